Source: an optimization exercise on an open RTL-to-GDS flow (aim: small area, a short achievable clock period and few clock cycles per item). Production flows keep margins and buffers that such runs may drop. At most, simulation tests tie the RTL to the original design; equivalence was not proved. The runs stand in the order in which they began. Some may have run side by side, so a run need not build on the results above it, and the first need not be the original design. The series may have gaps, and a smaller design here may also do less where the tests do not look. The RTL of runs 2 to 6, 8 and 12 to 15 was laid out without a check of its function.

**flow/run.sh**
```bash
#!/bin/bash
# synth_recipe.tcl (not shown) runs the flow's synth.tcl, then flattens the netlist and writes it again
# the make line also repeats each setting of config.mk as NAME=value (left out here)
make -C /OpenROAD-flow-scripts/flow DESIGN_CONFIG=/design/flow/config.mk WORK_HOME=/design/flow/orfs CLKGATE_MAP_FILE= SYNTH_SCRIPT=/design/flow/synth_recipe.tcl finish
```
**flow/config.mk**
```make
export PLATFORM = sky130hd
export DESIGN_NAME = ekf_top
export DESIGN_NICKNAME = ekf_top
export VERILOG_FILES = /design/flow/design.v
export SDC_FILE = /design/flow/constraint.sdc
export NUM_CORES = 4
export LEC_CHECK = 0
export CAP_MARGIN = 20
export CORE_MARGIN = 2
export CORE_UTILIZATION = 40
export SLEW_MARGIN = 20
```
**flow/constraint.sdc**
```tcl
create_clock -name core_clock -period 22.0 [get_ports {clk}]
set_input_delay 4.4000 -clock core_clock [delete_from_list [all_inputs] [get_ports {clk}]]
set_output_delay 4.4000 -clock core_clock [all_outputs]
set_load 0.01 [all_outputs]
```
**flow/design.v**
```verilog
package ekf_fixed_pkg;
    localparam int word_w    = 24;
    localparam int current_w = 5;
    localparam int soc_frac  = 16;
    localparam int vrc_frac  = 23;
    localparam int volt_frac = 20;
    localparam int coef_frac = 23;
    localparam int ocv_frac  = 21;
    typedef logic signed [word_w-1:0] soc_t;
    typedef logic signed [word_w-1:0] vrc_t;
    typedef logic signed [word_w-1:0] volt_t;
    typedef logic signed [word_w-1:0] coef_t;
    typedef logic signed [word_w-1:0] ocv_off_t;
    typedef logic signed [current_w-1:0] current_t;
    typedef struct packed {
        coef_t b_1;
        coef_t b_2;
        coef_t a_4;
        coef_t r_series;
    } coef_set_t;
endpackage
package ekf_io_pkg;
    typedef struct packed {
        logic               init;
        logic signed [4:0]  i_b;
        logic signed [23:0] v_t;
    } meas_t;
    typedef struct packed {
        logic signed [23:0] soc;
        logic signed [23:0] vrc;
    } estimate_t;
    typedef struct packed {
        logic signed [23:0] soc_p;
        logic signed [23:0] vrc_p;
        logic signed [23:0] vt_hat;
    } pred_t;
endpackage
`timescale 1ns/10ps
module meas_port (
    input  logic              clk,
    input  logic              n_rst,
    input  logic              meas_req,
    input  ekf_io_pkg::meas_t meas,
    output logic              meas_ack,
    input  logic              ready,
    output logic              take,
    output ekf_io_pkg::meas_t captured
);
    assign take = meas_req && !meas_ack && ready;
    always_ff @(posedge clk or negedge n_rst) begin
        if (!n_rst) begin
            meas_ack <= 1'b0;
        end else if (take) begin
            meas_ack <= 1'b1;
        end else if (!meas_req) begin
            meas_ack <= 1'b0;
        end
    end
    always_ff @(posedge clk) begin
        if (take) begin
            captured <= meas;
        end
    end
endmodule
`timescale 1ns/10ps
module result_port (
    input  logic                  clk,
    input  logic                  n_rst,
    input  logic                  publish,
    input  ekf_io_pkg::estimate_t state,
    output logic                  result_req,
    output ekf_io_pkg::estimate_t result,
    input  logic                  result_ack,
    output logic                  idle
);
    always_ff @(posedge clk) begin
        if (publish) begin
            result <= state;
        end
    end
    always_ff @(posedge clk or negedge n_rst) begin
        if (!n_rst) begin
            result_req <= 1'b0;
            idle       <= 1'b1;
        end else if (publish) begin
            result_req <= 1'b1;
            idle       <= 1'b0;
        end else if (result_req && result_ack) begin
            result_req <= 1'b0;
        end else if (!idle && !result_req && !result_ack) begin
            idle <= 1'b1;
        end
    end
endmodule
`timescale 1ns/10ps
module ekf_sequencer (
    input  logic clk,
    input  logic n_rst,
    input  logic take,
    input  logic out_idle,
    output logic ready,
    output logic predict_en,
    output logic correct_en,
    output logic publish
);
    typedef enum logic [1:0] {
        st_wait,
        st_predict,
        st_correct,
        st_publish
    } phase_t;
    phase_t phase;
    phase_t phase_n;
    always_ff @(posedge clk or negedge n_rst) begin
        if (!n_rst) begin
            phase <= st_wait;
        end else begin
            phase <= phase_n;
        end
    end
    always_comb begin
        case (phase)
            st_wait:    phase_n = take ? st_predict : st_wait;
            st_predict: phase_n = st_correct;
            st_correct: phase_n = st_publish;
            st_publish: phase_n = st_wait;
            default:    phase_n = st_wait;
        endcase
    end
    assign ready      = (phase == st_wait) && out_idle;
    assign predict_en = (phase == st_predict);
    assign correct_en = (phase == st_correct);
    assign publish    = (phase == st_publish);
endmodule
`timescale 1ns/10ps
module ekf_predict (
    input  logic                  clk,
    input  logic                  n_rst,
    input  logic                  predict_en,
    input  ekf_io_pkg::meas_t     captured,
    input  ekf_io_pkg::estimate_t state,
    output ekf_io_pkg::pred_t     pred
);
    localparam logic [4*ekf_fixed_pkg::word_w-1:0] set_short = {
        24'shFF463E,
        24'sh00B729,
        24'sh6AFF26,
        24'sh03EA03
    };
    localparam logic [4*ekf_fixed_pkg::word_w-1:0] set_long = {
        24'shF8BE67,
        24'sh0727A3,
        24'shADF77E,
        24'sh0A5753
    };
    ekf_fixed_pkg::soc_t                                soc_src;
    ekf_fixed_pkg::vrc_t                                vrc_src;
    logic signed [ekf_fixed_pkg::word_w-ekf_fixed_pkg::soc_frac-1:0]   soc_int;
    logic signed [ekf_fixed_pkg::word_w-ekf_fixed_pkg::soc_frac-1:0]   soc_p_int;
    ekf_fixed_pkg::coef_set_t                           coef;
    ekf_fixed_pkg::coef_t                               theta4;
    ekf_fixed_pkg::ocv_off_t                            theta5;
    logic signed [ekf_fixed_pkg::word_w+ekf_fixed_pkg::current_w-1:0]  prod_b1;
    logic signed [ekf_fixed_pkg::word_w+ekf_fixed_pkg::current_w-1:0]  prod_b2;
    logic signed [ekf_fixed_pkg::word_w+ekf_fixed_pkg::current_w-1:0]  prod_r;
    logic signed [2*ekf_fixed_pkg::word_w-1:0]          prod_a4;
    logic signed [2*ekf_fixed_pkg::word_w-1:0]          prod_th4;
    ekf_fixed_pkg::soc_t                                soc_p;
    ekf_fixed_pkg::vrc_t                                vrc_p;
    ekf_fixed_pkg::volt_t                               v_ocv;
    ekf_fixed_pkg::volt_t                               v_off;
    ekf_fixed_pkg::volt_t                               v_rc;
    ekf_fixed_pkg::volt_t                               v_ser;
    always_comb begin
        if (captured.init) begin
            soc_src = 24'sh640000;
            vrc_src = 24'sh000000;
        end else begin
            soc_src = state.soc;
            vrc_src = state.vrc;
        end
    end
    assign soc_int = soc_src[ekf_fixed_pkg::word_w-1:ekf_fixed_pkg::soc_frac];
    assign coef    = (soc_int < 32) ? set_short : set_long;
    assign prod_b1 = coef.b_1 * captured.i_b;
    assign prod_b2 = coef.b_2 * captured.i_b;
    assign prod_a4 = coef.a_4 * vrc_src;
    assign soc_p = soc_src + ekf_fixed_pkg::soc_t'(prod_b1 >>> (ekf_fixed_pkg::coef_frac - ekf_fixed_pkg::soc_frac));
    assign vrc_p = ekf_fixed_pkg::vrc_t'(prod_a4 >>> ekf_fixed_pkg::coef_frac)
                 + ekf_fixed_pkg::vrc_t'(prod_b2 >>> (ekf_fixed_pkg::coef_frac - ekf_fixed_pkg::vrc_frac));
    assign soc_p_int = soc_p[ekf_fixed_pkg::word_w-1:ekf_fixed_pkg::soc_frac];
    always_comb begin
        if (soc_p_int < 20) begin
            theta4 = 24'sh03645A;
            theta5 = 24'sh5D2474;
        end else if (soc_p_int <= 95) begin
            theta4 = 24'sh011D14;
            theta5 = 24'sh688659;
        end else begin
            theta4 = 24'sh01FBE7;
            theta5 = 24'sh53D3C3;
        end
    end
    assign prod_th4 = theta4 * soc_p;
    assign prod_r   = coef.r_series * captured.i_b;
    assign v_ocv = ekf_fixed_pkg::volt_t'(prod_th4 >>> (ekf_fixed_pkg::coef_frac + ekf_fixed_pkg::soc_frac - ekf_fixed_pkg::volt_frac));
    assign v_off = ekf_fixed_pkg::volt_t'(theta5 >>> (ekf_fixed_pkg::ocv_frac - ekf_fixed_pkg::volt_frac));
    assign v_rc  = ekf_fixed_pkg::volt_t'(vrc_p >>> (ekf_fixed_pkg::vrc_frac - ekf_fixed_pkg::volt_frac));
    assign v_ser = ekf_fixed_pkg::volt_t'(prod_r >>> (ekf_fixed_pkg::coef_frac - ekf_fixed_pkg::volt_frac));
    always_ff @(posedge clk or negedge n_rst) begin
        if (!n_rst) begin
            pred <= '0;
        end else if (predict_en) begin
            pred.soc_p  <= soc_p;
            pred.vrc_p  <= vrc_p;
            pred.vt_hat <= v_ocv + v_off - v_rc - v_ser;
        end
    end
endmodule
`timescale 1ns/10ps
module ekf_correct (
    input  logic                  clk,
    input  logic                  n_rst,
    input  logic                  correct_en,
    input  ekf_io_pkg::meas_t     captured,
    input  ekf_io_pkg::pred_t     pred,
    output ekf_io_pkg::estimate_t state
);
    localparam ekf_fixed_pkg::soc_t  k_soc = 24'sh020000;
    localparam ekf_fixed_pkg::coef_t k_rc  = 24'sh080000;
    ekf_fixed_pkg::volt_t                      innov;
    logic signed [2*ekf_fixed_pkg::word_w-1:0] prod_soc;
    logic signed [2*ekf_fixed_pkg::word_w-1:0] prod_rc;
    ekf_fixed_pkg::soc_t                       soc_n;
    ekf_fixed_pkg::vrc_t                       vrc_n;
    assign innov = captured.v_t - pred.vt_hat;
    assign prod_soc = k_soc * innov;
    assign prod_rc  = k_rc * innov;
    assign soc_n = pred.soc_p + ekf_fixed_pkg::soc_t'(prod_soc >>> ekf_fixed_pkg::volt_frac);
    assign vrc_n = pred.vrc_p + ekf_fixed_pkg::vrc_t'(prod_rc >>> ekf_fixed_pkg::volt_frac);
    always_ff @(posedge clk or negedge n_rst) begin
        if (!n_rst) begin
            state.soc <= 24'sh640000;
            state.vrc <= 24'sh000000;
        end else if (correct_en) begin
            state.soc <= soc_n;
            state.vrc <= vrc_n;
        end
    end
endmodule
`timescale 1ns/10ps
module ekf_top (
    input  logic                  clk,
    input  logic                  n_rst,
    input  logic                  meas_req,
    input  logic [29:0]           meas,
    output logic                  meas_ack,
    output logic                  result_req,
    output logic [47:0]           result,
    input  logic                  result_ack
);
    logic      ready;
    logic      take;
    logic      predict_en;
    logic      correct_en;
    logic      publish;
    logic      out_idle;
    ekf_io_pkg::meas_t     captured;
    ekf_io_pkg::pred_t     pred;
    ekf_io_pkg::estimate_t state;
    ekf_io_pkg::meas_t     meas_s;
    ekf_io_pkg::estimate_t result_s;
    assign meas_s = meas;
    assign result = result_s;
    meas_port u_meas_port (
        .clk      (clk),
        .n_rst    (n_rst),
        .meas_req (meas_req),
        .meas     (meas_s),
        .meas_ack (meas_ack),
        .ready    (ready),
        .take     (take),
        .captured (captured)
    );
    ekf_sequencer u_sequencer (
        .clk        (clk),
        .n_rst      (n_rst),
        .take       (take),
        .out_idle   (out_idle),
        .ready      (ready),
        .predict_en (predict_en),
        .correct_en (correct_en),
        .publish    (publish)
    );
    ekf_predict u_predict (
        .clk        (clk),
        .n_rst      (n_rst),
        .predict_en (predict_en),
        .captured   (captured),
        .state      (state),
        .pred       (pred)
    );
    ekf_correct u_correct (
        .clk        (clk),
        .n_rst      (n_rst),
        .correct_en (correct_en),
        .captured   (captured),
        .pred       (pred),
        .state      (state)
    );
    result_port u_result_port (
        .clk        (clk),
        .n_rst      (n_rst),
        .publish    (publish),
        .state      (state),
        .result_req (result_req),
        .result     (result_s),
        .result_ack (result_ack),
        .idle       (out_idle)
    );
endmodule
```
==> results of run 1 <==
## worst min path at each step
stage / from / endpoint / cells after the start
floorplan: u_correct.state[9] / u_result_port.result[9] / 0
global placement: u_correct.state[9] / u_result_port.result[9] / 0
detailed placement: u_correct.state[9] / u_result_port.result[9] / 0
CTS: u_correct.state[9] / u_result_port.result[9] / 0
global route: u_correct.state[9] / u_result_port.result[9] / 0
finish: u_correct.state[9] / u_result_port.result[9] / 0
## stage by stage
step | area, um^2 | cells | worst slack [ps] | util (%)
2_1_floorplan | 49000 | 4921 | 4020 | -
3_3_place_gp | 51800 | 6571 | 2840 | 42.6
3_5_place_dp | 51800 | 6571 | 2470 | 42.6
4_1_cts | 52700 | 6616 | 2390 | 43.3
5_1_grt | 52700 | 6616 | 871 | 43.4
6_report | 52700 | 6616 | 2180 | 43.4
## cell families (layout without fill, tap and decap cells)
kind of cell,after synthesis,count (layout)
xor gates and xnor gates,215,215
adders and majority gates,1624,1624
and+or+nand+nor,764,764
other,2,28
muxes,68,68
DFF,203,203
buffers and inverters,1401,1471
AOI/OAI and AO/OA,618,618
## area by class of cell
class                      instances  share of cell area, %
inverter                        1299                   9.25
clock buffer                      30                   1.32
multi-input combinational       3317                   72.6
tap                             1625                   3.86
sequential                       203                   10.4
timing repair buffer             127                   2.21
clock inverter                    15                  0.347
## cell usage in the layout, fill, tap and decap left out, types with 19 or more instances in the layout
cell type        Yosys  layout
ha_1               614     610
dfrtp_1            121     121
xnor2_1            144     144
xor2_1              69      69
clkdlybuf4s50_1      0      82
and2_1              20      20
nand2_1            206     206
nor2b_1             50      50
edfxtp_1            78      78
fa_1              1010    1010
clkbuf_16            0      26
nor3_1              44      44
o21bai_1            19      19
o21ai_0            169     169
inv_1             1297    1296
nor2_1             243     241
conb_1               2      28
nand3_1             45      45
and3_1              19      19
nand2b_1            47      47
or2_2               25      25
a31oi_1             21      21
buf_4                1      44
o21a_1              32      32
mux2_2              60      60
a21oi_1            166     165
a21o_1              85      85
## metal layers
metal	track usage (%)	up-vias
met3	3.58	133
li1	-	15300
met5	0	-
met1	33.3	17100
met4	4.92	2
met2	36.3	1035
## registers in the layout, summed over array words and instances (netlist names)
| register | cells |
|---|---|
| u_predict.pred | 72 |
| u_correct.state | 48 |
| u_result_port.result | 48 |
| u_meas_port.captured | 30 |
| u_sequencer.phase | 2 |
| u_meas_port.meas_ack | 1 |
| u_result_port.idle | 1 |
| u_result_port.result_req | 1 |
## worst max-delay path, delay by kind of cell (launching register included)
| kind | cells | cell delay [ps] |
|---|---|---|
| AOI/OAI and AO/OA | 26 | 5210 |
| xor gates and xnor gates | 4 | 790 |
| buffers and inverters | 12 | 1660 |
| and+or+nand+nor | 19 | 4020 |
| muxes | 2 | 650 |
| DFF | 1 | 560 |
| adders and majority gates | 16 | 6770 |
==> summary.txt, run 1 <==
- Status: no timing/DRC/antenna violations
- Worst-case clock skew: 15.2 ps
- Cell area after synthesis: 48900 um^2
- Met2 wire length: 63200 um
- DIE HEIGHT: 354 um
- FF-to-FF setup slack: 2180 ps
- Initial DRC count: 2597
- Initial Utilization: 40.2%
- Compound-cell area share of the yosys netlist: 8.03%
- Hold slack: 455 ps
- # clock sinks: 203
- CP Capture Type: flip-flop
- Congestion Overflow GR: 0
- First-pass GRT wire length: 217000 um
- Longest Clk Path Bufs: 3
- Max FO, Critical Path: 28
- H-tree levels: 1
- Final setup violation count: 0
- Shortest period the worst path allows: 19820 ps
- Largest family of logic cells by synthesized area: adder cells
- Cell taking the most area after synthesis: fa_1
- Setup tns final: 0 ps
- Simple-Gate Fraction of Synth Area: 7.41%
- Sequential share of the synthesized area: 11.2%
- Area of the multi-input gates: 38300 um^2
- Worst skew pair latency: 590 ps
- DRC: 0
- Share of synthesized flip-flops with an asynchronous set or reset: 61.6%
- FF/Latch Area: 5480 um^2
- Cells after Synth: 4895
- Least-Margin Pin Slew: 1180 ps
- Reg2reg end: u_predict.pred[23]
- Row count: 128
- Count leader, synth: inv_1
- Metal-1 WL: 63000 um
- Die width: 354 um
- Die area: 125000 um^2
- Post-synth EDFFs: 78
- Launch point of the worst reg-to-reg path: u_correct.state[45]
- R2R depth: 79
- Core footprint: 122000 um^2
- Total Wirelength: 140000 um
- Top Layer Used: met5
- Root Driver: clkbuf_16
- Clock slew at reported path FFs: 70 ps
- Yosys cell types: 87
- Top_reg_cell synth: dfrtp_1
- # fillers: 11800
- Postcts setup bufs: 0
- Area Overhead vs Synth: 7.82%
- Post_cts resized: 0
- Layout cell share with drive strength beyond 1: 4.21%
- Largest cells by area after synthesis: fa_1 (41%), ha_1 (16%), inv_1 (10%)
- Most used cell, CP: fa_1
- Number of global-route vias before repair: 35800
- WP data required: 22470 ps
- Critical path type: reg2reg
- Nature of the critical path startpoint: flip-flop
- Yosys warns: 5
- TritonCTS Buffers: 25
- Crit path from: u_correct.state[45]
- Max frequency: 0.0505 GHz
- Avg Cell Area, Syn: 9.99 um^2
- RSZ-0062 raised after global routing: no
- Max-cap violations: 0
- Cts hold-fix bufs: 0
- DR vias: 33600
- Arr. time, crit path: 20290 ps
- Slew margin rel.: 20.7%
- Post-DP HPWL: 124000 um
- Inserted Diodes: 0
- Hold WC Path Type: reg2reg
- Final Cycle Share: 90.1%
- Seq cells post-synth: 203
- Max incr delay on CP: 590 ps
- Top cell type's share of synthesized area: 41.4%
- Top cells by count, synth: inv_1 (1297), fa_1 (1010), ha_1 (614)
- Worst path slowest cell: nor3_2
- # IOs: 84
- Met3 wire len: 10200 um
- Count of input and output buffers: 83
- Crit path capture: u_predict.pred[23]
- Nets: 6631
- Mux cell area share after synthesis: 1.56%
- Pre-Repair DR Iteration Count: 6
- Final RePlAce weighted congestion: 0.952
- Total track usage: 22.9%
- WL/cell: 21.1 um
- Antenna violations before repair: 7
- DRT antenna net count: 0
- Post-synthesis adder-cell area fraction: 57.1%
- CTS tree: done
- Via-to-Cell Ratio: 5.08
- Xor/xnor share of the synthesized area: 3.90%
- Max-slew violation total from the final report: 0
- Largest net degree at the start of global routing: 76
- Final Hold Vio Count: 0
Testbench counts, summed over its fixed seeds: cycles 12,280, items 2,048.
Power of run 1 is left out: the tool's default activity adds up to more than one toggle a clock period on the data nets, which glitch-free logic cannot reach.
==> run 2: changes to the inputs <==
==> flow/design.v (replaced) <==
`timescale 1ns/10ps
module ekf_top (
    input  logic        clk,
    input  logic        n_rst,
    input  logic        meas_req,
    input  logic [29:0] meas,
    output logic        meas_ack,
    output logic        result_req,
    output logic [47:0] result,
    input  logic        result_ack
);
    logic        s1, s2, s3;      
    logic        out_idle;        
    logic        wr;              
    logic        accept;          
    logic        take;
    logic [29:0] cap;
    logic signed [23:0] soc, vrc;
    assign wr     = s3 && out_idle;
    assign accept = !(s1 || s2 || s3) || wr;
    assign take   = meas_req && !meas_ack && accept;
    always_ff @(posedge clk or negedge n_rst) begin
        if (!n_rst) begin
            meas_ack   <= 1'b0;
            s1         <= 1'b0;
            s2         <= 1'b0;
            s3         <= 1'b0;
            result_req <= 1'b0;
            out_idle   <= 1'b1;
        end else begin
            if (take)
                meas_ack <= 1'b1;
            else if (!meas_req)
                meas_ack <= 1'b0;
            s1 <= take;
            s2 <= s1;
            s3 <= s2 || (s3 && !out_idle);
            if (wr) begin
                result_req <= 1'b1;
                out_idle   <= 1'b0;
            end else if (result_req && result_ack) begin
                result_req <= 1'b0;
            end else if (!out_idle && !result_req && !result_ack) begin
                out_idle <= 1'b1;
            end
        end
    end
    always_ff @(posedge clk) begin
        if (accept)
            cap <= meas;
    end
    logic               c_init;
    logic [4:0]         ti;
    logic signed [23:0] c_v;
    assign c_init = cap[29];
    assign ti     = cap[28:24];
    assign c_v    = cap[23:0];
    logic signed [23:0] s_src, r_src;
    logic               tsel;         
    assign s_src = c_init ? 24'sh640000 : soc;
    assign r_src = c_init ? 24'sh000000 : vrc;
    assign tsel  = $signed(s_src[23:16]) < 8'sd32;
    logic [23:0] c1, c2t, vst;
    always_comb begin
        case ({tsel, ti})
            6'd32: c1 = 24'h0;
            6'd33: c1 = 24'hfffe8c;
            6'd34: c1 = 24'hfffd18;
            6'd35: c1 = 24'hfffba5;
            6'd36: c1 = 24'hfffa31;
            6'd37: c1 = 24'hfff8be;
            6'd38: c1 = 24'hfff74a;
            6'd39: c1 = 24'hfff5d7;
            6'd40: c1 = 24'hfff463;
            6'd41: c1 = 24'hfff2f0;
            6'd42: c1 = 24'hfff17c;
            6'd43: c1 = 24'hfff009;
            6'd44: c1 = 24'hffee95;
            6'd45: c1 = 24'hffed22;
            6'd46: c1 = 24'hffebae;
            6'd47: c1 = 24'hffea3b;
            6'd48: c1 = 24'h1738;
            6'd49: c1 = 24'h15c4;
            6'd50: c1 = 24'h1451;
            6'd51: c1 = 24'h12dd;
            6'd52: c1 = 24'h116a;
            6'd53: c1 = 24'hff6;
            6'd54: c1 = 24'he83;
            6'd55: c1 = 24'hd0f;
            6'd56: c1 = 24'hb9c;
            6'd57: c1 = 24'ha28;
            6'd58: c1 = 24'h8b5;
            6'd59: c1 = 24'h741;
            6'd60: c1 = 24'h5ce;
            6'd61: c1 = 24'h45a;
            6'd62: c1 = 24'h2e7;
            6'd63: c1 = 24'h173;
            6'd0: c1 = 24'h0;
            6'd1: c1 = 24'hfff17c;
            6'd2: c1 = 24'hffe2f9;
            6'd3: c1 = 24'hffd476;
            6'd4: c1 = 24'hffc5f3;
            6'd5: c1 = 24'hffb770;
            6'd6: c1 = 24'hffa8ec;
            6'd7: c1 = 24'hff9a69;
            6'd8: c1 = 24'hff8be6;
            6'd9: c1 = 24'hff7d63;
            6'd10: c1 = 24'hff6ee0;
            6'd11: c1 = 24'hff605c;
            6'd12: c1 = 24'hff51d9;
            6'd13: c1 = 24'hff4356;
            6'd14: c1 = 24'hff34d3;
            6'd15: c1 = 24'hff2650;
            6'd16: c1 = 24'he833;
            6'd17: c1 = 24'hd9af;
            6'd18: c1 = 24'hcb2c;
            6'd19: c1 = 24'hbca9;
            6'd20: c1 = 24'hae26;
            6'd21: c1 = 24'h9fa3;
            6'd22: c1 = 24'h911f;
            6'd23: c1 = 24'h829c;
            6'd24: c1 = 24'h7419;
            6'd25: c1 = 24'h6596;
            6'd26: c1 = 24'h5713;
            6'd27: c1 = 24'h488f;
            6'd28: c1 = 24'h3a0c;
            6'd29: c1 = 24'h2b89;
            6'd30: c1 = 24'h1d06;
            6'd31: c1 = 24'he83;
            default: c1 = '0;
        endcase
    end
    always_comb begin
        case ({tsel, ti})
            6'd32: c2t = 24'h0;
            6'd33: c2t = 24'hb729;
            6'd34: c2t = 24'h16e52;
            6'd35: c2t = 24'h2257b;
            6'd36: c2t = 24'h2dca4;
            6'd37: c2t = 24'h393cd;
            6'd38: c2t = 24'h44af6;
            6'd39: c2t = 24'h5021f;
            6'd40: c2t = 24'h5b948;
            6'd41: c2t = 24'h67071;
            6'd42: c2t = 24'h7279a;
            6'd43: c2t = 24'h7dec3;
            6'd44: c2t = 24'h895ec;
            6'd45: c2t = 24'h94d15;
            6'd46: c2t = 24'ha043e;
            6'd47: c2t = 24'habb67;
            6'd48: c2t = 24'hf48d70;
            6'd49: c2t = 24'hf54499;
            6'd50: c2t = 24'hf5fbc2;
            6'd51: c2t = 24'hf6b2eb;
            6'd52: c2t = 24'hf76a14;
            6'd53: c2t = 24'hf8213d;
            6'd54: c2t = 24'hf8d866;
            6'd55: c2t = 24'hf98f8f;
            6'd56: c2t = 24'hfa46b8;
            6'd57: c2t = 24'hfafde1;
            6'd58: c2t = 24'hfbb50a;
            6'd59: c2t = 24'hfc6c33;
            6'd60: c2t = 24'hfd235c;
            6'd61: c2t = 24'hfdda85;
            6'd62: c2t = 24'hfe91ae;
            6'd63: c2t = 24'hff48d7;
            6'd0: c2t = 24'h0;
            6'd1: c2t = 24'h727a3;
            6'd2: c2t = 24'he4f46;
            6'd3: c2t = 24'h1576e9;
            6'd4: c2t = 24'h1c9e8c;
            6'd5: c2t = 24'h23c62f;
            6'd6: c2t = 24'h2aedd2;
            6'd7: c2t = 24'h321575;
            6'd8: c2t = 24'h393d18;
            6'd9: c2t = 24'h4064bb;
            6'd10: c2t = 24'h478c5e;
            6'd11: c2t = 24'h4eb401;
            6'd12: c2t = 24'h55dba4;
            6'd13: c2t = 24'h5d0347;
            6'd14: c2t = 24'h642aea;
            6'd15: c2t = 24'h6b528d;
            6'd16: c2t = 24'h8d85d0;
            6'd17: c2t = 24'h94ad73;
            6'd18: c2t = 24'h9bd516;
            6'd19: c2t = 24'ha2fcb9;
            6'd20: c2t = 24'haa245c;
            6'd21: c2t = 24'hb14bff;
            6'd22: c2t = 24'hb873a2;
            6'd23: c2t = 24'hbf9b45;
            6'd24: c2t = 24'hc6c2e8;
            6'd25: c2t = 24'hcdea8b;
            6'd26: c2t = 24'hd5122e;
            6'd27: c2t = 24'hdc39d1;
            6'd28: c2t = 24'he36174;
            6'd29: c2t = 24'hea8917;
            6'd30: c2t = 24'hf1b0ba;
            6'd31: c2t = 24'hf8d85d;
            default: c2t = '0;
        endcase
    end
    always_comb begin
        case ({tsel, ti})
            6'd32: vst = 24'h0;
            6'd33: vst = 24'h7d40;
            6'd34: vst = 24'hfa80;
            6'd35: vst = 24'h177c1;
            6'd36: vst = 24'h1f501;
            6'd37: vst = 24'h27241;
            6'd38: vst = 24'h2ef82;
            6'd39: vst = 24'h36cc2;
            6'd40: vst = 24'h3ea03;
            6'd41: vst = 24'h46743;
            6'd42: vst = 24'h4e483;
            6'd43: vst = 24'h561c4;
            6'd44: vst = 24'h5df04;
            6'd45: vst = 24'h65c44;
            6'd46: vst = 24'h6d985;
            6'd47: vst = 24'h756c5;
            6'd48: vst = 24'hf82bfa;
            6'd49: vst = 24'hf8a93a;
            6'd50: vst = 24'hf9267a;
            6'd51: vst = 24'hf9a3bb;
            6'd52: vst = 24'hfa20fb;
            6'd53: vst = 24'hfa9e3b;
            6'd54: vst = 24'hfb1b7c;
            6'd55: vst = 24'hfb98bc;
            6'd56: vst = 24'hfc15fd;
            6'd57: vst = 24'hfc933d;
            6'd58: vst = 24'hfd107d;
            6'd59: vst = 24'hfd8dbe;
            6'd60: vst = 24'hfe0afe;
            6'd61: vst = 24'hfe883e;
            6'd62: vst = 24'hff057f;
            6'd63: vst = 24'hff82bf;
            6'd0: vst = 24'h0;
            6'd1: vst = 24'h14aea;
            6'd2: vst = 24'h295d4;
            6'd3: vst = 24'h3e0bf;
            6'd4: vst = 24'h52ba9;
            6'd5: vst = 24'h67693;
            6'd6: vst = 24'h7c17e;
            6'd7: vst = 24'h90c68;
            6'd8: vst = 24'ha5753;
            6'd9: vst = 24'hba23d;
            6'd10: vst = 24'hced27;
            6'd11: vst = 24'he3812;
            6'd12: vst = 24'hf82fc;
            6'd13: vst = 24'h10cde6;
            6'd14: vst = 24'h1218d1;
            6'd15: vst = 24'h1363bb;
            6'd16: vst = 24'heb515a;
            6'd17: vst = 24'hec9c44;
            6'd18: vst = 24'hede72e;
            6'd19: vst = 24'hef3219;
            6'd20: vst = 24'hf07d03;
            6'd21: vst = 24'hf1c7ed;
            6'd22: vst = 24'hf312d8;
            6'd23: vst = 24'hf45dc2;
            6'd24: vst = 24'hf5a8ad;
            6'd25: vst = 24'hf6f397;
            6'd26: vst = 24'hf83e81;
            6'd27: vst = 24'hf9896c;
            6'd28: vst = 24'hfad456;
            6'd29: vst = 24'hfc1f40;
            6'd30: vst = 24'hfd6a2b;
            6'd31: vst = 24'hfeb515;
            default: vst = '0;
        endcase
    end
    logic signed [23:0] soc_p_n, soc_p;
    logic               band_lo, band_hi;
    assign soc_p_n = s_src + c1;
    always_ff @(posedge clk) begin
        soc_p   <= soc_p_n;
        band_lo <= $signed(soc_p_n[23:16]) < 8'sd20;
        band_hi <= $signed(soc_p_n[23:16]) > 8'sd95;
    end
    logic cf_a4s, cf_a4l, cf_lo, cf_mid, cf_hi;
    assign cf_a4s = s1 && tsel;
    assign cf_a4l = s1 && !tsel;
    assign cf_lo  = !s1 && band_lo;
    assign cf_hi  = !s1 && band_hi;
    assign cf_mid = !s1 && !band_lo && !band_hi;
    logic [23:0] xx;
    logic [24:0] lrow;
    logic [23:0] vrow;
    logic [20:0] qrow;
    logic signed [23:0] vrc_p, e;
    logic [24-1:0] rp, rn;
    assign xx   = s1 ? r_src : soc_p;
    assign lrow = s1 ? {c2t, 1'b0} : {1'b0, vst};
    assign vrow = s1 ? 24'd0 : c_v;
    assign qrow = s1 ? 21'd0 : vrc_p[23:3];
    assign rp[1] = '0;
    assign rn[1] = cf_a4s | cf_a4l;
    assign rp[3] = cf_a4s | cf_hi;
    assign rn[3] = '0;
    assign rp[4] = '0;
    assign rn[4] = cf_lo;
    assign rp[5] = '0;
    assign rn[5] = cf_a4s | cf_mid;
    assign rp[6] = cf_hi;
    assign rn[6] = cf_a4s | cf_lo;
    assign rp[7] = cf_hi;
    assign rn[7] = cf_a4s | cf_a4l | cf_lo | cf_mid;
    assign rp[9] = '0;
    assign rn[9] = cf_lo;
    assign rp[11] = '0;
    assign rn[11] = cf_a4l | cf_mid;
    assign rp[13] = cf_mid | cf_hi;
    assign rn[13] = cf_lo;
    assign rp[16] = cf_a4s;
    assign rn[16] = cf_lo | cf_mid;
    assign rp[17] = cf_a4s;
    assign rn[17] = cf_a4l | cf_lo;
    assign rp[19] = '0;
    assign rn[19] = cf_a4s | cf_lo | cf_mid;
    assign rp[20] = '0;
    assign rn[20] = cf_a4s | cf_a4l | cf_lo | cf_hi;
    assign rp[22] = '0;
    assign rn[22] = cf_a4l;
    assign rp[23] = cf_a4s;
    assign rn[23] = '0;
    logic pb0;
    assign pb0 = (xx[0] & rp[1]) | (~xx[0] & rn[1]);
    logic pb1;
    assign pb1 = (xx[1] & rp[1]) | (~xx[1] & rn[1]);
    logic pb2;
    assign pb2 = (xx[2] & rp[1]) | (~xx[2] & rn[1]);
    logic pb3;
    assign pb3 = (xx[3] & rp[1]) | (~xx[3] & rn[1]);
    logic pb4;
    assign pb4 = (xx[4] & rp[1]) | (~xx[4] & rn[1]);
    logic pb5;
    assign pb5 = (xx[5] & rp[1]) | (~xx[5] & rn[1]);
    logic pb6;
    assign pb6 = (xx[6] & rp[1]) | (~xx[6] & rn[1]);
    logic pb7;
    assign pb7 = (xx[7] & rp[1]) | (~xx[7] & rn[1]);
    logic pb8;
    assign pb8 = (xx[8] & rp[1]) | (~xx[8] & rn[1]);
    logic pb9;
    assign pb9 = (xx[9] & rp[1]) | (~xx[9] & rn[1]);
    logic pb10;
    assign pb10 = (xx[10] & rp[1]) | (~xx[10] & rn[1]);
    logic pb11;
    assign pb11 = (xx[11] & rp[1]) | (~xx[11] & rn[1]);
    logic pb12;
    assign pb12 = (xx[12] & rp[1]) | (~xx[12] & rn[1]);
    logic pb13;
    assign pb13 = (xx[13] & rp[1]) | (~xx[13] & rn[1]);
    logic pb14;
    assign pb14 = (xx[14] & rp[1]) | (~xx[14] & rn[1]);
    logic pb15;
    assign pb15 = (xx[15] & rp[1]) | (~xx[15] & rn[1]);
    logic pb16;
    assign pb16 = (xx[16] & rp[1]) | (~xx[16] & rn[1]);
    logic pb17;
    assign pb17 = (xx[17] & rp[1]) | (~xx[17] & rn[1]);
    logic pb18;
    assign pb18 = (xx[18] & rp[1]) | (~xx[18] & rn[1]);
    logic pb19;
    assign pb19 = (xx[19] & rp[1]) | (~xx[19] & rn[1]);
    logic pb20;
    assign pb20 = (xx[20] & rp[1]) | (~xx[20] & rn[1]);
    logic pb21;
    assign pb21 = (xx[21] & rp[1]) | (~xx[21] & rn[1]);
    logic pb22;
    assign pb22 = (xx[22] & rp[1]) | (~xx[22] & rn[1]);
    logic pb23;
    assign pb23 = ~((xx[23] & rp[1]) | (~xx[23] & rn[1]));
    logic pb24;
    assign pb24 = (xx[0] & rp[3]) | (~xx[0] & rn[3]);
    logic pb25;
    assign pb25 = (xx[1] & rp[3]) | (~xx[1] & rn[3]);
    logic pb26;
    assign pb26 = (xx[2] & rp[3]) | (~xx[2] & rn[3]);
    logic pb27;
    assign pb27 = (xx[3] & rp[3]) | (~xx[3] & rn[3]);
    logic pb28;
    assign pb28 = (xx[4] & rp[3]) | (~xx[4] & rn[3]);
    logic pb29;
    assign pb29 = (xx[5] & rp[3]) | (~xx[5] & rn[3]);
    logic pb30;
    assign pb30 = (xx[6] & rp[3]) | (~xx[6] & rn[3]);
    logic pb31;
    assign pb31 = (xx[7] & rp[3]) | (~xx[7] & rn[3]);
    logic pb32;
    assign pb32 = (xx[8] & rp[3]) | (~xx[8] & rn[3]);
    logic pb33;
    assign pb33 = (xx[9] & rp[3]) | (~xx[9] & rn[3]);
    logic pb34;
    assign pb34 = (xx[10] & rp[3]) | (~xx[10] & rn[3]);
    logic pb35;
    assign pb35 = (xx[11] & rp[3]) | (~xx[11] & rn[3]);
    logic pb36;
    assign pb36 = (xx[12] & rp[3]) | (~xx[12] & rn[3]);
    logic pb37;
    assign pb37 = (xx[13] & rp[3]) | (~xx[13] & rn[3]);
    logic pb38;
    assign pb38 = (xx[14] & rp[3]) | (~xx[14] & rn[3]);
    logic pb39;
    assign pb39 = (xx[15] & rp[3]) | (~xx[15] & rn[3]);
    logic pb40;
    assign pb40 = (xx[16] & rp[3]) | (~xx[16] & rn[3]);
    logic pb41;
    assign pb41 = (xx[17] & rp[3]) | (~xx[17] & rn[3]);
    logic pb42;
    assign pb42 = (xx[18] & rp[3]) | (~xx[18] & rn[3]);
    logic pb43;
    assign pb43 = (xx[19] & rp[3]) | (~xx[19] & rn[3]);
    logic pb44;
    assign pb44 = (xx[20] & rp[3]) | (~xx[20] & rn[3]);
    logic pb45;
    assign pb45 = (xx[21] & rp[3]) | (~xx[21] & rn[3]);
    logic pb46;
    assign pb46 = (xx[22] & rp[3]) | (~xx[22] & rn[3]);
    logic pb47;
    assign pb47 = ~((xx[23] & rp[3]) | (~xx[23] & rn[3]));
    logic pb48;
    assign pb48 = (xx[0] & rp[4]) | (~xx[0] & rn[4]);
    logic pb49;
    assign pb49 = (xx[1] & rp[4]) | (~xx[1] & rn[4]);
    logic pb50;
    assign pb50 = (xx[2] & rp[4]) | (~xx[2] & rn[4]);
    logic pb51;
    assign pb51 = (xx[3] & rp[4]) | (~xx[3] & rn[4]);
    logic pb52;
    assign pb52 = (xx[4] & rp[4]) | (~xx[4] & rn[4]);
    logic pb53;
    assign pb53 = (xx[5] & rp[4]) | (~xx[5] & rn[4]);
    logic pb54;
    assign pb54 = (xx[6] & rp[4]) | (~xx[6] & rn[4]);
    logic pb55;
    assign pb55 = (xx[7] & rp[4]) | (~xx[7] & rn[4]);
    logic pb56;
    assign pb56 = (xx[8] & rp[4]) | (~xx[8] & rn[4]);
    logic pb57;
    assign pb57 = (xx[9] & rp[4]) | (~xx[9] & rn[4]);
    logic pb58;
    assign pb58 = (xx[10] & rp[4]) | (~xx[10] & rn[4]);
    logic pb59;
    assign pb59 = (xx[11] & rp[4]) | (~xx[11] & rn[4]);
    logic pb60;
    assign pb60 = (xx[12] & rp[4]) | (~xx[12] & rn[4]);
    logic pb61;
    assign pb61 = (xx[13] & rp[4]) | (~xx[13] & rn[4]);
    logic pb62;
    assign pb62 = (xx[14] & rp[4]) | (~xx[14] & rn[4]);
    logic pb63;
    assign pb63 = (xx[15] & rp[4]) | (~xx[15] & rn[4]);
    logic pb64;
    assign pb64 = (xx[16] & rp[4]) | (~xx[16] & rn[4]);
    logic pb65;
    assign pb65 = (xx[17] & rp[4]) | (~xx[17] & rn[4]);
    logic pb66;
    assign pb66 = (xx[18] & rp[4]) | (~xx[18] & rn[4]);
    logic pb67;
    assign pb67 = (xx[19] & rp[4]) | (~xx[19] & rn[4]);
    logic pb68;
    assign pb68 = (xx[20] & rp[4]) | (~xx[20] & rn[4]);
    logic pb69;
    assign pb69 = (xx[21] & rp[4]) | (~xx[21] & rn[4]);
    logic pb70;
    assign pb70 = (xx[22] & rp[4]) | (~xx[22] & rn[4]);
    logic pb71;
    assign pb71 = ~((xx[23] & rp[4]) | (~xx[23] & rn[4]));
    logic pb72;
    assign pb72 = (xx[0] & rp[5]) | (~xx[0] & rn[5]);
    logic pb73;
    assign pb73 = (xx[1] & rp[5]) | (~xx[1] & rn[5]);
    logic pb74;
    assign pb74 = (xx[2] & rp[5]) | (~xx[2] & rn[5]);
    logic pb75;
    assign pb75 = (xx[3] & rp[5]) | (~xx[3] & rn[5]);
    logic pb76;
    assign pb76 = (xx[4] & rp[5]) | (~xx[4] & rn[5]);
    logic pb77;
    assign pb77 = (xx[5] & rp[5]) | (~xx[5] & rn[5]);
    logic pb78;
    assign pb78 = (xx[6] & rp[5]) | (~xx[6] & rn[5]);
    logic pb79;
    assign pb79 = (xx[7] & rp[5]) | (~xx[7] & rn[5]);
    logic pb80;
    assign pb80 = (xx[8] & rp[5]) | (~xx[8] & rn[5]);
    logic pb81;
    assign pb81 = (xx[9] & rp[5]) | (~xx[9] & rn[5]);
    logic pb82;
    assign pb82 = (xx[10] & rp[5]) | (~xx[10] & rn[5]);
    logic pb83;
    assign pb83 = (xx[11] & rp[5]) | (~xx[11] & rn[5]);
    logic pb84;
    assign pb84 = (xx[12] & rp[5]) | (~xx[12] & rn[5]);
    logic pb85;
    assign pb85 = (xx[13] & rp[5]) | (~xx[13] & rn[5]);
    logic pb86;
    assign pb86 = (xx[14] & rp[5]) | (~xx[14] & rn[5]);
    logic pb87;
    assign pb87 = (xx[15] & rp[5]) | (~xx[15] & rn[5]);
    logic pb88;
    assign pb88 = (xx[16] & rp[5]) | (~xx[16] & rn[5]);
    logic pb89;
    assign pb89 = (xx[17] & rp[5]) | (~xx[17] & rn[5]);
    logic pb90;
    assign pb90 = (xx[18] & rp[5]) | (~xx[18] & rn[5]);
    logic pb91;
    assign pb91 = (xx[19] & rp[5]) | (~xx[19] & rn[5]);
    logic pb92;
    assign pb92 = (xx[20] & rp[5]) | (~xx[20] & rn[5]);
    logic pb93;
    assign pb93 = (xx[21] & rp[5]) | (~xx[21] & rn[5]);
    logic pb94;
    assign pb94 = (xx[22] & rp[5]) | (~xx[22] & rn[5]);
    logic pb95;
    assign pb95 = ~((xx[23] & rp[5]) | (~xx[23] & rn[5]));
    logic pb96;
    assign pb96 = (xx[0] & rp[6]) | (~xx[0] & rn[6]);
    logic pb97;
    assign pb97 = (xx[1] & rp[6]) | (~xx[1] & rn[6]);
    logic pb98;
    assign pb98 = (xx[2] & rp[6]) | (~xx[2] & rn[6]);
    logic pb99;
    assign pb99 = (xx[3] & rp[6]) | (~xx[3] & rn[6]);
    logic pb100;
    assign pb100 = (xx[4] & rp[6]) | (~xx[4] & rn[6]);
    logic pb101;
    assign pb101 = (xx[5] & rp[6]) | (~xx[5] & rn[6]);
    logic pb102;
    assign pb102 = (xx[6] & rp[6]) | (~xx[6] & rn[6]);
    logic pb103;
    assign pb103 = (xx[7] & rp[6]) | (~xx[7] & rn[6]);
    logic pb104;
    assign pb104 = (xx[8] & rp[6]) | (~xx[8] & rn[6]);
    logic pb105;
    assign pb105 = (xx[9] & rp[6]) | (~xx[9] & rn[6]);
    logic pb106;
    assign pb106 = (xx[10] & rp[6]) | (~xx[10] & rn[6]);
    logic pb107;
    assign pb107 = (xx[11] & rp[6]) | (~xx[11] & rn[6]);
    logic pb108;
    assign pb108 = (xx[12] & rp[6]) | (~xx[12] & rn[6]);
    logic pb109;
    assign pb109 = (xx[13] & rp[6]) | (~xx[13] & rn[6]);
    logic pb110;
    assign pb110 = (xx[14] & rp[6]) | (~xx[14] & rn[6]);
    logic pb111;
    assign pb111 = (xx[15] & rp[6]) | (~xx[15] & rn[6]);
    logic pb112;
    assign pb112 = (xx[16] & rp[6]) | (~xx[16] & rn[6]);
    logic pb113;
    assign pb113 = (xx[17] & rp[6]) | (~xx[17] & rn[6]);
    logic pb114;
    assign pb114 = (xx[18] & rp[6]) | (~xx[18] & rn[6]);
    logic pb115;
    assign pb115 = (xx[19] & rp[6]) | (~xx[19] & rn[6]);
    logic pb116;
    assign pb116 = (xx[20] & rp[6]) | (~xx[20] & rn[6]);
    logic pb117;
    assign pb117 = (xx[21] & rp[6]) | (~xx[21] & rn[6]);
    logic pb118;
    assign pb118 = (xx[22] & rp[6]) | (~xx[22] & rn[6]);
    logic pb119;
    assign pb119 = ~((xx[23] & rp[6]) | (~xx[23] & rn[6]));
    logic pb120;
    assign pb120 = (xx[0] & rp[7]) | (~xx[0] & rn[7]);
    logic pb121;
    assign pb121 = (xx[1] & rp[7]) | (~xx[1] & rn[7]);
    logic pb122;
    assign pb122 = (xx[2] & rp[7]) | (~xx[2] & rn[7]);
    logic pb123;
    assign pb123 = (xx[3] & rp[7]) | (~xx[3] & rn[7]);
    logic pb124;
    assign pb124 = (xx[4] & rp[7]) | (~xx[4] & rn[7]);
    logic pb125;
    assign pb125 = (xx[5] & rp[7]) | (~xx[5] & rn[7]);
    logic pb126;
    assign pb126 = (xx[6] & rp[7]) | (~xx[6] & rn[7]);
    logic pb127;
    assign pb127 = (xx[7] & rp[7]) | (~xx[7] & rn[7]);
    logic pb128;
    assign pb128 = (xx[8] & rp[7]) | (~xx[8] & rn[7]);
    logic pb129;
    assign pb129 = (xx[9] & rp[7]) | (~xx[9] & rn[7]);
    logic pb130;
    assign pb130 = (xx[10] & rp[7]) | (~xx[10] & rn[7]);
    logic pb131;
    assign pb131 = (xx[11] & rp[7]) | (~xx[11] & rn[7]);
    logic pb132;
    assign pb132 = (xx[12] & rp[7]) | (~xx[12] & rn[7]);
    logic pb133;
    assign pb133 = (xx[13] & rp[7]) | (~xx[13] & rn[7]);
    logic pb134;
    assign pb134 = (xx[14] & rp[7]) | (~xx[14] & rn[7]);
    logic pb135;
    assign pb135 = (xx[15] & rp[7]) | (~xx[15] & rn[7]);
    logic pb136;
    assign pb136 = (xx[16] & rp[7]) | (~xx[16] & rn[7]);
    logic pb137;
    assign pb137 = (xx[17] & rp[7]) | (~xx[17] & rn[7]);
    logic pb138;
    assign pb138 = (xx[18] & rp[7]) | (~xx[18] & rn[7]);
    logic pb139;
    assign pb139 = (xx[19] & rp[7]) | (~xx[19] & rn[7]);
    logic pb140;
    assign pb140 = (xx[20] & rp[7]) | (~xx[20] & rn[7]);
    logic pb141;
    assign pb141 = (xx[21] & rp[7]) | (~xx[21] & rn[7]);
    logic pb142;
    assign pb142 = (xx[22] & rp[7]) | (~xx[22] & rn[7]);
    logic pb143;
    assign pb143 = ~((xx[23] & rp[7]) | (~xx[23] & rn[7]));
    logic pb144;
    assign pb144 = (xx[0] & rp[9]) | (~xx[0] & rn[9]);
    logic pb145;
    assign pb145 = (xx[1] & rp[9]) | (~xx[1] & rn[9]);
    logic pb146;
    assign pb146 = (xx[2] & rp[9]) | (~xx[2] & rn[9]);
    logic pb147;
    assign pb147 = (xx[3] & rp[9]) | (~xx[3] & rn[9]);
    logic pb148;
    assign pb148 = (xx[4] & rp[9]) | (~xx[4] & rn[9]);
    logic pb149;
    assign pb149 = (xx[5] & rp[9]) | (~xx[5] & rn[9]);
    logic pb150;
    assign pb150 = (xx[6] & rp[9]) | (~xx[6] & rn[9]);
    logic pb151;
    assign pb151 = (xx[7] & rp[9]) | (~xx[7] & rn[9]);
    logic pb152;
    assign pb152 = (xx[8] & rp[9]) | (~xx[8] & rn[9]);
    logic pb153;
    assign pb153 = (xx[9] & rp[9]) | (~xx[9] & rn[9]);
    logic pb154;
    assign pb154 = (xx[10] & rp[9]) | (~xx[10] & rn[9]);
    logic pb155;
    assign pb155 = (xx[11] & rp[9]) | (~xx[11] & rn[9]);
    logic pb156;
    assign pb156 = (xx[12] & rp[9]) | (~xx[12] & rn[9]);
    logic pb157;
    assign pb157 = (xx[13] & rp[9]) | (~xx[13] & rn[9]);
    logic pb158;
    assign pb158 = (xx[14] & rp[9]) | (~xx[14] & rn[9]);
    logic pb159;
    assign pb159 = (xx[15] & rp[9]) | (~xx[15] & rn[9]);
    logic pb160;
    assign pb160 = (xx[16] & rp[9]) | (~xx[16] & rn[9]);
    logic pb161;
    assign pb161 = (xx[17] & rp[9]) | (~xx[17] & rn[9]);
    logic pb162;
    assign pb162 = (xx[18] & rp[9]) | (~xx[18] & rn[9]);
    logic pb163;
    assign pb163 = (xx[19] & rp[9]) | (~xx[19] & rn[9]);
    logic pb164;
    assign pb164 = (xx[20] & rp[9]) | (~xx[20] & rn[9]);
    logic pb165;
    assign pb165 = (xx[21] & rp[9]) | (~xx[21] & rn[9]);
    logic pb166;
    assign pb166 = (xx[22] & rp[9]) | (~xx[22] & rn[9]);
    logic pb167;
    assign pb167 = ~((xx[23] & rp[9]) | (~xx[23] & rn[9]));
    logic pb168;
    assign pb168 = (xx[0] & rp[11]) | (~xx[0] & rn[11]);
    logic pb169;
    assign pb169 = (xx[1] & rp[11]) | (~xx[1] & rn[11]);
    logic pb170;
    assign pb170 = (xx[2] & rp[11]) | (~xx[2] & rn[11]);
    logic pb171;
    assign pb171 = (xx[3] & rp[11]) | (~xx[3] & rn[11]);
    logic pb172;
    assign pb172 = (xx[4] & rp[11]) | (~xx[4] & rn[11]);
    logic pb173;
    assign pb173 = (xx[5] & rp[11]) | (~xx[5] & rn[11]);
    logic pb174;
    assign pb174 = (xx[6] & rp[11]) | (~xx[6] & rn[11]);
    logic pb175;
    assign pb175 = (xx[7] & rp[11]) | (~xx[7] & rn[11]);
    logic pb176;
    assign pb176 = (xx[8] & rp[11]) | (~xx[8] & rn[11]);
    logic pb177;
    assign pb177 = (xx[9] & rp[11]) | (~xx[9] & rn[11]);
    logic pb178;
    assign pb178 = (xx[10] & rp[11]) | (~xx[10] & rn[11]);
    logic pb179;
    assign pb179 = (xx[11] & rp[11]) | (~xx[11] & rn[11]);
    logic pb180;
    assign pb180 = (xx[12] & rp[11]) | (~xx[12] & rn[11]);
    logic pb181;
    assign pb181 = (xx[13] & rp[11]) | (~xx[13] & rn[11]);
    logic pb182;
    assign pb182 = (xx[14] & rp[11]) | (~xx[14] & rn[11]);
    logic pb183;
    assign pb183 = (xx[15] & rp[11]) | (~xx[15] & rn[11]);
    logic pb184;
    assign pb184 = (xx[16] & rp[11]) | (~xx[16] & rn[11]);
    logic pb185;
    assign pb185 = (xx[17] & rp[11]) | (~xx[17] & rn[11]);
    logic pb186;
    assign pb186 = (xx[18] & rp[11]) | (~xx[18] & rn[11]);
    logic pb187;
    assign pb187 = (xx[19] & rp[11]) | (~xx[19] & rn[11]);
    logic pb188;
    assign pb188 = (xx[20] & rp[11]) | (~xx[20] & rn[11]);
    logic pb189;
    assign pb189 = (xx[21] & rp[11]) | (~xx[21] & rn[11]);
    logic pb190;
    assign pb190 = (xx[22] & rp[11]) | (~xx[22] & rn[11]);
    logic pb191;
    assign pb191 = ~((xx[23] & rp[11]) | (~xx[23] & rn[11]));
    logic pb192;
    assign pb192 = (xx[0] & rp[13]) | (~xx[0] & rn[13]);
    logic pb193;
    assign pb193 = (xx[1] & rp[13]) | (~xx[1] & rn[13]);
    logic pb194;
    assign pb194 = (xx[2] & rp[13]) | (~xx[2] & rn[13]);
    logic pb195;
    assign pb195 = (xx[3] & rp[13]) | (~xx[3] & rn[13]);
    logic pb196;
    assign pb196 = (xx[4] & rp[13]) | (~xx[4] & rn[13]);
    logic pb197;
    assign pb197 = (xx[5] & rp[13]) | (~xx[5] & rn[13]);
    logic pb198;
    assign pb198 = (xx[6] & rp[13]) | (~xx[6] & rn[13]);
    logic pb199;
    assign pb199 = (xx[7] & rp[13]) | (~xx[7] & rn[13]);
    logic pb200;
    assign pb200 = (xx[8] & rp[13]) | (~xx[8] & rn[13]);
    logic pb201;
    assign pb201 = (xx[9] & rp[13]) | (~xx[9] & rn[13]);
    logic pb202;
    assign pb202 = (xx[10] & rp[13]) | (~xx[10] & rn[13]);
    logic pb203;
    assign pb203 = (xx[11] & rp[13]) | (~xx[11] & rn[13]);
    logic pb204;
    assign pb204 = (xx[12] & rp[13]) | (~xx[12] & rn[13]);
    logic pb205;
    assign pb205 = (xx[13] & rp[13]) | (~xx[13] & rn[13]);
    logic pb206;
    assign pb206 = (xx[14] & rp[13]) | (~xx[14] & rn[13]);
    logic pb207;
    assign pb207 = (xx[15] & rp[13]) | (~xx[15] & rn[13]);
    logic pb208;
    assign pb208 = (xx[16] & rp[13]) | (~xx[16] & rn[13]);
    logic pb209;
    assign pb209 = (xx[17] & rp[13]) | (~xx[17] & rn[13]);
    logic pb210;
    assign pb210 = (xx[18] & rp[13]) | (~xx[18] & rn[13]);
    logic pb211;
    assign pb211 = (xx[19] & rp[13]) | (~xx[19] & rn[13]);
    logic pb212;
    assign pb212 = (xx[20] & rp[13]) | (~xx[20] & rn[13]);
    logic pb213;
    assign pb213 = (xx[21] & rp[13]) | (~xx[21] & rn[13]);
    logic pb214;
    assign pb214 = (xx[22] & rp[13]) | (~xx[22] & rn[13]);
    logic pb215;
    assign pb215 = ~((xx[23] & rp[13]) | (~xx[23] & rn[13]));
    logic pb216;
    assign pb216 = (xx[0] & rp[16]) | (~xx[0] & rn[16]);
    logic pb217;
    assign pb217 = (xx[1] & rp[16]) | (~xx[1] & rn[16]);
    logic pb218;
    assign pb218 = (xx[2] & rp[16]) | (~xx[2] & rn[16]);
    logic pb219;
    assign pb219 = (xx[3] & rp[16]) | (~xx[3] & rn[16]);
    logic pb220;
    assign pb220 = (xx[4] & rp[16]) | (~xx[4] & rn[16]);
    logic pb221;
    assign pb221 = (xx[5] & rp[16]) | (~xx[5] & rn[16]);
    logic pb222;
    assign pb222 = (xx[6] & rp[16]) | (~xx[6] & rn[16]);
    logic pb223;
    assign pb223 = (xx[7] & rp[16]) | (~xx[7] & rn[16]);
    logic pb224;
    assign pb224 = (xx[8] & rp[16]) | (~xx[8] & rn[16]);
    logic pb225;
    assign pb225 = (xx[9] & rp[16]) | (~xx[9] & rn[16]);
    logic pb226;
    assign pb226 = (xx[10] & rp[16]) | (~xx[10] & rn[16]);
    logic pb227;
    assign pb227 = (xx[11] & rp[16]) | (~xx[11] & rn[16]);
    logic pb228;
    assign pb228 = (xx[12] & rp[16]) | (~xx[12] & rn[16]);
    logic pb229;
    assign pb229 = (xx[13] & rp[16]) | (~xx[13] & rn[16]);
    logic pb230;
    assign pb230 = (xx[14] & rp[16]) | (~xx[14] & rn[16]);
    logic pb231;
    assign pb231 = (xx[15] & rp[16]) | (~xx[15] & rn[16]);
    logic pb232;
    assign pb232 = (xx[16] & rp[16]) | (~xx[16] & rn[16]);
    logic pb233;
    assign pb233 = (xx[17] & rp[16]) | (~xx[17] & rn[16]);
    logic pb234;
    assign pb234 = (xx[18] & rp[16]) | (~xx[18] & rn[16]);
    logic pb235;
    assign pb235 = (xx[19] & rp[16]) | (~xx[19] & rn[16]);
    logic pb236;
    assign pb236 = (xx[20] & rp[16]) | (~xx[20] & rn[16]);
    logic pb237;
    assign pb237 = (xx[21] & rp[16]) | (~xx[21] & rn[16]);
    logic pb238;
    assign pb238 = (xx[22] & rp[16]) | (~xx[22] & rn[16]);
    logic pb239;
    assign pb239 = ~((xx[23] & rp[16]) | (~xx[23] & rn[16]));
    logic pb240;
    assign pb240 = (xx[0] & rp[17]) | (~xx[0] & rn[17]);
    logic pb241;
    assign pb241 = (xx[1] & rp[17]) | (~xx[1] & rn[17]);
    logic pb242;
    assign pb242 = (xx[2] & rp[17]) | (~xx[2] & rn[17]);
    logic pb243;
    assign pb243 = (xx[3] & rp[17]) | (~xx[3] & rn[17]);
    logic pb244;
    assign pb244 = (xx[4] & rp[17]) | (~xx[4] & rn[17]);
    logic pb245;
    assign pb245 = (xx[5] & rp[17]) | (~xx[5] & rn[17]);
    logic pb246;
    assign pb246 = (xx[6] & rp[17]) | (~xx[6] & rn[17]);
    logic pb247;
    assign pb247 = (xx[7] & rp[17]) | (~xx[7] & rn[17]);
    logic pb248;
    assign pb248 = (xx[8] & rp[17]) | (~xx[8] & rn[17]);
    logic pb249;
    assign pb249 = (xx[9] & rp[17]) | (~xx[9] & rn[17]);
    logic pb250;
    assign pb250 = (xx[10] & rp[17]) | (~xx[10] & rn[17]);
    logic pb251;
    assign pb251 = (xx[11] & rp[17]) | (~xx[11] & rn[17]);
    logic pb252;
    assign pb252 = (xx[12] & rp[17]) | (~xx[12] & rn[17]);
    logic pb253;
    assign pb253 = (xx[13] & rp[17]) | (~xx[13] & rn[17]);
    logic pb254;
    assign pb254 = (xx[14] & rp[17]) | (~xx[14] & rn[17]);
    logic pb255;
    assign pb255 = (xx[15] & rp[17]) | (~xx[15] & rn[17]);
    logic pb256;
    assign pb256 = (xx[16] & rp[17]) | (~xx[16] & rn[17]);
    logic pb257;
    assign pb257 = (xx[17] & rp[17]) | (~xx[17] & rn[17]);
    logic pb258;
    assign pb258 = (xx[18] & rp[17]) | (~xx[18] & rn[17]);
    logic pb259;
    assign pb259 = (xx[19] & rp[17]) | (~xx[19] & rn[17]);
    logic pb260;
    assign pb260 = (xx[20] & rp[17]) | (~xx[20] & rn[17]);
    logic pb261;
    assign pb261 = (xx[21] & rp[17]) | (~xx[21] & rn[17]);
    logic pb262;
    assign pb262 = (xx[22] & rp[17]) | (~xx[22] & rn[17]);
    logic pb263;
    assign pb263 = ~((xx[23] & rp[17]) | (~xx[23] & rn[17]));
    logic pb264;
    assign pb264 = (xx[0] & rp[19]) | (~xx[0] & rn[19]);
    logic pb265;
    assign pb265 = (xx[1] & rp[19]) | (~xx[1] & rn[19]);
    logic pb266;
    assign pb266 = (xx[2] & rp[19]) | (~xx[2] & rn[19]);
    logic pb267;
    assign pb267 = (xx[3] & rp[19]) | (~xx[3] & rn[19]);
    logic pb268;
    assign pb268 = (xx[4] & rp[19]) | (~xx[4] & rn[19]);
    logic pb269;
    assign pb269 = (xx[5] & rp[19]) | (~xx[5] & rn[19]);
    logic pb270;
    assign pb270 = (xx[6] & rp[19]) | (~xx[6] & rn[19]);
    logic pb271;
    assign pb271 = (xx[7] & rp[19]) | (~xx[7] & rn[19]);
    logic pb272;
    assign pb272 = (xx[8] & rp[19]) | (~xx[8] & rn[19]);
    logic pb273;
    assign pb273 = (xx[9] & rp[19]) | (~xx[9] & rn[19]);
    logic pb274;
    assign pb274 = (xx[10] & rp[19]) | (~xx[10] & rn[19]);
    logic pb275;
    assign pb275 = (xx[11] & rp[19]) | (~xx[11] & rn[19]);
    logic pb276;
    assign pb276 = (xx[12] & rp[19]) | (~xx[12] & rn[19]);
    logic pb277;
    assign pb277 = (xx[13] & rp[19]) | (~xx[13] & rn[19]);
    logic pb278;
    assign pb278 = (xx[14] & rp[19]) | (~xx[14] & rn[19]);
    logic pb279;
    assign pb279 = (xx[15] & rp[19]) | (~xx[15] & rn[19]);
    logic pb280;
    assign pb280 = (xx[16] & rp[19]) | (~xx[16] & rn[19]);
    logic pb281;
    assign pb281 = (xx[17] & rp[19]) | (~xx[17] & rn[19]);
    logic pb282;
    assign pb282 = (xx[18] & rp[19]) | (~xx[18] & rn[19]);
    logic pb283;
    assign pb283 = (xx[19] & rp[19]) | (~xx[19] & rn[19]);
    logic pb284;
    assign pb284 = (xx[20] & rp[19]) | (~xx[20] & rn[19]);
    logic pb285;
    assign pb285 = (xx[21] & rp[19]) | (~xx[21] & rn[19]);
    logic pb286;
    assign pb286 = (xx[22] & rp[19]) | (~xx[22] & rn[19]);
    logic pb287;
    assign pb287 = ~((xx[23] & rp[19]) | (~xx[23] & rn[19]));
    logic pb288;
    assign pb288 = (xx[0] & rp[20]) | (~xx[0] & rn[20]);
    logic pb289;
    assign pb289 = (xx[1] & rp[20]) | (~xx[1] & rn[20]);
    logic pb290;
    assign pb290 = (xx[2] & rp[20]) | (~xx[2] & rn[20]);
    logic pb291;
    assign pb291 = (xx[3] & rp[20]) | (~xx[3] & rn[20]);
    logic pb292;
    assign pb292 = (xx[4] & rp[20]) | (~xx[4] & rn[20]);
    logic pb293;
    assign pb293 = (xx[5] & rp[20]) | (~xx[5] & rn[20]);
    logic pb294;
    assign pb294 = (xx[6] & rp[20]) | (~xx[6] & rn[20]);
    logic pb295;
    assign pb295 = (xx[7] & rp[20]) | (~xx[7] & rn[20]);
    logic pb296;
    assign pb296 = (xx[8] & rp[20]) | (~xx[8] & rn[20]);
    logic pb297;
    assign pb297 = (xx[9] & rp[20]) | (~xx[9] & rn[20]);
    logic pb298;
    assign pb298 = (xx[10] & rp[20]) | (~xx[10] & rn[20]);
    logic pb299;
    assign pb299 = (xx[11] & rp[20]) | (~xx[11] & rn[20]);
    logic pb300;
    assign pb300 = (xx[12] & rp[20]) | (~xx[12] & rn[20]);
    logic pb301;
    assign pb301 = (xx[13] & rp[20]) | (~xx[13] & rn[20]);
    logic pb302;
    assign pb302 = (xx[14] & rp[20]) | (~xx[14] & rn[20]);
    logic pb303;
    assign pb303 = (xx[15] & rp[20]) | (~xx[15] & rn[20]);
    logic pb304;
    assign pb304 = (xx[16] & rp[20]) | (~xx[16] & rn[20]);
    logic pb305;
    assign pb305 = (xx[17] & rp[20]) | (~xx[17] & rn[20]);
    logic pb306;
    assign pb306 = (xx[18] & rp[20]) | (~xx[18] & rn[20]);
    logic pb307;
    assign pb307 = (xx[19] & rp[20]) | (~xx[19] & rn[20]);
    logic pb308;
    assign pb308 = (xx[20] & rp[20]) | (~xx[20] & rn[20]);
    logic pb309;
    assign pb309 = (xx[21] & rp[20]) | (~xx[21] & rn[20]);
    logic pb310;
    assign pb310 = (xx[22] & rp[20]) | (~xx[22] & rn[20]);
    logic pb311;
    assign pb311 = ~((xx[23] & rp[20]) | (~xx[23] & rn[20]));
    logic pb312;
    assign pb312 = (xx[0] & rp[22]) | (~xx[0] & rn[22]);
    logic pb313;
    assign pb313 = (xx[1] & rp[22]) | (~xx[1] & rn[22]);
    logic pb314;
    assign pb314 = (xx[2] & rp[22]) | (~xx[2] & rn[22]);
    logic pb315;
    assign pb315 = (xx[3] & rp[22]) | (~xx[3] & rn[22]);
    logic pb316;
    assign pb316 = (xx[4] & rp[22]) | (~xx[4] & rn[22]);
    logic pb317;
    assign pb317 = (xx[5] & rp[22]) | (~xx[5] & rn[22]);
    logic pb318;
    assign pb318 = (xx[6] & rp[22]) | (~xx[6] & rn[22]);
    logic pb319;
    assign pb319 = (xx[7] & rp[22]) | (~xx[7] & rn[22]);
    logic pb320;
    assign pb320 = (xx[8] & rp[22]) | (~xx[8] & rn[22]);
    logic pb321;
    assign pb321 = (xx[9] & rp[22]) | (~xx[9] & rn[22]);
    logic pb322;
    assign pb322 = (xx[10] & rp[22]) | (~xx[10] & rn[22]);
    logic pb323;
    assign pb323 = (xx[11] & rp[22]) | (~xx[11] & rn[22]);
    logic pb324;
    assign pb324 = (xx[12] & rp[22]) | (~xx[12] & rn[22]);
    logic pb325;
    assign pb325 = (xx[13] & rp[22]) | (~xx[13] & rn[22]);
    logic pb326;
    assign pb326 = (xx[14] & rp[22]) | (~xx[14] & rn[22]);
    logic pb327;
    assign pb327 = (xx[15] & rp[22]) | (~xx[15] & rn[22]);
    logic pb328;
    assign pb328 = (xx[16] & rp[22]) | (~xx[16] & rn[22]);
    logic pb329;
    assign pb329 = (xx[17] & rp[22]) | (~xx[17] & rn[22]);
    logic pb330;
    assign pb330 = (xx[18] & rp[22]) | (~xx[18] & rn[22]);
    logic pb331;
    assign pb331 = (xx[19] & rp[22]) | (~xx[19] & rn[22]);
    logic pb332;
    assign pb332 = (xx[20] & rp[22]) | (~xx[20] & rn[22]);
    logic pb333;
    assign pb333 = (xx[21] & rp[22]) | (~xx[21] & rn[22]);
    logic pb334;
    assign pb334 = (xx[22] & rp[22]) | (~xx[22] & rn[22]);
    logic pb335;
    assign pb335 = ~((xx[23] & rp[22]) | (~xx[23] & rn[22]));
    logic pb336;
    assign pb336 = (xx[0] & rp[23]) | (~xx[0] & rn[23]);
    logic pb337;
    assign pb337 = (xx[1] & rp[23]) | (~xx[1] & rn[23]);
    logic pb338;
    assign pb338 = (xx[2] & rp[23]) | (~xx[2] & rn[23]);
    logic pb339;
    assign pb339 = (xx[3] & rp[23]) | (~xx[3] & rn[23]);
    logic pb340;
    assign pb340 = (xx[4] & rp[23]) | (~xx[4] & rn[23]);
    logic pb341;
    assign pb341 = (xx[5] & rp[23]) | (~xx[5] & rn[23]);
    logic pb342;
    assign pb342 = (xx[6] & rp[23]) | (~xx[6] & rn[23]);
    logic pb343;
    assign pb343 = (xx[7] & rp[23]) | (~xx[7] & rn[23]);
    logic pb344;
    assign pb344 = (xx[8] & rp[23]) | (~xx[8] & rn[23]);
    logic pb345;
    assign pb345 = (xx[9] & rp[23]) | (~xx[9] & rn[23]);
    logic pb346;
    assign pb346 = (xx[10] & rp[23]) | (~xx[10] & rn[23]);
    logic pb347;
    assign pb347 = (xx[11] & rp[23]) | (~xx[11] & rn[23]);
    logic pb348;
    assign pb348 = (xx[12] & rp[23]) | (~xx[12] & rn[23]);
    logic pb349;
    assign pb349 = (xx[13] & rp[23]) | (~xx[13] & rn[23]);
    logic pb350;
    assign pb350 = (xx[14] & rp[23]) | (~xx[14] & rn[23]);
    logic pb351;
    assign pb351 = (xx[15] & rp[23]) | (~xx[15] & rn[23]);
    logic pb352;
    assign pb352 = (xx[16] & rp[23]) | (~xx[16] & rn[23]);
    logic pb353;
    assign pb353 = (xx[17] & rp[23]) | (~xx[17] & rn[23]);
    logic pb354;
    assign pb354 = (xx[18] & rp[23]) | (~xx[18] & rn[23]);
    logic pb355;
    assign pb355 = (xx[19] & rp[23]) | (~xx[19] & rn[23]);
    logic pb356;
    assign pb356 = (xx[20] & rp[23]) | (~xx[20] & rn[23]);
    logic pb357;
    assign pb357 = (xx[21] & rp[23]) | (~xx[21] & rn[23]);
    logic pb358;
    assign pb358 = (xx[22] & rp[23]) | (~xx[22] & rn[23]);
    logic pb359;
    assign pb359 = ~((xx[23] & rp[23]) | (~xx[23] & rn[23]));
    logic pb360;
    assign pb360 = lrow[0];
    logic pb361;
    assign pb361 = lrow[1];
    logic pb362;
    assign pb362 = lrow[2];
    logic pb363;
    assign pb363 = lrow[3];
    logic pb364;
    assign pb364 = lrow[4];
    logic pb365;
    assign pb365 = lrow[5];
    logic pb366;
    assign pb366 = lrow[6];
    logic pb367;
    assign pb367 = lrow[7];
    logic pb368;
    assign pb368 = lrow[8];
    logic pb369;
    assign pb369 = lrow[9];
    logic pb370;
    assign pb370 = lrow[10];
    logic pb371;
    assign pb371 = lrow[11];
    logic pb372;
    assign pb372 = lrow[12];
    logic pb373;
    assign pb373 = lrow[13];
    logic pb374;
    assign pb374 = lrow[14];
    logic pb375;
    assign pb375 = lrow[15];
    logic pb376;
    assign pb376 = lrow[16];
    logic pb377;
    assign pb377 = lrow[17];
    logic pb378;
    assign pb378 = lrow[18];
    logic pb379;
    assign pb379 = lrow[19];
    logic pb380;
    assign pb380 = lrow[20];
    logic pb381;
    assign pb381 = lrow[21];
    logic pb382;
    assign pb382 = lrow[22];
    logic pb383;
    assign pb383 = lrow[23];
    logic pb384;
    assign pb384 = lrow[24];
    logic pb385;
    assign pb385 = vrow[0];
    logic pb386;
    assign pb386 = vrow[1];
    logic pb387;
    assign pb387 = vrow[2];
    logic pb388;
    assign pb388 = vrow[3];
    logic pb389;
    assign pb389 = vrow[4];
    logic pb390;
    assign pb390 = vrow[5];
    logic pb391;
    assign pb391 = vrow[6];
    logic pb392;
    assign pb392 = vrow[7];
    logic pb393;
    assign pb393 = vrow[8];
    logic pb394;
    assign pb394 = vrow[9];
    logic pb395;
    assign pb395 = vrow[10];
    logic pb396;
    assign pb396 = vrow[11];
    logic pb397;
    assign pb397 = vrow[12];
    logic pb398;
    assign pb398 = vrow[13];
    logic pb399;
    assign pb399 = vrow[14];
    logic pb400;
    assign pb400 = vrow[15];
    logic pb401;
    assign pb401 = vrow[16];
    logic pb402;
    assign pb402 = vrow[17];
    logic pb403;
    assign pb403 = vrow[18];
    logic pb404;
    assign pb404 = vrow[19];
    logic pb405;
    assign pb405 = vrow[20];
    logic pb406;
    assign pb406 = vrow[21];
    logic pb407;
    assign pb407 = vrow[22];
    logic pb408;
    assign pb408 = vrow[23];
    logic pb409;
    assign pb409 = qrow[0];
    logic pb410;
    assign pb410 = qrow[1];
    logic pb411;
    assign pb411 = qrow[2];
    logic pb412;
    assign pb412 = qrow[3];
    logic pb413;
    assign pb413 = qrow[4];
    logic pb414;
    assign pb414 = qrow[5];
    logic pb415;
    assign pb415 = qrow[6];
    logic pb416;
    assign pb416 = qrow[7];
    logic pb417;
    assign pb417 = qrow[8];
    logic pb418;
    assign pb418 = qrow[9];
    logic pb419;
    assign pb419 = qrow[10];
    logic pb420;
    assign pb420 = qrow[11];
    logic pb421;
    assign pb421 = qrow[12];
    logic pb422;
    assign pb422 = qrow[13];
    logic pb423;
    assign pb423 = qrow[14];
    logic pb424;
    assign pb424 = qrow[15];
    logic pb425;
    assign pb425 = qrow[16];
    logic pb426;
    assign pb426 = qrow[17];
    logic pb427;
    assign pb427 = qrow[18];
    logic pb428;
    assign pb428 = qrow[19];
    logic pb429;
    assign pb429 = ~qrow[20];
    logic pb430;
    assign pb430 = (cf_lo | cf_mid | cf_hi);
    logic pb431;
    assign pb431 = (cf_lo | cf_mid | cf_hi);
    logic pb432;
    assign pb432 = (cf_lo | cf_mid | cf_hi);
    logic pb433;
    assign pb433 = (cf_mid | cf_hi);
    logic pb434;
    assign pb434 = (cf_a4s | cf_hi);
    logic pb435;
    assign pb435 = (cf_a4s | cf_lo | cf_hi);
    logic pb436;
    assign pb436 = (cf_hi);
    logic pb437;
    assign pb437 = (cf_lo | cf_hi);
    logic pb438;
    assign pb438 = (cf_hi);
    logic pb439;
    assign pb439 = (cf_a4l | cf_mid | cf_hi);
    logic pb440;
    assign pb440 = (cf_hi);
    logic pb441;
    assign pb441 = (cf_lo | cf_hi);
    logic pb442;
    assign pb442 = (cf_hi);
    logic pb443;
    assign pb443 = (cf_hi);
    logic pb444;
    assign pb444 = (cf_lo | cf_mid | cf_hi);
    logic pb445;
    assign pb445 = (cf_a4l | cf_lo | cf_hi);
    logic pb446;
    assign pb446 = (cf_hi);
    logic pb447;
    assign pb447 = (cf_a4s | cf_lo | cf_mid | cf_hi);
    logic pb448;
    assign pb448 = (cf_a4s | cf_a4l | cf_lo);
    logic pb449;
    assign pb449 = (cf_a4l | cf_lo | cf_mid);
    logic pb450;
    assign pb450 = (cf_lo);
    logic pb451;
    assign pb451 = (cf_a4s | cf_a4l | cf_hi);
    logic pb452;
    assign pb452 = (cf_a4s | cf_a4l | cf_hi);
    logic pb453;
    assign pb453 = (cf_lo);
    logic pb454;
    assign pb454 = (cf_mid | cf_hi);
    logic pb455;
    assign pb455 = (cf_lo | cf_mid);
    logic pb456;
    assign pb456 = (cf_lo | cf_mid);
    logic pb457;
    assign pb457 = (cf_lo);
    logic pb458;
    assign pb458 = (cf_a4s | cf_a4l | cf_lo | cf_mid);
    logic pb459;
    assign pb459 = (cf_lo | cf_mid);
    logic pb460;
    assign pb460 = (cf_a4s | cf_a4l);
    logic pb461;
    assign pb461 = (cf_lo);
    logic pb462;
    assign pb462 = (cf_a4s | cf_a4l | cf_mid);
    logic pb463;
    assign pb463 = (cf_mid | cf_hi);
    logic pb464;
    assign pb464 = (cf_a4s | cf_a4l | cf_hi);
    logic pb465;
    assign pb465 = (cf_lo | cf_hi);
    logic pb466;
    assign pb466 = (cf_mid | cf_hi);
    logic pb467;
    assign pb467 = (cf_a4s | cf_a4l | cf_lo | cf_hi);
    logic pb468;
    assign pb468 = (cf_a4s | cf_a4l);
    logic pb469;
    assign pb469 = (cf_a4s | cf_a4l);
    logic one1;
    assign one1 = 1'b1;
    logic one7;
    assign one7 = 1'b1;
    logic one38;
    assign one38 = 1'b1;
    logic ts1, tc2;
    ekf_ha u_ts1 (pb432, pb2, ts1, tc2);
    logic ts3, tc4;
    ekf_fa u_ts3 (pb433, pb3, pb25, ts3, tc4);
    logic ts5, tc6;
    ekf_ha u_ts5 (pb48, tc2, ts5, tc6);
    logic ts7, tc8;
    ekf_fa u_ts7 (pb434, pb4, pb26, ts7, tc8);
    logic ts9, tc10;
    ekf_fa u_ts9 (pb49, pb72, tc4, ts9, tc10);
    logic ts11, tc12;
    ekf_ha u_ts11 (tc6, ts7, ts11, tc12);
    logic ts13, tc14;
    ekf_fa u_ts13 (pb435, pb5, pb27, ts13, tc14);
    logic ts15, tc16;
    ekf_fa u_ts15 (pb50, pb73, pb96, ts15, tc16);
    logic ts17, tc18;
    ekf_fa u_ts17 (tc8, ts13, ts15, ts17, tc18);
    logic ts19, tc20;
    ekf_ha u_ts19 (tc12, tc10, ts19, tc20);
    logic ts21, tc22;
    ekf_fa u_ts21 (one7, pb6, pb28, ts21, tc22);
    logic ts23, tc24;
    ekf_fa u_ts23 (pb51, pb74, pb97, ts23, tc24);
    logic ts25, tc26;
    ekf_fa u_ts25 (pb120, tc14, tc16, ts25, tc26);
    logic ts27, tc28;
    ekf_fa u_ts27 (ts21, ts23, tc18, ts27, tc28);
    logic ts29, tc30;
    ekf_ha u_ts29 (ts25, tc20, ts29, tc30);
    logic ts31, tc32;
    ekf_fa u_ts31 (pb436, pb7, pb29, ts31, tc32);
    logic ts33, tc34;
    ekf_fa u_ts33 (pb52, pb75, pb98, ts33, tc34);
    logic ts35, tc36;
    ekf_fa u_ts35 (pb121, tc22, tc24, ts35, tc36);
    logic ts37, tc38;
    ekf_fa u_ts37 (ts31, ts33, tc26, ts37, tc38);
    logic ts39, tc40;
    ekf_fa u_ts39 (ts35, tc30, tc28, ts39, tc40);
    logic ts41, tc42;
    ekf_fa u_ts41 (pb437, pb8, pb30, ts41, tc42);
    logic ts43, tc44;
    ekf_fa u_ts43 (pb53, pb76, pb99, ts43, tc44);
    logic ts45, tc46;
    ekf_fa u_ts45 (pb122, pb144, tc32, ts45, tc46);
    logic ts47, tc48;
    ekf_fa u_ts47 (tc34, ts41, ts43, ts47, tc48);
    logic ts49, tc50;
    ekf_fa u_ts49 (tc36, ts45, ts47, ts49, tc50);
    logic ts51, tc52;
    ekf_ha u_ts51 (tc38, ts49, ts51, tc52);
    logic ts53, tc54;
    ekf_fa u_ts53 (pb438, pb9, pb31, ts53, tc54);
    logic ts55, tc56;
    ekf_fa u_ts55 (pb54, pb77, pb100, ts55, tc56);
    logic ts57, tc58;
    ekf_fa u_ts57 (pb123, pb145, tc42, ts57, tc58);
    logic ts59, tc60;
    ekf_fa u_ts59 (tc44, ts53, ts55, ts59, tc60);
    logic ts61, tc62;
    ekf_fa u_ts61 (tc46, tc48, ts57, ts61, tc62);
    logic ts63, tc64;
    ekf_fa u_ts63 (ts59, tc50, ts61, ts63, tc64);
    logic ts65, tc66;
    ekf_fa u_ts65 (pb439, pb10, pb32, ts65, tc66);
    logic ts67, tc68;
    ekf_fa u_ts67 (pb55, pb78, pb101, ts67, tc68);
    logic ts69, tc70;
    ekf_fa u_ts69 (pb124, pb146, pb168, ts69, tc70);
    logic ts71, tc72;
    ekf_fa u_ts71 (tc54, tc56, ts65, ts71, tc72);
    logic ts73, tc74;
    ekf_fa u_ts73 (ts67, ts69, tc58, ts73, tc74);
    logic ts75, tc76;
    ekf_fa u_ts75 (tc60, ts71, tc62, ts75, tc76);
    logic ts77, tc78;
    ekf_ha u_ts77 (ts73, tc64, ts77, tc78);
    logic ts79, tc80;
    ekf_fa u_ts79 (pb440, pb11, pb33, ts79, tc80);
    logic ts81, tc82;
    ekf_fa u_ts81 (pb56, pb79, pb102, ts81, tc82);
    logic ts83, tc84;
    ekf_fa u_ts83 (pb125, pb147, pb169, ts83, tc84);
    logic ts85, tc86;
    ekf_fa u_ts85 (tc66, tc68, tc70, ts85, tc86);
    logic ts87, tc88;
    ekf_fa u_ts87 (ts79, ts81, ts83, ts87, tc88);
    logic ts89, tc90;
    ekf_fa u_ts89 (tc72, ts85, ts87, ts89, tc90);
    logic ts91, tc92;
    ekf_fa u_ts91 (tc74, ts89, tc76, ts91, tc92);
    logic ts93, tc94;
    ekf_fa u_ts93 (pb441, pb12, pb34, ts93, tc94);
    logic ts95, tc96;
    ekf_fa u_ts95 (pb57, pb80, pb103, ts95, tc96);
    logic ts97, tc98;
    ekf_fa u_ts97 (pb126, pb148, pb170, ts97, tc98);
    logic ts99, tc100;
    ekf_fa u_ts99 (pb192, tc80, tc82, ts99, tc100);
    logic ts101, tc102;
    ekf_fa u_ts101 (tc84, ts93, ts95, ts101, tc102);
    logic ts103, tc104;
    ekf_fa u_ts103 (ts97, tc86, tc88, ts103, tc104);
    logic ts105, tc106;
    ekf_fa u_ts105 (ts99, ts101, tc90, ts105, tc106);
    logic ts107, tc108;
    ekf_ha u_ts107 (ts103, ts105, ts107, tc108);
    logic ts109, tc110;
    ekf_fa u_ts109 (pb442, pb13, pb35, ts109, tc110);
    logic ts111, tc112;
    ekf_fa u_ts111 (pb58, pb81, pb104, ts111, tc112);
    logic ts113, tc114;
    ekf_fa u_ts113 (pb127, pb149, pb171, ts113, tc114);
    logic ts115, tc116;
    ekf_fa u_ts115 (pb193, tc94, tc96, ts115, tc116);
    logic ts117, tc118;
    ekf_fa u_ts117 (tc98, ts109, ts111, ts117, tc118);
    logic ts119, tc120;
    ekf_fa u_ts119 (ts113, tc100, tc102, ts119, tc120);
    logic ts121, tc122;
    ekf_fa u_ts121 (ts115, ts117, tc104, ts121, tc122);
    logic ts123, tc124;
    ekf_fa u_ts123 (ts119, tc106, ts121, ts123, tc124);
    logic ts125, tc126;
    ekf_fa u_ts125 (pb443, pb14, pb36, ts125, tc126);
    logic ts127, tc128;
    ekf_fa u_ts127 (pb59, pb82, pb105, ts127, tc128);
    logic ts129, tc130;
    ekf_fa u_ts129 (pb128, pb150, pb172, ts129, tc130);
    logic ts131, tc132;
    ekf_fa u_ts131 (pb194, tc110, tc112, ts131, tc132);
    logic ts133, tc134;
    ekf_fa u_ts133 (tc114, ts125, ts127, ts133, tc134);
    logic ts135, tc136;
    ekf_fa u_ts135 (ts129, tc116, tc118, ts135, tc136);
    logic ts137, tc138;
    ekf_fa u_ts137 (ts131, ts133, tc120, ts137, tc138);
    logic ts139, tc140;
    ekf_fa u_ts139 (ts135, tc122, ts137, ts139, tc140);
    logic ts141, tc142;
    ekf_fa u_ts141 (pb444, pb15, pb37, ts141, tc142);
    logic ts143, tc144;
    ekf_fa u_ts143 (pb60, pb83, pb106, ts143, tc144);
    logic ts145, tc146;
    ekf_fa u_ts145 (pb129, pb151, pb173, ts145, tc146);
    logic ts147, tc148;
    ekf_fa u_ts147 (pb195, pb216, tc126, ts147, tc148);
    logic ts149, tc150;
    ekf_fa u_ts149 (tc128, tc130, ts141, ts149, tc150);
    logic ts151, tc152;
    ekf_fa u_ts151 (ts143, ts145, tc132, ts151, tc152);
    logic ts153, tc154;
    ekf_fa u_ts153 (tc134, ts147, ts149, ts153, tc154);
    logic ts155, tc156;
    ekf_fa u_ts155 (tc136, ts151, ts153, ts155, tc156);
    logic ts157, tc158;
    ekf_ha u_ts157 (tc138, ts155, ts157, tc158);
    logic ts159, tc160;
    ekf_fa u_ts159 (pb445, pb16, pb38, ts159, tc160);
    logic ts161, tc162;
    ekf_fa u_ts161 (pb61, pb84, pb107, ts161, tc162);
    logic ts163, tc164;
    ekf_fa u_ts163 (pb130, pb152, pb174, ts163, tc164);
    logic ts165, tc166;
    ekf_fa u_ts165 (pb196, pb217, pb240, ts165, tc166);
    logic ts167, tc168;
    ekf_fa u_ts167 (tc142, tc144, tc146, ts167, tc168);
    logic ts169, tc170;
    ekf_fa u_ts169 (ts159, ts161, ts163, ts169, tc170);
    logic ts171, tc172;
    ekf_fa u_ts171 (ts165, tc148, tc150, ts171, tc172);
    logic ts173, tc174;
    ekf_fa u_ts173 (ts167, ts169, tc152, ts173, tc174);
    logic ts175, tc176;
    ekf_fa u_ts175 (tc154, ts171, ts173, ts175, tc176);
    logic ts177, tc178;
    ekf_ha u_ts177 (tc156, tc158, ts177, tc178);
    logic ts179, tc180;
    ekf_fa u_ts179 (pb446, pb17, pb39, ts179, tc180);
    logic ts181, tc182;
    ekf_fa u_ts181 (pb62, pb85, pb108, ts181, tc182);
    logic ts183, tc184;
    ekf_fa u_ts183 (pb131, pb153, pb175, ts183, tc184);
    logic ts185, tc186;
    ekf_fa u_ts185 (pb197, pb218, pb241, ts185, tc186);
    logic ts187, tc188;
    ekf_fa u_ts187 (tc160, tc162, tc164, ts187, tc188);
    logic ts189, tc190;
    ekf_fa u_ts189 (tc166, ts179, ts181, ts189, tc190);
    logic ts191, tc192;
    ekf_fa u_ts191 (ts183, ts185, tc168, ts191, tc192);
    logic ts193, tc194;
    ekf_fa u_ts193 (tc170, ts187, ts189, ts193, tc194);
    logic ts195, tc196;
    ekf_fa u_ts195 (tc172, ts191, ts193, ts195, tc196);
    logic ts197, tc198;
    ekf_fa u_ts197 (tc174, ts195, tc176, ts197, tc198);
    logic ts199, tc200;
    ekf_fa u_ts199 (pb447, pb18, pb40, ts199, tc200);
    logic ts201, tc202;
    ekf_fa u_ts201 (pb63, pb86, pb109, ts201, tc202);
    logic ts203, tc204;
    ekf_fa u_ts203 (pb132, pb154, pb176, ts203, tc204);
    logic ts205, tc206;
    ekf_fa u_ts205 (pb198, pb219, pb242, ts205, tc206);
    logic ts207, tc208;
    ekf_fa u_ts207 (pb264, tc180, tc182, ts207, tc208);
    logic ts209, tc210;
    ekf_fa u_ts209 (tc184, tc186, ts199, ts209, tc210);
    logic ts211, tc212;
    ekf_fa u_ts211 (ts201, ts203, ts205, ts211, tc212);
    logic ts213, tc214;
    ekf_fa u_ts213 (tc188, tc190, ts207, ts213, tc214);
    logic ts215, tc216;
    ekf_fa u_ts215 (ts209, ts211, tc192, ts215, tc216);
    logic ts217, tc218;
    ekf_fa u_ts217 (tc194, ts213, ts215, ts217, tc218);
    logic ts219, tc220;
    ekf_ha u_ts219 (tc196, ts217, ts219, tc220);
    logic ts221, tc222;
    ekf_fa u_ts221 (pb448, pb19, pb41, ts221, tc222);
    logic ts223, tc224;
    ekf_fa u_ts223 (pb64, pb87, pb110, ts223, tc224);
    logic ts225, tc226;
    ekf_fa u_ts225 (pb133, pb155, pb177, ts225, tc226);
    logic ts227, tc228;
    ekf_fa u_ts227 (pb199, pb220, pb243, ts227, tc228);
    logic ts229, tc230;
    ekf_fa u_ts229 (pb265, pb288, tc200, ts229, tc230);
    logic ts231, tc232;
    ekf_fa u_ts231 (tc202, tc204, tc206, ts231, tc232);
    logic ts233, tc234;
    ekf_fa u_ts233 (ts221, ts223, ts225, ts233, tc234);
    logic ts235, tc236;
    ekf_fa u_ts235 (ts227, tc208, tc210, ts235, tc236);
    logic ts237, tc238;
    ekf_fa u_ts237 (tc212, ts229, ts231, ts237, tc238);
    logic ts239, tc240;
    ekf_fa u_ts239 (ts233, tc214, ts235, ts239, tc240);
    logic ts241, tc242;
    ekf_fa u_ts241 (ts237, tc216, ts239, ts241, tc242);
    logic ts243, tc244;
    ekf_ha u_ts243 (tc218, ts241, ts243, tc244);
    logic ts245, tc246;
    ekf_fa u_ts245 (pb20, pb42, pb65, ts245, tc246);
    logic ts247, tc248;
    ekf_fa u_ts247 (pb88, pb111, pb134, ts247, tc248);
    logic ts249, tc250;
    ekf_fa u_ts249 (pb156, pb178, pb200, ts249, tc250);
    logic ts251, tc252;
    ekf_fa u_ts251 (pb221, pb244, pb266, ts251, tc252);
    logic ts253, tc254;
    ekf_fa u_ts253 (pb289, tc222, tc224, ts253, tc254);
    logic ts255, tc256;
    ekf_fa u_ts255 (tc226, tc228, ts245, ts255, tc256);
    logic ts257, tc258;
    ekf_fa u_ts257 (ts247, ts249, ts251, ts257, tc258);
    logic ts259, tc260;
    ekf_fa u_ts259 (tc230, tc232, tc234, ts259, tc260);
    logic ts261, tc262;
    ekf_fa u_ts261 (ts253, ts255, ts257, ts261, tc262);
    logic ts263, tc264;
    ekf_fa u_ts263 (tc236, tc238, ts259, ts263, tc264);
    logic ts265, tc266;
    ekf_fa u_ts265 (ts261, tc240, ts263, ts265, tc266);
    logic ts267, tc268;
    ekf_ha u_ts267 (tc242, ts265, ts267, tc268);
    logic ts269, tc270;
    ekf_fa u_ts269 (pb385, pb409, pb449, ts269, tc270);
    logic ts271, tc272;
    ekf_fa u_ts271 (pb21, pb43, pb66, ts271, tc272);
    logic ts273, tc274;
    ekf_fa u_ts273 (pb89, pb112, pb135, ts273, tc274);
    logic ts275, tc276;
    ekf_fa u_ts275 (pb157, pb179, pb201, ts275, tc276);
    logic ts277, tc278;
    ekf_fa u_ts277 (pb222, pb245, pb267, ts277, tc278);
    logic ts279, tc280;
    ekf_fa u_ts279 (pb290, pb312, ts269, ts279, tc280);
    logic ts281, tc282;
    ekf_fa u_ts281 (tc246, tc248, tc250, ts281, tc282);
    logic ts283, tc284;
    ekf_fa u_ts283 (tc252, ts271, ts273, ts283, tc284);
    logic ts285, tc286;
    ekf_fa u_ts285 (ts275, ts277, ts279, ts285, tc286);
    logic ts287, tc288;
    ekf_fa u_ts287 (tc254, tc256, tc258, ts287, tc288);
    logic ts289, tc290;
    ekf_fa u_ts289 (ts281, pb360, ts283, ts289, tc290);
    logic ts291, tc292;
    ekf_fa u_ts291 (ts285, tc260, tc262, ts291, tc292);
    logic ts293, tc294;
    ekf_fa u_ts293 (ts287, ts289, tc264, ts293, tc294);
    logic ts295, tc296;
    ekf_fa u_ts295 (ts291, tc266, ts293, ts295, tc296);
    logic ts297, tc298;
    ekf_fa u_ts297 (pb386, pb410, pb450, ts297, tc298);
    logic ts299, tc300;
    ekf_fa u_ts299 (pb22, pb44, pb67, ts299, tc300);
    logic ts301, tc302;
    ekf_fa u_ts301 (pb90, pb113, pb136, ts301, tc302);
    logic ts303, tc304;
    ekf_fa u_ts303 (pb158, pb180, pb202, ts303, tc304);
    logic ts305, tc306;
    ekf_fa u_ts305 (pb223, pb246, pb268, ts305, tc306);
    logic ts307, tc308;
    ekf_fa u_ts307 (pb291, pb313, pb336, ts307, tc308);
    logic ts309, tc310;
    ekf_fa u_ts309 (tc270, ts297, tc272, ts309, tc310);
    logic ts311, tc312;
    ekf_fa u_ts311 (tc274, tc276, tc278, ts311, tc312);
    logic ts313, tc314;
    ekf_fa u_ts313 (ts299, ts301, ts303, ts313, tc314);
    logic ts315, tc316;
    ekf_fa u_ts315 (ts305, ts307, tc280, ts315, tc316);
    logic ts317, tc318;
    ekf_fa u_ts317 (tc282, tc284, ts309, ts317, tc318);
    logic ts319, tc320;
    ekf_fa u_ts319 (ts311, pb361, ts313, ts319, tc320);
    logic ts321, tc322;
    ekf_fa u_ts321 (ts315, tc286, tc288, ts321, tc322);
    logic ts323, tc324;
    ekf_fa u_ts323 (tc290, ts317, ts319, ts323, tc324);
    logic ts325, tc326;
    ekf_fa u_ts325 (tc292, ts321, ts323, ts325, tc326);
    logic ts327, tc328;
    ekf_ha u_ts327 (tc294, ts325, ts327, tc328);
    logic ts329, tc330;
    ekf_fa u_ts329 (pb387, pb411, pb451, ts329, tc330);
    logic ts331, tc332;
    ekf_fa u_ts331 (pb23, pb45, pb68, ts331, tc332);
    logic ts333, tc334;
    ekf_fa u_ts333 (pb91, pb114, pb137, ts333, tc334);
    logic ts335, tc336;
    ekf_fa u_ts335 (pb159, pb181, pb203, ts335, tc336);
    logic ts337, tc338;
    ekf_fa u_ts337 (pb224, pb247, pb269, ts337, tc338);
    logic ts339, tc340;
    ekf_fa u_ts339 (pb292, pb314, pb337, ts339, tc340);
    logic ts341, tc342;
    ekf_fa u_ts341 (tc298, ts329, tc300, ts341, tc342);
    logic ts343, tc344;
    ekf_fa u_ts343 (tc302, tc304, tc306, ts343, tc344);
    logic ts345, tc346;
    ekf_fa u_ts345 (tc308, ts331, ts333, ts345, tc346);
    logic ts347, tc348;
    ekf_fa u_ts347 (ts335, ts337, ts339, ts347, tc348);
    logic ts349, tc350;
    ekf_fa u_ts349 (tc310, tc312, tc314, ts349, tc350);
    logic ts351, tc352;
    ekf_fa u_ts351 (ts341, ts343, pb362, ts351, tc352);
    logic ts353, tc354;
    ekf_fa u_ts353 (ts345, ts347, tc316, ts353, tc354);
    logic ts355, tc356;
    ekf_fa u_ts355 (tc318, tc320, ts349, ts355, tc356);
    logic ts357, tc358;
    ekf_fa u_ts357 (ts351, ts353, tc322, ts357, tc358);
    logic ts359, tc360;
    ekf_fa u_ts359 (tc324, ts355, ts357, ts359, tc360);
    logic ts361, tc362;
    ekf_ha u_ts361 (tc326, tc328, ts361, tc362);
    logic ts363, tc364;
    ekf_fa u_ts363 (pb388, pb412, pb452, ts363, tc364);
    logic ts365, tc366;
    ekf_fa u_ts365 (pb46, pb69, pb92, ts365, tc366);
    logic ts367, tc368;
    ekf_fa u_ts367 (pb115, pb138, pb160, ts367, tc368);
    logic ts369, tc370;
    ekf_fa u_ts369 (pb182, pb204, pb225, ts369, tc370);
    logic ts371, tc372;
    ekf_fa u_ts371 (pb248, pb270, pb293, ts371, tc372);
    logic ts373, tc374;
    ekf_fa u_ts373 (pb315, pb338, tc330, ts373, tc374);
    logic ts375, tc376;
    ekf_fa u_ts375 (ts363, tc332, tc334, ts375, tc376);
    logic ts377, tc378;
    ekf_fa u_ts377 (tc336, tc338, tc340, ts377, tc378);
    logic ts379, tc380;
    ekf_fa u_ts379 (ts365, ts367, ts369, ts379, tc380);
    logic ts381, tc382;
    ekf_fa u_ts381 (ts371, ts373, tc342, ts381, tc382);
    logic ts383, tc384;
    ekf_fa u_ts383 (tc344, tc346, tc348, ts383, tc384);
    logic ts385, tc386;
    ekf_fa u_ts385 (ts375, ts377, pb363, ts385, tc386);
    logic ts387, tc388;
    ekf_fa u_ts387 (ts379, tc350, ts381, ts387, tc388);
    logic ts389, tc390;
    ekf_fa u_ts389 (tc352, ts383, ts385, ts389, tc390);
    logic ts391, tc392;
    ekf_fa u_ts391 (tc354, tc356, ts387, ts391, tc392);
    logic ts393, tc394;
    ekf_fa u_ts393 (ts389, tc358, ts391, ts393, tc394);
    logic ts395, tc396;
    ekf_ha u_ts395 (tc360, ts393, ts395, tc396);
    logic ts397, tc398;
    ekf_fa u_ts397 (pb389, pb413, pb453, ts397, tc398);
    logic ts399, tc400;
    ekf_fa u_ts399 (pb47, pb70, pb93, ts399, tc400);
    logic ts401, tc402;
    ekf_fa u_ts401 (pb116, pb139, pb161, ts401, tc402);
    logic ts403, tc404;
    ekf_fa u_ts403 (pb183, pb205, pb226, ts403, tc404);
    logic ts405, tc406;
    ekf_fa u_ts405 (pb249, pb271, pb294, ts405, tc406);
    logic ts407, tc408;
    ekf_fa u_ts407 (pb316, pb339, tc364, ts407, tc408);
    logic ts409, tc410;
    ekf_fa u_ts409 (ts397, tc366, tc368, ts409, tc410);
    logic ts411, tc412;
    ekf_fa u_ts411 (tc370, tc372, ts399, ts411, tc412);
    logic ts413, tc414;
    ekf_fa u_ts413 (ts401, ts403, ts405, ts413, tc414);
    logic ts415, tc416;
    ekf_fa u_ts415 (tc374, ts407, tc376, ts415, tc416);
    logic ts417, tc418;
    ekf_fa u_ts417 (tc378, tc380, ts409, ts417, tc418);
    logic ts419, tc420;
    ekf_fa u_ts419 (pb364, ts411, ts413, ts419, tc420);
    logic ts421, tc422;
    ekf_fa u_ts421 (tc382, tc384, ts415, ts421, tc422);
    logic ts423, tc424;
    ekf_fa u_ts423 (tc386, ts417, ts419, ts423, tc424);
    logic ts425, tc426;
    ekf_fa u_ts425 (tc388, ts421, tc390, ts425, tc426);
    logic ts427, tc428;
    ekf_fa u_ts427 (ts423, tc392, ts425, ts427, tc428);
    logic ts429, tc430;
    ekf_ha u_ts429 (tc394, ts427, ts429, tc430);
    logic ts431, tc432;
    ekf_fa u_ts431 (pb390, pb414, pb454, ts431, tc432);
    logic ts433, tc434;
    ekf_fa u_ts433 (pb71, pb94, pb117, ts433, tc434);
    logic ts435, tc436;
    ekf_fa u_ts435 (pb140, pb162, pb184, ts435, tc436);
    logic ts437, tc438;
    ekf_fa u_ts437 (pb206, pb227, pb250, ts437, tc438);
    logic ts439, tc440;
    ekf_fa u_ts439 (pb272, pb295, pb317, ts439, tc440);
    logic ts441, tc442;
    ekf_fa u_ts441 (pb340, tc398, ts431, ts441, tc442);
    logic ts443, tc444;
    ekf_fa u_ts443 (tc400, tc402, tc404, ts443, tc444);
    logic ts445, tc446;
    ekf_fa u_ts445 (tc406, ts433, ts435, ts445, tc446);
    logic ts447, tc448;
    ekf_fa u_ts447 (ts437, ts439, tc408, ts447, tc448);
    logic ts449, tc450;
    ekf_fa u_ts449 (ts441, tc410, tc412, ts449, tc450);
    logic ts451, tc452;
    ekf_fa u_ts451 (tc414, ts443, pb365, ts451, tc452);
    logic ts453, tc454;
    ekf_fa u_ts453 (ts445, ts447, tc416, ts453, tc454);
    logic ts455, tc456;
    ekf_fa u_ts455 (tc418, tc420, ts449, ts455, tc456);
    logic ts457, tc458;
    ekf_fa u_ts457 (ts451, tc422, ts453, ts457, tc458);
    logic ts459, tc460;
    ekf_fa u_ts459 (tc424, ts455, ts457, ts459, tc460);
    logic ts461, tc462;
    ekf_fa u_ts461 (tc426, ts459, tc428, ts461, tc462);
    logic ts463, tc464;
    ekf_fa u_ts463 (pb391, pb415, pb455, ts463, tc464);
    logic ts465, tc466;
    ekf_fa u_ts465 (pb95, pb118, pb141, ts465, tc466);
    logic ts467, tc468;
    ekf_fa u_ts467 (pb163, pb185, pb207, ts467, tc468);
    logic ts469, tc470;
    ekf_fa u_ts469 (pb228, pb251, pb273, ts469, tc470);
    logic ts471, tc472;
    ekf_fa u_ts471 (pb296, pb318, pb341, ts471, tc472);
    logic ts473, tc474;
    ekf_fa u_ts473 (tc432, ts463, tc434, ts473, tc474);
    logic ts475, tc476;
    ekf_fa u_ts475 (tc436, tc438, tc440, ts475, tc476);
    logic ts477, tc478;
    ekf_fa u_ts477 (ts465, ts467, ts469, ts477, tc478);
    logic ts479, tc480;
    ekf_fa u_ts479 (ts471, tc442, tc444, ts479, tc480);
    logic ts481, tc482;
    ekf_fa u_ts481 (tc446, ts473, ts475, ts481, tc482);
    logic ts483, tc484;
    ekf_fa u_ts483 (pb366, ts477, tc448, ts483, tc484);
    logic ts485, tc486;
    ekf_fa u_ts485 (tc450, ts479, tc452, ts485, tc486);
    logic ts487, tc488;
    ekf_fa u_ts487 (ts481, ts483, tc454, ts487, tc488);
    logic ts489, tc490;
    ekf_fa u_ts489 (tc456, ts485, tc458, ts489, tc490);
    logic ts491, tc492;
    ekf_fa u_ts491 (ts487, tc460, ts489, ts491, tc492);
    logic ts493, tc494;
    ekf_fa u_ts493 (pb392, pb416, pb456, ts493, tc494);
    logic ts495, tc496;
    ekf_fa u_ts495 (pb119, pb142, pb164, ts495, tc496);
    logic ts497, tc498;
    ekf_fa u_ts497 (pb186, pb208, pb229, ts497, tc498);
    logic ts499, tc500;
    ekf_fa u_ts499 (pb252, pb274, pb297, ts499, tc500);
    logic ts501, tc502;
    ekf_fa u_ts501 (pb319, pb342, tc464, ts501, tc502);
    logic ts503, tc504;
    ekf_fa u_ts503 (ts493, tc466, tc468, ts503, tc504);
    logic ts505, tc506;
    ekf_fa u_ts505 (tc470, tc472, ts495, ts505, tc506);
    logic ts507, tc508;
    ekf_fa u_ts507 (ts497, ts499, ts501, ts507, tc508);
    logic ts509, tc510;
    ekf_fa u_ts509 (tc474, tc476, tc478, ts509, tc510);
    logic ts511, tc512;
    ekf_fa u_ts511 (ts503, pb367, ts505, ts511, tc512);
    logic ts513, tc514;
    ekf_fa u_ts513 (ts507, tc480, tc482, ts513, tc514);
    logic ts515, tc516;
    ekf_fa u_ts515 (ts509, tc484, ts511, ts515, tc516);
    logic ts517, tc518;
    ekf_fa u_ts517 (tc486, ts513, ts515, ts517, tc518);
    logic ts519, tc520;
    ekf_fa u_ts519 (tc488, ts517, tc490, ts519, tc520);
    logic ts521, tc522;
    ekf_fa u_ts521 (pb393, pb417, pb457, ts521, tc522);
    logic ts523, tc524;
    ekf_fa u_ts523 (pb143, pb165, pb187, ts523, tc524);
    logic ts525, tc526;
    ekf_fa u_ts525 (pb209, pb230, pb253, ts525, tc526);
    logic ts527, tc528;
    ekf_fa u_ts527 (pb275, pb298, pb320, ts527, tc528);
    logic ts529, tc530;
    ekf_fa u_ts529 (pb343, tc494, ts521, ts529, tc530);
    logic ts531, tc532;
    ekf_fa u_ts531 (tc496, tc498, tc500, ts531, tc532);
    logic ts533, tc534;
    ekf_fa u_ts533 (ts523, ts525, ts527, ts533, tc534);
    logic ts535, tc536;
    ekf_fa u_ts535 (tc502, ts529, tc504, ts535, tc536);
    logic ts537, tc538;
    ekf_fa u_ts537 (tc506, ts531, pb368, ts537, tc538);
    logic ts539, tc540;
    ekf_fa u_ts539 (ts533, tc508, tc510, ts539, tc540);
    logic ts541, tc542;
    ekf_fa u_ts541 (ts535, tc512, ts537, ts541, tc542);
    logic ts543, tc544;
    ekf_fa u_ts543 (tc514, ts539, tc516, ts543, tc544);
    logic ts545, tc546;
    ekf_fa u_ts545 (ts541, tc518, ts543, ts545, tc546);
    logic ts547, tc548;
    ekf_fa u_ts547 (pb394, pb418, pb458, ts547, tc548);
    logic ts549, tc550;
    ekf_fa u_ts549 (pb166, pb188, pb210, ts549, tc550);
    logic ts551, tc552;
    ekf_fa u_ts551 (pb231, pb254, pb276, ts551, tc552);
    logic ts553, tc554;
    ekf_fa u_ts553 (pb299, pb321, pb344, ts553, tc554);
    logic ts555, tc556;
    ekf_fa u_ts555 (tc522, ts547, tc524, ts555, tc556);
    logic ts557, tc558;
    ekf_fa u_ts557 (tc526, tc528, ts549, ts557, tc558);
    logic ts559, tc560;
    ekf_fa u_ts559 (ts551, ts553, tc530, ts559, tc560);
    logic ts561, tc562;
    ekf_fa u_ts561 (tc532, tc534, ts555, ts561, tc562);
    logic ts563, tc564;
    ekf_fa u_ts563 (pb369, ts557, ts559, ts563, tc564);
    logic ts565, tc566;
    ekf_fa u_ts565 (tc536, tc538, ts561, ts565, tc566);
    logic ts567, tc568;
    ekf_fa u_ts567 (ts563, tc540, tc542, ts567, tc568);
    logic ts569, tc570;
    ekf_fa u_ts569 (ts565, tc544, ts567, ts569, tc570);
    logic ts571, tc572;
    ekf_fa u_ts571 (pb395, pb419, pb459, ts571, tc572);
    logic ts573, tc574;
    ekf_fa u_ts573 (pb167, pb189, pb211, ts573, tc574);
    logic ts575, tc576;
    ekf_fa u_ts575 (pb232, pb255, pb277, ts575, tc576);
    logic ts577, tc578;
    ekf_fa u_ts577 (pb300, pb322, pb345, ts577, tc578);
    logic ts579, tc580;
    ekf_fa u_ts579 (tc548, ts571, tc550, ts579, tc580);
    logic ts581, tc582;
    ekf_fa u_ts581 (tc552, tc554, ts573, ts581, tc582);
    logic ts583, tc584;
    ekf_fa u_ts583 (ts575, ts577, tc556, ts583, tc584);
    logic ts585, tc586;
    ekf_fa u_ts585 (tc558, ts579, pb370, ts585, tc586);
    logic ts587, tc588;
    ekf_fa u_ts587 (ts581, tc560, tc562, ts587, tc588);
    logic ts589, tc590;
    ekf_fa u_ts589 (ts583, ts585, tc564, ts589, tc590);
    logic ts591, tc592;
    ekf_fa u_ts591 (tc566, ts587, ts589, ts591, tc592);
    logic ts593, tc594;
    ekf_ha u_ts593 (tc568, ts591, ts593, tc594);
    logic ts595, tc596;
    ekf_fa u_ts595 (pb396, pb420, pb460, ts595, tc596);
    logic ts597, tc598;
    ekf_fa u_ts597 (pb190, pb212, pb233, ts597, tc598);
    logic ts599, tc600;
    ekf_fa u_ts599 (pb256, pb278, pb301, ts599, tc600);
    logic ts601, tc602;
    ekf_fa u_ts601 (pb323, pb346, tc572, ts601, tc602);
    logic ts603, tc604;
    ekf_fa u_ts603 (ts595, tc574, tc576, ts603, tc604);
    logic ts605, tc606;
    ekf_fa u_ts605 (tc578, ts597, ts599, ts605, tc606);
    logic ts607, tc608;
    ekf_fa u_ts607 (ts601, tc580, tc582, ts607, tc608);
    logic ts609, tc610;
    ekf_fa u_ts609 (ts603, pb371, ts605, ts609, tc610);
    logic ts611, tc612;
    ekf_fa u_ts611 (tc584, tc586, ts607, ts611, tc612);
    logic ts613, tc614;
    ekf_fa u_ts613 (ts609, tc588, ts611, ts613, tc614);
    logic ts615, tc616;
    ekf_fa u_ts615 (tc590, ts613, tc592, ts615, tc616);
    logic ts617, tc618;
    ekf_fa u_ts617 (pb397, pb421, pb461, ts617, tc618);
    logic ts619, tc620;
    ekf_fa u_ts619 (pb191, pb213, pb234, ts619, tc620);
    logic ts621, tc622;
    ekf_fa u_ts621 (pb257, pb279, pb302, ts621, tc622);
    logic ts623, tc624;
    ekf_fa u_ts623 (pb324, pb347, tc596, ts623, tc624);
    logic ts625, tc626;
    ekf_fa u_ts625 (ts617, tc598, tc600, ts625, tc626);
    logic ts627, tc628;
    ekf_fa u_ts627 (ts619, ts621, tc602, ts627, tc628);
    logic ts629, tc630;
    ekf_fa u_ts629 (ts623, tc604, tc606, ts629, tc630);
    logic ts631, tc632;
    ekf_fa u_ts631 (ts625, pb372, ts627, ts631, tc632);
    logic ts633, tc634;
    ekf_fa u_ts633 (tc608, tc610, ts629, ts633, tc634);
    logic ts635, tc636;
    ekf_fa u_ts635 (ts631, tc612, ts633, ts635, tc636);
    logic ts637, tc638;
    ekf_ha u_ts637 (tc614, ts635, ts637, tc638);
    logic ts639, tc640;
    ekf_fa u_ts639 (pb398, pb422, pb462, ts639, tc640);
    logic ts641, tc642;
    ekf_fa u_ts641 (pb214, pb235, pb258, ts641, tc642);
    logic ts643, tc644;
    ekf_fa u_ts643 (pb280, pb303, pb325, ts643, tc644);
    logic ts645, tc646;
    ekf_fa u_ts645 (pb348, tc618, ts639, ts645, tc646);
    logic ts647, tc648;
    ekf_fa u_ts647 (tc620, tc622, ts641, ts647, tc648);
    logic ts649, tc650;
    ekf_fa u_ts649 (ts643, tc624, ts645, ts649, tc650);
    logic ts651, tc652;
    ekf_fa u_ts651 (tc626, pb373, ts647, ts651, tc652);
    logic ts653, tc654;
    ekf_fa u_ts653 (tc628, ts649, tc630, ts653, tc654);
    logic ts655, tc656;
    ekf_fa u_ts655 (ts651, tc632, tc634, ts655, tc656);
    logic ts657, tc658;
    ekf_fa u_ts657 (ts653, tc636, ts655, ts657, tc658);
    logic ts659, tc660;
    ekf_fa u_ts659 (pb399, pb423, pb463, ts659, tc660);
    logic ts661, tc662;
    ekf_fa u_ts661 (pb215, pb236, pb259, ts661, tc662);
    logic ts663, tc664;
    ekf_fa u_ts663 (pb281, pb304, pb326, ts663, tc664);
    logic ts665, tc666;
    ekf_fa u_ts665 (pb349, tc640, ts659, ts665, tc666);
    logic ts667, tc668;
    ekf_fa u_ts667 (tc642, tc644, ts661, ts667, tc668);
    logic ts669, tc670;
    ekf_fa u_ts669 (ts663, tc646, ts665, ts669, tc670);
    logic ts671, tc672;
    ekf_fa u_ts671 (tc648, pb374, ts667, ts671, tc672);
    logic ts673, tc674;
    ekf_fa u_ts673 (tc650, ts669, tc652, ts673, tc674);
    logic ts675, tc676;
    ekf_fa u_ts675 (ts671, tc654, ts673, ts675, tc676);
    logic ts677, tc678;
    ekf_ha u_ts677 (tc656, ts675, ts677, tc678);
    logic ts679, tc680;
    ekf_fa u_ts679 (pb400, pb424, pb464, ts679, tc680);
    logic ts681, tc682;
    ekf_fa u_ts681 (pb237, pb260, pb282, ts681, tc682);
    logic ts683, tc684;
    ekf_fa u_ts683 (pb305, pb327, pb350, ts683, tc684);
    logic ts685, tc686;
    ekf_fa u_ts685 (tc660, ts679, tc662, ts685, tc686);
    logic ts687, tc688;
    ekf_fa u_ts687 (tc664, ts681, ts683, ts687, tc688);
    logic ts689, tc690;
    ekf_fa u_ts689 (tc666, tc668, ts685, ts689, tc690);
    logic ts691, tc692;
    ekf_fa u_ts691 (pb375, ts687, tc670, ts691, tc692);
    logic ts693, tc694;
    ekf_fa u_ts693 (tc672, ts689, ts691, ts693, tc694);
    logic ts695, tc696;
    ekf_fa u_ts695 (tc674, ts693, tc676, ts695, tc696);
    logic ts697, tc698;
    ekf_fa u_ts697 (one38, pb401, pb425, ts697, tc698);
    logic ts699, tc700;
    ekf_fa u_ts699 (pb238, pb261, pb283, ts699, tc700);
    logic ts701, tc702;
    ekf_fa u_ts701 (pb306, pb328, pb351, ts701, tc702);
    logic ts703, tc704;
    ekf_fa u_ts703 (ts697, tc680, tc682, ts703, tc704);
    logic ts705, tc706;
    ekf_fa u_ts705 (tc684, ts699, ts701, ts705, tc706);
    logic ts707, tc708;
    ekf_fa u_ts707 (tc686, tc688, ts703, ts707, tc708);
    logic ts709, tc710;
    ekf_fa u_ts709 (pb376, ts705, tc690, ts709, tc710);
    logic ts711, tc712;
    ekf_fa u_ts711 (ts707, tc692, ts709, ts711, tc712);
    logic ts713, tc714;
    ekf_ha u_ts713 (tc694, ts711, ts713, tc714);
    logic ts715, tc716;
    ekf_fa u_ts715 (pb402, pb426, pb465, ts715, tc716);
    logic ts717, tc718;
    ekf_fa u_ts717 (tc698, pb239, pb262, ts717, tc718);
    logic ts719, tc720;
    ekf_fa u_ts719 (pb284, pb307, pb329, ts719, tc720);
    logic ts721, tc722;
    ekf_fa u_ts721 (pb352, ts715, tc700, ts721, tc722);
    logic ts723, tc724;
    ekf_fa u_ts723 (tc702, ts717, ts719, ts723, tc724);
    logic ts725, tc726;
    ekf_fa u_ts725 (tc704, tc706, ts721, ts725, tc726);
    logic ts727, tc728;
    ekf_fa u_ts727 (pb377, ts723, tc708, ts727, tc728);
    logic ts729, tc730;
    ekf_fa u_ts729 (ts725, tc710, ts727, ts729, tc730);
    logic ts731, tc732;
    ekf_ha u_ts731 (tc712, ts729, ts731, tc732);
    logic ts733, tc734;
    ekf_fa u_ts733 (pb403, pb427, pb466, ts733, tc734);
    logic ts735, tc736;
    ekf_fa u_ts735 (pb263, pb285, pb308, ts735, tc736);
    logic ts737, tc738;
    ekf_fa u_ts737 (pb330, pb353, tc716, ts737, tc738);
    logic ts739, tc740;
    ekf_fa u_ts739 (ts733, tc718, tc720, ts739, tc740);
    logic ts741, tc742;
    ekf_fa u_ts741 (ts735, ts737, tc722, ts741, tc742);
    logic ts743, tc744;
    ekf_fa u_ts743 (tc724, ts739, pb378, ts743, tc744);
    logic ts745, tc746;
    ekf_fa u_ts745 (tc726, ts741, ts743, ts745, tc746);
    logic ts747, tc748;
    ekf_fa u_ts747 (tc728, ts745, tc730, ts747, tc748);
    logic ts749, tc750;
    ekf_fa u_ts749 (pb404, pb428, pb467, ts749, tc750);
    logic ts751, tc752;
    ekf_fa u_ts751 (pb286, pb309, pb331, ts751, tc752);
    logic ts753, tc754;
    ekf_fa u_ts753 (pb354, tc734, ts749, ts753, tc754);
    logic ts755, tc756;
    ekf_fa u_ts755 (tc736, ts751, tc738, ts755, tc756);
    logic ts757, tc758;
    ekf_fa u_ts757 (ts753, tc740, pb379, ts757, tc758);
    logic ts759, tc760;
    ekf_fa u_ts759 (ts755, tc742, tc744, ts759, tc760);
    logic ts761, tc762;
    ekf_fa u_ts761 (ts757, tc746, ts759, ts761, tc762);
    logic ts763, tc764;
    ekf_fa u_ts763 (pb405, pb429, pb468, ts763, tc764);
    logic ts765, tc766;
    ekf_fa u_ts765 (pb287, pb310, pb332, ts765, tc766);
    logic ts767, tc768;
    ekf_fa u_ts767 (pb355, tc750, ts763, ts767, tc768);
    logic ts769, tc770;
    ekf_fa u_ts769 (tc752, ts765, tc754, ts769, tc770);
    logic ts771, tc772;
    ekf_fa u_ts771 (ts767, pb380, tc756, ts771, tc772);
    logic ts773, tc774;
    ekf_fa u_ts773 (ts769, tc758, ts771, ts773, tc774);
    logic ts775, tc776;
    ekf_ha u_ts775 (tc760, ts773, ts775, tc776);
    logic ts777, tc778;
    ekf_fa u_ts777 (pb406, pb469, pb311, ts777, tc778);
    logic ts779, tc780;
    ekf_fa u_ts779 (pb333, pb356, tc764, ts779, tc780);
    logic ts781, tc782;
    ekf_fa u_ts781 (tc766, ts777, tc768, ts781, tc782);
    logic ts783, tc784;
    ekf_fa u_ts783 (ts779, pb381, tc770, ts783, tc784);
    logic ts785, tc786;
    ekf_fa u_ts785 (ts781, tc772, ts783, ts785, tc786);
    logic ts787, tc788;
    ekf_ha u_ts787 (tc774, ts785, ts787, tc788);
    logic ts789, tc790;
    ekf_fa u_ts789 (pb407, pb334, pb357, ts789, tc790);
    logic ts791, tc792;
    ekf_fa u_ts791 (tc778, ts789, tc780, ts791, tc792);
    logic ts793, tc794;
    ekf_fa u_ts793 (pb382, ts791, tc782, ts793, tc794);
    logic ts795, tc796;
    ekf_fa u_ts795 (tc784, ts793, tc786, ts795, tc796);
    logic ts797, tc798;
    ekf_fa u_ts797 (pb408, pb335, pb358, ts797, tc798);
    logic ts799, tc800;
    ekf_fa u_ts799 (tc790, ts797, pb383, ts799, tc800);
    logic ts801, tc802;
    ekf_fa u_ts801 (tc792, ts799, tc794, ts801, tc802);
    logic ts803, tc804;
    ekf_fa u_ts803 (pb359, tc798, pb384, ts803, tc804);
    logic ts805, tc806;
    ekf_ha u_ts805 (tc800, ts803, ts805, tc806);
    logic [46:0] ra, rb, msum;
    assign ra   = {tc802, tc796, tc788, tc776, tc762, tc748, tc732, tc714, tc696, tc678, tc658, tc638, tc616, tc594, tc570, tc546, tc520, tc492, tc462, tc430, tc396, tc362, ts359, tc296, tc268, tc244, tc220, tc198, tc178, ts175, tc140, tc124, tc108, tc92, tc78, ts75, tc52, tc40, ts37, ts27, ts17, ts9, ts3, pb24, pb1, pb0, pb430};
    assign rb   = {ts805, ts801, ts795, ts787, ts775, ts761, ts747, ts731, ts713, ts695, ts677, ts657, ts637, ts615, ts593, ts569, ts545, ts519, ts491, ts461, ts429, ts395, ts361, ts327, ts295, ts267, ts243, ts219, ts197, ts177, ts157, ts139, ts123, ts107, ts91, ts77, ts63, ts51, ts39, ts29, ts19, ts11, ts5, ts1, pb431, one1, 1'b0};
    assign msum = ra + rb;
    always_ff @(posedge clk) begin
        if (s1)
            vrc_p <= msum[46:23];
        e <= msum[45:22];
    end
    always_ff @(posedge clk or negedge n_rst) begin
        if (!n_rst) begin
            soc <= 24'sh640000;
            vrc <= 24'sh000000;
        end else if (wr) begin
            soc <= soc_p + (e >>> 3);
            vrc <= vrc_p + (e >>> 1);
        end
    end
    assign result = {soc, vrc};
endmodule
module ekf_fa (
    input  logic a,
    input  logic b,
    input  logic c,
    output logic s,
    output logic co
);
    assign {co, s} = a + b + c;
endmodule
module ekf_ha (
    input  logic a,
    input  logic b,
    output logic s,
    output logic co
);
    assign {co, s} = a + b;
endmodule
--- a/flow/config.mk
+++ b/flow/config.mk
@@ -8,4 +8,6 @@
 export CAP_MARGIN = 20
 export CORE_MARGIN = 2
-export CORE_UTILIZATION = 40
+export CORE_UTILIZATION = 50
 export SLEW_MARGIN = 20
+export SYNTH_HIERARCHICAL = 1
+export SYNTH_MINIMUM_KEEP_SIZE = 0
==> summary.txt, run 2 <==
- Top cell type's share of synthesized area: 32.7%
- Layout cell share with drive strength beyond 1: 4.82%
- Total track usage: 40.7%
- Clock slew at reported path FFs: 70 ps
- Pre-Repair DR Iteration Count: 6
- Largest net degree at the start of global routing: 96
- WP data required: 22230 ps
- Worst skew pair latency: 480 ps
- Max frequency: 0.109 GHz
- Nature of the critical path startpoint: flip-flop
- # fillers: 4239
- Number of global-route vias before repair: 20800
- Status: no timing/DRC/antenna violations
- Max-cap violations: 0
- Min-delay src: soc[18]
- Initial DRC count: 2464
- Top_reg_cell synth: edfxtp_1
- Hold slack: 479 ps
- Count of input and output buffers: 83
- Yosys cell types: 77
- DRT antenna net count: 0
- Hold Crit Depth: 2
- Die width: 220 um
- Max-slew violation total from the final report: 0
- Share of synthesized flip-flops with an asynchronous set or reset: 34.4%
- Antenna violations before repair: 0
- Final RePlAce weighted congestion: 1.05
- Cell area after synthesis: 23300 um^2
- Crit path from: s1
- Post_cts resized: 0
- Row count: 79
- CP Capture Type: flip-flop
- Met3 wire len: 9850 um
- Launch point of the worst reg-to-reg path: s1
- WL/cell: 30.5 um
- Cell taking the most area after synthesis: fa_1
- Top Layer Used: met4
- Met2 wire length: 41900 um
- Shortest period the worst path allows: 9200 ps
- Core footprint: 46300 um^2
- Top cells by count, synth: fa_1 (381), nor2_1 (248), nand2_1 (234)
- Postcts setup bufs: 0
- Area Overhead vs Synth: 8.72%
- Die area: 48300 um^2
- Metal-1 WL: 35300 um
- # IOs: 84
- Top reg by flops: cap
- Total Wirelength: 95000 um
- Max FO, Critical Path: 44
- DR vias: 20500
- TritonCTS Buffers: 17
- Final Cycle Share: 41.8%
- Congestion Overflow GR: 0
- Sequential share of the synthesized area: 17.0%
- DIE HEIGHT: 220 um
- Hold WC Path Type: reg2reg
- Root Driver: clkbuf_16
- Final Hold Vio Count: 0
- Avg Cell Area, Syn: 9.32 um^2
- Cells after Synth: 2501
- Post-DP HPWL: 74000 um
- CTS tree: done
- Post-synth EDFFs: 54
- Cts hold-fix bufs: 0
- Critical path type: reg2reg
- Commonest cells after routing, fill and taps aside: fa_1 (381), nor2_1 (243), nand2_1 (233), o21ai_0 (220), a21oi_1 (196)
- Arr. time, crit path: 9430 ps
- Inserted Diodes: 0
- Largest cells by area after synthesis: fa_1 (33%), ha_1 (8.6%), edfxtp_1 (7.0%)
- Slew margin rel.: 25.3%
- First-pass GRT wire length: 139000 um
- Least-Margin Pin Slew: 1110 ps
- Leading cell type in the layout, fill and taps excluded: fa_1
- Count leader, synth: fa_1
- # clock sinks: 157
- Via-to-Cell Ratio: 6.59
- Max FFs per register: 30
- Nets: 3074
- Initial Utilization: 50.4%
- Yosys warns: 7
- Seq cells post-synth: 157
- R2R depth: 24
- Longest Clk Path Bufs: 2
- H-tree levels: 4
- Final setup violation count: 0
- DRC: 0
- Setup tns final: 0 ps
- RSZ-0062 raised after global routing: no
- Worst-case clock skew: 18.1 ps
-- run 2: cell types whose count changed after synthesis, moves of 57 or more --
cell	change
fa_1	-629
inv_1	-1216
ha_1	-454
mux2_2	-57
dfrtp_1	-71
xnor2_1	-93
-- run 2: cell families after synthesis --
family / after synthesis / share of synthesized area (%)
mux: 22 / 1.28
xor+xnor: 83 / 3.12
fa+ha+maj: 541 / 41.3
simple gates: 711 / 13.7
compound gates: 751 / 19.8
buf+inv: 235 / 3.79
flops: 157 / 17.0
other cells: 1 / 0.0161
-- run 2: area by class of cell --
cell class	instances	area, um^2	share of cell area (%)
Clock buffer	17	425	1.68
Inverter	89	334	1.32
Clock inverter	15	193	0.761
Sequential cell	157	3960	15.6
Multi-Input combinational cell	2110	18500	73.1
Timing Repair Buffer	124	1130	4.48
Tap cell	607	759	3.00
-- run 2: path summary, 6_finish.rpt --
path                            slack (ps)         to
worst min register to register         480    soc[18]
min in group asynchronous             4050     vrc[2]
max in group asynchronous            17340         s1
worst min-delay path                   480    soc[18]
worst max-delay path                 12800  vrc_p[23]
worst max register to register       12800  vrc_p[23]
-- run 2: Yosys stat by module, one instance, submodules excluded --
module   copies in the design  flip-flops and latches  cells  area, um^2
ekf_fa                    378                       0      1        20.0
ekf_ha                     25                       0      1        12.5
ekf_top                     1                     157   2098       15400
-- run 2: routing by layer --
layer	vias up	track usage, %
li1	8751	-
met4	0	28.3
met3	339	11.7
met2	1277	61.4
met1	10200	50.4
met5	-	0
-- run 2: stage by stage --
stage | setup WS [ps] | instances | utilization (%) | instance area (um^2)
4_1_cts | 13010 | 3119 | 54.8 | 25300
2_1_floorplan | 14750 | 2502 | - | 23300
5_1_grt | 12410 | 3119 | 54.8 | 25300
3_3_place_gp | 13010 | 3087 | 53.4 | 24700
6_report | 12800 | 3119 | 54.8 | 25300
3_5_place_dp | 13020 | 3087 | 53.4 | 24700
-- run 2: critical path, stage by stage, from the launching register on --
cell and delay (ps):
dfrtp_4 760, inv_2 450, buf_4 370, nor2_1 490, inv_2 130, nand2_1 830
o21ai_0 280, fa_1 500, fa_1 530, fa_1 470, fa_1 450, fa_1 550
fa_1 420, ha_1 290, ha_1 370, a21oi_1 150, o21ai_1 130, and3_1 210
o21ai_0 160, o21ai_1 130, o2111ai_1 470, a21oi_1 200, o31a_1 330, nor2_1 110
xnor2_1 70
Power of run 2 is left out for the same reason.
==> run 3: changes to the inputs <==
--- a/flow/config.mk
+++ b/flow/config.mk
@@ -6,8 +6,8 @@
 export NUM_CORES = 4
 export LEC_CHECK = 0
-export CAP_MARGIN = 20
+export CAP_MARGIN = 80
 export CORE_MARGIN = 2
 export CORE_UTILIZATION = 50
-export SLEW_MARGIN = 20
+export SLEW_MARGIN = 80
 export SYNTH_HIERARCHICAL = 1
 export SYNTH_MINIMUM_KEEP_SIZE = 0
==> summary.txt, run 3 <==
- Worst-case clock skew: 10.5 ps
- Critical Path Stages: 34
- Cells after Synth: 2501
- Initial DRC count: 2287
- Max FO, Critical Path: 23
- Core footprint: 46300 um^2
- Met1 Use GR: 50.8%
- Congestion Overflow GR: 0
- Via-to-Cell Ratio: 6.59
- Antenna violations before repair: 1
- WP data required: 22230 ps
- FF-to-FF setup slack: 12730 ps
- FF/Latch Area: 4050 um^2
- DRT antenna net count: 0
- Crit path from: s1
- Yosys cell types: 77
- Critical path type: reg2reg
- Max-slew violation total from the final report: 0
- Post_cts resized: 0
- Crit path capture: vrc_p[17]
- Max-cap violations: 0
- Worst path top cell family by delay: buffers and inverters
- Inserted Diodes: 0
- Layout cell share with drive strength beyond 1: 19.8%
- Nature of the critical path startpoint: flip-flop
- Cell area after synthesis: 23300 um^2
- GR peak layer: met2
- Yosys warns: 7
- Top_reg_cell synth: edfxtp_1
- Worst path slowest cell: clkdlybuf4s50_1
- H-tree levels: 4
- Total Wirelength: 96800 um
- Max FFs per register: 30
- Root Driver: clkbuf_16
- Row count: 79
- Initial Utilization: 50.4%
- Post-DP HPWL: 77300 um
- Top reg by flops: cap
- Final setup violation count: 0
- CP Buf/Inv Count: 14
- First-pass GRT wire length: 142000 um
- Shortest period the worst path allows: 9270 ps
- Count of input and output buffers: 83
- # clock sinks: 157
- # fillers: 3880
- CP Capture Type: flip-flop
- Setup tns final: 0 ps
- Cts hold-fix bufs: 0
- Largest cells by area after synthesis: fa_1 (33%), ha_1 (8.6%), edfxtp_1 (7.0%)
- Postcts setup bufs: 0
- Leading cell type in the layout, fill and taps excluded: fa_1
- Most used cell, CP: fa_1
- Number of global-route vias before repair: 21400
- Max frequency: 0.108 GHz
- Final Cycle Share: 42.1%
- Count leader, synth: fa_1
- Arr. time, crit path: 9490 ps
- WL/cell: 30.2 um
- Area of the multi-input gates: 20500 um^2
- Avg Cell Area, Syn: 9.32 um^2
- Final RePlAce weighted congestion: 1.05
- Pre-Repair DR Iteration Count: 5
- Top cells by count, synth: fa_1 (381), nor2_1 (248), nand2_1 (234)
- DR vias: 21100
- Top cell type's share of synthesized area: 32.7%
- R2R depth: 34
- Total track usage: 41.3%
- Hold Crit Depth: 2
- DRC: 0
- Area Overhead vs Synth: 22.7%
- Reg2reg end: vrc_p[17]
- Max incr delay on CP: 560 ps
- RSZ-0062 raised after global routing: no
- Die width: 220 um
- TritonCTS Buffers: 17
- Longest Clk Path Bufs: 2
- Clock slew at reported path FFs: 80 ps
- Hold WC Path Type: reg2reg
- Status: no timing/DRC/antenna violations
- Share of synthesized flip-flops with an asynchronous set or reset: 34.4%
- Commonest cells after routing, fill and taps aside: fa_1 (380), nand2_1 (217), nor2_1 (190), a21oi_1 (163), ha_1 (147)
- Nets: 3157
- DIE HEIGHT: 220 um
- # IOs: 84
- Seq cells post-synth: 157
- Final Hold Vio Count: 0
- Largest net degree at the start of global routing: 38
- Post-synth EDFFs: 54
- Worst skew pair latency: 480 ps
- Met3 GRT Util: 10.9%
- Launch point of the worst reg-to-reg path: s1
- Met2 Usage GRT: 63.5%
- Sequential share of the synthesized area: 17.0%
- CTS tree: done
- Cell taking the most area after synthesis: fa_1
- Die area: 48300 um^2
## run 3: cell counts after synthesis
No cell type changed its count.
## run 3: Yosys stat by module, one instance, submodules excluded
module | cells | copies in the design | area (um^2) | flip-flops and latches
ekf_top | 2098 | 1 | 15400 | 157
ekf_fa | 1 | 378 | 20.0 | 0
ekf_ha | 1 | 25 | 12.5 | 0
## run 3: how the worst min path moves through the flow
| stage | start | end |
|---|---|---|
| CTS | soc[18] | soc[18] |
| global placement | soc[18] | soc[18] |
| global route | soc[18] | soc[18] |
| finish | soc[18] | soc[18] |
| floorplan | s2 | s3 |
| detailed placement | soc[18] | soc[18] |
## run 3: worst register-to-register path: cells and delay by family, from the launching register on
kind            cells  cell delay (ps)
buf+inv            14             3340
fa+ha+maj           7             2970
compound gates      7             1310
simple gates        5              740
flops               1              510
xor+xnor            1              150
## run 3: layer usage
metal,wire (um),vias to the layer above
met4,8060,2
met1,36000,10600
met2,43600,1267
met5,14,-
met3,9090,347
li1,-,8941
## run 3: area by class of cell
class                           instances  share of cell area (%)
Tap cell                              607                    2.66
Inverter                               89                    1.27
Multi-Input combinational cell       2110                    71.6
Clock buffer                           18                    1.50
Timing Repair Buffer                  207                    8.23
Clock inverter                         14                   0.609
Sequential cell                       157                    14.2
## run 3: per-stage QoR
step	setup slack (ps)	utilization (%)	hold WS, ps	cell area [um^2]	instances
after floorplan	14750	-	430	23300	2502
after global placement	13010	53.4	463	24700	3087
after detailed placement	12980	59.3	473	27400	3154
after CTS	12940	60.6	483	28000	3186
after global routing	12490	61.8	511	28600	3202
final	12730	61.8	478	28600	3202
## run 3: kinds of logic after synthesis
group | after synthesis | share of synthesized area [%]
AND/OR/NAND/NOR | 711 | 13.7
XOR/XNOR | 83 | 3.12
AO/OA/AOI/OAI | 751 | 19.8
adder cells (fa/ha/maj) | 541 | 41.3
flip-flops | 157 | 17.0
multiplexers | 22 | 1.28
other | 1 | 0.0161
buffers and inverters | 235 | 3.79
Power of run 3 is left out for the same reason.
==> run 4: changes to the inputs <==
--- a/flow/design.v
+++ b/flow/design.v
@@ -56,10 +56,10 @@
     assign ti     = cap[28:24];
     assign c_v    = cap[23:0];
-    logic signed [23:0] s_src, r_src;
+    logic signed [23:0] s_src;
     logic               tsel;         
     assign s_src = c_init ? 24'sh640000 : soc;
-    assign r_src = c_init ? 24'sh000000 : vrc;
-    assign tsel  = $signed(s_src[23:16]) < 8'sd32;
-    logic [23:0] c1, c2t, vst;
+    assign tsel  = !c_init && (soc[23] || !(soc[22] || soc[21]));
+    logic [23:0] c1;
+    logic [24:0] lrow;
     always_comb begin
         case ({tsel, ti})
@@ -132,195 +132,198 @@
     end
     always_comb begin
-        case ({tsel, ti})
-            6'd32: c2t = 24'h0;
-            6'd33: c2t = 24'hb729;
-            6'd34: c2t = 24'h16e52;
-            6'd35: c2t = 24'h2257b;
-            6'd36: c2t = 24'h2dca4;
-            6'd37: c2t = 24'h393cd;
-            6'd38: c2t = 24'h44af6;
-            6'd39: c2t = 24'h5021f;
-            6'd40: c2t = 24'h5b948;
-            6'd41: c2t = 24'h67071;
-            6'd42: c2t = 24'h7279a;
-            6'd43: c2t = 24'h7dec3;
-            6'd44: c2t = 24'h895ec;
-            6'd45: c2t = 24'h94d15;
-            6'd46: c2t = 24'ha043e;
-            6'd47: c2t = 24'habb67;
-            6'd48: c2t = 24'hf48d70;
-            6'd49: c2t = 24'hf54499;
-            6'd50: c2t = 24'hf5fbc2;
-            6'd51: c2t = 24'hf6b2eb;
-            6'd52: c2t = 24'hf76a14;
-            6'd53: c2t = 24'hf8213d;
-            6'd54: c2t = 24'hf8d866;
-            6'd55: c2t = 24'hf98f8f;
-            6'd56: c2t = 24'hfa46b8;
-            6'd57: c2t = 24'hfafde1;
-            6'd58: c2t = 24'hfbb50a;
-            6'd59: c2t = 24'hfc6c33;
-            6'd60: c2t = 24'hfd235c;
-            6'd61: c2t = 24'hfdda85;
-            6'd62: c2t = 24'hfe91ae;
-            6'd63: c2t = 24'hff48d7;
-            6'd0: c2t = 24'h0;
-            6'd1: c2t = 24'h727a3;
-            6'd2: c2t = 24'he4f46;
-            6'd3: c2t = 24'h1576e9;
-            6'd4: c2t = 24'h1c9e8c;
-            6'd5: c2t = 24'h23c62f;
-            6'd6: c2t = 24'h2aedd2;
-            6'd7: c2t = 24'h321575;
-            6'd8: c2t = 24'h393d18;
-            6'd9: c2t = 24'h4064bb;
-            6'd10: c2t = 24'h478c5e;
-            6'd11: c2t = 24'h4eb401;
-            6'd12: c2t = 24'h55dba4;
-            6'd13: c2t = 24'h5d0347;
-            6'd14: c2t = 24'h642aea;
-            6'd15: c2t = 24'h6b528d;
-            6'd16: c2t = 24'h8d85d0;
-            6'd17: c2t = 24'h94ad73;
-            6'd18: c2t = 24'h9bd516;
-            6'd19: c2t = 24'ha2fcb9;
-            6'd20: c2t = 24'haa245c;
-            6'd21: c2t = 24'hb14bff;
-            6'd22: c2t = 24'hb873a2;
-            6'd23: c2t = 24'hbf9b45;
-            6'd24: c2t = 24'hc6c2e8;
-            6'd25: c2t = 24'hcdea8b;
-            6'd26: c2t = 24'hd5122e;
-            6'd27: c2t = 24'hdc39d1;
-            6'd28: c2t = 24'he36174;
-            6'd29: c2t = 24'hea8917;
-            6'd30: c2t = 24'hf1b0ba;
-            6'd31: c2t = 24'hf8d85d;
-            default: c2t = '0;
+        case ({s1, tsel, ti})
+            7'd96: lrow = 25'h0;
+            7'd97: lrow = 25'h16e52;
+            7'd98: lrow = 25'h2dca4;
+            7'd99: lrow = 25'h44af6;
+            7'd100: lrow = 25'h5b948;
+            7'd101: lrow = 25'h7279a;
+            7'd102: lrow = 25'h895ec;
+            7'd103: lrow = 25'ha043e;
+            7'd104: lrow = 25'hb7290;
+            7'd105: lrow = 25'hce0e2;
+            7'd106: lrow = 25'he4f34;
+            7'd107: lrow = 25'hfbd86;
+            7'd108: lrow = 25'h112bd8;
+            7'd109: lrow = 25'h129a2a;
+            7'd110: lrow = 25'h14087c;
+            7'd111: lrow = 25'h1576ce;
+            7'd112: lrow = 25'h1e91ae0;
+            7'd113: lrow = 25'h1ea8932;
+            7'd114: lrow = 25'h1ebf784;
+            7'd115: lrow = 25'h1ed65d6;
+            7'd116: lrow = 25'h1eed428;
+            7'd117: lrow = 25'h1f0427a;
+            7'd118: lrow = 25'h1f1b0cc;
+            7'd119: lrow = 25'h1f31f1e;
+            7'd120: lrow = 25'h1f48d70;
+            7'd121: lrow = 25'h1f5fbc2;
+            7'd122: lrow = 25'h1f76a14;
+            7'd123: lrow = 25'h1f8d866;
+            7'd124: lrow = 25'h1fa46b8;
+            7'd125: lrow = 25'h1fbb50a;
+            7'd126: lrow = 25'h1fd235c;
+            7'd127: lrow = 25'h1fe91ae;
+            7'd64: lrow = 25'h0;
+            7'd65: lrow = 25'he4f46;
+            7'd66: lrow = 25'h1c9e8c;
+            7'd67: lrow = 25'h2aedd2;
+            7'd68: lrow = 25'h393d18;
+            7'd69: lrow = 25'h478c5e;
+            7'd70: lrow = 25'h55dba4;
+            7'd71: lrow = 25'h642aea;
+            7'd72: lrow = 25'h727a30;
+            7'd73: lrow = 25'h80c976;
+            7'd74: lrow = 25'h8f18bc;
+            7'd75: lrow = 25'h9d6802;
+            7'd76: lrow = 25'habb748;
+            7'd77: lrow = 25'hba068e;
+            7'd78: lrow = 25'hc855d4;
+            7'd79: lrow = 25'hd6a51a;
+            7'd80: lrow = 25'h11b0ba0;
+            7'd81: lrow = 25'h1295ae6;
+            7'd82: lrow = 25'h137aa2c;
+            7'd83: lrow = 25'h145f972;
+            7'd84: lrow = 25'h15448b8;
+            7'd85: lrow = 25'h16297fe;
+            7'd86: lrow = 25'h170e744;
+            7'd87: lrow = 25'h17f368a;
+            7'd88: lrow = 25'h18d85d0;
+            7'd89: lrow = 25'h19bd516;
+            7'd90: lrow = 25'h1aa245c;
+            7'd91: lrow = 25'h1b873a2;
+            7'd92: lrow = 25'h1c6c2e8;
+            7'd93: lrow = 25'h1d5122e;
+            7'd94: lrow = 25'h1e36174;
+            7'd95: lrow = 25'h1f1b0ba;
+            7'd32: lrow = 25'h0;
+            7'd33: lrow = 25'h7d40;
+            7'd34: lrow = 25'hfa80;
+            7'd35: lrow = 25'h177c1;
+            7'd36: lrow = 25'h1f501;
+            7'd37: lrow = 25'h27241;
+            7'd38: lrow = 25'h2ef82;
+            7'd39: lrow = 25'h36cc2;
+            7'd40: lrow = 25'h3ea03;
+            7'd41: lrow = 25'h46743;
+            7'd42: lrow = 25'h4e483;
+            7'd43: lrow = 25'h561c4;
+            7'd44: lrow = 25'h5df04;
+            7'd45: lrow = 25'h65c44;
+            7'd46: lrow = 25'h6d985;
+            7'd47: lrow = 25'h756c5;
+            7'd48: lrow = 25'hf82bfa;
+            7'd49: lrow = 25'hf8a93a;
+            7'd50: lrow = 25'hf9267a;
+            7'd51: lrow = 25'hf9a3bb;
+            7'd52: lrow = 25'hfa20fb;
+            7'd53: lrow = 25'hfa9e3b;
+            7'd54: lrow = 25'hfb1b7c;
+            7'd55: lrow = 25'hfb98bc;
+            7'd56: lrow = 25'hfc15fd;
+            7'd57: lrow = 25'hfc933d;
+            7'd58: lrow = 25'hfd107d;
+            7'd59: lrow = 25'hfd8dbe;
+            7'd60: lrow = 25'hfe0afe;
+            7'd61: lrow = 25'hfe883e;
+            7'd62: lrow = 25'hff057f;
+            7'd63: lrow = 25'hff82bf;
+            7'd0: lrow = 25'h0;
+            7'd1: lrow = 25'h14aea;
+            7'd2: lrow = 25'h295d4;
+            7'd3: lrow = 25'h3e0bf;
+            7'd4: lrow = 25'h52ba9;
+            7'd5: lrow = 25'h67693;
+            7'd6: lrow = 25'h7c17e;
+            7'd7: lrow = 25'h90c68;
+            7'd8: lrow = 25'ha5753;
+            7'd9: lrow = 25'hba23d;
+            7'd10: lrow = 25'hced27;
+            7'd11: lrow = 25'he3812;
+            7'd12: lrow = 25'hf82fc;
+            7'd13: lrow = 25'h10cde6;
+            7'd14: lrow = 25'h1218d1;
+            7'd15: lrow = 25'h1363bb;
+            7'd16: lrow = 25'heb515a;
+            7'd17: lrow = 25'hec9c44;
+            7'd18: lrow = 25'hede72e;
+            7'd19: lrow = 25'hef3219;
+            7'd20: lrow = 25'hf07d03;
+            7'd21: lrow = 25'hf1c7ed;
+            7'd22: lrow = 25'hf312d8;
+            7'd23: lrow = 25'hf45dc2;
+            7'd24: lrow = 25'hf5a8ad;
+            7'd25: lrow = 25'hf6f397;
+            7'd26: lrow = 25'hf83e81;
+            7'd27: lrow = 25'hf9896c;
+            7'd28: lrow = 25'hfad456;
+            7'd29: lrow = 25'hfc1f40;
+            7'd30: lrow = 25'hfd6a2b;
+            7'd31: lrow = 25'hfeb515;
+            default: lrow = '0;
         endcase
     end
-    always_comb begin
-        case ({tsel, ti})
-            6'd32: vst = 24'h0;
-            6'd33: vst = 24'h7d40;
-            6'd34: vst = 24'hfa80;
-            6'd35: vst = 24'h177c1;
-            6'd36: vst = 24'h1f501;
-            6'd37: vst = 24'h27241;
-            6'd38: vst = 24'h2ef82;
-            6'd39: vst = 24'h36cc2;
-            6'd40: vst = 24'h3ea03;
-            6'd41: vst = 24'h46743;
-            6'd42: vst = 24'h4e483;
-            6'd43: vst = 24'h561c4;
-            6'd44: vst = 24'h5df04;
-            6'd45: vst = 24'h65c44;
-            6'd46: vst = 24'h6d985;
-            6'd47: vst = 24'h756c5;
-            6'd48: vst = 24'hf82bfa;
-            6'd49: vst = 24'hf8a93a;
-            6'd50: vst = 24'hf9267a;
-            6'd51: vst = 24'hf9a3bb;
-            6'd52: vst = 24'hfa20fb;
-            6'd53: vst = 24'hfa9e3b;
-            6'd54: vst = 24'hfb1b7c;
-            6'd55: vst = 24'hfb98bc;
-            6'd56: vst = 24'hfc15fd;
-            6'd57: vst = 24'hfc933d;
-            6'd58: vst = 24'hfd107d;
-            6'd59: vst = 24'hfd8dbe;
-            6'd60: vst = 24'hfe0afe;
-            6'd61: vst = 24'hfe883e;
-            6'd62: vst = 24'hff057f;
-            6'd63: vst = 24'hff82bf;
-            6'd0: vst = 24'h0;
-            6'd1: vst = 24'h14aea;
-            6'd2: vst = 24'h295d4;
-            6'd3: vst = 24'h3e0bf;
-            6'd4: vst = 24'h52ba9;
-            6'd5: vst = 24'h67693;
-            6'd6: vst = 24'h7c17e;
-            6'd7: vst = 24'h90c68;
-            6'd8: vst = 24'ha5753;
-            6'd9: vst = 24'hba23d;
-            6'd10: vst = 24'hced27;
-            6'd11: vst = 24'he3812;
-            6'd12: vst = 24'hf82fc;
-            6'd13: vst = 24'h10cde6;
-            6'd14: vst = 24'h1218d1;
-            6'd15: vst = 24'h1363bb;
-            6'd16: vst = 24'heb515a;
-            6'd17: vst = 24'hec9c44;
-            6'd18: vst = 24'hede72e;
-            6'd19: vst = 24'hef3219;
-            6'd20: vst = 24'hf07d03;
-            6'd21: vst = 24'hf1c7ed;
-            6'd22: vst = 24'hf312d8;
-            6'd23: vst = 24'hf45dc2;
-            6'd24: vst = 24'hf5a8ad;
-            6'd25: vst = 24'hf6f397;
-            6'd26: vst = 24'hf83e81;
-            6'd27: vst = 24'hf9896c;
-            6'd28: vst = 24'hfad456;
-            6'd29: vst = 24'hfc1f40;
-            6'd30: vst = 24'hfd6a2b;
-            6'd31: vst = 24'hfeb515;
-            default: vst = '0;
-        endcase
-    end
-    logic signed [23:0] soc_p_n, soc_p;
-    logic               band_lo, band_hi;
+    logic signed [23:0] soc_p_n;
+    logic               blo_n, bhi_n;
     assign soc_p_n = s_src + c1;
+    assign blo_n   = $signed(soc_p_n[23:16]) < 8'sd20;
+    assign bhi_n   = $signed(soc_p_n[23:16]) > 8'sd95;
+    logic signed [23:0] soc_n, vrc_n;
+    logic               tsel_n;
+    logic [5:0]         cf_d, cf;
+    logic signed [23:0] xx;
+    assign tsel_n = wr ? (soc_n[23] || !(soc_n[22] || soc_n[21]))
+                       : (soc[23] || !(soc[22] || soc[21]));
+    assign cf_d[0] = accept && !meas[29] && tsel_n;
+    assign cf_d[1] = accept && !meas[29] && !tsel_n;
+    assign cf_d[2] = accept && meas[29];
+    assign cf_d[3] = !accept && blo_n;
+    assign cf_d[4] = !accept && !blo_n && !bhi_n;
+    assign cf_d[5] = !accept && bhi_n;
     always_ff @(posedge clk) begin
-        soc_p   <= soc_p_n;
-        band_lo <= $signed(soc_p_n[23:16]) < 8'sd20;
-        band_hi <= $signed(soc_p_n[23:16]) > 8'sd95;
+        cf <= cf_d;
+        if (accept)
+            xx <= wr ? vrc_n : vrc;
+        else
+            xx <= soc_p_n;
     end
-    logic cf_a4s, cf_a4l, cf_lo, cf_mid, cf_hi;
-    assign cf_a4s = s1 && tsel;
-    assign cf_a4l = s1 && !tsel;
-    assign cf_lo  = !s1 && band_lo;
-    assign cf_hi  = !s1 && band_hi;
-    assign cf_mid = !s1 && !band_lo && !band_hi;
-    logic [23:0] xx;
-    logic [24:0] lrow;
     logic [23:0] vrow;
     logic [20:0] qrow;
     logic signed [23:0] vrc_p, e;
     logic [24-1:0] rp, rn;
-    assign xx   = s1 ? r_src : soc_p;
-    assign lrow = s1 ? {c2t, 1'b0} : {1'b0, vst};
     assign vrow = s1 ? 24'd0 : c_v;
     assign qrow = s1 ? 21'd0 : vrc_p[23:3];
-    assign rp[1] = '0;
-    assign rn[1] = cf_a4s | cf_a4l;
-    assign rp[3] = cf_a4s | cf_hi;
-    assign rn[3] = '0;
-    assign rp[4] = '0;
-    assign rn[4] = cf_lo;
-    assign rp[5] = '0;
-    assign rn[5] = cf_a4s | cf_mid;
-    assign rp[6] = cf_hi;
-    assign rn[6] = cf_a4s | cf_lo;
-    assign rp[7] = cf_hi;
-    assign rn[7] = cf_a4s | cf_a4l | cf_lo | cf_mid;
-    assign rp[9] = '0;
-    assign rn[9] = cf_lo;
-    assign rp[11] = '0;
-    assign rn[11] = cf_a4l | cf_mid;
-    assign rp[13] = cf_mid | cf_hi;
-    assign rn[13] = cf_lo;
-    assign rp[16] = cf_a4s;
-    assign rn[16] = cf_lo | cf_mid;
-    assign rp[17] = cf_a4s;
-    assign rn[17] = cf_a4l | cf_lo;
-    assign rp[19] = '0;
-    assign rn[19] = cf_a4s | cf_lo | cf_mid;
-    assign rp[20] = '0;
-    assign rn[20] = cf_a4s | cf_a4l | cf_lo | cf_hi;
-    assign rp[22] = '0;
-    assign rn[22] = cf_a4l;
-    assign rp[23] = cf_a4s;
-    assign rn[23] = '0;
+    always_ff @(posedge clk) begin
+        rp[1] <= '0;
+        rn[1] <= cf_d[0] | cf_d[1];
+        rp[3] <= cf_d[0] | cf_d[5];
+        rn[3] <= '0;
+        rp[4] <= '0;
+        rn[4] <= cf_d[3];
+        rp[5] <= '0;
+        rn[5] <= cf_d[0] | cf_d[4];
+        rp[6] <= cf_d[5];
+        rn[6] <= cf_d[0] | cf_d[3];
+        rp[7] <= cf_d[5];
+        rn[7] <= cf_d[0] | cf_d[1] | cf_d[3] | cf_d[4];
+        rp[9] <= '0;
+        rn[9] <= cf_d[3];
+        rp[11] <= '0;
+        rn[11] <= cf_d[1] | cf_d[4];
+        rp[13] <= cf_d[4] | cf_d[5];
+        rn[13] <= cf_d[3];
+        rp[16] <= cf_d[0];
+        rn[16] <= cf_d[3] | cf_d[4];
+        rp[17] <= cf_d[0];
+        rn[17] <= cf_d[1] | cf_d[3];
+        rp[19] <= '0;
+        rn[19] <= cf_d[0] | cf_d[3] | cf_d[4];
+        rp[20] <= '0;
+        rn[20] <= cf_d[0] | cf_d[1] | cf_d[3] | cf_d[5];
+        rp[22] <= '0;
+        rn[22] <= cf_d[1];
+        rp[23] <= cf_d[0];
+        rn[23] <= '0;
+    end
     logic pb0;
     assign pb0 = (xx[0] & rp[1]) | (~xx[0] & rn[1]);
@@ -1184,97 +1187,97 @@
     assign pb429 = ~qrow[20];
     logic pb430;
-    assign pb430 = (cf_lo | cf_mid | cf_hi);
+    assign pb430 = (cf[3] | cf[4] | cf[5]);
     logic pb431;
-    assign pb431 = (cf_lo | cf_mid | cf_hi);
+    assign pb431 = (cf[0] | cf[1] | cf[3] | cf[4] | cf[5]);
     logic pb432;
-    assign pb432 = (cf_lo | cf_mid | cf_hi);
+    assign pb432 = (cf[3] | cf[4] | cf[5]);
     logic pb433;
-    assign pb433 = (cf_mid | cf_hi);
+    assign pb433 = (cf[3] | cf[4] | cf[5]);
     logic pb434;
-    assign pb434 = (cf_a4s | cf_hi);
+    assign pb434 = (cf[4] | cf[5]);
     logic pb435;
-    assign pb435 = (cf_a4s | cf_lo | cf_hi);
+    assign pb435 = (cf[0] | cf[5]);
     logic pb436;
-    assign pb436 = (cf_hi);
+    assign pb436 = (cf[0] | cf[3] | cf[5]);
     logic pb437;
-    assign pb437 = (cf_lo | cf_hi);
+    assign pb437 = (cf[0] | cf[1] | cf[3] | cf[4] | cf[5]);
     logic pb438;
-    assign pb438 = (cf_hi);
+    assign pb438 = (cf[5]);
     logic pb439;
-    assign pb439 = (cf_a4l | cf_mid | cf_hi);
+    assign pb439 = (cf[3] | cf[5]);
     logic pb440;
-    assign pb440 = (cf_hi);
+    assign pb440 = (cf[5]);
     logic pb441;
-    assign pb441 = (cf_lo | cf_hi);
+    assign pb441 = (cf[1] | cf[4] | cf[5]);
     logic pb442;
-    assign pb442 = (cf_hi);
+    assign pb442 = (cf[5]);
     logic pb443;
-    assign pb443 = (cf_hi);
+    assign pb443 = (cf[3] | cf[5]);
     logic pb444;
-    assign pb444 = (cf_lo | cf_mid | cf_hi);
+    assign pb444 = (cf[5]);
     logic pb445;
-    assign pb445 = (cf_a4l | cf_lo | cf_hi);
+    assign pb445 = (cf[5]);
     logic pb446;
-    assign pb446 = (cf_hi);
+    assign pb446 = (cf[3] | cf[4] | cf[5]);
     logic pb447;
-    assign pb447 = (cf_a4s | cf_lo | cf_mid | cf_hi);
+    assign pb447 = (cf[1] | cf[3] | cf[5]);
     logic pb448;
-    assign pb448 = (cf_a4s | cf_a4l | cf_lo);
+    assign pb448 = (cf[5]);
     logic pb449;
-    assign pb449 = (cf_a4l | cf_lo | cf_mid);
+    assign pb449 = (cf[0] | cf[3] | cf[4] | cf[5]);
     logic pb450;
-    assign pb450 = (cf_lo);
+    assign pb450 = (cf[0] | cf[1] | cf[3]);
     logic pb451;
-    assign pb451 = (cf_a4s | cf_a4l | cf_hi);
+    assign pb451 = (cf[1] | cf[3] | cf[4]);
     logic pb452;
-    assign pb452 = (cf_a4s | cf_a4l | cf_hi);
+    assign pb452 = (cf[3]);
     logic pb453;
-    assign pb453 = (cf_lo);
+    assign pb453 = (cf[0] | cf[1] | cf[2] | cf[5]);
     logic pb454;
-    assign pb454 = (cf_mid | cf_hi);
+    assign pb454 = (cf[0] | cf[1] | cf[2] | cf[5]);
     logic pb455;
-    assign pb455 = (cf_lo | cf_mid);
+    assign pb455 = (cf[3]);
     logic pb456;
-    assign pb456 = (cf_lo | cf_mid);
+    assign pb456 = (cf[4] | cf[5]);
     logic pb457;
-    assign pb457 = (cf_lo);
+    assign pb457 = (cf[3] | cf[4]);
     logic pb458;
-    assign pb458 = (cf_a4s | cf_a4l | cf_lo | cf_mid);
+    assign pb458 = (cf[3] | cf[4]);
     logic pb459;
-    assign pb459 = (cf_lo | cf_mid);
+    assign pb459 = (cf[3]);
     logic pb460;
-    assign pb460 = (cf_a4s | cf_a4l);
+    assign pb460 = (cf[0] | cf[1] | cf[2] | cf[3] | cf[4]);
     logic pb461;
-    assign pb461 = (cf_lo);
+    assign pb461 = (cf[3] | cf[4]);
     logic pb462;
-    assign pb462 = (cf_a4s | cf_a4l | cf_mid);
+    assign pb462 = (cf[0] | cf[1] | cf[2]);
     logic pb463;
-    assign pb463 = (cf_mid | cf_hi);
+    assign pb463 = (cf[3]);
     logic pb464;
-    assign pb464 = (cf_a4s | cf_a4l | cf_hi);
+    assign pb464 = (cf[0] | cf[1] | cf[2] | cf[4]);
     logic pb465;
-    assign pb465 = (cf_lo | cf_hi);
+    assign pb465 = (cf[4] | cf[5]);
     logic pb466;
-    assign pb466 = (cf_mid | cf_hi);
+    assign pb466 = (cf[0] | cf[1] | cf[2] | cf[5]);
     logic pb467;
-    assign pb467 = (cf_a4s | cf_a4l | cf_lo | cf_hi);
+    assign pb467 = (cf[3] | cf[5]);
     logic pb468;
-    assign pb468 = (cf_a4s | cf_a4l);
+    assign pb468 = (cf[4] | cf[5]);
     logic pb469;
-    assign pb469 = (cf_a4s | cf_a4l);
-    logic one1;
-    assign one1 = 1'b1;
-    logic one7;
-    assign one7 = 1'b1;
+    assign pb469 = (cf[0] | cf[1] | cf[2] | cf[3] | cf[5]);
+    logic pb470;
+    assign pb470 = (cf[0] | cf[1] | cf[2]);
+    logic pb471;
+    assign pb471 = (cf[0] | cf[1] | cf[2]);
     logic one38;
     assign one38 = 1'b1;
     logic ts1, tc2;
-    ekf_ha u_ts1 (pb432, pb2, ts1, tc2);
+    ekf_ha u_ts1 (pb433, pb2, ts1, tc2);
     logic ts3, tc4;
-    ekf_fa u_ts3 (pb433, pb3, pb25, ts3, tc4);
+    ekf_fa u_ts3 (pb434, pb3, pb25, ts3, tc4);
     logic ts5, tc6;
     ekf_ha u_ts5 (pb48, tc2, ts5, tc6);
     logic ts7, tc8;
-    ekf_fa u_ts7 (pb434, pb4, pb26, ts7, tc8);
+    ekf_fa u_ts7 (pb435, pb4, pb26, ts7, tc8);
     logic ts9, tc10;
     ekf_fa u_ts9 (pb49, pb72, tc4, ts9, tc10);
@@ -1282,5 +1285,5 @@
     ekf_ha u_ts11 (tc6, ts7, ts11, tc12);
     logic ts13, tc14;
-    ekf_fa u_ts13 (pb435, pb5, pb27, ts13, tc14);
+    ekf_fa u_ts13 (pb436, pb5, pb27, ts13, tc14);
     logic ts15, tc16;
     ekf_fa u_ts15 (pb50, pb73, pb96, ts15, tc16);
@@ -1290,5 +1293,5 @@
     ekf_ha u_ts19 (tc12, tc10, ts19, tc20);
     logic ts21, tc22;
-    ekf_fa u_ts21 (one7, pb6, pb28, ts21, tc22);
+    ekf_fa u_ts21 (pb437, pb6, pb28, ts21, tc22);
     logic ts23, tc24;
     ekf_fa u_ts23 (pb51, pb74, pb97, ts23, tc24);
@@ -1300,5 +1303,5 @@
     ekf_ha u_ts29 (ts25, tc20, ts29, tc30);
     logic ts31, tc32;
-    ekf_fa u_ts31 (pb436, pb7, pb29, ts31, tc32);
+    ekf_fa u_ts31 (pb438, pb7, pb29, ts31, tc32);
     logic ts33, tc34;
     ekf_fa u_ts33 (pb52, pb75, pb98, ts33, tc34);
@@ -1308,7 +1311,7 @@
     ekf_fa u_ts37 (ts31, ts33, tc26, ts37, tc38);
     logic ts39, tc40;
-    ekf_fa u_ts39 (ts35, tc30, tc28, ts39, tc40);
+    ekf_fa u_ts39 (ts35, tc30, ts37, ts39, tc40);
     logic ts41, tc42;
-    ekf_fa u_ts41 (pb437, pb8, pb30, ts41, tc42);
+    ekf_fa u_ts41 (pb439, pb8, pb30, ts41, tc42);
     logic ts43, tc44;
     ekf_fa u_ts43 (pb53, pb76, pb99, ts43, tc44);
@@ -1322,5 +1325,5 @@
     ekf_ha u_ts51 (tc38, ts49, ts51, tc52);
     logic ts53, tc54;
-    ekf_fa u_ts53 (pb438, pb9, pb31, ts53, tc54);
+    ekf_fa u_ts53 (pb440, pb9, pb31, ts53, tc54);
     logic ts55, tc56;
     ekf_fa u_ts55 (pb54, pb77, pb100, ts55, tc56);
@@ -1332,7 +1335,7 @@
     ekf_fa u_ts61 (tc46, tc48, ts57, ts61, tc62);
     logic ts63, tc64;
-    ekf_fa u_ts63 (ts59, tc50, ts61, ts63, tc64);
+    ekf_fa u_ts63 (ts59, ts61, tc50, ts63, tc64);
     logic ts65, tc66;
-    ekf_fa u_ts65 (pb439, pb10, pb32, ts65, tc66);
+    ekf_fa u_ts65 (pb441, pb10, pb32, ts65, tc66);
     logic ts67, tc68;
     ekf_fa u_ts67 (pb55, pb78, pb101, ts67, tc68);
@@ -1344,9 +1347,9 @@
     ekf_fa u_ts73 (ts67, ts69, tc58, ts73, tc74);
     logic ts75, tc76;
-    ekf_fa u_ts75 (tc60, ts71, tc62, ts75, tc76);
+    ekf_fa u_ts75 (tc60, ts71, ts73, ts75, tc76);
     logic ts77, tc78;
-    ekf_ha u_ts77 (ts73, tc64, ts77, tc78);
+    ekf_ha u_ts77 (tc62, ts75, ts77, tc78);
     logic ts79, tc80;
-    ekf_fa u_ts79 (pb440, pb11, pb33, ts79, tc80);
+    ekf_fa u_ts79 (pb442, pb11, pb33, ts79, tc80);
     logic ts81, tc82;
     ekf_fa u_ts81 (pb56, pb79, pb102, ts81, tc82);
@@ -1362,5 +1365,5 @@
     ekf_fa u_ts91 (tc74, ts89, tc76, ts91, tc92);
     logic ts93, tc94;
-    ekf_fa u_ts93 (pb441, pb12, pb34, ts93, tc94);
+    ekf_fa u_ts93 (pb443, pb12, pb34, ts93, tc94);
     logic ts95, tc96;
     ekf_fa u_ts95 (pb57, pb80, pb103, ts95, tc96);
@@ -1374,9 +1377,9 @@
     ekf_fa u_ts103 (ts97, tc86, tc88, ts103, tc104);
     logic ts105, tc106;
-    ekf_fa u_ts105 (ts99, ts101, tc90, ts105, tc106);
+    ekf_fa u_ts105 (ts99, ts101, ts103, ts105, tc106);
     logic ts107, tc108;
-    ekf_ha u_ts107 (ts103, ts105, ts107, tc108);
+    ekf_ha u_ts107 (tc90, ts105, ts107, tc108);
     logic ts109, tc110;
-    ekf_fa u_ts109 (pb442, pb13, pb35, ts109, tc110);
+    ekf_fa u_ts109 (pb444, pb13, pb35, ts109, tc110);
     logic ts111, tc112;
     ekf_fa u_ts111 (pb58, pb81, pb104, ts111, tc112);
@@ -1394,5 +1397,5 @@
     ekf_fa u_ts123 (ts119, tc106, ts121, ts123, tc124);
     logic ts125, tc126;
-    ekf_fa u_ts125 (pb443, pb14, pb36, ts125, tc126);
+    ekf_fa u_ts125 (pb445, pb14, pb36, ts125, tc126);
     logic ts127, tc128;
     ekf_fa u_ts127 (pb59, pb82, pb105, ts127, tc128);
@@ -1410,5 +1413,5 @@
     ekf_fa u_ts139 (ts135, tc122, ts137, ts139, tc140);
     logic ts141, tc142;
-    ekf_fa u_ts141 (pb444, pb15, pb37, ts141, tc142);
+    ekf_fa u_ts141 (pb446, pb15, pb37, ts141, tc142);
     logic ts143, tc144;
     ekf_fa u_ts143 (pb60, pb83, pb106, ts143, tc144);
@@ -1424,9 +1427,9 @@
     ekf_fa u_ts153 (tc134, ts147, ts149, ts153, tc154);
     logic ts155, tc156;
-    ekf_fa u_ts155 (tc136, ts151, ts153, ts155, tc156);
+    ekf_fa u_ts155 (ts151, tc136, ts153, ts155, tc156);
     logic ts157, tc158;
     ekf_ha u_ts157 (tc138, ts155, ts157, tc158);
     logic ts159, tc160;
-    ekf_fa u_ts159 (pb445, pb16, pb38, ts159, tc160);
+    ekf_fa u_ts159 (pb447, pb16, pb38, ts159, tc160);
     logic ts161, tc162;
     ekf_fa u_ts161 (pb61, pb84, pb107, ts161, tc162);
@@ -1444,9 +1447,9 @@
     ekf_fa u_ts173 (ts167, ts169, tc152, ts173, tc174);
     logic ts175, tc176;
-    ekf_fa u_ts175 (tc154, ts171, ts173, ts175, tc176);
+    ekf_fa u_ts175 (ts171, tc154, ts173, ts175, tc176);
     logic ts177, tc178;
     ekf_ha u_ts177 (tc156, tc158, ts177, tc178);
     logic ts179, tc180;
-    ekf_fa u_ts179 (pb446, pb17, pb39, ts179, tc180);
+    ekf_fa u_ts179 (pb448, pb17, pb39, ts179, tc180);
     logic ts181, tc182;
     ekf_fa u_ts181 (pb62, pb85, pb108, ts181, tc182);
@@ -1464,9 +1467,9 @@
     ekf_fa u_ts193 (tc170, ts187, ts189, ts193, tc194);
     logic ts195, tc196;
-    ekf_fa u_ts195 (tc172, ts191, ts193, ts195, tc196);
+    ekf_fa u_ts195 (ts191, tc172, ts193, ts195, tc196);
     logic ts197, tc198;
     ekf_fa u_ts197 (tc174, ts195, tc176, ts197, tc198);
     logic ts199, tc200;
-    ekf_fa u_ts199 (pb447, pb18, pb40, ts199, tc200);
+    ekf_fa u_ts199 (pb449, pb18, pb40, ts199, tc200);
     logic ts201, tc202;
     ekf_fa u_ts201 (pb63, pb86, pb109, ts201, tc202);
@@ -1486,9 +1489,9 @@
     ekf_fa u_ts215 (ts209, ts211, tc192, ts215, tc216);
     logic ts217, tc218;
-    ekf_fa u_ts217 (tc194, ts213, ts215, ts217, tc218);
+    ekf_fa u_ts217 (ts213, tc194, ts215, ts217, tc218);
     logic ts219, tc220;
     ekf_ha u_ts219 (tc196, ts217, ts219, tc220);
     logic ts221, tc222;
-    ekf_fa u_ts221 (pb448, pb19, pb41, ts221, tc222);
+    ekf_fa u_ts221 (pb450, pb19, pb41, ts221, tc222);
     logic ts223, tc224;
     ekf_fa u_ts223 (pb64, pb87, pb110, ts223, tc224);
@@ -1538,5 +1541,5 @@
     ekf_ha u_ts267 (tc242, ts265, ts267, tc268);
     logic ts269, tc270;
-    ekf_fa u_ts269 (pb385, pb409, pb449, ts269, tc270);
+    ekf_fa u_ts269 (pb385, pb409, pb451, ts269, tc270);
     logic ts271, tc272;
     ekf_fa u_ts271 (pb21, pb43, pb66, ts271, tc272);
@@ -1558,13 +1561,13 @@
     ekf_fa u_ts287 (tc254, tc256, tc258, ts287, tc288);
     logic ts289, tc290;
-    ekf_fa u_ts289 (ts281, pb360, ts283, ts289, tc290);
+    ekf_fa u_ts289 (ts281, ts283, pb360, ts289, tc290);
     logic ts291, tc292;
-    ekf_fa u_ts291 (ts285, tc260, tc262, ts291, tc292);
+    ekf_fa u_ts291 (ts285, tc260, ts287, ts291, tc292);
     logic ts293, tc294;
-    ekf_fa u_ts293 (ts287, ts289, tc264, ts293, tc294);
+    ekf_fa u_ts293 (tc262, ts289, tc264, ts293, tc294);
     logic ts295, tc296;
     ekf_fa u_ts295 (ts291, tc266, ts293, ts295, tc296);
     logic ts297, tc298;
-    ekf_fa u_ts297 (pb386, pb410, pb450, ts297, tc298);
+    ekf_fa u_ts297 (pb386, pb410, pb452, ts297, tc298);
     logic ts299, tc300;
     ekf_fa u_ts299 (pb22, pb44, pb67, ts299, tc300);
@@ -1588,9 +1591,9 @@
     ekf_fa u_ts317 (tc282, tc284, ts309, ts317, tc318);
     logic ts319, tc320;
-    ekf_fa u_ts319 (ts311, pb361, ts313, ts319, tc320);
+    ekf_fa u_ts319 (ts311, ts313, pb361, ts319, tc320);
     logic ts321, tc322;
-    ekf_fa u_ts321 (ts315, tc286, tc288, ts321, tc322);
+    ekf_fa u_ts321 (tc286, ts315, tc288, ts321, tc322);
     logic ts323, tc324;
-    ekf_fa u_ts323 (tc290, ts317, ts319, ts323, tc324);
+    ekf_fa u_ts323 (ts317, tc290, ts319, ts323, tc324);
     logic ts325, tc326;
     ekf_fa u_ts325 (tc292, ts321, ts323, ts325, tc326);
@@ -1598,5 +1601,5 @@
     ekf_ha u_ts327 (tc294, ts325, ts327, tc328);
     logic ts329, tc330;
-    ekf_fa u_ts329 (pb387, pb411, pb451, ts329, tc330);
+    ekf_fa u_ts329 (pb387, pb411, pb453, ts329, tc330);
     logic ts331, tc332;
     ekf_fa u_ts331 (pb23, pb45, pb68, ts331, tc332);
@@ -1620,17 +1623,17 @@
     ekf_fa u_ts349 (tc310, tc312, tc314, ts349, tc350);
     logic ts351, tc352;
-    ekf_fa u_ts351 (ts341, ts343, pb362, ts351, tc352);
+    ekf_fa u_ts351 (ts341, ts343, ts345, ts351, tc352);
     logic ts353, tc354;
-    ekf_fa u_ts353 (ts345, ts347, tc316, ts353, tc354);
+    ekf_fa u_ts353 (ts347, tc316, pb362, ts353, tc354);
     logic ts355, tc356;
-    ekf_fa u_ts355 (tc318, tc320, ts349, ts355, tc356);
+    ekf_fa u_ts355 (tc318, ts349, ts351, ts355, tc356);
     logic ts357, tc358;
-    ekf_fa u_ts357 (ts351, ts353, tc322, ts357, tc358);
+    ekf_fa u_ts357 (tc320, ts353, tc322, ts357, tc358);
     logic ts359, tc360;
-    ekf_fa u_ts359 (tc324, ts355, ts357, ts359, tc360);
+    ekf_fa u_ts359 (ts355, tc324, ts357, ts359, tc360);
     logic ts361, tc362;
-    ekf_ha u_ts361 (tc326, tc328, ts361, tc362);
+    ekf_ha u_ts361 (tc326, ts359, ts361, tc362);
     logic ts363, tc364;
-    ekf_fa u_ts363 (pb388, pb412, pb452, ts363, tc364);
+    ekf_fa u_ts363 (pb388, pb412, pb454, ts363, tc364);
     logic ts365, tc366;
     ekf_fa u_ts365 (pb46, pb69, pb92, ts365, tc366);
@@ -1654,11 +1657,11 @@
     ekf_fa u_ts383 (tc344, tc346, tc348, ts383, tc384);
     logic ts385, tc386;
-    ekf_fa u_ts385 (ts375, ts377, pb363, ts385, tc386);
+    ekf_fa u_ts385 (ts375, ts377, ts379, ts385, tc386);
     logic ts387, tc388;
-    ekf_fa u_ts387 (ts379, tc350, ts381, ts387, tc388);
+    ekf_fa u_ts387 (pb363, ts381, tc350, ts387, tc388);
     logic ts389, tc390;
-    ekf_fa u_ts389 (tc352, ts383, ts385, ts389, tc390);
+    ekf_fa u_ts389 (ts383, tc352, ts385, ts389, tc390);
     logic ts391, tc392;
-    ekf_fa u_ts391 (tc354, tc356, ts387, ts391, tc392);
+    ekf_fa u_ts391 (tc354, ts387, tc356, ts391, tc392);
     logic ts393, tc394;
     ekf_fa u_ts393 (ts389, tc358, ts391, ts393, tc394);
@@ -1666,5 +1669,5 @@
     ekf_ha u_ts395 (tc360, ts393, ts395, tc396);
     logic ts397, tc398;
-    ekf_fa u_ts397 (pb389, pb413, pb453, ts397, tc398);
+    ekf_fa u_ts397 (pb389, pb413, pb455, ts397, tc398);
     logic ts399, tc400;
     ekf_fa u_ts399 (pb47, pb70, pb93, ts399, tc400);
@@ -1688,9 +1691,9 @@
     ekf_fa u_ts417 (tc378, tc380, ts409, ts417, tc418);
     logic ts419, tc420;
-    ekf_fa u_ts419 (pb364, ts411, ts413, ts419, tc420);
+    ekf_fa u_ts419 (ts411, ts413, pb364, ts419, tc420);
     logic ts421, tc422;
-    ekf_fa u_ts421 (tc382, tc384, ts415, ts421, tc422);
+    ekf_fa u_ts421 (tc382, ts415, tc384, ts421, tc422);
     logic ts423, tc424;
-    ekf_fa u_ts423 (tc386, ts417, ts419, ts423, tc424);
+    ekf_fa u_ts423 (ts417, tc386, ts419, ts423, tc424);
     logic ts425, tc426;
     ekf_fa u_ts425 (tc388, ts421, tc390, ts425, tc426);
@@ -1700,5 +1703,5 @@
     ekf_ha u_ts429 (tc394, ts427, ts429, tc430);
     logic ts431, tc432;
-    ekf_fa u_ts431 (pb390, pb414, pb454, ts431, tc432);
+    ekf_fa u_ts431 (pb390, pb414, pb456, ts431, tc432);
     logic ts433, tc434;
     ekf_fa u_ts433 (pb71, pb94, pb117, ts433, tc434);
@@ -1720,17 +1723,17 @@
     ekf_fa u_ts449 (ts441, tc410, tc412, ts449, tc450);
     logic ts451, tc452;
-    ekf_fa u_ts451 (tc414, ts443, pb365, ts451, tc452);
+    ekf_fa u_ts451 (tc414, ts443, ts445, ts451, tc452);
     logic ts453, tc454;
-    ekf_fa u_ts453 (ts445, ts447, tc416, ts453, tc454);
+    ekf_fa u_ts453 (ts447, pb365, tc416, ts453, tc454);
     logic ts455, tc456;
-    ekf_fa u_ts455 (tc418, tc420, ts449, ts455, tc456);
+    ekf_fa u_ts455 (tc418, ts449, ts451, ts455, tc456);
     logic ts457, tc458;
-    ekf_fa u_ts457 (ts451, tc422, ts453, ts457, tc458);
+    ekf_fa u_ts457 (tc420, tc422, ts453, ts457, tc458);
     logic ts459, tc460;
-    ekf_fa u_ts459 (tc424, ts455, ts457, ts459, tc460);
+    ekf_fa u_ts459 (ts455, tc424, ts457, ts459, tc460);
     logic ts461, tc462;
     ekf_fa u_ts461 (tc426, ts459, tc428, ts461, tc462);
     logic ts463, tc464;
-    ekf_fa u_ts463 (pb391, pb415, pb455, ts463, tc464);
+    ekf_fa u_ts463 (pb391, pb415, pb457, ts463, tc464);
     logic ts465, tc466;
     ekf_fa u_ts465 (pb95, pb118, pb141, ts465, tc466);
@@ -1752,9 +1755,9 @@
     ekf_fa u_ts481 (tc446, ts473, ts475, ts481, tc482);
     logic ts483, tc484;
-    ekf_fa u_ts483 (pb366, ts477, tc448, ts483, tc484);
+    ekf_fa u_ts483 (ts477, tc448, pb366, ts483, tc484);
     logic ts485, tc486;
-    ekf_fa u_ts485 (tc450, ts479, tc452, ts485, tc486);
+    ekf_fa u_ts485 (ts479, tc450, ts481, ts485, tc486);
     logic ts487, tc488;
-    ekf_fa u_ts487 (ts481, ts483, tc454, ts487, tc488);
+    ekf_fa u_ts487 (tc452, tc454, ts483, ts487, tc488);
     logic ts489, tc490;
     ekf_fa u_ts489 (tc456, ts485, tc458, ts489, tc490);
@@ -1762,5 +1765,5 @@
     ekf_fa u_ts491 (ts487, tc460, ts489, ts491, tc492);
     logic ts493, tc494;
-    ekf_fa u_ts493 (pb392, pb416, pb456, ts493, tc494);
+    ekf_fa u_ts493 (pb392, pb416, pb458, ts493, tc494);
     logic ts495, tc496;
     ekf_fa u_ts495 (pb119, pb142, pb164, ts495, tc496);
@@ -1780,5 +1783,5 @@
     ekf_fa u_ts509 (tc474, tc476, tc478, ts509, tc510);
     logic ts511, tc512;
-    ekf_fa u_ts511 (ts503, pb367, ts505, ts511, tc512);
+    ekf_fa u_ts511 (ts503, ts505, pb367, ts511, tc512);
     logic ts513, tc514;
     ekf_fa u_ts513 (ts507, tc480, tc482, ts513, tc514);
@@ -1786,9 +1789,9 @@
     ekf_fa u_ts515 (ts509, tc484, ts511, ts515, tc516);
     logic ts517, tc518;
-    ekf_fa u_ts517 (tc486, ts513, ts515, ts517, tc518);
+    ekf_fa u_ts517 (tc486, ts513, tc488, ts517, tc518);
     logic ts519, tc520;
-    ekf_fa u_ts519 (tc488, ts517, tc490, ts519, tc520);
+    ekf_fa u_ts519 (ts515, tc490, ts517, ts519, tc520);
     logic ts521, tc522;
-    ekf_fa u_ts521 (pb393, pb417, pb457, ts521, tc522);
+    ekf_fa u_ts521 (pb393, pb417, pb459, ts521, tc522);
     logic ts523, tc524;
     ekf_fa u_ts523 (pb143, pb165, pb187, ts523, tc524);
@@ -1806,9 +1809,9 @@
     ekf_fa u_ts535 (tc502, ts529, tc504, ts535, tc536);
     logic ts537, tc538;
-    ekf_fa u_ts537 (tc506, ts531, pb368, ts537, tc538);
+    ekf_fa u_ts537 (tc506, ts531, ts533, ts537, tc538);
     logic ts539, tc540;
-    ekf_fa u_ts539 (ts533, tc508, tc510, ts539, tc540);
+    ekf_fa u_ts539 (tc508, pb368, ts535, ts539, tc540);
     logic ts541, tc542;
-    ekf_fa u_ts541 (ts535, tc512, ts537, ts541, tc542);
+    ekf_fa u_ts541 (tc510, ts537, tc512, ts541, tc542);
     logic ts543, tc544;
     ekf_fa u_ts543 (tc514, ts539, tc516, ts543, tc544);
@@ -1816,5 +1819,5 @@
     ekf_fa u_ts545 (ts541, tc518, ts543, ts545, tc546);
     logic ts547, tc548;
-    ekf_fa u_ts547 (pb394, pb418, pb458, ts547, tc548);
+    ekf_fa u_ts547 (pb394, pb418, pb460, ts547, tc548);
     logic ts549, tc550;
     ekf_fa u_ts549 (pb166, pb188, pb210, ts549, tc550);
@@ -1832,13 +1835,13 @@
     ekf_fa u_ts561 (tc532, tc534, ts555, ts561, tc562);
     logic ts563, tc564;
-    ekf_fa u_ts563 (pb369, ts557, ts559, ts563, tc564);
+    ekf_fa u_ts563 (ts557, pb369, ts559, ts563, tc564);
     logic ts565, tc566;
-    ekf_fa u_ts565 (tc536, tc538, ts561, ts565, tc566);
+    ekf_fa u_ts565 (tc536, ts561, tc538, ts565, tc566);
     logic ts567, tc568;
-    ekf_fa u_ts567 (ts563, tc540, tc542, ts567, tc568);
+    ekf_fa u_ts567 (ts563, tc540, ts565, ts567, tc568);
     logic ts569, tc570;
-    ekf_fa u_ts569 (ts565, tc544, ts567, ts569, tc570);
+    ekf_fa u_ts569 (tc542, ts567, tc544, ts569, tc570);
     logic ts571, tc572;
-    ekf_fa u_ts571 (pb395, pb419, pb459, ts571, tc572);
+    ekf_fa u_ts571 (pb395, pb419, pb461, ts571, tc572);
     logic ts573, tc574;
     ekf_fa u_ts573 (pb167, pb189, pb211, ts573, tc574);
@@ -1854,15 +1857,15 @@
     ekf_fa u_ts583 (ts575, ts577, tc556, ts583, tc584);
     logic ts585, tc586;
-    ekf_fa u_ts585 (tc558, ts579, pb370, ts585, tc586);
+    ekf_fa u_ts585 (tc558, ts579, ts581, ts585, tc586);
     logic ts587, tc588;
-    ekf_fa u_ts587 (ts581, tc560, tc562, ts587, tc588);
+    ekf_fa u_ts587 (tc560, pb370, ts583, ts587, tc588);
     logic ts589, tc590;
-    ekf_fa u_ts589 (ts583, ts585, tc564, ts589, tc590);
+    ekf_fa u_ts589 (tc562, ts585, tc564, ts589, tc590);
     logic ts591, tc592;
-    ekf_fa u_ts591 (tc566, ts587, ts589, ts591, tc592);
+    ekf_fa u_ts591 (ts587, tc566, ts589, ts591, tc592);
     logic ts593, tc594;
     ekf_ha u_ts593 (tc568, ts591, ts593, tc594);
     logic ts595, tc596;
-    ekf_fa u_ts595 (pb396, pb420, pb460, ts595, tc596);
+    ekf_fa u_ts595 (pb396, pb420, pb462, ts595, tc596);
     logic ts597, tc598;
     ekf_fa u_ts597 (pb190, pb212, pb233, ts597, tc598);
@@ -1878,7 +1881,7 @@
     ekf_fa u_ts607 (ts601, tc580, tc582, ts607, tc608);
     logic ts609, tc610;
-    ekf_fa u_ts609 (ts603, pb371, ts605, ts609, tc610);
+    ekf_fa u_ts609 (ts603, ts605, pb371, ts609, tc610);
     logic ts611, tc612;
-    ekf_fa u_ts611 (tc584, tc586, ts607, ts611, tc612);
+    ekf_fa u_ts611 (tc584, ts607, tc586, ts611, tc612);
     logic ts613, tc614;
     ekf_fa u_ts613 (ts609, tc588, ts611, ts613, tc614);
@@ -1886,5 +1889,5 @@
     ekf_fa u_ts615 (tc590, ts613, tc592, ts615, tc616);
     logic ts617, tc618;
-    ekf_fa u_ts617 (pb397, pb421, pb461, ts617, tc618);
+    ekf_fa u_ts617 (pb397, pb421, pb463, ts617, tc618);
     logic ts619, tc620;
     ekf_fa u_ts619 (pb191, pb213, pb234, ts619, tc620);
@@ -1900,7 +1903,7 @@
     ekf_fa u_ts629 (ts623, tc604, tc606, ts629, tc630);
     logic ts631, tc632;
-    ekf_fa u_ts631 (ts625, pb372, ts627, ts631, tc632);
+    ekf_fa u_ts631 (ts625, ts627, pb372, ts631, tc632);
     logic ts633, tc634;
-    ekf_fa u_ts633 (tc608, tc610, ts629, ts633, tc634);
+    ekf_fa u_ts633 (tc608, ts629, tc610, ts633, tc634);
     logic ts635, tc636;
     ekf_fa u_ts635 (ts631, tc612, ts633, ts635, tc636);
@@ -1908,5 +1911,5 @@
     ekf_ha u_ts637 (tc614, ts635, ts637, tc638);
     logic ts639, tc640;
-    ekf_fa u_ts639 (pb398, pb422, pb462, ts639, tc640);
+    ekf_fa u_ts639 (pb398, pb422, pb464, ts639, tc640);
     logic ts641, tc642;
     ekf_fa u_ts641 (pb214, pb235, pb258, ts641, tc642);
@@ -1920,13 +1923,13 @@
     ekf_fa u_ts649 (ts643, tc624, ts645, ts649, tc650);
     logic ts651, tc652;
-    ekf_fa u_ts651 (tc626, pb373, ts647, ts651, tc652);
+    ekf_fa u_ts651 (tc626, ts647, tc628, ts651, tc652);
     logic ts653, tc654;
-    ekf_fa u_ts653 (tc628, ts649, tc630, ts653, tc654);
+    ekf_fa u_ts653 (pb373, ts649, tc630, ts653, tc654);
     logic ts655, tc656;
-    ekf_fa u_ts655 (ts651, tc632, tc634, ts655, tc656);
+    ekf_fa u_ts655 (ts651, tc632, ts653, ts655, tc656);
     logic ts657, tc658;
-    ekf_fa u_ts657 (ts653, tc636, ts655, ts657, tc658);
+    ekf_fa u_ts657 (tc634, ts655, tc636, ts657, tc658);
     logic ts659, tc660;
-    ekf_fa u_ts659 (pb399, pb423, pb463, ts659, tc660);
+    ekf_fa u_ts659 (pb399, pb423, pb465, ts659, tc660);
     logic ts661, tc662;
     ekf_fa u_ts661 (pb215, pb236, pb259, ts661, tc662);
@@ -1940,5 +1943,5 @@
     ekf_fa u_ts669 (ts663, tc646, ts665, ts669, tc670);
     logic ts671, tc672;
-    ekf_fa u_ts671 (tc648, pb374, ts667, ts671, tc672);
+    ekf_fa u_ts671 (tc648, ts667, pb374, ts671, tc672);
     logic ts673, tc674;
     ekf_fa u_ts673 (tc650, ts669, tc652, ts673, tc674);
@@ -1948,5 +1951,5 @@
     ekf_ha u_ts677 (tc656, ts675, ts677, tc678);
     logic ts679, tc680;
-    ekf_fa u_ts679 (pb400, pb424, pb464, ts679, tc680);
+    ekf_fa u_ts679 (pb400, pb424, pb466, ts679, tc680);
     logic ts681, tc682;
     ekf_fa u_ts681 (pb237, pb260, pb282, ts681, tc682);
@@ -1960,7 +1963,7 @@
     ekf_fa u_ts689 (tc666, tc668, ts685, ts689, tc690);
     logic ts691, tc692;
-    ekf_fa u_ts691 (pb375, ts687, tc670, ts691, tc692);
+    ekf_fa u_ts691 (ts687, pb375, tc670, ts691, tc692);
     logic ts693, tc694;
-    ekf_fa u_ts693 (tc672, ts689, ts691, ts693, tc694);
+    ekf_fa u_ts693 (ts689, tc672, ts691, ts693, tc694);
     logic ts695, tc696;
     ekf_fa u_ts695 (tc674, ts693, tc676, ts695, tc696);
@@ -1972,5 +1975,5 @@
     ekf_fa u_ts701 (pb306, pb328, pb351, ts701, tc702);
     logic ts703, tc704;
-    ekf_fa u_ts703 (ts697, tc680, tc682, ts703, tc704);
+    ekf_fa u_ts703 (tc680, ts697, tc682, ts703, tc704);
     logic ts705, tc706;
     ekf_fa u_ts705 (tc684, ts699, ts701, ts705, tc706);
@@ -1978,5 +1981,5 @@
     ekf_fa u_ts707 (tc686, tc688, ts703, ts707, tc708);
     logic ts709, tc710;
-    ekf_fa u_ts709 (pb376, ts705, tc690, ts709, tc710);
+    ekf_fa u_ts709 (ts705, pb376, tc690, ts709, tc710);
     logic ts711, tc712;
     ekf_fa u_ts711 (ts707, tc692, ts709, ts711, tc712);
@@ -1984,11 +1987,11 @@
     ekf_ha u_ts713 (tc694, ts711, ts713, tc714);
     logic ts715, tc716;
-    ekf_fa u_ts715 (pb402, pb426, pb465, ts715, tc716);
+    ekf_fa u_ts715 (pb402, pb426, pb467, ts715, tc716);
     logic ts717, tc718;
-    ekf_fa u_ts717 (tc698, pb239, pb262, ts717, tc718);
+    ekf_fa u_ts717 (pb239, pb262, pb284, ts717, tc718);
     logic ts719, tc720;
-    ekf_fa u_ts719 (pb284, pb307, pb329, ts719, tc720);
+    ekf_fa u_ts719 (pb307, pb329, pb352, ts719, tc720);
     logic ts721, tc722;
-    ekf_fa u_ts721 (pb352, ts715, tc700, ts721, tc722);
+    ekf_fa u_ts721 (tc698, ts715, tc700, ts721, tc722);
     logic ts723, tc724;
     ekf_fa u_ts723 (tc702, ts717, ts719, ts723, tc724);
@@ -1996,5 +1999,5 @@
     ekf_fa u_ts725 (tc704, tc706, ts721, ts725, tc726);
     logic ts727, tc728;
-    ekf_fa u_ts727 (pb377, ts723, tc708, ts727, tc728);
+    ekf_fa u_ts727 (ts723, pb377, tc708, ts727, tc728);
     logic ts729, tc730;
     ekf_fa u_ts729 (ts725, tc710, ts727, ts729, tc730);
@@ -2002,5 +2005,5 @@
     ekf_ha u_ts731 (tc712, ts729, ts731, tc732);
     logic ts733, tc734;
-    ekf_fa u_ts733 (pb403, pb427, pb466, ts733, tc734);
+    ekf_fa u_ts733 (pb403, pb427, pb468, ts733, tc734);
     logic ts735, tc736;
     ekf_fa u_ts735 (pb263, pb285, pb308, ts735, tc736);
@@ -2014,9 +2017,9 @@
     ekf_fa u_ts743 (tc724, ts739, pb378, ts743, tc744);
     logic ts745, tc746;
-    ekf_fa u_ts745 (tc726, ts741, ts743, ts745, tc746);
+    ekf_fa u_ts745 (ts741, tc726, ts743, ts745, tc746);
     logic ts747, tc748;
     ekf_fa u_ts747 (tc728, ts745, tc730, ts747, tc748);
     logic ts749, tc750;
-    ekf_fa u_ts749 (pb404, pb428, pb467, ts749, tc750);
+    ekf_fa u_ts749 (pb404, pb428, pb469, ts749, tc750);
     logic ts751, tc752;
     ekf_fa u_ts751 (pb286, pb309, pb331, ts751, tc752);
@@ -2026,11 +2029,11 @@
     ekf_fa u_ts755 (tc736, ts751, tc738, ts755, tc756);
     logic ts757, tc758;
-    ekf_fa u_ts757 (ts753, tc740, pb379, ts757, tc758);
+    ekf_fa u_ts757 (ts753, tc740, ts755, ts757, tc758);
     logic ts759, tc760;
-    ekf_fa u_ts759 (ts755, tc742, tc744, ts759, tc760);
+    ekf_fa u_ts759 (pb379, tc742, tc744, ts759, tc760);
     logic ts761, tc762;
     ekf_fa u_ts761 (ts757, tc746, ts759, ts761, tc762);
     logic ts763, tc764;
-    ekf_fa u_ts763 (pb405, pb429, pb468, ts763, tc764);
+    ekf_fa u_ts763 (pb405, pb429, pb470, ts763, tc764);
     logic ts765, tc766;
     ekf_fa u_ts765 (pb287, pb310, pb332, ts765, tc766);
@@ -2040,5 +2043,5 @@
     ekf_fa u_ts769 (tc752, ts765, tc754, ts769, tc770);
     logic ts771, tc772;
-    ekf_fa u_ts771 (ts767, pb380, tc756, ts771, tc772);
+    ekf_fa u_ts771 (ts767, tc756, pb380, ts771, tc772);
     logic ts773, tc774;
     ekf_fa u_ts773 (ts769, tc758, ts771, ts773, tc774);
@@ -2046,5 +2049,5 @@
     ekf_ha u_ts775 (tc760, ts773, ts775, tc776);
     logic ts777, tc778;
-    ekf_fa u_ts777 (pb406, pb469, pb311, ts777, tc778);
+    ekf_fa u_ts777 (pb406, pb471, pb311, ts777, tc778);
     logic ts779, tc780;
     ekf_fa u_ts779 (pb333, pb356, tc764, ts779, tc780);
@@ -2052,5 +2055,5 @@
     ekf_fa u_ts781 (tc766, ts777, tc768, ts781, tc782);
     logic ts783, tc784;
-    ekf_fa u_ts783 (ts779, pb381, tc770, ts783, tc784);
+    ekf_fa u_ts783 (ts779, tc770, pb381, ts783, tc784);
     logic ts785, tc786;
     ekf_fa u_ts785 (ts781, tc772, ts783, ts785, tc786);
@@ -2062,5 +2065,5 @@
     ekf_fa u_ts791 (tc778, ts789, tc780, ts791, tc792);
     logic ts793, tc794;
-    ekf_fa u_ts793 (pb382, ts791, tc782, ts793, tc794);
+    ekf_fa u_ts793 (tc782, ts791, pb382, ts793, tc794);
     logic ts795, tc796;
     ekf_fa u_ts795 (tc784, ts793, tc786, ts795, tc796);
@@ -2068,7 +2071,7 @@
     ekf_fa u_ts797 (pb408, pb335, pb358, ts797, tc798);
     logic ts799, tc800;
-    ekf_fa u_ts799 (tc790, ts797, pb383, ts799, tc800);
+    ekf_fa u_ts799 (tc790, ts797, tc792, ts799, tc800);
     logic ts801, tc802;
-    ekf_fa u_ts801 (tc792, ts799, tc794, ts801, tc802);
+    ekf_fa u_ts801 (pb383, ts799, tc794, ts801, tc802);
     logic ts803, tc804;
     ekf_fa u_ts803 (pb359, tc798, pb384, ts803, tc804);
@@ -2076,6 +2079,6 @@
     ekf_ha u_ts805 (tc800, ts803, ts805, tc806);
     logic [46:0] ra, rb, msum;
-    assign ra   = {tc802, tc796, tc788, tc776, tc762, tc748, tc732, tc714, tc696, tc678, tc658, tc638, tc616, tc594, tc570, tc546, tc520, tc492, tc462, tc430, tc396, tc362, ts359, tc296, tc268, tc244, tc220, tc198, tc178, ts175, tc140, tc124, tc108, tc92, tc78, ts75, tc52, tc40, ts37, ts27, ts17, ts9, ts3, pb24, pb1, pb0, pb430};
-    assign rb   = {ts805, ts801, ts795, ts787, ts775, ts761, ts747, ts731, ts713, ts695, ts677, ts657, ts637, ts615, ts593, ts569, ts545, ts519, ts491, ts461, ts429, ts395, ts361, ts327, ts295, ts267, ts243, ts219, ts197, ts177, ts157, ts139, ts123, ts107, ts91, ts77, ts63, ts51, ts39, ts29, ts19, ts11, ts5, ts1, pb431, one1, 1'b0};
+    assign ra   = {tc802, tc796, tc788, tc776, tc762, tc748, tc732, tc714, tc696, tc678, tc658, tc638, tc616, tc594, tc570, tc546, tc520, tc492, tc462, tc430, tc396, tc362, tc328, tc296, tc268, tc244, tc220, tc198, tc178, ts175, tc140, tc124, tc108, tc92, tc78, tc64, tc52, tc40, tc28, ts27, ts17, ts9, ts3, pb24, pb1, pb0, pb430};
+    assign rb   = {ts805, ts801, ts795, ts787, ts775, ts761, ts747, ts731, ts713, ts695, ts677, ts657, ts637, ts615, ts593, ts569, ts545, ts519, ts491, ts461, ts429, ts395, ts361, ts327, ts295, ts267, ts243, ts219, ts197, ts177, ts157, ts139, ts123, ts107, ts91, ts77, ts63, ts51, ts39, ts29, ts19, ts11, ts5, ts1, pb432, pb431, 1'b0};
     assign msum = ra + rb;
     always_ff @(posedge clk) begin
@@ -2089,8 +2092,10 @@
             vrc <= 24'sh000000;
         end else if (wr) begin
-            soc <= soc_p + (e >>> 3);
-            vrc <= vrc_p + (e >>> 1);
+            soc <= soc_n;
+            vrc <= vrc_n;
         end
     end
+    assign soc_n = xx + (e >>> 3);
+    assign vrc_n = vrc_p + (e >>> 1);
     assign result = {soc, vrc};
 endmodule
--- a/flow/config.mk
+++ b/flow/config.mk
@@ -6,8 +6,8 @@
 export NUM_CORES = 4
 export LEC_CHECK = 0
-export CAP_MARGIN = 80
+export CAP_MARGIN = 20
 export CORE_MARGIN = 2
 export CORE_UTILIZATION = 50
-export SLEW_MARGIN = 80
+export SLEW_MARGIN = 20
 export SYNTH_HIERARCHICAL = 1
 export SYNTH_MINIMUM_KEEP_SIZE = 0
==> summary.txt, run 4 <==
- Sequential share of the synthesized area: 17.4%
- Antenna violations before repair: 0
- Hold WC Path Type: reg2reg
- # fillers: 4490
- Worst path top cell family by delay: adder cells
- DRT antenna net count: 0
- Crit-path cells: clkinv_1, ha_1, nand2_1, a21boi_0, o211ai_1, o21ai_0, mux4_2, fa_1, fa_1, fa_1, ha_1, ha_1, nand4_1, a21o_1, o21ai_0, o21ai_2, a2111oi_4, o2111ai_2, nand3_1, a31oi_1, xnor2_1
- Via-to-Cell Ratio: 6.32
- Clock slew at reported path FFs: 80 ps
- Worst path slowest cell: ha_1
- Top_reg_cell synth: dfxtp_1
- Avg Cell Area, Syn: 9.37 um^2
- Arr. time, crit path: 8970 ps
- Worst slack, placed: 13510 ps
- Die area: 50700 um^2
- Congestion Overflow GR: 0
- Max FFs per register: 30
- Commonest cells after routing, fill and taps aside: fa_1 (382), nand2_1 (251), o21ai_0 (241), nor2b_1 (240), a21oi_1 (186)
- Layout cell share with drive strength beyond 1: 5.08%
- Root Driver: clkbuf_16
- Leading cell type in the layout, fill and taps excluded: fa_1
- Largest net degree at the start of global routing: 77
- Final Hold Vio Count: 0
- Longest Clk Path Bufs: 2
- TritonCTS Buffers: 17
- Largest cells by area after synthesis: fa_1 (31%), ha_1 (8.1%), edfxtp_1 (6.6%)
- Post-synth EDFFs: 54
- Final setup violation count: 0
- Post_cts resized: 0
- Top cells by count, synth: fa_1 (382), nand2_1 (252), o21ai_0 (241)
- Status: no timing/DRC/antenna violations
- Nature of the critical path startpoint: flip-flop
- WP data required: 22210 ps
- Seq cells post-synth: 172
- DIE HEIGHT: 225 um
- # IOs: 84
- Shortest period the worst path allows: 8760 ps
- Post-DP HPWL: 67700 um
- Max frequency: 0.114 GHz
- CP Buf/Inv Count: 1
- Row count: 81
- Top reg by flops: cap
- WL/cell: 26.6 um
- Top cell type's share of synthesized area: 31.3%
- RSZ-0062 raised after global routing: no
- Setup tns final: 0 ps
- Worst-case clock skew: 14.0 ps
- Worst skew pair latency: 460 ps
- Yosys cell types: 76
- Max-slew violation total from the final report: 0
- Final worst slack: 13240 ps
- Area Overhead vs Synth: 8.23%
- Pre-Repair DR Iteration Count: 6
- Critical path type: reg2reg
- Max-cap violations: 0
- Share of synthesized flip-flops with an asynchronous set or reset: 31.4%
- Cell area after synthesis: 24500 um^2
- DRC: 0
- Die width: 225 um
- Total track usage: 34.9%
- DR vias: 20500
- Max incr delay on CP: 1010 ps
- Max FO, Critical Path: 19
- Final RePlAce weighted congestion: 0.992
- Postcts setup bufs: 0
- Inserted Diodes: 0
- CP Capture Type: flip-flop
- Core footprint: 48600 um^2
- H-tree levels: 4
- Count leader, synth: fa_1
- Count of input and output buffers: 83
- Yosys warns: 7
- Cell taking the most area after synthesis: fa_1
- CTS tree: done
- Number of global-route vias before repair: 20900
- Cells after Synth: 2610
- Nets: 3181
- Initial Utilization: 50.3%
- FF/Latch Area: 4260 um^2
- Area of the multi-input gates: 19300 um^2
- Cts hold-fix bufs: 0
- # clock sinks: 172
- First-pass GRT wire length: 131000 um
- Total Wirelength: 86400 um
- Initial DRC count: 2115
- Least-Margin Pin Slew: 1180 ps
- Final Cycle Share: 39.8%
- Slew margin rel.: 21.0%
-- run 4: cell count changes after synthesis, sizes merged, moves of 13 or more --
cell | previous run | this run
a21o | 63 | 91
a22o | 22 | 2
and2 | 10 | 38
and3 | 24 | 10
dfxtp | 49 | 64
nand2 | 234 | 253
nand2b | 17 | 32
nor2 | 248 | 135
nor2b | 76 | 240
nor3 | 35 | 22
o21ai | 265 | 250
o22ai | 28 | 11
-- run 4: cells by family after synthesis --
kind of cell / count (synthesis) / share of synthesized area [%]
buf+inv: 234 / 3.61
flops: 172 / 17.4
xor+xnor: 83 / 2.97
compound gates: 733 / 18.5
fa+ha+maj: 540 / 39.3
simple gates: 822 / 16.9
mux: 25 / 1.26
other cells: 1 / 0.0153
-- run 4: modules after synthesis (local to each module, per instance) --
module	cells	times used
ekf_top	2207	1
ekf_fa	1	378
ekf_ha	1	25
-- run 4: worst paths after layout --
check	start	end	slack, ps	cells after the start
min in group asynchronous	n_rst	vrc[22]	4080	2
max	cap[25]	vrc_p[23]	13240	21
min	meas_ack	s1	460	1
max reg2reg	cap[25]	vrc_p[23]	13240	21
max in group asynchronous	n_rst	s1	17340	2
min reg2reg	meas_ack	s1	460	1
-- run 4: final cells by class --
class                           instances  area share, %
Clock buffer                           17           1.61
Clock inverter                         15          0.610
Inverter                               77           1.09
Multi-Input combinational cell       2204           73.1
Sequential cell                       172           16.1
Tap cell                              622           2.94
Timing Repair Buffer                  135           4.59
-- run 4: routing by layer --
metal | up-vias | global-route usage [%] | routed length (um)
met5 | - | 0 | 0
met4 | 0 | 13.4 | 3630
met3 | 166 | 6.26 | 6320
met2 | 953 | 55.5 | 39900
met1 | 10400 | 47.8 | 36500
li1 | 8995 | - | -
-- run 4: through the flow --
stage          hold slack [ps]  std cells  util [%]  cell area, um^2
2_1_floorplan              442       2610         -            24500
3_3_place_gp               444       3210      53.2            25900
3_5_place_dp               450       3210      53.2            25900
4_1_cts                    465       3242      54.4            26500
5_1_grt                    494       3242      54.4            26500
6_report                   465       3242      54.4            26500
Power of run 4 is left out for the same reason.
==> run 5: changes to the inputs <==
==> flow/flow/run.sh (new file) <==
#!/bin/bash
# the standard flow, with timing repair aiming 15 ns below the clock period
bash standard.sh SETUP_SLACK_MARGIN=15 finish > standard.log 2>&1
==> flow/standard.sh (new file) <==
#!/bin/bash
# synth_recipe.tcl (not shown) runs the flow's synth.tcl, then flattens the netlist and writes it again
# the make line also repeats each setting of config.mk as NAME=value (left out here)
make -C /OpenROAD-flow-scripts/flow DESIGN_CONFIG=/design/flow/config.mk WORK_HOME=/design/flow/orfs CLKGATE_MAP_FILE= SYNTH_SCRIPT=/design/flow/synth_recipe.tcl "${@:-finish}"
removed: flow/run.sh
==> summary.txt, run 5 <==
- Yosys warns: 7
- Core footprint: 48600 um^2
- Final setup violation count: 0
- Yosys cell types: 76
- Largest cells by area after synthesis: fa_1 (31%), ha_1 (8.1%), edfxtp_1 (6.6%)
- Total track usage: 35.1%
- Crit-path cells: buf_4, buf_4, ha_2, o21ai_0, o2bb2ai_1, o21ai_0, o211ai_1, o21ai_0, o21a_1, fa_1, fa_1, fa_1, ha_1, a21o_1, a21o_1, a21o_1, a31oi_1, o21ai_1, a221o_1, o2111ai_2, nand3_1, a31oi_1, xnor2_1
- Setup tns final: 0 ps
- Critical path type: reg2reg
- DRT antenna net count: 0
- Max-cap violations: 0
- Slew margin rel.: 33.7%
- FF-to-FF setup slack: 15160 ps
- R2R depth: 23
- WP data required: 22200 ps
- Count of input and output buffers: 83
- Cells after Synth: 2610
- # fillers: 4451
- Nature of the critical path startpoint: flip-flop
- Worst skew pair latency: 460 ps
- Shortest period the worst path allows: 6840 ps
- Area Overhead vs Synth: 10.6%
- Pre-Repair DR Iteration Count: 8
- Longest Clk Path Bufs: 2
- Leading cell type in the layout, fill and taps excluded: fa_1
- Crit path from: cap[24]
- Worst slack, placed: 13510 ps
- Largest net degree at the start of global routing: 77
- Count leader, synth: fa_1
- Max FFs per register: 30
- Number of global-route vias before repair: 20900
- Top cells by count, synth: fa_1 (382), nand2_1 (252), o21ai_0 (241)
- Seq cells post-synth: 172
- Worst-case clock skew: 15.1 ps
- Post-DP HPWL: 67700 um
- Via-to-Cell Ratio: 6.32
- Cell area after synthesis: 24500 um^2
- Reg2reg end: vrc_p[23]
- Top cell type's share of synthesized area: 31.3%
- Final Cell Area: 27100 um^2
- Least-Margin Pin Slew: 993 ps
- WL/cell: 26.9 um
- CTS tree: done
- DR vias: 20700
- # clock sinks: 172
- Final Hold Vio Count: 0
- Initial Utilization: 50.3%
- Max-slew violation total from the final report: 0
- Hold WC Path Type: reg2reg
- Total placed instance area: 25900 um^2
- RSZ-0062 raised after global routing: yes
- Cell taking the most area after synthesis: fa_1
- Launch point of the worst reg-to-reg path: cap[24]
- Status: no timing/DRC/antenna violations
- H-tree levels: 4
- Sequential share of the synthesized area: 17.4%
- Final RePlAce weighted congestion: 0.992
- Min-delay src: meas_ack
- Row count: 81
- First-pass GRT wire length: 131000 um
- Final Cycle Share: 31.1%
- TritonCTS Buffers: 17
- Avg Cell Area, Syn: 9.37 um^2
- CP Capture Type: flip-flop
- Root Driver: clkbuf_16
- Initial DRC count: 2159
- Max incr delay on CP: 630 ps
- Die width: 225 um
- Layout cell share with drive strength beyond 1: 7.91%
- Max frequency: 0.146 GHz
- Final worst slack: 15160 ps
- Die area: 50700 um^2
- Share of synthesized flip-flops with an asynchronous set or reset: 31.4%
- DRC: 0
- # IOs: 84
- Antenna violations before repair: 1
- Nets: 3215
- Post-synth EDFFs: 54
- Arr. time, crit path: 7050 ps
- Top reg by flops: cap
- Commonest cells after routing, fill and taps aside: fa_1 (382), nand2_1 (250), o21ai_0 (233), nor2b_1 (229), a21oi_1 (184)
- Top_reg_cell synth: dfxtp_1
- Clock slew at reported path FFs: 80 ps
- Max FO, Critical Path: 16
- Total Wirelength: 88100 um
- DIE HEIGHT: 225 um
- Congestion Overflow GR: 0
- Crit path capture: vrc_p[23]
- Worst path slowest cell: fa_1
-- run 5: cell counts after synthesis --
Identical to the previous run, type by type.
-- run 5: cell type report --
| class | instances | area (um^2) | share of cell area (%) |
|---|---|---|---|
| well taps | 622 | 778 | 2.88 |
| clock buffers | 17 | 425 | 1.57 |
| inverters | 77 | 318 | 1.17 |
| clock inverters | 15 | 161 | 0.596 |
| multi-input cells | 2204 | 19500 | 72.1 |
| diodes | 1 | 2.50 | 0.00925 |
| flip-flops and latches | 172 | 4270 | 15.8 |
| repair buffers | 165 | 1570 | 5.80 |
| repair inverters | 4 | 22.5 | 0.0832 |
-- run 5: layer usage --
layer / global-route usage (%) / vias up / wire, um
met3: 6.32 / 181 / 6880
li1: - / 9069 / -
met2: 55.9 / 914 / 40800
met4: 13.1 / 0 / 3840
met1: 48.0 / 10600 / 36600
met5: 0 / - / 0
-- run 5: per-module statistics from Yosys (local to each module, per instance) --
module | flip-flops and latches | cell area, um^2
ekf_ha | 0 | 12.5
ekf_fa | 0 | 20.0
ekf_top | 172 | 16600
-- run 5: worst min-delay path by stage --
stage / to / slack, ps / cells after the start
after global placement: s1 / 440 / 1
final: s1 / 470 / 1
after floorplan: s3 / 440 / 1
after detailed placement: s1 / 450 / 1
after CTS: s1 / 460 / 1
after global routing: s1 / 490 / 1
-- run 5: critical path: cells and delay by family (launching register included) --
family                   cells  cell delay (ps)
AO/OA/AOI/OAI               14             3180
adder cells (fa/ha/maj)      5             2210
flip-flops                   1              510
buffers and inverters        2              420
AND/OR/NAND/NOR              1              130
XOR/XNOR                     1               90
-- run 5: cells by family after synthesis --
logic type | share of synthesized area, %
simple gates | 16.9
compound gates | 18.5
fa+ha+maj | 39.3
buf+inv | 3.61
flops | 17.4
xor+xnor | 2.97
mux | 1.26
other cells | 0.0153
-- run 5: timing repair --
item,CTS,global route
setup endpoints to repair,49,18
cloned,0,5
hold endpoints to repair,0,0
hold buffers,0,0
pin swaps,0,5
gates resized for setup,26,61
setup buffers,7,22
-- run 5: metrics by stage --
| stage | utilization [%] | instances | hold WS (ps) |
|---|---|---|---|
| 6_report | 55.6 | 3277 | 469 |
| 3_3_place_gp | 53.2 | 3210 | 444 |
| 3_5_place_dp | 53.2 | 3210 | 450 |
| 5_1_grt | 55.6 | 3276 | 494 |
| 4_1_cts | 54.8 | 3249 | 465 |
| 2_1_floorplan | - | 2610 | 442 |
Power of run 5 is left out for the same reason.
==> run 6: changes to the inputs <==
==> flow/flow/run.sh (replaced) <==
#!/bin/bash
# the standard flow, with timing repair aiming 16.5 ns below the clock period
bash standard.sh SETUP_SLACK_MARGIN=16.5 finish > standard.log 2>&1
==> summary.txt, run 6 <==
- WP data required: 22210 ps
- Top_reg_cell synth: dfxtp_1
- Hold WC Path Type: reg2reg
- Initial Utilization: 50.3%
- Largest cells by area after synthesis: fa_1 (31%), ha_1 (8.1%), edfxtp_1 (6.6%)
- Core footprint: 48600 um^2
- Post-layout util: 60.3%
- Status: no timing/DRC/antenna violations
- Worst path top cell family by delay: compound AO/OA/AOI/OAI gates
- Sequential share of the synthesized area: 17.4%
- Hold Path End: soc[7]
- Yosys warns: 7
- Layout cell share with drive strength beyond 1: 20.2%
- Max-slew violation total from the final report: 0
- Count of input and output buffers: 83
- Max incr delay on CP: 610 ps
- Max frequency: 0.157 GHz
- Cells after Synth: 2610
- Final setup violation count: 0
- First-pass GRT wire length: 142000 um
- Die area: 50700 um^2
- Antenna violations before repair: 4
- Yosys cell types: 76
- Pre-Repair DR Iteration Count: 5
- Final Cycle Share: 28.9%
- Max FO, Critical Path: 10
- Top cells by count, synth: fa_1 (382), nand2_1 (252), o21ai_0 (241)
- CTS tree: done
- Least-Margin Pin Slew: 968 ps
- Number of global-route vias before repair: 22000
- Top reg by flops: cap
- Via-to-Cell Ratio: 6.36
- Critical path type: reg2reg
- Arr. time, crit path: 6580 ps
- Largest net degree at the start of global routing: 66
- CP Capture Type: flip-flop
- Final Cell Area: 29300 um^2
- Max FFs per register: 30
- FF-to-FF setup slack: 15630 ps
- Cell taking the most area after synthesis: fa_1
- Cts hold-fix bufs: 0
- # fillers: 4179
- WL/cell: 28.1 um
- R2R depth: 26
- Launch point of the worst reg-to-reg path: cap[25]
- Hold Crit Depth: 2
- Cell area after synthesis: 24500 um^2
- Total Wirelength: 95500 um
- Total track usage: 38.4%
- Total placed instance area: 26000 um^2
- Shortest period the worst path allows: 6370 ps
- Final Hold Vio Count: 0
- Setup tns final: 0 ps
- Nature of the critical path startpoint: flip-flop
- Congestion Overflow GR: 0
- RSZ-0062 raised after global routing: yes
- Avg Cell Area, Syn: 9.37 um^2
- Min-delay src: soc[7]
- Seq cells post-synth: 172
- DRT antenna net count: 0
- Share of synthesized flip-flops with an asynchronous set or reset: 31.4%
- Commonest cells after routing, fill and taps aside: fa_1 (346), nand2_1 (241), o21ai_0 (208), nor2b_1 (205), a21oi_1 (163)
- Worst path slowest cell: fa_1
- Count leader, synth: fa_1
- DIE HEIGHT: 225 um
- Worst skew pair latency: 460 ps
- # IOs: 84
- Root Driver: clkbuf_16
- CP Buf/Inv Count: 4
- TritonCTS Buffers: 17
- Max-cap violations: 0
- Clock slew at reported path FFs: 80 ps
- Row count: 81
- Top cell type's share of synthesized area: 31.3%
- Initial DRC count: 2254
- DRC: 0
- Post-synth EDFFs: 54
- # clock sinks: 172
- Nets: 3334
- Die width: 225 um
- Worst-case clock skew: 14.8 ps
- DR vias: 21600
- Leading cell type in the layout, fill and taps excluded: fa_1
- Critical Path Stages: 26
- Longest Clk Path Bufs: 2
- Post-DP HPWL: 70000 um
- H-tree levels: 4
- Reg2reg end: vrc_p[21]
- Slew margin rel.: 34.8%
- Final RePlAce weighted congestion: 0.968
- Area Overhead vs Synth: 19.8%
## run 6: tightest hold or removal path, stage by stage, from the launching register on
cell	delay (ps)
dfrtp_1	370
nand2_1	50
o21ai_0	60
## run 6: worst max path at each step
stage	from	slack [ps]	to
global placement	cf[1]	14450	vrc_p[14]
detailed placement	cap[25]	14260	vrc_p[23]
CTS	cf[0]	15640	vrc_p[23]
global route	cf[0]	15490	e[22]
floorplan	s1	15950	vrc_p[21]
finish	cap[25]	15630	vrc_p[21]
## run 6: stage by stage
| stage | setup WS (ps) | cells | hold slack (ps) |
|---|---|---|---|
| after global placement | 14450 | 3202 | 462 |
| after floorplan | 15950 | 2610 | 442 |
| final | 15630 | 3399 | 513 |
| after CTS | 15640 | 3356 | 478 |
| after global routing | 15490 | 3396 | 527 |
| after detailed placement | 14260 | 3203 | 468 |
## run 6: cell type report
class                      instances  area, um^2  share of cell area, %
inverter                          77         334                   1.14
tap                              622         778                   2.66
timing repair buffer             283        2690                   9.17
sequential                       172        4310                   14.7
timing repair inverter             5        37.5                  0.128
clock buffer                      19         475                   1.62
antenna                            4        10.0                 0.0341
clock inverter                    13         171                  0.585
multi-input combinational       2204       20500                   70.0
## run 6: modules after synthesis, one instance, submodules excluded
module | area [um^2] | cells | flops+latches | copies in the design
ekf_ha | 12.5 | 1 | 0 | 25
ekf_top | 16600 | 2207 | 172 | 1
ekf_fa | 20.0 | 1 | 0 | 378
## run 6: repair_timing
item / CTS / global route
cloned: 11 / 1
endpoints found under the setup margin: 126 / 70
resized for setup: 445 / 91
setup buffers: 110 / 38
hold endpoints to repair: 0 / 0
pin swaps: 57 / 54
## run 6: cells by family (layout without fill, tap and decap cells)
group | count (synthesis) | count (layout) | synth area share, %
flops | 172 | 172 | 17.4
buf+inv | 234 | 397 | 3.61
simple gates | 822 | 822 | 16.9
other cells | 1 | 5 | 0.0153
xor+xnor | 83 | 83 | 2.97
fa+ha+maj | 540 | 540 | 39.3
mux | 25 | 25 | 1.26
compound gates | 733 | 733 | 18.5
## run 6: per-layer routing
metal	vias up	routed length, um	GRT usage [%]
met5	-	0	0
met1	11000	39100	51.6
li1	9305	-	-
met2	1111	43300	60.1
met4	0	4860	17.5
met3	226	8280	7.68
Power of run 6 is left out for the same reason.
==> run 7: changes to the inputs <==
--- a/flow/design.v
+++ b/flow/design.v
@@ -265,8 +265,10 @@
     end
     logic signed [23:0] soc_p_n;
+    logic signed [7:0]  p_int;
     logic               blo_n, bhi_n;
     assign soc_p_n = s_src + c1;
-    assign blo_n   = $signed(soc_p_n[23:16]) < 8'sd20;
-    assign bhi_n   = $signed(soc_p_n[23:16]) > 8'sd95;
+    assign p_int   = soc_p_n[23:16];
+    assign blo_n   = p_int < 8'sd20;
+    assign bhi_n   = p_int > 8'sd95;
     logic signed [23:0] soc_n, vrc_n;
     logic               tsel_n;
==> flow/flow/run.sh (replaced) <==
#!/bin/bash
# the standard flow, with timing repair aiming 15 ns below the clock period
bash standard.sh SETUP_SLACK_MARGIN=15 finish > standard.log 2>&1
==> summary.txt, run 7 <==
- Post-synth EDFFs: 54
- Launch point of the worst reg-to-reg path: rn[6]
- # IOs: 84
- Total Wirelength: 87400 um
- Worst path slowest cell: clkinvlp_2
- Root Driver: clkbuf_16
- Initial DRC count: 2234
- Clock slew at reported path FFs: 70 ps
- GR peak layer: met2
- Met2 Usage GRT: 55.9%
- Total placed instance area: 25900 um^2
- Cell taking the most area after synthesis: fa_1
- Number of global-route vias before repair: 20800
- Congestion Overflow GR: 0
- Nature of the critical path startpoint: flip-flop
- Pre-Repair DR Iteration Count: 5
- Die area: 50700 um^2
- Cts hold-fix bufs: 0
- Nets: 3205
- Shortest period the worst path allows: 6810 ps
- Layout cell share with drive strength beyond 1: 7.56%
- Total track usage: 34.7%
- Area Overhead vs Synth: 10.3%
- FF-to-FF setup slack: 15190 ps
- DRC: 0
- Worst skew pair latency: 450 ps
- Worst-case clock skew: 13.0 ps
- Row count: 81
- Count of input and output buffers: 83
- Final Hold Vio Count: 0
- # clock sinks: 172
- Final RePlAce weighted congestion: 0.976
- Top cells by count, synth: fa_1 (382), nand2_1 (252), o21ai_0 (241)
- CP Capture Type: flip-flop
- Top reg by flops: cap
- Max FFs per register: 30
- Reg2reg end: vrc_p[23]
- Initial Utilization: 50.3%
- Min-delay src: meas_ack
- Hold slack: 488 ps
- Seq cells post-synth: 172
- Max-slew violation total from the final report: 0
- Max frequency: 0.147 GHz
- Met1 Use GR: 46.8%
- Final Cell Area: 27000 um^2
- Least-Margin Pin Slew: 1040 ps
- Max-cap violations: 0
- # fillers: 4382
- Share of synthesized flip-flops with an asynchronous set or reset: 31.4%
- WL/cell: 26.7 um
- Via-to-Cell Ratio: 6.30
- R2R depth: 19
- Met3 GRT Util: 6.66%
- DR vias: 20600
- Hold Path End: s1
- Largest cells by area after synthesis: fa_1 (31%), ha_1 (8.1%), edfxtp_1 (6.6%)
- Max FO, Critical Path: 11
- Post-layout util: 55.5%
- Sequential share of the synthesized area: 17.4%
- Hold WC Path Type: reg2reg
- Final Cycle Share: 31.0%
- DIE HEIGHT: 225 um
- Crit path from: rn[6]
- Largest net degree at the start of global routing: 95
- Yosys cell types: 76
- Status: no timing/DRC/antenna violations
- Max incr delay on CP: 580 ps
- Final setup violation count: 0
- DRT antenna net count: 0
- Critical path type: reg2reg
- RSZ-0062 raised after global routing: yes
- Arr. time, crit path: 7020 ps
- Most used cell, CP: fa_1
- Longest Clk Path Bufs: 2
- Post-DP HPWL: 67300 um
- Top_reg_cell synth: dfxtp_1
- Crit-path cells: clkinvlp_2, o21ai_0, fa_1, fa_1, fa_1, fa_1, fa_1, ha_1, nand4_1, or2_1, or3_4, a2111oi_4, buf_4, o21ai_4, a2111oi_4, o2111ai_2, nand3_1, a31oi_1, xnor2_1
- Yosys warns: 7
- Commonest cells after routing, fill and taps aside: fa_1 (382), nand2_1 (250), o21ai_0 (236), nor2b_1 (229), a21oi_1 (184)
- Cell area after synthesis: 24500 um^2
- Leading cell type in the layout, fill and taps excluded: fa_1
- TritonCTS Buffers: 17
- Die width: 225 um
- Setup tns final: 0 ps
- Count leader, synth: fa_1
- Avg Cell Area, Syn: 9.37 um^2
- Hold Crit Depth: 1
- H-tree levels: 4
- Core footprint: 48600 um^2
- WP data required: 22210 ps
- First-pass GRT wire length: 130000 um
- Inserted Diodes: 0
- Cells after Synth: 2610
- Slew margin rel.: 30.2%
- Top cell type's share of synthesized area: 31.3%
- Antenna violations before repair: 1
- CTS tree: done
run 7: per-layer routing:
| layer | routed length [um] | up-vias |
|---|---|---|
| met5 | 0 | - |
| met4 | 3560 | 0 |
| met3 | 6930 | 189 |
| met2 | 40600 | 968 |
| met1 | 36200 | 10400 |
| li1 | - | 9043 |
run 7: final cells by class:
type	count	area [um^2]	share of cell area (%)
clock buffer	19	464	1.72
clock inverter	13	125	0.464
inverter	77	309	1.15
multi-input combinational	2204	19500	72.3
sequential	172	4270	15.8
tap	622	778	2.88
timing repair buffer	157	1530	5.67
timing repair inverter	2	10.0	0.0371
run 7: per-stage QoR:
step | instances | setup WS [ps]
global placement | 3211 | 13630
finish | 3266 | 15190
floorplan | 2610 | 15070
CTS | 3247 | 15000
detailed placement | 3211 | 13410
global route | 3266 | 14960
run 7: repair_timing:
action / in CTS / in global routing
pin swaps: 0 / 5
gates cloned: 0 / 3
setup buffers: 4 / 16
gates resized for setup: 26 / 57
endpoints found under the setup margin: 50 / 22
run 7: cells by family (layout without fill, tap and decap cells):
family,Yosys count,count (layout),synth area share (%)
adder cells (fa/ha/maj),540,540,39.3
other,1,1,0.0153
AND/OR/NAND/NOR,822,822,16.9
AO/OA/AOI/OAI,733,733,18.5
multiplexers,25,25,1.26
buffers and inverters,234,268,3.61
XOR/XNOR,83,83,2.97
flip-flops,172,172,17.4
run 7: worst max-delay path by stage:
stage                            to  slack, ps  cells past startpoint
final                     vrc_p[23]      15190                     19
after CTS                 vrc_p[23]      15000                     23
after floorplan           vrc_p[13]      15070                     19
after detailed placement  vrc_p[23]      13410                     21
after global routing      vrc_p[23]      14960                     23
after global placement    vrc_p[23]      13630                     21
run 7: Yosys stat by module (local to each module, per instance):
module | copies in the design | area, um^2 | cells inside | flip-flops and latches
ekf_ha | 25 | 12.5 | 1 | 0
ekf_fa | 378 | 20.0 | 1 | 0
ekf_top | 1 | 16600 | 2207 | 172
run 7: critical path: cells and delay by family, from the launching register on:
family | cells | cell delay [ps]
xor gates and xnor gates | 1 | 130
DFF | 1 | 550
and+or+nand+nor | 4 | 960
AOI/OAI and AO/OA | 6 | 1500
buffers and inverters | 2 | 790
adders and majority gates | 6 | 2610
Testbench counts for the RTL of run 7, summed over its fixed seeds: cycles 6,160, items 2,048.
Power of run 7 is left out for the same reason.
==> run 8: changes to the inputs <==
--- a/flow/design.v
+++ b/flow/design.v
@@ -13,4 +13,5 @@
     logic        out_idle;        
     logic        wr;              
+    logic        adv2;            
     logic        accept;          
     logic        take;
@@ -18,4 +19,5 @@
     logic signed [23:0] soc, vrc;
     assign wr     = s3 && out_idle;
+    assign adv2   = s2 && !result_req;
     assign accept = !(s1 || s2 || s3) || wr;
     assign take   = meas_req && !meas_ack && accept;
@@ -34,6 +36,6 @@
                 meas_ack <= 1'b0;
             s1 <= take;
-            s2 <= s1;
-            s3 <= s2 || (s3 && !out_idle);
+            s2 <= s1 || (s2 && result_req);
+            s3 <= adv2 || (s3 && !out_idle);
             if (wr) begin
                 result_req <= 1'b1;
@@ -292,8 +294,8 @@
     logic [23:0] vrow;
     logic [20:0] qrow;
-    logic signed [23:0] vrc_p, e;
+    logic signed [23:0] vrc_pr, e;
     logic [24-1:0] rp, rn;
     assign vrow = s1 ? 24'd0 : c_v;
-    assign qrow = s1 ? 21'd0 : vrc_p[23:3];
+    assign qrow = s1 ? 21'd0 : vrc_pr[23:3];
     always_ff @(posedge clk) begin
         rp[1] <= '0;
@@ -1313,5 +1315,5 @@
     ekf_fa u_ts37 (ts31, ts33, tc26, ts37, tc38);
     logic ts39, tc40;
-    ekf_fa u_ts39 (ts35, tc30, ts37, ts39, tc40);
+    ekf_fa u_ts39 (ts35, tc30, tc28, ts39, tc40);
     logic ts41, tc42;
     ekf_fa u_ts41 (pb439, pb8, pb30, ts41, tc42);
@@ -1337,5 +1339,5 @@
     ekf_fa u_ts61 (tc46, tc48, ts57, ts61, tc62);
     logic ts63, tc64;
-    ekf_fa u_ts63 (ts59, ts61, tc50, ts63, tc64);
+    ekf_fa u_ts63 (ts59, tc50, ts61, ts63, tc64);
     logic ts65, tc66;
     ekf_fa u_ts65 (pb441, pb10, pb32, ts65, tc66);
@@ -1349,7 +1351,7 @@
     ekf_fa u_ts73 (ts67, ts69, tc58, ts73, tc74);
     logic ts75, tc76;
-    ekf_fa u_ts75 (tc60, ts71, ts73, ts75, tc76);
+    ekf_fa u_ts75 (tc60, ts71, tc62, ts75, tc76);
     logic ts77, tc78;
-    ekf_ha u_ts77 (tc62, ts75, ts77, tc78);
+    ekf_ha u_ts77 (ts73, tc64, ts77, tc78);
     logic ts79, tc80;
     ekf_fa u_ts79 (pb442, pb11, pb33, ts79, tc80);
@@ -1379,7 +1381,7 @@
     ekf_fa u_ts103 (ts97, tc86, tc88, ts103, tc104);
     logic ts105, tc106;
-    ekf_fa u_ts105 (ts99, ts101, ts103, ts105, tc106);
+    ekf_fa u_ts105 (ts99, ts101, tc90, ts105, tc106);
     logic ts107, tc108;
-    ekf_ha u_ts107 (tc90, ts105, ts107, tc108);
+    ekf_ha u_ts107 (ts103, ts105, ts107, tc108);
     logic ts109, tc110;
     ekf_fa u_ts109 (pb444, pb13, pb35, ts109, tc110);
@@ -1429,5 +1431,5 @@
     ekf_fa u_ts153 (tc134, ts147, ts149, ts153, tc154);
     logic ts155, tc156;
-    ekf_fa u_ts155 (ts151, tc136, ts153, ts155, tc156);
+    ekf_fa u_ts155 (tc136, ts151, ts153, ts155, tc156);
     logic ts157, tc158;
     ekf_ha u_ts157 (tc138, ts155, ts157, tc158);
@@ -1449,5 +1451,5 @@
     ekf_fa u_ts173 (ts167, ts169, tc152, ts173, tc174);
     logic ts175, tc176;
-    ekf_fa u_ts175 (ts171, tc154, ts173, ts175, tc176);
+    ekf_fa u_ts175 (tc154, ts171, ts173, ts175, tc176);
     logic ts177, tc178;
     ekf_ha u_ts177 (tc156, tc158, ts177, tc178);
@@ -1469,5 +1471,5 @@
     ekf_fa u_ts193 (tc170, ts187, ts189, ts193, tc194);
     logic ts195, tc196;
-    ekf_fa u_ts195 (ts191, tc172, ts193, ts195, tc196);
+    ekf_fa u_ts195 (tc172, ts191, ts193, ts195, tc196);
     logic ts197, tc198;
     ekf_fa u_ts197 (tc174, ts195, tc176, ts197, tc198);
@@ -1491,5 +1493,5 @@
     ekf_fa u_ts215 (ts209, ts211, tc192, ts215, tc216);
     logic ts217, tc218;
-    ekf_fa u_ts217 (ts213, tc194, ts215, ts217, tc218);
+    ekf_fa u_ts217 (tc194, ts213, ts215, ts217, tc218);
     logic ts219, tc220;
     ekf_ha u_ts219 (tc196, ts217, ts219, tc220);
@@ -1543,57 +1545,57 @@
     ekf_ha u_ts267 (tc242, ts265, ts267, tc268);
     logic ts269, tc270;
-    ekf_fa u_ts269 (pb385, pb409, pb451, ts269, tc270);
+    ekf_fa u_ts269 (pb385, pb451, pb21, ts269, tc270);
     logic ts271, tc272;
-    ekf_fa u_ts271 (pb21, pb43, pb66, ts271, tc272);
+    ekf_fa u_ts271 (pb43, pb66, pb89, ts271, tc272);
     logic ts273, tc274;
-    ekf_fa u_ts273 (pb89, pb112, pb135, ts273, tc274);
+    ekf_fa u_ts273 (pb112, pb135, pb157, ts273, tc274);
     logic ts275, tc276;
-    ekf_fa u_ts275 (pb157, pb179, pb201, ts275, tc276);
+    ekf_fa u_ts275 (pb179, pb201, pb222, ts275, tc276);
     logic ts277, tc278;
-    ekf_fa u_ts277 (pb222, pb245, pb267, ts277, tc278);
+    ekf_fa u_ts277 (pb245, pb267, pb290, ts277, tc278);
     logic ts279, tc280;
-    ekf_fa u_ts279 (pb290, pb312, ts269, ts279, tc280);
+    ekf_fa u_ts279 (pb312, tc246, tc248, ts279, tc280);
     logic ts281, tc282;
-    ekf_fa u_ts281 (tc246, tc248, tc250, ts281, tc282);
+    ekf_fa u_ts281 (tc250, tc252, ts269, ts281, tc282);
     logic ts283, tc284;
-    ekf_fa u_ts283 (tc252, ts271, ts273, ts283, tc284);
+    ekf_fa u_ts283 (ts271, ts273, ts275, ts283, tc284);
     logic ts285, tc286;
-    ekf_fa u_ts285 (ts275, ts277, ts279, ts285, tc286);
+    ekf_fa u_ts285 (ts277, tc254, tc256, ts285, tc286);
     logic ts287, tc288;
-    ekf_fa u_ts287 (tc254, tc256, tc258, ts287, tc288);
+    ekf_fa u_ts287 (tc258, ts279, pb409, ts287, tc288);
     logic ts289, tc290;
     ekf_fa u_ts289 (ts281, ts283, pb360, ts289, tc290);
     logic ts291, tc292;
-    ekf_fa u_ts291 (ts285, tc260, ts287, ts291, tc292);
+    ekf_fa u_ts291 (tc260, tc262, ts285, ts291, tc292);
     logic ts293, tc294;
-    ekf_fa u_ts293 (tc262, ts289, tc264, ts293, tc294);
+    ekf_fa u_ts293 (ts287, ts289, tc264, ts293, tc294);
     logic ts295, tc296;
     ekf_fa u_ts295 (ts291, tc266, ts293, ts295, tc296);
     logic ts297, tc298;
-    ekf_fa u_ts297 (pb386, pb410, pb452, ts297, tc298);
+    ekf_fa u_ts297 (pb386, pb452, pb22, ts297, tc298);
     logic ts299, tc300;
-    ekf_fa u_ts299 (pb22, pb44, pb67, ts299, tc300);
+    ekf_fa u_ts299 (pb44, pb67, pb90, ts299, tc300);
     logic ts301, tc302;
-    ekf_fa u_ts301 (pb90, pb113, pb136, ts301, tc302);
+    ekf_fa u_ts301 (pb113, pb136, pb158, ts301, tc302);
     logic ts303, tc304;
-    ekf_fa u_ts303 (pb158, pb180, pb202, ts303, tc304);
+    ekf_fa u_ts303 (pb180, pb202, pb223, ts303, tc304);
     logic ts305, tc306;
-    ekf_fa u_ts305 (pb223, pb246, pb268, ts305, tc306);
+    ekf_fa u_ts305 (pb246, pb268, pb291, ts305, tc306);
     logic ts307, tc308;
-    ekf_fa u_ts307 (pb291, pb313, pb336, ts307, tc308);
+    ekf_fa u_ts307 (pb313, pb336, tc270, ts307, tc308);
     logic ts309, tc310;
-    ekf_fa u_ts309 (tc270, ts297, tc272, ts309, tc310);
+    ekf_fa u_ts309 (tc272, tc274, tc276, ts309, tc310);
     logic ts311, tc312;
-    ekf_fa u_ts311 (tc274, tc276, tc278, ts311, tc312);
+    ekf_fa u_ts311 (tc278, ts297, ts299, ts311, tc312);
     logic ts313, tc314;
-    ekf_fa u_ts313 (ts299, ts301, ts303, ts313, tc314);
+    ekf_fa u_ts313 (ts301, ts303, ts305, ts313, tc314);
     logic ts315, tc316;
-    ekf_fa u_ts315 (ts305, ts307, tc280, ts315, tc316);
+    ekf_fa u_ts315 (tc280, tc282, tc284, ts315, tc316);
     logic ts317, tc318;
-    ekf_fa u_ts317 (tc282, tc284, ts309, ts317, tc318);
+    ekf_fa u_ts317 (ts307, ts309, pb410, ts317, tc318);
     logic ts319, tc320;
     ekf_fa u_ts319 (ts311, ts313, pb361, ts319, tc320);
     logic ts321, tc322;
-    ekf_fa u_ts321 (tc286, ts315, tc288, ts321, tc322);
+    ekf_fa u_ts321 (tc286, tc288, ts315, ts321, tc322);
     logic ts323, tc324;
     ekf_fa u_ts323 (ts317, tc290, ts319, ts323, tc324);
@@ -1603,129 +1605,129 @@
     ekf_ha u_ts327 (tc294, ts325, ts327, tc328);
     logic ts329, tc330;
-    ekf_fa u_ts329 (pb387, pb411, pb453, ts329, tc330);
+    ekf_fa u_ts329 (pb387, pb453, pb23, ts329, tc330);
     logic ts331, tc332;
-    ekf_fa u_ts331 (pb23, pb45, pb68, ts331, tc332);
+    ekf_fa u_ts331 (pb45, pb68, pb91, ts331, tc332);
     logic ts333, tc334;
-    ekf_fa u_ts333 (pb91, pb114, pb137, ts333, tc334);
+    ekf_fa u_ts333 (pb114, pb137, pb159, ts333, tc334);
     logic ts335, tc336;
-    ekf_fa u_ts335 (pb159, pb181, pb203, ts335, tc336);
+    ekf_fa u_ts335 (pb181, pb203, pb224, ts335, tc336);
     logic ts337, tc338;
-    ekf_fa u_ts337 (pb224, pb247, pb269, ts337, tc338);
+    ekf_fa u_ts337 (pb247, pb269, pb292, ts337, tc338);
     logic ts339, tc340;
-    ekf_fa u_ts339 (pb292, pb314, pb337, ts339, tc340);
+    ekf_fa u_ts339 (pb314, pb337, tc298, ts339, tc340);
     logic ts341, tc342;
-    ekf_fa u_ts341 (tc298, ts329, tc300, ts341, tc342);
+    ekf_fa u_ts341 (tc300, tc302, tc304, ts341, tc342);
     logic ts343, tc344;
-    ekf_fa u_ts343 (tc302, tc304, tc306, ts343, tc344);
+    ekf_fa u_ts343 (tc306, ts329, ts331, ts343, tc344);
     logic ts345, tc346;
-    ekf_fa u_ts345 (tc308, ts331, ts333, ts345, tc346);
+    ekf_fa u_ts345 (ts333, ts335, ts337, ts345, tc346);
     logic ts347, tc348;
-    ekf_fa u_ts347 (ts335, ts337, ts339, ts347, tc348);
+    ekf_fa u_ts347 (tc308, tc310, tc312, ts347, tc348);
     logic ts349, tc350;
-    ekf_fa u_ts349 (tc310, tc312, tc314, ts349, tc350);
+    ekf_fa u_ts349 (tc314, ts339, ts341, ts349, tc350);
     logic ts351, tc352;
-    ekf_fa u_ts351 (ts341, ts343, ts345, ts351, tc352);
+    ekf_fa u_ts351 (pb411, ts343, ts345, ts351, tc352);
     logic ts353, tc354;
-    ekf_fa u_ts353 (ts347, tc316, pb362, ts353, tc354);
+    ekf_fa u_ts353 (pb362, tc316, tc318, ts353, tc354);
     logic ts355, tc356;
-    ekf_fa u_ts355 (tc318, ts349, ts351, ts355, tc356);
+    ekf_fa u_ts355 (ts347, ts349, ts351, ts355, tc356);
     logic ts357, tc358;
-    ekf_fa u_ts357 (tc320, ts353, tc322, ts357, tc358);
+    ekf_fa u_ts357 (tc320, tc322, ts353, ts357, tc358);
     logic ts359, tc360;
     ekf_fa u_ts359 (ts355, tc324, ts357, ts359, tc360);
     logic ts361, tc362;
-    ekf_ha u_ts361 (tc326, ts359, ts361, tc362);
+    ekf_ha u_ts361 (tc326, tc328, ts361, tc362);
     logic ts363, tc364;
-    ekf_fa u_ts363 (pb388, pb412, pb454, ts363, tc364);
+    ekf_fa u_ts363 (pb388, pb454, pb46, ts363, tc364);
     logic ts365, tc366;
-    ekf_fa u_ts365 (pb46, pb69, pb92, ts365, tc366);
+    ekf_fa u_ts365 (pb69, pb92, pb115, ts365, tc366);
     logic ts367, tc368;
-    ekf_fa u_ts367 (pb115, pb138, pb160, ts367, tc368);
+    ekf_fa u_ts367 (pb138, pb160, pb182, ts367, tc368);
     logic ts369, tc370;
-    ekf_fa u_ts369 (pb182, pb204, pb225, ts369, tc370);
+    ekf_fa u_ts369 (pb204, pb225, pb248, ts369, tc370);
     logic ts371, tc372;
-    ekf_fa u_ts371 (pb248, pb270, pb293, ts371, tc372);
+    ekf_fa u_ts371 (pb270, pb293, pb315, ts371, tc372);
     logic ts373, tc374;
-    ekf_fa u_ts373 (pb315, pb338, tc330, ts373, tc374);
+    ekf_fa u_ts373 (pb338, tc330, tc332, ts373, tc374);
     logic ts375, tc376;
-    ekf_fa u_ts375 (ts363, tc332, tc334, ts375, tc376);
+    ekf_fa u_ts375 (tc334, tc336, tc338, ts375, tc376);
     logic ts377, tc378;
-    ekf_fa u_ts377 (tc336, tc338, tc340, ts377, tc378);
+    ekf_fa u_ts377 (ts363, ts365, ts367, ts377, tc378);
     logic ts379, tc380;
-    ekf_fa u_ts379 (ts365, ts367, ts369, ts379, tc380);
+    ekf_fa u_ts379 (ts369, ts371, tc340, ts379, tc380);
     logic ts381, tc382;
-    ekf_fa u_ts381 (ts371, ts373, tc342, ts381, tc382);
+    ekf_fa u_ts381 (tc342, tc344, tc346, ts381, tc382);
     logic ts383, tc384;
-    ekf_fa u_ts383 (tc344, tc346, tc348, ts383, tc384);
+    ekf_fa u_ts383 (ts373, ts375, pb412, ts383, tc384);
     logic ts385, tc386;
-    ekf_fa u_ts385 (ts375, ts377, ts379, ts385, tc386);
+    ekf_fa u_ts385 (ts377, pb363, tc348, ts385, tc386);
     logic ts387, tc388;
-    ekf_fa u_ts387 (pb363, ts381, tc350, ts387, tc388);
+    ekf_fa u_ts387 (tc350, ts379, tc352, ts387, tc388);
     logic ts389, tc390;
-    ekf_fa u_ts389 (ts383, tc352, ts385, ts389, tc390);
+    ekf_fa u_ts389 (ts381, ts383, tc354, ts389, tc390);
     logic ts391, tc392;
-    ekf_fa u_ts391 (tc354, ts387, tc356, ts391, tc392);
+    ekf_fa u_ts391 (ts385, tc356, ts387, ts391, tc392);
     logic ts393, tc394;
-    ekf_fa u_ts393 (ts389, tc358, ts391, ts393, tc394);
+    ekf_fa u_ts393 (tc358, ts389, ts391, ts393, tc394);
     logic ts395, tc396;
     ekf_ha u_ts395 (tc360, ts393, ts395, tc396);
     logic ts397, tc398;
-    ekf_fa u_ts397 (pb389, pb413, pb455, ts397, tc398);
+    ekf_fa u_ts397 (pb389, pb455, pb47, ts397, tc398);
     logic ts399, tc400;
-    ekf_fa u_ts399 (pb47, pb70, pb93, ts399, tc400);
+    ekf_fa u_ts399 (pb70, pb93, pb116, ts399, tc400);
     logic ts401, tc402;
-    ekf_fa u_ts401 (pb116, pb139, pb161, ts401, tc402);
+    ekf_fa u_ts401 (pb139, pb161, pb183, ts401, tc402);
     logic ts403, tc404;
-    ekf_fa u_ts403 (pb183, pb205, pb226, ts403, tc404);
+    ekf_fa u_ts403 (pb205, pb226, pb249, ts403, tc404);
     logic ts405, tc406;
-    ekf_fa u_ts405 (pb249, pb271, pb294, ts405, tc406);
+    ekf_fa u_ts405 (pb271, pb294, pb316, ts405, tc406);
     logic ts407, tc408;
-    ekf_fa u_ts407 (pb316, pb339, tc364, ts407, tc408);
+    ekf_fa u_ts407 (pb339, tc364, tc366, ts407, tc408);
     logic ts409, tc410;
-    ekf_fa u_ts409 (ts397, tc366, tc368, ts409, tc410);
+    ekf_fa u_ts409 (tc368, tc370, tc372, ts409, tc410);
     logic ts411, tc412;
-    ekf_fa u_ts411 (tc370, tc372, ts399, ts411, tc412);
+    ekf_fa u_ts411 (ts397, ts399, ts401, ts411, tc412);
     logic ts413, tc414;
-    ekf_fa u_ts413 (ts401, ts403, ts405, ts413, tc414);
+    ekf_fa u_ts413 (ts403, ts405, tc374, ts413, tc414);
     logic ts415, tc416;
-    ekf_fa u_ts415 (tc374, ts407, tc376, ts415, tc416);
+    ekf_fa u_ts415 (tc376, tc378, ts407, ts415, tc416);
     logic ts417, tc418;
-    ekf_fa u_ts417 (tc378, tc380, ts409, ts417, tc418);
+    ekf_fa u_ts417 (ts409, pb413, ts411, ts417, tc418);
     logic ts419, tc420;
-    ekf_fa u_ts419 (ts411, ts413, pb364, ts419, tc420);
+    ekf_fa u_ts419 (pb364, tc380, tc382, ts419, tc420);
     logic ts421, tc422;
-    ekf_fa u_ts421 (tc382, ts415, tc384, ts421, tc422);
+    ekf_fa u_ts421 (ts413, tc384, ts415, ts421, tc422);
     logic ts423, tc424;
-    ekf_fa u_ts423 (ts417, tc386, ts419, ts423, tc424);
+    ekf_fa u_ts423 (ts417, tc386, tc388, ts423, tc424);
     logic ts425, tc426;
-    ekf_fa u_ts425 (tc388, ts421, tc390, ts425, tc426);
+    ekf_fa u_ts425 (ts419, ts421, tc390, ts425, tc426);
     logic ts427, tc428;
-    ekf_fa u_ts427 (ts423, tc392, ts425, ts427, tc428);
+    ekf_fa u_ts427 (tc392, ts423, ts425, ts427, tc428);
     logic ts429, tc430;
-    ekf_ha u_ts429 (tc394, ts427, ts429, tc430);
+    ekf_ha u_ts429 (tc394, tc396, ts429, tc430);
     logic ts431, tc432;
-    ekf_fa u_ts431 (pb390, pb414, pb456, ts431, tc432);
+    ekf_fa u_ts431 (pb390, pb456, pb71, ts431, tc432);
     logic ts433, tc434;
-    ekf_fa u_ts433 (pb71, pb94, pb117, ts433, tc434);
+    ekf_fa u_ts433 (pb94, pb117, pb140, ts433, tc434);
     logic ts435, tc436;
-    ekf_fa u_ts435 (pb140, pb162, pb184, ts435, tc436);
+    ekf_fa u_ts435 (pb162, pb184, pb206, ts435, tc436);
     logic ts437, tc438;
-    ekf_fa u_ts437 (pb206, pb227, pb250, ts437, tc438);
+    ekf_fa u_ts437 (pb227, pb250, pb272, ts437, tc438);
     logic ts439, tc440;
-    ekf_fa u_ts439 (pb272, pb295, pb317, ts439, tc440);
+    ekf_fa u_ts439 (pb295, pb317, pb340, ts439, tc440);
     logic ts441, tc442;
-    ekf_fa u_ts441 (pb340, tc398, ts431, ts441, tc442);
+    ekf_fa u_ts441 (tc398, tc400, tc402, ts441, tc442);
     logic ts443, tc444;
-    ekf_fa u_ts443 (tc400, tc402, tc404, ts443, tc444);
+    ekf_fa u_ts443 (tc404, tc406, ts431, ts443, tc444);
     logic ts445, tc446;
-    ekf_fa u_ts445 (tc406, ts433, ts435, ts445, tc446);
+    ekf_fa u_ts445 (ts433, ts435, ts437, ts445, tc446);
     logic ts447, tc448;
-    ekf_fa u_ts447 (ts437, ts439, tc408, ts447, tc448);
+    ekf_fa u_ts447 (ts439, tc408, tc410, ts447, tc448);
     logic ts449, tc450;
-    ekf_fa u_ts449 (ts441, tc410, tc412, ts449, tc450);
+    ekf_fa u_ts449 (tc412, ts441, pb414, ts449, tc450);
     logic ts451, tc452;
-    ekf_fa u_ts451 (tc414, ts443, ts445, ts451, tc452);
+    ekf_fa u_ts451 (ts443, ts445, pb365, ts451, tc452);
     logic ts453, tc454;
-    ekf_fa u_ts453 (ts447, pb365, tc416, ts453, tc454);
+    ekf_fa u_ts453 (tc414, tc416, ts447, ts453, tc454);
     logic ts455, tc456;
     ekf_fa u_ts455 (tc418, ts449, ts451, ts455, tc456);
@@ -1737,55 +1739,55 @@
     ekf_fa u_ts461 (tc426, ts459, tc428, ts461, tc462);
     logic ts463, tc464;
-    ekf_fa u_ts463 (pb391, pb415, pb457, ts463, tc464);
+    ekf_fa u_ts463 (pb391, pb457, pb95, ts463, tc464);
     logic ts465, tc466;
-    ekf_fa u_ts465 (pb95, pb118, pb141, ts465, tc466);
+    ekf_fa u_ts465 (pb118, pb141, pb163, ts465, tc466);
     logic ts467, tc468;
-    ekf_fa u_ts467 (pb163, pb185, pb207, ts467, tc468);
+    ekf_fa u_ts467 (pb185, pb207, pb228, ts467, tc468);
     logic ts469, tc470;
-    ekf_fa u_ts469 (pb228, pb251, pb273, ts469, tc470);
+    ekf_fa u_ts469 (pb251, pb273, pb296, ts469, tc470);
     logic ts471, tc472;
-    ekf_fa u_ts471 (pb296, pb318, pb341, ts471, tc472);
+    ekf_fa u_ts471 (pb318, pb341, tc432, ts471, tc472);
     logic ts473, tc474;
-    ekf_fa u_ts473 (tc432, ts463, tc434, ts473, tc474);
+    ekf_fa u_ts473 (tc434, tc436, tc438, ts473, tc474);
     logic ts475, tc476;
-    ekf_fa u_ts475 (tc436, tc438, tc440, ts475, tc476);
+    ekf_fa u_ts475 (tc440, ts463, ts465, ts475, tc476);
     logic ts477, tc478;
-    ekf_fa u_ts477 (ts465, ts467, ts469, ts477, tc478);
+    ekf_fa u_ts477 (ts467, ts469, tc442, ts477, tc478);
     logic ts479, tc480;
-    ekf_fa u_ts479 (ts471, tc442, tc444, ts479, tc480);
+    ekf_fa u_ts479 (tc444, tc446, ts471, ts479, tc480);
     logic ts481, tc482;
-    ekf_fa u_ts481 (tc446, ts473, ts475, ts481, tc482);
+    ekf_fa u_ts481 (ts473, pb415, ts475, ts481, tc482);
     logic ts483, tc484;
-    ekf_fa u_ts483 (ts477, tc448, pb366, ts483, tc484);
+    ekf_fa u_ts483 (pb366, tc448, ts477, ts483, tc484);
     logic ts485, tc486;
-    ekf_fa u_ts485 (ts479, tc450, ts481, ts485, tc486);
+    ekf_fa u_ts485 (tc450, ts479, ts481, ts485, tc486);
     logic ts487, tc488;
     ekf_fa u_ts487 (tc452, tc454, ts483, ts487, tc488);
     logic ts489, tc490;
-    ekf_fa u_ts489 (tc456, ts485, tc458, ts489, tc490);
+    ekf_fa u_ts489 (ts485, tc456, tc458, ts489, tc490);
     logic ts491, tc492;
     ekf_fa u_ts491 (ts487, tc460, ts489, ts491, tc492);
     logic ts493, tc494;
-    ekf_fa u_ts493 (pb392, pb416, pb458, ts493, tc494);
+    ekf_fa u_ts493 (pb392, pb458, pb119, ts493, tc494);
     logic ts495, tc496;
-    ekf_fa u_ts495 (pb119, pb142, pb164, ts495, tc496);
+    ekf_fa u_ts495 (pb142, pb164, pb186, ts495, tc496);
     logic ts497, tc498;
-    ekf_fa u_ts497 (pb186, pb208, pb229, ts497, tc498);
+    ekf_fa u_ts497 (pb208, pb229, pb252, ts497, tc498);
     logic ts499, tc500;
-    ekf_fa u_ts499 (pb252, pb274, pb297, ts499, tc500);
+    ekf_fa u_ts499 (pb274, pb297, pb319, ts499, tc500);
     logic ts501, tc502;
-    ekf_fa u_ts501 (pb319, pb342, tc464, ts501, tc502);
+    ekf_fa u_ts501 (pb342, tc464, tc466, ts501, tc502);
     logic ts503, tc504;
-    ekf_fa u_ts503 (ts493, tc466, tc468, ts503, tc504);
+    ekf_fa u_ts503 (tc468, tc470, ts493, ts503, tc504);
     logic ts505, tc506;
-    ekf_fa u_ts505 (tc470, tc472, ts495, ts505, tc506);
+    ekf_fa u_ts505 (ts495, ts497, ts499, ts505, tc506);
     logic ts507, tc508;
-    ekf_fa u_ts507 (ts497, ts499, ts501, ts507, tc508);
+    ekf_fa u_ts507 (tc472, tc474, tc476, ts507, tc508);
     logic ts509, tc510;
-    ekf_fa u_ts509 (tc474, tc476, tc478, ts509, tc510);
+    ekf_fa u_ts509 (ts501, pb416, ts503, ts509, tc510);
     logic ts511, tc512;
-    ekf_fa u_ts511 (ts503, ts505, pb367, ts511, tc512);
+    ekf_fa u_ts511 (ts505, pb367, tc478, ts511, tc512);
     logic ts513, tc514;
-    ekf_fa u_ts513 (ts507, tc480, tc482, ts513, tc514);
+    ekf_fa u_ts513 (tc480, tc482, ts507, ts513, tc514);
     logic ts515, tc516;
     ekf_fa u_ts515 (ts509, tc484, ts511, ts515, tc516);
@@ -1795,25 +1797,25 @@
     ekf_fa u_ts519 (ts515, tc490, ts517, ts519, tc520);
     logic ts521, tc522;
-    ekf_fa u_ts521 (pb393, pb417, pb459, ts521, tc522);
+    ekf_fa u_ts521 (pb393, pb459, pb143, ts521, tc522);
     logic ts523, tc524;
-    ekf_fa u_ts523 (pb143, pb165, pb187, ts523, tc524);
+    ekf_fa u_ts523 (pb165, pb187, pb209, ts523, tc524);
     logic ts525, tc526;
-    ekf_fa u_ts525 (pb209, pb230, pb253, ts525, tc526);
+    ekf_fa u_ts525 (pb230, pb253, pb275, ts525, tc526);
     logic ts527, tc528;
-    ekf_fa u_ts527 (pb275, pb298, pb320, ts527, tc528);
+    ekf_fa u_ts527 (pb298, pb320, pb343, ts527, tc528);
     logic ts529, tc530;
-    ekf_fa u_ts529 (pb343, tc494, ts521, ts529, tc530);
+    ekf_fa u_ts529 (tc494, tc496, tc498, ts529, tc530);
     logic ts531, tc532;
-    ekf_fa u_ts531 (tc496, tc498, tc500, ts531, tc532);
+    ekf_fa u_ts531 (tc500, ts521, ts523, ts531, tc532);
     logic ts533, tc534;
-    ekf_fa u_ts533 (ts523, ts525, ts527, ts533, tc534);
+    ekf_fa u_ts533 (ts525, ts527, tc502, ts533, tc534);
     logic ts535, tc536;
-    ekf_fa u_ts535 (tc502, ts529, tc504, ts535, tc536);
+    ekf_fa u_ts535 (tc504, tc506, ts529, ts535, tc536);
     logic ts537, tc538;
-    ekf_fa u_ts537 (tc506, ts531, ts533, ts537, tc538);
+    ekf_fa u_ts537 (pb417, ts531, pb368, ts537, tc538);
     logic ts539, tc540;
-    ekf_fa u_ts539 (tc508, pb368, ts535, ts539, tc540);
+    ekf_fa u_ts539 (tc508, ts533, tc510, ts539, tc540);
     logic ts541, tc542;
-    ekf_fa u_ts541 (tc510, ts537, tc512, ts541, tc542);
+    ekf_fa u_ts541 (ts535, ts537, tc512, ts541, tc542);
     logic ts543, tc544;
     ekf_fa u_ts543 (tc514, ts539, tc516, ts543, tc544);
@@ -1821,47 +1823,47 @@
     ekf_fa u_ts545 (ts541, tc518, ts543, ts545, tc546);
     logic ts547, tc548;
-    ekf_fa u_ts547 (pb394, pb418, pb460, ts547, tc548);
+    ekf_fa u_ts547 (pb394, pb460, pb166, ts547, tc548);
     logic ts549, tc550;
-    ekf_fa u_ts549 (pb166, pb188, pb210, ts549, tc550);
+    ekf_fa u_ts549 (pb188, pb210, pb231, ts549, tc550);
     logic ts551, tc552;
-    ekf_fa u_ts551 (pb231, pb254, pb276, ts551, tc552);
+    ekf_fa u_ts551 (pb254, pb276, pb299, ts551, tc552);
     logic ts553, tc554;
-    ekf_fa u_ts553 (pb299, pb321, pb344, ts553, tc554);
+    ekf_fa u_ts553 (pb321, pb344, tc522, ts553, tc554);
     logic ts555, tc556;
-    ekf_fa u_ts555 (tc522, ts547, tc524, ts555, tc556);
+    ekf_fa u_ts555 (tc524, tc526, tc528, ts555, tc556);
     logic ts557, tc558;
-    ekf_fa u_ts557 (tc526, tc528, ts549, ts557, tc558);
+    ekf_fa u_ts557 (ts547, ts549, ts551, ts557, tc558);
     logic ts559, tc560;
-    ekf_fa u_ts559 (ts551, ts553, tc530, ts559, tc560);
+    ekf_fa u_ts559 (tc530, tc532, ts553, ts559, tc560);
     logic ts561, tc562;
-    ekf_fa u_ts561 (tc532, tc534, ts555, ts561, tc562);
+    ekf_fa u_ts561 (ts555, pb418, ts557, ts561, tc562);
     logic ts563, tc564;
-    ekf_fa u_ts563 (ts557, pb369, ts559, ts563, tc564);
+    ekf_fa u_ts563 (pb369, tc534, tc536, ts563, tc564);
     logic ts565, tc566;
-    ekf_fa u_ts565 (tc536, ts561, tc538, ts565, tc566);
+    ekf_fa u_ts565 (ts559, ts561, tc538, ts565, tc566);
     logic ts567, tc568;
-    ekf_fa u_ts567 (ts563, tc540, ts565, ts567, tc568);
+    ekf_fa u_ts567 (tc540, ts563, ts565, ts567, tc568);
     logic ts569, tc570;
     ekf_fa u_ts569 (tc542, ts567, tc544, ts569, tc570);
     logic ts571, tc572;
-    ekf_fa u_ts571 (pb395, pb419, pb461, ts571, tc572);
+    ekf_fa u_ts571 (pb395, pb461, pb167, ts571, tc572);
     logic ts573, tc574;
-    ekf_fa u_ts573 (pb167, pb189, pb211, ts573, tc574);
+    ekf_fa u_ts573 (pb189, pb211, pb232, ts573, tc574);
     logic ts575, tc576;
-    ekf_fa u_ts575 (pb232, pb255, pb277, ts575, tc576);
+    ekf_fa u_ts575 (pb255, pb277, pb300, ts575, tc576);
     logic ts577, tc578;
-    ekf_fa u_ts577 (pb300, pb322, pb345, ts577, tc578);
+    ekf_fa u_ts577 (pb322, pb345, tc548, ts577, tc578);
     logic ts579, tc580;
-    ekf_fa u_ts579 (tc548, ts571, tc550, ts579, tc580);
+    ekf_fa u_ts579 (tc550, tc552, ts571, ts579, tc580);
     logic ts581, tc582;
-    ekf_fa u_ts581 (tc552, tc554, ts573, ts581, tc582);
+    ekf_fa u_ts581 (ts573, ts575, tc554, ts581, tc582);
     logic ts583, tc584;
-    ekf_fa u_ts583 (ts575, ts577, tc556, ts583, tc584);
+    ekf_fa u_ts583 (tc556, tc558, ts577, ts583, tc584);
     logic ts585, tc586;
-    ekf_fa u_ts585 (tc558, ts579, ts581, ts585, tc586);
+    ekf_fa u_ts585 (pb419, ts579, pb370, ts585, tc586);
     logic ts587, tc588;
-    ekf_fa u_ts587 (tc560, pb370, ts583, ts587, tc588);
+    ekf_fa u_ts587 (tc560, ts581, tc562, ts587, tc588);
     logic ts589, tc590;
-    ekf_fa u_ts589 (tc562, ts585, tc564, ts589, tc590);
+    ekf_fa u_ts589 (ts583, ts585, tc564, ts589, tc590);
     logic ts591, tc592;
     ekf_fa u_ts591 (ts587, tc566, ts589, ts591, tc592);
@@ -1869,43 +1871,43 @@
     ekf_ha u_ts593 (tc568, ts591, ts593, tc594);
     logic ts595, tc596;
-    ekf_fa u_ts595 (pb396, pb420, pb462, ts595, tc596);
+    ekf_fa u_ts595 (pb396, pb462, pb190, ts595, tc596);
     logic ts597, tc598;
-    ekf_fa u_ts597 (pb190, pb212, pb233, ts597, tc598);
+    ekf_fa u_ts597 (pb212, pb233, pb256, ts597, tc598);
     logic ts599, tc600;
-    ekf_fa u_ts599 (pb256, pb278, pb301, ts599, tc600);
+    ekf_fa u_ts599 (pb278, pb301, pb323, ts599, tc600);
     logic ts601, tc602;
-    ekf_fa u_ts601 (pb323, pb346, tc572, ts601, tc602);
+    ekf_fa u_ts601 (pb346, tc572, tc574, ts601, tc602);
     logic ts603, tc604;
-    ekf_fa u_ts603 (ts595, tc574, tc576, ts603, tc604);
+    ekf_fa u_ts603 (tc576, ts595, ts597, ts603, tc604);
     logic ts605, tc606;
-    ekf_fa u_ts605 (tc578, ts597, ts599, ts605, tc606);
+    ekf_fa u_ts605 (ts599, tc578, tc580, ts605, tc606);
     logic ts607, tc608;
-    ekf_fa u_ts607 (ts601, tc580, tc582, ts607, tc608);
+    ekf_fa u_ts607 (ts601, pb420, ts603, ts607, tc608);
     logic ts609, tc610;
-    ekf_fa u_ts609 (ts603, ts605, pb371, ts609, tc610);
+    ekf_fa u_ts609 (pb371, tc582, tc584, ts609, tc610);
     logic ts611, tc612;
-    ekf_fa u_ts611 (tc584, ts607, tc586, ts611, tc612);
+    ekf_fa u_ts611 (ts605, ts607, tc586, ts611, tc612);
     logic ts613, tc614;
-    ekf_fa u_ts613 (ts609, tc588, ts611, ts613, tc614);
+    ekf_fa u_ts613 (tc588, ts609, ts611, ts613, tc614);
     logic ts615, tc616;
     ekf_fa u_ts615 (tc590, ts613, tc592, ts615, tc616);
     logic ts617, tc618;
-    ekf_fa u_ts617 (pb397, pb421, pb463, ts617, tc618);
+    ekf_fa u_ts617 (pb397, pb463, pb191, ts617, tc618);
     logic ts619, tc620;
-    ekf_fa u_ts619 (pb191, pb213, pb234, ts619, tc620);
+    ekf_fa u_ts619 (pb213, pb234, pb257, ts619, tc620);
     logic ts621, tc622;
-    ekf_fa u_ts621 (pb257, pb279, pb302, ts621, tc622);
+    ekf_fa u_ts621 (pb279, pb302, pb324, ts621, tc622);
     logic ts623, tc624;
-    ekf_fa u_ts623 (pb324, pb347, tc596, ts623, tc624);
+    ekf_fa u_ts623 (pb347, tc596, tc598, ts623, tc624);
     logic ts625, tc626;
-    ekf_fa u_ts625 (ts617, tc598, tc600, ts625, tc626);
+    ekf_fa u_ts625 (tc600, ts617, ts619, ts625, tc626);
     logic ts627, tc628;
-    ekf_fa u_ts627 (ts619, ts621, tc602, ts627, tc628);
+    ekf_fa u_ts627 (ts621, tc602, tc604, ts627, tc628);
     logic ts629, tc630;
-    ekf_fa u_ts629 (ts623, tc604, tc606, ts629, tc630);
+    ekf_fa u_ts629 (ts623, pb421, ts625, ts629, tc630);
     logic ts631, tc632;
-    ekf_fa u_ts631 (ts625, ts627, pb372, ts631, tc632);
+    ekf_fa u_ts631 (pb372, tc606, tc608, ts631, tc632);
     logic ts633, tc634;
-    ekf_fa u_ts633 (tc608, ts629, tc610, ts633, tc634);
+    ekf_fa u_ts633 (ts627, ts629, tc610, ts633, tc634);
     logic ts635, tc636;
     ekf_fa u_ts635 (ts631, tc612, ts633, ts635, tc636);
@@ -1913,19 +1915,19 @@
     ekf_ha u_ts637 (tc614, ts635, ts637, tc638);
     logic ts639, tc640;
-    ekf_fa u_ts639 (pb398, pb422, pb464, ts639, tc640);
+    ekf_fa u_ts639 (pb398, pb464, pb214, ts639, tc640);
     logic ts641, tc642;
-    ekf_fa u_ts641 (pb214, pb235, pb258, ts641, tc642);
+    ekf_fa u_ts641 (pb235, pb258, pb280, ts641, tc642);
     logic ts643, tc644;
-    ekf_fa u_ts643 (pb280, pb303, pb325, ts643, tc644);
+    ekf_fa u_ts643 (pb303, pb325, pb348, ts643, tc644);
     logic ts645, tc646;
-    ekf_fa u_ts645 (pb348, tc618, ts639, ts645, tc646);
+    ekf_fa u_ts645 (tc618, tc620, tc622, ts645, tc646);
     logic ts647, tc648;
-    ekf_fa u_ts647 (tc620, tc622, ts641, ts647, tc648);
+    ekf_fa u_ts647 (ts639, ts641, ts643, ts647, tc648);
     logic ts649, tc650;
-    ekf_fa u_ts649 (ts643, tc624, ts645, ts649, tc650);
+    ekf_fa u_ts649 (tc624, tc626, ts645, ts649, tc650);
     logic ts651, tc652;
-    ekf_fa u_ts651 (tc626, ts647, tc628, ts651, tc652);
+    ekf_fa u_ts651 (pb422, ts647, pb373, ts651, tc652);
     logic ts653, tc654;
-    ekf_fa u_ts653 (pb373, ts649, tc630, ts653, tc654);
+    ekf_fa u_ts653 (tc628, tc630, ts649, ts653, tc654);
     logic ts655, tc656;
     ekf_fa u_ts655 (ts651, tc632, ts653, ts655, tc656);
@@ -1933,17 +1935,17 @@
     ekf_fa u_ts657 (tc634, ts655, tc636, ts657, tc658);
     logic ts659, tc660;
-    ekf_fa u_ts659 (pb399, pb423, pb465, ts659, tc660);
+    ekf_fa u_ts659 (pb399, pb465, pb215, ts659, tc660);
     logic ts661, tc662;
-    ekf_fa u_ts661 (pb215, pb236, pb259, ts661, tc662);
+    ekf_fa u_ts661 (pb236, pb259, pb281, ts661, tc662);
     logic ts663, tc664;
-    ekf_fa u_ts663 (pb281, pb304, pb326, ts663, tc664);
+    ekf_fa u_ts663 (pb304, pb326, pb349, ts663, tc664);
     logic ts665, tc666;
-    ekf_fa u_ts665 (pb349, tc640, ts659, ts665, tc666);
+    ekf_fa u_ts665 (tc640, tc642, tc644, ts665, tc666);
     logic ts667, tc668;
-    ekf_fa u_ts667 (tc642, tc644, ts661, ts667, tc668);
+    ekf_fa u_ts667 (ts659, ts661, ts663, ts667, tc668);
     logic ts669, tc670;
-    ekf_fa u_ts669 (ts663, tc646, ts665, ts669, tc670);
+    ekf_fa u_ts669 (tc646, tc648, ts665, ts669, tc670);
     logic ts671, tc672;
-    ekf_fa u_ts671 (tc648, ts667, pb374, ts671, tc672);
+    ekf_fa u_ts671 (pb423, ts667, pb374, ts671, tc672);
     logic ts673, tc674;
     ekf_fa u_ts673 (tc650, ts669, tc652, ts673, tc674);
@@ -1953,17 +1955,17 @@
     ekf_ha u_ts677 (tc656, ts675, ts677, tc678);
     logic ts679, tc680;
-    ekf_fa u_ts679 (pb400, pb424, pb466, ts679, tc680);
+    ekf_fa u_ts679 (pb400, pb466, pb237, ts679, tc680);
     logic ts681, tc682;
-    ekf_fa u_ts681 (pb237, pb260, pb282, ts681, tc682);
+    ekf_fa u_ts681 (pb260, pb282, pb305, ts681, tc682);
     logic ts683, tc684;
-    ekf_fa u_ts683 (pb305, pb327, pb350, ts683, tc684);
+    ekf_fa u_ts683 (pb327, pb350, tc660, ts683, tc684);
     logic ts685, tc686;
-    ekf_fa u_ts685 (tc660, ts679, tc662, ts685, tc686);
+    ekf_fa u_ts685 (tc662, tc664, ts679, ts685, tc686);
     logic ts687, tc688;
-    ekf_fa u_ts687 (tc664, ts681, ts683, ts687, tc688);
+    ekf_fa u_ts687 (ts681, tc666, tc668, ts687, tc688);
     logic ts689, tc690;
-    ekf_fa u_ts689 (tc666, tc668, ts685, ts689, tc690);
+    ekf_fa u_ts689 (ts683, pb424, ts685, ts689, tc690);
     logic ts691, tc692;
-    ekf_fa u_ts691 (ts687, pb375, tc670, ts691, tc692);
+    ekf_fa u_ts691 (pb375, tc670, ts687, ts691, tc692);
     logic ts693, tc694;
     ekf_fa u_ts693 (ts689, tc672, ts691, ts693, tc694);
@@ -1971,17 +1973,17 @@
     ekf_fa u_ts695 (tc674, ts693, tc676, ts695, tc696);
     logic ts697, tc698;
-    ekf_fa u_ts697 (one38, pb401, pb425, ts697, tc698);
+    ekf_fa u_ts697 (one38, pb401, pb238, ts697, tc698);
     logic ts699, tc700;
-    ekf_fa u_ts699 (pb238, pb261, pb283, ts699, tc700);
+    ekf_fa u_ts699 (pb261, pb283, pb306, ts699, tc700);
     logic ts701, tc702;
-    ekf_fa u_ts701 (pb306, pb328, pb351, ts701, tc702);
+    ekf_fa u_ts701 (pb328, pb351, tc680, ts701, tc702);
     logic ts703, tc704;
-    ekf_fa u_ts703 (tc680, ts697, tc682, ts703, tc704);
+    ekf_fa u_ts703 (tc682, ts697, ts699, ts703, tc704);
     logic ts705, tc706;
-    ekf_fa u_ts705 (tc684, ts699, ts701, ts705, tc706);
+    ekf_fa u_ts705 (tc684, tc686, ts701, ts705, tc706);
     logic ts707, tc708;
-    ekf_fa u_ts707 (tc686, tc688, ts703, ts707, tc708);
+    ekf_fa u_ts707 (pb425, ts703, pb376, ts707, tc708);
     logic ts709, tc710;
-    ekf_fa u_ts709 (ts705, pb376, tc690, ts709, tc710);
+    ekf_fa u_ts709 (tc688, tc690, ts705, ts709, tc710);
     logic ts711, tc712;
     ekf_fa u_ts711 (ts707, tc692, ts709, ts711, tc712);
@@ -1989,17 +1991,17 @@
     ekf_ha u_ts713 (tc694, ts711, ts713, tc714);
     logic ts715, tc716;
-    ekf_fa u_ts715 (pb402, pb426, pb467, ts715, tc716);
+    ekf_fa u_ts715 (pb402, pb467, pb239, ts715, tc716);
     logic ts717, tc718;
-    ekf_fa u_ts717 (pb239, pb262, pb284, ts717, tc718);
+    ekf_fa u_ts717 (pb262, pb284, pb307, ts717, tc718);
     logic ts719, tc720;
-    ekf_fa u_ts719 (pb307, pb329, pb352, ts719, tc720);
+    ekf_fa u_ts719 (pb329, pb352, tc698, ts719, tc720);
     logic ts721, tc722;
-    ekf_fa u_ts721 (tc698, ts715, tc700, ts721, tc722);
+    ekf_fa u_ts721 (tc700, ts715, ts717, ts721, tc722);
     logic ts723, tc724;
-    ekf_fa u_ts723 (tc702, ts717, ts719, ts723, tc724);
+    ekf_fa u_ts723 (tc702, tc704, ts719, ts723, tc724);
     logic ts725, tc726;
-    ekf_fa u_ts725 (tc704, tc706, ts721, ts725, tc726);
+    ekf_fa u_ts725 (pb426, ts721, pb377, ts725, tc726);
     logic ts727, tc728;
-    ekf_fa u_ts727 (ts723, pb377, tc708, ts727, tc728);
+    ekf_fa u_ts727 (tc706, ts723, tc708, ts727, tc728);
     logic ts729, tc730;
     ekf_fa u_ts729 (ts725, tc710, ts727, ts729, tc730);
@@ -2007,15 +2009,15 @@
     ekf_ha u_ts731 (tc712, ts729, ts731, tc732);
     logic ts733, tc734;
-    ekf_fa u_ts733 (pb403, pb427, pb468, ts733, tc734);
+    ekf_fa u_ts733 (pb403, pb468, pb263, ts733, tc734);
     logic ts735, tc736;
-    ekf_fa u_ts735 (pb263, pb285, pb308, ts735, tc736);
+    ekf_fa u_ts735 (pb285, pb308, pb330, ts735, tc736);
     logic ts737, tc738;
-    ekf_fa u_ts737 (pb330, pb353, tc716, ts737, tc738);
+    ekf_fa u_ts737 (pb353, tc716, tc718, ts737, tc738);
     logic ts739, tc740;
-    ekf_fa u_ts739 (ts733, tc718, tc720, ts739, tc740);
+    ekf_fa u_ts739 (ts733, ts735, tc720, ts739, tc740);
     logic ts741, tc742;
-    ekf_fa u_ts741 (ts735, ts737, tc722, ts741, tc742);
+    ekf_fa u_ts741 (tc722, ts737, pb427, ts741, tc742);
     logic ts743, tc744;
-    ekf_fa u_ts743 (tc724, ts739, pb378, ts743, tc744);
+    ekf_fa u_ts743 (pb378, tc724, ts739, ts743, tc744);
     logic ts745, tc746;
     ekf_fa u_ts745 (ts741, tc726, ts743, ts745, tc746);
@@ -2023,27 +2025,27 @@
     ekf_fa u_ts747 (tc728, ts745, tc730, ts747, tc748);
     logic ts749, tc750;
-    ekf_fa u_ts749 (pb404, pb428, pb469, ts749, tc750);
+    ekf_fa u_ts749 (pb404, pb469, pb286, ts749, tc750);
     logic ts751, tc752;
-    ekf_fa u_ts751 (pb286, pb309, pb331, ts751, tc752);
+    ekf_fa u_ts751 (pb309, pb331, pb354, ts751, tc752);
     logic ts753, tc754;
-    ekf_fa u_ts753 (pb354, tc734, ts749, ts753, tc754);
+    ekf_fa u_ts753 (tc734, tc736, ts749, ts753, tc754);
     logic ts755, tc756;
-    ekf_fa u_ts755 (tc736, ts751, tc738, ts755, tc756);
+    ekf_fa u_ts755 (ts751, tc738, pb428, ts755, tc756);
     logic ts757, tc758;
-    ekf_fa u_ts757 (ts753, tc740, ts755, ts757, tc758);
+    ekf_fa u_ts757 (ts753, pb379, tc740, ts757, tc758);
     logic ts759, tc760;
-    ekf_fa u_ts759 (pb379, tc742, tc744, ts759, tc760);
+    ekf_fa u_ts759 (tc742, ts755, tc744, ts759, tc760);
     logic ts761, tc762;
     ekf_fa u_ts761 (ts757, tc746, ts759, ts761, tc762);
     logic ts763, tc764;
-    ekf_fa u_ts763 (pb405, pb429, pb470, ts763, tc764);
+    ekf_fa u_ts763 (pb405, pb470, pb287, ts763, tc764);
     logic ts765, tc766;
-    ekf_fa u_ts765 (pb287, pb310, pb332, ts765, tc766);
+    ekf_fa u_ts765 (pb310, pb332, pb355, ts765, tc766);
     logic ts767, tc768;
-    ekf_fa u_ts767 (pb355, tc750, ts763, ts767, tc768);
+    ekf_fa u_ts767 (tc750, tc752, ts763, ts767, tc768);
     logic ts769, tc770;
-    ekf_fa u_ts769 (tc752, ts765, tc754, ts769, tc770);
+    ekf_fa u_ts769 (ts765, tc754, pb429, ts769, tc770);
     logic ts771, tc772;
-    ekf_fa u_ts771 (ts767, tc756, pb380, ts771, tc772);
+    ekf_fa u_ts771 (ts767, pb380, tc756, ts771, tc772);
     logic ts773, tc774;
     ekf_fa u_ts773 (ts769, tc758, ts771, ts773, tc774);
@@ -2057,5 +2059,5 @@
     ekf_fa u_ts781 (tc766, ts777, tc768, ts781, tc782);
     logic ts783, tc784;
-    ekf_fa u_ts783 (ts779, tc770, pb381, ts783, tc784);
+    ekf_fa u_ts783 (ts779, pb381, tc770, ts783, tc784);
     logic ts785, tc786;
     ekf_fa u_ts785 (ts781, tc772, ts783, ts785, tc786);
@@ -2067,5 +2069,5 @@
     ekf_fa u_ts791 (tc778, ts789, tc780, ts791, tc792);
     logic ts793, tc794;
-    ekf_fa u_ts793 (tc782, ts791, pb382, ts793, tc794);
+    ekf_fa u_ts793 (pb382, tc782, ts791, ts793, tc794);
     logic ts795, tc796;
     ekf_fa u_ts795 (tc784, ts793, tc786, ts795, tc796);
@@ -2073,20 +2075,28 @@
     ekf_fa u_ts797 (pb408, pb335, pb358, ts797, tc798);
     logic ts799, tc800;
-    ekf_fa u_ts799 (tc790, ts797, tc792, ts799, tc800);
+    ekf_fa u_ts799 (tc790, ts797, pb383, ts799, tc800);
     logic ts801, tc802;
-    ekf_fa u_ts801 (pb383, ts799, tc794, ts801, tc802);
+    ekf_fa u_ts801 (tc792, ts799, tc794, ts801, tc802);
     logic ts803, tc804;
     ekf_fa u_ts803 (pb359, tc798, pb384, ts803, tc804);
     logic ts805, tc806;
     ekf_ha u_ts805 (tc800, ts803, ts805, tc806);
-    logic [46:0] ra, rb, msum;
-    assign ra   = {tc802, tc796, tc788, tc776, tc762, tc748, tc732, tc714, tc696, tc678, tc658, tc638, tc616, tc594, tc570, tc546, tc520, tc492, tc462, tc430, tc396, tc362, tc328, tc296, tc268, tc244, tc220, tc198, tc178, ts175, tc140, tc124, tc108, tc92, tc78, tc64, tc52, tc40, tc28, ts27, ts17, ts9, ts3, pb24, pb1, pb0, pb430};
-    assign rb   = {ts805, ts801, ts795, ts787, ts775, ts761, ts747, ts731, ts713, ts695, ts677, ts657, ts637, ts615, ts593, ts569, ts545, ts519, ts491, ts461, ts429, ts395, ts361, ts327, ts295, ts267, ts243, ts219, ts197, ts177, ts157, ts139, ts123, ts107, ts91, ts77, ts63, ts51, ts39, ts29, ts19, ts11, ts5, ts1, pb432, pb431, 1'b0};
-    assign msum = ra + rb;
+    logic [22-1:0]  la, lb;
+    logic [22:0]    lsum;
+    logic [25-1:0] ms, mc, rsum;
+    logic            mcin;
+    assign la   = {tc244, tc220, tc198, tc178, ts175, tc140, tc124, tc108, tc92, tc78, ts75, tc52, tc40, ts37, ts27, ts17, ts9, ts3, pb24, pb1, pb0, pb430};
+    assign lb   = {ts267, ts243, ts219, ts197, ts177, ts157, ts139, ts123, ts107, ts91, ts77, ts63, ts51, ts39, ts29, ts19, ts11, ts5, ts1, pb432, pb431, 1'b0};
+    assign lsum = la + lb;
     always_ff @(posedge clk) begin
-        if (s1)
-            vrc_p <= msum[46:23];
-        e <= msum[45:22];
+        if (s1 || adv2) begin
+            ms   <= {tc802, tc796, tc788, tc776, tc762, tc748, tc732, tc714, tc696, tc678, tc658, tc638, tc616, tc594, tc570, tc546, tc520, tc492, tc462, tc430, ts427, tc362, ts359, tc296, tc268};
+            mc   <= {ts805, ts801, ts795, ts787, ts775, ts761, ts747, ts731, ts713, ts695, ts677, ts657, ts637, ts615, ts593, ts569, ts545, ts519, ts491, ts461, ts429, ts395, ts361, ts327, ts295};
+            mcin <= lsum[22];
+        end
     end
+    assign rsum   = ms + mc + mcin;
+    assign vrc_pr = rsum[46-22:23-22];
+    assign e      = rsum[45-22:22-22];
     always_ff @(posedge clk or negedge n_rst) begin
         if (!n_rst) begin
@@ -2096,8 +2106,10 @@
             soc <= soc_n;
             vrc <= vrc_n;
+        end else if (adv2) begin
+            vrc <= vrc_pr;
         end
     end
     assign soc_n = xx + (e >>> 3);
-    assign vrc_n = vrc_p + (e >>> 1);
+    assign vrc_n = vrc + (e >>> 1);
     assign result = {soc, vrc};
 endmodule
==> flow/flow/run.sh (replaced) <==
#!/bin/bash
# the standard flow, with timing repair aiming 16.5 ns below the clock period
bash standard.sh SETUP_SLACK_MARGIN=16.5 finish > standard.log 2>&1
==> summary.txt, run 8 <==
- Top reg by flops: cap
- Setup tns final: 0 ps
- DRT antenna net count: 0
- Commonest cells after routing, fill and taps aside: fa_1 (381), nand2_1 (238), o21ai_0 (233), nor2b_1 (225)
- Nature of the critical path startpoint: flip-flop
- Number of global-route vias before repair: 21200
- Nets: 3244
- Via-to-Cell Ratio: 6.21
- Count of input and output buffers: 83
- Count leader, synth: fa_1
- Die area: 51600 um^2
- Antenna violations before repair: 1
- Top cell type's share of synthesized area: 30.7%
- Worst path slowest cell: dfstp_2
- Total Wirelength: 87300 um
- Cell taking the most area after synthesis: fa_1
- Slew margin rel.: 24.9%
- Yosys warns: 7
- Clock slew at reported path FFs: 70 ps
- Final Cycle Share: 25.2%
- Post-DP HPWL: 66800 um
- Pre-Repair DR Iteration Count: 6
- # clock sinks: 176
- CP Capture Type: primary output
- Max-cap violations: 0
- Inserted Diodes: 0
- Max incr delay on CP: 550 ps
- WL/cell: 26.1 um
- Die width: 227 um
- Max-slew violation total from the final report: 0
- Area of the multi-input gates: 19500 um^2
- Total track usage: 34.6%
- DIE HEIGHT: 227 um
- Avg Cell Area, Syn: 9.58 um^2
- # IOs: 84
- Hold WC Path Type: reg2reg
- Yosys cell types: 101
- # fillers: 4500
- RSZ-0062 raised after global routing: yes
- Worst skew pair latency: 490 ps
- Cells after Synth: 2602
- First-pass GRT wire length: 131000 um
- CTS tree: done
- Final setup violation count: 0
- Max FO, Critical Path: 2
- DR vias: 20800
- Core footprint: 49100 um^2
- WP data required: 17600 ps
- Longest Clk Path Bufs: 2
- Max frequency: 0.181 GHz
- Final Hold Vio Count: 0
- Arr. time, crit path: 1140 ps
- Shortest period the worst path allows: 5540 ps
- Congestion Overflow GR: 0
- H-tree levels: 4
- Least-Margin Pin Slew: 1130 ps
- Row count: 81
- Status: no timing/DRC/antenna violations
- Worst path top cell family by delay: flip-flops
- CP Buf/Inv Count: 1
- Largest cells by area after synthesis: fa_1 (31%), edfxtp_1 (9.8%), ha_1 (7.9%)
- FF/Latch Area: 4630 um^2
- Crit-path cells: buf_6
- TritonCTS Buffers: 17
- Leading cell type in the layout, fill and taps excluded: fa_1
- DRC: 0
- Root Driver: clkbuf_16
- Sequential share of the synthesized area: 18.5%
- Share of synthesized flip-flops with an asynchronous set or reset: 30.7%
- Critical path type: reg2out
- Initial Utilization: 50.8%
- Largest registers: cap: 30 flops, mc: 25 flops, ms: 25 flops
- Final RePlAce weighted congestion: 0.998
- Layout cell share with drive strength beyond 1: 11.8%
- Top cells by count, synth: fa_1 (382), nand2_1 (239), o21ai_0 (235)
- Max FFs per register: 30
- Initial DRC count: 2061
- Cts hold-fix bufs: 0
- Area Overhead vs Synth: 10.4%
- Seq cells post-synth: 176
- Worst-case clock skew: 19.3 ps
- Top_reg_cell synth: edfxtp_1
- Cell area after synthesis: 24900 um^2
- Largest net degree at the start of global routing: 89
- Post-synth EDFFs: 81
## run 8: layout make-up
cell class | instances | area share [%]
clock inverters | 15 | 0.701
clock buffers | 17 | 1.55
repair buffers | 203 | 5.74
multi-input cells | 2196 | 71.1
well taps | 664 | 3.02
flip-flops and latches | 176 | 16.8
inverters | 76 | 1.07
repair inverters | 1 | 0.0182
## run 8: cell families (layout without fill, tap and decap cells)
group           after synthesis  count (layout)  synth area share [%]
simple gates                831             831                  16.7
other cells                   1               1                0.0151
flops                       176             176                  18.5
xor+xnor                     86              86                  3.02
fa+ha+maj                   539             539                  38.6
mux                          19              19                  1.12
buf+inv                     230             312                  3.66
compound gates              720             720                  18.4
## run 8: final timing paths
check | startpoint | slack (ps) | endpoint | depth (start not counted)
hold / removal | meas_ack | 470 | s1 | 1
setup / recovery | soc[21] | 16460 | result[45] | 1
hold reg to reg | meas_ack | 470 | s1 | 1
setup reg to reg | rn[6] | 16620 | mc[4] | 10
max in group asynchronous | n_rst | 17330 | vrc[10] | 2
min in group asynchronous | n_rst | 4090 | soc[19] | 2
## run 8: modules after synthesis, one instance, submodules excluded
module / cells / copies in the design / area (um^2) / flip-flops and latches
ekf_fa: 1 / 378 / 20.0 / 0
ekf_top: 2199 / 1 / 17000 / 176
ekf_ha: 1 / 25 / 12.5 / 0
## run 8: worst reg2reg max path, delay by kind of cell (launching register included)
kind                     cells  cell delay (ps)
adder cells (fa/ha/maj)      8             3430
buffers and inverters        1              650
flip-flops                   1              560
AO/OA/AOI/OAI                1              510
## run 8: stage by stage
stage	cells	utilization [%]	hold WS, ps	cell area (um^2)	worst slack, ps
floorplan	2602	-	474	24900	17060
global placement	3244	53.7	442	26300	15930
detailed placement	3244	53.7	450	26300	15870
CTS	3325	55.5	462	27200	16430
global route	3348	56.1	491	27500	16440
finish	3348	56.1	472	27500	16460
## run 8: layer usage
metal	GRT usage (%)	part of all wire [%]	wire length, um
met5	0	0	0
met4	14.5	4.9	4240
met3	6.62	7.5	6570
met2	56.5	48	41500
met1	45.2	40	35000
## run 8: what timing repair did
item | 4_1_cts | 5_1_grt
pin swaps | 1 | 9
gates cloned | 0 | 1
endpoints found under the setup margin | 106 | 40
setup buffers | 49 | 22
gates resized for setup | 238 | 30
Power of run 8 is left out for the same reason.
## Run 9: large edit since run 8, in outline
flow/design.v: 2132 -> 2122 lines; modules unchanged: 2
  ekf_top: edited, 2114 -> 2104 lines, shown in part
==> module ekf_top, changes in run 9, first 56 of 2244 lines <==
@@ -294,15 +294,13 @@
     logic [20:0] qrow;
     logic signed [23:0] vrc_pr, e;
-    logic [24-1:0] rp, rn;
+    logic [24-1:0] rp, rn;        
+    logic [23:0]       xn;
+    assign xn = ~xx;
     assign vrow = s1 ? 24'd0 : c_v;
     assign qrow = s1 ? 21'd0 : vrc_pr[23:3];
     always_ff @(posedge clk) begin
-        rp[1] <= '0;
         rn[1] <= cf_d[0] | cf_d[1];
         rp[3] <= cf_d[0] | cf_d[5];
-        rn[3] <= '0;
-        rp[4] <= '0;
         rn[4] <= cf_d[3];
-        rp[5] <= '0;
         rn[5] <= cf_d[0] | cf_d[4];
         rp[6] <= cf_d[5];
@@ -310,7 +308,5 @@
         rp[7] <= cf_d[5];
         rn[7] <= cf_d[0] | cf_d[1] | cf_d[3] | cf_d[4];
-        rp[9] <= '0;
         rn[9] <= cf_d[3];
-        rp[11] <= '0;
         rn[11] <= cf_d[1] | cf_d[4];
         rp[13] <= cf_d[4] | cf_d[5];
@@ -320,733 +316,729 @@
         rp[17] <= cf_d[0];
         rn[17] <= cf_d[1] | cf_d[3];
-        rp[19] <= '0;
         rn[19] <= cf_d[0] | cf_d[3] | cf_d[4];
-        rp[20] <= '0;
         rn[20] <= cf_d[0] | cf_d[1] | cf_d[3] | cf_d[5];
-        rp[22] <= '0;
         rn[22] <= cf_d[1];
         rp[23] <= cf_d[0];
-        rn[23] <= '0;
     end
     logic pb0;
-    assign pb0 = (xx[0] & rp[1]) | (~xx[0] & rn[1]);
+    assign pb0 = ~(xx[0] & rn[1]);
     logic pb1;
-    assign pb1 = (xx[1] & rp[1]) | (~xx[1] & rn[1]);
+    assign pb1 = ~(xx[1] & rn[1]);
     logic pb2;
-    assign pb2 = (xx[2] & rp[1]) | (~xx[2] & rn[1]);
+    assign pb2 = ~(xx[2] & rn[1]);
     logic pb3;
-    assign pb3 = (xx[3] & rp[1]) | (~xx[3] & rn[1]);
+    assign pb3 = ~(xx[3] & rn[1]);
     logic pb4;
-    assign pb4 = (xx[4] & rp[1]) | (~xx[4] & rn[1]);
+    assign pb4 = ~(xx[4] & rn[1]);
     logic pb5;
-    assign pb5 = (xx[5] & rp[1]) | (~xx[5] & rn[1]);
==> summary.txt, run 9 <==
- Hold Crit Depth: 2
- Top_reg_cell synth: edfxtp_1
- Max incr delay on CP: 560 ps
- Worst-case clock skew: 15.7 ps
- Cell area after synthesis: 24300 um^2
- Avg Cell Area, Syn: 9.48 um^2
- Worst path top cell family by delay: flip-flops
- Met3 GRT Util: 6.24%
- Largest registers: cap: 30 flops, mc: 25 flops, ms: 25 flops
- Final Cycle Share: 25.2%
- CTS tree: done
- Worst skew pair latency: 490 ps
- Top cell type's share of synthesized area: 31.1%
- Launch point of the worst reg-to-reg path: cap[28]
- Total track usage: 35.0%
- Max-slew violation total from the final report: 0
- Largest cells by area after synthesis: fa_1 (31%), edfxtp_1 (10%), ha_1 (8.4%)
- Root Driver: clkbuf_16
- FF/Latch Area: 4620 um^2
- Total Wirelength: 86000 um
- WL/cell: 26.3 um
- Setup tns final: 0 ps
- Final setup violation count: 0
- Critical path type: reg2out
- Count leader, synth: nand2_1
- DIE HEIGHT: 225 um
- Cts hold-fix bufs: 0
- Max frequency: 0.180 GHz
- H-tree levels: 4
- Top reg by flops: cap
- Final Hold Vio Count: 0
- # fillers: 4313
- Clock slew at reported path FFs: 80 ps
- Die area: 50400 um^2
- Via-to-Cell Ratio: 6.33
- Hold WC Path Type: reg2reg
- # IOs: 84
- Share of synthesized flip-flops with an asynchronous set or reset: 30.7%
- Least-Margin Pin Slew: 1210 ps
- Leading cell type in the layout, fill and taps excluded: nand2_1
- DR vias: 20700
- Sequential share of the synthesized area: 19.0%
- Initial Utilization: 50.8%
- CP Buf/Inv Count: 1
- Die width: 225 um
- Count of input and output buffers: 83
- Largest net degree at the start of global routing: 83
- Area of the multi-input gates: 19100 um^2
- Max FFs per register: 30
- Core footprint: 47800 um^2
- Row count: 80
- Cells after Synth: 2565
- Cell taking the most area after synthesis: fa_1
- Max-cap violations: 0
- R2R depth: 19
- Slew margin rel.: 19.2%
- Met1 Use GR: 47.0%
- Shortest period the worst path allows: 5550 ps
- Post-synth EDFFs: 81
- Yosys cell types: 88
- Nets: 3212
- GR peak layer: met2
- Met2 Usage GRT: 56.0%
- Yosys warns: 7
- Commonest cells after routing, fill and taps aside: nand2_1 (382), fa_1 (377), a21oi_1 (262), ha_1 (160), nor2_1 (153)
- FF-to-FF setup slack: 16590 ps
- WP data required: 17600 ps
- RSZ-0062 raised after global routing: yes
- DRC: 0
- Hold Path End: soc[8]
- Worst path slowest cell: dfstp_2
- Layout cell share with drive strength beyond 1: 10.9%
- First-pass GRT wire length: 130000 um
- Max FO, Critical Path: 2
- Min-delay src: soc[8]
- Number of global-route vias before repair: 20900
- Initial DRC count: 1859
- Antenna violations before repair: 1
- Congestion Overflow GR: 0
- Top cells by count, synth: nand2_1 (383), fa_1 (378), a21oi_1 (266)
- Arr. time, crit path: 1150 ps
- Crit-path cells: buf_6
- Post-DP HPWL: 65600 um
- Reg2reg end: rn[17]
- Area Overhead vs Synth: 10.4%
- Nature of the critical path startpoint: flip-flop
- TritonCTS Buffers: 17
- Status: no timing/DRC/antenna violations
- Seq cells post-synth: 176
- DRT antenna net count: 0
- Final RePlAce weighted congestion: 1.01
- Longest Clk Path Bufs: 2
- Post-layout util: 56.1%
- # clock sinks: 176
- Pre-Repair DR Iteration Count: 7
- CP Capture Type: primary output
run 9: changes by cell type in the layout (fill, tap and decap cells not counted), moves of 18 or more:
cell / change
nor2_1: -18
a21o_1: -25
and2_1: -26
nor2b_1: -105
nand2_1: +144
mux2i_1: +23
o21ai_0: -83
a21oi_1: +91
run 9: Yosys stat by module, one instance, submodules excluded:
module | flip-flops and latches | copies in the design
ekf_top | 176 | 1
ekf_ha | 0 | 32
ekf_fa | 0 | 374
run 9: routing by layer:
layer | up-vias | wire length, um
met5 | - | 0
met4 | 0 | 3810
met3 | 206 | 7160
met2 | 1047 | 40200
met1 | 10400 | 34800
li1 | 8995 | -
run 9: worst max-delay path by stage:
stage	from	end	slack [ps]	depth (start not counted)
finish	soc[22]	result[46]	16450	1
global route	soc[22]	result[46]	16420	1
CTS	soc[21]	result[45]	16420	1
detailed placement	cap[24]	rn[11]	16060	17
global placement	cap[24]	mc[5]	16060	13
floorplan	soc[22]	result[46]	17060	0
run 9: repair_timing:
item / in CTS / in global routing
resized for setup: 228 / 28
pin swaps: 2 / 9
endpoints found under the setup margin: 94 / 33
setup buffers: 44 / 13
gates cloned: 1 / 0
run 9: cell families after synthesis:
group                      Yosys count  share of synthesized area, %
and+or+nand+nor                    821                          15.5
AOI/OAI and AO/OA                  669                          16.8
adders and majority gates          541                          39.5
buffers and inverters              218                          3.40
DFF                                176                          19.0
xor gates and xnor gates            92                          3.37
muxes                               47                          2.46
other                                1                        0.0154
run 9: area by class of cell:
| cell class | count | share of cell area, % |
|---|---|---|
| inverter | 68 | 1.01 |
| multi-input combinational | 2177 | 71.1 |
| timing repair inverter | 1 | 0.0280 |
| sequential | 176 | 17.2 |
| tap | 615 | 2.87 |
| timing repair buffer | 196 | 5.56 |
| clock buffer | 19 | 1.69 |
| antenna | 1 | 0.00932 |
| clock inverter | 13 | 0.471 |
run 9: metrics by stage:
stage          worst slack (ps)  instance area (um^2)  hold slack (ps)  instances
2_1_floorplan             17060                 24300              489       2571
3_3_place_gp              16060                 25800              493       3174
3_5_place_dp              16060                 25800              498       3174
4_1_cts                   16420                 26600              534       3251
5_1_grt                   16420                 26800              578       3266
6_report                  16450                 26800              529       3266
Testbench counts for the RTL of run 9, summed over its fixed seeds: cycles 6,160, items 2,048.
Power of run 9 is left out for the same reason.
==> run 10: changes to the inputs <==
--- a/flow/design.v
+++ b/flow/design.v
@@ -10,15 +10,19 @@
     input  logic        result_ack
 );
-    logic        s1, s2, s3;      
+    logic        s1;              
+    logic        s1w;             
+    logic        s2, s3;
     logic        out_idle;        
+    logic        go1;             
+    logic        leave1;          
     logic        wr;              
-    logic        adv2;            
     logic        accept;          
     logic        take;
     logic [29:0] cap;
     logic signed [23:0] soc, vrc;
+    assign go1    = !result_req || result_ack;
+    assign leave1 = (s1 || s1w) && go1;
     assign wr     = s3 && out_idle;
-    assign adv2   = s2 && !result_req;
-    assign accept = !(s1 || s2 || s3) || wr;
+    assign accept = !(s1 || s1w || s2 || s3) || wr;
     assign take   = meas_req && !meas_ack && accept;
     always_ff @(posedge clk or negedge n_rst) begin
@@ -26,4 +30,5 @@
             meas_ack   <= 1'b0;
             s1         <= 1'b0;
+            s1w        <= 1'b0;
             s2         <= 1'b0;
             s3         <= 1'b0;
@@ -35,7 +40,8 @@
             else if (!meas_req)
                 meas_ack <= 1'b0;
-            s1 <= take;
-            s2 <= s1 || (s2 && result_req);
-            s3 <= adv2 || (s3 && !out_idle);
+            s1  <= take;
+            s1w <= (s1 || s1w) && !go1;
+            s2  <= leave1;
+            s3  <= s2 || (s3 && !out_idle);
             if (wr) begin
                 result_req <= 1'b1;
@@ -277,4 +283,5 @@
     logic [5:0]         cf_d, cf;
     logic signed [23:0] xx;
+    assign xx     = vrc;
     assign tsel_n = wr ? (soc_n[23] || !(soc_n[22] || soc_n[21]))
                        : (soc[23] || !(soc[22] || soc[21]));
@@ -287,8 +294,4 @@
     always_ff @(posedge clk) begin
         cf <= cf_d;
-        if (accept)
-            xx <= wr ? vrc_n : vrc;
-        else
-            xx <= soc_p_n;
     end
     logic [23:0] vrow;
@@ -297,5 +300,5 @@
     logic [24-1:0] rp, rn;        
     logic [23:0]       xn;
-    assign xn = ~xx;
+    assign xn   = ~xx;
     assign vrow = s1 ? 24'd0 : c_v;
     assign qrow = s1 ? 21'd0 : vrc_pr[23:3];
@@ -2080,5 +2083,5 @@
     assign lsum = la + lb;
     always_ff @(posedge clk) begin
-        if (s1 || adv2) begin
+        if (s1 || s2) begin
             ms   <= {tc806, tc798, tc788, tc776, tc762, tc748, tc732, tc714, tc696, tc678, tc658, tc638, tc616, tc594, tc570, tc546, tc520, tc492, tc462, tc430, tc396, tc362, ts359, tc296, tc268};
             mc   <= {ts811, ts805, ts797, ts787, ts775, ts761, ts747, ts731, ts713, ts695, ts677, ts657, ts637, ts615, ts593, ts569, ts545, ts519, ts491, ts461, ts429, ts395, ts361, ts327, ts295};
@@ -2093,13 +2096,17 @@
             soc <= 24'sh640000;
             vrc <= 24'sh000000;
-        end else if (wr) begin
-            soc <= soc_n;
-            vrc <= vrc_n;
-        end else if (adv2) begin
-            vrc <= vrc_pr;
+        end else begin
+            if (wr)
+                soc <= soc_n;
+            else if (s2)
+                soc <= vrc_pr;
+            if (wr)
+                vrc <= vrc_n;
+            else if (leave1)
+                vrc <= soc_p_n;
         end
     end
-    assign soc_n = xx + (e >>> 3);
-    assign vrc_n = vrc + (e >>> 1);
+    assign soc_n = vrc + (e >>> 3);
+    assign vrc_n = soc + (e >>> 1);
     assign result = {soc, vrc};
 endmodule
==> summary.txt, run 10 <==
- Longest Clk Path Bufs: 2
- Core footprint: 47600 um^2
- Max incr delay on CP: 600 ps
- Worst path top cell family by delay: flip-flops
- Slew margin rel.: 32.9%
- Post-synth EDFFs: 81
- Hold WC Path Type: reg2reg
- Cts hold-fix bufs: 0
- Max-cap violations: 0
- DRT antenna net count: 0
- Cell taking the most area after synthesis: fa_1
- CP Buf/Inv Count: 1
- # IOs: 84
- Top_reg_cell synth: edfxtp_1
- Arr. time, crit path: 1170 ps
- Commonest cells after routing, fill and taps aside: fa_1 (377), nand2_1 (317), a21oi_1 (250), o21ai_0 (160), ha_1 (156)
- Final Non-Filler Cells: 3236
- RSZ-0062 raised after global routing: yes
- Reg2reg end: rn[5]
- Final RePlAce weighted congestion: 0.933
- Cells after Synth: 2561
- WP data required: 17600 ps
- Leading cell type in the layout, fill and taps excluded: fa_1
- R2R depth: 22
- Yosys cell types: 84
- Top cell type's share of synthesized area: 31.4%
- DIE HEIGHT: 224 um
- Post-synthesis adder-cell area fraction: 39.8%
- Max-slew violation total from the final report: 0
- Worst skew pair latency: 460 ps
- Area Overhead vs Synth: 11.1%
- DR vias: 20700
- Largest family of logic cells by synthesized area: adder cells
- Crit path capture: result[46]
- Max FFs per register: 30
- Largest net degree at the start of global routing: 75
- Final Hold Vio Count: 0
- Worst path slowest cell: dfstp_2
- Top reg by flops: cap
- Setup tns final: 0 ps
- Crit-path cells: buf_6
- Post-DP HPWL: 63500 um
- First-pass GRT wire length: 128000 um
- Total Wirelength: 85500 um
- Avg Cell Area, Syn: 9.42 um^2
- Yosys warns: 7
- Via-to-Cell Ratio: 6.39
- Layout cell share with drive strength beyond 1: 11.4%
- Largest registers: cap: 30 flops, mc: 25 flops, ms: 25 flops
- Sequential share of the synthesized area: 17.2%
- Nets: 3183
- # fillers: 4282
- Hold slack: 472 ps
- Share of synthesized flip-flops with an asynchronous set or reset: 35.9%
- Die area: 50000 um^2
- FF-to-FF setup slack: 16600 ps
- Status: no timing/DRC/antenna violations
- Cell area after synthesis: 24100 um^2
- Placed Cells: 3151
- Row count: 80
- Max frequency: 0.179 GHz
- Pre-Repair DR Iteration Count: 7
- Nature of the critical path startpoint: flip-flop
- Worst-case clock skew: 13.4 ps
- Clock slew at reported path FFs: 70 ps
- Total track usage: 34.6%
- Root Driver: clkbuf_16
- Launch point of the worst reg-to-reg path: ms[0]
- Critical Path Stages: 1
- Top cells by count, synth: fa_1 (378), nand2_1 (319), a21oi_1 (252)
- Congestion Overflow GR: 0
- Max FO, Critical Path: 2
- Final Cycle Share: 25.3%
- # clock sinks: 153
- H-tree levels: 4
- Initial DRC count: 2284
- Inserted Diodes: 0
- TritonCTS Buffers: 17
- Antenna violations before repair: 0
- Mux cell area share after synthesis: 2.53%
- Final setup violation count: 0
- Die width: 224 um
- WL/cell: 26.4 um
- Least-Margin Pin Slew: 981 ps
- Compound-cell area share of the yosys netlist: 18.0%
- DRC: 0
- CTS tree: done
- Number of global-route vias before repair: 20600
- Count of input and output buffers: 83
- Simple-Gate Fraction of Synth Area: 15.4%
- Crit path from: soc[22]
- CP Capture Type: primary output
- Critical path type: reg2out
- Seq cells post-synth: 153
- Count leader, synth: fa_1
- Largest cells by area after synthesis: fa_1 (31%), edfxtp_1 (10%), ha_1 (8.5%)
- Xor/xnor share of the synthesized area: 3.00%
- Shortest period the worst path allows: 5570 ps
- Initial Utilization: 50.6%
[run 10: changes by cell type in the layout (fill, tap and decap cells not counted), moves of 14 or more]
cell	delta
a31oi_1	-17
xor2_1	+14
nand2_1	-65
mux2i_1	+18
xnor2_1	-15
dfxtp_1	-24
nor2_1	-19
nor2b_1	-15
[run 10: worst min-delay path by stage]
stage               startpoint        to  slack [ps]  cells past startpoint
finish                meas_ack        s1         470                      1
detailed placement    meas_ack        s1         460                      1
global route          meas_ack        s1         500                      1
global placement      meas_ack        s1         440                      1
CTS                   meas_ack        s1         470                      1
floorplan             out_idle  out_idle         490                      2
[run 10: cells by family (layout without fill, tap and decap cells)]
family / Yosys count / after routing
buffers and inverters: 250 / 304
AOI/OAI and AO/OA: 701 / 701
adders and majority gates: 541 / 541
xor gates and xnor gates: 81 / 81
muxes: 56 / 56
and+or+nand+nor: 778 / 778
other: 1 / 7
DFF: 153 / 153
[run 10: repair_timing]
action	in CTS	in global routing
setup endpoints to repair	89	39
cloned	2	0
setup buffers	45	6
pin swaps	5	8
gates resized for setup	271	41
[run 10: area by class of cell]
cell class	instances	area, um^2	area share (%)
Sequential cell	153	4190	15.6
Timing Repair Buffer	196	1710	6.39
Inverter	76	289	1.08
Clock buffer	18	429	1.60
Multi-Input combinational cell	2164	19200	71.8
Clock inverter	14	170	0.635
Tap cell	615	769	2.87
[run 10: routing by layer]
metal | vias up | global-route usage [%] | share of wire (%)
met4 | 0 | 15.3 | 5.1
met5 | - | 0 | 0
met2 | 1117 | 56.0 | 47
met3 | 241 | 5.54 | 8.1
met1 | 10300 | 46.3 | 40
li1 | 9022 | - | -
[run 10: per-module statistics from Yosys (local to each module, per instance)]
module / cell area, um^2 / flip-flops and latches / copies in the design
ekf_fa: 20.0 / 0 / 374
ekf_ha: 12.5 / 0 / 32
ekf_top: 16200 / 153 / 1
[run 10: stage by stage]
stage / instance area, um^2 / setup slack (ps) / util [%]
after floorplan: 24100 / 16570 / -
after global placement: 25500 / 15640 / 53.6
after detailed placement: 25500 / 15630 / 53.6
after CTS: 26600 / 16390 / 55.9
after global routing: 26800 / 16400 / 56.2
final: 26800 / 16430 / 56.2
Testbench counts for the RTL of run 10, summed over its fixed seeds: cycles 6,160, items 2,048.
Power of run 10 is left out for the same reason.
==> run 11: changes to the inputs <==
--- a/flow/config.mk
+++ b/flow/config.mk
@@ -8,5 +8,5 @@
 export CAP_MARGIN = 20
 export CORE_MARGIN = 2
-export CORE_UTILIZATION = 50
+export CORE_UTILIZATION = 65
 export SLEW_MARGIN = 20
 export SYNTH_HIERARCHICAL = 1
==> summary.txt, run 11 <==
- Nature of the critical path startpoint: flip-flop
- Die width: 197 um
- Core footprint: 36600 um^2
- Sequential share of the synthesized area: 17.2%
- DR vias: 21600
- # IOs: 84
- Final setup violation count: 0
- Clock slew at reported path FFs: 80 ps
- Placed Cells: 2989
- Cell taking the most area after synthesis: fa_1
- RSZ-0062 raised after global routing: yes
- Count of input and output buffers: 83
- Worst path slowest cell: dfstp_2
- DRT antenna net count: 0
- Layout cell share with drive strength beyond 1: 12.0%
- Row count: 70
- Largest net degree at the start of global routing: 76
- Cell area after synthesis: 24100 um^2
- CP Capture Type: primary output
- Share of synthesized flip-flops with an asynchronous set or reset: 35.9%
- Largest cells by area after synthesis: fa_1 (31%), edfxtp_1 (10%), ha_1 (8.5%)
- Top reg by flops: cap
- Longest Clk Path Bufs: 2
- Worst path top cell family by delay: flip-flops
- Avg Cell Area, Syn: 9.42 um^2
- Via-to-Cell Ratio: 6.99
- Yosys warns: 7
- Top_reg_cell synth: edfxtp_1
- WL/cell: 27.3 um
- Critical path type: reg2out
- FF-to-FF setup slack: 16580 ps
- WP data required: 17600 ps
- Final Cell Area: 26700 um^2
- Status: no timing/DRC/antenna violations
- Number of global-route vias before repair: 21700
- Final Non-Filler Cells: 3091
- Shortest period the worst path allows: 5580 ps
- Largest registers: cap: 30 flops, mc: 25 flops, ms: 25 flops
- Max-slew violation total from the final report: 0
- Setup tns final: 0 ps
- Total Wirelength: 84500 um
- Total placed instance area: 25200 um^2
- Leading cell type in the layout, fill and taps excluded: fa_1
- Hold WC Path Type: reg2reg
- Top cells by count, synth: fa_1 (378), nand2_1 (319), a21oi_1 (252)
- Cells after Synth: 2561
- Final Cycle Share: 25.3%
- Yosys cell types: 84
- Post-synth EDFFs: 81
- Initial DRC count: 2635
- Arr. time, crit path: 1180 ps
- Reg2reg end: rn[5]
- Post-layout util: 72.9%
- Hold Path End: out_idle
- Worst skew pair latency: 460 ps
- Commonest cells after routing, fill and taps aside: fa_1 (377), nand2_1 (318), a21oi_1 (249), o21ai_0 (163), ha_1 (154)
- Max incr delay on CP: 600 ps
- Post-DP HPWL: 61200 um
- Least-Margin Pin Slew: 1010 ps
- Antenna violations before repair: 0
- Top cell type's share of synthesized area: 31.4%
- Total track usage: 44.5%
- R2R depth: 21
- Final RePlAce weighted congestion: 1.03
- Initial Utilization: 65.9%
- Max FO, Critical Path: 2
- Die area: 38700 um^2
- # fillers: 2686
- CP Buf/Inv Count: 1
- Area Overhead vs Synth: 10.6%
- TritonCTS Buffers: 17
- Root Driver: clkbuf_16
- DRC: 0
- Max FFs per register: 30
- Crit-path cells: buf_6
- Hold Crit Depth: 2
- Min-delay src: out_idle
- Nets: 3184
- Launch point of the worst reg-to-reg path: ms[0]
- CTS tree: done
- First-pass GRT wire length: 128000 um
- DIE HEIGHT: 197 um
- Max-cap violations: 0
- H-tree levels: 4
- Congestion Overflow GR: 0
- Pre-Repair DR Iteration Count: 8
- Count leader, synth: fa_1
- # clock sinks: 153
- Slew margin rel.: 30.8%
- Final Hold Vio Count: 0
- Seq cells post-synth: 153
- Max frequency: 0.179 GHz
- Worst-case clock skew: 12.5 ps
run 11: cell counts after synthesis:
Identical to the previous run, type by type.
run 11: worst max path at each step:
stage                     from          to  slack [ps]  cells past startpoint
finish                 soc[21]  result[45]       16420                      1
global route           soc[22]  result[46]       16420                      1
CTS                    soc[22]  result[46]       16420                      1
detailed placement  result_ack     vrc[21]       15640                      8
global placement    result_ack     vrc[21]       15660                      8
floorplan           result_ack     vrc[18]       16570                      6
run 11: worst register-to-register path, cell delays in order (launching register included):
cell and delay (ps):
edfxtp_1 420, ha_4 300, a21oi_4 60, fa_2 370, nor2b_1 160, o31a_1 230, o21a_4 190, o221ai_4 150
a211oi_4 320, nor2_1 120, xnor2_2 450, ha_1 400, and4_1 240, nor2b_2 170, a221o_1 350, a2111o_1 430
o311ai_1 110, a211oi_2 120, and3_4 220, a2111oi_4 180, buf_4 200, o32ai_2 90
run 11: cell families (layout without fill, tap and decap cells):
family | count (synthesis) | count (layout) | synth area share, %
AOI/OAI and AO/OA | 701 | 701 | 18.0
and+or+nand+nor | 778 | 778 | 15.4
other | 1 | 8 | 0.0156
DFF | 153 | 153 | 17.2
muxes | 56 | 56 | 2.53
xor gates and xnor gates | 81 | 81 | 3.00
buffers and inverters | 250 | 305 | 4.00
adders and majority gates | 541 | 541 | 39.8
run 11: layer usage:
layer | track usage (%) | wire, um | vias up
li1 | - | - | 9016
met1 | 54.5 | 29500 | 10400
met2 | 69.9 | 37800 | 1693
met3 | 11.5 | 9870 | 475
met4 | 30.4 | 7300 | 0
met5 | 0 | 0 | -
run 11: per-module statistics from Yosys (local to each module, per instance):
module | times used | cells inside | area (um^2)
ekf_fa | 374 | 1 | 20.0
ekf_ha | 32 | 1 | 12.5
ekf_top | 1 | 2155 | 16200
run 11: through the flow:
stage          setup WS, ps  hold WS [ps]
6_report              16420           534
5_1_grt               16420           568
4_1_cts               16420           531
3_5_place_dp          15640           517
3_3_place_gp          15660           500
2_1_floorplan         16570           489
run 11: repair_timing:
| item | 4_1_cts | 5_1_grt |
|---|---|---|
| resized for setup | 262 | 57 |
| setup endpoints to repair | 98 | 51 |
| cloned | 1 | 0 |
| pin swaps | 3 | 13 |
| setup buffers | 51 | 17 |
| hold buffers | 0 | 0 |
run 11: layout make-up:
class	instances	area (um^2)	area share, %
multi-input cells	2164	19300	72.4
flip-flops and latches	153	4230	15.9
repair buffers	197	1640	6.16
well taps	468	586	2.20
clock buffers	17	425	1.60
inverters	76	293	1.10
clock inverters	15	186	0.699
diodes	1	2.50	0.00938
Power of run 11 is left out for the same reason.
==> run 12: changes to the inputs <==
--- a/flow/design.v
+++ b/flow/design.v
@@ -2092,13 +2092,16 @@
     assign vrc_pr = rsum[46-22:23-22];
     assign e      = rsum[45-22:22-22];
+    localparam logic [23:0] soc_flip = 24'sh640000;
+    logic [23:0] soc_r;
+    assign soc = soc_r ^ soc_flip;
     always_ff @(posedge clk or negedge n_rst) begin
         if (!n_rst) begin
-            soc <= 24'sh640000;
-            vrc <= 24'sh000000;
+            soc_r <= '0;
+            vrc   <= 24'sh000000;
         end else begin
             if (wr)
-                soc <= soc_n;
+                soc_r <= soc_n ^ soc_flip;
             else if (s2)
-                soc <= vrc_pr;
+                soc_r <= vrc_pr ^ soc_flip;
             if (wr)
                 vrc <= vrc_n;
--- a/flow/config.mk
+++ b/flow/config.mk
@@ -8,5 +8,5 @@
 export CAP_MARGIN = 20
 export CORE_MARGIN = 2
-export CORE_UTILIZATION = 65
+export CORE_UTILIZATION = 50
 export SLEW_MARGIN = 20
 export SYNTH_HIERARCHICAL = 1
==> summary.txt, run 12 <==
- # clock sinks: 153
- DIE HEIGHT: 224 um
- Worst-case clock skew: 11.8 ps
- Arr. time, crit path: 1150 ps
- Cell area after synthesis: 24100 um^2
- Longest Clk Path Bufs: 2
- Slew margin rel.: 35.0%
- Final Hold Vio Count: 0
- Total Wirelength: 85000 um
- First-pass GRT wire length: 127000 um
- Top cell type's share of synthesized area: 31.4%
- Row count: 80
- Max FO, Critical Path: 2
- Via-to-Cell Ratio: 6.31
- Largest net degree at the start of global routing: 95
- DR vias: 20600
- Max frequency: 0.180 GHz
- Commonest cells after routing, fill and taps aside: fa_1 (378), nand2_1 (318), a21oi_1 (274), o21ai_0 (161), ha_1 (157)
- Layout cell share with drive strength beyond 1: 12.2%
- Area Overhead vs Synth: 12.3%
- Largest cells by area after synthesis: fa_1 (31%), edfxtp_1 (10%), ha_1 (8.5%)
- Initial DRC count: 2143
- Clock slew at reported path FFs: 70 ps
- Die area: 50000 um^2
- Hold WC Path Type: reg2reg
- WL/cell: 26.1 um
- Yosys cell types: 77
- Top reg by flops: cap
- Top Layer Used: met5
- Seq cells post-synth: 153
- RSZ-0062 raised after global routing: yes
- Met3 wire len: 8130 um
- Final Cycle Share: 25.2%
- Shortest period the worst path allows: 5550 ps
- Max FFs per register: 30
- DRT antenna net count: 0
- Cells after Synth: 2578
- Final RePlAce weighted congestion: 0.984
- Core footprint: 47600 um^2
- TritonCTS Buffers: 17
- Yosys warns: 7
- Metal-1 WL: 32000 um
- Top cells by count, synth: fa_1 (378), nand2_1 (318), a21oi_1 (279)
- FF/Latch Area: 4160 um^2
- Post-DP HPWL: 63000 um
- Final setup violation count: 0
- # fillers: 4303
- Pre-Repair DR Iteration Count: 8
- Cell taking the most area after synthesis: fa_1
- Antenna violations before repair: 4
- Share of synthesized flip-flops with an asynchronous set or reset: 35.9%
- Die width: 224 um
- Least-Margin Pin Slew: 975 ps
- Max-slew violation total from the final report: 0
- Worst skew pair latency: 480 ps
- Post-synth EDFFs: 81
- Nature of the critical path startpoint: flip-flop
- Count leader, synth: fa_1
- Area of the multi-input gates: 19200 um^2
- Count of input and output buffers: 83
- Total track usage: 34.5%
- Status: no timing/DRC/antenna violations
- Top_reg_cell synth: edfxtp_1
- Max-cap violations: 0
- CP Capture Type: primary output
- WP data required: 17600 ps
- Setup tns final: 0 ps
- H-tree levels: 4
- Largest registers: cap: 30 flops, mc: 25 flops, ms: 25 flops
- Congestion Overflow GR: 0
- Avg Cell Area, Syn: 9.35 um^2
- Initial Utilization: 50.6%
- Met2 wire length: 40000 um
- DRC: 0
- CTS tree: done
- Sequential share of the synthesized area: 17.2%
- Number of global-route vias before repair: 20800
- Root Driver: clkbuf_16
- Leading cell type in the layout, fill and taps excluded: fa_1
- # IOs: 84
- Nets: 3210
- Critical path type: reg2out
==> run 12: cell count changes after synthesis, sizes merged, moves of 11 or more <==
cell	change
xnor2	+15
nor2	+14
or3	-11
a21oi	+25
o21a	-11
buf	+20
==> run 12: per-module statistics from Yosys, one instance, submodules excluded <==
module,flip-flops and latches,times used
ekf_top,153,1
ekf_fa,0,374
ekf_ha,0,32
==> run 12: layout make-up <==
type                       count  share of cell area, %
multi-input combinational   2159                   70.9
clock inverter                11                  0.476
timing repair buffer         229                   7.50
clock buffer                  21                   1.86
sequential                   153                   15.4
tap                          615                   2.84
antenna                        1                0.00924
inverter                      75                   1.08
==> run 12: critical path, stage by stage (launching register included) <==
cell,delay [ps]
dfrtp_2,420
buf_12,140
buf_6,110
==> run 12: cells by family after synthesis <==
logic type	synth area share, %
compound gates	17.4
xor+xnor	3.52
fa+ha+maj	39.8
buf+inv	4.57
flops	17.2
mux	2.51
other cells	0.0156
simple gates	14.9
==> run 12: metal layers <==
layer	GRT usage, %	vias up
li1	-	9008
met1	42.6	10200
met2	55.5	1094
met3	9.82	269
met4	17.7	8
met5	0	-
==> run 12: path summary, 6_finish.rpt <==
kind                           from    endpoint  slack (ps)  cells after the start
hold reg to reg            meas_ack          s1         460                      1
setup reg to reg            cap[25]       mc[5]       16680                     14
hold / removal             meas_ack          s1         460                      1
max in group asynchronous     n_rst   soc_r[20]       17330                      2
setup / recovery            vrc[23]  result[23]       16450                      2
min in group asynchronous     n_rst   soc_r[12]        4090                      2
==> run 12: repair_timing <==
| action | 4_1_cts | 5_1_grt |
|---|---|---|
| gates cloned | 2 | 0 |
| setup endpoints to repair | 97 | 46 |
| pin swaps | 2 | 12 |
| gates resized for setup | 297 | 51 |
| setup buffers | 53 | 18 |
| hold buffers | 0 | 0 |
==> run 12: stage by stage <==
| step | hold slack (ps) | cell area (um^2) | util, % | setup slack (ps) | std cells |
|---|---|---|---|---|---|
| floorplan | 474 | 24100 | - | 16500 | 2584 |
| CTS | 456 | 26700 | 56.1 | 16420 | 3245 |
| finish | 459 | 27100 | 56.8 | 16450 | 3264 |
| global route | 495 | 27100 | 56.8 | 16420 | 3263 |
| global placement | 446 | 25500 | 53.5 | 15760 | 3158 |
| detailed placement | 445 | 25500 | 53.5 | 15710 | 3158 |
Power of run 12 is left out for the same reason.
## Run 13: large edit since run 12, in outline
flow/design.v: 2132 -> 2218 lines; modules unchanged: 2
  ekf_top: edited, 2114 -> 2200 lines, shown in part
==> module ekf_top as of run 13, first 54 of 2200 lines <==
module ekf_top (
    input  logic        clk,
    input  logic        n_rst,
    input  logic        meas_req,
    input  logic [29:0] meas,
    output logic        meas_ack,
    output logic        result_req,
    output logic [47:0] result,
    input  logic        result_ack
);
    logic        s1;              
    logic        s1w;             
    logic        s2, s3;
    logic        out_idle;        
    logic        go1;             
    logic        leave1;          
    logic        wr;              
    logic        accept;          
    logic        take;
    logic [29:0] cap;
    logic signed [23:0] soc, vrc;
    assign go1    = !result_req || result_ack;
    assign leave1 = (s1 || s1w) && go1;
    assign wr     = s3 && out_idle;
    assign accept = !(s1 || s1w || s2 || s3) || wr;
    assign take   = meas_req && !meas_ack && accept;
    always_ff @(posedge clk or negedge n_rst) begin
        if (!n_rst) begin
            meas_ack   <= 1'b0;
            s1         <= 1'b0;
            s1w        <= 1'b0;
            s2         <= 1'b0;
            s3         <= 1'b0;
            result_req <= 1'b0;
            out_idle   <= 1'b1;
        end else begin
            if (take)
                meas_ack <= 1'b1;
            else if (!meas_req)
                meas_ack <= 1'b0;
            s1  <= take;
            s1w <= (s1 || s1w) && !go1;
            s2  <= leave1;
            s3  <= s2 || (s3 && !out_idle);
            if (wr) begin
                result_req <= 1'b1;
                out_idle   <= 1'b0;
            end else if (result_req && result_ack) begin
                result_req <= 1'b0;
            end else if (!out_idle && !result_req && !result_ack) begin
                out_idle <= 1'b1;
            end
        end
    end
==> summary.txt, run 13 <==
- Cts hold-fix bufs: 0
- Nets: 3116
- Longest Clk Path Bufs: 2
- Arr. time, crit path: 1160 ps
- First-pass GRT wire length: 124000 um
- # fillers: 4219
- DRT antenna net count: 0
- Area of the multi-input gates: 19000 um^2
- # IOs: 84
- Mux cell area share after synthesis: 2.29%
- Placed Cells: 3027
- Area Overhead vs Synth: 11.8%
- Count of input and output buffers: 83
- Share of synthesized flip-flops with an asynchronous set or reset: 34.8%
- Largest registers: cap: 30 flops, mc: 25 flops, ms: 25 flops
- Sequential share of the synthesized area: 17.7%
- CTS tree: done
- WL/cell: 26.7 um
- WP data required: 17600 ps
- Congestion Overflow GR: 0
- Simple-Gate Fraction of Synth Area: 14.5%
- H-tree levels: 4
- Row count: 80
- Max incr delay on CP: 410 ps
- Cell taking the most area after synthesis: fa_1
- Yosys warns: 7
- Yosys cell types: 84
- CP Capture Type: primary output
- DR vias: 19300
- Final Hold Vio Count: 0
- Slew margin rel.: 23.8%
- Avg Cell Area, Syn: 9.84 um^2
- Crit-path cells: buf_12, buf_6
- Initial Utilization: 50.4%
- Seq cells post-synth: 158
- Final setup violation count: 0
- Via-to-Cell Ratio: 6.16
- Core footprint: 47500 um^2
- Shortest period the worst path allows: 5560 ps
- Worst skew pair latency: 510 ps
- Hold WC Path Type: reg2reg
- Pre-Repair DR Iteration Count: 5
- Compound-cell area share of the yosys netlist: 14.6%
- Final Non-Filler Cells: 3130
- Layout cell share with drive strength beyond 1: 12.6%
- TritonCTS Buffers: 17
- Top cell type's share of synthesized area: 35.6%
- Initial DRC count: 1740
- Worst path slowest cell: dfrtp_1
- # clock sinks: 158
- Total track usage: 34.4%
- Antenna violations before repair: 1
- DRC: 0
- Die width: 223 um
- Largest net degree at the start of global routing: 71
- Max FFs per register: 30
- Critical path type: reg2out
- Top reg by flops: cap
- FF/Latch Area: 4300 um^2
- Root Driver: clkbuf_16
- Max-cap violations: 0
- Xor/xnor share of the synthesized area: 3.01%
- Post-DP HPWL: 62100 um
- Largest family of logic cells by synthesized area: adder cells
- Post-synthesis adder-cell area fraction: 43.6%
- Clock slew at reported path FFs: 80 ps
- DIE HEIGHT: 223 um
- Count leader, synth: fa_1
- Post-synth EDFFs: 81
- Status: no timing/DRC/antenna violations
- Top cells by count, synth: fa_1 (427), nand2_1 (339), a21oi_1 (232)
- Final Cycle Share: 25.3%
- Largest cells by area after synthesis: fa_1 (36%), edfxtp_1 (10%), ha_1 (8.0%)
- Nature of the critical path startpoint: flip-flop
- Commonest cells after routing, fill and taps aside: fa_1 (426), nand2_1 (338), a21oi_1 (228), ha_1 (147), o21ai_0 (131)
- Max FO, Critical Path: 2
- Max-slew violation total from the final report: 0
- Cell area after synthesis: 24000 um^2
- RSZ-0062 raised after global routing: yes
- Number of global-route vias before repair: 20100
- Top_reg_cell synth: edfxtp_1
- Cells after Synth: 2438
- Max frequency: 0.180 GHz
- Least-Margin Pin Slew: 1140 ps
- Final RePlAce weighted congestion: 0.949
- Total Wirelength: 83700 um
- Worst-case clock skew: 17.0 ps
- Die area: 49700 um^2
- Leading cell type in the layout, fill and taps excluded: fa_1
- Setup tns final: 0 ps
- Inserted Diodes: 0
## run 13: critical path, delay by kind of cell, from the launching register on
kind                   cells  cell delay (ps)
buffers and inverters      2              250
flip-flops                 1              410
## run 13: area by class of cell
cell class              count  area share (%)
clock buffers              17            1.59
clock inverters            15           0.653
inverters                  78            1.14
multi-input cells        2036            70.9
flip-flops and latches    158            16.0
well taps                 615            2.87
repair buffers            211            6.85
## run 13: repair_timing
action	in CTS	in global routing
gates cloned	0	3
setup endpoints to repair	97	54
pin swaps	4	9
setup buffers	49	19
resized for setup	295	46
## run 13: logic make-up after synthesis
group | Yosys count
mux | 52
buf+inv | 248
fa+ha+maj | 580
other cells | 1
flops | 158
simple gates | 742
compound gates | 577
xor+xnor | 80
## run 13: worst paths after layout
path | from | endpoint | slack (ps) | depth (start not counted)
min in group asynchronous | n_rst | result_req | 4060 | 2
max | vrc[20] | result[20] | 16440 | 2
min | meas_ack | s1 | 520 | 2
min reg2reg | meas_ack | s1 | 520 | 2
max reg2reg | mc[10] | rn[11] | 16660 | 19
max in group asynchronous | n_rst | vrc[1] | 17280 | 2
## run 13: per-layer routing
layer  GRT usage (%)  vias up  part of all wire (%)
li1                -     8414                     -
met1            44.2     9768                    40
met2            51.2      908                    44
met3            11.2      194                   9.6
met4            20.0        2                   6.2
met5               0        -                 0.016
## run 13: modules after synthesis, one instance, submodules excluded
| module | copies in the design | flip-flops and latches | area [um^2] | cells inside |
|---|---|---|---|---|
| ekf_top | 1 | 158 | 15200 | 1987 |
| ekf_fa | 423 | 0 | 20.0 | 1 |
| ekf_ha | 28 | 0 | 12.5 | 1 |
## run 13: metrics by stage
step                setup WS (ps)  hold WS (ps)  cell area (um^2)  util, %
detailed placement          15650           463             25300     53.2
finish                      16440           521             26800     56.4
global placement            15800           443             25300     53.2
floorplan                   16530           474             24000        -
CTS                         16290           532             26400     55.5
global route                16360           550             26800     56.4
Power of run 13 is left out for the same reason.
==> run 14: changes to the inputs <==
==> flow/flow/run.sh (replaced) <==
#!/bin/bash
# the standard flow, with timing repair aiming 16.3 ns below the clock period
bash standard.sh SETUP_SLACK_MARGIN=16.3 finish > standard.log 2>&1
==> summary.txt, run 14 <==
- Status: no timing/DRC/antenna violations
- Inserted Diodes: 0
- Die width: 223 um
- Via-to-Cell Ratio: 6.14
- Sequential share of the synthesized area: 17.7%
- Layout cell share with drive strength beyond 1: 9.40%
- Worst-case clock skew: 31.8 ps
- Count of input and output buffers: 83
- Top reg by flops: cap
- Congestion Overflow GR: 0
- First-pass GRT wire length: 123000 um
- Max incr delay on CP: 460 ps
- Yosys cell types: 84
- Slew margin rel.: 25.3%
- Worst skew pair latency: 520 ps
- Longest Clk Path Bufs: 2
- Cells after Synth: 2438
- Max FO, Critical Path: 4
- Initial DRC count: 1877
- Commonest cells after routing, fill and taps aside: fa_1 (427), nand2_1 (338), a21oi_1 (229), ha_1 (152), o21ai_0 (132)
- DR vias: 19100
- Worst path top cell family by delay: flip-flops
- TritonCTS Buffers: 17
- Max-cap violations: 0
- Count leader, synth: fa_1
- Core footprint: 47500 um^2
- Met2 Usage GRT: 53.2%
- Least-Margin Pin Slew: 1120 ps
- Die area: 49700 um^2
- Pre-Repair DR Iteration Count: 5
- # IOs: 84
- Yosys warns: 7
- Top cells by count, synth: fa_1 (427), nand2_1 (339), a21oi_1 (232)
- Share of synthesized flip-flops with an asynchronous set or reset: 34.8%
- RSZ-0062 raised after global routing: yes
- FF-to-FF setup slack: 16490 ps
- WP data required: 17600 ps
- Met1 Use GR: 45.1%
- Nets: 3091
- CP Buf/Inv Count: 1
- DRT antenna net count: 0
- Cts hold-fix bufs: 0
- Max frequency: 0.176 GHz
- Final Cycle Share: 25.8%
- Crit-path cells: dlygate4sd2_1
- Total Wirelength: 81200 um
- Final setup violation count: 0
- Area of the multi-input gates: 18900 um^2
- Max FFs per register: 30
- Cell area after synthesis: 24000 um^2
- CTS tree: done
- DRC: 0
- Worst path slowest cell: dfrtp_2
- Seq cells post-synth: 158
- DIE HEIGHT: 223 um
- Critical path type: reg2out
- CP Capture Type: primary output
- Initial Utilization: 50.4%
- Max-slew violation total from the final report: 0
- Total track usage: 33.7%
- Leading cell type in the layout, fill and taps excluded: fa_1
- Nature of the critical path startpoint: flip-flop
- Area Overhead vs Synth: 10.7%
- Shortest period the worst path allows: 5670 ps
- Final RePlAce weighted congestion: 0.991
- FF/Latch Area: 4300 um^2
- Cell taking the most area after synthesis: fa_1
- Post-DP HPWL: 60900 um
- Largest cells by area after synthesis: fa_1 (36%), edfxtp_1 (10%), ha_1 (8.0%)
- Post-synth EDFFs: 81
- Hold WC Path Type: reg2reg
- Root Driver: clkbuf_16
- Clock slew at reported path FFs: 80 ps
- Arr. time, crit path: 1270 ps
- Avg Cell Area, Syn: 9.84 um^2
- GR peak layer: met2
- Number of global-route vias before repair: 19800
- WL/cell: 26.1 um
- Largest registers: cap: 30 flops, mc: 25 flops, ms: 25 flops
- Row count: 80
- # fillers: 4306
- Top cell type's share of synthesized area: 35.6%
- # clock sinks: 158
- Largest net degree at the start of global routing: 71
- Antenna violations before repair: 2
- Final Hold Vio Count: 0
- Top_reg_cell synth: edfxtp_1
- H-tree levels: 4
- Met3 GRT Util: 6.44%
- Setup tns final: 0 ps
==> run 14: cell counts after synthesis <==
Identical to the previous run, type by type.
==> run 14: metrics by stage <==
stage | setup slack [ps] | instances | hold slack (ps) | area (um^2) | util (%)
2_1_floorplan | 16430 | 2442 | 474 | 24000 | -
3_3_place_gp | 15670 | 3022 | 456 | 25300 | 53.2
3_5_place_dp | 15660 | 3022 | 456 | 25300 | 53.2
4_1_cts | 16090 | 3099 | 463 | 26400 | 55.5
5_1_grt | 16250 | 3105 | 504 | 26500 | 55.8
6_report | 16330 | 3105 | 457 | 26500 | 55.8
==> run 14: worst paths after layout <==
path                       cells past startpoint         end      start
setup / recovery                               1  result[39]  soc_r[15]
hold / removal                                 1          s1   meas_ack
setup reg to reg                              16      rn[20]    cap[26]
hold reg to reg                                1          s1   meas_ack
max in group asynchronous                      2      vrc[2]      n_rst
min in group asynchronous                      2  result_req      n_rst
==> run 14: cells by family (layout without fill, tap and decap cells) <==
| logic type | Yosys count | in the layout | share of synthesized area [%] |
|---|---|---|---|
| and+or+nand+nor | 742 | 742 | 14.5 |
| xor gates and xnor gates | 80 | 80 | 3.01 |
| DFF | 158 | 158 | 17.7 |
| adders and majority gates | 580 | 580 | 43.6 |
| muxes | 52 | 52 | 2.29 |
| AOI/OAI and AO/OA | 577 | 577 | 14.6 |
| other | 1 | 5 | 0.0156 |
| buffers and inverters | 248 | 296 | 4.21 |
==> run 14: layout make-up <==
class / count / share of cell area, %
clock buffers: 17 / 1.60
clock inverters: 15 / 0.721
inverters: 78 / 1.16
multi-input cells: 2036 / 71.3
flip-flops and latches: 158 / 16.2
well taps: 615 / 2.90
repair buffers: 186 / 6.15
==> run 14: per-layer routing <==
metal  share of wire [%]  up-vias
met5                   0        -
met4                 4.9        0
met3                 7.8      167
met2                  46      860
met1                  42     9668
li1                    -     8369
==> run 14: timing repair <==
item / in CTS / in global routing
pin swaps: 3 / 6
endpoints found under the setup margin: 85 / 23
gates resized for setup: 135 / 31
setup buffers: 45 / 6
==> run 14: modules after synthesis, one instance, submodules excluded <==
module	times used	area (um^2)
ekf_top	1	15200
ekf_fa	423	20.0
ekf_ha	28	12.5
Power of run 14 is left out for the same reason.
==> run 15: changes to the inputs <==
==> flow/flow/run.sh (replaced) <==
#!/bin/bash
# the standard flow, with timing repair aiming 16.4 ns below the clock period
bash standard.sh SETUP_SLACK_MARGIN=16.4 finish > standard.log 2>&1
==> summary.txt, run 15 <==
- Crit-path cells: buf_12, buf_6
- Share of synthesized flip-flops with an asynchronous set or reset: 34.8%
- Yosys warns: 7
- Largest registers: cap: 30 flops, mc: 25 flops, ms: 25 flops
- Compound-cell area share of the yosys netlist: 14.6%
- Total placed instance area: 25300 um^2
- # clock sinks: 158
- H-tree levels: 4
- Antenna violations before repair: 1
- CP Buf/Inv Count: 2
- Least-Margin Pin Slew: 1030 ps
- Die area: 49700 um^2
- Leading cell type in the layout, fill and taps excluded: fa_1
- # IOs: 84
- Post-synthesis adder-cell area fraction: 43.6%
- Max FFs per register: 30
- CP Capture Type: primary output
- WP data required: 17600 ps
- Final RePlAce weighted congestion: 0.991
- Hold Crit Depth: 2
- Area Overhead vs Synth: 11.1%
- Count of input and output buffers: 83
- Worst skew pair latency: 520 ps
- Max-cap violations: 0
- Cell taking the most area after synthesis: fa_1
- Top reg by flops: cap
- Avg Cell Area, Syn: 9.84 um^2
- # fillers: 4298
- Inserted Diodes: 0
- Top cells by count, synth: fa_1 (427), nand2_1 (339), a21oi_1 (232)
- Hold WC Path Type: reg2reg
- Top_reg_cell synth: edfxtp_1
- Commonest cells after routing, fill and taps aside: fa_1 (426), nand2_1 (338), a21oi_1 (227), ha_1 (151), o21ai_0 (132)
- DRC: 0
- Count leader, synth: fa_1
- Worst path slowest cell: dfrtp_1
- Worst-case clock skew: 30.7 ps
- Largest net degree at the start of global routing: 71
- Status: no timing/DRC/antenna violations
- Post-synth EDFFs: 81
- Final setup violation count: 0
- Worst path top cell family by delay: flip-flops
- Clock slew at reported path FFs: 80 ps
- Cts hold-fix bufs: 0
- Top cell type's share of synthesized area: 35.6%
- Mux cell area share after synthesis: 2.29%
- FF-to-FF setup slack: 16580 ps
- Yosys cell types: 84
- Layout cell share with drive strength beyond 1: 11.8%
- Max FO, Critical Path: 2
- Max frequency: 0.180 GHz
- Initial Utilization: 50.4%
- Die width: 223 um
- Max-slew violation total from the final report: 0
- Arr. time, crit path: 1170 ps
- Root Driver: clkbuf_16
- Cells after Synth: 2438
- Xor/xnor share of the synthesized area: 3.01%
- Nets: 3104
- Congestion Overflow GR: 0
- Largest cells by area after synthesis: fa_1 (36%), edfxtp_1 (10%), ha_1 (8.0%)
- Slew margin rel.: 31.2%
- Cell area after synthesis: 24000 um^2
- DIE HEIGHT: 223 um
- Total Wirelength: 82000 um
- Number of global-route vias before repair: 19800
- RSZ-0062 raised after global routing: yes
- Initial DRC count: 2002
- Post-DP HPWL: 60900 um
- Nature of the critical path startpoint: flip-flop
- Total track usage: 33.7%
- WL/cell: 26.3 um
- Sequential share of the synthesized area: 17.7%
- DRT antenna net count: 0
- Longest Clk Path Bufs: 2
- Setup tns final: 0 ps
- Via-to-Cell Ratio: 6.18
- Largest family of logic cells by synthesized area: adder cells
- First-pass GRT wire length: 123000 um
- Final Cycle Share: 25.3%
- Core footprint: 47500 um^2
- Simple-Gate Fraction of Synth Area: 14.5%
- Critical path type: reg2out
- DR vias: 19300
- TritonCTS Buffers: 17
- Shortest period the worst path allows: 5570 ps
- Final Cell Area: 26700 um^2
- Pre-Repair DR Iteration Count: 6
- R2R depth: 24
- CTS tree: done
- Max incr delay on CP: 410 ps
- Seq cells post-synth: 158
- Row count: 80
- Critical Path Stages: 2
- Final Hold Vio Count: 0
run 15: changes by cell type in the layout (fill, tap and decap cells not counted), sizes merged:
| cell | change |
|---|---|
| clkinvlp | +1 |
| clkdlybuf4s15 | -4 |
| buf | +41 |
| dlygate4sd2 | -32 |
| dlymetal6s2s | -1 |
| clkbuf | +9 |
| inv | -1 |
run 15: worst reg2reg max path: stages (launching register included):
cell       delay [ps]
edfxtp_1          390
ha_1              340
a21oi_2           160
fa_2              220
nor2b_1            50
o21a_1            190
o21ai_2           180
a21oi_4            90
buf_12            150
buf_4             140
a21o_1            160
a21oi_1           170
xnor2_1           130
buf_4             210
ha_2              330
a21oi_1           150
o211ai_1          320
a41o_1            340
or4_4             510
and2_4            180
a41oi_2           230
a21oi_2           110
o41ai_4           330
buf_4             190
o2bb2ai_1          60
run 15: routing by layer:
metal,track usage (%),vias to the layer above,share of wire (%)
met5,0,-,0
met4,15.5,0,4.8
met3,6.72,154,8.3
met2,53.1,919,46
met1,45.3,9790,41
li1,-,8401,-
run 15: modules after synthesis, one instance, submodules excluded:
module   area [um^2]  cells inside  flip-flops and latches  times used
ekf_top        15200          1987                     158           1
ekf_fa          20.0             1                       0         423
ekf_ha          12.5             1                       0          28
run 15: stage by stage:
step / utilization (%) / setup WS (ps) / hold slack (ps) / cells
after floorplan: - / 16430 / 474 / 2442
after global placement: 53.2 / 15670 / 456 / 3022
after detailed placement: 53.2 / 15660 / 456 / 3022
after CTS: 55.5 / 16290 / 527 / 3107
after global routing: 56.1 / 16340 / 556 / 3118
final: 56.1 / 16430 / 523 / 3118
run 15: cell type report:
| class | count | area (um^2) | share of cell area [%] |
|---|---|---|---|
| clock buffer | 17 | 425 | 1.60 |
| inverter | 78 | 312 | 1.17 |
| tap | 615 | 769 | 2.89 |
| clock inverter | 15 | 191 | 0.718 |
| multi-input combinational | 2036 | 19000 | 71.2 |
| sequential | 158 | 4300 | 16.1 |
| timing repair buffer | 199 | 1680 | 6.31 |
run 15: path summary, 6_finish.rpt:
path | end | from
worst max-delay path | result[15] | vrc[15]
worst min-delay path | s1 | meas_ack
worst max register to register | rn[5] | ms[0]
worst min register to register | s1 | meas_ack
max in group asynchronous | vrc[2] | n_rst
min in group asynchronous | result_req | n_rst
run 15: kinds of logic after synthesis:
group,count (synthesis)
buf+inv,248
fa+ha+maj,580
flops,158
xor+xnor,80
simple gates,742
compound gates,577
other cells,1
mux,52
run 15: what timing repair did:
action / in CTS / in global routing
setup buffers: 53 / 9
hold endpoints to repair: 0 / 0
setup endpoints to repair: 96 / 37
gates cloned: 0 / 2
pin swaps: 4 / 8
gates resized for setup: 236 / 53
Power of run 15 is left out for the same reason.
==> run 16: changes to the inputs <==
--- a/flow/design.v
+++ b/flow/design.v
@@ -66,7 +66,7 @@
     logic signed [23:0] s_src;
     logic               tsel;         
-    assign s_src = c_init ? 24'sh640000 : soc;
+    assign s_src = (c_init && !s3) ? 24'sh640000 : soc;
     assign tsel  = !c_init && (soc[23] || !(soc[22] || soc[21]));
-    logic [23:0] c1;
+    logic signed [23:0] c1;
     always_comb begin
         case ({tsel, ti})
@@ -138,12 +138,14 @@
         endcase
     end
-    logic signed [23:0] soc_p_n;
+    logic signed [23:0] soc_p_n, add_b;
+    logic signed [23:0] vrc_pr, e;        
     logic signed [7:0]  p_int;
     logic               blo_n, bhi_n;
-    assign soc_p_n = s_src + c1;
+    assign add_b   = s3 ? (e >>> 1) : c1;
+    assign soc_p_n = s_src + add_b;
     assign p_int   = soc_p_n[23:16];
     assign blo_n   = p_int < 8'sd20;
     assign bhi_n   = p_int > 8'sd95;
-    logic signed [23:0] soc_n, vrc_n;
+    logic signed [23:0] soc_n;
     logic               tsel_n;
     logic [9-1:0]   cf_d, cf;
@@ -168,5 +170,4 @@
     logic [23:0] vrow;
     logic [20:0] qrow;
-    logic signed [23:0] vrc_pr, e;
     logic [24-1:0]  rp, rn;       
     logic [24-1:0] icp, icn;     
@@ -2190,12 +2191,9 @@
             else if (s2)
                 soc_r <= vrc_pr ^ soc_flip;
-            if (wr)
-                vrc <= vrc_n;
-            else if (leave1)
+            if (wr || leave1)
                 vrc <= soc_p_n;
         end
     end
     assign soc_n = vrc + (e >>> 3);
-    assign vrc_n = soc + (e >>> 1);
     assign result = {soc, vrc};
 endmodule
==> flow/flow/run.sh (replaced) <==
#!/bin/bash
# the standard flow, with timing repair aiming 16.5 ns below the clock period
bash standard.sh SETUP_SLACK_MARGIN=16.5 finish > standard.log 2>&1
--- a/flow/config.mk
+++ b/flow/config.mk
@@ -12,2 +12,3 @@
 export SYNTH_HIERARCHICAL = 1
 export SYNTH_MINIMUM_KEEP_SIZE = 0
+export TNS_END_PERCENT = 20
==> summary.txt, run 16 <==
- Status: no timing/DRC/antenna violations
- Max-cap violations: 0
- Final Non-Filler Cells: 2976
- Leading cell type in the layout, fill and taps excluded: fa_1
- Max FFs per register: 30
- # clock sinks: 158
- Worst skew pair latency: 500 ps
- Layout cell share with drive strength beyond 1: 14.2%
- Worst slack, placed: 15520 ps
- Cells after Synth: 2278
- Met3 GRT Util: 5.87%
- Cell taking the most area after synthesis: fa_1
- Sequential share of the synthesized area: 18.6%
- Critical path type: reg2out
- CTS tree: done
- Commonest cells after routing, fill and taps aside: fa_1 (424), nand2_1 (329), a21oi_1 (188), o21ai_0 (142), buf_4 (132)
- Cell area after synthesis: 22800 um^2
- Worst-case clock skew: 12.2 ps
- Antenna violations before repair: 0
- Max frequency: 0.179 GHz
- Pre-Repair DR Iteration Count: 6
- Placed Cells: 2843
- DRC: 0
- Arr. time, crit path: 1200 ps
- Die area: 47300 um^2
- Final Cycle Share: 25.4%
- DRT antenna net count: 0
- Final worst slack: 16400 ps
- Final RePlAce weighted congestion: 0.967
- Top cell type's share of synthesized area: 37.4%
- Least-Margin Pin Slew: 950 ps
- Largest registers: cap: 30 flops, mc: 25 flops, ms: 25 flops
- Total track usage: 33.7%
- Area Overhead vs Synth: 14.9%
- Clock slew at reported path FFs: 70 ps
- Worst path slowest cell: dfrtp_1
- Crit path from: soc_r[1]
- FF/Latch Area: 4270 um^2
- H-tree levels: 4
- Post-synth EDFFs: 81
- CP Buf/Inv Count: 1
- Worst path top cell family by delay: flip-flops
- Seq cells post-synth: 158
- DIE HEIGHT: 218 um
- Initial DRC count: 1791
- Initial Utilization: 50.4%
- Final setup violation count: 0
- Hold slack: 462 ps
- Inserted Diodes: 0
- Max FO, Critical Path: 2
- First-pass GRT wire length: 116000 um
- Simple-Gate Fraction of Synth Area: 14.5%
- Final Hold Vio Count: 0
- RSZ-0062 raised after global routing: yes
- Slew margin rel.: 36.7%
- # fillers: 3938
- DR vias: 18300
- Root Driver: clkbuf_16
- Largest family of logic cells by synthesized area: adder cells
- Yosys cell types: 73
- Avg Cell Area, Syn: 10.0 um^2
- Shortest period the worst path allows: 5600 ps
- Yosys warns: 7
- Met1 Use GR: 45.2%
- Nature of the critical path startpoint: flip-flop
- Met2 Usage GRT: 53.1%
- Post-synthesis adder-cell area fraction: 44.6%
- Area of the multi-input gates: 18200 um^2
- Largest cells by area after synthesis: fa_1 (37%), edfxtp_1 (11%), ha_1 (7.1%)
- Core footprint: 45200 um^2
- WP data required: 17600 ps
- Total Wirelength: 78300 um
- Xor/xnor share of the synthesized area: 2.65%
- Top reg by flops: cap
- Max incr delay on CP: 410 ps
- CP Capture Type: primary output
- Launch point of the worst reg-to-reg path: mc[0]
- Congestion Overflow GR: 0
- Compound-cell area share of the yosys netlist: 12.9%
- Top cells by count, synth: fa_1 (426), nand2_1 (335), a21oi_1 (203)
- Via-to-Cell Ratio: 6.14
- GR peak layer: met2
- Row count: 78
- Count leader, synth: fa_1
- Setup tns final: 0 ps
- Count of input and output buffers: 83
- WL/cell: 26.3 um
- Mux cell area share after synthesis: 2.41%
- # IOs: 84
- Number of global-route vias before repair: 18600
- Max-slew violation total from the final report: 0
- Longest Clk Path Bufs: 2
- Die width: 218 um
- Min-delay src: meas_ack
- TritonCTS Buffers: 17
- Crit-path cells: dlygate4sd2_1
- Share of synthesized flip-flops with an asynchronous set or reset: 34.8%
- Post-DP HPWL: 57300 um
- Nets: 2953
- Largest net degree at the start of global routing: 75
- Hold WC Path Type: reg2reg
- Top_reg_cell synth: edfxtp_1
==> run 16: per-module statistics from Yosys, one instance, submodules excluded <==
module / times used / area [um^2] / flops+latches / cells
ekf_top: 1 / 14000 / 158 / 1827
ekf_ha: 28 / 12.5 / 0 / 1
ekf_fa: 423 / 20.0 / 0 / 1
==> run 16: cells by family after synthesis <==
group	count (synthesis)
buf+inv	240
mux	53
xor+xnor	69
compound gates	500
flops	158
fa+ha+maj	556
other cells	1
simple gates	701
==> run 16: area by class of cell <==
cell class,count,area share (%)
Sequential cell,158,16.3
Clock buffer,20,1.83
Tap cell,600,2.87
Clock inverter,12,0.526
Timing Repair Buffer,235,7.98
Inverter,65,0.989
Multi-Input combinational cell,1886,69.5
==> run 16: final timing paths <==
kind,end,slack (ps),depth (start not counted)
worst max register to register,cf[6],16540,23
max in group asynchronous,vrc[5],17300,2
min in group asynchronous,soc_r[18],4060,2
worst max-delay path,result[25],16400,1
worst min register to register,s1,460,1
worst min-delay path,s1,460,1
==> run 16: per-stage QoR <==
| step | area (um^2) | utilization, % |
|---|---|---|
| after floorplan | 22800 | - |
| after global placement | 24100 | 53.2 |
| after detailed placement | 24100 | 53.2 |
| after CTS | 25500 | 56.5 |
| after global routing | 26200 | 58.0 |
| final | 26200 | 58.0 |
==> run 16: metal layers <==
metal | vias to the layer above | share of wire, %
met5 | - | 0
met4 | 0 | 5.2
met3 | 217 | 7.8
met2 | 926 | 47
met1 | 9326 | 40
li1 | 7816 | -
==> run 16: timing repair <==
item                       4_1_cts  5_1_grt
gates resized for setup        181      122
setup buffers                   58       41
setup endpoints to repair      125      109
gates cloned                     1        1
hold buffers                     0        0
pin swaps                       22       39
Testbench counts for the RTL of run 16, summed over its fixed seeds: cycles 6,160, items 2,048.
Power of run 16 is left out for the same reason.
==> run 17: changes to the inputs <==
--- a/flow/config.mk
+++ b/flow/config.mk
@@ -12,3 +12,3 @@
 export SYNTH_HIERARCHICAL = 1
 export SYNTH_MINIMUM_KEEP_SIZE = 0
-export TNS_END_PERCENT = 20
+export TNS_END_PERCENT = 50
==> summary.txt, run 17 <==
- Status: no timing/DRC/antenna violations
- Worst-case clock skew: 11.4 ps
- Largest cells by area after synthesis: fa_1 (37%), edfxtp_1 (11%), ha_1 (7.1%)
- Post-DP HPWL: 57300 um
- Die width: 218 um
- Arr. time, crit path: 1190 ps
- Root Driver: clkbuf_16
- Count leader, synth: fa_1
- Least-Margin Pin Slew: 948 ps
- Largest registers: cap: 30 flops, mc: 25 flops, ms: 25 flops
- Sequential share of the synthesized area: 18.6%
- Hold slack: 460 ps
- Worst slack, placed: 15520 ps
- Die area: 47300 um^2
- Top_reg_cell synth: edfxtp_1
- Final Non-Filler Cells: 2966
- Crit-path cells: dlygate4sd2_1
- Shortest period the worst path allows: 5590 ps
- Max FFs per register: 30
- Row count: 78
- DIE HEIGHT: 218 um
- Congestion Overflow GR: 0
- Nets: 2943
- Pre-Repair DR Iteration Count: 7
- FF/Latch Area: 4270 um^2
- Final RePlAce weighted congestion: 0.967
- Worst path slowest cell: dfrtp_1
- Final Cycle Share: 25.4%
- Commonest cells after routing, fill and taps aside: fa_1 (423), nand2_1 (332), a21oi_1 (189), o21ai_0 (143), ha_1 (121)
- CP Buf/Inv Count: 1
- Nature of the critical path startpoint: flip-flop
- Leading cell type in the layout, fill and taps excluded: fa_1
- Largest net degree at the start of global routing: 75
- # IOs: 84
- Critical Path Stages: 1
- RSZ-0062 raised after global routing: yes
- DRT antenna net count: 0
- Yosys warns: 7
- Cts hold-fix bufs: 0
- Cell taking the most area after synthesis: fa_1
- Final Hold Vio Count: 0
- Post-synth EDFFs: 81
- H-tree levels: 4
- Antenna violations before repair: 0
- Slew margin rel.: 36.8%
- Initial Utilization: 50.4%
- Core footprint: 45200 um^2
- Hold WC Path Type: reg2reg
- Max-slew violation total from the final report: 0
- TritonCTS Buffers: 17
- DR vias: 18300
- Setup tns final: 0 ps
- WP data required: 17600 ps
- Max-cap violations: 0
- Max frequency: 0.179 GHz
- Critical path type: reg2out
- # clock sinks: 158
- Total Wirelength: 78600 um
- Seq cells post-synth: 158
- Top reg by flops: cap
- Number of global-route vias before repair: 18700
- Area of the multi-input gates: 18200 um^2
- Layout cell share with drive strength beyond 1: 14.2%
- Final worst slack: 16410 ps
- Final setup violation count: 0
- Yosys cell types: 73
- Max incr delay on CP: 400 ps
- Avg Cell Area, Syn: 10.0 um^2
- First-pass GRT wire length: 117000 um
- Placed Cells: 2843
- Cells after Synth: 2278
- Total track usage: 33.9%
- CP Capture Type: primary output
- Count of input and output buffers: 83
- Max FO, Critical Path: 3
- Inserted Diodes: 0
- Area Overhead vs Synth: 14.5%
- Share of synthesized flip-flops with an asynchronous set or reset: 34.8%
- Top cell type's share of synthesized area: 37.4%
- Top cells by count, synth: fa_1 (426), nand2_1 (335), a21oi_1 (203)
- DRC: 0
- Hold Crit Depth: 1
- # fillers: 3954
- CTS tree: done
- Worst skew pair latency: 500 ps
- Worst path top cell family by delay: flip-flops
- Cell area after synthesis: 22800 um^2
- Initial DRC count: 1802
- Via-to-Cell Ratio: 6.19
- R2R depth: 23
- WL/cell: 26.5 um
- Longest Clk Path Bufs: 2
- Clock slew at reported path FFs: 70 ps
[run 17: cell type report]
type / instances / area share (%)
multi-input cells: 1888 / 69.6
flip-flops and latches: 158 / 16.4
repair buffers: 223 / 7.76
well taps: 600 / 2.88
clock buffers: 20 / 1.84
inverters: 65 / 0.992
clock inverters: 12 / 0.527
[run 17: per-layer routing]
layer	GRT usage [%]	wire, um
met1	45.8	31700
met2	53.6	36500
met3	5.65	6200
met4	16.2	4210
met5	0	0
[run 17: final timing paths]
kind                                from    endpoint  slack (ps)
worst max register to register     mc[0]      rn[11]       16580
min in group asynchronous          n_rst   soc_r[18]        4060
worst min-delay path            meas_ack          s1         460
worst min register to register  meas_ack          s1         460
max in group asynchronous          n_rst      vrc[5]       17320
worst max-delay path            soc_r[4]  result[28]       16410
[run 17: stage by stage]
stage,utilization (%),area (um^2)
3_5_place_dp,53.2,24100
2_1_floorplan,-,22800
3_3_place_gp,53.2,24100
4_1_cts,56.7,25600
6_report,57.8,26100
5_1_grt,57.8,26100
[run 17: Yosys stat by module (local to each module, per instance)]
module / copies in the design / cell area [um^2] / cells
ekf_ha: 28 / 12.5 / 1
ekf_top: 1 / 14000 / 1827
ekf_fa: 423 / 20.0 / 1
[run 17: repair_timing]
| action | CTS | global route |
|---|---|---|
| gates cloned | 3 | 1 |
| setup buffers | 66 | 21 |
| pin swaps | 23 | 38 |
| setup endpoints to repair | 125 | 98 |
| resized for setup | 241 | 103 |
[run 17: kinds of logic (layout without fill, tap and decap cells)]
kind of cell,after synthesis,count (layout),synth area share (%)
flops,158,158,18.6
xor+xnor,69,69,2.65
buf+inv,240,320,4.30
simple gates,701,705,14.5
fa+ha+maj,556,556,44.6
compound gates,500,500,12.9
mux,53,53,2.41
other cells,1,5,0.0165
Power of run 17 is left out for the same reason.
==> run 18: changes to the inputs <==
--- a/flow/config.mk
+++ b/flow/config.mk
@@ -12,3 +12,2 @@
 export SYNTH_HIERARCHICAL = 1
 export SYNTH_MINIMUM_KEEP_SIZE = 0
-export TNS_END_PERCENT = 50
==> summary.txt, run 18 <==
- Status: no timing/DRC/antenna violations
- Worst slack, placed: 15520 ps
- H-tree levels: 4
- Die area: 47300 um^2
- Final Hold Vio Count: 0
- Shortest period the worst path allows: 5580 ps
- Total track usage: 34.0%
- Initial DRC count: 1670
- Max-slew violation total from the final report: 0
- Number of global-route vias before repair: 18800
- Critical path type: reg2out
- WP data required: 17600 ps
- Via-to-Cell Ratio: 6.19
- CTS tree: done
- DIE HEIGHT: 218 um
- Worst-case clock skew: 12.8 ps
- Hold WC Path Type: reg2reg
- Final Cycle Share: 25.3%
- Final worst slack: 16420 ps
- DR vias: 18400
- Leading cell type in the layout, fill and taps excluded: fa_1
- # clock sinks: 158
- Top_reg_cell synth: edfxtp_1
- Congestion Overflow GR: 0
- Least-Margin Pin Slew: 935 ps
- Clock slew at reported path FFs: 70 ps
- TritonCTS Buffers: 17
- Largest registers: cap: 30 flops, mc: 25 flops, ms: 25 flops
- Placed Cells: 2843
- WL/cell: 26.6 um
- First-pass GRT wire length: 117000 um
- Row count: 78
- Layout cell share with drive strength beyond 1: 15.7%
- Largest cells by area after synthesis: fa_1 (37%), edfxtp_1 (11%), ha_1 (7.1%)
- Top reg by flops: cap
- # IOs: 84
- DRC: 0
- Inserted Diodes: 0
- Pre-Repair DR Iteration Count: 6
- Core footprint: 45200 um^2
- RSZ-0062 raised after global routing: yes
- Area Overhead vs Synth: 15.3%
- Total placed instance area: 24100 um^2
- Longest Clk Path Bufs: 2
- Max FFs per register: 30
- Final Non-Filler Cells: 2981
- Max FO, Critical Path: 2
- Post-DP HPWL: 57300 um
- Slew margin rel.: 37.7%
- Final RePlAce weighted congestion: 0.967
- Yosys warns: 7
- Hold Crit Depth: 1
- Top cell type's share of synthesized area: 37.4%
- Root Driver: clkbuf_16
- Avg Cell Area, Syn: 10.0 um^2
- Max frequency: 0.179 GHz
- Nature of the critical path startpoint: flip-flop
- Cells after Synth: 2278
- Commonest cells after routing, fill and taps aside: fa_1 (423), nand2_1 (328), a21oi_1 (186), o21ai_0 (141), buf_4 (132)
- Yosys cell types: 73
- R2R depth: 30
- Count leader, synth: fa_1
- Setup tns final: 0 ps
- Largest net degree at the start of global routing: 75
- Max-cap violations: 0
- Initial Utilization: 50.4%
- Sequential share of the synthesized area: 18.6%
- Post-synth EDFFs: 81
- DRT antenna net count: 0
- Final setup violation count: 0
- Die width: 218 um
- Cell taking the most area after synthesis: fa_1
- Top cells by count, synth: fa_1 (426), nand2_1 (335), a21oi_1 (203)
- Cts hold-fix bufs: 0
- Count of input and output buffers: 83
- Final Cell Area: 26300 um^2
- Seq cells post-synth: 158
- Arr. time, crit path: 1180 ps
- Nets: 2958
- Total Wirelength: 79200 um
- CP Capture Type: primary output
- Antenna violations before repair: 0
- Cell area after synthesis: 22800 um^2
- Share of synthesized flip-flops with an asynchronous set or reset: 34.8%
- Worst skew pair latency: 500 ps
-- run 18: stage by stage --
| stage | utilization (%) | hold slack, ps |
|---|---|---|
| 2_1_floorplan | - | 482 |
| 3_3_place_gp | 53.2 | 452 |
| 3_5_place_dp | 53.2 | 454 |
| 4_1_cts | 56.7 | 463 |
| 5_1_grt | 58.1 | 499 |
| 6_report | 58.1 | 462 |
-- run 18: metal layers --
metal / track usage (%) / routed length, um / vias up
li1: - / - / 7842
met4: 16.3 / 4050 / 0
met5: 0 / 0 / -
met2: 53.7 / 37100 / 984
met3: 5.66 / 6200 / 222
met1: 45.9 / 31900 / 9399
-- run 18: per-module statistics from Yosys, one instance, submodules excluded --
module,area (um^2),copies in the design
ekf_top,14000,1
ekf_fa,20.0,423
ekf_ha,12.5,28
-- run 18: final cells by class --
class                           count  area, um^2
Timing Repair Buffer              238        2090
Inverter                           65         259
Tap cell                          600         751
Clock buffer                       20         479
Sequential cell                   158        4270
Multi-Input combinational cell   1888       18300
Clock inverter                     12         138
Fill cell                        3955       18900
-- run 18: worst max-delay path, cell delays in order (launching register included) --
cell,delay [ps]
dfrtp_1,430
buf_12,150
buf_6,110
-- run 18: cells by family (layout without fill, tap and decap cells) --
family / Yosys count / after routing / synth area share [%]
AND/OR/NAND/NOR: 701 / 705 / 14.5
adder cells (fa/ha/maj): 556 / 556 / 44.6
AO/OA/AOI/OAI: 500 / 500 / 12.9
buffers and inverters: 240 / 335 / 4.30
flip-flops: 158 / 158 / 18.6
XOR/XNOR: 69 / 69 / 2.65
multiplexers: 53 / 53 / 2.41
other: 1 / 5 / 0.0165
-- run 18: path summary, 6_finish.rpt --
check                       endpoint  slack (ps)     start
setup / recovery           result[4]       16420    vrc[4]
hold / removal                    s1         460  meas_ack
setup reg to reg             vrc[17]       16550     mc[0]
hold reg to reg                   s1         460  meas_ack
max in group asynchronous     vrc[0]       17300     n_rst
min in group asynchronous  soc_r[18]        4070     n_rst
-- run 18: timing repair --
item,4_1_cts,5_1_grt
gates resized for setup,319,97
endpoints found under the setup margin,125,74
setup buffers,82,20
cloned,3,1
hold endpoints to repair,0,0
pin swaps,23,40
Power of run 18 is left out for the same reason.
==> run 19: changes to the inputs <==
--- a/flow/design.v
+++ b/flow/design.v
@@ -2162,21 +2162,21 @@
     logic ts901, tc902;
     ekf_ha u_ts901 (tc894, ts899, ts901, tc902);
-    logic [22-1:0]  la, lb;
-    logic [22:0]    lsum;
-    logic [25-1:0] ms, mc, rsum;
+    logic [23-1:0]  la, lb;
+    logic [23:0]    lsum;
+    logic [24-1:0] ms, mc, rsum;
     logic            mcin;
-    assign la   = {tc250, tc222, tc198, tc178, ts175, tc140, tc124, tc108, tc92, tc78, tc64, ts61, tc40, ts37, ts27, ts17, ts9, ts3, pb2, pb1, pb0, pb478};
-    assign lb   = {ts279, ts249, ts221, ts197, ts177, ts157, ts139, ts123, ts107, ts91, ts77, ts63, ts51, ts39, ts29, ts19, ts11, ts5, ts1, 1'b0, pb479, 1'b0};
+    assign la   = {tc280, tc250, tc222, tc198, tc178, ts175, tc140, tc124, tc108, tc92, tc78, tc64, ts61, tc40, ts37, ts27, ts17, ts9, ts3, pb2, pb1, pb0, pb478};
+    assign lb   = {ts311, ts279, ts249, ts221, ts197, ts177, ts157, ts139, ts123, ts107, ts91, ts77, ts63, ts51, ts39, ts29, ts19, ts11, ts5, ts1, 1'b0, pb479, 1'b0};
     assign lsum = la + lb;
     always_ff @(posedge clk) begin
         if (s1 || s2) begin
-            ms   <= {tc896, tc888, tc878, tc866, tc850, tc832, tc812, tc790, tc768, tc746, tc722, tc698, tc672, tc646, tc618, tc590, tc560, tc528, tc494, tc458, tc422, tc386, tc348, ts345, tc280};
-            mc   <= {ts901, ts895, ts887, ts877, ts865, ts849, ts831, ts811, ts789, ts767, ts745, ts721, ts697, ts671, ts645, ts617, ts589, ts559, ts527, ts493, ts457, ts421, ts385, ts347, ts311};
-            mcin <= lsum[22];
+            ms   <= {tc896, tc888, tc878, tc866, tc850, tc832, tc812, tc790, tc768, tc746, tc722, tc698, tc672, tc646, tc618, tc590, tc560, tc528, tc494, tc458, tc422, tc386, tc348, ts345};
+            mc   <= {ts901, ts895, ts887, ts877, ts865, ts849, ts831, ts811, ts789, ts767, ts745, ts721, ts697, ts671, ts645, ts617, ts589, ts559, ts527, ts493, ts457, ts421, ts385, ts347};
+            mcin <= lsum[23];
         end
     end
     assign rsum   = ms + mc + mcin;
-    assign vrc_pr = rsum[46-22:23-22];
-    assign e      = rsum[45-22:22-22];
+    assign vrc_pr = rsum[46-23:23-23];
+    assign e      = {rsum[45-23:0], 1'b0};    
     localparam logic [23:0] soc_flip = 24'sh640000;
     logic [23:0] soc_r;
==> summary.txt, run 19 <==
- Status: no timing/DRC/antenna violations
- Layout cell share with drive strength beyond 1: 11.6%
- Pre-Repair DR Iteration Count: 6
- DRC: 0
- Arr. time, crit path: 1130 ps
- Final RePlAce weighted congestion: 0.950
- Antenna violations before repair: 0
- Avg Cell Area, Syn: 9.96 um^2
- Shortest period the worst path allows: 5530 ps
- # clock sinks: 156
- Leading cell type in the layout, fill and taps excluded: fa_1
- Post-synth EDFFs: 79
- Final Cycle Share: 25.1%
- Least-Margin Pin Slew: 977 ps
- Number of global-route vias before repair: 18800
- Placed Cells: 2862
- Top reg by flops: cap
- Max FO, Critical Path: 2
- Top cell type's share of synthesized area: 37.5%
- Worst path slowest cell: dfrtp_1
- Met2 Usage GRT: 53.9%
- GR peak layer: met2
- Count leader, synth: fa_1
- Initial Utilization: 50.4%
- WL/cell: 26.4 um
- DIE HEIGHT: 217 um
- Count of input and output buffers: 83
- Critical path type: reg2out
- Die width: 217 um
- First-pass GRT wire length: 116000 um
- Area Overhead vs Synth: 11.2%
- Core footprint: 45200 um^2
- Max incr delay on CP: 410 ps
- RSZ-0062 raised after global routing: yes
- Commonest cells after routing, fill and taps aside: fa_1 (426), nand2_1 (339), a21oi_1 (216), o21ai_0 (127), ha_1 (125)
- Seq cells post-synth: 156
- Largest cells by area after synthesis: fa_1 (38%), edfxtp_1 (10%), ha_1 (7.1%)
- Total track usage: 33.9%
- Cells after Synth: 2287
- Worst-case clock skew: 17.9 ps
- Setup tns final: 0 ps
- Yosys cell types: 70
- Nature of the critical path startpoint: flip-flop
- Slew margin rel.: 34.9%
- Max-slew violation total from the final report: 0
- Worst skew pair latency: 490 ps
- Post-DP HPWL: 57900 um
- Total Wirelength: 77700 um
- WP data required: 17600 ps
- TritonCTS Buffers: 17
- Nets: 2920
- Top_reg_cell synth: edfxtp_1
- Cell taking the most area after synthesis: fa_1
- Clock slew at reported path FFs: 70 ps
- # IOs: 84
- Crit-path cells: buf_12, buf_6
- Share of synthesized flip-flops with an asynchronous set or reset: 35.3%
- Root Driver: clkbuf_16
- Max-cap violations: 0
- Final Hold Vio Count: 0
- # fillers: 3974
- Max FFs per register: 30
- Post-layout util: 56.0%
- Final Non-Filler Cells: 2942
- CP Capture Type: primary output
- Yosys warns: 7
- Cts hold-fix bufs: 0
- H-tree levels: 4
- Largest net degree at the start of global routing: 74
- Inserted Diodes: 0
- Hold WC Path Type: reg2reg
- CTS tree: done
- Sequential share of the synthesized area: 18.4%
- Die area: 47300 um^2
- Longest Clk Path Bufs: 2
- DR vias: 18000
- Max frequency: 0.181 GHz
- Top cells by count, synth: fa_1 (427), nand2_1 (340), a21oi_1 (221)
- Cell area after synthesis: 22800 um^2
- Initial DRC count: 1515
- Final setup violation count: 0
- Met3 GRT Util: 7.30%
- DRT antenna net count: 0
- Congestion Overflow GR: 0
- Via-to-Cell Ratio: 6.12
- Met1 Use GR: 43.0%
- Row count: 78
## run 19: worst paths after layout
kind / to / cells after the start / from / slack [ps]
setup reg to reg: mcin / 20 / cf[0] / 16670
setup / recovery: result[14] / 2 / vrc[14] / 16470
hold reg to reg: out_idle / 2 / out_idle / 520
max in group asynchronous: vrc[21] / 2 / n_rst / 17350
hold / removal: out_idle / 2 / out_idle / 520
min in group asynchronous: s1w / 2 / n_rst / 4070
## run 19: worst max-delay path: cells and delay by family, from the launching register on
kind / cells / cell delay, ps
DFF: 1 / 410
buffers and inverters: 2 / 250
## run 19: logic make-up after synthesis
group | share of synthesized area (%)
AOI/OAI and AO/OA | 13.7
adders and majority gates | 44.7
muxes | 2.17
other | 0.0165
buffers and inverters | 4.37
and+or+nand+nor | 14.4
DFF | 18.4
xor gates and xnor gates | 2.26
## run 19: layout make-up
cell class                      count  area (um^2)  area share [%]
Tap cell                          600          751            2.96
Timing Repair Buffer              190         1560            6.18
Inverter                           71          280            1.11
Sequential cell                   156         4200            16.6
Clock inverter                     15          175           0.692
Clock buffer                       17          425            1.68
Multi-Input combinational cell   1893        17900            70.8
## run 19: metal layers
layer | share of wire (%) | vias to the layer above
li1 | - | 7787
met5 | 0 | -
met3 | 8.2 | 243
met2 | 46 | 816
met1 | 39 | 9157
met4 | 6.5 | 0
## run 19: metrics by stage
stage                     hold WS (ps)  setup slack (ps)  cell area, um^2
after floorplan                    473             16520            22800
after global placement             445             15880            24100
after global routing               574             16410            25300
final                              525             16470            25300
after detailed placement           456             15820            24100
after CTS                          520             16440            24900
## run 19: what timing repair did
action | CTS | global route
resized for setup | 265 | 62
cloned | 0 | 1
hold endpoints to repair | 0 | 0
pin swaps | 0 | 15
setup endpoints to repair | 73 | 51
setup buffers | 36 | 11
## run 19: Yosys stat by module, one instance, submodules excluded
module,times used,cells inside,flip-flops and latches
ekf_top,1,1836,156
ekf_ha,28,1,0
ekf_fa,423,1,0
Testbench counts for the RTL of run 19, summed over its fixed seeds: cycles 6,160, items 2,048.
Power of run 19 is left out for the same reason.
==> run 20: changes to the inputs <==
--- a/flow/config.mk
+++ b/flow/config.mk
@@ -8,5 +8,6 @@
 export CAP_MARGIN = 20
 export CORE_MARGIN = 2
-export CORE_UTILIZATION = 50
+export CORE_UTILIZATION = 60
+export PLACE_DENSITY = 0.8
 export SLEW_MARGIN = 20
 export SYNTH_HIERARCHICAL = 1
==> summary.txt, run 20 <==
- Status: no timing/DRC/antenna violations
- Count leader, synth: fa_1
- Sequential share of the synthesized area: 18.4%
- Avg Cell Area, Syn: 9.96 um^2
- Final Hold Vio Count: 0
- Met2 wire length: 33600 um
- Total track usage: 39.2%
- Share of synthesized flip-flops with an asynchronous set or reset: 35.3%
- Final setup violation count: 0
- FF/Latch Area: 4220 um^2
- Root Driver: clkbuf_16
- Initial DRC count: 2124
- WL/cell: 26.2 um
- Worst path slowest cell: dfrtp_1
- Inserted Diodes: 0
- Max incr delay on CP: 400 ps
- RSZ-0062 raised after global routing: yes
- Post-DP HPWL: 55300 um
- DRT antenna net count: 0
- TritonCTS Buffers: 17
- Largest cells by area after synthesis: fa_1 (38%), edfxtp_1 (10%), ha_1 (7.1%)
- Pre-Repair DR Iteration Count: 5
- DR vias: 18600
- Max-cap violations: 0
- Layout cell share with drive strength beyond 1: 11.6%
- Crit-path cells: buf_12, buf_6
- Max frequency: 0.180 GHz
- Number of global-route vias before repair: 19300
- Via-to-Cell Ratio: 6.51
- Commonest cells after routing, fill and taps aside: fa_1 (427), nand2_1 (338), a21oi_1 (217), o21ai_0 (129), ha_1 (126)
- Least-Margin Pin Slew: 1030 ps
- Nets: 2919
- CP Buf/Inv Count: 2
- Max-slew violation total from the final report: 0
- Worst slack, placed: 15870 ps
- Total Wirelength: 74700 um
- Clock slew at reported path FFs: 80 ps
- # clock sinks: 156
- Arr. time, crit path: 1140 ps
- Antenna violations before repair: 0
- Congestion Overflow GR: 0
- Mux cell area share after synthesis: 2.17%
- Final Cycle Share: 25.2%
- Worst skew pair latency: 490 ps
- Row count: 71
- Worst-case clock skew: 15.7 ps
- Core footprint: 37500 um^2
- Worst path top cell family by delay: flip-flops
- Count of input and output buffers: 83
- Seq cells post-synth: 156
- Cell taking the most area after synthesis: fa_1
- CP Capture Type: primary output
- Top cell type's share of synthesized area: 37.5%
- Compound-cell area share of the yosys netlist: 13.7%
- H-tree levels: 4
- Final worst slack: 16460 ps
- Yosys warns: 7
- Cts hold-fix bufs: 0
- Hold slack: 532 ps
- Yosys cell types: 70
- # IOs: 84
- Largest net degree at the start of global routing: 74
- Xor/xnor share of the synthesized area: 2.26%
- Cell area after synthesis: 22800 um^2
- Cells after Synth: 2287
- Simple-Gate Fraction of Synth Area: 14.4%
- FF-to-FF setup slack: 16570 ps
- # fillers: 2998
- Setup tns final: 0 ps
- Leading cell type in the layout, fill and taps excluded: fa_1
- Longest Clk Path Bufs: 2
- Slew margin rel.: 31.6%
- WP data required: 17600 ps
- Die area: 39500 um^2
- First-pass GRT wire length: 112000 um
- DIE HEIGHT: 199 um
- CTS tree: done
- Top Layer Used: met4
- Area Overhead vs Synth: 10.6%
- Initial Utilization: 60.7%
- Metal-1 WL: 27400 um
- Largest family of logic cells by synthesized area: adder cells
- Max FO, Critical Path: 2
- Top reg by flops: cap
- Shortest period the worst path allows: 5540 ps
- Die width: 199 um
- Critical path type: reg2out
- Area of the multi-input gates: 17900 um^2
- Post-synth EDFFs: 79
- Top cells by count, synth: fa_1 (427), nand2_1 (340), a21oi_1 (221)
- Max FFs per register: 30
- DRC: 0
- Met3 wire len: 7500 um
- Hold WC Path Type: reg2reg
- Post-layout util: 67.2%
- Final RePlAce weighted congestion: 0.978
- Top_reg_cell synth: edfxtp_1
- Post-synthesis adder-cell area fraction: 44.7%
- Nature of the critical path startpoint: flip-flop
## run 20: cell counts after synthesis
No cell type changed its count.
## run 20: layout make-up
cell class	count	share of cell area, %
flip-flops and latches	156	16.7
multi-input cells	1893	71.1
well taps	511	2.54
clock inverters	15	0.651
clock buffers	17	1.69
inverters	71	1.13
repair buffers	189	6.19
## run 20: logic make-up (layout without fill, tap and decap cells)
logic type / count (synthesis) / in the layout
flip-flops: 156 / 156
XOR/XNOR: 57 / 57
adder cells (fa/ha/maj): 557 / 557
other: 1 / 5
buffers and inverters: 242 / 292
multiplexers: 48 / 48
AND/OR/NAND/NOR: 700 / 700
AO/OA/AOI/OAI: 526 / 526
## run 20: per-layer routing
layer  track usage (%)  vias to the layer above
li1                  -                     7761
met1              49.6                     9195
met2              60.4                     1262
met3              7.92                      345
met4              28.5                        0
met5                 0                        -
## run 20: worst paths after layout
| path | startpoint | endpoint | cells past startpoint |
|---|---|---|---|
| max | vrc[23] | result[23] | 2 |
| min | meas_ack | s1 | 2 |
| max reg2reg | cf[2] | mcin | 14 |
| min reg2reg | meas_ack | s1 | 2 |
| max in group asynchronous | n_rst | vrc[9] | 2 |
| min in group asynchronous | n_rst | soc_r[12] | 2 |
## run 20: worst reg2reg max path: stages (launching register included)
cell and delay, ps:
dfxtp_1 650, or2_4 340, nor2_2 90, inv_2 240
fa_1 490, fa_1 530, fa_1 460, fa_1 460
fa_1 540, fa_1 440, ha_1 310, nand4_1 90
nor2_1 250, o2111ai_2 210, nand3_1 180
## run 20: modules after synthesis (local to each module, per instance)
module,cells,area (um^2)
ekf_top,1836,13900
ekf_fa,1,20.0
ekf_ha,1,12.5
## run 20: per-stage QoR
step / cell area [um^2] / cells
2_1_floorplan: 22800 / 2291
3_3_place_gp: 23900 / 2768
3_5_place_dp: 23900 / 2768
4_1_cts: 24800 / 2840
5_1_grt: 25200 / 2852
6_report: 25200 / 2852
## run 20: timing repair
item | in CTS | in global routing
pin swaps | 0 | 4
setup buffers | 40 | 11
setup endpoints to repair | 72 | 49
gates resized for setup | 267 | 60
gates cloned | 0 | 1
hold endpoints to repair | 0 | 0
Power of run 20 is left out for the same reason.
==> run 21: changes to the inputs <==
--- a/flow/config.mk
+++ b/flow/config.mk
@@ -8,6 +8,7 @@
 export CAP_MARGIN = 20
 export CORE_MARGIN = 2
-export CORE_UTILIZATION = 60
-export PLACE_DENSITY = 0.8
+export CORE_UTILIZATION = 50
+export CTS_CLUSTER_DIAMETER = 60
+export CTS_CLUSTER_SIZE = 30
 export SLEW_MARGIN = 20
 export SYNTH_HIERARCHICAL = 1
==> summary.txt, run 21 <==
- WP data required: 17600 ps
- Nature of the critical path startpoint: flip-flop
- Top cell type's share of synthesized area: 37.5%
- Share of synthesized flip-flops with an asynchronous set or reset: 35.3%
- Setup tns final: 0 ps
- Yosys cell types: 70
- RSZ-0062 raised after global routing: yes
- Total track usage: 33.9%
- Clock slew at reported path FFs: 70 ps
- Commonest cells after routing, fill and taps aside: fa_1 (426), nand2_1 (339), a21oi_1 (216), o21ai_0 (127), ha_1 (125)
- Area of the multi-input gates: 17900 um^2
- Top_reg_cell synth: edfxtp_1
- DRC: 0
- Root Driver: clkbuf_16
- Top cells by count, synth: fa_1 (427), nand2_1 (340), a21oi_1 (221)
- Layout cell share with drive strength beyond 1: 11.6%
- Least-Margin Pin Slew: 977 ps
- Area Overhead vs Synth: 11.2%
- Via-to-Cell Ratio: 6.12
- Seq cells post-synth: 156
- Max frequency: 0.181 GHz
- Cells after Synth: 2287
- Hold WC Path Type: reg2reg
- # fillers: 3974
- Max-cap violations: 0
- Status: no timing/DRC/antenna violations
- Final Cycle Share: 25.1%
- Final setup violation count: 0
- Count leader, synth: fa_1
- Worst skew pair latency: 490 ps
- Largest cells by area after synthesis: fa_1 (38%), edfxtp_1 (10%), ha_1 (7.1%)
- Total Wirelength: 77700 um
- Post-DP HPWL: 57900 um
- Antenna violations before repair: 0
- Nets: 2920
- Shortest period the worst path allows: 5530 ps
- TritonCTS Buffers: 17
- WL/cell: 26.4 um
- CP Capture Type: primary output
- DRT antenna net count: 0
- Max FO, Critical Path: 2
- Arr. time, crit path: 1130 ps
- Core footprint: 45200 um^2
- Initial Utilization: 50.4%
- Yosys warns: 7
- Inserted Diodes: 0
- Max-slew violation total from the final report: 0
- Worst-case clock skew: 17.9 ps
- Final RePlAce weighted congestion: 0.950
- Cts hold-fix bufs: 0
- Leading cell type in the layout, fill and taps excluded: fa_1
- Max FFs per register: 30
- FF/Latch Area: 4200 um^2
- Final worst slack: 16470 ps
- Post-synth EDFFs: 79
- # IOs: 84
- H-tree levels: 4
- Number of global-route vias before repair: 18800
- Critical path type: reg2out
- Initial DRC count: 1515
- Congestion Overflow GR: 0
- Longest Clk Path Bufs: 2
- Cell area after synthesis: 22800 um^2
- FF-to-FF setup slack: 16670 ps
- Sequential share of the synthesized area: 18.4%
- Pre-Repair DR Iteration Count: 6
- Count of input and output buffers: 83
- Largest net degree at the start of global routing: 74
- Die area: 47300 um^2
- CTS tree: done
- DR vias: 18000
- Die width: 217 um
- Final Hold Vio Count: 0
- Worst slack, placed: 15820 ps
- # clock sinks: 156
- Avg Cell Area, Syn: 9.96 um^2
- DIE HEIGHT: 217 um
- Slew margin rel.: 34.9%
- First-pass GRT wire length: 116000 um
- Row count: 78
- Cell taking the most area after synthesis: fa_1
- Top reg by flops: cap
## run 21: layout make-up
| class | instances | share of cell area, % |
|---|---|---|
| clock buffer | 17 | 1.68 |
| clock inverter | 15 | 0.692 |
| inverter | 71 | 1.11 |
| tap | 600 | 2.96 |
| sequential | 156 | 16.6 |
| multi-input combinational | 1893 | 70.8 |
| timing repair buffer | 190 | 6.18 |
## run 21: modules after synthesis, one instance, submodules excluded
module	cells inside	flip-flops and latches
ekf_fa	1	0
ekf_ha	1	0
ekf_top	1836	156
## run 21: path summary, 6_finish.rpt
path / from / end / cells after the start
min: out_idle / out_idle / 2
max: vrc[14] / result[14] / 2
min reg2reg: out_idle / out_idle / 2
max in group asynchronous: n_rst / vrc[21] / 2
max reg2reg: cf[0] / mcin / 20
min in group asynchronous: n_rst / s1w / 2
## run 21: what timing repair did
action	CTS	global route
pin swaps	0	15
setup buffers	36	11
endpoints found under the hold margin	0	0
setup endpoints to repair	73	51
gates resized for setup	265	62
cloned	0	1
## run 21: stage by stage
stage	cell area (um^2)	utilization [%]	hold slack [ps]	std cells
6_report	25300	56.0	525	2942
5_1_grt	25300	56.0	574	2942
4_1_cts	24900	55.2	520	2930
3_5_place_dp	24100	53.3	456	2862
3_3_place_gp	24100	53.3	445	2862
2_1_floorplan	22800	-	473	2291
## run 21: layer usage
metal  wire (um)  vias up  global-route usage, %
met2       36100      816                   53.9
met1       30200     9157                   43.0
li1            -     7787                      -
met3        6360      243                   7.30
met5           0        -                      0
met4        5050        0                   19.4
## run 21: critical path: stages (launching register included)
cell and delay, ps:
dfrtp_1 410, buf_12 140, buf_6 110
## run 21: logic make-up after synthesis
kind of cell	count (synthesis)	share of synthesized area [%]
simple gates	700	14.4
fa+ha+maj	557	44.7
compound gates	526	13.7
buf+inv	242	4.37
flops	156	18.4
xor+xnor	57	2.26
mux	48	2.17
other cells	1	0.0165
Power of run 21 is left out for the same reason.
==> run 22: changes to the inputs <==
==> flow/flow/run.sh (replaced) <==
#!/bin/bash
# the standard flow, with timing repair aiming 16.7 ns below the clock period
bash standard.sh SETUP_SLACK_MARGIN=16.7 finish > standard.log 2>&1
--- a/flow/config.mk
+++ b/flow/config.mk
@@ -9,6 +9,4 @@
 export CORE_MARGIN = 2
 export CORE_UTILIZATION = 50
-export CTS_CLUSTER_DIAMETER = 60
-export CTS_CLUSTER_SIZE = 30
 export SLEW_MARGIN = 20
 export SYNTH_HIERARCHICAL = 1
==> summary.txt, run 22 <==
- RSZ-0062 raised after global routing: yes
- Post-DP HPWL: 58200 um
- Final setup violation count: 0
- Share of synthesized flip-flops with an asynchronous set or reset: 35.3%
- Hold WC Path Type: reg2reg
- Largest cells by area after synthesis: fa_1 (38%), edfxtp_1 (10%), ha_1 (7.1%)
- Row count: 78
- Max FO, Critical Path: 2
- Total placed instance area: 24100 um^2
- Met2 Usage GRT: 55.8%
- Largest net degree at the start of global routing: 74
- Top reg by flops: cap
- Top_reg_cell synth: edfxtp_1
- Crit-path cells: buf_12, buf_6
- Worst slack, placed: 15690 ps
- Pre-Repair DR Iteration Count: 5
- Count leader, synth: fa_1
- Count of input and output buffers: 83
- Cells after Synth: 2287
- Final Hold Vio Count: 0
- Slew margin rel.: 29.5%
- # clock sinks: 156
- Cell taking the most area after synthesis: fa_1
- Area Overhead vs Synth: 13.0%
- Final Cycle Share: 25.2%
- Status: no timing/DRC/antenna violations
- Top cells by count, synth: fa_1 (427), nand2_1 (340), a21oi_1 (221)
- Least-Margin Pin Slew: 1060 ps
- # fillers: 3893
- TritonCTS Buffers: 17
- Core footprint: 45200 um^2
- Hold Path End: s1
- # IOs: 84
- Max frequency: 0.180 GHz
- Final worst slack: 16460 ps
- Final Cell Area: 25700 um^2
- Root Driver: clkbuf_16
- GR peak layer: met2
- DRT antenna net count: 0
- CP Capture Type: primary output
- Worst path top cell family by delay: flip-flops
- Max-cap violations: 0
- Critical path type: reg2out
- First-pass GRT wire length: 119000 um
- Yosys cell types: 70
- Leading cell type in the layout, fill and taps excluded: fa_1
- DRC: 0
- Worst skew pair latency: 480 ps
- Via-to-Cell Ratio: 6.13
- Total Wirelength: 79100 um
- Sequential share of the synthesized area: 18.4%
- Max-slew violation total from the final report: 0
- Setup tns final: 0 ps
- Congestion Overflow GR: 0
- Hold slack: 454 ps
- Total track usage: 34.5%
- Commonest cells after routing, fill and taps aside: fa_1 (424), nand2_1 (337), a21oi_1 (211), o21ai_0 (123), ha_1 (123)
- Seq cells post-synth: 156
- Nature of the critical path startpoint: flip-flop
- Worst-case clock skew: 16.0 ps
- CTS tree: done
- WL/cell: 26.7 um
- CP Buf/Inv Count: 2
- Nets: 2942
- Initial Utilization: 50.4%
- DIE HEIGHT: 217 um
- Post-synth EDFFs: 79
- Longest Clk Path Bufs: 2
- Avg Cell Area, Syn: 9.96 um^2
- Layout cell share with drive strength beyond 1: 13.7%
- Arr. time, crit path: 1140 ps
- Number of global-route vias before repair: 19100
- WP data required: 17600 ps
- Cell area after synthesis: 22800 um^2
- Reg2reg end: mc[3]
- Max incr delay on CP: 410 ps
- H-tree levels: 4
- DR vias: 18200
- Met1 Use GR: 44.2%
- Crit path from: vrc[23]
- Min-delay src: meas_ack
- Final RePlAce weighted congestion: 0.957
- Yosys warns: 7
- Die area: 47300 um^2
- Shortest period the worst path allows: 5540 ps
- Antenna violations before repair: 1
- Clock slew at reported path FFs: 80 ps
- Initial DRC count: 1731
- Max FFs per register: 30
- Worst path slowest cell: dfrtp_1
- Met3 GRT Util: 5.94%
- Top cell type's share of synthesized area: 37.5%
- FF-to-FF setup slack: 16780 ps
- Launch point of the worst reg-to-reg path: cf[7]
- R2R depth: 10
- Hold Crit Depth: 1
- Die width: 217 um
run 22: cell count changes in the layout (fill, tap and decap cells not counted), moves of 4 or more:
cell,delta
buf_4,+23
buf_2,-8
dfrtp_1,-6
a21oi_1,-5
buf_6,+5
o21ai_0,-4
run 22: what timing repair did:
item,4_1_cts,5_1_grt
endpoints found under the setup margin,102,81
gates resized for setup,297,76
hold buffers,0,0
setup buffers,42,26
pin swaps,5,33
cloned,2,0
run 22: per-layer routing:
layer	wire length (um)	part of all wire [%]	vias up
met5	0	0	-
met4	4920	6.2	0
met3	5540	7.0	225
met2	37200	47	863
met1	31400	40	9245
li1	-	-	7843
run 22: worst max-delay path by stage:
stage                            end  slack [ps]  cells after the start
after CTS                 result[23]       16430                      2
after floorplan              vrc[20]       16680                      6
after global placement        vrc[2]       15740                      5
final                     result[23]       16460                      2
after global routing      result[23]       16430                      2
after detailed placement      vrc[2]       15690                      5
run 22: layout make-up:
| type | count | area, um^2 | area share, % |
|---|---|---|---|
| sequential | 156 | 4210 | 16.4 |
| inverter | 71 | 280 | 1.09 |
| antenna | 1 | 2.50 | 0.00973 |
| clock buffer | 18 | 450 | 1.75 |
| multi-input combinational | 1894 | 18100 | 70.4 |
| tap | 600 | 751 | 2.92 |
| timing repair buffer | 211 | 1780 | 6.92 |
| clock inverter | 14 | 148 | 0.574 |
run 22: Yosys stat by module, one instance, submodules excluded:
module	flops+latches	copies in the design	cells
ekf_top	156	1	1836
ekf_fa	0	423	1
ekf_ha	0	28	1
run 22: worst reg2reg max path, stage by stage, from the launching register on:
cell and delay [ps]:
dfxtp_1 390, or2_2 400, or4_1 540, or2_2 350, fa_1 550, fa_1 480, fa_1 450, fa_1 460
fa_1 400, fa_1 510, fa_1 420
run 22: kinds of logic after synthesis:
group | Yosys count | share of synthesized area (%)
flops | 156 | 18.4
mux | 48 | 2.17
other cells | 1 | 0.0165
fa+ha+maj | 557 | 44.7
simple gates | 700 | 14.4
xor+xnor | 57 | 2.26
buf+inv | 242 | 4.37
compound gates | 526 | 13.7
run 22: per-stage QoR:
step                      util, %  instances
after CTS                    55.7       2938
after detailed placement     53.3       2862
after global placement       53.3       2862
final                        56.9       2965
after global routing         56.9       2964
after floorplan                 -       2291
Power of run 22 is left out for the same reason.
==> run 23: changes to the inputs <==
==> flow/flow/run.sh (replaced) <==
#!/bin/bash
# the standard flow, with timing repair aiming 16.5 ns below the clock period
bash standard.sh SETUP_SLACK_MARGIN=16.5 finish > standard.log 2>&1
--- a/flow/config.mk
+++ b/flow/config.mk
@@ -6,4 +6,5 @@
 export NUM_CORES = 4
 export LEC_CHECK = 0
+export ABC_AREA = 1
 export CAP_MARGIN = 20
 export CORE_MARGIN = 2
==> summary.txt, run 23 <==
- Final Hold Vio Count: 0
- Worst skew pair latency: 510 ps
- CTS tree: done
- Count leader, synth: nand2_1
- Worst-case clock skew: 17.5 ps
- Number of global-route vias before repair: 20700
- DR vias: 20400
- CP Capture Type: primary output
- Top cells by count, synth: nand2_1 (679), fa_1 (427), inv_1 (270)
- Final Cycle Share: 25.4%
- Crit-path cells: buf_6
- Top cell type's share of synthesized area: 36.6%
- Antenna violations before repair: 2
- Max FO, Critical Path: 2
- Core footprint: 46400 um^2
- Yosys cell types: 63
- Initial Utilization: 50.4%
- DRC: 0
- Max-slew violation total from the final report: 0
- Clock slew at reported path FFs: 70 ps
- Least-Margin Pin Slew: 1100 ps
- Max incr delay on CP: 530 ps
- Row count: 79
- Share of synthesized flip-flops with an asynchronous set or reset: 35.3%
- Worst path top cell family by delay: flip-flops
- WL/cell: 27.6 um
- Largest net degree at the start of global routing: 56
- Leading cell type in the layout, fill and taps excluded: nand2_1
- Status: no timing/DRC/antenna violations
- Shortest period the worst path allows: 5580 ps
- Cell area after synthesis: 23400 um^2
- Longest Clk Path Bufs: 2
- Root Driver: clkbuf_16
- Total track usage: 39.9%
- Total placed instance area: 24800 um^2
- Pre-Repair DR Iteration Count: 6
- Max-cap violations: 0
- # fillers: 4347
- Layout cell share with drive strength beyond 1: 9.73%
- TritonCTS Buffers: 17
- Die area: 48500 um^2
- Die width: 220 um
- Setup tns final: 0 ps
- Cell taking the most area after synthesis: fa_1
- Max FFs per register: 30
- Largest cells by area after synthesis: fa_1 (37%), nand2_1 (11%), edfxtp_1 (10%)
- Via-to-Cell Ratio: 6.05
- Count of input and output buffers: 83
- Nets: 3343
- Max frequency: 0.179 GHz
- First-pass GRT wire length: 135000 um
- Area Overhead vs Synth: 9.86%
- Congestion Overflow GR: 0
- Cells after Synth: 2682
- Nature of the critical path startpoint: flip-flop
- Commonest cells after routing, fill and taps aside: nand2_1 (675), fa_1 (426), inv_1 (259), o21ai_0 (231), nor2_1 (187)
- DRT antenna net count: 0
- RSZ-0062 raised after global routing: yes
- # clock sinks: 156
- # IOs: 84
- Final RePlAce weighted congestion: 1.05
- Yosys warns: 7
- Final setup violation count: 0
- Inserted Diodes: 0
- CP Buf/Inv Count: 1
- Total Wirelength: 93000 um
- Seq cells post-synth: 156
- Slew margin rel.: 26.8%
- Hold slack: 527 ps
- Cts hold-fix bufs: 0
- Hold WC Path Type: reg2reg
- Worst path slowest cell: dfrtp_4
- DIE HEIGHT: 220 um
- Final Cell Area: 25700 um^2
- Post-DP HPWL: 73300 um
- Initial DRC count: 2221
- Avg Cell Area, Syn: 8.71 um^2
- H-tree levels: 4
- Top_reg_cell synth: edfxtp_1
- Sequential share of the synthesized area: 17.9%
- Arr. time, crit path: 1180 ps
- Top reg by flops: cap
- Critical path type: reg2out
- Post-synth EDFFs: 79
- WP data required: 17600 ps
-- run 23: cell types whose count changed in the layout (fill, tap and decap cells not counted), sizes merged, moves of 52 or more --
cell    change
nand3      +72
nand2b     -52
nand2     +354
nor2      +103
inv       +203
o21ai     +120
a21oi     -124
nor2b      -92
-- run 23: final cells by class --
| type | instances | area (um^2) | area share [%] |
|---|---|---|---|
| Timing Repair inverter | 2 | 12.5 | 0.0487 |
| Clock inverter | 14 | 113 | 0.439 |
| Inverter | 286 | 1110 | 4.32 |
| Timing Repair Buffer | 173 | 1440 | 5.61 |
| Clock buffer | 18 | 429 | 1.67 |
| Sequential cell | 156 | 4220 | 16.4 |
| Multi-Input combinational cell | 2116 | 17600 | 68.5 |
| Tap cell | 607 | 759 | 2.96 |
-- run 23: final timing paths --
kind | slack, ps | cells past startpoint | end | start
max reg2reg | 16540 | 11 | mc[7] | vrc[23]
min | 530 | 2 | out_idle | out_idle
max in group asynchronous | 17320 | 2 | vrc[5] | n_rst
min in group asynchronous | 4040 | 2 | soc_r[13] | n_rst
max | 16420 | 1 | result[22] | vrc[22]
min reg2reg | 530 | 2 | out_idle | out_idle
-- run 23: modules after synthesis (local to each module, per instance) --
module	times used	flops+latches	cell area, um^2
ekf_fa	423	0	20.0
ekf_ha	28	0	12.5
ekf_top	1	156	14500
-- run 23: what timing repair did --
item | 4_1_cts | 5_1_grt
resized for setup | 251 | 25
setup buffers | 31 | 12
gates cloned | 1 | 1
pin swaps | 1 | 2
setup endpoints to repair | 67 | 42
-- run 23: kinds of logic (layout without fill, tap and decap cells) --
kind of cell               after synthesis  count (layout)  share of synthesized area (%)
other                                    1               5                         0.0160
and+or+nand+nor                       1045            1045                           18.6
buffers and inverters                  414             493                           7.04
adders and majority gates              557             557                           43.5
DFF                                    156             156                           17.9
AOI/OAI and AO/OA                      471             471                           11.5
xor gates and xnor gates                38              38                           1.42
-- run 23: per-layer routing --
layer / vias to the layer above / part of all wire (%) / track usage (%)
met5: - / 0.011 / 0
met1: 10000 / 38 / 51.6
met3: 269 / 12 / 13.7
li1: 8798 / - / -
met2: 1296 / 44 / 59.8
met4: 2 / 5.5 / 19.8
-- run 23: metrics by stage --
step,utilization (%),cells,setup slack (ps)
after detailed placement,53.4,3295,15350
after floorplan,-,2686,16670
after global routing,55.4,3372,16410
final,55.4,3372,16420
after CTS,55.0,3359,16380
after global placement,53.4,3295,15370
Power of run 23 is left out for the same reason.

-- what the ideal ports hide --
In the flow no input, the clock included, has a driving cell. The finished layouts below were timed again as built, in two steps. Step 1, drivers: a clkbuf_16 drives clk and a buf_2 each remaining input, both assumed. Step 2 also shifts input and output timing later by t, the mid clock arrival at the registers, as if the neighbouring blocks saw the same clock. Slacks: ideal / step 1 / step 2; pairs: ideal / step 1.
| run | t (ns) | slack for setup (ns) | worst slew at a driven data input, ns |
|---|---|---|---|
| run 1 | 0.623 | 2.181 / 2.181 / 2.181 | 0.07 |
| run 2 | 0.534 | 12.802 / 12.802 / 12.802 | 0.09 |
| run 3 | 0.541 | 12.734 / 12.734 / 12.734 | 0.10 |
| run 4 | 0.507 | 13.238 / 13.238 / 13.238 | 0.07 |
| run 5 | 0.508 | 15.158 / 15.158 / 15.158 | 0.07 |
| run 6 | 0.510 | 15.634 / 15.634 / 15.634 | 0.10 |
| run 7 | 0.500 | 15.189 / 15.189 / 15.189 | 0.06 |
| run 8 | 0.540 | 16.463 / 16.403 / 16.313 | 0.04 |
| run 9 | 0.542 | 16.448 / 16.388 / 16.227 | 0.11 |
| run 10 | 0.507 | 16.425 / 16.372 / 16.224 | 0.04 |
| run 11 | 0.508 | 16.425 / 16.368 / 16.168 | 0.04 |
| run 12 | 0.534 | 16.451 / 16.393 / 16.022 | 0.06 |
| run 13 | 0.555 | 16.437 / 16.380 / 16.061 | 0.06 |
| run 14 | 0.565 | 16.327 / 16.271 / 15.872 | 0.05 |
| run 15 | 0.564 | 16.432 / 16.375 / 15.945 | 0.05 |
| run 16 | 0.552 | 16.404 / 16.346 / 15.984 | 0.06 |
| run 17 | 0.551 | 16.407 / 16.349 / 15.900 | 0.06 |
| run 18 | 0.551 | 16.424 / 16.366 / 16.291 | 0.05 |
| run 19 | 0.542 | 16.469 / 16.408 / 16.033 | 0.04 |
| run 20 | 0.533 | 16.457 / 16.405 / 16.036 | 0.04 |
| run 21 | 0.542 | 16.469 / 16.408 / 16.033 | 0.04 |
| run 22 | 0.522 | 16.458 / 16.406 / 16.315 | 0.04 |
| run 23 | 0.568 | 16.422 / 16.359 / 16.048 | 0.06 |
After both steps every run listed still meets setup and hold. The setup slack of run 17, which loses most, moves by -0.058 ns with the drivers and by -0.507 ns with both steps.
